This design comes from an exercise in tuning for small area on the open sky130 flow, not from production work. Only simulation tests tie the RTL to the original design; equivalence was not proved. Order is by start time. A run may have started before the one above it ended, and the first run may already hold edits. The series may have gaps, and a smaller design here may also do less where the tests do not look.

**design.v**
```verilog
module ecg_qrs_detector #(
    parameter int DIN_W       = 59,
    parameter int MWI_LEN     = 32,
    parameter int REFRACT_LEN = 50,
    parameter int MAX_ABOVE   = 64
) (
    input  logic                    clk,
    input  logic                    rst,
    input  logic signed [DIN_W-1:0] din,
    input  logic                    din_valid,
    input  logic [31:0]             thresh,
    output logic [31:0]             mwi_out,
    output logic                    mwi_valid,
    output logic                    qrs_valid,
    output logic [31:0]             qrs_peak,
    output logic [31:0]             qrs_idx
);
    localparam int LOG_LEN = $clog2(MWI_LEN);
    localparam int SUM_W   = 32 + LOG_LEN;
    localparam int ACNT_W  = $clog2(MAX_ABOVE + 1);
    localparam int RCNT_W  = $clog2(REFRACT_LEN + 1);
    function automatic logic signed [15:0] sat16(input logic signed [DIN_W-1:0] v);
        logic signed [DIN_W-1:0] hi;
        logic signed [DIN_W-1:0] lo;
        hi = 32767;
        lo = -32768;
        if (v > hi)      sat16 = 16'sh7fff;
        else if (v < lo) sat16 = 16'sh8000;
        else             sat16 = v[15:0];
    endfunction
    function automatic logic signed [15:0] deriv5(input logic signed [15:0] x0,
                                                  input logic signed [15:0] x1,
                                                  input logic signed [15:0] x3,
                                                  input logic signed [15:0] x4);
        logic signed [18:0] acc;
        acc = (19'(x0) <<< 1) + 19'(x1) - 19'(x3) - (19'(x4) <<< 1);
        acc = acc >>> 3;
        deriv5 = acc[15:0];
    endfunction
    logic signed [15:0] x_sat;
    logic signed [15:0] xd [4];      
    logic [31:0]        idx_cnt;
    logic signed [15:0] d_p0;
    logic [31:0]        idx_p0;
    logic               vld_p0;
    assign x_sat = sat16(din);
    always_ff @(posedge clk or posedge rst) begin
        if (rst) begin
            for (int i = 0; i < 4; i++) xd[i] <= '0;
            idx_cnt <= '0;
            d_p0    <= '0;
            idx_p0  <= '0;
            vld_p0  <= 1'b0;
        end else begin
            vld_p0 <= din_valid;
            if (din_valid) begin
                d_p0    <= deriv5(x_sat, xd[0], xd[2], xd[3]);
                xd[0]   <= x_sat;
                xd[1]   <= xd[0];
                xd[2]   <= xd[1];
                xd[3]   <= xd[2];
                idx_p0  <= idx_cnt;
                idx_cnt <= idx_cnt + 32'd1;
            end
        end
    end
    logic signed [31:0] sq_full;
    logic [31:0]        s_p1;
    logic [31:0]        idx_p1;
    logic               vld_p1;
    assign sq_full = d_p0 * d_p0;
    always_ff @(posedge clk or posedge rst) begin
        if (rst) begin
            s_p1   <= '0;
            idx_p1 <= '0;
            vld_p1 <= 1'b0;
        end else begin
            vld_p1 <= vld_p0;
            if (vld_p0) begin
                s_p1   <= sq_full;
                idx_p1 <= idx_p0;
            end
        end
    end
    logic [31:0]        ring [MWI_LEN];
    logic [LOG_LEN-1:0] wptr;
    logic [SUM_W-1:0]   sum;
    logic [SUM_W-1:0]   sum_next;
    logic [31:0]        idx_p2;
    assign sum_next = sum + {{LOG_LEN{1'b0}}, s_p1} - {{LOG_LEN{1'b0}}, ring[wptr]};
    always_ff @(posedge clk or posedge rst) begin
        if (rst) begin
            for (int i = 0; i < MWI_LEN; i++) ring[i] <= '0;
            wptr      <= '0;
            sum       <= '0;
            mwi_out   <= '0;
            mwi_valid <= 1'b0;
            idx_p2    <= '0;
        end else begin
            mwi_valid <= vld_p1;
            if (vld_p1) begin
                ring[wptr] <= s_p1;
                wptr       <= wptr + 1'b1;
                sum        <= sum_next;
                mwi_out    <= sum_next[SUM_W-1:LOG_LEN];
                idx_p2     <= idx_p1;
            end
        end
    end
    typedef enum logic [1:0] {SEARCH, ABOVE, REFRACT} state_t;
    state_t            state;
    state_t            state_nxt;
    logic [ACNT_W-1:0] acnt;
    logic [RCNT_W-1:0] rcnt;
    logic [31:0]       peak;
    logic [31:0]       pidx;
    logic              above_thr;
    logic              detect;
    logic [31:0]       peak_fin;
    logic [31:0]       pidx_fin;
    assign above_thr = (mwi_out > thresh);
    always_ff @(posedge clk or posedge rst) begin
        if (rst) state <= SEARCH;
        else     state <= state_nxt;
    end
    always_comb begin
        state_nxt = state;
        if (mwi_valid) begin
            case (state)
                SEARCH:  if (above_thr) state_nxt = ABOVE;
                ABOVE:   if (!above_thr || acnt == (MAX_ABOVE - 1)) state_nxt = REFRACT;
                REFRACT: if (rcnt == 1) state_nxt = SEARCH;
                default: state_nxt = SEARCH;
            endcase
        end
    end
    always_comb begin
        detect   = mwi_valid && (state == ABOVE) &&
                   (!above_thr || acnt == (MAX_ABOVE - 1));
        peak_fin = peak;
        pidx_fin = pidx;
        if (above_thr && mwi_out > peak) begin
            peak_fin = mwi_out;
            pidx_fin = idx_p2;
        end
    end
    always_ff @(posedge clk or posedge rst) begin
        if (rst) begin
            acnt      <= '0;
            rcnt      <= '0;
            peak      <= '0;
            pidx      <= '0;
            qrs_valid <= 1'b0;
            qrs_peak  <= '0;
            qrs_idx   <= '0;
        end else begin
            qrs_valid <= detect;
            if (detect) begin
                qrs_peak <= peak_fin;
                qrs_idx  <= pidx_fin;
            end
            if (mwi_valid) begin
                case (state)
                    SEARCH: begin
                        if (above_thr) begin
                            peak <= mwi_out;
                            pidx <= idx_p2;
                            acnt <= 1;
                        end
                    end
                    ABOVE: begin
                        peak <= peak_fin;
                        pidx <= pidx_fin;
                        acnt <= acnt + 1'b1;
                        if (detect) rcnt <= REFRACT_LEN;
                    end
                    REFRACT: rcnt <= rcnt - 1'b1;
                    default: ;
                endcase
            end
        end
    end
endmodule
```
**run.sh**
```bash
#!/bin/bash
# synth_recipe.tcl (not shown) runs the flow's synth.tcl, then flattens the netlist and writes it again
# the make line also repeats each setting of config.mk as NAME=value (left out here)
make -C /OpenROAD-flow-scripts/flow DESIGN_CONFIG=/design/flow/config.mk WORK_HOME=/design/flow/orfs CLKGATE_MAP_FILE= SYNTH_SCRIPT=/design/flow/synth_recipe.tcl finish
```
**config.mk**
```make
export PLATFORM = sky130hd
export DESIGN_NAME = ecg_qrs_detector
export DESIGN_NICKNAME = ecg_qrs_detector
export VERILOG_FILES = /design/flow/design.v
export SDC_FILE = /design/flow/constraint.sdc
export NUM_CORES = 4
export LEC_CHECK = 0
export CAP_MARGIN = 20
export CORE_MARGIN = 2
export CORE_UTILIZATION = 40
export SLEW_MARGIN = 20
```
**constraint.sdc**
```tcl
create_clock -name core_clock -period 10.0 [get_ports {clk}]
set_input_delay 2.0000 -clock core_clock [delete_from_list [all_inputs] [get_ports {clk}]]
set_output_delay 2.0000 -clock core_clock [all_outputs]
set_load 0.01 [all_outputs]
```
==> results of run 1 <==
[metal layers]
metal | up-vias | global-route usage
met5 | - | 0
li1 | 21800 | -
met2 | 1814 | 0.378
met4 | 2 | 0.0786
met1 | 26400 | 0.329
met3 | 410 | 0.0355
[final timing paths]
check / from / to / slack, ps
max: d_p0[15] / s_p1[31] / 2140
min: idx_cnt[31] / idx_cnt[31] / 480
max reg2reg: d_p0[15] / s_p1[31] / 2140
min reg2reg: idx_cnt[31] / idx_cnt[31] / 480
max in group asynchronous: rst / ring[27][0] / 6260
min in group asynchronous: rst / qrs_idx[21] / 1610
[metrics by stage]
stage               hold WS, ps  worst slack [ps]
floorplan                   352            -11650
global placement            457              2290
detailed placement          470              2100
CTS                         480              2120
global route                497              1510
finish                      480              2140
[sequential cells by signal (all words and copies together), names as in the netlist, 2 cells and up]
signal    cells
ring        992
xd           64
idx_cnt      32
idx_p0       32
idx_p1       32
idx_p2       32
mwi_out      32
peak         32
pidx         32
qrs_idx      32
qrs_peak     32
s_p1         31
d_p0         16
acnt          7
rcnt          6
sum           5
wptr          5
state         2
[worst register-to-register path: cells and delay by family, from the launching register on]
| family | cells | cell delay [ps] |
|---|---|---|
| flops | 1 | 710 |
| compound gates | 6 | 1480 |
| fa+ha+maj | 7 | 3790 |
| simple gates | 4 | 740 |
| buf+inv | 3 | 740 |
| mux | 1 | 270 |
| xor+xnor | 1 | 80 |
[logic make-up (layout without fill, tap and decap cells)]
group | count (synthesis) | count (layout) | share of synthesized area
AOI/OAI and AO/OA | 993 | 993 | 0.0912
xor gates and xnor gates | 128 | 128 | 0.0150
adders and majority gates | 521 | 521 | 0.117
buffers and inverters | 939 | 1120 | 0.0496
DFF | 1420 | 1420 | 0.477
muxes | 1273 | 1273 | 0.193
other | 1 | 5 | 0.0000503
and+or+nand+nor | 925 | 925 | 0.0573
[final cells by class]
class | instances | area, µm²
Antenna cell | 4 | 10.0
Clock buffer | 219 | 4450
Clock inverter | 60 | 910
Fill cell | 16900 | 101000
Inverter | 521 | 1960
Multi-Input combinational cell | 3841 | 35600
Sequential cell | 1420 | 35500
Tap cell | 2480 | 3100
Timing Repair Buffer | 320 | 2970
[cells in the final DEF, fill, tap and decap left out, types with 16 or more instances in the layout]
cell                n
a221oi_1          120
a21o_1             53
nor2b_1            20
nand3_1            55
a222oi_1           48
clkbuf_8           33
nand4_1            86
and3_1             16
xnor2_1            95
mux2i_1           142
nor2_4             23
mux2_4             50
buf_4             122
o21ai_0           247
ha_1              223
nand2b_1           20
mux2_2           1075
inv_1             518
clkbuf_1           31
nor2_1            193
clkinv_2           27
a22o_1             65
xor2_1             33
clkdlybuf4s50_1   190
a21oi_1           195
nor3_1             27
and2_1             34
dfrtp_1          1414
a22oi_1           125
nand2_1           346
o22ai_1            16
fa_1              296
nor4_1             17
clkbuf_16         155
==> flow_summary_export.csv, run 1 <==
group,metric,value,unit
outcome,status,"no timing/DRC/antenna violations",
logic_synthesis,synthDominantCellAreaShare,0.477,
logic_synthesis,ys.flop_type,"dfrtp_1",
global_route,grt_pass1_vias,51600,
timing,setup_tns,0,ps
setup_path,path_delay_family,"adder cells",
timing,fin_crit,7860,ps
detailed_routing,route.met3.wl,15.1,mm
cts,cts_tree,"done",
setup_path,slowest_delay,840,ps
placement,dpl.hpwl,141,mm
logic_synthesis,yosysSeqAreaShare,0.477,
cts,cts_hold_buf,0,
logic_synthesis,syn_inst,6200,
setup_path,cp.depth,22,
setup_path,critical_path_class,"flop to flop",
timing,hold_viol,0,
floorplan,chipHeight,436,µm
detailed_routing,vias_per_cell,5.69,
cts,numClockSinks,1420,
logic_synthesis,yosysWarnings,3,
hold_path,hold_depth,1,
cts,clkLatencyLatePin,810,ps
floorplan,rows,158,
final_layout,drive_gt1_frac,0.250,
detailed_routing,dr.pass1.iters,9,
timing,tightest_slew,1250,ps
detailed_routing,top_layer_used,"met5",
detailed_routing,wl,225,mm
setup_path,reg2regPathDepth,22,
setup_path,arrival,8540,ps
hold_path,hold_class,"flop to flop",
setup_path,crit_fanout,17,
cts,cts_setup_buffers,0,
final_layout,final_area,84600,µm²
global_route,grt_pass1_wl,339,mm
logic_synthesis,synth_edf_count,0,
setup_path,cp-start-kind,"flop",
logic_synthesis,synth.avg_cell_area,12.0,µm²
global_route,grtUsageTotal,0.236,
setup_path,worstPathRequired,10680,ps
placement,place_area,79200,µm²
logic_synthesis,synth_seq_cells,1420,
setup_path,path_buf_inv,3,
cts,cts-resized-gates,0,
floorplan,initial_core_util,0.402,
timing,setup_viol,0,
floorplan,num_io_pins,192,
logic_synthesis,ys_types,78,
final_layout,area_growth,13.5,%
floorplan,dieWidth,436,µm
logic_synthesis,synthTopCellsByCount,"1420 x dfrtp_1, 1075 x mux2_2, 519 x inv_1",
floorplan,dieArea,190000,µm²
detailed_routing,drcViolationCount,0,
global_route,grt_overflow_total,0,
cts,cts_buffer_depth,3,
detailed_routing,met1_length,98.3,mm
timing,grt_setup_unrepaired,"false",
detailed_routing,ant_nets,0,
timing,finClkSkew,70.4,ps
final_layout,nets,6874,
run,max-cap-violations,0,
global_route,antenna_found_initial,2,
cts,cts_made_buffers,155,
setup_path,crit_chain,"clkinv_1, nor2_1, fa_1, fa_1, fa_1, fa_1, fa_1, inv_1, fa_1, inv_1, ha_1, a21oi_1, nor2b_1, o21ai_0, nand2b_1, a21oi_1, nor2_1, a221oi_1, a21oi_1, a21oi_1, xnor2_1, mux2_2",
timing,fmax,127,MHz
detailed_routing,vias,50500,
setup_path,endpoint_kind,"flop",
detailed_routing,wl_met2,104,mm
logic_synthesis,ys_async_sr_fraction,1.00,
timing,max_slew_margin,0.161,
setup_path,crit_slowest_cell,"fa_1",
timing,finalMaxSlewViolations,0,
placement,dpl.cell_count,8582,
timing,period_share,0.786,
logic_synthesis,synth_area_leaders,"dfrtp_1 48%, mux2_2 16%, fa_1 8.0%, ha_1 3.8%, inv_1 2.6%",
setup_path,cpMostUsedCell,"fa_1",
logic_synthesis,syn_area,74500,µm²
cts,clkTransAtPathRegs,70,ps
floorplan,coreArea,185000,µm²
cts,root_buffer,"clkbuf_16",
logic_synthesis,synth_top_area_cell,"dfrtp_1",
final_layout,final_cells,8865,
placement,place.gp.congestion,0.867,
final_layout,finish.utilization,0.457,
cts,h-tree-depth,4,
global_route,grt_max_degree,162,
logic_synthesis,synth.most_common_cell,"dfrtp_1",
detailed_routing,drtIter0Drc,5384,
detailed_routing,post_drt_wl_per_cell,25.4,µm
placement,io_buffers,191,
Power of run 1 is not shown: default switching activity piles up to over one toggle a cycle in this logic, so the estimate is an artifact.
==> inputs of run 2 (changes only) <==
==> design.v (replaced) <==
module ecg_qrs_detector #(
    parameter int DIN_W       = 59,
    parameter int MWI_LEN     = 32,
    parameter int REFRACT_LEN = 50,
    parameter int MAX_ABOVE   = 64
) (
    input  logic                    clk,
    input  logic                    rst,
    input  logic signed [DIN_W-1:0] din,
    input  logic                    din_valid,
    input  logic [31:0]             thresh,
    output logic [31:0]             mwi_out,
    output logic                    mwi_valid,
    output logic                    qrs_valid,
    output logic [31:0]             qrs_peak,
    output logic [31:0]             qrs_idx
);
    logic               ovf;
    logic signed [15:0] x_sat;
    logic signed [15:0] xd [4];      
    logic signed [18:0] acc;
    logic [14:0]        dmag;
    logic [14:0]        d_p0;        
    logic               vld_p0;
    assign ovf   = din[DIN_W-1] ? ~&din[DIN_W-2:15] : |din[DIN_W-2:15];
    assign x_sat = ovf ? {din[DIN_W-1], {15{~din[DIN_W-1]}}} : din[15:0];
    wire s0_0;
    wire s0_1;
    wire s0_2;
    wire s0_3;
    wire s0_4;
    wire s0_5;
    wire s0_6;
    wire s0_7;
    wire s0_8;
    wire s0_9;
    wire s0_10;
    wire s0_11;
    wire s0_12;
    wire s0_13;
    wire s0_14;
    wire s0_15;
    wire s0_16;
    wire s0_17;
    wire s0_18;
    wire s0_19;
    wire s0_20;
    wire s0_21;
    wire s0_22;
    wire s0_23;
    wire s0_24;
    wire s0_25;
    wire s0_26;
    wire s0_27;
    wire s0_28;
    wire s0_29;
    wire s0_30;
    wire s0_31;
    wire s0_32;
    wire s0_33;
    wire s0_34;
    wire s0_35;
    wire s0_36;
    wire s0_37;
    wire s0_38;
    wire s0_39;
    wire s0_40;
    wire s0_41;
    wire s0_42;
    wire s0_43;
    wire s0_44;
    wire s0_45;
    wire s0_46;
    wire s0_47;
    wire s0_48;
    wire s0_49;
    wire s0_50;
    wire s0_51;
    wire s0_52;
    wire s0_53;
    wire s0_54;
    wire s0_55;
    wire s0_56;
    wire s0_57;
    wire s0_58;
    wire s0_59;
    wire s0_60;
    wire s0_61;
    wire s0_62;
    wire s0_63;
    wire s0_64;
    wire s0_65;
    wire s0_66;
    wire s0_67;
    wire s0_68;
    wire s0_69;
    wire s0_70;
    wire s0_71;
    wire s0_72;
    wire s0_73;
    wire s0_74;
    wire s0_75;
    wire s0_76;
    wire s0_77;
    wire s0_78;
    wire s0_79;
    wire s0_80;
    wire s0_81;
    wire s0_82;
    wire s0_83;
    wire s0_84;
    wire s0_85;
    wire s0_86;
    wire s0_87;
    wire s0_88;
    wire s0_89;
    wire s0_90;
    wire s0_91;
    wire s0_92;
    wire s0_93;
    wire s0_94;
    wire s0_95;
    wire s0_96;
    wire s0_97;
    wire s0_98;
    wire s0_99;
    wire s0_100;
    wire s0_101;
    wire s0_102;
    wire s0_103;
    wire s0_104;
    wire s0_105;
    wire s0_106;
    wire s0_107;
    wire s0_108;
    wire s0_109;
    wire s0_110;
    wire s0_111;
    wire s0_112;
    wire s0_113;
    wire s0_114;
    wire s0_115;
    wire s0_116;
    wire s0_117;
    wire s0_118;
    wire s0_119;
    wire s0_120;
    wire s0_121;
    wire s0_122;
    wire s0_123;
    wire s0_124;
    wire s0_125;
    wire s0_126;
    wire s0_127;
    wire s0_128;
    wire s0_129;
    wire s0_130;
    assign s0_0 = ~xd[2][0];
    assign s0_1 = xd[0][0] ^ s0_0 ^ 1'b1;
    assign s0_2 = (xd[0][0] & s0_0) | (xd[0][0] & 1'b1) | (s0_0 & 1'b1);
    assign s0_3 = ~(~xd[3][0]);
    assign s0_4 = ~xd[2][1];
    assign s0_5 = xd[0][1] ^ s0_4 ^ s0_3;
    assign s0_6 = (xd[0][1] & s0_4) | (xd[0][1] & s0_3) | (s0_4 & s0_3);
    assign s0_7 = s0_2 ^ s0_5 ^ x_sat[0];
    assign s0_8 = (s0_2 & s0_5) | (s0_2 & x_sat[0]) | (s0_5 & x_sat[0]);
    assign s0_9 = ~xd[3][1];
    assign s0_10 = ~xd[2][2];
    assign s0_11 = s0_9 ^ xd[0][2] ^ s0_10;
    assign s0_12 = (s0_9 & xd[0][2]) | (s0_9 & s0_10) | (xd[0][2] & s0_10);
    assign s0_13 = ~xd[3][0];
    assign s0_14 = s0_13 ^ s0_6 ^ s0_11;
    assign s0_15 = (s0_13 & s0_6) | (s0_13 & s0_11) | (s0_6 & s0_11);
    assign s0_16 = s0_14 ^ x_sat[1] ^ s0_8;
    assign s0_17 = (s0_14 & x_sat[1]) | (s0_14 & s0_8) | (x_sat[1] & s0_8);
    assign s0_18 = ~xd[3][2];
    assign s0_19 = ~xd[2][3];
    assign s0_20 = s0_18 ^ xd[0][3] ^ s0_19;
    assign s0_21 = (s0_18 & xd[0][3]) | (s0_18 & s0_19) | (xd[0][3] & s0_19);
    assign s0_22 = s0_12 ^ s0_20 ^ s0_15;
    assign s0_23 = (s0_12 & s0_20) | (s0_12 & s0_15) | (s0_20 & s0_15);
    assign s0_24 = s0_22 ^ x_sat[2] ^ s0_17;
    assign s0_25 = (s0_22 & x_sat[2]) | (s0_22 & s0_17) | (x_sat[2] & s0_17);
    assign s0_26 = ~xd[3][3];
    assign s0_27 = ~xd[2][4];
    assign s0_28 = s0_26 ^ xd[0][4] ^ s0_27;
    assign s0_29 = (s0_26 & xd[0][4]) | (s0_26 & s0_27) | (xd[0][4] & s0_27);
    assign s0_30 = s0_21 ^ s0_28 ^ s0_23;
    assign s0_31 = (s0_21 & s0_28) | (s0_21 & s0_23) | (s0_28 & s0_23);
    assign s0_32 = x_sat[3] ^ s0_30 ^ s0_25;
    assign s0_33 = (x_sat[3] & s0_30) | (x_sat[3] & s0_25) | (s0_30 & s0_25);
    assign s0_34 = ~xd[3][4];
    assign s0_35 = ~xd[2][5];
    assign s0_36 = s0_34 ^ xd[0][5] ^ s0_35;
    assign s0_37 = (s0_34 & xd[0][5]) | (s0_34 & s0_35) | (xd[0][5] & s0_35);
    assign s0_38 = s0_29 ^ s0_36 ^ x_sat[4];
    assign s0_39 = (s0_29 & s0_36) | (s0_29 & x_sat[4]) | (s0_36 & x_sat[4]);
    assign s0_40 = s0_31 ^ s0_38 ^ s0_33;
    assign s0_41 = (s0_31 & s0_38) | (s0_31 & s0_33) | (s0_38 & s0_33);
    assign s0_42 = ~xd[3][5];
    assign s0_43 = ~xd[2][6];
    assign s0_44 = s0_42 ^ xd[0][6] ^ s0_43;
    assign s0_45 = (s0_42 & xd[0][6]) | (s0_42 & s0_43) | (xd[0][6] & s0_43);
    assign s0_46 = s0_37 ^ s0_44 ^ x_sat[5];
    assign s0_47 = (s0_37 & s0_44) | (s0_37 & x_sat[5]) | (s0_44 & x_sat[5]);
    assign s0_48 = s0_39 ^ s0_46 ^ s0_41;
    assign s0_49 = (s0_39 & s0_46) | (s0_39 & s0_41) | (s0_46 & s0_41);
    assign s0_50 = ~xd[3][6];
    assign s0_51 = ~xd[2][7];
    assign s0_52 = s0_50 ^ xd[0][7] ^ s0_51;
    assign s0_53 = (s0_50 & xd[0][7]) | (s0_50 & s0_51) | (xd[0][7] & s0_51);
    assign s0_54 = s0_45 ^ s0_52 ^ x_sat[6];
    assign s0_55 = (s0_45 & s0_52) | (s0_45 & x_sat[6]) | (s0_52 & x_sat[6]);
    assign s0_56 = s0_47 ^ s0_54 ^ s0_49;
    assign s0_57 = (s0_47 & s0_54) | (s0_47 & s0_49) | (s0_54 & s0_49);
    assign s0_58 = ~xd[3][7];
    assign s0_59 = ~xd[2][8];
    assign s0_60 = s0_58 ^ xd[0][8] ^ s0_59;
    assign s0_61 = (s0_58 & xd[0][8]) | (s0_58 & s0_59) | (xd[0][8] & s0_59);
    assign s0_62 = s0_53 ^ s0_60 ^ x_sat[7];
    assign s0_63 = (s0_53 & s0_60) | (s0_53 & x_sat[7]) | (s0_60 & x_sat[7]);
    assign s0_64 = s0_55 ^ s0_62 ^ s0_57;
    assign s0_65 = (s0_55 & s0_62) | (s0_55 & s0_57) | (s0_62 & s0_57);
    assign s0_66 = ~xd[3][8];
    assign s0_67 = ~xd[2][9];
    assign s0_68 = s0_66 ^ xd[0][9] ^ s0_67;
    assign s0_69 = (s0_66 & xd[0][9]) | (s0_66 & s0_67) | (xd[0][9] & s0_67);
    assign s0_70 = s0_61 ^ s0_68 ^ x_sat[8];
    assign s0_71 = (s0_61 & s0_68) | (s0_61 & x_sat[8]) | (s0_68 & x_sat[8]);
    assign s0_72 = s0_63 ^ s0_70 ^ s0_65;
    assign s0_73 = (s0_63 & s0_70) | (s0_63 & s0_65) | (s0_70 & s0_65);
    assign s0_74 = ~xd[3][9];
    assign s0_75 = ~xd[2][10];
    assign s0_76 = s0_74 ^ xd[0][10] ^ s0_75;
    assign s0_77 = (s0_74 & xd[0][10]) | (s0_74 & s0_75) | (xd[0][10] & s0_75);
    assign s0_78 = s0_69 ^ s0_76 ^ x_sat[9];
    assign s0_79 = (s0_69 & s0_76) | (s0_69 & x_sat[9]) | (s0_76 & x_sat[9]);
    assign s0_80 = s0_71 ^ s0_78 ^ s0_73;
    assign s0_81 = (s0_71 & s0_78) | (s0_71 & s0_73) | (s0_78 & s0_73);
    assign s0_82 = ~xd[3][10];
    assign s0_83 = ~xd[2][11];
    assign s0_84 = s0_82 ^ xd[0][11] ^ s0_83;
    assign s0_85 = (s0_82 & xd[0][11]) | (s0_82 & s0_83) | (xd[0][11] & s0_83);
    assign s0_86 = s0_77 ^ s0_84 ^ x_sat[10];
    assign s0_87 = (s0_77 & s0_84) | (s0_77 & x_sat[10]) | (s0_84 & x_sat[10]);
    assign s0_88 = s0_79 ^ s0_86 ^ s0_81;
    assign s0_89 = (s0_79 & s0_86) | (s0_79 & s0_81) | (s0_86 & s0_81);
    assign s0_90 = ~xd[3][11];
    assign s0_91 = ~xd[2][12];
    assign s0_92 = s0_90 ^ xd[0][12] ^ s0_91;
    assign s0_93 = (s0_90 & xd[0][12]) | (s0_90 & s0_91) | (xd[0][12] & s0_91);
    assign s0_94 = s0_85 ^ s0_92 ^ x_sat[11];
    assign s0_95 = (s0_85 & s0_92) | (s0_85 & x_sat[11]) | (s0_92 & x_sat[11]);
    assign s0_96 = s0_87 ^ s0_94 ^ s0_89;
    assign s0_97 = (s0_87 & s0_94) | (s0_87 & s0_89) | (s0_94 & s0_89);
    assign s0_98 = ~xd[3][12];
    assign s0_99 = ~xd[2][13];
    assign s0_100 = s0_98 ^ xd[0][13] ^ s0_99;
    assign s0_101 = (s0_98 & xd[0][13]) | (s0_98 & s0_99) | (xd[0][13] & s0_99);
    assign s0_102 = s0_93 ^ s0_100 ^ x_sat[12];
    assign s0_103 = (s0_93 & s0_100) | (s0_93 & x_sat[12]) | (s0_100 & x_sat[12]);
    assign s0_104 = s0_95 ^ s0_102 ^ s0_97;
    assign s0_105 = (s0_95 & s0_102) | (s0_95 & s0_97) | (s0_102 & s0_97);
    assign s0_106 = ~xd[3][13];
    assign s0_107 = ~xd[2][14];
    assign s0_108 = s0_106 ^ xd[0][14] ^ s0_107;
    assign s0_109 = (s0_106 & xd[0][14]) | (s0_106 & s0_107) | (xd[0][14] & s0_107);
    assign s0_110 = s0_101 ^ s0_108 ^ x_sat[13];
    assign s0_111 = (s0_101 & s0_108) | (s0_101 & x_sat[13]) | (s0_108 & x_sat[13]);
    assign s0_112 = s0_103 ^ s0_110 ^ s0_105;
    assign s0_113 = (s0_103 & s0_110) | (s0_103 & s0_105) | (s0_110 & s0_105);
    assign s0_114 = ~xd[3][14];
    assign s0_115 = ~xd[0][15];
    assign s0_116 = s0_114 ^ s0_115 ^ xd[2][15];
    assign s0_117 = (s0_114 & s0_115) | (s0_114 & xd[2][15]) | (s0_115 & xd[2][15]);
    assign s0_118 = s0_109 ^ s0_116 ^ x_sat[14];
    assign s0_119 = (s0_109 & s0_116) | (s0_109 & x_sat[14]) | (s0_116 & x_sat[14]);
    assign s0_120 = s0_111 ^ s0_118 ^ s0_113;
    assign s0_121 = (s0_111 & s0_118) | (s0_111 & s0_113) | (s0_118 & s0_113);
    assign s0_122 = ~(xd[3][15]);
    assign s0_123 = ~x_sat[15];
    assign s0_124 = s0_122 ^ s0_117 ^ s0_123;
    assign s0_125 = (s0_122 & s0_117) | (s0_122 & s0_123) | (s0_117 & s0_123);
    assign s0_126 = s0_119 ^ s0_124 ^ s0_121;
    assign s0_127 = (s0_119 & s0_124) | (s0_119 & s0_121) | (s0_124 & s0_121);
    assign s0_128 = xd[3][15] ^ s0_125 ^ s0_127;
    assign s0_129 = (xd[3][15] & s0_125) | (xd[3][15] & s0_127) | (s0_125 & s0_127);
    assign s0_130 = ~s0_129;
    assign acc = {s0_130, s0_128, s0_126, s0_120, s0_112, s0_104, s0_96, s0_88, s0_80, s0_72, s0_64, s0_56, s0_48, s0_40, s0_32, s0_24, s0_16, s0_7, s0_1};
    assign dmag  = acc[18] ? 15'(~acc[17:3] + 15'd1) : acc[17:3];
    always_ff @(posedge clk or posedge rst) begin
        if (rst) begin
            for (int i = 0; i < 4; i++) xd[i] <= '0;
            vld_p0 <= 1'b0;
        end else begin
            vld_p0 <= din_valid;
            if (din_valid) begin
                xd[0] <= x_sat;
                xd[1] <= xd[0];
                xd[2] <= xd[1];
                xd[3] <= xd[2];
            end
        end
    end
    always_ff @(posedge clk) d_p0 <= dmag;
    logic [14:0]        win [MWI_LEN];    
    logic               full;             
    logic [14:0]        a_in, b_in;
    logic signed [30:0] delta;
    logic signed [30:0] delta_p1;
    logic               vld_p1;
    assign a_in  = d_p0 & {15{vld_p0}};
    assign b_in  = win[MWI_LEN-1] & {15{vld_p0 & full}};
    wire s1_0;
    wire s1_1;
    wire s1_2;
    wire s1_3;
    wire s1_4;
    wire s1_5;
    wire s1_6;
    wire s1_7;
    wire s1_8;
    wire s1_9;
    wire s1_10;
    wire s1_11;
    wire s1_12;
    wire s1_13;
    wire s1_14;
    wire s1_15;
    wire s1_16;
    wire s1_17;
    wire s1_18;
    wire s1_19;
    wire s1_20;
    wire s1_21;
    wire s1_22;
    wire s1_23;
    wire s1_24;
    wire s1_25;
    wire s1_26;
    wire s1_27;
    wire s1_28;
    wire s1_29;
    wire s1_30;
    wire s1_31;
    wire s1_32;
    wire s1_33;
    wire s1_34;
    wire s1_35;
    wire s1_36;
    wire s1_37;
    wire s1_38;
    wire s1_39;
    wire s1_40;
    wire s1_41;
    wire s1_42;
    wire s1_43;
    wire s1_44;
    wire s1_45;
    wire s1_46;
    wire s1_47;
    wire s1_48;
    wire s1_49;
    wire s1_50;
    wire s1_51;
    wire s1_52;
    wire s1_53;
    wire s1_54;
    wire s1_55;
    wire s1_56;
    wire s1_57;
    wire s1_58;
    wire s1_59;
    wire s1_60;
    wire s1_61;
    wire s1_62;
    wire s1_63;
    wire s1_64;
    wire s1_65;
    wire s1_66;
    wire s1_67;
    wire s1_68;
    wire s1_69;
    wire s1_70;
    wire s1_71;
    wire s1_72;
    wire s1_73;
    wire s1_74;
    wire s1_75;
    wire s1_76;
    wire s1_77;
    wire s1_78;
    wire s1_79;
    wire s1_80;
    wire s1_81;
    wire s1_82;
    wire s1_83;
    wire s1_84;
    wire s1_85;
    wire s1_86;
    wire s1_87;
    wire s1_88;
    wire s1_89;
    wire s1_90;
    wire s1_91;
    wire s1_92;
    wire s1_93;
    wire s1_94;
    wire s1_95;
    wire s1_96;
    wire s1_97;
    wire s1_98;
    wire s1_99;
    wire s1_100;
    wire s1_101;
    wire s1_102;
    wire s1_103;
    wire s1_104;
    wire s1_105;
    wire s1_106;
    wire s1_107;
    wire s1_108;
    wire s1_109;
    wire s1_110;
    wire s1_111;
    wire s1_112;
    wire s1_113;
    wire s1_114;
    wire s1_115;
    wire s1_116;
    wire s1_117;
    wire s1_118;
    wire s1_119;
    wire s1_120;
    wire s1_121;
    wire s1_122;
    wire s1_123;
    wire s1_124;
    wire s1_125;
    wire s1_126;
    wire s1_127;
    wire s1_128;
    wire s1_129;
    wire s1_130;
    wire s1_131;
    wire s1_132;
    wire s1_133;
    wire s1_134;
    wire s1_135;
    wire s1_136;
    wire s1_137;
    wire s1_138;
    wire s1_139;
    wire s1_140;
    wire s1_141;
    wire s1_142;
    wire s1_143;
    wire s1_144;
    wire s1_145;
    wire s1_146;
    wire s1_147;
    wire s1_148;
    wire s1_149;
    wire s1_150;
    wire s1_151;
    wire s1_152;
    wire s1_153;
    wire s1_154;
    wire s1_155;
    wire s1_156;
    wire s1_157;
    wire s1_158;
    wire s1_159;
    wire s1_160;
    wire s1_161;
    wire s1_162;
    wire s1_163;
    wire s1_164;
    wire s1_165;
    wire s1_166;
    wire s1_167;
    wire s1_168;
    wire s1_169;
    wire s1_170;
    wire s1_171;
    wire s1_172;
    wire s1_173;
    wire s1_174;
    wire s1_175;
    wire s1_176;
    wire s1_177;
    wire s1_178;
    wire s1_179;
    wire s1_180;
    wire s1_181;
    wire s1_182;
    wire s1_183;
    wire s1_184;
    wire s1_185;
    wire s1_186;
    wire s1_187;
    wire s1_188;
    wire s1_189;
    wire s1_190;
    wire s1_191;
    wire s1_192;
    wire s1_193;
    wire s1_194;
    wire s1_195;
    wire s1_196;
    wire s1_197;
    wire s1_198;
    wire s1_199;
    wire s1_200;
    wire s1_201;
    wire s1_202;
    wire s1_203;
    wire s1_204;
    wire s1_205;
    wire s1_206;
    wire s1_207;
    wire s1_208;
    wire s1_209;
    wire s1_210;
    wire s1_211;
    wire s1_212;
    wire s1_213;
    wire s1_214;
    wire s1_215;
    wire s1_216;
    wire s1_217;
    wire s1_218;
    wire s1_219;
    wire s1_220;
    wire s1_221;
    wire s1_222;
    wire s1_223;
    wire s1_224;
    wire s1_225;
    wire s1_226;
    wire s1_227;
    wire s1_228;
    wire s1_229;
    wire s1_230;
    wire s1_231;
    wire s1_232;
    wire s1_233;
    wire s1_234;
    wire s1_235;
    wire s1_236;
    wire s1_237;
    wire s1_238;
    wire s1_239;
    wire s1_240;
    wire s1_241;
    wire s1_242;
    wire s1_243;
    wire s1_244;
    wire s1_245;
    wire s1_246;
    wire s1_247;
    wire s1_248;
    wire s1_249;
    wire s1_250;
    wire s1_251;
    wire s1_252;
    wire s1_253;
    wire s1_254;
    wire s1_255;
    wire s1_256;
    wire s1_257;
    wire s1_258;
    wire s1_259;
    wire s1_260;
    wire s1_261;
    wire s1_262;
    wire s1_263;
    wire s1_264;
    wire s1_265;
    wire s1_266;
    wire s1_267;
    wire s1_268;
    wire s1_269;
    wire s1_270;
    wire s1_271;
    wire s1_272;
    wire s1_273;
    wire s1_274;
    wire s1_275;
    wire s1_276;
    wire s1_277;
    wire s1_278;
    wire s1_279;
    wire s1_280;
    wire s1_281;
    wire s1_282;
    wire s1_283;
    wire s1_284;
    wire s1_285;
    wire s1_286;
    wire s1_287;
    wire s1_288;
    wire s1_289;
    wire s1_290;
    wire s1_291;
    wire s1_292;
    wire s1_293;
    wire s1_294;
    wire s1_295;
    wire s1_296;
    wire s1_297;
    wire s1_298;
    wire s1_299;
    wire s1_300;
    wire s1_301;
    wire s1_302;
    wire s1_303;
    wire s1_304;
    wire s1_305;
    wire s1_306;
    wire s1_307;
    wire s1_308;
    wire s1_309;
    wire s1_310;
    wire s1_311;
    wire s1_312;
    wire s1_313;
    wire s1_314;
    wire s1_315;
    wire s1_316;
    wire s1_317;
    wire s1_318;
    wire s1_319;
    wire s1_320;
    wire s1_321;
    wire s1_322;
    wire s1_323;
    wire s1_324;
    wire s1_325;
    wire s1_326;
    wire s1_327;
    wire s1_328;
    wire s1_329;
    wire s1_330;
    wire s1_331;
    wire s1_332;
    wire s1_333;
    wire s1_334;
    wire s1_335;
    wire s1_336;
    wire s1_337;
    wire s1_338;
    wire s1_339;
    wire s1_340;
    wire s1_341;
    wire s1_342;
    wire s1_343;
    wire s1_344;
    wire s1_345;
    wire s1_346;
    wire s1_347;
    wire s1_348;
    wire s1_349;
    wire s1_350;
    wire s1_351;
    wire s1_352;
    wire s1_353;
    wire s1_354;
    wire s1_355;
    wire s1_356;
    wire s1_357;
    wire s1_358;
    wire s1_359;
    wire s1_360;
    wire s1_361;
    wire s1_362;
    wire s1_363;
    wire s1_364;
    wire s1_365;
    wire s1_366;
    wire s1_367;
    wire s1_368;
    wire s1_369;
    wire s1_370;
    wire s1_371;
    wire s1_372;
    wire s1_373;
    wire s1_374;
    wire s1_375;
    wire s1_376;
    wire s1_377;
    wire s1_378;
    wire s1_379;
    wire s1_380;
    wire s1_381;
    wire s1_382;
    wire s1_383;
    wire s1_384;
    wire s1_385;
    wire s1_386;
    wire s1_387;
    wire s1_388;
    wire s1_389;
    wire s1_390;
    wire s1_391;
    wire s1_392;
    wire s1_393;
    wire s1_394;
    wire s1_395;
    wire s1_396;
    wire s1_397;
    wire s1_398;
    wire s1_399;
    wire s1_400;
    wire s1_401;
    wire s1_402;
    wire s1_403;
    wire s1_404;
    wire s1_405;
    wire s1_406;
    wire s1_407;
    wire s1_408;
    wire s1_409;
    wire s1_410;
    wire s1_411;
    wire s1_412;
    wire s1_413;
    wire s1_414;
    wire s1_415;
    wire s1_416;
    wire s1_417;
    wire s1_418;
    wire s1_419;
    wire s1_420;
    wire s1_421;
    wire s1_422;
    wire s1_423;
    wire s1_424;
    wire s1_425;
    wire s1_426;
    wire s1_427;
    wire s1_428;
    wire s1_429;
    wire s1_430;
    wire s1_431;
    wire s1_432;
    wire s1_433;
    wire s1_434;
    wire s1_435;
    wire s1_436;
    wire s1_437;
    wire s1_438;
    wire s1_439;
    wire s1_440;
    wire s1_441;
    wire s1_442;
    wire s1_443;
    wire s1_444;
    wire s1_445;
    wire s1_446;
    wire s1_447;
    wire s1_448;
    wire s1_449;
    wire s1_450;
    wire s1_451;
    wire s1_452;
    wire s1_453;
    wire s1_454;
    wire s1_455;
    wire s1_456;
    wire s1_457;
    wire s1_458;
    wire s1_459;
    wire s1_460;
    wire s1_461;
    wire s1_462;
    wire s1_463;
    wire s1_464;
    wire s1_465;
    wire s1_466;
    wire s1_467;
    wire s1_468;
    wire s1_469;
    wire s1_470;
    wire s1_471;
    wire s1_472;
    wire s1_473;
    wire s1_474;
    wire s1_475;
    wire s1_476;
    wire s1_477;
    wire s1_478;
    wire s1_479;
    wire s1_480;
    wire s1_481;
    wire s1_482;
    wire s1_483;
    wire s1_484;
    wire s1_485;
    wire s1_486;
    wire s1_487;
    wire s1_488;
    wire s1_489;
    wire s1_490;
    wire s1_491;
    wire s1_492;
    wire s1_493;
    wire s1_494;
    wire s1_495;
    wire s1_496;
    wire s1_497;
    wire s1_498;
    wire s1_499;
    wire s1_500;
    wire s1_501;
    wire s1_502;
    wire s1_503;
    wire s1_504;
    wire s1_505;
    wire s1_506;
    wire s1_507;
    wire s1_508;
    wire s1_509;
    wire s1_510;
    wire s1_511;
    wire s1_512;
    wire s1_513;
    wire s1_514;
    wire s1_515;
    wire s1_516;
    wire s1_517;
    wire s1_518;
    wire s1_519;
    wire s1_520;
    wire s1_521;
    wire s1_522;
    wire s1_523;
    wire s1_524;
    wire s1_525;
    wire s1_526;
    wire s1_527;
    wire s1_528;
    wire s1_529;
    wire s1_530;
    wire s1_531;
    wire s1_532;
    wire s1_533;
    wire s1_534;
    wire s1_535;
    wire s1_536;
    wire s1_537;
    wire s1_538;
    wire s1_539;
    wire s1_540;
    wire s1_541;
    wire s1_542;
    wire s1_543;
    wire s1_544;
    wire s1_545;
    wire s1_546;
    wire s1_547;
    wire s1_548;
    wire s1_549;
    wire s1_550;
    wire s1_551;
    wire s1_552;
    wire s1_553;
    wire s1_554;
    wire s1_555;
    wire s1_556;
    wire s1_557;
    wire s1_558;
    wire s1_559;
    wire s1_560;
    wire s1_561;
    wire s1_562;
    wire s1_563;
    wire s1_564;
    wire s1_565;
    wire s1_566;
    wire s1_567;
    wire s1_568;
    wire s1_569;
    wire s1_570;
    wire s1_571;
    wire s1_572;
    wire s1_573;
    wire s1_574;
    wire s1_575;
    wire s1_576;
    wire s1_577;
    wire s1_578;
    wire s1_579;
    wire s1_580;
    wire s1_581;
    wire s1_582;
    wire s1_583;
    wire s1_584;
    wire s1_585;
    wire s1_586;
    wire s1_587;
    wire s1_588;
    wire s1_589;
    wire s1_590;
    wire s1_591;
    wire s1_592;
    wire s1_593;
    wire s1_594;
    wire s1_595;
    wire s1_596;
    wire s1_597;
    wire s1_598;
    wire s1_599;
    wire s1_600;
    wire s1_601;
    wire s1_602;
    wire s1_603;
    wire s1_604;
    wire s1_605;
    wire s1_606;
    wire s1_607;
    wire s1_608;
    wire s1_609;
    wire s1_610;
    wire s1_611;
    wire s1_612;
    wire s1_613;
    wire s1_614;
    wire s1_615;
    wire s1_616;
    wire s1_617;
    wire s1_618;
    wire s1_619;
    wire s1_620;
    wire s1_621;
    wire s1_622;
    wire s1_623;
    wire s1_624;
    wire s1_625;
    wire s1_626;
    wire s1_627;
    wire s1_628;
    wire s1_629;
    wire s1_630;
    wire s1_631;
    wire s1_632;
    wire s1_633;
    wire s1_634;
    wire s1_635;
    wire s1_636;
    wire s1_637;
    wire s1_638;
    wire s1_639;
    wire s1_640;
    wire s1_641;
    wire s1_642;
    wire s1_643;
    wire s1_644;
    wire s1_645;
    wire s1_646;
    wire s1_647;
    wire s1_648;
    wire s1_649;
    wire s1_650;
    wire s1_651;
    wire s1_652;
    wire s1_653;
    wire s1_654;
    wire s1_655;
    wire s1_656;
    wire s1_657;
    wire s1_658;
    wire s1_659;
    wire s1_660;
    wire s1_661;
    wire s1_662;
    wire s1_663;
    wire s1_664;
    wire s1_665;
    wire s1_666;
    wire s1_667;
    wire s1_668;
    wire s1_669;
    wire s1_670;
    wire s1_671;
    wire s1_672;
    wire s1_673;
    wire s1_674;
    wire s1_675;
    wire s1_676;
    wire s1_677;
    wire s1_678;
    wire s1_679;
    wire s1_680;
    wire s1_681;
    wire s1_682;
    wire s1_683;
    wire s1_684;
    wire s1_685;
    wire s1_686;
    wire s1_687;
    wire s1_688;
    wire s1_689;
    wire s1_690;
    wire s1_691;
    wire s1_692;
    wire s1_693;
    wire s1_694;
    wire s1_695;
    wire s1_696;
    wire s1_697;
    wire s1_698;
    wire s1_699;
    wire s1_700;
    wire s1_701;
    wire s1_702;
    wire s1_703;
    wire s1_704;
    wire s1_705;
    wire s1_706;
    wire s1_707;
    wire s1_708;
    wire s1_709;
    wire s1_710;
    wire s1_711;
    wire s1_712;
    wire s1_713;
    wire s1_714;
    wire s1_715;
    wire s1_716;
    wire s1_717;
    wire s1_718;
    wire s1_719;
    wire s1_720;
    wire s1_721;
    wire s1_722;
    wire s1_723;
    wire s1_724;
    wire s1_725;
    wire s1_726;
    wire s1_727;
    wire s1_728;
    wire s1_729;
    wire s1_730;
    wire s1_731;
    wire s1_732;
    wire s1_733;
    wire s1_734;
    wire s1_735;
    wire s1_736;
    wire s1_737;
    wire s1_738;
    wire s1_739;
    wire s1_740;
    wire s1_741;
    wire s1_742;
    wire s1_743;
    wire s1_744;
    wire s1_745;
    wire s1_746;
    wire s1_747;
    assign s1_0 = ~b_in[0];
    assign s1_1 = a_in[0] ^ s1_0 ^ 1'b1;
    assign s1_2 = (a_in[0] & s1_0) | (a_in[0] & 1'b1) | (s1_0 & 1'b1);
    assign s1_3 = ~(a_in[1]);
    assign s1_4 = ~b_in[1];
    assign s1_5 = (a_in[0] & a_in[1]);
    assign s1_6 = s1_4 ^ s1_3 ^ s1_5;
    assign s1_7 = (s1_4 & s1_3) | (s1_4 & s1_5) | (s1_3 & s1_5);
    assign s1_8 = ~(a_in[1]);
    assign s1_9 = (a_in[0] & a_in[2]);
    assign s1_10 = ~(b_in[0] & b_in[2]);
    assign s1_11 = s1_8 ^ s1_9 ^ s1_10;
    assign s1_12 = (s1_8 & s1_9) | (s1_8 & s1_10) | (s1_9 & s1_10);
    assign s1_13 = ~(a_in[2]);
    assign s1_14 = ~b_in[2];
    assign s1_15 = s1_14 ^ a_in[1] ^ s1_13;
    assign s1_16 = (s1_14 & a_in[1]) | (s1_14 & s1_13) | (a_in[1] & s1_13);
    assign s1_17 = (a_in[0] & a_in[3]);
    assign s1_18 = ~(b_in[0] & b_in[3]);
    assign s1_19 = (a_in[1] & a_in[2]);
    assign s1_20 = s1_17 ^ s1_18 ^ s1_19;
    assign s1_21 = (s1_17 & s1_18) | (s1_17 & s1_19) | (s1_18 & s1_19);
    assign s1_22 = ~(b_in[1] & b_in[2]);
    assign s1_23 = s1_22 ^ s1_12 ^ s1_15;
    assign s1_24 = (s1_22 & s1_12) | (s1_22 & s1_15) | (s1_12 & s1_15);
    assign s1_25 = ~(a_in[2]);
    assign s1_26 = (a_in[0] & a_in[4]);
    assign s1_27 = ~(b_in[0] & b_in[4]);
    assign s1_28 = s1_25 ^ s1_26 ^ s1_27;
    assign s1_29 = (s1_25 & s1_26) | (s1_25 & s1_27) | (s1_26 & s1_27);
    assign s1_30 = (a_in[1] & a_in[3]);
    assign s1_31 = ~(b_in[1] & b_in[3]);
    assign s1_32 = s1_30 ^ s1_31 ^ s1_16;
    assign s1_33 = (s1_30 & s1_31) | (s1_30 & s1_16) | (s1_31 & s1_16);
    assign s1_34 = s1_21 ^ s1_28 ^ s1_24;
    assign s1_35 = (s1_21 & s1_28) | (s1_21 & s1_24) | (s1_28 & s1_24);
    assign s1_36 = ~(a_in[3]);
    assign s1_37 = ~b_in[3];
    assign s1_38 = s1_37 ^ a_in[2] ^ s1_36;
    assign s1_39 = (s1_37 & a_in[2]) | (s1_37 & s1_36) | (a_in[2] & s1_36);
    assign s1_40 = (a_in[0] & a_in[5]);
    assign s1_41 = ~(b_in[0] & b_in[5]);
    assign s1_42 = (a_in[1] & a_in[4]);
    assign s1_43 = s1_40 ^ s1_41 ^ s1_42;
    assign s1_44 = (s1_40 & s1_41) | (s1_40 & s1_42) | (s1_41 & s1_42);
    assign s1_45 = ~(b_in[1] & b_in[4]);
    assign s1_46 = (a_in[2] & a_in[3]);
    assign s1_47 = ~(b_in[2] & b_in[3]);
    assign s1_48 = s1_45 ^ s1_46 ^ s1_47;
    assign s1_49 = (s1_45 & s1_46) | (s1_45 & s1_47) | (s1_46 & s1_47);
    assign s1_50 = s1_29 ^ s1_38 ^ s1_43;
    assign s1_51 = (s1_29 & s1_38) | (s1_29 & s1_43) | (s1_38 & s1_43);
    assign s1_52 = s1_48 ^ s1_33 ^ s1_50;
    assign s1_53 = (s1_48 & s1_33) | (s1_48 & s1_50) | (s1_33 & s1_50);
    assign s1_54 = ~(a_in[3]);
    assign s1_55 = (a_in[0] & a_in[6]);
    assign s1_56 = ~(b_in[0] & b_in[6]);
    assign s1_57 = s1_54 ^ s1_55 ^ s1_56;
    assign s1_58 = (s1_54 & s1_55) | (s1_54 & s1_56) | (s1_55 & s1_56);
    assign s1_59 = (a_in[1] & a_in[5]);
    assign s1_60 = ~(b_in[1] & b_in[5]);
    assign s1_61 = (a_in[2] & a_in[4]);
    assign s1_62 = s1_59 ^ s1_60 ^ s1_61;
    assign s1_63 = (s1_59 & s1_60) | (s1_59 & s1_61) | (s1_60 & s1_61);
    assign s1_64 = ~(b_in[2] & b_in[4]);
    assign s1_65 = s1_64 ^ s1_39 ^ s1_44;
    assign s1_66 = (s1_64 & s1_39) | (s1_64 & s1_44) | (s1_39 & s1_44);
    assign s1_67 = s1_49 ^ s1_57 ^ s1_62;
    assign s1_68 = (s1_49 & s1_57) | (s1_49 & s1_62) | (s1_57 & s1_62);
    assign s1_69 = s1_65 ^ s1_51 ^ s1_67;
    assign s1_70 = (s1_65 & s1_51) | (s1_65 & s1_67) | (s1_51 & s1_67);
    assign s1_71 = ~(a_in[4]);
    assign s1_72 = ~b_in[4];
    assign s1_73 = s1_72 ^ a_in[3] ^ s1_71;
    assign s1_74 = (s1_72 & a_in[3]) | (s1_72 & s1_71) | (a_in[3] & s1_71);
    assign s1_75 = (a_in[0] & a_in[7]);
    assign s1_76 = ~(b_in[0] & b_in[7]);
    assign s1_77 = (a_in[1] & a_in[6]);
    assign s1_78 = s1_75 ^ s1_76 ^ s1_77;
    assign s1_79 = (s1_75 & s1_76) | (s1_75 & s1_77) | (s1_76 & s1_77);
    assign s1_80 = ~(b_in[1] & b_in[6]);
    assign s1_81 = (a_in[2] & a_in[5]);
    assign s1_82 = ~(b_in[2] & b_in[5]);
    assign s1_83 = s1_80 ^ s1_81 ^ s1_82;
    assign s1_84 = (s1_80 & s1_81) | (s1_80 & s1_82) | (s1_81 & s1_82);
    assign s1_85 = (a_in[3] & a_in[4]);
    assign s1_86 = ~(b_in[3] & b_in[4]);
    assign s1_87 = s1_85 ^ s1_86 ^ s1_58;
    assign s1_88 = (s1_85 & s1_86) | (s1_85 & s1_58) | (s1_86 & s1_58);
    assign s1_89 = s1_63 ^ s1_73 ^ s1_78;
    assign s1_90 = (s1_63 & s1_73) | (s1_63 & s1_78) | (s1_73 & s1_78);
    assign s1_91 = s1_83 ^ s1_66 ^ s1_87;
    assign s1_92 = (s1_83 & s1_66) | (s1_83 & s1_87) | (s1_66 & s1_87);
    assign s1_93 = s1_68 ^ s1_89 ^ s1_70;
    assign s1_94 = (s1_68 & s1_89) | (s1_68 & s1_70) | (s1_89 & s1_70);
    assign s1_95 = ~(a_in[4]);
    assign s1_96 = (a_in[0] & a_in[8]);
    assign s1_97 = ~(b_in[0] & b_in[8]);
    assign s1_98 = s1_95 ^ s1_96 ^ s1_97;
    assign s1_99 = (s1_95 & s1_96) | (s1_95 & s1_97) | (s1_96 & s1_97);
    assign s1_100 = (a_in[1] & a_in[7]);
    assign s1_101 = ~(b_in[1] & b_in[7]);
    assign s1_102 = (a_in[2] & a_in[6]);
    assign s1_103 = s1_100 ^ s1_101 ^ s1_102;
    assign s1_104 = (s1_100 & s1_101) | (s1_100 & s1_102) | (s1_101 & s1_102);
    assign s1_105 = ~(b_in[2] & b_in[6]);
    assign s1_106 = (a_in[3] & a_in[5]);
    assign s1_107 = ~(b_in[3] & b_in[5]);
    assign s1_108 = s1_105 ^ s1_106 ^ s1_107;
    assign s1_109 = (s1_105 & s1_106) | (s1_105 & s1_107) | (s1_106 & s1_107);
    assign s1_110 = s1_74 ^ s1_79 ^ s1_84;
    assign s1_111 = (s1_74 & s1_79) | (s1_74 & s1_84) | (s1_79 & s1_84);
    assign s1_112 = s1_98 ^ s1_103 ^ s1_108;
    assign s1_113 = (s1_98 & s1_103) | (s1_98 & s1_108) | (s1_103 & s1_108);
    assign s1_114 = s1_88 ^ s1_110 ^ s1_90;
    assign s1_115 = (s1_88 & s1_110) | (s1_88 & s1_90) | (s1_110 & s1_90);
    assign s1_116 = s1_112 ^ s1_92 ^ s1_114;
    assign s1_117 = (s1_112 & s1_92) | (s1_112 & s1_114) | (s1_92 & s1_114);
    assign s1_118 = ~(a_in[5]);
    assign s1_119 = ~b_in[5];
    assign s1_120 = s1_119 ^ a_in[4] ^ s1_118;
    assign s1_121 = (s1_119 & a_in[4]) | (s1_119 & s1_118) | (a_in[4] & s1_118);
    assign s1_122 = (a_in[0] & a_in[9]);
    assign s1_123 = ~(b_in[0] & b_in[9]);
    assign s1_124 = (a_in[1] & a_in[8]);
    assign s1_125 = s1_122 ^ s1_123 ^ s1_124;
    assign s1_126 = (s1_122 & s1_123) | (s1_122 & s1_124) | (s1_123 & s1_124);
    assign s1_127 = ~(b_in[1] & b_in[8]);
    assign s1_128 = (a_in[2] & a_in[7]);
    assign s1_129 = ~(b_in[2] & b_in[7]);
    assign s1_130 = s1_127 ^ s1_128 ^ s1_129;
    assign s1_131 = (s1_127 & s1_128) | (s1_127 & s1_129) | (s1_128 & s1_129);
    assign s1_132 = (a_in[3] & a_in[6]);
    assign s1_133 = ~(b_in[3] & b_in[6]);
    assign s1_134 = (a_in[4] & a_in[5]);
    assign s1_135 = s1_132 ^ s1_133 ^ s1_134;
    assign s1_136 = (s1_132 & s1_133) | (s1_132 & s1_134) | (s1_133 & s1_134);
    assign s1_137 = ~(b_in[4] & b_in[5]);
    assign s1_138 = s1_137 ^ s1_99 ^ s1_104;
    assign s1_139 = (s1_137 & s1_99) | (s1_137 & s1_104) | (s1_99 & s1_104);
    assign s1_140 = s1_109 ^ s1_120 ^ s1_125;
    assign s1_141 = (s1_109 & s1_120) | (s1_109 & s1_125) | (s1_120 & s1_125);
    assign s1_142 = s1_130 ^ s1_135 ^ s1_111;
    assign s1_143 = (s1_130 & s1_135) | (s1_130 & s1_111) | (s1_135 & s1_111);
    assign s1_144 = s1_138 ^ s1_113 ^ s1_140;
    assign s1_145 = (s1_138 & s1_113) | (s1_138 & s1_140) | (s1_113 & s1_140);
    assign s1_146 = s1_115 ^ s1_142 ^ s1_144;
    assign s1_147 = (s1_115 & s1_142) | (s1_115 & s1_144) | (s1_142 & s1_144);
    assign s1_148 = ~(a_in[5]);
    assign s1_149 = (a_in[0] & a_in[10]);
    assign s1_150 = ~(b_in[0] & b_in[10]);
    assign s1_151 = s1_148 ^ s1_149 ^ s1_150;
    assign s1_152 = (s1_148 & s1_149) | (s1_148 & s1_150) | (s1_149 & s1_150);
    assign s1_153 = (a_in[1] & a_in[9]);
    assign s1_154 = ~(b_in[1] & b_in[9]);
    assign s1_155 = (a_in[2] & a_in[8]);
    assign s1_156 = s1_153 ^ s1_154 ^ s1_155;
    assign s1_157 = (s1_153 & s1_154) | (s1_153 & s1_155) | (s1_154 & s1_155);
    assign s1_158 = ~(b_in[2] & b_in[8]);
    assign s1_159 = (a_in[3] & a_in[7]);
    assign s1_160 = ~(b_in[3] & b_in[7]);
    assign s1_161 = s1_158 ^ s1_159 ^ s1_160;
    assign s1_162 = (s1_158 & s1_159) | (s1_158 & s1_160) | (s1_159 & s1_160);
    assign s1_163 = (a_in[4] & a_in[6]);
    assign s1_164 = ~(b_in[4] & b_in[6]);
    assign s1_165 = s1_163 ^ s1_164 ^ s1_121;
    assign s1_166 = (s1_163 & s1_164) | (s1_163 & s1_121) | (s1_164 & s1_121);
    assign s1_167 = s1_126 ^ s1_131 ^ s1_136;
    assign s1_168 = (s1_126 & s1_131) | (s1_126 & s1_136) | (s1_131 & s1_136);
    assign s1_169 = s1_151 ^ s1_156 ^ s1_161;
    assign s1_170 = (s1_151 & s1_156) | (s1_151 & s1_161) | (s1_156 & s1_161);
    assign s1_171 = s1_139 ^ s1_165 ^ s1_167;
    assign s1_172 = (s1_139 & s1_165) | (s1_139 & s1_167) | (s1_165 & s1_167);
    assign s1_173 = s1_141 ^ s1_169 ^ s1_143;
    assign s1_174 = (s1_141 & s1_169) | (s1_141 & s1_143) | (s1_169 & s1_143);
    assign s1_175 = s1_145 ^ s1_171 ^ s1_173;
    assign s1_176 = (s1_145 & s1_171) | (s1_145 & s1_173) | (s1_171 & s1_173);
    assign s1_177 = ~(a_in[6]);
    assign s1_178 = ~b_in[6];
    assign s1_179 = s1_178 ^ a_in[5] ^ s1_177;
    assign s1_180 = (s1_178 & a_in[5]) | (s1_178 & s1_177) | (a_in[5] & s1_177);
    assign s1_181 = (a_in[0] & a_in[11]);
    assign s1_182 = ~(b_in[0] & b_in[11]);
    assign s1_183 = (a_in[1] & a_in[10]);
    assign s1_184 = s1_181 ^ s1_182 ^ s1_183;
    assign s1_185 = (s1_181 & s1_182) | (s1_181 & s1_183) | (s1_182 & s1_183);
    assign s1_186 = ~(b_in[1] & b_in[10]);
    assign s1_187 = (a_in[2] & a_in[9]);
    assign s1_188 = ~(b_in[2] & b_in[9]);
    assign s1_189 = s1_186 ^ s1_187 ^ s1_188;
    assign s1_190 = (s1_186 & s1_187) | (s1_186 & s1_188) | (s1_187 & s1_188);
    assign s1_191 = (a_in[3] & a_in[8]);
    assign s1_192 = ~(b_in[3] & b_in[8]);
    assign s1_193 = (a_in[4] & a_in[7]);
    assign s1_194 = s1_191 ^ s1_192 ^ s1_193;
    assign s1_195 = (s1_191 & s1_192) | (s1_191 & s1_193) | (s1_192 & s1_193);
    assign s1_196 = ~(b_in[4] & b_in[7]);
    assign s1_197 = (a_in[5] & a_in[6]);
    assign s1_198 = ~(b_in[5] & b_in[6]);
    assign s1_199 = s1_196 ^ s1_197 ^ s1_198;
    assign s1_200 = (s1_196 & s1_197) | (s1_196 & s1_198) | (s1_197 & s1_198);
    assign s1_201 = s1_152 ^ s1_157 ^ s1_162;
    assign s1_202 = (s1_152 & s1_157) | (s1_152 & s1_162) | (s1_157 & s1_162);
    assign s1_203 = s1_179 ^ s1_184 ^ s1_189;
    assign s1_204 = (s1_179 & s1_184) | (s1_179 & s1_189) | (s1_184 & s1_189);
    assign s1_205 = s1_194 ^ s1_199 ^ s1_166;
    assign s1_206 = (s1_194 & s1_199) | (s1_194 & s1_166) | (s1_199 & s1_166);
    assign s1_207 = s1_168 ^ s1_201 ^ s1_170;
    assign s1_208 = (s1_168 & s1_201) | (s1_168 & s1_170) | (s1_201 & s1_170);
    assign s1_209 = s1_203 ^ s1_205 ^ s1_172;
    assign s1_210 = (s1_203 & s1_205) | (s1_203 & s1_172) | (s1_205 & s1_172);
    assign s1_211 = s1_207 ^ s1_174 ^ s1_209;
    assign s1_212 = (s1_207 & s1_174) | (s1_207 & s1_209) | (s1_174 & s1_209);
    assign s1_213 = ~(a_in[6]);
    assign s1_214 = (a_in[0] & a_in[12]);
    assign s1_215 = ~(b_in[0] & b_in[12]);
    assign s1_216 = s1_213 ^ s1_214 ^ s1_215;
    assign s1_217 = (s1_213 & s1_214) | (s1_213 & s1_215) | (s1_214 & s1_215);
    assign s1_218 = (a_in[1] & a_in[11]);
    assign s1_219 = ~(b_in[1] & b_in[11]);
    assign s1_220 = (a_in[2] & a_in[10]);
    assign s1_221 = s1_218 ^ s1_219 ^ s1_220;
    assign s1_222 = (s1_218 & s1_219) | (s1_218 & s1_220) | (s1_219 & s1_220);
    assign s1_223 = ~(b_in[2] & b_in[10]);
    assign s1_224 = (a_in[3] & a_in[9]);
    assign s1_225 = ~(b_in[3] & b_in[9]);
    assign s1_226 = s1_223 ^ s1_224 ^ s1_225;
    assign s1_227 = (s1_223 & s1_224) | (s1_223 & s1_225) | (s1_224 & s1_225);
    assign s1_228 = (a_in[4] & a_in[8]);
    assign s1_229 = ~(b_in[4] & b_in[8]);
    assign s1_230 = (a_in[5] & a_in[7]);
    assign s1_231 = s1_228 ^ s1_229 ^ s1_230;
    assign s1_232 = (s1_228 & s1_229) | (s1_228 & s1_230) | (s1_229 & s1_230);
    assign s1_233 = ~(b_in[5] & b_in[7]);
    assign s1_234 = s1_233 ^ s1_180 ^ s1_185;
    assign s1_235 = (s1_233 & s1_180) | (s1_233 & s1_185) | (s1_180 & s1_185);
    assign s1_236 = s1_190 ^ s1_195 ^ s1_200;
    assign s1_237 = (s1_190 & s1_195) | (s1_190 & s1_200) | (s1_195 & s1_200);
    assign s1_238 = s1_216 ^ s1_221 ^ s1_226;
    assign s1_239 = (s1_216 & s1_221) | (s1_216 & s1_226) | (s1_221 & s1_226);
    assign s1_240 = s1_231 ^ s1_202 ^ s1_234;
    assign s1_241 = (s1_231 & s1_202) | (s1_231 & s1_234) | (s1_202 & s1_234);
    assign s1_242 = s1_236 ^ s1_204 ^ s1_238;
    assign s1_243 = (s1_236 & s1_204) | (s1_236 & s1_238) | (s1_204 & s1_238);
    assign s1_244 = s1_206 ^ s1_208 ^ s1_240;
    assign s1_245 = (s1_206 & s1_208) | (s1_206 & s1_240) | (s1_208 & s1_240);
    assign s1_246 = s1_242 ^ s1_210 ^ s1_244;
    assign s1_247 = (s1_242 & s1_210) | (s1_242 & s1_244) | (s1_210 & s1_244);
    assign s1_248 = ~(a_in[7]);
    assign s1_249 = ~b_in[7];
    assign s1_250 = s1_249 ^ a_in[6] ^ s1_248;
    assign s1_251 = (s1_249 & a_in[6]) | (s1_249 & s1_248) | (a_in[6] & s1_248);
    assign s1_252 = (a_in[0] & a_in[13]);
    assign s1_253 = ~(b_in[0] & b_in[13]);
    assign s1_254 = (a_in[1] & a_in[12]);
    assign s1_255 = s1_252 ^ s1_253 ^ s1_254;
    assign s1_256 = (s1_252 & s1_253) | (s1_252 & s1_254) | (s1_253 & s1_254);
    assign s1_257 = ~(b_in[1] & b_in[12]);
    assign s1_258 = (a_in[2] & a_in[11]);
    assign s1_259 = ~(b_in[2] & b_in[11]);
    assign s1_260 = s1_257 ^ s1_258 ^ s1_259;
    assign s1_261 = (s1_257 & s1_258) | (s1_257 & s1_259) | (s1_258 & s1_259);
    assign s1_262 = (a_in[3] & a_in[10]);
    assign s1_263 = ~(b_in[3] & b_in[10]);
    assign s1_264 = (a_in[4] & a_in[9]);
    assign s1_265 = s1_262 ^ s1_263 ^ s1_264;
    assign s1_266 = (s1_262 & s1_263) | (s1_262 & s1_264) | (s1_263 & s1_264);
    assign s1_267 = ~(b_in[4] & b_in[9]);
    assign s1_268 = (a_in[5] & a_in[8]);
    assign s1_269 = ~(b_in[5] & b_in[8]);
    assign s1_270 = s1_267 ^ s1_268 ^ s1_269;
    assign s1_271 = (s1_267 & s1_268) | (s1_267 & s1_269) | (s1_268 & s1_269);
    assign s1_272 = (a_in[6] & a_in[7]);
    assign s1_273 = ~(b_in[6] & b_in[7]);
    assign s1_274 = s1_272 ^ s1_273 ^ s1_217;
    assign s1_275 = (s1_272 & s1_273) | (s1_272 & s1_217) | (s1_273 & s1_217);
    assign s1_276 = s1_222 ^ s1_227 ^ s1_232;
    assign s1_277 = (s1_222 & s1_227) | (s1_222 & s1_232) | (s1_227 & s1_232);
    assign s1_278 = s1_250 ^ s1_255 ^ s1_260;
    assign s1_279 = (s1_250 & s1_255) | (s1_250 & s1_260) | (s1_255 & s1_260);
    assign s1_280 = s1_265 ^ s1_270 ^ s1_235;
    assign s1_281 = (s1_265 & s1_270) | (s1_265 & s1_235) | (s1_270 & s1_235);
    assign s1_282 = s1_237 ^ s1_274 ^ s1_276;
    assign s1_283 = (s1_237 & s1_274) | (s1_237 & s1_276) | (s1_274 & s1_276);
    assign s1_284 = s1_239 ^ s1_278 ^ s1_241;
    assign s1_285 = (s1_239 & s1_278) | (s1_239 & s1_241) | (s1_278 & s1_241);
    assign s1_286 = s1_280 ^ s1_243 ^ s1_282;
    assign s1_287 = (s1_280 & s1_243) | (s1_280 & s1_282) | (s1_243 & s1_282);
    assign s1_288 = s1_245 ^ s1_284 ^ s1_286;
    assign s1_289 = (s1_245 & s1_284) | (s1_245 & s1_286) | (s1_284 & s1_286);
    assign s1_290 = ~(a_in[7]);
    assign s1_291 = (a_in[0] & a_in[14]);
    assign s1_292 = ~(b_in[0] & b_in[14]);
    assign s1_293 = s1_290 ^ s1_291 ^ s1_292;
    assign s1_294 = (s1_290 & s1_291) | (s1_290 & s1_292) | (s1_291 & s1_292);
    assign s1_295 = (a_in[1] & a_in[13]);
    assign s1_296 = ~(b_in[1] & b_in[13]);
    assign s1_297 = (a_in[2] & a_in[12]);
    assign s1_298 = s1_295 ^ s1_296 ^ s1_297;
    assign s1_299 = (s1_295 & s1_296) | (s1_295 & s1_297) | (s1_296 & s1_297);
    assign s1_300 = ~(b_in[2] & b_in[12]);
    assign s1_301 = (a_in[3] & a_in[11]);
    assign s1_302 = ~(b_in[3] & b_in[11]);
    assign s1_303 = s1_300 ^ s1_301 ^ s1_302;
    assign s1_304 = (s1_300 & s1_301) | (s1_300 & s1_302) | (s1_301 & s1_302);
    assign s1_305 = (a_in[4] & a_in[10]);
    assign s1_306 = ~(b_in[4] & b_in[10]);
    assign s1_307 = (a_in[5] & a_in[9]);
    assign s1_308 = s1_305 ^ s1_306 ^ s1_307;
    assign s1_309 = (s1_305 & s1_306) | (s1_305 & s1_307) | (s1_306 & s1_307);
    assign s1_310 = ~(b_in[5] & b_in[9]);
    assign s1_311 = (a_in[6] & a_in[8]);
    assign s1_312 = ~(b_in[6] & b_in[8]);
    assign s1_313 = s1_310 ^ s1_311 ^ s1_312;
    assign s1_314 = (s1_310 & s1_311) | (s1_310 & s1_312) | (s1_311 & s1_312);
    assign s1_315 = s1_251 ^ s1_256 ^ s1_261;
    assign s1_316 = (s1_251 & s1_256) | (s1_251 & s1_261) | (s1_256 & s1_261);
    assign s1_317 = s1_266 ^ s1_271 ^ s1_293;
    assign s1_318 = (s1_266 & s1_271) | (s1_266 & s1_293) | (s1_271 & s1_293);
    assign s1_319 = s1_298 ^ s1_303 ^ s1_308;
    assign s1_320 = (s1_298 & s1_303) | (s1_298 & s1_308) | (s1_303 & s1_308);
    assign s1_321 = s1_313 ^ s1_275 ^ s1_277;
    assign s1_322 = (s1_313 & s1_275) | (s1_313 & s1_277) | (s1_275 & s1_277);
    assign s1_323 = s1_315 ^ s1_279 ^ s1_317;
    assign s1_324 = (s1_315 & s1_279) | (s1_315 & s1_317) | (s1_279 & s1_317);
    assign s1_325 = s1_319 ^ s1_281 ^ s1_283;
    assign s1_326 = (s1_319 & s1_281) | (s1_319 & s1_283) | (s1_281 & s1_283);
    assign s1_327 = s1_321 ^ s1_323 ^ s1_285;
    assign s1_328 = (s1_321 & s1_323) | (s1_321 & s1_285) | (s1_323 & s1_285);
    assign s1_329 = s1_287 ^ s1_325 ^ s1_327;
    assign s1_330 = (s1_287 & s1_325) | (s1_287 & s1_327) | (s1_325 & s1_327);
    assign s1_331 = ~b_in[8];
    assign s1_332 = a_in[8] ^ s1_331 ^ a_in[7];
    assign s1_333 = (a_in[8] & s1_331) | (a_in[8] & a_in[7]) | (s1_331 & a_in[7]);
    assign s1_334 = (a_in[1] & a_in[14]);
    assign s1_335 = ~(b_in[1] & b_in[14]);
    assign s1_336 = (a_in[2] & a_in[13]);
    assign s1_337 = s1_334 ^ s1_335 ^ s1_336;
    assign s1_338 = (s1_334 & s1_335) | (s1_334 & s1_336) | (s1_335 & s1_336);
    assign s1_339 = ~(b_in[2] & b_in[13]);
    assign s1_340 = (a_in[3] & a_in[12]);
    assign s1_341 = ~(b_in[3] & b_in[12]);
    assign s1_342 = s1_339 ^ s1_340 ^ s1_341;
    assign s1_343 = (s1_339 & s1_340) | (s1_339 & s1_341) | (s1_340 & s1_341);
    assign s1_344 = (a_in[4] & a_in[11]);
    assign s1_345 = ~(b_in[4] & b_in[11]);
    assign s1_346 = (a_in[5] & a_in[10]);
    assign s1_347 = s1_344 ^ s1_345 ^ s1_346;
    assign s1_348 = (s1_344 & s1_345) | (s1_344 & s1_346) | (s1_345 & s1_346);
    assign s1_349 = ~(b_in[5] & b_in[10]);
    assign s1_350 = (a_in[6] & a_in[9]);
    assign s1_351 = ~(b_in[6] & b_in[9]);
    assign s1_352 = s1_349 ^ s1_350 ^ s1_351;
    assign s1_353 = (s1_349 & s1_350) | (s1_349 & s1_351) | (s1_350 & s1_351);
    assign s1_354 = (a_in[7] & a_in[8]);
    assign s1_355 = ~(b_in[7] & b_in[8]);
    assign s1_356 = s1_354 ^ s1_355 ^ s1_332;
    assign s1_357 = (s1_354 & s1_355) | (s1_354 & s1_332) | (s1_355 & s1_332);
    assign s1_358 = s1_294 ^ s1_299 ^ s1_304;
    assign s1_359 = (s1_294 & s1_299) | (s1_294 & s1_304) | (s1_299 & s1_304);
    assign s1_360 = s1_309 ^ s1_314 ^ s1_337;
    assign s1_361 = (s1_309 & s1_314) | (s1_309 & s1_337) | (s1_314 & s1_337);
    assign s1_362 = s1_342 ^ s1_347 ^ s1_352;
    assign s1_363 = (s1_342 & s1_347) | (s1_342 & s1_352) | (s1_347 & s1_352);
    assign s1_364 = s1_316 ^ s1_356 ^ s1_358;
    assign s1_365 = (s1_316 & s1_356) | (s1_316 & s1_358) | (s1_356 & s1_358);
    assign s1_366 = s1_318 ^ s1_320 ^ s1_360;
    assign s1_367 = (s1_318 & s1_320) | (s1_318 & s1_360) | (s1_320 & s1_360);
    assign s1_368 = s1_362 ^ s1_322 ^ s1_324;
    assign s1_369 = (s1_362 & s1_322) | (s1_362 & s1_324) | (s1_322 & s1_324);
    assign s1_370 = s1_364 ^ s1_366 ^ s1_326;
    assign s1_371 = (s1_364 & s1_366) | (s1_364 & s1_326) | (s1_366 & s1_326);
    assign s1_372 = s1_368 ^ s1_328 ^ s1_370;
    assign s1_373 = (s1_368 & s1_328) | (s1_368 & s1_370) | (s1_328 & s1_370);
    assign s1_374 = (a_in[2] & a_in[14]);
    assign s1_375 = ~(b_in[2] & b_in[14]);
    assign s1_376 = (a_in[3] & a_in[13]);
    assign s1_377 = s1_374 ^ s1_375 ^ s1_376;
    assign s1_378 = (s1_374 & s1_375) | (s1_374 & s1_376) | (s1_375 & s1_376);
    assign s1_379 = ~(b_in[3] & b_in[13]);
    assign s1_380 = (a_in[4] & a_in[12]);
    assign s1_381 = ~(b_in[4] & b_in[12]);
    assign s1_382 = s1_379 ^ s1_380 ^ s1_381;
    assign s1_383 = (s1_379 & s1_380) | (s1_379 & s1_381) | (s1_380 & s1_381);
    assign s1_384 = (a_in[5] & a_in[11]);
    assign s1_385 = ~(b_in[5] & b_in[11]);
    assign s1_386 = (a_in[6] & a_in[10]);
    assign s1_387 = s1_384 ^ s1_385 ^ s1_386;
    assign s1_388 = (s1_384 & s1_385) | (s1_384 & s1_386) | (s1_385 & s1_386);
    assign s1_389 = ~(b_in[6] & b_in[10]);
    assign s1_390 = (a_in[7] & a_in[9]);
    assign s1_391 = ~(b_in[7] & b_in[9]);
    assign s1_392 = s1_389 ^ s1_390 ^ s1_391;
    assign s1_393 = (s1_389 & s1_390) | (s1_389 & s1_391) | (s1_390 & s1_391);
    assign s1_394 = s1_333 ^ s1_338 ^ s1_343;
    assign s1_395 = (s1_333 & s1_338) | (s1_333 & s1_343) | (s1_338 & s1_343);
    assign s1_396 = s1_348 ^ s1_353 ^ s1_377;
    assign s1_397 = (s1_348 & s1_353) | (s1_348 & s1_377) | (s1_353 & s1_377);
    assign s1_398 = s1_382 ^ s1_387 ^ s1_392;
    assign s1_399 = (s1_382 & s1_387) | (s1_382 & s1_392) | (s1_387 & s1_392);
    assign s1_400 = s1_357 ^ s1_359 ^ s1_394;
    assign s1_401 = (s1_357 & s1_359) | (s1_357 & s1_394) | (s1_359 & s1_394);
    assign s1_402 = s1_361 ^ s1_363 ^ s1_396;
    assign s1_403 = (s1_361 & s1_363) | (s1_361 & s1_396) | (s1_363 & s1_396);
    assign s1_404 = s1_398 ^ s1_365 ^ s1_367;
    assign s1_405 = (s1_398 & s1_365) | (s1_398 & s1_367) | (s1_365 & s1_367);
    assign s1_406 = s1_400 ^ s1_402 ^ s1_369;
    assign s1_407 = (s1_400 & s1_402) | (s1_400 & s1_369) | (s1_402 & s1_369);
    assign s1_408 = s1_404 ^ s1_371 ^ s1_406;
    assign s1_409 = (s1_404 & s1_371) | (s1_404 & s1_406) | (s1_371 & s1_406);
    assign s1_410 = ~b_in[9];
    assign s1_411 = (a_in[3] & a_in[14]);
    assign s1_412 = a_in[9] ^ s1_410 ^ s1_411;
    assign s1_413 = (a_in[9] & s1_410) | (a_in[9] & s1_411) | (s1_410 & s1_411);
    assign s1_414 = ~(b_in[3] & b_in[14]);
    assign s1_415 = (a_in[4] & a_in[13]);
    assign s1_416 = ~(b_in[4] & b_in[13]);
    assign s1_417 = s1_414 ^ s1_415 ^ s1_416;
    assign s1_418 = (s1_414 & s1_415) | (s1_414 & s1_416) | (s1_415 & s1_416);
    assign s1_419 = (a_in[5] & a_in[12]);
    assign s1_420 = ~(b_in[5] & b_in[12]);
    assign s1_421 = (a_in[6] & a_in[11]);
    assign s1_422 = s1_419 ^ s1_420 ^ s1_421;
    assign s1_423 = (s1_419 & s1_420) | (s1_419 & s1_421) | (s1_420 & s1_421);
    assign s1_424 = ~(b_in[6] & b_in[11]);
    assign s1_425 = (a_in[7] & a_in[10]);
    assign s1_426 = ~(b_in[7] & b_in[10]);
    assign s1_427 = s1_424 ^ s1_425 ^ s1_426;
    assign s1_428 = (s1_424 & s1_425) | (s1_424 & s1_426) | (s1_425 & s1_426);
    assign s1_429 = (a_in[8] & a_in[9]);
    assign s1_430 = ~(b_in[8] & b_in[9]);
    assign s1_431 = s1_429 ^ s1_430 ^ s1_378;
    assign s1_432 = (s1_429 & s1_430) | (s1_429 & s1_378) | (s1_430 & s1_378);
    assign s1_433 = s1_383 ^ s1_388 ^ s1_393;
    assign s1_434 = (s1_383 & s1_388) | (s1_383 & s1_393) | (s1_388 & s1_393);
    assign s1_435 = s1_412 ^ s1_417 ^ s1_422;
    assign s1_436 = (s1_412 & s1_417) | (s1_412 & s1_422) | (s1_417 & s1_422);
    assign s1_437 = s1_427 ^ s1_395 ^ s1_431;
    assign s1_438 = (s1_427 & s1_395) | (s1_427 & s1_431) | (s1_395 & s1_431);
    assign s1_439 = s1_433 ^ s1_397 ^ s1_399;
    assign s1_440 = (s1_433 & s1_397) | (s1_433 & s1_399) | (s1_397 & s1_399);
    assign s1_441 = s1_435 ^ s1_401 ^ s1_403;
    assign s1_442 = (s1_435 & s1_401) | (s1_435 & s1_403) | (s1_401 & s1_403);
    assign s1_443 = s1_437 ^ s1_439 ^ s1_405;
    assign s1_444 = (s1_437 & s1_439) | (s1_437 & s1_405) | (s1_439 & s1_405);
    assign s1_445 = s1_441 ^ s1_407 ^ s1_443;
    assign s1_446 = (s1_441 & s1_407) | (s1_441 & s1_443) | (s1_407 & s1_443);
    assign s1_447 = (a_in[4] & a_in[14]);
    assign s1_448 = ~(b_in[4] & b_in[14]);
    assign s1_449 = (a_in[5] & a_in[13]);
    assign s1_450 = s1_447 ^ s1_448 ^ s1_449;
    assign s1_451 = (s1_447 & s1_448) | (s1_447 & s1_449) | (s1_448 & s1_449);
    assign s1_452 = ~(b_in[5] & b_in[13]);
    assign s1_453 = (a_in[6] & a_in[12]);
    assign s1_454 = ~(b_in[6] & b_in[12]);
    assign s1_455 = s1_452 ^ s1_453 ^ s1_454;
    assign s1_456 = (s1_452 & s1_453) | (s1_452 & s1_454) | (s1_453 & s1_454);
    assign s1_457 = (a_in[7] & a_in[11]);
    assign s1_458 = ~(b_in[7] & b_in[11]);
    assign s1_459 = (a_in[8] & a_in[10]);
    assign s1_460 = s1_457 ^ s1_458 ^ s1_459;
    assign s1_461 = (s1_457 & s1_458) | (s1_457 & s1_459) | (s1_458 & s1_459);
    assign s1_462 = ~(b_in[8] & b_in[10]);
    assign s1_463 = s1_462 ^ s1_413 ^ s1_418;
    assign s1_464 = (s1_462 & s1_413) | (s1_462 & s1_418) | (s1_413 & s1_418);
    assign s1_465 = s1_423 ^ s1_428 ^ s1_450;
    assign s1_466 = (s1_423 & s1_428) | (s1_423 & s1_450) | (s1_428 & s1_450);
    assign s1_467 = s1_455 ^ s1_460 ^ s1_432;
    assign s1_468 = (s1_455 & s1_460) | (s1_455 & s1_432) | (s1_460 & s1_432);
    assign s1_469 = s1_434 ^ s1_463 ^ s1_436;
    assign s1_470 = (s1_434 & s1_463) | (s1_434 & s1_436) | (s1_463 & s1_436);
    assign s1_471 = s1_465 ^ s1_438 ^ s1_440;
    assign s1_472 = (s1_465 & s1_438) | (s1_465 & s1_440) | (s1_438 & s1_440);
    assign s1_473 = s1_467 ^ s1_469 ^ s1_442;
    assign s1_474 = (s1_467 & s1_469) | (s1_467 & s1_442) | (s1_469 & s1_442);
    assign s1_475 = s1_471 ^ s1_444 ^ s1_473;
    assign s1_476 = (s1_471 & s1_444) | (s1_471 & s1_473) | (s1_444 & s1_473);
    assign s1_477 = ~b_in[10];
    assign s1_478 = (a_in[5] & a_in[14]);
    assign s1_479 = a_in[10] ^ s1_477 ^ s1_478;
    assign s1_480 = (a_in[10] & s1_477) | (a_in[10] & s1_478) | (s1_477 & s1_478);
    assign s1_481 = ~(b_in[5] & b_in[14]);
    assign s1_482 = (a_in[6] & a_in[13]);
    assign s1_483 = ~(b_in[6] & b_in[13]);
    assign s1_484 = s1_481 ^ s1_482 ^ s1_483;
    assign s1_485 = (s1_481 & s1_482) | (s1_481 & s1_483) | (s1_482 & s1_483);
    assign s1_486 = (a_in[7] & a_in[12]);
    assign s1_487 = ~(b_in[7] & b_in[12]);
    assign s1_488 = (a_in[8] & a_in[11]);
    assign s1_489 = s1_486 ^ s1_487 ^ s1_488;
    assign s1_490 = (s1_486 & s1_487) | (s1_486 & s1_488) | (s1_487 & s1_488);
    assign s1_491 = ~(b_in[8] & b_in[11]);
    assign s1_492 = (a_in[9] & a_in[10]);
    assign s1_493 = ~(b_in[9] & b_in[10]);
    assign s1_494 = s1_491 ^ s1_492 ^ s1_493;
    assign s1_495 = (s1_491 & s1_492) | (s1_491 & s1_493) | (s1_492 & s1_493);
    assign s1_496 = s1_451 ^ s1_456 ^ s1_461;
    assign s1_497 = (s1_451 & s1_456) | (s1_451 & s1_461) | (s1_456 & s1_461);
    assign s1_498 = s1_479 ^ s1_484 ^ s1_489;
    assign s1_499 = (s1_479 & s1_484) | (s1_479 & s1_489) | (s1_484 & s1_489);
    assign s1_500 = s1_494 ^ s1_464 ^ s1_496;
    assign s1_501 = (s1_494 & s1_464) | (s1_494 & s1_496) | (s1_464 & s1_496);
    assign s1_502 = s1_466 ^ s1_498 ^ s1_468;
    assign s1_503 = (s1_466 & s1_498) | (s1_466 & s1_468) | (s1_498 & s1_468);
    assign s1_504 = s1_470 ^ s1_500 ^ s1_472;
    assign s1_505 = (s1_470 & s1_500) | (s1_470 & s1_472) | (s1_500 & s1_472);
    assign s1_506 = s1_502 ^ s1_474 ^ s1_504;
    assign s1_507 = (s1_502 & s1_474) | (s1_502 & s1_504) | (s1_474 & s1_504);
    assign s1_508 = (a_in[6] & a_in[14]);
    assign s1_509 = ~(b_in[6] & b_in[14]);
    assign s1_510 = (a_in[7] & a_in[13]);
    assign s1_511 = s1_508 ^ s1_509 ^ s1_510;
    assign s1_512 = (s1_508 & s1_509) | (s1_508 & s1_510) | (s1_509 & s1_510);
    assign s1_513 = ~(b_in[7] & b_in[13]);
    assign s1_514 = (a_in[8] & a_in[12]);
    assign s1_515 = ~(b_in[8] & b_in[12]);
    assign s1_516 = s1_513 ^ s1_514 ^ s1_515;
    assign s1_517 = (s1_513 & s1_514) | (s1_513 & s1_515) | (s1_514 & s1_515);
    assign s1_518 = (a_in[9] & a_in[11]);
    assign s1_519 = ~(b_in[9] & b_in[11]);
    assign s1_520 = s1_518 ^ s1_519 ^ s1_480;
    assign s1_521 = (s1_518 & s1_519) | (s1_518 & s1_480) | (s1_519 & s1_480);
    assign s1_522 = s1_485 ^ s1_490 ^ s1_495;
    assign s1_523 = (s1_485 & s1_490) | (s1_485 & s1_495) | (s1_490 & s1_495);
    assign s1_524 = s1_511 ^ s1_516 ^ s1_497;
    assign s1_525 = (s1_511 & s1_516) | (s1_511 & s1_497) | (s1_516 & s1_497);
    assign s1_526 = s1_520 ^ s1_522 ^ s1_499;
    assign s1_527 = (s1_520 & s1_522) | (s1_520 & s1_499) | (s1_522 & s1_499);
    assign s1_528 = s1_501 ^ s1_524 ^ s1_526;
    assign s1_529 = (s1_501 & s1_524) | (s1_501 & s1_526) | (s1_524 & s1_526);
    assign s1_530 = s1_503 ^ s1_528 ^ s1_505;
    assign s1_531 = (s1_503 & s1_528) | (s1_503 & s1_505) | (s1_528 & s1_505);
    assign s1_532 = ~b_in[11];
    assign s1_533 = (a_in[7] & a_in[14]);
    assign s1_534 = a_in[11] ^ s1_532 ^ s1_533;
    assign s1_535 = (a_in[11] & s1_532) | (a_in[11] & s1_533) | (s1_532 & s1_533);
    assign s1_536 = ~(b_in[7] & b_in[14]);
    assign s1_537 = (a_in[8] & a_in[13]);
    assign s1_538 = ~(b_in[8] & b_in[13]);
    assign s1_539 = s1_536 ^ s1_537 ^ s1_538;
    assign s1_540 = (s1_536 & s1_537) | (s1_536 & s1_538) | (s1_537 & s1_538);
    assign s1_541 = (a_in[9] & a_in[12]);
    assign s1_542 = ~(b_in[9] & b_in[12]);
    assign s1_543 = (a_in[10] & a_in[11]);
    assign s1_544 = s1_541 ^ s1_542 ^ s1_543;
    assign s1_545 = (s1_541 & s1_542) | (s1_541 & s1_543) | (s1_542 & s1_543);
    assign s1_546 = ~(b_in[10] & b_in[11]);
    assign s1_547 = s1_546 ^ s1_512 ^ s1_517;
    assign s1_548 = (s1_546 & s1_512) | (s1_546 & s1_517) | (s1_512 & s1_517);
    assign s1_549 = s1_534 ^ s1_539 ^ s1_544;
    assign s1_550 = (s1_534 & s1_539) | (s1_534 & s1_544) | (s1_539 & s1_544);
    assign s1_551 = s1_521 ^ s1_523 ^ s1_547;
    assign s1_552 = (s1_521 & s1_523) | (s1_521 & s1_547) | (s1_523 & s1_547);
    assign s1_553 = s1_549 ^ s1_525 ^ s1_527;
    assign s1_554 = (s1_549 & s1_525) | (s1_549 & s1_527) | (s1_525 & s1_527);
    assign s1_555 = s1_551 ^ s1_553 ^ s1_529;
    assign s1_556 = (s1_551 & s1_553) | (s1_551 & s1_529) | (s1_553 & s1_529);
    assign s1_557 = (a_in[8] & a_in[14]);
    assign s1_558 = ~(b_in[8] & b_in[14]);
    assign s1_559 = (a_in[9] & a_in[13]);
    assign s1_560 = s1_557 ^ s1_558 ^ s1_559;
    assign s1_561 = (s1_557 & s1_558) | (s1_557 & s1_559) | (s1_558 & s1_559);
    assign s1_562 = ~(b_in[9] & b_in[13]);
    assign s1_563 = (a_in[10] & a_in[12]);
    assign s1_564 = ~(b_in[10] & b_in[12]);
    assign s1_565 = s1_562 ^ s1_563 ^ s1_564;
    assign s1_566 = (s1_562 & s1_563) | (s1_562 & s1_564) | (s1_563 & s1_564);
    assign s1_567 = s1_535 ^ s1_540 ^ s1_545;
    assign s1_568 = (s1_535 & s1_540) | (s1_535 & s1_545) | (s1_540 & s1_545);
    assign s1_569 = s1_560 ^ s1_565 ^ s1_548;
    assign s1_570 = (s1_560 & s1_565) | (s1_560 & s1_548) | (s1_565 & s1_548);
    assign s1_571 = s1_567 ^ s1_550 ^ s1_552;
    assign s1_572 = (s1_567 & s1_550) | (s1_567 & s1_552) | (s1_550 & s1_552);
    assign s1_573 = s1_569 ^ s1_554 ^ s1_571;
    assign s1_574 = (s1_569 & s1_554) | (s1_569 & s1_571) | (s1_554 & s1_571);
    assign s1_575 = ~b_in[12];
    assign s1_576 = (a_in[9] & a_in[14]);
    assign s1_577 = a_in[12] ^ s1_575 ^ s1_576;
    assign s1_578 = (a_in[12] & s1_575) | (a_in[12] & s1_576) | (s1_575 & s1_576);
    assign s1_579 = ~(b_in[9] & b_in[14]);
    assign s1_580 = (a_in[10] & a_in[13]);
    assign s1_581 = ~(b_in[10] & b_in[13]);
    assign s1_582 = s1_579 ^ s1_580 ^ s1_581;
    assign s1_583 = (s1_579 & s1_580) | (s1_579 & s1_581) | (s1_580 & s1_581);
    assign s1_584 = (a_in[11] & a_in[12]);
    assign s1_585 = ~(b_in[11] & b_in[12]);
    assign s1_586 = s1_584 ^ s1_585 ^ s1_561;
    assign s1_587 = (s1_584 & s1_585) | (s1_584 & s1_561) | (s1_585 & s1_561);
    assign s1_588 = s1_566 ^ s1_577 ^ s1_582;
    assign s1_589 = (s1_566 & s1_577) | (s1_566 & s1_582) | (s1_577 & s1_582);
    assign s1_590 = s1_568 ^ s1_586 ^ s1_588;
    assign s1_591 = (s1_568 & s1_586) | (s1_568 & s1_588) | (s1_586 & s1_588);
    assign s1_592 = s1_570 ^ s1_590 ^ s1_572;
    assign s1_593 = (s1_570 & s1_590) | (s1_570 & s1_572) | (s1_590 & s1_572);
    assign s1_594 = (a_in[10] & a_in[14]);
    assign s1_595 = ~(b_in[10] & b_in[14]);
    assign s1_596 = (a_in[11] & a_in[13]);
    assign s1_597 = s1_594 ^ s1_595 ^ s1_596;
    assign s1_598 = (s1_594 & s1_595) | (s1_594 & s1_596) | (s1_595 & s1_596);
    assign s1_599 = ~(b_in[11] & b_in[13]);
    assign s1_600 = s1_599 ^ s1_578 ^ s1_583;
    assign s1_601 = (s1_599 & s1_578) | (s1_599 & s1_583) | (s1_578 & s1_583);
    assign s1_602 = s1_597 ^ s1_587 ^ s1_600;
    assign s1_603 = (s1_597 & s1_587) | (s1_597 & s1_600) | (s1_587 & s1_600);
    assign s1_604 = s1_589 ^ s1_591 ^ s1_602;
    assign s1_605 = (s1_589 & s1_591) | (s1_589 & s1_602) | (s1_591 & s1_602);
    assign s1_606 = ~b_in[13];
    assign s1_607 = (a_in[11] & a_in[14]);
    assign s1_608 = a_in[13] ^ s1_606 ^ s1_607;
    assign s1_609 = (a_in[13] & s1_606) | (a_in[13] & s1_607) | (s1_606 & s1_607);
    assign s1_610 = ~(b_in[11] & b_in[14]);
    assign s1_611 = (a_in[12] & a_in[13]);
    assign s1_612 = ~(b_in[12] & b_in[13]);
    assign s1_613 = s1_610 ^ s1_611 ^ s1_612;
    assign s1_614 = (s1_610 & s1_611) | (s1_610 & s1_612) | (s1_611 & s1_612);
    assign s1_615 = s1_598 ^ s1_608 ^ s1_613;
    assign s1_616 = (s1_598 & s1_608) | (s1_598 & s1_613) | (s1_608 & s1_613);
    assign s1_617 = s1_601 ^ s1_615 ^ s1_603;
    assign s1_618 = (s1_601 & s1_615) | (s1_601 & s1_603) | (s1_615 & s1_603);
    assign s1_619 = (a_in[12] & a_in[14]);
    assign s1_620 = ~(b_in[12] & b_in[14]);
    assign s1_621 = s1_619 ^ s1_620 ^ s1_609;
    assign s1_622 = (s1_619 & s1_620) | (s1_619 & s1_609) | (s1_620 & s1_609);
    assign s1_623 = s1_614 ^ s1_621 ^ s1_616;
    assign s1_624 = (s1_614 & s1_621) | (s1_614 & s1_616) | (s1_621 & s1_616);
    assign s1_625 = ~b_in[14];
    assign s1_626 = (a_in[13] & a_in[14]);
    assign s1_627 = a_in[14] ^ s1_625 ^ s1_626;
    assign s1_628 = (a_in[14] & s1_625) | (a_in[14] & s1_626) | (s1_625 & s1_626);
    assign s1_629 = ~(b_in[13] & b_in[14]);
    assign s1_630 = s1_629 ^ s1_627 ^ s1_622;
    assign s1_631 = (s1_629 & s1_627) | (s1_629 & s1_622) | (s1_627 & s1_622);
    assign s1_632 = ~s1_2;
    assign s1_633 = ~(b_in[0] & b_in[1]);
    assign s1_634 = s1_633 ^ s1_6 ^ s1_2;
    assign s1_635 = (s1_633 & s1_6) | (s1_633 & s1_2) | (s1_6 & s1_2);
    assign s1_636 = s1_7 ^ s1_11 ^ s1_635;
    assign s1_637 = (s1_7 & s1_11) | (s1_7 & s1_635) | (s1_11 & s1_635);
    assign s1_638 = s1_20 ^ s1_23 ^ s1_637;
    assign s1_639 = (s1_20 & s1_23) | (s1_20 & s1_637) | (s1_23 & s1_637);
    assign s1_640 = s1_32 ^ s1_34 ^ s1_639;
    assign s1_641 = (s1_32 & s1_34) | (s1_32 & s1_639) | (s1_34 & s1_639);
    assign s1_642 = s1_35 ^ s1_52 ^ s1_641;
    assign s1_643 = (s1_35 & s1_52) | (s1_35 & s1_641) | (s1_52 & s1_641);
    assign s1_644 = s1_53 ^ s1_69 ^ s1_643;
    assign s1_645 = (s1_53 & s1_69) | (s1_53 & s1_643) | (s1_69 & s1_643);
    assign s1_646 = s1_91 ^ s1_93 ^ s1_645;
    assign s1_647 = (s1_91 & s1_93) | (s1_91 & s1_645) | (s1_93 & s1_645);
    assign s1_648 = s1_94 ^ s1_116 ^ s1_647;
    assign s1_649 = (s1_94 & s1_116) | (s1_94 & s1_647) | (s1_116 & s1_647);
    assign s1_650 = s1_117 ^ s1_146 ^ s1_649;
    assign s1_651 = (s1_117 & s1_146) | (s1_117 & s1_649) | (s1_146 & s1_649);
    assign s1_652 = s1_147 ^ s1_175 ^ s1_651;
    assign s1_653 = (s1_147 & s1_175) | (s1_147 & s1_651) | (s1_175 & s1_651);
    assign s1_654 = s1_176 ^ s1_211;
    assign s1_655 = s1_176 & s1_211;
    assign s1_656 = ~(s1_176 ^ s1_211);
    assign s1_657 = s1_176 | s1_211;
    assign s1_658 = s1_212 ^ s1_246 ^ s1_655;
    assign s1_659 = (s1_212 & s1_246) | (s1_212 & s1_655) | (s1_246 & s1_655);
    assign s1_660 = s1_212 ^ s1_246 ^ s1_657;
    assign s1_661 = (s1_212 & s1_246) | (s1_212 & s1_657) | (s1_246 & s1_657);
    assign s1_662 = s1_247 ^ s1_288 ^ s1_659;
    assign s1_663 = (s1_247 & s1_288) | (s1_247 & s1_659) | (s1_288 & s1_659);
    assign s1_664 = s1_247 ^ s1_288 ^ s1_661;
    assign s1_665 = (s1_247 & s1_288) | (s1_247 & s1_661) | (s1_288 & s1_661);
    assign s1_666 = s1_289 ^ s1_329 ^ s1_663;
    assign s1_667 = (s1_289 & s1_329) | (s1_289 & s1_663) | (s1_329 & s1_663);
    assign s1_668 = s1_289 ^ s1_329 ^ s1_665;
    assign s1_669 = (s1_289 & s1_329) | (s1_289 & s1_665) | (s1_329 & s1_665);
    assign s1_670 = s1_330 ^ s1_372 ^ s1_667;
    assign s1_671 = (s1_330 & s1_372) | (s1_330 & s1_667) | (s1_372 & s1_667);
    assign s1_672 = s1_330 ^ s1_372 ^ s1_669;
    assign s1_673 = (s1_330 & s1_372) | (s1_330 & s1_669) | (s1_372 & s1_669);
    assign s1_674 = s1_373 ^ s1_408 ^ s1_671;
    assign s1_675 = (s1_373 & s1_408) | (s1_373 & s1_671) | (s1_408 & s1_671);
    assign s1_676 = s1_373 ^ s1_408 ^ s1_673;
    assign s1_677 = (s1_373 & s1_408) | (s1_373 & s1_673) | (s1_408 & s1_673);
    assign s1_678 = s1_409 ^ s1_445 ^ s1_675;
    assign s1_679 = (s1_409 & s1_445) | (s1_409 & s1_675) | (s1_445 & s1_675);
    assign s1_680 = s1_409 ^ s1_445 ^ s1_677;
    assign s1_681 = (s1_409 & s1_445) | (s1_409 & s1_677) | (s1_445 & s1_677);
    assign s1_682 = s1_446 ^ s1_475 ^ s1_679;
    assign s1_683 = (s1_446 & s1_475) | (s1_446 & s1_679) | (s1_475 & s1_679);
    assign s1_684 = s1_446 ^ s1_475 ^ s1_681;
    assign s1_685 = (s1_446 & s1_475) | (s1_446 & s1_681) | (s1_475 & s1_681);
    assign s1_686 = s1_476 ^ s1_506 ^ s1_683;
    assign s1_687 = (s1_476 & s1_506) | (s1_476 & s1_683) | (s1_506 & s1_683);
    assign s1_688 = s1_476 ^ s1_506 ^ s1_685;
    assign s1_689 = (s1_476 & s1_506) | (s1_476 & s1_685) | (s1_506 & s1_685);
    assign s1_690 = s1_507 ^ s1_530 ^ s1_687;
    assign s1_691 = (s1_507 & s1_530) | (s1_507 & s1_687) | (s1_530 & s1_687);
    assign s1_692 = s1_507 ^ s1_530 ^ s1_689;
    assign s1_693 = (s1_507 & s1_530) | (s1_507 & s1_689) | (s1_530 & s1_689);
    assign s1_694 = s1_653 ? s1_656 : s1_654;
    assign s1_695 = s1_653 ? s1_660 : s1_658;
    assign s1_696 = s1_653 ? s1_664 : s1_662;
    assign s1_697 = s1_653 ? s1_668 : s1_666;
    assign s1_698 = s1_653 ? s1_672 : s1_670;
    assign s1_699 = s1_653 ? s1_676 : s1_674;
    assign s1_700 = s1_653 ? s1_680 : s1_678;
    assign s1_701 = s1_653 ? s1_684 : s1_682;
    assign s1_702 = s1_653 ? s1_688 : s1_686;
    assign s1_703 = s1_653 ? s1_692 : s1_690;
    assign s1_704 = s1_653 ? s1_693 : s1_691;
    assign s1_705 = s1_531 ^ s1_555;
    assign s1_706 = s1_531 & s1_555;
    assign s1_707 = ~(s1_531 ^ s1_555);
    assign s1_708 = s1_531 | s1_555;
    assign s1_709 = s1_556 ^ s1_573 ^ s1_706;
    assign s1_710 = (s1_556 & s1_573) | (s1_556 & s1_706) | (s1_573 & s1_706);
    assign s1_711 = s1_556 ^ s1_573 ^ s1_708;
    assign s1_712 = (s1_556 & s1_573) | (s1_556 & s1_708) | (s1_573 & s1_708);
    assign s1_713 = s1_574 ^ s1_592 ^ s1_710;
    assign s1_714 = (s1_574 & s1_592) | (s1_574 & s1_710) | (s1_592 & s1_710);
    assign s1_715 = s1_574 ^ s1_592 ^ s1_712;
    assign s1_716 = (s1_574 & s1_592) | (s1_574 & s1_712) | (s1_592 & s1_712);
    assign s1_717 = s1_593 ^ s1_604 ^ s1_714;
    assign s1_718 = (s1_593 & s1_604) | (s1_593 & s1_714) | (s1_604 & s1_714);
    assign s1_719 = s1_593 ^ s1_604 ^ s1_716;
    assign s1_720 = (s1_593 & s1_604) | (s1_593 & s1_716) | (s1_604 & s1_716);
    assign s1_721 = s1_605 ^ s1_617 ^ s1_718;
    assign s1_722 = (s1_605 & s1_617) | (s1_605 & s1_718) | (s1_617 & s1_718);
    assign s1_723 = s1_605 ^ s1_617 ^ s1_720;
    assign s1_724 = (s1_605 & s1_617) | (s1_605 & s1_720) | (s1_617 & s1_720);
    assign s1_725 = s1_618 ^ s1_623 ^ s1_722;
    assign s1_726 = (s1_618 & s1_623) | (s1_618 & s1_722) | (s1_623 & s1_722);
    assign s1_727 = s1_618 ^ s1_623 ^ s1_724;
    assign s1_728 = (s1_618 & s1_623) | (s1_618 & s1_724) | (s1_623 & s1_724);
    assign s1_729 = s1_624 ^ s1_630 ^ s1_726;
    assign s1_730 = (s1_624 & s1_630) | (s1_624 & s1_726) | (s1_630 & s1_726);
    assign s1_731 = s1_624 ^ s1_630 ^ s1_728;
    assign s1_732 = (s1_624 & s1_630) | (s1_624 & s1_728) | (s1_630 & s1_728);
    assign s1_733 = s1_628 ^ s1_631 ^ s1_730;
    assign s1_734 = (s1_628 & s1_631) | (s1_628 & s1_730) | (s1_631 & s1_730);
    assign s1_735 = s1_628 ^ s1_631 ^ s1_732;
    assign s1_736 = (s1_628 & s1_631) | (s1_628 & s1_732) | (s1_631 & s1_732);
    assign s1_737 = ~s1_734;
    assign s1_738 = ~s1_736;
    assign s1_739 = s1_704 ? s1_707 : s1_705;
    assign s1_740 = s1_704 ? s1_711 : s1_709;
    assign s1_741 = s1_704 ? s1_715 : s1_713;
    assign s1_742 = s1_704 ? s1_719 : s1_717;
    assign s1_743 = s1_704 ? s1_723 : s1_721;
    assign s1_744 = s1_704 ? s1_727 : s1_725;
    assign s1_745 = s1_704 ? s1_731 : s1_729;
    assign s1_746 = s1_704 ? s1_735 : s1_733;
    assign s1_747 = s1_704 ? s1_738 : s1_737;
    assign delta = {s1_747, s1_746, s1_745, s1_744, s1_743, s1_742, s1_741, s1_740, s1_739, s1_703, s1_702, s1_701, s1_700, s1_699, s1_698, s1_697, s1_696, s1_695, s1_694, s1_652, s1_650, s1_648, s1_646, s1_644, s1_642, s1_640, s1_638, s1_636, s1_634, s1_632, s1_1};
    always_ff @(posedge clk) begin
        if (vld_p0) begin
            win[0] <= d_p0;
            for (int i = 1; i < MWI_LEN; i++) win[i] <= win[i-1];
        end
    end
    always_ff @(posedge clk or posedge rst) begin
        if (rst) delta_p1 <= '0;
        else     delta_p1 <= delta;
    end
    logic [34:0] sum;
    logic [34:0] sum_next;
    logic        spend, spend_next;    
    logic [29:0] mwi;
    logic [31:0] idx;         
    logic        full_r;      
    logic        idx_last;
    always_ff @(posedge clk or posedge rst) begin
        if (rst) begin
            vld_p1    <= 1'b0;
            mwi_valid <= 1'b0;
            sum       <= '0;
            spend     <= 1'b0;
        end else begin
            vld_p1    <= vld_p0;
            mwi_valid <= vld_p1;
            sum       <= sum_next;
            spend     <= spend_next;
        end
    end
    wire s2_0;
    wire s2_1;
    wire s2_2;
    wire s2_3;
    wire s2_4;
    wire s2_5;
    wire s2_6;
    wire s2_7;
    wire s2_8;
    wire s2_9;
    wire s2_10;
    wire s2_11;
    wire s2_12;
    wire s2_13;
    wire s2_14;
    wire s2_15;
    wire s2_16;
    wire s2_17;
    wire s2_18;
    wire s2_19;
    wire s2_20;
    wire s2_21;
    wire s2_22;
    wire s2_23;
    wire s2_24;
    wire s2_25;
    wire s2_26;
    wire s2_27;
    wire s2_28;
    wire s2_29;
    wire s2_30;
    wire s2_31;
    wire s2_32;
    wire s2_33;
    wire s2_34;
    wire s2_35;
    wire s2_36;
    wire s2_37;
    wire s2_38;
    wire s2_39;
    wire s2_40;
    wire s2_41;
    wire s2_42;
    wire s2_43;
    wire s2_44;
    wire s2_45;
    wire s2_46;
    wire s2_47;
    wire s2_48;
    wire s2_49;
    wire s2_50;
    wire s2_51;
    wire s2_52;
    wire s2_53;
    wire s2_54;
    wire s2_55;
    wire s2_56;
    wire s2_57;
    wire s2_58;
    wire s2_59;
    wire s2_60;
    wire s2_61;
    wire s2_62;
    wire s2_63;
    wire s2_64;
    wire s2_65;
    wire s2_66;
    wire s2_67;
    wire s2_68;
    wire s2_69;
    wire s2_70;
    wire s2_71;
    wire s2_72;
    wire s2_73;
    wire s2_74;
    wire s2_75;
    wire s2_76;
    wire s2_77;
    wire s2_78;
    wire s2_79;
    wire s2_80;
    wire s2_81;
    wire s2_82;
    wire s2_83;
    wire s2_84;
    wire s2_85;
    wire s2_86;
    wire s2_87;
    wire s2_88;
    wire s2_89;
    wire s2_90;
    wire s2_91;
    wire s2_92;
    wire s2_93;
    wire s2_94;
    wire s2_95;
    wire s2_96;
    wire s2_97;
    wire s2_98;
    wire s2_99;
    wire s2_100;
    wire s2_101;
    wire s2_102;
    assign s2_0 = sum[0] ^ delta_p1[0];
    assign s2_1 = sum[0] & delta_p1[0];
    assign s2_2 = sum[1] ^ delta_p1[1] ^ s2_1;
    assign s2_3 = (sum[1] & delta_p1[1]) | (sum[1] & s2_1) | (delta_p1[1] & s2_1);
    assign s2_4 = sum[2] ^ delta_p1[2] ^ s2_3;
    assign s2_5 = (sum[2] & delta_p1[2]) | (sum[2] & s2_3) | (delta_p1[2] & s2_3);
    assign s2_6 = sum[3] ^ delta_p1[3] ^ s2_5;
    assign s2_7 = (sum[3] & delta_p1[3]) | (sum[3] & s2_5) | (delta_p1[3] & s2_5);
    assign s2_8 = sum[4] ^ delta_p1[4] ^ s2_7;
    assign s2_9 = (sum[4] & delta_p1[4]) | (sum[4] & s2_7) | (delta_p1[4] & s2_7);
    assign s2_10 = sum[5] ^ delta_p1[5] ^ s2_9;
    assign s2_11 = (sum[5] & delta_p1[5]) | (sum[5] & s2_9) | (delta_p1[5] & s2_9);
    assign s2_12 = sum[6] ^ delta_p1[6] ^ s2_11;
    assign s2_13 = (sum[6] & delta_p1[6]) | (sum[6] & s2_11) | (delta_p1[6] & s2_11);
    assign s2_14 = sum[7] ^ delta_p1[7] ^ s2_13;
    assign s2_15 = (sum[7] & delta_p1[7]) | (sum[7] & s2_13) | (delta_p1[7] & s2_13);
    assign s2_16 = sum[8] ^ delta_p1[8] ^ s2_15;
    assign s2_17 = (sum[8] & delta_p1[8]) | (sum[8] & s2_15) | (delta_p1[8] & s2_15);
    assign s2_18 = sum[9] ^ delta_p1[9] ^ s2_17;
    assign s2_19 = (sum[9] & delta_p1[9]) | (sum[9] & s2_17) | (delta_p1[9] & s2_17);
    assign s2_20 = sum[10] ^ delta_p1[10] ^ s2_19;
    assign s2_21 = (sum[10] & delta_p1[10]) | (sum[10] & s2_19) | (delta_p1[10] & s2_19);
    assign s2_22 = sum[11] ^ delta_p1[11] ^ s2_21;
    assign s2_23 = (sum[11] & delta_p1[11]) | (sum[11] & s2_21) | (delta_p1[11] & s2_21);
    assign s2_24 = sum[12] ^ delta_p1[12] ^ s2_23;
    assign s2_25 = (sum[12] & delta_p1[12]) | (sum[12] & s2_23) | (delta_p1[12] & s2_23);
    assign s2_26 = sum[13] ^ delta_p1[13] ^ s2_25;
    assign s2_27 = (sum[13] & delta_p1[13]) | (sum[13] & s2_25) | (delta_p1[13] & s2_25);
    assign s2_28 = sum[14] ^ delta_p1[14] ^ s2_27;
    assign s2_29 = (sum[14] & delta_p1[14]) | (sum[14] & s2_27) | (delta_p1[14] & s2_27);
    assign s2_30 = sum[15] ^ delta_p1[15] ^ s2_29;
    assign s2_31 = (sum[15] & delta_p1[15]) | (sum[15] & s2_29) | (delta_p1[15] & s2_29);
    assign s2_32 = sum[16] ^ delta_p1[16] ^ s2_31;
    assign s2_33 = (sum[16] & delta_p1[16]) | (sum[16] & s2_31) | (delta_p1[16] & s2_31);
    assign s2_34 = sum[17] ^ delta_p1[17] ^ s2_33;
    assign s2_35 = (sum[17] & delta_p1[17]) | (sum[17] & s2_33) | (delta_p1[17] & s2_33);
    assign s2_36 = sum[18] ^ delta_p1[18] ^ spend;
    assign s2_37 = (sum[18] & delta_p1[18]) | (sum[18] & spend) | (delta_p1[18] & spend);
    assign s2_38 = sum[19] ^ delta_p1[19] ^ s2_37;
    assign s2_39 = (sum[19] & delta_p1[19]) | (sum[19] & s2_37) | (delta_p1[19] & s2_37);
    assign s2_40 = sum[20] ^ delta_p1[20] ^ s2_39;
    assign s2_41 = (sum[20] & delta_p1[20]) | (sum[20] & s2_39) | (delta_p1[20] & s2_39);
    assign s2_42 = sum[21] ^ delta_p1[21] ^ s2_41;
    assign s2_43 = (sum[21] & delta_p1[21]) | (sum[21] & s2_41) | (delta_p1[21] & s2_41);
    assign s2_44 = sum[22] ^ delta_p1[22] ^ s2_43;
    assign s2_45 = (sum[22] & delta_p1[22]) | (sum[22] & s2_43) | (delta_p1[22] & s2_43);
    assign s2_46 = sum[23] ^ delta_p1[23] ^ s2_45;
    assign s2_47 = (sum[23] & delta_p1[23]) | (sum[23] & s2_45) | (delta_p1[23] & s2_45);
    assign s2_48 = sum[24] ^ delta_p1[24] ^ s2_47;
    assign s2_49 = (sum[24] & delta_p1[24]) | (sum[24] & s2_47) | (delta_p1[24] & s2_47);
    assign s2_50 = sum[25] ^ delta_p1[25] ^ s2_49;
    assign s2_51 = (sum[25] & delta_p1[25]) | (sum[25] & s2_49) | (delta_p1[25] & s2_49);
    assign s2_52 = sum[26] ^ delta_p1[26] ^ s2_51;
    assign s2_53 = (sum[26] & delta_p1[26]) | (sum[26] & s2_51) | (delta_p1[26] & s2_51);
    assign s2_54 = sum[27] ^ delta_p1[27] ^ s2_53;
    assign s2_55 = (sum[27] & delta_p1[27]) | (sum[27] & s2_53) | (delta_p1[27] & s2_53);
    assign s2_56 = sum[28] ^ delta_p1[28] ^ s2_55;
    assign s2_57 = (sum[28] & delta_p1[28]) | (sum[28] & s2_55) | (delta_p1[28] & s2_55);
    assign s2_58 = sum[29] ^ delta_p1[29] ^ s2_57;
    assign s2_59 = (sum[29] & delta_p1[29]) | (sum[29] & s2_57) | (delta_p1[29] & s2_57);
    assign s2_60 = sum[30] ^ delta_p1[30] ^ s2_59;
    assign s2_61 = (sum[30] & delta_p1[30]) | (sum[30] & s2_59) | (delta_p1[30] & s2_59);
    assign s2_62 = sum[31] ^ delta_p1[30] ^ s2_61;
    assign s2_63 = (sum[31] & delta_p1[30]) | (sum[31] & s2_61) | (delta_p1[30] & s2_61);
    assign s2_64 = sum[32] ^ delta_p1[30] ^ s2_63;
    assign s2_65 = (sum[32] & delta_p1[30]) | (sum[32] & s2_63) | (delta_p1[30] & s2_63);
    assign s2_66 = sum[33] ^ delta_p1[30] ^ s2_65;
    assign s2_67 = (sum[33] & delta_p1[30]) | (sum[33] & s2_65) | (delta_p1[30] & s2_65);
    assign s2_68 = sum[34] ^ delta_p1[30] ^ s2_67;
    assign s2_69 = (sum[34] & delta_p1[30]) | (sum[34] & s2_67) | (delta_p1[30] & s2_67);
    assign sum_next = {s2_68, s2_66, s2_64, s2_62, s2_60, s2_58, s2_56, s2_54, s2_52, s2_50, s2_48, s2_46, s2_44, s2_42, s2_40, s2_38, s2_36, s2_34, s2_32, s2_30, s2_28, s2_26, s2_24, s2_22, s2_20, s2_18, s2_16, s2_14, s2_12, s2_10, s2_8, s2_6, s2_4, s2_2, s2_0};
    assign spend_next = s2_35;
    assign s2_70 = sum[18] ^ spend;
    assign s2_71 = sum[18] & spend;
    assign s2_72 = sum[19] ^ s2_71;
    assign s2_73 = sum[19] & s2_71;
    assign s2_74 = sum[20] ^ s2_73;
    assign s2_75 = sum[20] & s2_73;
    assign s2_76 = sum[21] ^ s2_75;
    assign s2_77 = sum[21] & s2_75;
    assign s2_78 = sum[22] ^ s2_77;
    assign s2_79 = sum[22] & s2_77;
    assign s2_80 = sum[23] ^ s2_79;
    assign s2_81 = sum[23] & s2_79;
    assign s2_82 = sum[24] ^ s2_81;
    assign s2_83 = sum[24] & s2_81;
    assign s2_84 = sum[25] ^ s2_83;
    assign s2_85 = sum[25] & s2_83;
    assign s2_86 = sum[26] ^ s2_85;
    assign s2_87 = sum[26] & s2_85;
    assign s2_88 = sum[27] ^ s2_87;
    assign s2_89 = sum[27] & s2_87;
    assign s2_90 = sum[28] ^ s2_89;
    assign s2_91 = sum[28] & s2_89;
    assign s2_92 = sum[29] ^ s2_91;
    assign s2_93 = sum[29] & s2_91;
    assign s2_94 = sum[30] ^ s2_93;
    assign s2_95 = sum[30] & s2_93;
    assign s2_96 = sum[31] ^ s2_95;
    assign s2_97 = sum[31] & s2_95;
    assign s2_98 = sum[32] ^ s2_97;
    assign s2_99 = sum[32] & s2_97;
    assign s2_100 = sum[33] ^ s2_99;
    assign s2_101 = sum[33] & s2_99;
    assign s2_102 = sum[34] ^ s2_101;
    assign mwi = {s2_102, s2_100, s2_98, s2_96, s2_94, s2_92, s2_90, s2_88, s2_86, s2_84, s2_82, s2_80, s2_78, s2_76, s2_74, s2_72, s2_70, sum[17:5]};
    assign mwi_out = {2'b00, mwi};
    assign idx_last = &idx[4:0];
    assign full = full_r | (idx_last & (mwi_valid | vld_p1)) |
                  ((idx[4:0] == 5'd30) & mwi_valid & vld_p1);
    localparam logic [1:0] SEARCH = 2'd0, ABOVE = 2'd1, REFRACT = 2'd2;
    logic [1:0]  state;
    logic [5:0]  cnt;         
    logic [29:0] peak;
    logic [5:0]  plo;         
    logic        above_thr, gt_peak, term, detect, upd_above;
    logic [29:0] peak_fin;
    logic [31:0] pidx;
    assign above_thr = (thresh[31:30] == 2'b00) && (mwi > thresh[29:0]);
    assign gt_peak   = mwi > peak;
    assign term      = &cnt;
    assign detect    = mwi_valid && (state == ABOVE) && (!above_thr || term);
    assign upd_above = above_thr && gt_peak;
    assign peak_fin  = upd_above ? mwi : peak;
    assign pidx      = upd_above ? idx :
                       {idx[31:6] - 26'(plo > idx[5:0]), plo};
    always_ff @(posedge clk or posedge rst) begin
        if (rst) begin
            state     <= SEARCH;
            idx       <= '0;
            full_r    <= 1'b0;
            qrs_valid <= 1'b0;
            qrs_peak  <= '0;
            qrs_idx   <= '0;
        end else begin
            qrs_valid <= detect;
            if (detect) begin
                qrs_peak <= {2'b00, peak_fin};
                qrs_idx  <= pidx;
            end
            if (mwi_valid) begin
                idx <= idx + 32'd1;
                if (idx_last) full_r <= 1'b1;
                case (state)
                    SEARCH:  if (above_thr) state <= ABOVE;
                    ABOVE:   if (detect) state <= REFRACT;
                    default: if (term) state <= SEARCH;
                endcase
            end
        end
    end
    always_ff @(posedge clk) begin
        if (mwi_valid) begin
            case (state)
                SEARCH: begin
                    cnt <= 6'd1;
                    if (above_thr) begin
                        peak <= mwi;
                        plo  <= idx[5:0];
                    end
                end
                ABOVE: begin
                    cnt <= detect ? 6'd14 : cnt + 6'd1;
                    if (upd_above) begin
                        peak <= mwi;
                        plo  <= idx[5:0];
                    end
                end
                default: cnt <= cnt + 6'd1;
            endcase
        end
    end
endmodule
==> run 2 against run 1 <==
Net effect: still clean; wire length down 67%; fmax decreased by 15%; area after synthesis decreased by 50%; non-clock buffer count fell by 103; final area down 49%; via count fell by 59%; setup slack lost 1400 ps; flip-flop and latch count down 651; die area down 50%; sequential share of layout area up 8.9 points; clock skew shrank 15 ps; cell count down 53%; critical path type is now input port to flop; critical endpoint is now d_p0[6]; largest cell class is now flip-flops and latches.
==> flow_summary_export.csv, run 2 <==
group,metric,value,unit
outcome,status,"no timing/DRC/antenna violations",
hold_path,hold_class,"flop to flop",
setup_path,slowest_delay,580,ps
final_layout,regMostFlops,"win",
timing,grt_setup_unrepaired,"false",
final_layout,largest_register_ffs,480,
global_route,grtUsageTotal,0.160,
detailed_routing,dr.pass1.iters,6,
logic_synthesis,synth_top_area_cell,"edfxtp_1",
global_route,grt_overflow_total,0,
final_layout,largestRegisters,"win x480, xd x64, sum x35",
logic_synthesis,synthTopCellsByCount,"522 x edfxtp_1, 377 x inv_1, 283 x fa_1",
floorplan,chipHeight,308,µm
placement,dpl.hpwl,51.8,mm
setup_path,cpMostUsedCell,"fa_1",
placement,place.gp.congestion,0.870,
placement,io_buffers,187,
timing,finalMaxSlewViolations,0,
placement,place_ws,71.9,ps
detailed_routing,vias_per_cell,4.98,
hold_path,hold_depth,0,
floorplan,coreArea,91700,µm²
logic_synthesis,synth_edf_count,522,
timing,finClkSkew,55.5,ps
cts,cts_tree,"done",
detailed_routing,ant_nets,0,
cts,cts_buffer_depth,3,
timing,tightest_slew,1040,ps
final_layout,mostFrequentLayoutCells,"522 x edfxtp_1, 376 x inv_1, 271 x fa_1",
cts,h-tree-depth,3,
setup_path,arrival,9780,ps
final_layout,area_growth,15.7,%
setup_path,reg2regPathDepth,26,
cts,numClockSinks,769,
cts,clkLatencyLatePin,660,ps
timing,setup_tns,0,ps
detailed_routing,wl,74.4,mm
final_layout,nets,3367,
placement,place_area,40000,µm²
global_route,grt_pass1_wl,119,mm
timing,hold_viol,0,
detailed_routing,drcViolationCount,0,
floorplan,initial_core_util,0.403,
global_route,grt_pass1_vias,21900,
global_route,antenna_found_initial,4,
placement,dpl.cell_count,3981,
final_layout,nFillCells,8086,
final_layout,diodes,0,
timing,period_share,0.922,
logic_synthesis,ys.flop_type,"edfxtp_1",
logic_synthesis,synth_area_leaders,"edfxtp_1 42%, dfrtp_1 16%, fa_1 15%, inv_1 3.8%, ha_1 3.8%",
setup_path,crit_fanout,15,
logic_synthesis,yosysWarnings,3,
logic_synthesis,synth.avg_cell_area,13.6,µm²
cts,clkTransAtPathRegs,60,ps
final_layout,final_common_cell,"edfxtp_1",
final_layout,drive_gt1_frac,0.0788,
logic_synthesis,ys_types,72,
logic_synthesis,ys_async_sr_fraction,0.302,
final_layout,final_area,42800,µm²
floorplan,rows,111,
logic_synthesis,syn_area,37000,µm²
timing,fin_crit,9220,ps
setup_path,cp-start-kind,"input port",
cts,cts-resized-gates,0,
run,max-cap-violations,0,
timing,layout_setup_ws,779,ps
detailed_routing,vias,20600,
logic_synthesis,synth_seq_cells,769,
detailed_routing,post_drt_wl_per_cell,18.0,µm
cts,root_buffer,"clkbuf_16",
setup_path,critical_path_class,"input port to flop",
final_layout,final_cells,4130,
timing,setup_viol,0,
floorplan,dieArea,94900,µm²
logic_synthesis,synthDominantCellAreaShare,0.424,
final_layout,multi_input_area,13200,µm²
logic_synthesis,syn_inst,2715,
cts,cts_setup_buffers,0,
cts,cts_hold_buf,0,
final_layout,ff_latch_area,21800,µm²
setup_path,crit_slowest_cell,"fa_1",
logic_synthesis,synth.most_common_cell,"edfxtp_1",
logic_synthesis,yosysSeqAreaShare,0.589,
cts,cts_made_buffers,80,
setup_path,worstPathRequired,10560,ps
detailed_routing,drtIter0Drc,1433,
timing,fmax,108,MHz
setup_path,endpoint_kind,"flop",
floorplan,dieWidth,308,µm
global_route,grt_max_degree,112,
timing,max_slew_margin,0.298,
floorplan,num_io_pins,192,
run 2: cell types whose count changed in the layout (fill, tap and decap cells not counted), moves of 125 or more:
cell      previous run  this run
o21ai_0            247        29
mux2i_1            142         4
a22oi_1            125         0
inv_1              518       376
dfrtp_1           1414       231
nand2_1            346       218
edfxtp_1             0       522
mux2_2            1075        45
run 2: critical path: cells and delay by family:
| family | cells | cell delay, ps |
|---|---|---|
| AOI/OAI and AO/OA | 3 | 720 |
| xor gates and xnor gates | 1 | 150 |
| adders and majority gates | 17 | 5450 |
| buffers and inverters | 7 | 820 |
| and+or+nand+nor | 2 | 620 |
run 2: cells by family after synthesis:
logic type / count (synthesis) / share of synthesized area
flip-flops: 769 / 0.589
AND/OR/NAND/NOR: 620 / 0.0830
buffers and inverters: 516 / 0.0564
adder cells (fa/ha/maj): 397 / 0.192
AO/OA/AOI/OAI: 268 / 0.0421
XOR/XNOR: 92 / 0.0218
multiplexers: 52 / 0.0157
other: 1 / 0.000101
run 2: area by class of cell:
type / instances / share of cell area
Multi-Input combinational cell: 1433 / 0.309
Clock buffer: 101 / 0.0503
Timing Repair Buffer: 217 / 0.0494
Tap cell: 1186 / 0.0347
Inverter: 377 / 0.0333
Clock inverter: 47 / 0.0142
Sequential cell: 769 / 0.510
run 2: routing by layer:
layer  vias up  wire (µm)  GRT usage
met5         -         67          0
met4         4       2450     0.0597
met1     10500      32200      0.211
met3       178       3960     0.0320
li1       9420          -          -
met2       524      35700      0.263
run 2: stage by stage:
step,hold slack (ps),utilization
6_report,388,0.466
5_1_grt,397,0.466
4_1_cts,387,0.466
3_5_place_dp,381,0.436
3_3_place_gp,366,0.436
2_1_floorplan,354,-
run 2: final timing paths:
kind	startpoint	slack, ps	end
worst min-delay path	vld_p1	390	mwi_valid
max in group asynchronous	rst	6730	sum[12]
min in group asynchronous	rst	1860	sum[27]
worst max-delay path	din[34]	780	d_p0[6]
worst min register to register	vld_p1	390	mwi_valid
worst max register to register	idx[0]	1730	delta_p1[29]
Power of run 2 is left out for the same reason.
--- run 3: outline of the changes from run 2 ---
design.v: 2116 -> 1756 lines; modules unchanged: 0
  ecg_qrs_detector: edited, 2116 -> 1747 lines, shown in part
  ecg_fa: new, 5 lines
  ecg_ha: new, 4 lines
==> module ecg_qrs_detector, changes in run 3, first 34 of 1618 lines <==
@@ -156,135 +156,87 @@
     wire s0_129;
     wire s0_130;
     assign s0_0 = ~xd[2][0];
-    assign s0_1 = xd[0][0] ^ s0_0 ^ 1'b1;
-    assign s0_2 = (xd[0][0] & s0_0) | (xd[0][0] & 1'b1) | (s0_0 & 1'b1);
+    ecg_fa u_s0_1 (.a(xd[0][0]), .b(s0_0), .c(1'b1), .s(s0_1), .co(s0_2));
     assign s0_3 = ~(~xd[3][0]);
     assign s0_4 = ~xd[2][1];
-    assign s0_5 = xd[0][1] ^ s0_4 ^ s0_3;
-    assign s0_6 = (xd[0][1] & s0_4) | (xd[0][1] & s0_3) | (s0_4 & s0_3);
-    assign s0_7 = s0_2 ^ s0_5 ^ x_sat[0];
-    assign s0_8 = (s0_2 & s0_5) | (s0_2 & x_sat[0]) | (s0_5 & x_sat[0]);
+    ecg_fa u_s0_5 (.a(xd[0][1]), .b(s0_4), .c(s0_3), .s(s0_5), .co(s0_6));
+    ecg_fa u_s0_7 (.a(s0_2), .b(s0_5), .c(x_sat[0]), .s(s0_7), .co(s0_8));
     assign s0_9 = ~xd[3][1];
     assign s0_10 = ~xd[2][2];
-    assign s0_11 = s0_9 ^ xd[0][2] ^ s0_10;
-    assign s0_12 = (s0_9 & xd[0][2]) | (s0_9 & s0_10) | (xd[0][2] & s0_10);
+    ecg_fa u_s0_11 (.a(s0_9), .b(xd[0][2]), .c(s0_10), .s(s0_11), .co(s0_12));
     assign s0_13 = ~xd[3][0];
-    assign s0_14 = s0_13 ^ s0_6 ^ s0_11;
-    assign s0_15 = (s0_13 & s0_6) | (s0_13 & s0_11) | (s0_6 & s0_11);
-    assign s0_16 = s0_14 ^ x_sat[1] ^ s0_8;
-    assign s0_17 = (s0_14 & x_sat[1]) | (s0_14 & s0_8) | (x_sat[1] & s0_8);
+    ecg_fa u_s0_14 (.a(s0_13), .b(s0_6), .c(s0_11), .s(s0_14), .co(s0_15));
+    ecg_fa u_s0_16 (.a(s0_14), .b(x_sat[1]), .c(s0_8), .s(s0_16), .co(s0_17));
     assign s0_18 = ~xd[3][2];
     assign s0_19 = ~xd[2][3];
-    assign s0_20 = s0_18 ^ xd[0][3] ^ s0_19;
-    assign s0_21 = (s0_18 & xd[0][3]) | (s0_18 & s0_19) | (xd[0][3] & s0_19);
-    assign s0_22 = s0_12 ^ s0_20 ^ s0_15;
-    assign s0_23 = (s0_12 & s0_20) | (s0_12 & s0_15) | (s0_20 & s0_15);
-    assign s0_24 = s0_22 ^ x_sat[2] ^ s0_17;
==> module ecg_fa as of run 3 <==
module ecg_fa (input logic a, input logic b, input logic c,
               output logic s, output logic co);
    assign s  = a ^ b ^ c;
    assign co = (a & b) | (a & c) | (b & c);
endmodule
==> module ecg_ha as of run 3 <==
module ecg_ha (input logic a, input logic b, output logic s, output logic co);
    assign s  = a ^ b;
    assign co = a & b;
endmodule
--- a/config.mk
+++ b/config.mk
@@ -9,3 +9,4 @@
 export CORE_MARGIN = 2
 export CORE_UTILIZATION = 40
 export SLEW_MARGIN = 20
+export SYNTH_HIERARCHICAL = 1
==> run 3 against run 2 <==
Net effect: final area decreased by 0.56%; cell count decreased by 7.0%; global-route usage decreased by 0.66 points; clock skew decreased by 38 ps; still clean; setup slack got worse by 570 ps; critical path type unchanged.
==> flow_summary_export.csv, run 3 <==
group,metric,value,unit
detailed_routing,vias,19500,
final_layout,largest_register_ffs,480,
global_route,antenna_found_initial,1,
placement,dpl.hpwl,47.9,mm
logic_synthesis,syn_inst,2418,
setup_path,crit_path_start,"din[58]",
global_route,grt_pass1_wl,114,mm
floorplan,num_io_pins,192,
global_route,grt_overflow_total,0,
detailed_routing,vias_per_cell,5.08,
outcome,status,"no timing/DRC/antenna violations",
final_layout,largestRegisters,"win x480, xd x64, sum x35",
cts,clkLatencyLatePin,620,ps
setup_path,cp-endpoint,"d_p0[7]",
final_layout,mostFrequentLayoutCells,"522 x edfxtp_1, 272 x fa_1, 231 x dfrtp_1",
timing,hold_viol,0,
logic_synthesis,synth_edf_count,522,
final_layout,diodes,0,
timing,fmax,102,MHz
setup_path,r2r_setup_slack,1090,ps
global_route,grt_pass1_vias,20900,
setup_path,timing.rr.start,"idx[0]",
hold_path,hold_class,"flop to flop",
setup_path,critical_path_class,"input port to flop",
final_layout,nFillCells,7705,
timing,grt_setup_unrepaired,"false",
setup_path,reg2regPathDepth,27,
floorplan,dieArea,93500,µm²
floorplan,chipHeight,306,µm
placement,place.gp.congestion,0.836,
detailed_routing,drtIter0Drc,1428,
run,max-cap-violations,0,
final_layout,nets,3110,
logic_synthesis,synthTopCellsByCount,"522 x edfxtp_1, 321 x fa_1, 232 x dfrtp_1",
logic_synthesis,synth.avg_cell_area,15.1,µm²
placement,io_buffers,187,
logic_synthesis,synthDominantCellAreaShare,0.430,
timing,period_share,0.979,
logic_synthesis,synth.most_common_cell,"edfxtp_1",
global_route,grt_max_degree,100,
setup_path,arrival,10340,ps
logic_synthesis,ys.flop_type,"edfxtp_1",
detailed_routing,post_drt_wl_per_cell,18.4,µm
detailed_routing,ant_nets,0,
final_layout,final_common_cell,"edfxtp_1",
timing,fin_crit,9790,ps
final_layout,multi_input_area,13700,µm²
cts,clkTransAtPathRegs,60,ps
final_layout,final_area,42500,µm²
floorplan,rows,110,
logic_synthesis,syn_area,36400,µm²
floorplan,dieWidth,306,µm
logic_synthesis,ys_async_sr_fraction,0.302,
setup_path,worstPathRequired,10550,ps
cts,numClockSinks,769,
detailed_routing,dr.pass1.iters,5,
timing,finClkSkew,17.3,ps
setup_path,slowest_delay,450,ps
final_layout,ff_latch_area,21800,µm²
setup_path,cpMostUsedCell,"fa_2",
logic_synthesis,synth_top_area_cell,"edfxtp_1",
final_layout,area_growth,16.7,%
detailed_routing,wl,70.6,mm
global_route,grtUsageTotal,0.154,
cts,root_buffer,"clkbuf_16",
logic_synthesis,ys_types,59,
timing,hold_slack,405,ps
setup_path,endpoint_kind,"flop",
timing,tightest_slew,1020,ps
timing,max_slew_margin,0.320,
placement,place_area,39700,µm²
logic_synthesis,synth_area_leaders,"edfxtp_1 43%, fa_1 18%, dfrtp_1 16%, ha_1 3.2%, mux2_2 2.4%",
timing,finalMaxSlewViolations,0,
final_layout,regMostFlops,"win",
detailed_routing,drcViolationCount,0,
setup_path,r2r_end,"delta_p1[23]",
floorplan,initial_core_util,0.404,
setup_path,crit_slowest_cell,"clkdlybuf4s50_1",
final_layout,drive_gt1_frac,0.122,
logic_synthesis,yosysWarnings,11,
logic_synthesis,synth_seq_cells,769,
cts,cts_hold_buf,0,
setup_path,cp-start-kind,"input port",
cts,cts_buffer_depth,3,
cts,h-tree-depth,3,
setup_path,crit_fanout,4,
cts,cts_tree,"done",
timing,setup_viol,0,
floorplan,coreArea,90100,µm²
logic_synthesis,yosysSeqAreaShare,0.598,
cts,cts_made_buffers,80,
## run 3: changes by cell type after synthesis, moves of 32 or more
cell	delta
inv_1	-237
a21oi_1	-62
nor2_1	-44
fa_1	+38
mux2_2	+32
mux2i_1	+32
o21ai_1	-32
## run 3: critical path: cells and delay by family
kind | cells | cell delay (ps)
AO/OA/AOI/OAI | 3 | 720
XOR/XNOR | 1 | 140
adder cells (fa/ha/maj) | 17 | 6280
buffers and inverters | 2 | 610
AND/OR/NAND/NOR | 3 | 600
## run 3: area by class of cell
class / count / share of cell area
inverters: 140 / 0.0126
multi-input cells: 1375 / 0.323
repair buffers: 235 / 0.0526
flip-flops and latches: 769 / 0.512
clock buffers: 107 / 0.0512
well taps: 1176 / 0.0346
clock inverters: 40 / 0.0134
## run 3: stage by stage
step,TNS (ps),cells,utilization,worst slack [ps]
final,0,3842,0.472,211
after global routing,0,3842,0.472,39.3
after CTS,0,3841,0.471,7.16
after detailed placement,-11570,3692,0.440,-890
after global placement,-10640,3692,0.440,-838
after floorplan,-40100,2422,-,-2860
## run 3: worst min-delay path by stage
stage | start | cells after the start | to | slack [ps]
CTS | vld_p1 | 0 | mwi_valid | 400
global route | win[26][8] | 0 | win[27][8] | 420
global placement | vld_p1 | 0 | mwi_valid | 390
detailed placement | vld_p1 | 0 | mwi_valid | 390
floorplan | vld_p1 | 0 | mwi_valid | 380
finish | vld_p1 | 0 | mwi_valid | 400
## run 3: modules after synthesis (local to each module, per instance)
module | times used | cells inside | flip-flops and latches | area (µm²)
ecg_qrs_detector | 1 | 2078 | 769 | 29800
ecg_ha | 19 | 1 | 0 | 12.5
ecg_fa | 321 | 1 | 0 | 20.0
## run 3: cell families (layout without fill, tap and decap cells)
group	count (synthesis)	count (layout)	share of synthesized area
DFF	769	769	0.598
and+or+nand+nor	582	582	0.0802
adders and majority gates	415	415	0.209
buffers and inverters	278	522	0.0327
AOI/OAI and AO/OA	207	207	0.0337
muxes	117	117	0.0349
xor gates and xnor gates	48	48	0.0115
other	2	6	0.000206
## run 3: timing repair
item / 4_1_cts / 5_1_grt
endpoints found under the setup margin: 14 / 14
setup buffers: 2 / 1
resized for setup: 8 / 15
hold endpoints to repair: 0 / 0
pin swaps: 7 / 6
## run 3: routing by layer
metal  up-vias  track usage  routed length [µm]  part of all wire
met5         -            0                   0                 0
met1     10100        0.209               31000              0.44
met3       123       0.0304                3500             0.050
met2       463        0.251               34300              0.49
li1       8840            -                   -                 -
met4         0       0.0457                1800             0.025
Power of run 3 is left out for the same reason.
==> inputs of run 4 (changes only) <==
==> flow/run.sh (new file) <==
#!/bin/bash
# Layout flow: the standard flow (standard synthesis unchanged), with
# smaller port buffers and a clock tree built from smaller buffers, without
# dummy loads.
cp standard.sh standard_sh.txt
export SYNTH_HIERARCHICAL=1
export BUFFER_PORTS_ARGS="-buffer_cell sky130_fd_sc_hd__buf_1"
export CTS_ARGS="-sink_clustering_enable -repair_clock_nets -dont_use_dummy_load -buf_list {sky130_fd_sc_hd__clkbuf_4 sky130_fd_sc_hd__clkbuf_8}"
bash standard.sh > standard.log 2>&1
==> standard.sh (new file) <==
#!/bin/bash
# synth_recipe.tcl (not shown) runs the flow's synth.tcl, then flattens the netlist and writes it again
# the make line also repeats each setting of config.mk as NAME=value (left out here)
make -C /OpenROAD-flow-scripts/flow DESIGN_CONFIG=/design/flow/config.mk WORK_HOME=/design/flow/orfs CLKGATE_MAP_FILE= SYNTH_SCRIPT=/design/flow/synth_recipe.tcl "${@:-finish}"
removed: run.sh
==> run 4 against run 3 <==
Net effect: still clean on timing, DRC and antenna; synthesized cell count is the same; flip-flop and latch count is the same; core utilization shrank 2.7 points; first-iteration DRC count decreased by 3.4%; sequential share of layout area grew 3.1 points.
==> flow_summary_export.csv, run 4 <==
group,metric,value,unit
floorplan,dieArea,93500,µm²
timing,setup_viol,0,
floorplan,initial_core_util,0.404,
detailed_routing,ant_nets,0,
timing,hold_viol,0,
floorplan,coreArea,90100,µm²
final_layout,regMostFlops,"win",
hold_path,hold_depth,0,
final_layout,final_area,40100,µm²
placement,place_area,38400,µm²
final_layout,nets,3136,
setup_path,critical_path_class,"input port to flop",
logic_synthesis,syn_area,36400,µm²
floorplan,rows,110,
logic_synthesis,synth.most_common_cell,"edfxtp_1",
cts,h-tree-depth,3,
logic_synthesis,synth_edf_count,522,
detailed_routing,wl,70.9,mm
hold_path,holdPathEnd,"win[29][13]",
final_layout,largestRegisters,"win x480, xd x64, sum x35",
detailed_routing,post_drt_wl_per_cell,18.6,µm
setup_path,worstPathRequired,10580,ps
floorplan,chipHeight,306,µm
logic_synthesis,synthDominantCellAreaShare,0.430,
global_route,antenna_found_initial,1,
setup_path,endpoint_kind,"flop",
detailed_routing,vias_per_cell,5.16,
logic_synthesis,synth_seq_cells,769,
timing,tightest_slew,1050,ps
timing,finalMaxSlewViolations,0,
logic_synthesis,ys_async_sr_fraction,0.302,
setup_path,cp-start-kind,"input port",
logic_synthesis,syn_inst,2418,
timing,finClkSkew,117,ps
cts,cts_hold_buf,0,
cts,clkTransAtPathRegs,60,ps
timing,grt_setup_unrepaired,"false",
run,max-cap-violations,0,
detailed_routing,drcViolationCount,0,
hold_path,holdCritStartpoint,"win[28][13]",
final_layout,mostFrequentLayoutCells,"522 x edfxtp_1, 279 x fa_1, 231 x dfrtp_1",
timing,period_share,0.972,
detailed_routing,vias,19600,
global_route,grt_max_degree,185,
placement,dpl.hpwl,47.3,mm
cts,cts_made_buffers,119,
logic_synthesis,yosysWarnings,11,
setup_path,crit_fanout,14,
logic_synthesis,yosysSeqAreaShare,0.598,
global_route,grtUsageTotal,0.154,
final_layout,area_growth,10.1,%
cts,cts_buffer_depth,3,
placement,io_buffers,187,
global_route,grt_pass1_vias,21400,
logic_synthesis,synth.avg_cell_area,15.1,µm²
setup_path,crit_chain,"buf_1, nor4_1, nand4_1, o31ai_4, nor2_2, a21o_1, fa_1, fa_1, fa_1, fa_1, fa_1, fa_1, fa_1, fa_1, fa_1, fa_1, fa_1, fa_1, fa_1, fa_1, fa_2, fa_2, fa_2, mux2_2",
floorplan,num_io_pins,192,
detailed_routing,drtIter0Drc,1379,
timing,fin_crit,9720,ps
setup_path,timing.rr.start,"idx[0]",
timing,fmax,103,MHz
placement,place.gp.congestion,0.846,
logic_synthesis,synth_top_area_cell,"edfxtp_1",
setup_path,r2r_end,"delta_p1[24]",
logic_synthesis,synthTopCellsByCount,"522 x edfxtp_1, 321 x fa_1, 232 x dfrtp_1",
global_route,grt_overflow_total,0,
logic_synthesis,synth_area_leaders,"edfxtp_1 43%, fa_1 18%, dfrtp_1 16%, ha_1 3.2%, mux2_2 2.4%",
setup_path,reg2regPathDepth,27,
final_layout,drive_gt1_frac,0.113,
logic_synthesis,ys.flop_type,"edfxtp_1",
timing,max_slew_margin,0.298,
final_layout,final_common_cell,"edfxtp_1",
setup_path,r2r_setup_slack,1220,ps
setup_path,arrival,10300,ps
floorplan,dieWidth,306,µm
setup_path,crit_slowest_cell,"fa_2",
outcome,status,"no timing/DRC/antenna violations",
setup_path,slowest_delay,470,ps
hold_path,hold_class,"flop to flop",
timing,hold_slack,350,ps
final_layout,largest_register_ffs,480,
cts,cts_setup_buffers,0,
setup_path,cpMostUsedCell,"fa_1",
logic_synthesis,ys_types,59,
global_route,grt_pass1_wl,115,mm
detailed_routing,dr.pass1.iters,5,
cts,numClockSinks,769,
cts,clkLatencyLatePin,770,ps
cts,cts_tree,"done",
cts,root_buffer,"clkbuf_8",
## run 4: layout make-up
class / instances / area (µm²)
antenna: 4 / 10.0
clock buffer: 119 / 1640
fill: 7993 / 50100
inverter: 140 / 534
multi-input combinational: 1375 / 13700
sequential: 769 / 21800
tap: 1176 / 1470
timing repair buffer: 222 / 991
## run 4: Yosys stat by module, one instance, submodules excluded
module,flip-flops and latches,times used,cells inside
ecg_fa,0,321,1
ecg_ha,0,19,1
ecg_qrs_detector,769,1,2078
## run 4: worst max-delay path by stage
stage / endpoint / slack (ps) / cells after the start / from
after floorplan: delta_p1[23] / -2860 / 24 / vld_p0
after global placement: d_p0[7] / -400 / 25 / din[58]
after detailed placement: d_p0[7] / -560 / 25 / din[58]
after CTS: d_p0[1] / 270 / 24 / din[58]
after global routing: d_p0[14] / 10 / 25 / din[54]
final: d_p0[1] / 280 / 24 / din[54]
## run 4: worst max-delay path, delay by kind of cell
kind                       cells  cell delay [ps]
adders and majority gates     17             6720
AOI/OAI and AO/OA              2              520
muxes                          1              320
and+or+nand+nor                3              630
buffers and inverters          1               90
## run 4: cell families after synthesis
family / count (synthesis) / synth area share
AOI/OAI and AO/OA: 207 / 0.0337
DFF: 769 / 0.598
buffers and inverters: 278 / 0.0327
and+or+nand+nor: 582 / 0.0802
muxes: 117 / 0.0349
other: 2 / 0.000206
xor gates and xnor gates: 48 / 0.0115
adders and majority gates: 415 / 0.209
## run 4: per-stage QoR
stage	setup WS [ps]	cells	util	TNS [ps]
after global placement	-399	3682	0.426	-4450
after detailed placement	-556	3682	0.426	-6720
after CTS	270	3801	0.445	0
after global routing	11.4	3803	0.445	0
after floorplan	-2860	2422	-	-40100
final	281	3805	0.445	0
## run 4: repair_timing
| item | in CTS | in global routing |
|---|---|---|
| setup endpoints to repair | 0 | 8 |
| hold endpoints to repair | 0 | 0 |
| gates resized for setup | 0 | 1 |
## run 4: routing by layer
| layer | up-vias | part of all wire | GRT usage |
|---|---|---|---|
| met5 | - | 0 | 0 |
| met4 | 0 | 0.026 | 0.0527 |
| met3 | 157 | 0.053 | 0.0297 |
| met2 | 533 | 0.48 | 0.252 |
| met1 | 10100 | 0.44 | 0.208 |
| li1 | 8819 | - | - |
Power of run 4 is left out for the same reason.
==> run 5: too many edits to list; what changed since run 4 <==
design.v: 1756 -> 1744 lines; modules unchanged: 2
  ecg_qrs_detector: edited, 1747 -> 1735 lines, shown in part
==> module ecg_qrs_detector, changes in run 5, first 57 of 2830 lines <==
@@ -19,8 +19,7 @@
     logic signed [15:0] x_sat;
     logic signed [15:0] xd [4];      
     logic signed [18:0] acc;
-    logic [14:0]        dmag;
-    logic [14:0]        d_p0;        
+    logic signed [15:0] d_p0;        
     logic               vld_p0;
     assign ovf   = din[DIN_W-1] ? ~&din[DIN_W-2:15] : |din[DIN_W-2:15];
     assign x_sat = ovf ? {din[DIN_W-1], {15{~din[DIN_W-1]}}} : din[15:0];
@@ -155,91 +154,137 @@
     wire s0_128;
     wire s0_129;
     wire s0_130;
+    wire s0_131;
+    wire s0_132;
+    wire s0_133;
+    wire s0_134;
+    wire s0_135;
+    wire s0_136;
+    wire s0_137;
+    wire s0_138;
+    wire s0_139;
+    wire s0_140;
+    wire s0_141;
+    wire s0_142;
+    wire s0_143;
+    wire s0_144;
+    wire s0_145;
+    wire s0_146;
+    wire s0_147;
+    wire s0_148;
+    wire s0_149;
+    wire s0_150;
+    wire s0_151;
+    wire s0_152;
+    wire s0_153;
+    wire s0_154;
+    wire s0_155;
+    wire s0_156;
+    wire s0_157;
+    wire s0_158;
     assign s0_0 = ~xd[2][0];
     ecg_fa u_s0_1 (.a(xd[0][0]), .b(s0_0), .c(1'b1), .s(s0_1), .co(s0_2));
-    assign s0_3 = ~(~xd[3][0]);
+    assign s0_3 = ~xd[3][0];
     assign s0_4 = ~xd[2][1];
-    ecg_fa u_s0_5 (.a(xd[0][1]), .b(s0_4), .c(s0_3), .s(s0_5), .co(s0_6));
-    ecg_fa u_s0_7 (.a(s0_2), .b(s0_5), .c(x_sat[0]), .s(s0_7), .co(s0_8));
-    assign s0_9 = ~xd[3][1];
-    assign s0_10 = ~xd[2][2];
-    ecg_fa u_s0_11 (.a(s0_9), .b(xd[0][2]), .c(s0_10), .s(s0_11), .co(s0_12));
-    assign s0_13 = ~xd[3][0];
-    ecg_fa u_s0_14 (.a(s0_13), .b(s0_6), .c(s0_11), .s(s0_14), .co(s0_15));
-    ecg_fa u_s0_16 (.a(s0_14), .b(x_sat[1]), .c(s0_8), .s(s0_16), .co(s0_17));
-    assign s0_18 = ~xd[3][2];
-    assign s0_19 = ~xd[2][3];
==> flow/run.sh (replaced) <==
#!/bin/bash
# Layout flow: the standard flow (standard synthesis unchanged) with
# buf_1 port buffers and a clock tree of fewer, larger clusters without
# dummy loads. The whole ORFS output goes to standard.log (each step also
# keeps its own log under orfs/logs).
export BUFFER_PORTS_ARGS="-buffer_cell sky130_fd_sc_hd__buf_1"
export CTS_ARGS="-sink_clustering_enable -repair_clock_nets -dont_use_dummy_load -sink_clustering_size 26 -sink_clustering_max_diameter 80 -buf_list sky130_fd_sc_hd__clkbuf_16"
bash standard.sh > standard.log 2>&1
--- a/config.mk
+++ b/config.mk
@@ -7,6 +7,7 @@
 export LEC_CHECK = 0
 export CAP_MARGIN = 20
 export CORE_MARGIN = 2
-export CORE_UTILIZATION = 40
+export CORE_UTILIZATION = 55
+export PLACE_DENSITY = 0.7
 export SLEW_MARGIN = 20
 export SYNTH_HIERARCHICAL = 1
==> run 5 against run 4 <==
Net effect: setup slack better by 1000 ps; global-route usage is 4.8 points higher; non-clock buffer count is 11 lower; critical path depth is 6 higher; first-iteration DRC count is 32% higher; critical endpoint is now plo[4].
==> flow_summary_export.csv, run 5 <==
group,metric,value,unit
outcome,status,"no timing/DRC/antenna violations",
logic_synthesis,synthTopCellsByCount,"522 x edfxtp_1, 314 x fa_1, 244 x nand2_1",
cts,h-tree-depth,2,
cts,cts_buffer_depth,3,
floorplan,coreArea,64600,µm²
global_route,grt_max_degree,202,
final_layout,mostFrequentLayoutCells,"522 x edfxtp_1, 273 x fa_1, 241 x nand2_1",
logic_synthesis,synth_edf_count,522,
final_layout,drive_gt1_frac,0.0797,
cts,clkTransAtPathRegs,90,ps
floorplan,num_io_pins,192,
placement,dpl.hpwl,45.3,mm
cts,root_buffer,"clkbuf_16",
cts,cts_hold_buf,0,
global_route,grt_overflow_total,0,
placement,place_ws,1410,ps
setup_path,arrival,8880,ps
detailed_routing,vias_per_cell,5.68,
hold_path,hold_class,"flop to flop",
final_layout,largest_register_ffs,480,
placement,io_buffers,187,
setup_path,cp-start-kind,"flop",
setup_path,critical_path_class,"flop to flop",
setup_path,cpMostUsedCell,"ha_1",
logic_synthesis,synth_top_area_cell,"edfxtp_1",
timing,setup_viol,0,
global_route,antenna_found_initial,1,
logic_synthesis,yosysSeqAreaShare,0.594,
floorplan,initial_core_util,0.558,
timing,fin_crit,8690,ps
setup_path,endpoint_kind,"flop",
logic_synthesis,yosysWarnings,11,
final_layout,nets,3087,
floorplan,dieArea,67500,µm²
logic_synthesis,syn_area,36000,µm²
final_layout,area_growth,7.14,%
logic_synthesis,syn_inst,2419,
final_layout,largestRegisters,"win x480, xd x64, sum x35",
timing,finClkSkew,83.8,ps
timing,tightest_slew,1020,ps
timing,layout_setup_ws,1310,ps
detailed_routing,drtIter0Drc,1823,
setup_path,crit_fanout,56,
cts,clkLatencyLatePin,620,ps
setup_path,worstPathRequired,10190,ps
floorplan,rows,93,
global_route,grtUsageMet2,0.330,
global_route,grtUsageTotal,0.202,
run,max-cap-violations,0,
detailed_routing,drcViolationCount,0,
cts,cts_setup_buffers,0,
setup_path,crit_slowest_cell,"a21boi_0",
logic_synthesis,synth.avg_cell_area,14.9,µm²
timing,max_slew_margin,0.320,
detailed_routing,dr.pass1.iters,5,
global_route,grt_pass1_wl,107,mm
cts,numClockSinks,756,
global_route,top_usage_layer,"met2",
floorplan,dieWidth,260,µm
timing,finalMaxSlewViolations,0,
floorplan,chipHeight,260,µm
logic_synthesis,synth_seq_cells,756,
logic_synthesis,ys_types,59,
detailed_routing,wl,66.5,mm
global_route,use_met3,0.0306,
final_layout,regMostFlops,"win",
logic_synthesis,ys_async_sr_fraction,0.269,
logic_synthesis,synthDominantCellAreaShare,0.435,
cts,cts-resized-gates,0,
timing,fmax,115,MHz
placement,place.gp.congestion,0.856,
detailed_routing,vias,19400,
setup_path,slowest_delay,790,ps
detailed_routing,ant_nets,0,
global_route,gr-usage-met1,0.286,
logic_synthesis,synth_area_leaders,"edfxtp_1 44%, fa_1 17%, dfrtp_1 14%, ha_1 4.1%, nand2_1 2.5%",
final_layout,diodes,0,
timing,period_share,0.869,
logic_synthesis,ys.flop_type,"edfxtp_1",
global_route,grt_pass1_vias,20000,
detailed_routing,post_drt_wl_per_cell,19.5,µm
timing,hold_viol,0,
logic_synthesis,synth.most_common_cell,"edfxtp_1",
timing,grt_setup_unrepaired,"false",
cts,cts_tree,"done",
cts,cts_made_buffers,39,
final_layout,final_common_cell,"edfxtp_1",
run 5: changes by cell type after synthesis, sizes merged, moves of 10 or more:
cell    delta
a21oi     -39
a31oi     +27
clkbuf    -11
dfrtp     -29
dfxtp     +16
ha        +24
inv       -15
mux2i     -31
nand2     +48
nand3     +22
nor2      -16
xnor2     +10
xor2      -10
run 5: final timing paths:
check	startpoint	to	slack, ps	cells past startpoint
max	sum[13]	plo[4]	1310	30
min	win[8][14]	win[9][14]	330	0
max reg2reg	sum[13]	plo[4]	1310	30
min reg2reg	win[8][14]	win[9][14]	330	0
max in group asynchronous	rst	qrs_peak[9]	6810	3
min in group asynchronous	rst	xd[2][10]	1620	2
run 5: per-stage QoR:
| step | hold slack (ps) | std cells | cell area (µm²) | utilization | TNS [ps] |
|---|---|---|---|---|---|
| 6_report | 334 | 3414 | 38600 | 0.597 | 0 |
| 5_1_grt | 324 | 3414 | 38600 | 0.597 | 0 |
| 4_1_cts | 325 | 3414 | 38600 | 0.597 | 0 |
| 3_5_place_dp | 346 | 3375 | 37600 | 0.582 | 0 |
| 3_3_place_gp | 333 | 3375 | 37600 | 0.582 | 0 |
| 2_1_floorplan | 331 | 2445 | 36300 | - | -21660 |
run 5: metal layers:
| layer | wire, µm | vias up |
|---|---|---|
| met5 | 0 | - |
| met4 | 1720 | 0 |
| met3 | 4100 | 116 |
| met2 | 32300 | 614 |
| met1 | 28500 | 9958 |
| li1 | - | 8692 |
run 5: layout make-up:
class / count / area, µm²
inverter: 125 / 478
tap: 855 / 1070
fill: 4940 / 26000
timing repair buffer: 211 / 933
multi-input combinational: 1428 / 13700
clock buffer: 39 / 976
sequential: 756 / 21400
run 5: Yosys stat by module, one instance, submodules excluded:
module            flops+latches  cells inside  area, µm²  copies in the design
ecg_ha                        0             1       12.5                    45
ecg_qrs_detector            756          2060      29200                     1
ecg_fa                        0             1       20.0                   314
run 5: worst max-delay path, delay by kind of cell (launching register included):
family	cells	cell delay [ps]
AOI/OAI and AO/OA	3	1240
xor gates and xnor gates	1	370
adders and majority gates	22	4500
buffers and inverters	1	350
DFF	1	420
and+or+nand+nor	3	1430
run 5: logic make-up after synthesis:
family,synth area share
DFF,0.594
and+or+nand+nor,0.0882
AOI/OAI and AO/OA,0.0350
muxes,0.0239
adders and majority gates,0.216
other,0.000209
xor gates and xnor gates,0.0117
buffers and inverters,0.0318
Power of run 5 is not shown: the default activity estimate is doubtful for this run.
==> inputs of run 6 (changes only) <==
==> flow/run.sh (replaced) <==
#!/bin/bash
# Layout flow: the standard flow (standard synthesis unchanged) with
# buf_1 port buffers and a clock tree of fewer, larger clusters without
# dummy loads. The whole ORFS output goes to standard.log (each step also
# keeps its own log under orfs/logs).
export BUFFER_PORTS_ARGS="-buffer_cell sky130_fd_sc_hd__buf_1"
export CTS_ARGS="-sink_clustering_enable -repair_clock_nets -dont_use_dummy_load -sink_clustering_size 16 -sink_clustering_max_diameter 60 -buf_list sky130_fd_sc_hd__clkbuf_8"
bash standard.sh > standard.log 2>&1
==> run 6 against run 5 <==
Net effect: worst hold slack better by 28 ps; count of clock-buffer cells in the layout is 19 higher; die area stayed put; flip-flop and latch count stayed put; sequential share of layout area is 0.25 points higher; largest cell class unchanged; global-route usage hardly changed; synthesized cell count stayed put; setup slack better by 8.6 ps; highest routed layer unchanged; final area is 0.45% lower.
==> flow_summary_export.csv, run 6 <==
group,metric,value,unit
setup_path,path_buf_inv,1,
logic_synthesis,synthTopCellsByCount,"522 x edfxtp_1, 314 x fa_1, 244 x nand2_1",
final_layout,regMostFlops,"win",
detailed_routing,wl,66.8,mm
logic_synthesis,synth_area_leaders,"edfxtp_1 44%, fa_1 17%, dfrtp_1 14%, ha_1 4.1%, nand2_1 2.5%",
cts,cts_setup_buffers,0,
detailed_routing,top_layer_used,"met4",
final_layout,mostFrequentLayoutCells,"522 x edfxtp_1, 273 x fa_1, 241 x nand2_1",
floorplan,dieArea,67500,µm²
detailed_routing,vias_per_cell,5.65,
setup_path,slowest_delay,760,ps
final_layout,finish.utilization,0.595,
final_layout,final_common_cell,"edfxtp_1",
logic_synthesis,syn_area,36000,µm²
setup_path,crit_fanout,56,
setup_path,crit_slowest_cell,"a21boi_0",
cts,cts_hold_buf,0,
hold_path,hold_class,"flop to flop",
floorplan,chipHeight,260,µm
detailed_routing,post_drt_wl_per_cell,19.4,µm
timing,hold_slack,361,ps
cts,cts_tree,"done",
logic_synthesis,yosysSeqAreaShare,0.594,
logic_synthesis,ys_async_sr_fraction,0.269,
logic_synthesis,ys_types,59,
detailed_routing,dr.pass1.iters,6,
setup_path,endpoint_kind,"flop",
detailed_routing,met1_length,28.7,mm
logic_synthesis,yosysWarnings,11,
floorplan,num_io_pins,192,
floorplan,initial_core_util,0.558,
setup_path,arrival,8990,ps
floorplan,rows,93,
outcome,status,"no timing/DRC/antenna violations",
cts,clkLatencyLatePin,710,ps
setup_path,cpMostUsedCell,"ha_1",
final_layout,largest_register_ffs,480,
logic_synthesis,ys.flop_type,"edfxtp_1",
cts,h-tree-depth,2,
placement,io_buffers,187,
logic_synthesis,syn_inst,2419,
timing,max_slew_margin,0.317,
logic_synthesis,synth_top_area_cell,"edfxtp_1",
global_route,grt_pass1_wl,107,mm
logic_synthesis,synth.avg_cell_area,14.9,µm²
cts,cts-resized-gates,0,
run,max-cap-violations,0,
detailed_routing,route.met3.wl,4.18,mm
final_layout,largestRegisters,"win x480, xd x64, sum x35",
detailed_routing,vias,19400,
cts,clkTransAtPathRegs,100,ps
cts,cts_made_buffers,58,
detailed_routing,ant_nets,0,
global_route,grt_pass1_vias,20100,
global_route,antenna_found_initial,1,
cts,root_buffer,"clkbuf_8",
timing,hold_viol,0,
final_layout,nets,3106,
final_layout,area_growth,6.66,%
final_layout,drive_gt1_frac,0.0865,
timing,fmax,115,MHz
detailed_routing,wl_met2,32.2,mm
cts,numClockSinks,756,
floorplan,coreArea,64600,µm²
global_route,grtUsageTotal,0.202,
floorplan,dieWidth,260,µm
placement,dpl.hpwl,45.3,mm
placement,place.gp.congestion,0.856,
timing,finClkSkew,112,ps
timing,tightest_slew,1020,ps
cts,cts_buffer_depth,3,
logic_synthesis,synth.most_common_cell,"edfxtp_1",
global_route,grt_max_degree,202,
setup_path,path_delay_family,"adder cells",
logic_synthesis,synth_seq_cells,756,
timing,grt_setup_unrepaired,"false",
timing,period_share,0.869,
timing,finalMaxSlewViolations,0,
logic_synthesis,synth_edf_count,522,
timing,setup_viol,0,
setup_path,critical_path_class,"flop to flop",
global_route,grt_overflow_total,0,
logic_synthesis,synthDominantCellAreaShare,0.435,
setup_path,cp-start-kind,"flop",
timing,fin_crit,8690,ps
setup_path,worstPathRequired,10310,ps
detailed_routing,drcViolationCount,0,
detailed_routing,drtIter0Drc,1661,
==> run 6: cell families after synthesis <==
family / share of synthesized area
other: 0.000209
multiplexers: 0.0239
AND/OR/NAND/NOR: 0.0882
flip-flops: 0.594
buffers and inverters: 0.0318
adder cells (fa/ha/maj): 0.216
XOR/XNOR: 0.0117
AO/OA/AOI/OAI: 0.0350
==> run 6: worst reg2reg max path: cells and delay by family, from the launching register on <==
| family | cells | cell delay [ps] |
|---|---|---|
| xor+xnor | 1 | 380 |
| fa+ha+maj | 22 | 4520 |
| compound gates | 3 | 1230 |
| simple gates | 3 | 1430 |
| flops | 1 | 420 |
| buf+inv | 1 | 360 |
==> run 6: modules after synthesis, one instance, submodules excluded <==
module            copies in the design  cells inside
ecg_ha                              45             1
ecg_fa                             314             1
ecg_qrs_detector                     1          2060
==> run 6: per-stage QoR <==
stage               std cells  setup TNS [ps]  setup WS, ps  area, µm²
CTS                      3433               0          1350      38400
finish                   3434               0          1310      38400
detailed placement       3375               0          1410      37600
floorplan                2445          -21660         -1830      36300
global placement         3375               0          1590      37600
global route             3434               0           798      38400
==> run 6: metal layers <==
metal	track usage	up-vias
li1	-	8711
met1	0.285	9962
met2	0.327	591
met3	0.0355	125
met4	0.0581	0
met5	0	-
==> run 6: worst paths after layout <==
check / depth (start not counted) / slack [ps] / startpoint / to
setup reg to reg: 30 / 1310 / sum[13] / plo[4]
hold reg to reg: 0 / 360 / vld_p0 / vld_p1
setup / recovery: 30 / 1310 / sum[13] / plo[4]
hold / removal: 0 / 360 / vld_p0 / vld_p1
max in group asynchronous: 3 / 6870 / rst / qrs_peak[8]
min in group asynchronous: 2 / 1540 / rst / xd[0][11]
==> run 6: final cells by class <==
cell class / instances / area (µm²)
fill: 4987 / 26200
sequential: 756 / 21400
multi-input combinational: 1428 / 13700
tap: 855 / 1070
timing repair buffer: 211 / 933
clock buffer: 58 / 798
inverter: 125 / 478
antenna: 1 / 2.50
Power of run 6 is not shown: the default activity estimate is doubtful for this run.
==> inputs of run 7 (changes only) <==
==> design.v (replaced) <==
module ecg_qrs_detector #(
    parameter int DIN_W       = 59,
    parameter int MWI_LEN     = 32,
    parameter int REFRACT_LEN = 50,
    parameter int MAX_ABOVE   = 64
) (
    input  logic                    clk,
    input  logic                    rst,
    input  logic signed [DIN_W-1:0] din,
    input  logic                    din_valid,
    input  logic [31:0]             thresh,
    output logic [31:0]             mwi_out,
    output logic                    mwi_valid,
    output logic                    qrs_valid,
    output logic [31:0]             qrs_peak,
    output logic [31:0]             qrs_idx
);
    logic               ovf;
    logic signed [15:0] x_sat;
    logic signed [15:0] xd [4];      
    logic signed [18:0] acc;
    logic signed [15:0] d_p0;        
    logic               acc_pc, dpc;
    logic               vld_p0;
    assign ovf   = din[DIN_W-1] ? ~&din[DIN_W-2:15] : |din[DIN_W-2:15];
    assign x_sat = ovf ? {din[DIN_W-1], {15{~din[DIN_W-1]}}} : din[15:0];
    wire s0_0;
    wire s0_1;
    wire s0_2;
    wire s0_3;
    wire s0_4;
    wire s0_5;
    wire s0_6;
    wire s0_7;
    wire s0_8;
    wire s0_9;
    wire s0_10;
    wire s0_11;
    wire s0_12;
    wire s0_13;
    wire s0_14;
    wire s0_15;
    wire s0_16;
    wire s0_17;
    wire s0_18;
    wire s0_19;
    wire s0_20;
    wire s0_21;
    wire s0_22;
    wire s0_23;
    wire s0_24;
    wire s0_25;
    wire s0_26;
    wire s0_27;
    wire s0_28;
    wire s0_29;
    wire s0_30;
    wire s0_31;
    wire s0_32;
    wire s0_33;
    wire s0_34;
    wire s0_35;
    wire s0_36;
    wire s0_37;
    wire s0_38;
    wire s0_39;
    wire s0_40;
    wire s0_41;
    wire s0_42;
    wire s0_43;
    wire s0_44;
    wire s0_45;
    wire s0_46;
    wire s0_47;
    wire s0_48;
    wire s0_49;
    wire s0_50;
    wire s0_51;
    wire s0_52;
    wire s0_53;
    wire s0_54;
    wire s0_55;
    wire s0_56;
    wire s0_57;
    wire s0_58;
    wire s0_59;
    wire s0_60;
    wire s0_61;
    wire s0_62;
    wire s0_63;
    wire s0_64;
    wire s0_65;
    wire s0_66;
    wire s0_67;
    wire s0_68;
    wire s0_69;
    wire s0_70;
    wire s0_71;
    wire s0_72;
    wire s0_73;
    wire s0_74;
    wire s0_75;
    wire s0_76;
    wire s0_77;
    wire s0_78;
    wire s0_79;
    wire s0_80;
    wire s0_81;
    wire s0_82;
    wire s0_83;
    wire s0_84;
    wire s0_85;
    wire s0_86;
    wire s0_87;
    wire s0_88;
    wire s0_89;
    wire s0_90;
    wire s0_91;
    wire s0_92;
    wire s0_93;
    wire s0_94;
    wire s0_95;
    wire s0_96;
    wire s0_97;
    wire s0_98;
    wire s0_99;
    wire s0_100;
    wire s0_101;
    wire s0_102;
    wire s0_103;
    wire s0_104;
    wire s0_105;
    wire s0_106;
    wire s0_107;
    wire s0_108;
    wire s0_109;
    wire s0_110;
    wire s0_111;
    wire s0_112;
    wire s0_113;
    wire s0_114;
    wire s0_115;
    wire s0_116;
    wire s0_117;
    wire s0_118;
    wire s0_119;
    wire s0_120;
    wire s0_121;
    wire s0_122;
    wire s0_123;
    wire s0_124;
    wire s0_125;
    wire s0_126;
    wire s0_127;
    wire s0_128;
    wire s0_129;
    wire s0_130;
    wire s0_131;
    wire s0_132;
    assign s0_0 = ~xm2[0];
    assign s0_1 = ~(xm0[0] ^ s0_0);
    assign s0_2 = xm0[0] | s0_0;
    assign s0_3 = ~xm3[0];
    assign s0_4 = ~xm2[1];
    ecg_fa u_s0_5 (.a(s0_3), .b(xm0[1]), .c(s0_4), .s(s0_5), .co(s0_6));
    assign s0_7 = ~xm3[1];
    assign s0_8 = ~xm2[2];
    ecg_fa u_s0_9 (.a(s0_7), .b(xm0[2]), .c(s0_8), .s(s0_9), .co(s0_10));
    assign s0_11 = ~xm3[2];
    assign s0_12 = ~xm2[3];
    ecg_fa u_s0_13 (.a(s0_11), .b(xm0[3]), .c(s0_12), .s(s0_13), .co(s0_14));
    assign s0_15 = ~xm3[3];
    assign s0_16 = ~xm2[4];
    ecg_fa u_s0_17 (.a(s0_15), .b(xm0[4]), .c(s0_16), .s(s0_17), .co(s0_18));
    assign s0_19 = ~xm3[4];
    assign s0_20 = ~xm2[5];
    ecg_fa u_s0_21 (.a(s0_19), .b(xm0[5]), .c(s0_20), .s(s0_21), .co(s0_22));
    assign s0_23 = ~xm3[5];
    assign s0_24 = ~xm2[6];
    ecg_fa u_s0_25 (.a(s0_23), .b(xm0[6]), .c(s0_24), .s(s0_25), .co(s0_26));
    assign s0_27 = ~xm3[6];
    assign s0_28 = ~xm2[7];
    ecg_fa u_s0_29 (.a(s0_27), .b(xm0[7]), .c(s0_28), .s(s0_29), .co(s0_30));
    assign s0_31 = ~xm3[7];
    assign s0_32 = ~xm2[8];
    ecg_fa u_s0_33 (.a(s0_31), .b(xm0[8]), .c(s0_32), .s(s0_33), .co(s0_34));
    assign s0_35 = ~xm3[8];
    assign s0_36 = ~xm2[9];
    ecg_fa u_s0_37 (.a(s0_35), .b(xm0[9]), .c(s0_36), .s(s0_37), .co(s0_38));
    assign s0_39 = ~xm3[9];
    assign s0_40 = ~xm2[10];
    ecg_fa u_s0_41 (.a(s0_39), .b(xm0[10]), .c(s0_40), .s(s0_41), .co(s0_42));
    assign s0_43 = ~xm3[10];
    assign s0_44 = ~xm2[11];
    ecg_fa u_s0_45 (.a(s0_43), .b(xm0[11]), .c(s0_44), .s(s0_45), .co(s0_46));
    assign s0_47 = ~xm3[11];
    assign s0_48 = ~xm2[12];
    ecg_fa u_s0_49 (.a(s0_47), .b(xm0[12]), .c(s0_48), .s(s0_49), .co(s0_50));
    assign s0_51 = ~xm3[12];
    assign s0_52 = ~xm2[13];
    ecg_fa u_s0_53 (.a(s0_51), .b(xm0[13]), .c(s0_52), .s(s0_53), .co(s0_54));
    assign s0_55 = ~xm3[13];
    assign s0_56 = ~xm2[14];
    ecg_fa u_s0_57 (.a(s0_55), .b(xm0[14]), .c(s0_56), .s(s0_57), .co(s0_58));
    assign s0_59 = ~xm3[14];
    assign s0_60 = ~xm0[15];
    ecg_fa u_s0_61 (.a(s0_59), .b(s0_60), .c(xm2[15]), .s(s0_61), .co(s0_62));
    assign s0_63 = ~x_sat[15];
    assign s0_64 = ~(xm3[15] ^ s0_63);
    assign s0_65 = xm3[15] | s0_63;
    assign s0_66 = ~(s0_2 ^ s0_5);
    assign s0_67 = s0_2 | s0_5;
    ecg_fa u_s0_68 (.a(s0_6), .b(s0_9), .c(x_sat[1]), .s(s0_68), .co(s0_69));
    ecg_fa u_s0_70 (.a(s0_10), .b(s0_13), .c(x_sat[2]), .s(s0_70), .co(s0_71));
    ecg_fa u_s0_72 (.a(s0_14), .b(s0_17), .c(x_sat[3]), .s(s0_72), .co(s0_73));
    ecg_fa u_s0_74 (.a(s0_18), .b(s0_21), .c(x_sat[4]), .s(s0_74), .co(s0_75));
    ecg_fa u_s0_76 (.a(s0_22), .b(s0_25), .c(x_sat[5]), .s(s0_76), .co(s0_77));
    ecg_fa u_s0_78 (.a(s0_26), .b(s0_29), .c(x_sat[6]), .s(s0_78), .co(s0_79));
    ecg_fa u_s0_80 (.a(s0_30), .b(s0_33), .c(x_sat[7]), .s(s0_80), .co(s0_81));
    ecg_fa u_s0_82 (.a(s0_34), .b(s0_37), .c(x_sat[8]), .s(s0_82), .co(s0_83));
    ecg_fa u_s0_84 (.a(s0_38), .b(s0_41), .c(x_sat[9]), .s(s0_84), .co(s0_85));
    ecg_fa u_s0_86 (.a(s0_42), .b(s0_45), .c(x_sat[10]), .s(s0_86), .co(s0_87));
    ecg_fa u_s0_88 (.a(s0_46), .b(s0_49), .c(x_sat[11]), .s(s0_88), .co(s0_89));
    ecg_fa u_s0_90 (.a(s0_50), .b(s0_53), .c(x_sat[12]), .s(s0_90), .co(s0_91));
    ecg_fa u_s0_92 (.a(s0_54), .b(s0_57), .c(x_sat[13]), .s(s0_92), .co(s0_93));
    ecg_fa u_s0_94 (.a(s0_58), .b(s0_61), .c(x_sat[14]), .s(s0_94), .co(s0_95));
    ecg_fa u_s0_96 (.a(s0_62), .b(s0_64), .c(s0_95), .s(s0_96), .co(s0_97));
    ecg_ha u_s0_98 (.a(s0_66), .b(x_sat[0]), .s(s0_98), .co(s0_99));
    ecg_fa u_s0_100 (.a(s0_67), .b(s0_68), .c(s0_99), .s(s0_100), .co(s0_101));
    ecg_fa u_s0_102 (.a(s0_69), .b(s0_70), .c(s0_101), .s(s0_102), .co(s0_103));
    ecg_fa u_s0_104 (.a(s0_71), .b(s0_72), .c(s0_103), .s(s0_104), .co(s0_105));
    ecg_fa u_s0_106 (.a(s0_73), .b(s0_74), .c(s0_105), .s(s0_106), .co(s0_107));
    ecg_fa u_s0_108 (.a(s0_75), .b(s0_76), .c(s0_107), .s(s0_108), .co(s0_109));
    ecg_fa u_s0_110 (.a(s0_77), .b(s0_78), .c(s0_109), .s(s0_110), .co(s0_111));
    ecg_fa u_s0_112 (.a(s0_79), .b(s0_80), .c(s0_111), .s(s0_112), .co(s0_113));
    ecg_fa u_s0_114 (.a(s0_81), .b(s0_82), .c(s0_113), .s(s0_114), .co(s0_115));
    ecg_ha u_s0_116 (.a(s0_83), .b(s0_84), .s(s0_116), .co(s0_117));
    ecg_fa u_s0_118 (.a(s0_85), .b(s0_86), .c(s0_117), .s(s0_118), .co(s0_119));
    ecg_fa u_s0_120 (.a(s0_87), .b(s0_88), .c(s0_119), .s(s0_120), .co(s0_121));
    ecg_fa u_s0_122 (.a(s0_89), .b(s0_90), .c(s0_121), .s(s0_122), .co(s0_123));
    ecg_fa u_s0_124 (.a(s0_91), .b(s0_92), .c(s0_123), .s(s0_124), .co(s0_125));
    ecg_fa u_s0_126 (.a(s0_93), .b(s0_94), .c(s0_125), .s(s0_126), .co(s0_127));
    ecg_ha u_s0_128 (.a(s0_96), .b(s0_127), .s(s0_128), .co(s0_129));
    ecg_fa u_s0_130 (.a(s0_97), .b(s0_65), .c(s0_129), .s(s0_130), .co(s0_131));
    assign s0_132 = ~s0_131;
    assign acc = {s0_132, s0_130, s0_128, s0_126, s0_124, s0_122, s0_120, s0_118, s0_116, s0_114, s0_112, s0_110, s0_108, s0_106, s0_104, s0_102, s0_100, s0_98, s0_1};
    assign acc_pc = s0_115;
    logic [3:0]         xv;
    logic signed [15:0] xm0, xm2, xm3;
    assign xm0 = xd[0] & {16{xv[0]}};
    assign xm2 = xd[2] & {16{xv[2]}};
    assign xm3 = xd[3] & {16{xv[3]}};
    always_ff @(posedge clk or posedge rst) begin
        if (rst) begin
            xv     <= '0;
            vld_p0 <= 1'b0;
        end else begin
            vld_p0 <= din_valid;
            if (din_valid) xv <= {xv[2:0], 1'b1};
        end
    end
    always_ff @(posedge clk) begin
        if (din_valid) begin
            xd[0] <= x_sat;
            xd[1] <= xd[0];
            xd[2] <= xd[1];
            xd[3] <= xd[2];
        end
    end
    always_ff @(posedge clk) begin
        d_p0 <= acc[18:3];
        dpc  <= acc_pc;
    end
    logic [14:0] d_p1n;            
    logic        vld_p1;
    logic [15:0] d_s1;
    logic [9:0]  d_c;
    assign d_s1[6:0] = d_p0[6:0];
    assign d_c[0]    = dpc;
    for (genvar i = 0; i < 9; i++) begin : g_dinc
        assign d_s1[i+7] = d_p0[i+7] ^ d_c[i];
        assign d_c[i+1]  = d_p0[i+7] & d_c[i];
    end
    always_ff @(posedge clk) d_p1n <= ~(d_s1[15] ? 15'(-d_s1) : d_s1[14:0]);
    logic [14:0] win [MWI_LEN];    
    logic        full;             
    logic [14:0] a_in, b_in;
    logic [34:0] sum;              
    logic [34:0] sum_next;
    logic [2:0]  spend, spend_next;
    logic [29:0] mwi;
    logic [31:0] idx;              
    logic        full_r;           
    logic        idx_last;
    always_ff @(posedge clk) begin
        if (vld_p1) begin
            win[0] <= ~d_p1n;
            for (int i = 1; i < MWI_LEN; i++) win[i] <= win[i-1];
        end
    end
    assign a_in = ~d_p1n & {15{vld_p1}};
    assign b_in = win[MWI_LEN-1] & {15{vld_p1 & full}};
    wire [14:0] na = ~a_in;
    wire [14:0] nb = ~b_in;
    wire s2_0;
    wire s2_1;
    wire s2_2;
    wire s2_3;
    wire s2_4;
    wire s2_5;
    wire s2_6;
    wire s2_7;
    wire s2_8;
    wire s2_9;
    wire s2_10;
    wire s2_11;
    wire s2_12;
    wire s2_13;
    wire s2_14;
    wire s2_15;
    wire s2_16;
    wire s2_17;
    wire s2_18;
    wire s2_19;
    wire s2_20;
    wire s2_21;
    wire s2_22;
    wire s2_23;
    wire s2_24;
    wire s2_25;
    wire s2_26;
    wire s2_27;
    wire s2_28;
    wire s2_29;
    wire s2_30;
    wire s2_31;
    wire s2_32;
    wire s2_33;
    wire s2_34;
    wire s2_35;
    wire s2_36;
    wire s2_37;
    wire s2_38;
    wire s2_39;
    wire s2_40;
    wire s2_41;
    wire s2_42;
    wire s2_43;
    wire s2_44;
    wire s2_45;
    wire s2_46;
    wire s2_47;
    wire s2_48;
    wire s2_49;
    wire s2_50;
    wire s2_51;
    wire s2_52;
    wire s2_53;
    wire s2_54;
    wire s2_55;
    wire s2_56;
    wire s2_57;
    wire s2_58;
    wire s2_59;
    wire s2_60;
    wire s2_61;
    wire s2_62;
    wire s2_63;
    wire s2_64;
    wire s2_65;
    wire s2_66;
    wire s2_67;
    wire s2_68;
    wire s2_69;
    wire s2_70;
    wire s2_71;
    wire s2_72;
    wire s2_73;
    wire s2_74;
    wire s2_75;
    wire s2_76;
    wire s2_77;
    wire s2_78;
    wire s2_79;
    wire s2_80;
    wire s2_81;
    wire s2_82;
    wire s2_83;
    wire s2_84;
    wire s2_85;
    wire s2_86;
    wire s2_87;
    wire s2_88;
    wire s2_89;
    wire s2_90;
    wire s2_91;
    wire s2_92;
    wire s2_93;
    wire s2_94;
    wire s2_95;
    wire s2_96;
    wire s2_97;
    wire s2_98;
    wire s2_99;
    wire s2_100;
    wire s2_101;
    wire s2_102;
    wire s2_103;
    wire s2_104;
    wire s2_105;
    wire s2_106;
    wire s2_107;
    wire s2_108;
    wire s2_109;
    wire s2_110;
    wire s2_111;
    wire s2_112;
    wire s2_113;
    wire s2_114;
    wire s2_115;
    wire s2_116;
    wire s2_117;
    wire s2_118;
    wire s2_119;
    wire s2_120;
    wire s2_121;
    wire s2_122;
    wire s2_123;
    wire s2_124;
    wire s2_125;
    wire s2_126;
    wire s2_127;
    wire s2_128;
    wire s2_129;
    wire s2_130;
    wire s2_131;
    wire s2_132;
    wire s2_133;
    wire s2_134;
    wire s2_135;
    wire s2_136;
    wire s2_137;
    wire s2_138;
    wire s2_139;
    wire s2_140;
    wire s2_141;
    wire s2_142;
    wire s2_143;
    wire s2_144;
    wire s2_145;
    wire s2_146;
    wire s2_147;
    wire s2_148;
    wire s2_149;
    wire s2_150;
    wire s2_151;
    wire s2_152;
    wire s2_153;
    wire s2_154;
    wire s2_155;
    wire s2_156;
    wire s2_157;
    wire s2_158;
    wire s2_159;
    wire s2_160;
    wire s2_161;
    wire s2_162;
    wire s2_163;
    wire s2_164;
    wire s2_165;
    wire s2_166;
    wire s2_167;
    wire s2_168;
    wire s2_169;
    wire s2_170;
    wire s2_171;
    wire s2_172;
    wire s2_173;
    wire s2_174;
    wire s2_175;
    wire s2_176;
    wire s2_177;
    wire s2_178;
    wire s2_179;
    wire s2_180;
    wire s2_181;
    wire s2_182;
    wire s2_183;
    wire s2_184;
    wire s2_185;
    wire s2_186;
    wire s2_187;
    wire s2_188;
    wire s2_189;
    wire s2_190;
    wire s2_191;
    wire s2_192;
    wire s2_193;
    wire s2_194;
    wire s2_195;
    wire s2_196;
    wire s2_197;
    wire s2_198;
    wire s2_199;
    wire s2_200;
    wire s2_201;
    wire s2_202;
    wire s2_203;
    wire s2_204;
    wire s2_205;
    wire s2_206;
    wire s2_207;
    wire s2_208;
    wire s2_209;
    wire s2_210;
    wire s2_211;
    wire s2_212;
    wire s2_213;
    wire s2_214;
    wire s2_215;
    wire s2_216;
    wire s2_217;
    wire s2_218;
    wire s2_219;
    wire s2_220;
    wire s2_221;
    wire s2_222;
    wire s2_223;
    wire s2_224;
    wire s2_225;
    wire s2_226;
    wire s2_227;
    wire s2_228;
    wire s2_229;
    wire s2_230;
    wire s2_231;
    wire s2_232;
    wire s2_233;
    wire s2_234;
    wire s2_235;
    wire s2_236;
    wire s2_237;
    wire s2_238;
    wire s2_239;
    wire s2_240;
    wire s2_241;
    wire s2_242;
    wire s2_243;
    wire s2_244;
    wire s2_245;
    wire s2_246;
    wire s2_247;
    wire s2_248;
    wire s2_249;
    wire s2_250;
    wire s2_251;
    wire s2_252;
    wire s2_253;
    wire s2_254;
    wire s2_255;
    wire s2_256;
    wire s2_257;
    wire s2_258;
    wire s2_259;
    wire s2_260;
    wire s2_261;
    wire s2_262;
    wire s2_263;
    wire s2_264;
    wire s2_265;
    wire s2_266;
    wire s2_267;
    wire s2_268;
    wire s2_269;
    wire s2_270;
    wire s2_271;
    wire s2_272;
    wire s2_273;
    wire s2_274;
    wire s2_275;
    wire s2_276;
    wire s2_277;
    wire s2_278;
    wire s2_279;
    wire s2_280;
    wire s2_281;
    wire s2_282;
    wire s2_283;
    wire s2_284;
    wire s2_285;
    wire s2_286;
    wire s2_287;
    wire s2_288;
    wire s2_289;
    wire s2_290;
    wire s2_291;
    wire s2_292;
    wire s2_293;
    wire s2_294;
    wire s2_295;
    wire s2_296;
    wire s2_297;
    wire s2_298;
    wire s2_299;
    wire s2_300;
    wire s2_301;
    wire s2_302;
    wire s2_303;
    wire s2_304;
    wire s2_305;
    wire s2_306;
    wire s2_307;
    wire s2_308;
    wire s2_309;
    wire s2_310;
    wire s2_311;
    wire s2_312;
    wire s2_313;
    wire s2_314;
    wire s2_315;
    wire s2_316;
    wire s2_317;
    wire s2_318;
    wire s2_319;
    wire s2_320;
    wire s2_321;
    wire s2_322;
    wire s2_323;
    wire s2_324;
    wire s2_325;
    wire s2_326;
    wire s2_327;
    wire s2_328;
    wire s2_329;
    wire s2_330;
    wire s2_331;
    wire s2_332;
    wire s2_333;
    wire s2_334;
    wire s2_335;
    wire s2_336;
    wire s2_337;
    wire s2_338;
    wire s2_339;
    wire s2_340;
    wire s2_341;
    wire s2_342;
    wire s2_343;
    wire s2_344;
    wire s2_345;
    wire s2_346;
    wire s2_347;
    wire s2_348;
    wire s2_349;
    wire s2_350;
    wire s2_351;
    wire s2_352;
    wire s2_353;
    wire s2_354;
    wire s2_355;
    wire s2_356;
    wire s2_357;
    wire s2_358;
    wire s2_359;
    wire s2_360;
    wire s2_361;
    wire s2_362;
    wire s2_363;
    wire s2_364;
    wire s2_365;
    wire s2_366;
    wire s2_367;
    wire s2_368;
    wire s2_369;
    wire s2_370;
    wire s2_371;
    wire s2_372;
    wire s2_373;
    wire s2_374;
    wire s2_375;
    wire s2_376;
    wire s2_377;
    wire s2_378;
    wire s2_379;
    wire s2_380;
    wire s2_381;
    wire s2_382;
    wire s2_383;
    wire s2_384;
    wire s2_385;
    wire s2_386;
    wire s2_387;
    wire s2_388;
    wire s2_389;
    wire s2_390;
    wire s2_391;
    wire s2_392;
    wire s2_393;
    wire s2_394;
    wire s2_395;
    wire s2_396;
    wire s2_397;
    wire s2_398;
    wire s2_399;
    wire s2_400;
    wire s2_401;
    wire s2_402;
    wire s2_403;
    wire s2_404;
    wire s2_405;
    wire s2_406;
    wire s2_407;
    wire s2_408;
    wire s2_409;
    wire s2_410;
    wire s2_411;
    wire s2_412;
    wire s2_413;
    wire s2_414;
    wire s2_415;
    wire s2_416;
    wire s2_417;
    wire s2_418;
    wire s2_419;
    wire s2_420;
    wire s2_421;
    wire s2_422;
    wire s2_423;
    wire s2_424;
    wire s2_425;
    wire s2_426;
    wire s2_427;
    wire s2_428;
    wire s2_429;
    wire s2_430;
    wire s2_431;
    wire s2_432;
    wire s2_433;
    wire s2_434;
    wire s2_435;
    wire s2_436;
    wire s2_437;
    wire s2_438;
    wire s2_439;
    wire s2_440;
    wire s2_441;
    wire s2_442;
    wire s2_443;
    wire s2_444;
    wire s2_445;
    wire s2_446;
    wire s2_447;
    wire s2_448;
    wire s2_449;
    wire s2_450;
    wire s2_451;
    wire s2_452;
    wire s2_453;
    wire s2_454;
    wire s2_455;
    wire s2_456;
    wire s2_457;
    wire s2_458;
    wire s2_459;
    wire s2_460;
    wire s2_461;
    wire s2_462;
    wire s2_463;
    wire s2_464;
    wire s2_465;
    wire s2_466;
    wire s2_467;
    wire s2_468;
    wire s2_469;
    wire s2_470;
    wire s2_471;
    wire s2_472;
    wire s2_473;
    wire s2_474;
    wire s2_475;
    wire s2_476;
    wire s2_477;
    wire s2_478;
    wire s2_479;
    wire s2_480;
    wire s2_481;
    wire s2_482;
    wire s2_483;
    wire s2_484;
    wire s2_485;
    wire s2_486;
    wire s2_487;
    wire s2_488;
    wire s2_489;
    wire s2_490;
    wire s2_491;
    wire s2_492;
    wire s2_493;
    wire s2_494;
    wire s2_495;
    wire s2_496;
    wire s2_497;
    wire s2_498;
    wire s2_499;
    wire s2_500;
    wire s2_501;
    wire s2_502;
    wire s2_503;
    wire s2_504;
    wire s2_505;
    wire s2_506;
    wire s2_507;
    wire s2_508;
    wire s2_509;
    wire s2_510;
    wire s2_511;
    wire s2_512;
    wire s2_513;
    wire s2_514;
    wire s2_515;
    wire s2_516;
    wire s2_517;
    wire s2_518;
    wire s2_519;
    wire s2_520;
    wire s2_521;
    wire s2_522;
    wire s2_523;
    wire s2_524;
    wire s2_525;
    wire s2_526;
    wire s2_527;
    wire s2_528;
    wire s2_529;
    wire s2_530;
    wire s2_531;
    wire s2_532;
    wire s2_533;
    wire s2_534;
    wire s2_535;
    wire s2_536;
    wire s2_537;
    wire s2_538;
    wire s2_539;
    wire s2_540;
    wire s2_541;
    wire s2_542;
    wire s2_543;
    wire s2_544;
    wire s2_545;
    wire s2_546;
    wire s2_547;
    wire s2_548;
    wire s2_549;
    wire s2_550;
    wire s2_551;
    wire s2_552;
    wire s2_553;
    wire s2_554;
    wire s2_555;
    wire s2_556;
    wire s2_557;
    wire s2_558;
    wire s2_559;
    wire s2_560;
    wire s2_561;
    wire s2_562;
    wire s2_563;
    wire s2_564;
    wire s2_565;
    wire s2_566;
    wire s2_567;
    wire s2_568;
    wire s2_569;
    wire s2_570;
    wire s2_571;
    wire s2_572;
    wire s2_573;
    wire s2_574;
    wire s2_575;
    wire s2_576;
    wire s2_577;
    wire s2_578;
    wire s2_579;
    wire s2_580;
    wire s2_581;
    wire s2_582;
    wire s2_583;
    wire s2_584;
    wire s2_585;
    wire s2_586;
    wire s2_587;
    wire s2_588;
    wire s2_589;
    wire s2_590;
    wire s2_591;
    wire s2_592;
    wire s2_593;
    wire s2_594;
    wire s2_595;
    wire s2_596;
    wire s2_597;
    wire s2_598;
    wire s2_599;
    wire s2_600;
    wire s2_601;
    wire s2_602;
    wire s2_603;
    wire s2_604;
    wire s2_605;
    wire s2_606;
    wire s2_607;
    wire s2_608;
    wire s2_609;
    wire s2_610;
    wire s2_611;
    wire s2_612;
    wire s2_613;
    wire s2_614;
    wire s2_615;
    wire s2_616;
    wire s2_617;
    wire s2_618;
    wire s2_619;
    wire s2_620;
    wire s2_621;
    wire s2_622;
    wire s2_623;
    wire s2_624;
    wire s2_625;
    wire s2_626;
    wire s2_627;
    wire s2_628;
    wire s2_629;
    wire s2_630;
    wire s2_631;
    wire s2_632;
    wire s2_633;
    wire s2_634;
    wire s2_635;
    wire s2_636;
    wire s2_637;
    wire s2_638;
    wire s2_639;
    wire s2_640;
    wire s2_641;
    wire s2_642;
    wire s2_643;
    wire s2_644;
    wire s2_645;
    wire s2_646;
    wire s2_647;
    wire s2_648;
    wire s2_649;
    wire s2_650;
    wire s2_651;
    wire s2_652;
    wire s2_653;
    wire s2_654;
    wire s2_655;
    wire s2_656;
    wire s2_657;
    wire s2_658;
    wire s2_659;
    wire s2_660;
    wire s2_661;
    wire s2_662;
    wire s2_663;
    wire s2_664;
    wire s2_665;
    wire s2_666;
    wire s2_667;
    wire s2_668;
    wire s2_669;
    wire s2_670;
    wire s2_671;
    wire s2_672;
    wire s2_673;
    wire s2_674;
    wire s2_675;
    wire s2_676;
    wire s2_677;
    wire s2_678;
    wire s2_679;
    wire s2_680;
    wire s2_681;
    wire s2_682;
    wire s2_683;
    wire s2_684;
    wire s2_685;
    wire s2_686;
    wire s2_687;
    wire s2_688;
    wire s2_689;
    wire s2_690;
    wire s2_691;
    wire s2_692;
    wire s2_693;
    wire s2_694;
    wire s2_695;
    wire s2_696;
    wire s2_697;
    wire s2_698;
    wire s2_699;
    wire s2_700;
    wire s2_701;
    wire s2_702;
    wire s2_703;
    wire s2_704;
    wire s2_705;
    wire s2_706;
    wire s2_707;
    wire s2_708;
    wire s2_709;
    wire s2_710;
    wire s2_711;
    wire s2_712;
    wire s2_713;
    wire s2_714;
    wire s2_715;
    wire s2_716;
    wire s2_717;
    wire s2_718;
    wire s2_719;
    wire s2_720;
    wire s2_721;
    wire s2_722;
    wire s2_723;
    wire s2_724;
    wire s2_725;
    wire s2_726;
    wire s2_727;
    wire s2_728;
    wire s2_729;
    wire s2_730;
    wire s2_731;
    wire s2_732;
    wire s2_733;
    wire s2_734;
    wire s2_735;
    wire s2_736;
    wire s2_737;
    wire s2_738;
    wire s2_739;
    wire s2_740;
    wire s2_741;
    wire s2_742;
    wire s2_743;
    wire s2_744;
    wire s2_745;
    wire s2_746;
    wire s2_747;
    wire s2_748;
    wire s2_749;
    wire s2_750;
    wire s2_751;
    wire s2_752;
    wire s2_753;
    wire s2_754;
    wire s2_755;
    wire s2_756;
    wire s2_757;
    wire s2_758;
    wire s2_759;
    wire s2_760;
    wire s2_761;
    wire s2_762;
    wire s2_763;
    wire s2_764;
    wire s2_765;
    wire s2_766;
    wire s2_767;
    wire s2_768;
    wire s2_769;
    wire s2_770;
    wire s2_771;
    wire s2_772;
    wire s2_773;
    wire s2_774;
    wire s2_775;
    wire s2_776;
    wire s2_777;
    wire s2_778;
    wire s2_779;
    wire s2_780;
    wire s2_781;
    wire s2_782;
    wire s2_783;
    wire s2_784;
    wire s2_785;
    wire s2_786;
    wire s2_787;
    wire s2_788;
    wire s2_789;
    wire s2_790;
    wire s2_791;
    wire s2_792;
    wire s2_793;
    wire s2_794;
    wire s2_795;
    wire s2_796;
    wire s2_797;
    wire s2_798;
    wire s2_799;
    wire s2_800;
    wire s2_801;
    wire s2_802;
    wire s2_803;
    wire s2_804;
    assign s2_0 = ~sum[10];
    assign s2_1 = ~(sum[12] ^ a_in[6]);
    assign s2_2 = sum[12] | a_in[6];
    assign s2_3 = ~(na[0] | na[11]);
    ecg_ha u_s2_4 (.a(nb[6]), .b(s2_3), .s(s2_4), .co(s2_5));
    assign s2_6 = ~(na[0] | na[12]);
    assign s2_7 = ~(sum[13] ^ s2_6);
    assign s2_8 = sum[13] | s2_6;
    assign s2_9 = (nb[0] | nb[12]);
    assign s2_10 = ~(na[1] | na[11]);
    ecg_ha u_s2_11 (.a(s2_9), .b(s2_10), .s(s2_11), .co(s2_12));
    assign s2_13 = ~(sum[14] ^ a_in[7]);
    assign s2_14 = sum[14] | a_in[7];
    assign s2_15 = ~(na[0] | na[13]);
    assign s2_16 = (nb[0] | nb[13]);
    ecg_fa u_s2_17 (.a(nb[7]), .b(s2_15), .c(s2_16), .s(s2_17), .co(s2_18));
    assign s2_19 = ~(na[1] | na[12]);
    assign s2_20 = (nb[1] | nb[12]);
    assign s2_21 = ~(na[2] | na[11]);
    ecg_fa u_s2_22 (.a(s2_19), .b(s2_20), .c(s2_21), .s(s2_22), .co(s2_23));
    assign s2_24 = (nb[2] | nb[11]);
    assign s2_25 = ~(na[3] | na[10]);
    ecg_ha u_s2_26 (.a(s2_24), .b(s2_25), .s(s2_26), .co(s2_27));
    assign s2_28 = ~(na[0] | na[14]);
    assign s2_29 = ~(sum[15] ^ s2_28);
    assign s2_30 = sum[15] | s2_28;
    assign s2_31 = (nb[0] | nb[14]);
    assign s2_32 = ~(na[1] | na[13]);
    assign s2_33 = (nb[1] | nb[13]);
    ecg_fa u_s2_34 (.a(s2_31), .b(s2_32), .c(s2_33), .s(s2_34), .co(s2_35));
    assign s2_36 = ~(na[2] | na[12]);
    assign s2_37 = (nb[2] | nb[12]);
    assign s2_38 = ~(na[3] | na[11]);
    ecg_fa u_s2_39 (.a(s2_36), .b(s2_37), .c(s2_38), .s(s2_39), .co(s2_40));
    assign s2_41 = (nb[3] | nb[11]);
    assign s2_42 = ~(na[4] | na[10]);
    ecg_ha u_s2_43 (.a(s2_41), .b(s2_42), .s(s2_43), .co(s2_44));
    ecg_fa u_s2_45 (.a(sum[16]), .b(a_in[8]), .c(nb[8]), .s(s2_45), .co(s2_46));
    assign s2_47 = ~(na[1] | na[14]);
    assign s2_48 = (nb[1] | nb[14]);
    assign s2_49 = ~(na[2] | na[13]);
    ecg_fa u_s2_50 (.a(s2_47), .b(s2_48), .c(s2_49), .s(s2_50), .co(s2_51));
    assign s2_52 = (nb[2] | nb[13]);
    assign s2_53 = ~(na[3] | na[12]);
    assign s2_54 = (nb[3] | nb[12]);
    ecg_fa u_s2_55 (.a(s2_52), .b(s2_53), .c(s2_54), .s(s2_55), .co(s2_56));
    assign s2_57 = ~(na[4] | na[11]);
    assign s2_58 = (nb[4] | nb[11]);
    assign s2_59 = ~(na[5] | na[10]);
    ecg_fa u_s2_60 (.a(s2_57), .b(s2_58), .c(s2_59), .s(s2_60), .co(s2_61));
    assign s2_62 = ~(na[2] | na[14]);
    assign s2_63 = (nb[2] | nb[14]);
    ecg_fa u_s2_64 (.a(sum[17]), .b(s2_62), .c(s2_63), .s(s2_64), .co(s2_65));
    assign s2_66 = ~(na[3] | na[13]);
    assign s2_67 = (nb[3] | nb[13]);
    assign s2_68 = ~(na[4] | na[12]);
    ecg_fa u_s2_69 (.a(s2_66), .b(s2_67), .c(s2_68), .s(s2_69), .co(s2_70));
    ecg_fa u_s2_71 (.a(sum[18]), .b(a_in[9]), .c(nb[9]), .s(s2_71), .co(s2_72));
    assign s2_73 = ~(na[3] | na[14]);
    assign s2_74 = (nb[3] | nb[14]);
    assign s2_75 = ~(na[4] | na[13]);
    ecg_fa u_s2_76 (.a(s2_73), .b(s2_74), .c(s2_75), .s(s2_76), .co(s2_77));
    assign s2_78 = ~sum[6];
    assign s2_79 = ~(sum[8] ^ a_in[4]);
    assign s2_80 = sum[8] | a_in[4];
    assign s2_81 = ~(na[0] | na[7]);
    ecg_ha u_s2_82 (.a(nb[4]), .b(s2_81), .s(s2_82), .co(s2_83));
    assign s2_84 = ~(na[0] | na[8]);
    assign s2_85 = ~(sum[9] ^ s2_84);
    assign s2_86 = sum[9] | s2_84;
    assign s2_87 = (nb[0] | nb[8]);
    assign s2_88 = ~(na[1] | na[7]);
    ecg_ha u_s2_89 (.a(s2_87), .b(s2_88), .s(s2_89), .co(s2_90));
    ecg_fa u_s2_91 (.a(s2_0), .b(a_in[5]), .c(nb[5]), .s(s2_91), .co(s2_92));
    assign s2_93 = ~(na[0] | na[9]);
    assign s2_94 = (nb[0] | nb[9]);
    assign s2_95 = ~(na[1] | na[8]);
    ecg_fa u_s2_96 (.a(s2_93), .b(s2_94), .c(s2_95), .s(s2_96), .co(s2_97));
    assign s2_98 = (nb[1] | nb[8]);
    assign s2_99 = ~(na[2] | na[7]);
    assign s2_100 = (nb[2] | nb[7]);
    ecg_fa u_s2_101 (.a(s2_98), .b(s2_99), .c(s2_100), .s(s2_101), .co(s2_102));
    assign s2_103 = ~(sum[10] ^ sum[11]);
    assign s2_104 = sum[10] | sum[11];
    assign s2_105 = ~(na[0] | na[10]);
    assign s2_106 = (nb[0] | nb[10]);
    assign s2_107 = ~(na[1] | na[9]);
    ecg_fa u_s2_108 (.a(s2_105), .b(s2_106), .c(s2_107), .s(s2_108), .co(s2_109));
    assign s2_110 = (nb[1] | nb[9]);
    assign s2_111 = ~(na[2] | na[8]);
    assign s2_112 = (nb[2] | nb[8]);
    ecg_fa u_s2_113 (.a(s2_110), .b(s2_111), .c(s2_112), .s(s2_113), .co(s2_114));
    assign s2_115 = ~(na[3] | na[7]);
    assign s2_116 = (nb[3] | nb[7]);
    ecg_ha u_s2_117 (.a(s2_115), .b(s2_116), .s(s2_117), .co(s2_118));
    assign s2_119 = (nb[0] | nb[11]);
    assign s2_120 = ~(na[1] | na[10]);
    assign s2_121 = (nb[1] | nb[10]);
    ecg_fa u_s2_122 (.a(s2_119), .b(s2_120), .c(s2_121), .s(s2_122), .co(s2_123));
    assign s2_124 = ~(na[2] | na[9]);
    assign s2_125 = (nb[2] | nb[9]);
    assign s2_126 = ~(na[3] | na[8]);
    ecg_fa u_s2_127 (.a(s2_124), .b(s2_125), .c(s2_126), .s(s2_127), .co(s2_128));
    assign s2_129 = (nb[3] | nb[8]);
    assign s2_130 = ~(na[4] | na[7]);
    assign s2_131 = (nb[4] | nb[7]);
    ecg_fa u_s2_132 (.a(s2_129), .b(s2_130), .c(s2_131), .s(s2_132), .co(s2_133));
    assign s2_134 = ~(na[5] | na[6]);
    assign s2_135 = (nb[5] | nb[6]);
    ecg_fa u_s2_136 (.a(s2_134), .b(s2_135), .c(s2_1), .s(s2_136), .co(s2_137));
    assign s2_138 = (nb[1] | nb[11]);
    assign s2_139 = ~(na[2] | na[10]);
    assign s2_140 = (nb[2] | nb[10]);
    ecg_fa u_s2_141 (.a(s2_138), .b(s2_139), .c(s2_140), .s(s2_141), .co(s2_142));
    assign s2_143 = ~(na[3] | na[9]);
    assign s2_144 = (nb[3] | nb[9]);
    assign s2_145 = ~(na[4] | na[8]);
    ecg_fa u_s2_146 (.a(s2_143), .b(s2_144), .c(s2_145), .s(s2_146), .co(s2_147));
    assign s2_148 = (nb[4] | nb[8]);
    assign s2_149 = ~(na[5] | na[7]);
    assign s2_150 = (nb[5] | nb[7]);
    ecg_fa u_s2_151 (.a(s2_148), .b(s2_149), .c(s2_150), .s(s2_151), .co(s2_152));
    ecg_fa u_s2_153 (.a(s2_2), .b(s2_5), .c(s2_11), .s(s2_153), .co(s2_154));
    assign s2_155 = (nb[3] | nb[10]);
    assign s2_156 = ~(na[4] | na[9]);
    assign s2_157 = (nb[4] | nb[9]);
    ecg_fa u_s2_158 (.a(s2_155), .b(s2_156), .c(s2_157), .s(s2_158), .co(s2_159));
    assign s2_160 = ~(na[5] | na[8]);
    assign s2_161 = (nb[5] | nb[8]);
    assign s2_162 = ~(na[6] | na[7]);
    ecg_fa u_s2_163 (.a(s2_160), .b(s2_161), .c(s2_162), .s(s2_163), .co(s2_164));
    assign s2_165 = (nb[6] | nb[7]);
    ecg_fa u_s2_166 (.a(s2_165), .b(s2_13), .c(s2_12), .s(s2_166), .co(s2_167));
    ecg_fa u_s2_168 (.a(s2_8), .b(s2_26), .c(s2_17), .s(s2_168), .co(s2_169));
    assign s2_170 = (nb[4] | nb[10]);
    assign s2_171 = ~(na[5] | na[9]);
    assign s2_172 = (nb[5] | nb[9]);
    ecg_fa u_s2_173 (.a(s2_170), .b(s2_171), .c(s2_172), .s(s2_173), .co(s2_174));
    assign s2_175 = ~(na[6] | na[8]);
    assign s2_176 = (nb[6] | nb[8]);
    ecg_fa u_s2_177 (.a(s2_175), .b(s2_176), .c(s2_14), .s(s2_177), .co(s2_178));
    ecg_fa u_s2_179 (.a(s2_27), .b(s2_43), .c(s2_29), .s(s2_179), .co(s2_180));
    ecg_fa u_s2_181 (.a(s2_18), .b(s2_23), .c(s2_34), .s(s2_181), .co(s2_182));
    assign s2_183 = (nb[5] | nb[10]);
    assign s2_184 = ~(na[6] | na[9]);
    assign s2_185 = (nb[6] | nb[9]);
    ecg_fa u_s2_186 (.a(s2_183), .b(s2_184), .c(s2_185), .s(s2_186), .co(s2_187));
    assign s2_188 = ~(na[7] | na[8]);
    assign s2_189 = (nb[7] | nb[8]);
    ecg_fa u_s2_190 (.a(s2_188), .b(s2_189), .c(s2_44), .s(s2_190), .co(s2_191));
    ecg_fa u_s2_192 (.a(s2_30), .b(s2_45), .c(s2_35), .s(s2_192), .co(s2_193));
    ecg_fa u_s2_194 (.a(s2_40), .b(s2_50), .c(s2_55), .s(s2_194), .co(s2_195));
    assign s2_196 = (nb[4] | nb[12]);
    assign s2_197 = ~(na[5] | na[11]);
    assign s2_198 = (nb[5] | nb[11]);
    ecg_fa u_s2_199 (.a(s2_196), .b(s2_197), .c(s2_198), .s(s2_199), .co(s2_200));
    assign s2_201 = ~(na[6] | na[10]);
    assign s2_202 = (nb[6] | nb[10]);
    assign s2_203 = ~(na[7] | na[9]);
    ecg_fa u_s2_204 (.a(s2_201), .b(s2_202), .c(s2_203), .s(s2_204), .co(s2_205));
    assign s2_206 = (nb[7] | nb[9]);
    ecg_fa u_s2_207 (.a(s2_206), .b(s2_46), .c(s2_51), .s(s2_207), .co(s2_208));
    ecg_fa u_s2_209 (.a(s2_56), .b(s2_61), .c(s2_64), .s(s2_209), .co(s2_210));
    assign s2_211 = (nb[4] | nb[13]);
    assign s2_212 = ~(na[5] | na[12]);
    assign s2_213 = (nb[5] | nb[12]);
    ecg_fa u_s2_214 (.a(s2_211), .b(s2_212), .c(s2_213), .s(s2_214), .co(s2_215));
    assign s2_216 = ~(na[6] | na[11]);
    assign s2_217 = (nb[6] | nb[11]);
    assign s2_218 = ~(na[7] | na[10]);
    ecg_fa u_s2_219 (.a(s2_216), .b(s2_217), .c(s2_218), .s(s2_219), .co(s2_220));
    assign s2_221 = (nb[7] | nb[10]);
    assign s2_222 = ~(na[8] | na[9]);
    assign s2_223 = (nb[8] | nb[9]);
    ecg_fa u_s2_224 (.a(s2_221), .b(s2_222), .c(s2_223), .s(s2_224), .co(s2_225));
    ecg_fa u_s2_226 (.a(s2_71), .b(s2_65), .c(s2_70), .s(s2_226), .co(s2_227));
    assign s2_228 = ~(na[4] | na[14]);
    assign s2_229 = (nb[4] | nb[14]);
    ecg_fa u_s2_230 (.a(sum[19]), .b(s2_228), .c(s2_229), .s(s2_230), .co(s2_231));
    assign s2_232 = ~(na[5] | na[13]);
    assign s2_233 = (nb[5] | nb[13]);
    assign s2_234 = ~(na[6] | na[12]);
    ecg_fa u_s2_235 (.a(s2_232), .b(s2_233), .c(s2_234), .s(s2_235), .co(s2_236));
    assign s2_237 = (nb[6] | nb[12]);
    assign s2_238 = ~(na[7] | na[11]);
    assign s2_239 = (nb[7] | nb[11]);
    ecg_fa u_s2_240 (.a(s2_237), .b(s2_238), .c(s2_239), .s(s2_240), .co(s2_241));
    assign s2_242 = ~(na[8] | na[10]);
    assign s2_243 = (nb[8] | nb[10]);
    ecg_fa u_s2_244 (.a(s2_242), .b(s2_243), .c(s2_72), .s(s2_244), .co(s2_245));
    ecg_fa u_s2_246 (.a(sum[20]), .b(a_in[10]), .c(nb[10]), .s(s2_246), .co(s2_247));
    assign s2_248 = ~(na[5] | na[14]);
    assign s2_249 = (nb[5] | nb[14]);
    assign s2_250 = ~(na[6] | na[13]);
    ecg_fa u_s2_251 (.a(s2_248), .b(s2_249), .c(s2_250), .s(s2_251), .co(s2_252));
    assign s2_253 = (nb[6] | nb[13]);
    assign s2_254 = ~(na[7] | na[12]);
    assign s2_255 = (nb[7] | nb[12]);
    ecg_fa u_s2_256 (.a(s2_253), .b(s2_254), .c(s2_255), .s(s2_256), .co(s2_257));
    assign s2_258 = ~(na[8] | na[11]);
    assign s2_259 = (nb[8] | nb[11]);
    assign s2_260 = ~(na[9] | na[10]);
    ecg_fa u_s2_261 (.a(s2_258), .b(s2_259), .c(s2_260), .s(s2_261), .co(s2_262));
    assign s2_263 = ~(na[6] | na[14]);
    assign s2_264 = (nb[6] | nb[14]);
    ecg_fa u_s2_265 (.a(sum[21]), .b(s2_263), .c(s2_264), .s(s2_265), .co(s2_266));
    assign s2_267 = ~(na[7] | na[13]);
    assign s2_268 = (nb[7] | nb[13]);
    assign s2_269 = ~(na[8] | na[12]);
    ecg_fa u_s2_270 (.a(s2_267), .b(s2_268), .c(s2_269), .s(s2_270), .co(s2_271));
    ecg_fa u_s2_272 (.a(sum[22]), .b(a_in[11]), .c(nb[11]), .s(s2_272), .co(s2_273));
    assign s2_274 = ~(na[7] | na[14]);
    assign s2_275 = (nb[7] | nb[14]);
    assign s2_276 = ~(na[8] | na[13]);
    ecg_fa u_s2_277 (.a(s2_274), .b(s2_275), .c(s2_276), .s(s2_277), .co(s2_278));
    assign s2_279 = ~(sum[4] ^ a_in[2]);
    assign s2_280 = sum[4] | a_in[2];
    assign s2_281 = ~sum[5];
    ecg_fa u_s2_282 (.a(s2_78), .b(a_in[3]), .c(nb[3]), .s(s2_282), .co(s2_283));
    assign s2_284 = ~(na[0] | na[5]);
    assign s2_285 = (nb[0] | nb[5]);
    assign s2_286 = ~(na[1] | na[4]);
    ecg_fa u_s2_287 (.a(s2_284), .b(s2_285), .c(s2_286), .s(s2_287), .co(s2_288));
    assign s2_289 = ~(sum[6] ^ sum[7]);
    assign s2_290 = sum[6] | sum[7];
    assign s2_291 = ~(na[0] | na[6]);
    assign s2_292 = (nb[0] | nb[6]);
    assign s2_293 = ~(na[1] | na[5]);
    ecg_fa u_s2_294 (.a(s2_291), .b(s2_292), .c(s2_293), .s(s2_294), .co(s2_295));
    assign s2_296 = (nb[1] | nb[5]);
    assign s2_297 = ~(na[2] | na[4]);
    ecg_ha u_s2_298 (.a(s2_296), .b(s2_297), .s(s2_298), .co(s2_299));
    assign s2_300 = (nb[0] | nb[7]);
    assign s2_301 = ~(na[1] | na[6]);
    assign s2_302 = (nb[1] | nb[6]);
    ecg_fa u_s2_303 (.a(s2_300), .b(s2_301), .c(s2_302), .s(s2_303), .co(s2_304));
    assign s2_305 = ~(na[2] | na[5]);
    assign s2_306 = (nb[2] | nb[5]);
    assign s2_307 = ~(na[3] | na[4]);
    ecg_fa u_s2_308 (.a(s2_305), .b(s2_306), .c(s2_307), .s(s2_308), .co(s2_309));
    assign s2_310 = (nb[3] | nb[4]);
    ecg_fa u_s2_311 (.a(s2_310), .b(s2_79), .c(s2_82), .s(s2_311), .co(s2_312));
    assign s2_313 = (nb[1] | nb[7]);
    assign s2_314 = ~(na[2] | na[6]);
    assign s2_315 = (nb[2] | nb[6]);
    ecg_fa u_s2_316 (.a(s2_313), .b(s2_314), .c(s2_315), .s(s2_316), .co(s2_317));
    assign s2_318 = ~(na[3] | na[5]);
    assign s2_319 = (nb[3] | nb[5]);
    ecg_fa u_s2_320 (.a(s2_318), .b(s2_319), .c(s2_80), .s(s2_320), .co(s2_321));
    ecg_fa u_s2_322 (.a(s2_83), .b(s2_89), .c(s2_85), .s(s2_322), .co(s2_323));
    assign s2_324 = ~(na[3] | na[6]);
    assign s2_325 = (nb[3] | nb[6]);
    assign s2_326 = ~(na[4] | na[5]);
    ecg_fa u_s2_327 (.a(s2_324), .b(s2_325), .c(s2_326), .s(s2_327), .co(s2_328));
    assign s2_329 = (nb[4] | nb[5]);
    ecg_fa u_s2_330 (.a(s2_329), .b(s2_90), .c(s2_86), .s(s2_330), .co(s2_331));
    ecg_fa u_s2_332 (.a(s2_91), .b(s2_96), .c(s2_101), .s(s2_332), .co(s2_333));
    assign s2_334 = ~(na[4] | na[6]);
    assign s2_335 = (nb[4] | nb[6]);
    ecg_fa u_s2_336 (.a(s2_103), .b(s2_334), .c(s2_335), .s(s2_336), .co(s2_337));
    ecg_fa u_s2_338 (.a(s2_92), .b(s2_117), .c(s2_97), .s(s2_338), .co(s2_339));
    ecg_fa u_s2_340 (.a(s2_102), .b(s2_108), .c(s2_113), .s(s2_340), .co(s2_341));
    ecg_fa u_s2_342 (.a(s2_104), .b(s2_118), .c(s2_4), .s(s2_342), .co(s2_343));
    ecg_fa u_s2_344 (.a(s2_109), .b(s2_114), .c(s2_122), .s(s2_344), .co(s2_345));
    ecg_fa u_s2_346 (.a(s2_127), .b(s2_132), .c(s2_136), .s(s2_346), .co(s2_347));
    ecg_fa u_s2_348 (.a(s2_7), .b(s2_123), .c(s2_128), .s(s2_348), .co(s2_349));
    ecg_fa u_s2_350 (.a(s2_133), .b(s2_141), .c(s2_146), .s(s2_350), .co(s2_351));
    ecg_fa u_s2_352 (.a(s2_151), .b(s2_137), .c(s2_153), .s(s2_352), .co(s2_353));
    ecg_fa u_s2_354 (.a(s2_142), .b(s2_147), .c(s2_152), .s(s2_354), .co(s2_355));
    ecg_fa u_s2_356 (.a(s2_158), .b(s2_163), .c(s2_22), .s(s2_356), .co(s2_357));
    ecg_fa u_s2_358 (.a(s2_166), .b(s2_154), .c(s2_168), .s(s2_358), .co(s2_359));
    ecg_fa u_s2_360 (.a(s2_159), .b(s2_164), .c(s2_173), .s(s2_360), .co(s2_361));
    ecg_fa u_s2_362 (.a(s2_39), .b(s2_177), .c(s2_167), .s(s2_362), .co(s2_363));
    ecg_fa u_s2_364 (.a(s2_179), .b(s2_169), .c(s2_181), .s(s2_364), .co(s2_365));
    ecg_fa u_s2_366 (.a(s2_174), .b(s2_178), .c(s2_186), .s(s2_366), .co(s2_367));
    ecg_fa u_s2_368 (.a(s2_60), .b(s2_190), .c(s2_180), .s(s2_368), .co(s2_369));
    ecg_fa u_s2_370 (.a(s2_182), .b(s2_192), .c(s2_194), .s(s2_370), .co(s2_371));
    ecg_fa u_s2_372 (.a(s2_187), .b(s2_199), .c(s2_204), .s(s2_372), .co(s2_373));
    ecg_fa u_s2_374 (.a(s2_69), .b(s2_191), .c(s2_193), .s(s2_374), .co(s2_375));
    ecg_fa u_s2_376 (.a(s2_195), .b(s2_207), .c(s2_209), .s(s2_376), .co(s2_377));
    ecg_fa u_s2_378 (.a(s2_200), .b(s2_205), .c(s2_214), .s(s2_378), .co(s2_379));
    ecg_fa u_s2_380 (.a(s2_219), .b(s2_224), .c(s2_76), .s(s2_380), .co(s2_381));
    ecg_fa u_s2_382 (.a(s2_208), .b(s2_210), .c(s2_226), .s(s2_382), .co(s2_383));
    ecg_fa u_s2_384 (.a(s2_215), .b(s2_220), .c(s2_225), .s(s2_384), .co(s2_385));
    ecg_fa u_s2_386 (.a(s2_77), .b(s2_230), .c(s2_235), .s(s2_386), .co(s2_387));
    ecg_fa u_s2_388 (.a(s2_240), .b(s2_244), .c(s2_227), .s(s2_388), .co(s2_389));
    assign s2_390 = (nb[9] | nb[10]);
    ecg_fa u_s2_391 (.a(s2_390), .b(s2_246), .c(s2_231), .s(s2_391), .co(s2_392));
    ecg_fa u_s2_393 (.a(s2_236), .b(s2_241), .c(s2_251), .s(s2_393), .co(s2_394));
    ecg_fa u_s2_395 (.a(s2_256), .b(s2_261), .c(s2_245), .s(s2_395), .co(s2_396));
    assign s2_397 = (nb[8] | nb[12]);
    assign s2_398 = ~(na[9] | na[11]);
    assign s2_399 = (nb[9] | nb[11]);
    ecg_fa u_s2_400 (.a(s2_397), .b(s2_398), .c(s2_399), .s(s2_400), .co(s2_401));
    ecg_fa u_s2_402 (.a(s2_247), .b(s2_252), .c(s2_257), .s(s2_402), .co(s2_403));
    ecg_fa u_s2_404 (.a(s2_262), .b(s2_265), .c(s2_270), .s(s2_404), .co(s2_405));
    assign s2_406 = (nb[8] | nb[13]);
    assign s2_407 = ~(na[9] | na[12]);
    assign s2_408 = (nb[9] | nb[12]);
    ecg_fa u_s2_409 (.a(s2_406), .b(s2_407), .c(s2_408), .s(s2_409), .co(s2_410));
    assign s2_411 = ~(na[10] | na[11]);
    assign s2_412 = (nb[10] | nb[11]);
    ecg_fa u_s2_413 (.a(s2_411), .b(s2_412), .c(s2_272), .s(s2_413), .co(s2_414));
    ecg_fa u_s2_415 (.a(s2_266), .b(s2_271), .c(s2_277), .s(s2_415), .co(s2_416));
    assign s2_417 = ~(na[8] | na[14]);
    assign s2_418 = (nb[8] | nb[14]);
    ecg_fa u_s2_419 (.a(sum[23]), .b(s2_417), .c(s2_418), .s(s2_419), .co(s2_420));
    assign s2_421 = ~(na[9] | na[13]);
    assign s2_422 = (nb[9] | nb[13]);
    assign s2_423 = ~(na[10] | na[12]);
    ecg_fa u_s2_424 (.a(s2_421), .b(s2_422), .c(s2_423), .s(s2_424), .co(s2_425));
    assign s2_426 = (nb[10] | nb[12]);
    ecg_fa u_s2_427 (.a(s2_426), .b(s2_273), .c(s2_278), .s(s2_427), .co(s2_428));
    ecg_fa u_s2_429 (.a(sum[24]), .b(a_in[12]), .c(nb[12]), .s(s2_429), .co(s2_430));
    assign s2_431 = ~(na[9] | na[14]);
    assign s2_432 = (nb[9] | nb[14]);
    assign s2_433 = ~(na[10] | na[13]);
    ecg_fa u_s2_434 (.a(s2_431), .b(s2_432), .c(s2_433), .s(s2_434), .co(s2_435));
    assign s2_436 = (nb[10] | nb[13]);
    assign s2_437 = ~(na[11] | na[12]);
    assign s2_438 = (nb[11] | nb[12]);
    ecg_fa u_s2_439 (.a(s2_436), .b(s2_437), .c(s2_438), .s(s2_439), .co(s2_440));
    assign s2_441 = ~(na[10] | na[14]);
    assign s2_442 = (nb[10] | nb[14]);
    ecg_fa u_s2_443 (.a(sum[25]), .b(s2_441), .c(s2_442), .s(s2_443), .co(s2_444));
    ecg_fa u_s2_445 (.a(sum[26]), .b(a_in[13]), .c(nb[13]), .s(s2_445), .co(s2_446));
    assign s2_447 = ~(sum[2] ^ a_in[1]);
    assign s2_448 = sum[2] | a_in[1];
    assign s2_449 = ~sum[3];
    assign s2_450 = ~(na[0] | na[3]);
    assign s2_451 = (nb[0] | nb[3]);
    ecg_fa u_s2_452 (.a(nb[2]), .b(s2_450), .c(s2_451), .s(s2_452), .co(s2_453));
    assign s2_454 = ~(na[1] | na[2]);
    assign s2_455 = (nb[1] | nb[2]);
    ecg_ha u_s2_456 (.a(s2_454), .b(s2_455), .s(s2_456), .co(s2_457));
    assign s2_458 = ~(na[0] | na[4]);
    assign s2_459 = (nb[0] | nb[4]);
    ecg_fa u_s2_460 (.a(s2_281), .b(s2_458), .c(s2_459), .s(s2_460), .co(s2_461));
    assign s2_462 = ~(na[1] | na[3]);
    assign s2_463 = (nb[1] | nb[3]);
    ecg_fa u_s2_464 (.a(s2_462), .b(s2_463), .c(s2_280), .s(s2_464), .co(s2_465));
    assign s2_466 = (nb[1] | nb[4]);
    assign s2_467 = ~(na[2] | na[3]);
    ecg_fa u_s2_468 (.a(sum[5]), .b(s2_466), .c(s2_467), .s(s2_468), .co(s2_469));
    assign s2_470 = (nb[2] | nb[3]);
    ecg_fa u_s2_471 (.a(s2_470), .b(s2_282), .c(s2_287), .s(s2_471), .co(s2_472));
    assign s2_473 = (nb[2] | nb[4]);
    ecg_fa u_s2_474 (.a(s2_289), .b(s2_473), .c(s2_283), .s(s2_474), .co(s2_475));
    ecg_fa u_s2_476 (.a(s2_298), .b(s2_288), .c(s2_294), .s(s2_476), .co(s2_477));
    ecg_fa u_s2_478 (.a(s2_290), .b(s2_299), .c(s2_295), .s(s2_478), .co(s2_479));
    ecg_fa u_s2_480 (.a(s2_303), .b(s2_308), .c(s2_311), .s(s2_480), .co(s2_481));
    ecg_fa u_s2_482 (.a(s2_304), .b(s2_309), .c(s2_316), .s(s2_482), .co(s2_483));
    ecg_fa u_s2_484 (.a(s2_320), .b(s2_312), .c(s2_322), .s(s2_484), .co(s2_485));
    ecg_fa u_s2_486 (.a(s2_317), .b(s2_321), .c(s2_327), .s(s2_486), .co(s2_487));
    ecg_fa u_s2_488 (.a(s2_323), .b(s2_330), .c(s2_332), .s(s2_488), .co(s2_489));
    ecg_fa u_s2_490 (.a(s2_328), .b(s2_336), .c(s2_331), .s(s2_490), .co(s2_491));
    ecg_fa u_s2_492 (.a(s2_333), .b(s2_338), .c(s2_340), .s(s2_492), .co(s2_493));
    ecg_fa u_s2_494 (.a(s2_337), .b(s2_342), .c(s2_339), .s(s2_494), .co(s2_495));
    ecg_fa u_s2_496 (.a(s2_341), .b(s2_344), .c(s2_346), .s(s2_496), .co(s2_497));
    ecg_fa u_s2_498 (.a(s2_343), .b(s2_345), .c(s2_348), .s(s2_498), .co(s2_499));
    ecg_fa u_s2_500 (.a(s2_350), .b(s2_347), .c(s2_352), .s(s2_500), .co(s2_501));
    ecg_fa u_s2_502 (.a(s2_349), .b(s2_351), .c(s2_354), .s(s2_502), .co(s2_503));
    ecg_fa u_s2_504 (.a(s2_356), .b(s2_353), .c(s2_358), .s(s2_504), .co(s2_505));
    ecg_fa u_s2_506 (.a(s2_355), .b(s2_357), .c(s2_360), .s(s2_506), .co(s2_507));
    ecg_fa u_s2_508 (.a(s2_362), .b(s2_359), .c(s2_364), .s(s2_508), .co(s2_509));
    ecg_fa u_s2_510 (.a(s2_361), .b(s2_366), .c(s2_363), .s(s2_510), .co(s2_511));
    ecg_fa u_s2_512 (.a(s2_368), .b(s2_365), .c(s2_370), .s(s2_512), .co(s2_513));
    ecg_fa u_s2_514 (.a(s2_367), .b(s2_372), .c(s2_369), .s(s2_514), .co(s2_515));
    ecg_fa u_s2_516 (.a(s2_374), .b(s2_371), .c(s2_376), .s(s2_516), .co(s2_517));
    ecg_fa u_s2_518 (.a(s2_373), .b(s2_378), .c(s2_380), .s(s2_518), .co(s2_519));
    ecg_fa u_s2_520 (.a(s2_375), .b(s2_377), .c(s2_382), .s(s2_520), .co(s2_521));
    ecg_fa u_s2_522 (.a(s2_379), .b(s2_381), .c(s2_384), .s(s2_522), .co(s2_523));
    ecg_fa u_s2_524 (.a(s2_386), .b(s2_383), .c(s2_388), .s(s2_524), .co(s2_525));
    ecg_fa u_s2_526 (.a(s2_385), .b(s2_387), .c(s2_391), .s(s2_526), .co(s2_527));
    ecg_fa u_s2_528 (.a(s2_393), .b(s2_395), .c(s2_389), .s(s2_528), .co(s2_529));
    ecg_fa u_s2_530 (.a(s2_400), .b(s2_392), .c(s2_394), .s(s2_530), .co(s2_531));
    ecg_fa u_s2_532 (.a(s2_402), .b(s2_404), .c(s2_396), .s(s2_532), .co(s2_533));
    ecg_fa u_s2_534 (.a(s2_401), .b(s2_409), .c(s2_413), .s(s2_534), .co(s2_535));
    ecg_fa u_s2_536 (.a(s2_403), .b(s2_405), .c(s2_415), .s(s2_536), .co(s2_537));
    ecg_fa u_s2_538 (.a(s2_410), .b(s2_419), .c(s2_424), .s(s2_538), .co(s2_539));
    ecg_fa u_s2_540 (.a(s2_414), .b(s2_416), .c(s2_427), .s(s2_540), .co(s2_541));
    ecg_fa u_s2_542 (.a(s2_429), .b(s2_420), .c(s2_425), .s(s2_542), .co(s2_543));
    ecg_fa u_s2_544 (.a(s2_434), .b(s2_439), .c(s2_428), .s(s2_544), .co(s2_545));
    assign s2_546 = ~(na[11] | na[13]);
    assign s2_547 = (nb[11] | nb[13]);
    ecg_fa u_s2_548 (.a(s2_546), .b(s2_547), .c(s2_430), .s(s2_548), .co(s2_549));
    ecg_fa u_s2_550 (.a(s2_435), .b(s2_440), .c(s2_443), .s(s2_550), .co(s2_551));
    assign s2_552 = ~(na[11] | na[14]);
    assign s2_553 = (nb[11] | nb[14]);
    assign s2_554 = ~(na[12] | na[13]);
    ecg_fa u_s2_555 (.a(s2_552), .b(s2_553), .c(s2_554), .s(s2_555), .co(s2_556));
    assign s2_557 = (nb[12] | nb[13]);
    ecg_fa u_s2_558 (.a(s2_557), .b(s2_445), .c(s2_444), .s(s2_558), .co(s2_559));
    assign s2_560 = ~(na[12] | na[14]);
    assign s2_561 = (nb[12] | nb[14]);
    ecg_fa u_s2_562 (.a(sum[27]), .b(s2_560), .c(s2_561), .s(s2_562), .co(s2_563));
    ecg_fa u_s2_564 (.a(sum[28]), .b(a_in[14]), .c(nb[14]), .s(s2_564), .co(s2_565));
    assign s2_566 = ~sum[0];
    assign s2_567 = ~(na[0] | na[1]);
    ecg_ha u_s2_568 (.a(nb[1]), .b(s2_567), .s(s2_568), .co(s2_569));
    assign s2_570 = ~(na[0] | na[2]);
    assign s2_571 = (nb[0] | nb[2]);
    ecg_fa u_s2_572 (.a(s2_449), .b(s2_570), .c(s2_571), .s(s2_572), .co(s2_573));
    ecg_fa u_s2_574 (.a(sum[3]), .b(s2_279), .c(s2_456), .s(s2_574), .co(s2_575));
    ecg_fa u_s2_576 (.a(s2_457), .b(s2_453), .c(s2_460), .s(s2_576), .co(s2_577));
    ecg_fa u_s2_578 (.a(s2_461), .b(s2_465), .c(s2_468), .s(s2_578), .co(s2_579));
    ecg_fa u_s2_580 (.a(s2_469), .b(s2_474), .c(s2_472), .s(s2_580), .co(s2_581));
    ecg_fa u_s2_582 (.a(s2_475), .b(s2_477), .c(s2_478), .s(s2_582), .co(s2_583));
    ecg_fa u_s2_584 (.a(s2_479), .b(s2_482), .c(s2_481), .s(s2_584), .co(s2_585));
    ecg_fa u_s2_586 (.a(s2_483), .b(s2_486), .c(s2_485), .s(s2_586), .co(s2_587));
    ecg_fa u_s2_588 (.a(s2_487), .b(s2_490), .c(s2_489), .s(s2_588), .co(s2_589));
    ecg_fa u_s2_590 (.a(s2_491), .b(s2_494), .c(s2_493), .s(s2_590), .co(s2_591));
    ecg_fa u_s2_592 (.a(s2_495), .b(s2_498), .c(s2_497), .s(s2_592), .co(s2_593));
    ecg_fa u_s2_594 (.a(s2_499), .b(s2_502), .c(s2_501), .s(s2_594), .co(s2_595));
    ecg_fa u_s2_596 (.a(s2_503), .b(s2_506), .c(s2_505), .s(s2_596), .co(s2_597));
    ecg_fa u_s2_598 (.a(s2_507), .b(s2_510), .c(s2_509), .s(s2_598), .co(s2_599));
    ecg_fa u_s2_600 (.a(s2_511), .b(s2_514), .c(s2_513), .s(s2_600), .co(s2_601));
    ecg_fa u_s2_602 (.a(s2_518), .b(s2_515), .c(s2_517), .s(s2_602), .co(s2_603));
    ecg_fa u_s2_604 (.a(s2_519), .b(s2_522), .c(s2_521), .s(s2_604), .co(s2_605));
    ecg_fa u_s2_606 (.a(s2_523), .b(s2_526), .c(s2_525), .s(s2_606), .co(s2_607));
    ecg_fa u_s2_608 (.a(s2_527), .b(s2_530), .c(s2_532), .s(s2_608), .co(s2_609));
    ecg_fa u_s2_610 (.a(s2_534), .b(s2_531), .c(s2_536), .s(s2_610), .co(s2_611));
    ecg_fa u_s2_612 (.a(s2_538), .b(s2_535), .c(s2_537), .s(s2_612), .co(s2_613));
    ecg_fa u_s2_614 (.a(s2_539), .b(s2_542), .c(s2_541), .s(s2_614), .co(s2_615));
    ecg_fa u_s2_616 (.a(s2_548), .b(s2_543), .c(s2_550), .s(s2_616), .co(s2_617));
    ecg_fa u_s2_618 (.a(s2_555), .b(s2_549), .c(s2_551), .s(s2_618), .co(s2_619));
    ecg_fa u_s2_620 (.a(s2_446), .b(s2_556), .c(s2_562), .s(s2_620), .co(s2_621));
    assign s2_622 = ~(na[13] | na[14]);
    assign s2_623 = (nb[13] | nb[14]);
    ecg_fa u_s2_624 (.a(s2_622), .b(s2_623), .c(s2_564), .s(s2_624), .co(s2_625));
    ecg_ha u_s2_626 (.a(s2_566), .b(a_in[0]), .s(s2_626), .co(s2_627));
    assign s2_628 = ~(sum[0] ^ sum[1]);
    assign s2_629 = sum[0] | sum[1];
    assign s2_630 = (nb[0] | nb[1]);
    ecg_fa u_s2_631 (.a(s2_630), .b(s2_447), .c(s2_568), .s(s2_631), .co(s2_632));
    ecg_fa u_s2_633 (.a(s2_448), .b(s2_569), .c(s2_572), .s(s2_633), .co(s2_634));
    ecg_fa u_s2_635 (.a(s2_573), .b(s2_452), .c(s2_574), .s(s2_635), .co(s2_636));
    ecg_fa u_s2_637 (.a(s2_464), .b(s2_575), .c(s2_576), .s(s2_637), .co(s2_638));
    ecg_fa u_s2_639 (.a(s2_577), .b(s2_578), .c(s2_471), .s(s2_639), .co(s2_640));
    ecg_fa u_s2_641 (.a(s2_579), .b(s2_476), .c(s2_580), .s(s2_641), .co(s2_642));
    ecg_fa u_s2_643 (.a(s2_480), .b(s2_581), .c(s2_582), .s(s2_643), .co(s2_644));
    ecg_fa u_s2_645 (.a(s2_484), .b(s2_583), .c(s2_584), .s(s2_645), .co(s2_646));
    ecg_fa u_s2_647 (.a(s2_488), .b(s2_585), .c(s2_586), .s(s2_647), .co(s2_648));
    ecg_fa u_s2_649 (.a(s2_492), .b(s2_587), .c(s2_588), .s(s2_649), .co(s2_650));
    ecg_fa u_s2_651 (.a(s2_496), .b(s2_589), .c(s2_590), .s(s2_651), .co(s2_652));
    ecg_fa u_s2_653 (.a(s2_500), .b(s2_591), .c(s2_592), .s(s2_653), .co(s2_654));
    ecg_fa u_s2_655 (.a(s2_593), .b(s2_504), .c(s2_594), .s(s2_655), .co(s2_656));
    ecg_fa u_s2_657 (.a(s2_508), .b(s2_595), .c(s2_596), .s(s2_657), .co(s2_658));
    ecg_fa u_s2_659 (.a(s2_512), .b(s2_597), .c(s2_598), .s(s2_659), .co(s2_660));
    ecg_fa u_s2_661 (.a(s2_516), .b(s2_599), .c(s2_600), .s(s2_661), .co(s2_662));
    ecg_fa u_s2_663 (.a(s2_520), .b(s2_601), .c(s2_602), .s(s2_663), .co(s2_664));
    ecg_fa u_s2_665 (.a(s2_524), .b(s2_603), .c(s2_604), .s(s2_665), .co(s2_666));
    ecg_fa u_s2_667 (.a(s2_528), .b(s2_605), .c(s2_606), .s(s2_667), .co(s2_668));
    ecg_fa u_s2_669 (.a(s2_529), .b(s2_608), .c(s2_607), .s(s2_669), .co(s2_670));
    ecg_fa u_s2_671 (.a(s2_533), .b(s2_610), .c(s2_609), .s(s2_671), .co(s2_672));
    ecg_fa u_s2_673 (.a(s2_540), .b(s2_611), .c(s2_612), .s(s2_673), .co(s2_674));
    ecg_fa u_s2_675 (.a(s2_544), .b(s2_613), .c(s2_614), .s(s2_675), .co(s2_676));
    ecg_fa u_s2_677 (.a(s2_545), .b(s2_616), .c(s2_615), .s(s2_677), .co(s2_678));
    ecg_fa u_s2_679 (.a(s2_558), .b(s2_617), .c(s2_618), .s(s2_679), .co(s2_680));
    ecg_fa u_s2_681 (.a(s2_559), .b(s2_620), .c(s2_619), .s(s2_681), .co(s2_682));
    ecg_fa u_s2_683 (.a(s2_563), .b(s2_624), .c(s2_621), .s(s2_683), .co(s2_684));
    ecg_fa u_s2_685 (.a(sum[29]), .b(s2_565), .c(s2_625), .s(s2_685), .co(s2_686));
    assign s2_687 = ~sum[30];
    assign s2_688 = ~sum[31];
    assign s2_689 = ~sum[32];
    assign s2_690 = ~sum[33];
    assign s2_691 = ~sum[34];
    ecg_ha u_s2_692 (.a(s2_626), .b(nb[0]), .s(s2_692), .co(s2_693));
    ecg_fa u_s2_694 (.a(s2_627), .b(s2_628), .c(s2_693), .s(s2_694), .co(s2_695));
    ecg_fa u_s2_696 (.a(s2_629), .b(s2_631), .c(s2_695), .s(s2_696), .co(s2_697));
    ecg_fa u_s2_698 (.a(s2_632), .b(s2_633), .c(s2_697), .s(s2_698), .co(s2_699));
    ecg_fa u_s2_700 (.a(s2_634), .b(s2_635), .c(s2_699), .s(s2_700), .co(s2_701));
    ecg_fa u_s2_702 (.a(s2_636), .b(s2_637), .c(s2_701), .s(s2_702), .co(s2_703));
    ecg_fa u_s2_704 (.a(s2_638), .b(s2_639), .c(s2_703), .s(s2_704), .co(s2_705));
    ecg_fa u_s2_706 (.a(s2_640), .b(s2_641), .c(s2_705), .s(s2_706), .co(s2_707));
    ecg_fa u_s2_708 (.a(s2_642), .b(s2_643), .c(s2_707), .s(s2_708), .co(s2_709));
    ecg_fa u_s2_710 (.a(s2_644), .b(s2_645), .c(s2_709), .s(s2_710), .co(s2_711));
    ecg_fa u_s2_712 (.a(s2_646), .b(s2_647), .c(s2_711), .s(s2_712), .co(s2_713));
    ecg_fa u_s2_714 (.a(s2_648), .b(s2_649), .c(s2_713), .s(s2_714), .co(s2_715));
    ecg_fa u_s2_716 (.a(s2_650), .b(s2_651), .c(s2_715), .s(s2_716), .co(s2_717));
    ecg_fa u_s2_718 (.a(s2_652), .b(s2_653), .c(spend[0]), .s(s2_718), .co(s2_719));
    ecg_fa u_s2_720 (.a(s2_654), .b(s2_655), .c(s2_719), .s(s2_720), .co(s2_721));
    ecg_fa u_s2_722 (.a(s2_656), .b(s2_657), .c(s2_721), .s(s2_722), .co(s2_723));
    ecg_fa u_s2_724 (.a(s2_658), .b(s2_659), .c(s2_723), .s(s2_724), .co(s2_725));
    ecg_fa u_s2_726 (.a(s2_660), .b(s2_661), .c(s2_725), .s(s2_726), .co(s2_727));
    ecg_fa u_s2_728 (.a(s2_662), .b(s2_663), .c(s2_727), .s(s2_728), .co(s2_729));
    ecg_fa u_s2_730 (.a(s2_664), .b(s2_665), .c(s2_729), .s(s2_730), .co(s2_731));
    ecg_fa u_s2_732 (.a(s2_666), .b(s2_667), .c(s2_731), .s(s2_732), .co(s2_733));
    ecg_fa u_s2_734 (.a(s2_668), .b(s2_669), .c(spend[1]), .s(s2_734), .co(s2_735));
    ecg_fa u_s2_736 (.a(s2_670), .b(s2_671), .c(s2_735), .s(s2_736), .co(s2_737));
    ecg_fa u_s2_738 (.a(s2_672), .b(s2_673), .c(s2_737), .s(s2_738), .co(s2_739));
    ecg_fa u_s2_740 (.a(s2_674), .b(s2_675), .c(s2_739), .s(s2_740), .co(s2_741));
    ecg_fa u_s2_742 (.a(s2_676), .b(s2_677), .c(s2_741), .s(s2_742), .co(s2_743));
    ecg_fa u_s2_744 (.a(s2_678), .b(s2_679), .c(s2_743), .s(s2_744), .co(s2_745));
    ecg_fa u_s2_746 (.a(s2_680), .b(s2_681), .c(s2_745), .s(s2_746), .co(s2_747));
    ecg_fa u_s2_748 (.a(s2_682), .b(s2_683), .c(spend[2]), .s(s2_748), .co(s2_749));
    ecg_fa u_s2_750 (.a(s2_684), .b(s2_685), .c(s2_749), .s(s2_750), .co(s2_751));
    ecg_fa u_s2_752 (.a(s2_686), .b(s2_687), .c(s2_751), .s(s2_752), .co(s2_753));
    ecg_fa u_s2_754 (.a(sum[30]), .b(s2_688), .c(s2_753), .s(s2_754), .co(s2_755));
    ecg_fa u_s2_756 (.a(sum[31]), .b(s2_689), .c(s2_755), .s(s2_756), .co(s2_757));
    ecg_fa u_s2_758 (.a(sum[32]), .b(s2_690), .c(s2_757), .s(s2_758), .co(s2_759));
    ecg_fa u_s2_760 (.a(sum[33]), .b(s2_691), .c(s2_759), .s(s2_760), .co(s2_761));
    assign sum_next = {s2_760, s2_758, s2_756, s2_754, s2_752, s2_750, s2_748, s2_746, s2_744, s2_742, s2_740, s2_738, s2_736, s2_734, s2_732, s2_730, s2_728, s2_726, s2_724, s2_722, s2_720, s2_718, s2_716, s2_714, s2_712, s2_710, s2_708, s2_706, s2_704, s2_702, s2_700, s2_698, s2_696, s2_694, s2_692};
    assign spend_next = {s2_747, s2_733, s2_717};
    ecg_ha u_s2_762 (.a(sum[13]), .b(spend[0]), .s(s2_762), .co(s2_763));
    ecg_ha u_s2_764 (.a(sum[14]), .b(s2_763), .s(s2_764), .co(s2_765));
    ecg_ha u_s2_766 (.a(sum[15]), .b(s2_765), .s(s2_766), .co(s2_767));
    ecg_ha u_s2_768 (.a(sum[16]), .b(s2_767), .s(s2_768), .co(s2_769));
    ecg_ha u_s2_770 (.a(sum[17]), .b(s2_769), .s(s2_770), .co(s2_771));
    ecg_ha u_s2_772 (.a(sum[18]), .b(s2_771), .s(s2_772), .co(s2_773));
    ecg_ha u_s2_774 (.a(sum[19]), .b(s2_773), .s(s2_774), .co(s2_775));
    ecg_ha u_s2_776 (.a(sum[20]), .b(s2_775), .s(s2_776), .co(s2_777));
    ecg_fa u_s2_778 (.a(sum[21]), .b(spend[1]), .c(s2_777), .s(s2_778), .co(s2_779));
    ecg_ha u_s2_780 (.a(sum[22]), .b(s2_779), .s(s2_780), .co(s2_781));
    ecg_ha u_s2_782 (.a(sum[23]), .b(s2_781), .s(s2_782), .co(s2_783));
    ecg_ha u_s2_784 (.a(sum[24]), .b(s2_783), .s(s2_784), .co(s2_785));
    ecg_ha u_s2_786 (.a(sum[25]), .b(s2_785), .s(s2_786), .co(s2_787));
    ecg_ha u_s2_788 (.a(sum[26]), .b(s2_787), .s(s2_788), .co(s2_789));
    ecg_ha u_s2_790 (.a(sum[27]), .b(s2_789), .s(s2_790), .co(s2_791));
    ecg_fa u_s2_792 (.a(sum[28]), .b(spend[2]), .c(s2_791), .s(s2_792), .co(s2_793));
    ecg_ha u_s2_794 (.a(sum[29]), .b(s2_793), .s(s2_794), .co(s2_795));
    ecg_ha u_s2_796 (.a(sum[30]), .b(s2_795), .s(s2_796), .co(s2_797));
    ecg_ha u_s2_798 (.a(sum[31]), .b(s2_797), .s(s2_798), .co(s2_799));
    ecg_ha u_s2_800 (.a(sum[32]), .b(s2_799), .s(s2_800), .co(s2_801));
    ecg_ha u_s2_802 (.a(sum[33]), .b(s2_801), .s(s2_802), .co(s2_803));
    assign s2_804 = sum[34] ^ s2_803;
    assign mwi = {s2_804, s2_802, s2_800, s2_798, s2_796, s2_794, s2_792, s2_790, s2_788, s2_786, s2_784, s2_782, s2_780, s2_778, s2_776, s2_774, s2_772, s2_770, s2_768, s2_766, s2_764, s2_762, sum[12:5]};
    always_ff @(posedge clk or posedge rst) begin
        if (rst) begin
            vld_p1    <= 1'b0;
            mwi_valid <= 1'b0;
            sum       <= '0;
            spend     <= '0;
        end else begin
            vld_p1    <= vld_p0;
            mwi_valid <= vld_p1;
            sum       <= sum_next;
            spend     <= spend_next;
        end
    end
    assign mwi_out = {2'b00, mwi};
    assign idx_last = &idx[4:0];
    assign full = full_r | (idx_last & mwi_valid);
    localparam logic [1:0] SEARCH = 2'd0, ABOVE = 2'd1, REFRACT = 2'd2;
    logic [1:0]  state;
    logic [5:0]  cnt;         
    logic [29:0] peak;
    logic [5:0]  plo;         
    logic        above_thr, gt_peak, term, detect, upd_above;
    logic [29:0] peak_fin;
    logic [31:0] pidx;
    logic [30:0] gt_thr, gt_pk;
    logic [32:0] idx_c;
    logic [31:0] idx_inc;
    logic [26:0] pidx_b;
    logic [25:0] pidx_hi;
    logic [6:0]  cnt_c;
    logic [5:0]  cnt_inc;
    logic [6:0]  plo_b;
    assign gt_thr[0] = 1'b0;
    assign gt_pk[0]  = 1'b0;
    for (genvar i = 0; i < 30; i++) begin : g_cmp
        assign gt_thr[i+1] = (mwi[i] & ~thresh[i]) | (~(mwi[i] ^ thresh[i]) & gt_thr[i]);
        assign gt_pk[i+1]  = (mwi[i] & ~peak[i])   | (~(mwi[i] ^ peak[i])   & gt_pk[i]);
    end
    assign idx_c[0] = mwi_valid;
    for (genvar i = 0; i < 32; i++) begin : g_idx
        assign idx_inc[i] = idx[i] ^ idx_c[i];
        assign idx_c[i+1] = idx[i] & idx_c[i];
    end
    assign cnt_c[0] = 1'b1;
    for (genvar i = 0; i < 6; i++) begin : g_cnt
        assign cnt_inc[i] = cnt[i] ^ cnt_c[i];
        assign cnt_c[i+1] = cnt[i] & cnt_c[i];
    end
    assign plo_b[0] = 1'b0;
    for (genvar i = 0; i < 6; i++) begin : g_plo
        assign plo_b[i+1] = (~idx[i] & plo[i]) | (~(idx[i] ^ plo[i]) & plo_b[i]);
    end
    assign pidx_b[0] = plo_b[6];
    for (genvar i = 0; i < 26; i++) begin : g_pidx
        assign pidx_hi[i]  = idx[i+6] ^ pidx_b[i];
        assign pidx_b[i+1] = ~idx[i+6] & pidx_b[i];
    end
    assign above_thr = (thresh[31:30] == 2'b00) && gt_thr[30];
    assign gt_peak   = gt_pk[30];
    assign term      = &cnt;
    assign detect    = mwi_valid && (state == ABOVE) && (!above_thr || term);
    assign upd_above = above_thr && gt_peak;
    assign peak_fin  = upd_above ? mwi : peak;
    assign pidx      = upd_above ? idx :
                       {pidx_hi, plo};
    always_ff @(posedge clk or posedge rst) begin
        if (rst) begin
            state     <= SEARCH;
            idx       <= '0;
            full_r    <= 1'b0;
            qrs_valid <= 1'b0;
            qrs_peak  <= '0;
            qrs_idx   <= '0;
        end else begin
            qrs_valid <= detect;
            idx       <= idx_inc;
            if (detect) begin
                qrs_peak <= {2'b00, peak_fin};
                qrs_idx  <= pidx;
            end
            if (mwi_valid) begin
                if (idx_last) full_r <= 1'b1;
                case (state)
                    SEARCH:  if (above_thr) state <= ABOVE;
                    ABOVE:   if (detect) state <= REFRACT;
                    default: if (term) state <= SEARCH;
                endcase
            end
        end
    end
    always_ff @(posedge clk) begin
        if (mwi_valid) begin
            case (state)
                SEARCH: begin
                    cnt <= 6'd1;
                    if (above_thr) begin
                        peak <= mwi;
                        plo  <= idx[5:0];
                    end
                end
                ABOVE: begin
                    cnt <= detect ? 6'd14 : cnt_inc;
                    if (upd_above) begin
                        peak <= mwi;
                        plo  <= idx[5:0];
                    end
                end
                default: cnt <= cnt_inc;
            endcase
        end
    end
endmodule
module ecg_fa (input logic a, input logic b, input logic c,
               output logic s, output logic co);
    assign s  = a ^ b ^ c;
    assign co = (a & b) | (a & c) | (b & c);
endmodule
module ecg_ha (input logic a, input logic b, output logic s, output logic co);
    assign s  = a ^ b;
    assign co = a & b;
endmodule
==> run 7 against run 6 <==
Net effect: sequential share of layout area increased by 2.4 points; via count fell by 6.5%; non-clock buffer count shrank 5; die area fell by 2.2%; setup slack improved by 520 ps; area after synthesis is 2.2% lower; critical path depth did not move; global-route usage is 0.44 points higher; flip-flop and latch count rose by 5; clock skew decreased by 32 ps; fmax grew 6.4%; critical path type unchanged.
==> flow_summary_export.csv, run 7 <==
group,metric,value,unit
outcome,status,"no timing/DRC/antenna violations",
logic_synthesis,synth_seq_cells,761,
setup_path,crit_slowest_cell,"nand3b_1",
detailed_routing,dr.pass1.iters,6,
timing,max_slew_margin,0.329,
cts,clkLatencyLatePin,700,ps
cts,cts_made_buffers,59,
cts,clkTransAtPathRegs,90,ps
cts,cts-resized-gates,0,
logic_synthesis,synth-compound-area-share,0.0365,
logic_synthesis,yosysWarnings,11,
timing,setup_tns,0,ps
detailed_routing,ant_nets,0,
final_layout,drive_gt1_frac,0.0792,
timing,fin_crit,8160,ps
logic_synthesis,synthTopCellsByCount,"586 x edfxtp_1, 294 x fa_1, 180 x inv_1",
setup_path,slowest_delay,650,ps
logic_synthesis,synth_comb_area_leader,"adder cells",
floorplan,coreArea,63200,µm²
final_layout,final_area,37600,µm²
global_route,grt_max_degree,206,
setup_path,path_delay_family,"adder cells",
run,max-cap-violations,0,
final_layout,largest_register_ffs,480,
logic_synthesis,synth.avg_cell_area,15.7,µm²
logic_synthesis,yosys-mux-area-fraction,0.0103,
logic_synthesis,synth_area_leaders,"edfxtp_1 50%, fa_1 17%, dfrtp_1 10%, ha_1 6.4%, inv_1 1.9%",
setup_path,arrival,8560,ps
logic_synthesis,synth_edf_count,586,
setup_path,worstPathRequired,10390,ps
logic_synthesis,ys_types,60,
setup_path,path_buf_inv,1,
logic_synthesis,synthDominantCellAreaShare,0.500,
logic_synthesis,syn_area,35200,µm²
final_layout,diodes,0,
timing,grt_setup_unrepaired,"false",
cts,cts_setup_buffers,0,
final_layout,largestRegisters,"win x480, xd x64, sum x35",
final_layout,regMostFlops,"win",
placement,place.gp.congestion,0.922,
floorplan,rows,92,
timing,finClkSkew,80.5,ps
logic_synthesis,synth_fa_ha_area_frac,0.231,
logic_synthesis,yosys.area_share.xor_xnor,0.00448,
logic_synthesis,yosysSeqAreaShare,0.620,
setup_path,cp-start-kind,"flop",
placement,dpl.hpwl,46.2,mm
timing,hold_viol,0,
cts,cts_hold_buf,0,
detailed_routing,vias_per_cell,5.59,
cts,numClockSinks,761,
final_layout,final_cells,3244,
placement,io_buffers,187,
cts,h-tree-depth,2,
floorplan,initial_core_util,0.557,
detailed_routing,drcViolationCount,0,
setup_path,critical_path_class,"flop to flop",
floorplan,dieWidth,257,µm
final_layout,nFillCells,4773,
global_route,antenna_found_initial,1,
global_route,grt_overflow_total,0,
final_layout,finish.utilization,0.594,
final_layout,area_growth,6.70,%
floorplan,chipHeight,257,µm
final_layout,final_common_cell,"edfxtp_1",
detailed_routing,drtIter0Drc,1426,
cts,cts_buffer_depth,3,
floorplan,dieArea,66100,µm²
setup_path,cpMostUsedCell,"ha_1",
timing,setup_viol,0,
placement,dpl.cell_count,3184,
timing,tightest_slew,1010,ps
detailed_routing,wl,66.4,mm
final_layout,nets,2967,
logic_synthesis,synth.most_common_cell,"edfxtp_1",
detailed_routing,vias,18100,
setup_path,endpoint_kind,"flop",
timing,period_share,0.816,
logic_synthesis,ys_async_sr_fraction,0.188,
global_route,grt_pass1_wl,106,mm
cts,root_buffer,"clkbuf_8",
logic_synthesis,syn_inst,2238,
logic_synthesis,yosys.area_share.simple,0.0627,
timing,finalMaxSlewViolations,0,
cts,cts_tree,"done",
placement,place_area,36700,µm²
global_route,grt_pass1_vias,19200,
detailed_routing,post_drt_wl_per_cell,20.5,µm
logic_synthesis,ys.flop_type,"edfxtp_1",
setup_path,crit_fanout,16,
global_route,grtUsageTotal,0.207,
final_layout,mostFrequentLayoutCells,"586 x edfxtp_1, 246 x fa_1, 186 x buf_1",
timing,fmax,122,MHz
floorplan,num_io_pins,192,
hold_path,hold_class,"flop to flop",
logic_synthesis,synth_top_area_cell,"edfxtp_1",
-- run 7: path summary, 6_finish.rpt --
check	end	cells after the start	start	slack (ps)
min reg2reg	win[27][3]	0	win[26][3]	380
min	win[27][3]	0	win[26][3]	380
min in group asynchronous	sum[1]	2	rst	1450
max	peak[12]	30	spend[0]	1840
max reg2reg	peak[12]	30	spend[0]	1840
max in group asynchronous	full_r	3	rst	7150
-- run 7: metal layers --
layer	up-vias	GRT usage	wire length, µm
li1	8046	-	-
met1	9411	0.293	28800
met2	523	0.327	31600
met3	136	0.0423	4020
met4	4	0.0625	1960
met5	-	0	22
-- run 7: per-module statistics from Yosys (local to each module, per instance) --
module | area (µm²) | copies in the design | flops+latches | cells
ecg_fa | 20.0 | 294 | 0 | 1
ecg_qrs_detector | 28900 | 1 | 761 | 1910
ecg_ha | 12.5 | 34 | 0 | 1
-- run 7: area by class of cell --
| class | count | area [µm²] | area share |
|---|---|---|---|
| well taps | 846 | 1060 | 0.0282 |
| repair buffers | 206 | 886 | 0.0236 |
| multi-input cells | 1192 | 12300 | 0.328 |
| flip-flops and latches | 761 | 21800 | 0.581 |
| inverters | 180 | 681 | 0.0181 |
| clock buffers | 59 | 812 | 0.0216 |
-- run 7: kinds of logic (layout without fill, tap and decap cells) --
group,Yosys count,in the layout
AND/OR/NAND/NOR,498,498
buffers and inverters,288,445
flip-flops,761,761
AO/OA/AOI/OAI,166,166
adder cells (fa/ha/maj),473,473
other,1,4
multiplexers,33,33
XOR/XNOR,18,18
-- run 7: metrics by stage --
step / setup WS (ps) / hold slack, ps
2_1_floorplan: -2320 / 331
3_3_place_gp: 2050 / 336
3_5_place_dp: 1890 / 338
4_1_cts: 1810 / 380
5_1_grt: 1260 / 388
6_report: 1840 / 375
-- run 7: worst reg2reg max path, delay by kind of cell (launching register included) --
family,cells,cell delay [ps]
AOI/OAI and AO/OA,4,1190
xor gates and xnor gates,1,380
adders and majority gates,22,4520
buffers and inverters,1,400
DFF,1,410
muxes,1,370
and+or+nand+nor,1,650
Power of run 7 is not shown: the default activity estimate is doubtful for this run.
==> inputs of run 8 (changes only) <==
==> flow/run.sh (replaced) <==
#!/bin/bash
# Layout flow: the standard flow (standard synthesis unchanged) with
# buf_1 port buffers and a clock tree of fewer, larger clusters without
# dummy loads. The whole ORFS output goes to standard.log (each step also
# keeps its own log under orfs/logs).
export BUFFER_PORTS_ARGS="-buffer_cell sky130_fd_sc_hd__buf_1"
export CTS_ARGS="-sink_clustering_enable -repair_clock_nets -dont_use_dummy_load -sink_clustering_size 19 -sink_clustering_max_diameter 60 -buf_list sky130_fd_sc_hd__clkbuf_8"
bash standard.sh > standard.log 2>&1
--- a/config.mk
+++ b/config.mk
@@ -7,7 +7,7 @@
 export LEC_CHECK = 0
 export CAP_MARGIN = 20
 export CORE_MARGIN = 2
-export CORE_UTILIZATION = 55
-export PLACE_DENSITY = 0.7
+export CORE_UTILIZATION = 65
+export PLACE_DENSITY = 0.8
 export SLEW_MARGIN = 20
 export SYNTH_HIERARCHICAL = 1
==> run 8 against run 7 <==
Net effect: flip-flop and latch count stayed put; worst hold slack worse by 37 ps; wire length is 0.47% lower; non-clock buffer count is 1 higher; synthesized cell count stayed put; final area is 0.81% lower; die area is 15% lower; area after synthesis stayed put; sequential share of layout area is 0.48 points higher; via count is 0.65% higher; highest routed layer unchanged.
==> flow_summary_export.csv, run 8 <==
group,metric,value,unit
setup_path,crit_slowest_cell,"a21boi_0",
timing,setup_viol,0,
floorplan,chipHeight,237,µm
global_route,grt_pass1_wl,105,mm
logic_synthesis,yosysWarnings,11,
final_layout,largest_register_ffs,480,
cts,numClockSinks,761,
hold_path,hold_depth,0,
global_route,grtUsageTotal,0.245,
setup_path,worstPathRequired,10250,ps
final_layout,final_common_cell,"edfxtp_1",
final_layout,drive_gt1_frac,0.0769,
global_route,antenna_found_initial,1,
logic_synthesis,synth_area_leaders,"edfxtp_1 50%, fa_1 17%, dfrtp_1 10%, ha_1 6.4%, inv_1 1.9%",
detailed_routing,vias,18200,
logic_synthesis,synth.avg_cell_area,15.7,µm²
logic_synthesis,synth_edf_count,586,
timing,period_share,0.810,
detailed_routing,ant_nets,0,
timing,setup_tns,0,ps
run,max-cap-violations,0,
global_route,grt_overflow_total,0,
logic_synthesis,synth_top_area_cell,"edfxtp_1",
detailed_routing,dr.pass1.iters,5,
floorplan,dieArea,56000,µm²
detailed_routing,drcViolationCount,0,
hold_path,holdPathEnd,"vld_p1",
detailed_routing,top_layer_used,"met5",
setup_path,reg2regPathDepth,31,
timing,hold_viol,0,
timing,finClkSkew,79.4,ps
cts,cts_tree,"done",
logic_synthesis,ys_types,60,
cts,clkLatencyLatePin,690,ps
final_layout,regMostFlops,"win",
logic_synthesis,synth.most_common_cell,"edfxtp_1",
timing,max_slew_margin,0.258,
global_route,grt_max_degree,98,
setup_path,arrival,8350,ps
detailed_routing,met1_length,27.6,mm
setup_path,timing.rr.start,"spend[0]",
timing,grt_setup_unrepaired,"false",
final_layout,ff_latch_area,21800,µm²
floorplan,coreArea,53700,µm²
cts,cts_setup_buffers,0,
floorplan,initial_core_util,0.656,
cts,cts_buffer_depth,3,
final_layout,diodes,0,
logic_synthesis,ys_async_sr_fraction,0.188,
final_layout,nFillCells,3556,
logic_synthesis,synth_seq_cells,761,
final_layout,area_growth,5.83,%
setup_path,r2r_setup_slack,1900,ps
logic_synthesis,synthTopCellsByCount,"586 x edfxtp_1, 294 x fa_1, 180 x inv_1",
detailed_routing,route.met3.wl,4.73,mm
setup_path,cp-start-kind,"flop",
placement,io_buffers,187,
floorplan,dieWidth,237,µm
final_layout,mostFrequentLayoutCells,"586 x edfxtp_1, 246 x fa_1, 186 x buf_1",
setup_path,endpoint_kind,"flop",
detailed_routing,wl_met2,31.4,mm
detailed_routing,post_drt_wl_per_cell,21.4,µm
cts,cts_made_buffers,52,
placement,place.gp.congestion,0.919,
hold_path,holdCritStartpoint,"vld_p0",
cts,h-tree-depth,2,
hold_path,hold_class,"flop to flop",
cts,cts_hold_buf,0,
logic_synthesis,yosysSeqAreaShare,0.620,
timing,layout_setup_ws,1900,ps
setup_path,r2r_end,"plo[4]",
detailed_routing,vias_per_cell,5.91,
logic_synthesis,syn_inst,2238,
timing,tightest_slew,1110,ps
global_route,grt_pass1_vias,19400,
timing,fmax,123,MHz
cts,cts-resized-gates,0,
detailed_routing,drtIter0Drc,1645,
floorplan,rows,85,
logic_synthesis,ys.flop_type,"edfxtp_1",
timing,hold_slack,339,ps
logic_synthesis,synthDominantCellAreaShare,0.500,
final_layout,multi_input_area,12300,µm²
logic_synthesis,syn_area,35200,µm²
setup_path,slowest_delay,830,ps
cts,root_buffer,"clkbuf_8",
setup_path,cpMostUsedCell,"ha_1",
setup_path,crit_fanout,31,
final_layout,finish.utilization,0.694,
final_layout,nets,2961,
timing,fin_crit,8100,ps
floorplan,num_io_pins,192,
cts,clkTransAtPathRegs,120,ps
outcome,status,"no timing/DRC/antenna violations",
final_layout,largestRegisters,"win x480, xd x64, sum x35",
placement,place_ws,1950,ps
timing,finalMaxSlewViolations,0,
placement,dpl.hpwl,46.9,mm
setup_path,critical_path_class,"flop to flop",
detailed_routing,wl,66.1,mm
-- run 8: cell counts after synthesis --
No cell type changed its count.
-- run 8: critical path: cells and delay by family (launching register included) --
family / cells / cell delay, ps
buffers and inverters: 1 / 390
AO/OA/AOI/OAI: 3 / 1230
XOR/XNOR: 1 / 390
adder cells (fa/ha/maj): 22 / 4490
AND/OR/NAND/NOR: 4 / 760
flip-flops: 1 / 420
-- run 8: final cells by class --
class	instances	share of cell area
tap	696	0.0234
timing repair buffer	207	0.0232
clock buffer	52	0.0192
inverter	180	0.0183
sequential	761	0.586
multi-input combinational	1192	0.330
-- run 8: Yosys stat by module, one instance, submodules excluded --
| module | cells inside | cell area, µm² |
|---|---|---|
| ecg_ha | 1 | 12.5 |
| ecg_fa | 1 | 20.0 |
| ecg_qrs_detector | 1910 | 28900 |
-- run 8: how the worst max path moves through the flow --
| stage | startpoint | endpoint | slack (ps) | cells past startpoint |
|---|---|---|---|---|
| global route | spend[0] | plo[4] | 1460 | 31 |
| CTS | spend[0] | plo[4] | 1900 | 31 |
| floorplan | vld_p1 | sum[20] | -2320 | 18 |
| global placement | spend[0] | peak[1] | 2060 | 31 |
| finish | spend[0] | plo[4] | 1900 | 31 |
| detailed placement | din[15] | d_p0[6] | 1950 | 15 |
-- run 8: metal layers --
metal | GRT usage | up-vias
met3 | 0.0487 | 147
met1 | 0.347 | 9389
li1 | - | 8035
met2 | 0.385 | 665
met5 | 0 | -
met4 | 0.0905 | 2
-- run 8: cells by family (layout without fill, tap and decap cells) --
family                     Yosys count  in the layout  synth area share
AOI/OAI and AO/OA                  166            166            0.0365
xor gates and xnor gates            18             18           0.00448
adders and majority gates          473            473             0.231
buffers and inverters              288            439            0.0356
DFF                                761            761             0.620
muxes                               33             33            0.0103
other                                1              4          0.000107
and+or+nand+nor                    498            498            0.0627
-- run 8: stage by stage --
step                      std cells  cell area, µm²
final                          3088           37300
after floorplan                2241           35400
after detailed placement       3036           36500
after CTS                      3088           37300
after global routing           3088           37300
after global placement         3034           36500
Power of run 8 is left out: the tool's default activity adds up to more than one toggle a clock period on the data nets, which glitch-free logic cannot reach.
==> inputs of run 9 (changes only) <==
--- a/design.v
+++ b/design.v
@@ -1666,12 +1666,16 @@
     logic [6:0]  cnt_c;
     logic [5:0]  cnt_inc;
     logic [6:0]  plo_b;
-    assign gt_thr[0] = 1'b0;
-    assign gt_pk[0]  = 1'b0;
+    logic [30:0] ge_thr, ge_pk;
+    wire  [29:0] nmwi = ~mwi;
+    assign ge_thr[0] = 1'b1;
+    assign ge_pk[0]  = 1'b1;
     for (genvar i = 0; i < 30; i++) begin : g_cmp
-        assign gt_thr[i+1] = (mwi[i] & ~thresh[i]) | (~(mwi[i] ^ thresh[i]) & gt_thr[i]);
-        assign gt_pk[i+1]  = (mwi[i] & ~peak[i])   | (~(mwi[i] ^ peak[i])   & gt_pk[i]);
+        assign ge_thr[i+1] = (thresh[i] & nmwi[i]) | (thresh[i] & ge_thr[i]) | (nmwi[i] & ge_thr[i]);
+        assign ge_pk[i+1]  = (peak[i] & nmwi[i])   | (peak[i] & ge_pk[i])    | (nmwi[i] & ge_pk[i]);
     end
+    assign gt_thr[30] = ~ge_thr[30];
+    assign gt_pk[30]  = ~ge_pk[30];
     assign idx_c[0] = mwi_valid;
     for (genvar i = 0; i < 32; i++) begin : g_idx
         assign idx_inc[i] = idx[i] ^ idx_c[i];
@@ -1682,14 +1686,15 @@
         assign cnt_inc[i] = cnt[i] ^ cnt_c[i];
         assign cnt_c[i+1] = cnt[i] & cnt_c[i];
     end
-    assign plo_b[0] = 1'b0;
+    wire [5:0] nplo = ~plo;
+    assign plo_b[0] = 1'b1;
     for (genvar i = 0; i < 6; i++) begin : g_plo
-        assign plo_b[i+1] = (~idx[i] & plo[i]) | (~(idx[i] ^ plo[i]) & plo_b[i]);
+        assign plo_b[i+1] = (idx[i] & nplo[i]) | (idx[i] & plo_b[i]) | (nplo[i] & plo_b[i]);
     end
     assign pidx_b[0] = plo_b[6];
     for (genvar i = 0; i < 26; i++) begin : g_pidx
-        assign pidx_hi[i]  = idx[i+6] ^ pidx_b[i];
-        assign pidx_b[i+1] = ~idx[i+6] & pidx_b[i];
+        assign pidx_hi[i]  = ~(idx[i+6] ^ pidx_b[i]);
+        assign pidx_b[i+1] = idx[i+6] | pidx_b[i];
     end
     assign above_thr = (thresh[31:30] == 2'b00) && gt_thr[30];
     assign gt_peak   = gt_pk[30];
==> flow/run.sh (replaced) <==
#!/bin/bash
# Layout flow: the standard flow (standard synthesis unchanged) with
# buf_1 port buffers and a clock tree of fewer, larger clusters without
# dummy loads. The whole ORFS output goes to standard.log (each step also
# keeps its own log under orfs/logs).
export BUFFER_PORTS_ARGS="-buffer_cell sky130_fd_sc_hd__buf_1"
export CTS_ARGS="-sink_clustering_enable -repair_clock_nets -dont_use_dummy_load -sink_clustering_size 18 -sink_clustering_max_diameter 60 -buf_list sky130_fd_sc_hd__clkbuf_8"
bash standard.sh > standard.log 2>&1
==> run 9 against run 8 <==
Net effect: setup slack better by 9.0 ps; register-to-register slack improved by 70 ps; via count is 2.3% lower; critical path depth fell by 7; critical path type is now flop to primary output; largest cell class unchanged.
==> flow_summary_export.csv, run 9 <==
group,metric,value,unit
floorplan,dieWidth,235,µm
final_layout,diodes,0,
setup_path,endpoint_kind,"primary output",
logic_synthesis,yosysWarnings,11,
setup_path,reg2regPathDepth,31,
timing,period_share,0.809,
timing,tightest_slew,1020,ps
logic_synthesis,yosysSeqAreaShare,0.628,
logic_synthesis,synth_fa_ha_area_frac,0.216,
logic_synthesis,ys_async_sr_fraction,0.188,
placement,dpl.hpwl,44.8,mm
global_route,grtUsageTotal,0.239,
logic_synthesis,synth-compound-area-share,0.0347,
outcome,status,"no timing/DRC/antenna violations",
hold_path,hold_class,"flop to flop",
logic_synthesis,syn_area,34700,µm²
setup_path,critical_path_class,"flop to primary output",
cts,numClockSinks,761,
setup_path,crit_path_start,"spend[0]",
detailed_routing,post_drt_wl_per_cell,21.2,µm
detailed_routing,drtIter0Drc,1440,
setup_path,crit_fanout,6,
global_route,grt_pass1_vias,18900,
timing,fin_crit,8090,ps
logic_synthesis,ys_types,68,
final_layout,regMostFlops,"win",
timing,hold_viol,0,
timing,max_slew_margin,0.321,
logic_synthesis,synth_seq_cells,761,
placement,io_buffers,187,
cts,cts_setup_buffers,0,
cts,cts_buffer_depth,3,
logic_synthesis,synthTopCellsByCount,"586 x edfxtp_1, 294 x fa_1, 214 x nand2_1",
cts,root_buffer,"clkbuf_8",
detailed_routing,wl,64.5,mm
logic_synthesis,synthDominantCellAreaShare,0.507,
floorplan,chipHeight,235,µm
logic_synthesis,synth.avg_cell_area,15.8,µm²
global_route,grt_overflow_total,0,
floorplan,rows,84,
timing,finClkSkew,86.2,ps
final_layout,largest_register_ffs,480,
cts,cts_tree,"done",
logic_synthesis,ys.flop_type,"edfxtp_1",
final_layout,multi_input_area,11900,µm²
setup_path,cp-start-kind,"flop",
detailed_routing,vias,17800,
setup_path,worstPathRequired,8000,ps
logic_synthesis,syn_inst,2199,
timing,hold_slack,371,ps
logic_synthesis,synth_top_area_cell,"edfxtp_1",
final_layout,nFillCells,3429,
logic_synthesis,synth_comb_area_leader,"adder cells",
final_layout,mostFrequentLayoutCells,"586 x edfxtp_1, 267 x fa_1, 212 x nand2_1",
final_layout,largestRegisters,"win x480, xd x64, sum x35",
logic_synthesis,yosys-mux-area-fraction,0.0174,
setup_path,cp-endpoint,"mwi_out[29]",
floorplan,num_io_pins,192,
detailed_routing,vias_per_cell,5.86,
cts,cts_hold_buf,0,
timing,grt_setup_unrepaired,"false",
final_layout,final_common_cell,"edfxtp_1",
timing,finalMaxSlewViolations,0,
final_layout,area_growth,5.81,%
floorplan,dieArea,55300,µm²
timing,fmax,124,MHz
setup_path,r2r_end,"peak[5]",
floorplan,initial_core_util,0.659,
logic_synthesis,synth_area_leaders,"edfxtp_1 51%, fa_1 17%, dfrtp_1 10%, ha_1 4.2%, nand2_1 2.3%",
detailed_routing,drcViolationCount,0,
cts,cts_made_buffers,54,
final_layout,ff_latch_area,21800,µm²
run,max-cap-violations,0,
setup_path,timing.rr.start,"spend[0]",
detailed_routing,ant_nets,0,
floorplan,coreArea,52700,µm²
detailed_routing,dr.pass1.iters,5,
final_layout,nets,2857,
logic_synthesis,synth_edf_count,586,
cts,h-tree-depth,2,
final_layout,drive_gt1_frac,0.0630,
global_route,grt_pass1_wl,103,mm
cts,cts-resized-gates,0,
placement,place.gp.congestion,0.941,
timing,setup_viol,0,
logic_synthesis,yosys.area_share.simple,0.0655,
cts,clkTransAtPathRegs,100,ps
global_route,antenna_found_initial,0,
logic_synthesis,yosys.area_share.xor_xnor,0.00454,
global_route,grt_max_degree,124,
setup_path,arrival,6090,ps
setup_path,r2r_setup_slack,1970,ps
logic_synthesis,synth.most_common_cell,"edfxtp_1",
cts,clkLatencyLatePin,690,ps
-- run 9: per-module statistics from Yosys, one instance, submodules excluded --
module | flip-flops and latches | area [µm²]
ecg_qrs_detector | 761 | 28400
ecg_fa | 0 | 20.0
ecg_ha | 0 | 12.5
-- run 9: layout make-up --
cell class / instances / area share
clock buffer: 54 / 0.0202
inverter: 149 / 0.0154
sequential: 761 / 0.594
tap: 688 / 0.0234
timing repair buffer: 205 / 0.0238
multi-input combinational: 1182 / 0.323
-- run 9: per-layer routing --
metal  up-vias  wire, µm  track usage
li1       7904         -            -
met1      9183     26800        0.334
met2       572     31200        0.382
met3       159      4200       0.0480
met4         0      2260       0.0859
met5         -         0            0
-- run 9: worst max-delay path: stages (launching register included) --
cell     delay [ps]
dfrtp_1         420
ha_1            200
ha_1            180
ha_1            180
ha_1            180
ha_1            180
ha_1            190
ha_1            180
ha_1            210
fa_1            380
ha_1            190
ha_1            180
ha_1            180
ha_1            180
ha_1            190
ha_1            190
fa_1            360
ha_1            200
ha_1            180
ha_1            190
ha_1            190
ha_1            190
xnor2_1         340
inv_1           200
buf_1           180
-- run 9: per-stage QoR --
step | instances | cell area (µm²) | setup slack, ps | setup TNS (ps) | utilization
3_3_place_gp | 2983 | 35900 | 2170 | 0 | 0.682
2_1_floorplan | 2202 | 34900 | -2310 | -35810 | -
4_1_cts | 3037 | 36700 | 1900 | 0 | 0.697
3_5_place_dp | 2983 | 35900 | 2060 | 0 | 0.682
6_report | 3039 | 36700 | 1910 | 0 | 0.698
5_1_grt | 3039 | 36700 | 1550 | 0 | 0.698
-- run 9: worst min path at each step --
stage	from	end	slack (ps)	cells past startpoint
floorplan	vld_p0	vld_p1	330	0
global placement	vld_p0	vld_p1	360	0
detailed placement	vld_p0	vld_p1	350	0
CTS	vld_p0	vld_p1	380	0
global route	vld_p0	vld_p1	380	0
finish	vld_p0	vld_p1	370	0
-- run 9: cells by family after synthesis --
logic type,Yosys count
compound gates,167
flops,761
simple gates,510
fa+ha+maj,427
mux,56
buf+inv,259
xor+xnor,18
other cells,1
Power of run 9 is left out for the same reason.
==> inputs of run 10 (changes only) <==
--- a/design.v
+++ b/design.v
@@ -278,8 +278,7 @@
     assign d_s1[6:0] = d_p0[6:0];
     assign d_c[0]    = dpc;
     for (genvar i = 0; i < 9; i++) begin : g_dinc
-        assign d_s1[i+7] = d_p0[i+7] ^ d_c[i];
-        assign d_c[i+1]  = d_p0[i+7] & d_c[i];
+        ecg_ha u_ha (.a(d_p0[i+7]), .b(d_c[i]), .s(d_s1[i+7]), .co(d_c[i+1]));
     end
     always_ff @(posedge clk) d_p1n <= ~(d_s1[15] ? 15'(-d_s1) : d_s1[14:0]);
     logic [14:0] win [MWI_LEN];    
@@ -1678,8 +1677,7 @@
     assign gt_pk[30]  = ~ge_pk[30];
     assign idx_c[0] = mwi_valid;
     for (genvar i = 0; i < 32; i++) begin : g_idx
-        assign idx_inc[i] = idx[i] ^ idx_c[i];
-        assign idx_c[i+1] = idx[i] & idx_c[i];
+        ecg_ha u_ha (.a(idx[i]), .b(idx_c[i]), .s(idx_inc[i]), .co(idx_c[i+1]));
     end
     assign cnt_c[0] = 1'b1;
     for (genvar i = 0; i < 6; i++) begin : g_cnt
--- a/flow/run.sh
+++ b/flow/run.sh
@@ -4,5 +4,8 @@
 # dummy loads. The whole ORFS output goes to standard.log (each step also
 # keeps its own log under orfs/logs).
 export BUFFER_PORTS_ARGS="-buffer_cell sky130_fd_sc_hd__buf_1"
+# skip the floorplan-stage timing repair on wire-load estimates; remove the
+# synthesis buffers instead (placement-stage repair re-buffers as needed)
+export REMOVE_ABC_BUFFERS=1
 export CTS_ARGS="-sink_clustering_enable -repair_clock_nets -dont_use_dummy_load -sink_clustering_size 18 -sink_clustering_max_diameter 60 -buf_list sky130_fd_sc_hd__clkbuf_8"
 bash standard.sh > standard.log 2>&1
==> run 10 against run 9 <==
Net effect: fmax is 0.48% higher; global-route usage is 0.19 points lower; core utilization is 0.15 points lower; setup slack better by 39 ps; die area hardly changed; critical path type unchanged.
==> flow_summary_export.csv, run 10 <==
group,metric,value,unit
final_layout,area_growth,5.66,%
final_layout,multi_input_area,11800,µm²
timing,tightest_slew,1060,ps
logic_synthesis,ys.flop_type,"edfxtp_1",
final_layout,nFillCells,3435,
global_route,grt_pass1_vias,18800,
timing,hold_viol,0,
logic_synthesis,syn_inst,2188,
timing,finalMaxSlewViolations,0,
cts,root_buffer,"clkbuf_8",
logic_synthesis,synthDominantCellAreaShare,0.507,
floorplan,dieArea,55200,µm²
final_layout,regMostFlops,"win",
detailed_routing,ant_nets,0,
hold_path,hold_depth,0,
setup_path,crit_chain,"ha_1, ha_1, ha_1, ha_1, ha_1, ha_1, ha_1, ha_1, fa_1, ha_1, ha_1, ha_1, ha_1, ha_1, ha_1, fa_1, ha_1, ha_1, ha_1, ha_1, ha_1, xnor2_1, inv_1, buf_1",
detailed_routing,drcViolationCount,0,
global_route,grt_max_degree,228,
final_layout,final_common_cell,"edfxtp_1",
detailed_routing,dr.pass1.iters,6,
cts,cts_hold_buf,0,
floorplan,initial_core_util,0.659,
setup_path,critical_path_class,"flop to primary output",
logic_synthesis,synthTopCellsByCount,"586 x edfxtp_1, 294 x fa_1, 211 x nand2_1",
final_layout,mostFrequentLayoutCells,"586 x edfxtp_1, 294 x fa_1, 211 x nand2_1",
global_route,grtUsageTotal,0.237,
timing,setup_viol,0,
placement,place_area,35900,µm²
final_layout,ff_latch_area,21800,µm²
final_layout,drive_gt1_frac,0.0379,
setup_path,worstPathRequired,8000,ps
final_layout,largestRegisters,"win x480, xd x64, sum x35",
cts,numClockSinks,761,
final_layout,nets,2854,
timing,grt_setup_unrepaired,"false",
placement,dpl.hpwl,44.2,mm
floorplan,dieWidth,235,µm
global_route,grt_overflow_total,0,
placement,dpl.cell_count,2980,
placement,io_buffers,187,
logic_synthesis,synth.avg_cell_area,15.9,µm²
setup_path,cpMostUsedCell,"ha_1",
cts,h-tree-depth,2,
detailed_routing,vias,17700,
timing,period_share,0.805,
logic_synthesis,synth_top_area_cell,"edfxtp_1",
cts,cts_made_buffers,53,
setup_path,endpoint_kind,"primary output",
final_layout,final_area,36700,µm²
timing,setup_tns,0,ps
detailed_routing,post_drt_wl_per_cell,21.0,µm
hold_path,holdPathEnd,"win[6][12]",
setup_path,reg2regPathDepth,29,
logic_synthesis,synth_seq_cells,761,
setup_path,r2r_setup_slack,2180,ps
hold_path,holdCritStartpoint,"win[5][12]",
cts,cts_setup_buffers,0,
logic_synthesis,yosysSeqAreaShare,0.629,
global_route,antenna_found_initial,3,
timing,fin_crit,8050,ps
hold_path,hold_class,"flop to flop",
logic_synthesis,synth_edf_count,586,
cts,cts_tree,"done",
run,max-cap-violations,0,
logic_synthesis,syn_area,34700,µm²
logic_synthesis,yosysWarnings,11,
cts,cts-resized-gates,0,
cts,clkLatencyLatePin,670,ps
detailed_routing,vias_per_cell,5.84,
setup_path,r2r_end,"plo[1]",
setup_path,arrival,6050,ps
cts,clkTransAtPathRegs,90,ps
final_layout,largest_register_ffs,480,
setup_path,timing.rr.start,"sum[13]",
timing,max_slew_margin,0.296,
setup_path,crit_slowest_cell,"dfrtp_1",
logic_synthesis,ys_types,59,
logic_synthesis,synth.most_common_cell,"edfxtp_1",
detailed_routing,wl,63.7,mm
outcome,status,"no timing/DRC/antenna violations",
floorplan,rows,84,
timing,fmax,124,MHz
setup_path,crit_fanout,5,
final_layout,final_cells,3037,
setup_path,slowest_delay,400,ps
floorplan,coreArea,52700,µm²
logic_synthesis,ys_async_sr_fraction,0.188,
floorplan,num_io_pins,192,
floorplan,chipHeight,235,µm
timing,finClkSkew,70.9,ps
logic_synthesis,synth_area_leaders,"edfxtp_1 51%, fa_1 17%, dfrtp_1 10%, ha_1 4.3%, nand2_1 2.3%",
global_route,grt_pass1_wl,102,mm
setup_path,cp-start-kind,"flop",
cts,cts_buffer_depth,3,
final_layout,finish.utilization,0.696,
detailed_routing,drtIter0Drc,1581,
placement,place.gp.congestion,0.897,
==> run 10: cell count changes in the layout (fill, tap and decap cells not counted), moves of 15 or more <==
cell,before,now
fa_2,27,0
fa_1,267,294
o21ai_0,37,9
nand3_1,67,32
mux2_2,22,4
o21ai_1,1,53
mux2_1,0,34
mux2i_1,31,46
o311ai_0,33,0
==> run 10: how the worst max path moves through the flow <==
stage,slack (ps),cells past startpoint,to,startpoint
2_1_floorplan,-9440,15,sum[20],vld_p1
3_3_place_gp,2390,19,sum[27],mwi_valid
3_5_place_dp,2230,19,sum[27],mwi_valid
4_1_cts,1900,24,mwi_out[29],sum[13]
5_1_grt,1640,24,mwi_out[29],sum[13]
6_report,1950,24,mwi_out[29],sum[13]
==> run 10: modules after synthesis (local to each module, per instance) <==
module	times used	cells
ecg_ha	75	1
ecg_qrs_detector	1	1819
ecg_fa	294	1
==> run 10: cells by family (layout without fill, tap and decap cells) <==
group           count (synthesis)  after routing  share of synthesized area
flops                         761            761                      0.629
simple gates                  475            475                     0.0599
fa+ha+maj                     430            430                      0.218
buf+inv                       258            413                     0.0328
compound gates                163            163                     0.0311
mux                            84             84                     0.0256
xor+xnor                       16             16                    0.00404
other cells                     1              7                   0.000108
==> run 10: routing by layer <==
metal,routed length (µm),part of all wire,vias to the layer above,track usage
li1,-,-,7830,-
met1,26700,0.42,9194,0.336
met2,31000,0.49,589,0.381
met3,4170,0.065,123,0.0445
met4,1880,0.030,0,0.0771
met5,0,0,-,0
==> run 10: critical path, delay by kind of cell (launching register included) <==
family | cells | cell delay, ps
buffers and inverters | 2 | 310
adders and majority gates | 21 | 4300
DFF | 1 | 400
xor gates and xnor gates | 1 | 380
==> run 10: through the flow <==
stage / hold WS, ps / setup slack, ps
CTS: 334 / 1900
global route: 340 / 1640
detailed placement: 337 / 2230
finish: 349 / 1950
global placement: 336 / 2390
floorplan: 331 / -9440
==> run 10: cell type report <==
| type | count | area share |
|---|---|---|
| Sequential cell | 761 | 0.595 |
| Multi-Input combinational cell | 1172 | 0.321 |
| Timing Repair Buffer | 206 | 0.0241 |
| Tap cell | 688 | 0.0235 |
| Clock buffer | 53 | 0.0199 |
| Inverter | 154 | 0.0159 |
| Antenna cell | 3 | 0.000205 |
Power of run 10 is not shown: the default activity estimate is doubtful for this run.
==> inputs of run 11 (changes only) <==
--- a/flow/run.sh
+++ b/flow/run.sh
@@ -7,5 +7,5 @@
 # skip the floorplan-stage timing repair on wire-load estimates; remove the
 # synthesis buffers instead (placement-stage repair re-buffers as needed)
 export REMOVE_ABC_BUFFERS=1
-export CTS_ARGS="-sink_clustering_enable -repair_clock_nets -dont_use_dummy_load -sink_clustering_size 18 -sink_clustering_max_diameter 60 -buf_list sky130_fd_sc_hd__clkbuf_8"
+export CTS_ARGS="-sink_clustering_enable -repair_clock_nets -dont_use_dummy_load -sink_clustering_size 9 -sink_clustering_max_diameter 40 -buf_list sky130_fd_sc_hd__clkbuf_4"
 bash standard.sh > standard.log 2>&1
==> run 11 against run 10 <==
Net effect: wire length is 1.6% higher; count of clock-buffer cells in the layout is 54 higher; fmax is 1.9% lower; register-to-register slack worse by 20 ps; core utilization is 0.15 points higher; die area stayed put; area after synthesis stayed put; non-clock buffer count stayed put; critical path type unchanged; largest cell class unchanged; highest routed layer unchanged.
==> flow_summary_export.csv, run 11 <==
group,metric,value,unit
logic_synthesis,synthDominantCellAreaShare,0.507,
setup_path,worstPathRequired,8000,ps
timing,tightest_slew,1060,ps
timing,setup_tns,0,ps
hold_path,hold_depth,0,
logic_synthesis,synth.avg_cell_area,15.9,µm²
detailed_routing,drtIter0Drc,1376,
logic_synthesis,synth_seq_cells,761,
final_layout,mostFrequentLayoutCells,"586 x edfxtp_1, 294 x fa_1, 211 x nand2_1",
placement,dpl.cell_count,2980,
final_layout,nets,2908,
final_layout,area_growth,5.88,%
logic_synthesis,synth.most_common_cell,"edfxtp_1",
global_route,antenna_found_initial,4,
logic_synthesis,ys.flop_type,"edfxtp_1",
detailed_routing,dr.pass1.iters,6,
cts,numClockSinks,761,
timing,finClkSkew,92.7,ps
timing,grt_setup_unrepaired,"false",
cts,cts_setup_buffers,0,
cts,cts_made_buffers,107,
detailed_routing,wl,64.7,mm
logic_synthesis,synth_top_area_cell,"edfxtp_1",
setup_path,crit_fanout,5,
cts,clkLatencyLatePin,880,ps
detailed_routing,post_drt_wl_per_cell,20.9,µm
setup_path,slowest_delay,410,ps
timing,fin_crit,8210,ps
floorplan,coreArea,52700,µm²
detailed_routing,vias_per_cell,5.84,
placement,place_ws,2230,ps
setup_path,reg2regPathDepth,29,
placement,io_buffers,187,
setup_path,arrival,6210,ps
cts,clkTransAtPathRegs,100,ps
floorplan,num_io_pins,192,
logic_synthesis,synthTopCellsByCount,"586 x edfxtp_1, 294 x fa_1, 211 x nand2_1",
logic_synthesis,syn_inst,2188,
logic_synthesis,yosysSeqAreaShare,0.629,
setup_path,cpMostUsedCell,"ha_1",
setup_path,path_delay_family,"adder cells",
logic_synthesis,yosysWarnings,11,
timing,layout_setup_ws,1790,ps
final_layout,regMostFlops,"win",
logic_synthesis,ys_types,59,
detailed_routing,vias,18100,
setup_path,critical_path_class,"flop to primary output",
global_route,grtUsageTotal,0.243,
cts,h-tree-depth,3,
setup_path,endpoint_kind,"primary output",
timing,setup_viol,0,
timing,fmax,122,MHz
cts,root_buffer,"clkbuf_4",
setup_path,cp.depth,24,
final_layout,drive_gt1_frac,0.0596,
logic_synthesis,synth_area_leaders,"edfxtp_1 51%, fa_1 17%, dfrtp_1 10%, ha_1 4.3%, nand2_1 2.3%",
placement,place.gp.congestion,0.897,
global_route,grt_pass1_vias,19200,
timing,hold_viol,0,
timing,max_slew_margin,0.290,
global_route,grt_max_degree,228,
global_route,grt_overflow_total,0,
logic_synthesis,syn_area,34700,µm²
floorplan,dieArea,55200,µm²
cts,cts-resized-gates,0,
final_layout,largest_register_ffs,480,
setup_path,crit_chain,"ha_1, ha_1, ha_1, ha_1, ha_1, ha_1, ha_1, ha_1, fa_1, ha_1, ha_1, ha_1, ha_1, ha_1, ha_1, fa_1, ha_1, ha_1, ha_1, ha_1, ha_1, xnor2_1, inv_1, buf_1",
cts,cts_tree,"done",
detailed_routing,ant_nets,0,
final_layout,final_cells,3092,
final_layout,largestRegisters,"win x480, xd x64, sum x35",
timing,finalMaxSlewViolations,0,
global_route,grt_pass1_wl,104,mm
hold_path,hold_class,"flop to flop",
floorplan,dieWidth,235,µm
cts,cts_buffer_depth,3,
detailed_routing,drcViolationCount,0,
floorplan,rows,84,
final_layout,final_common_cell,"edfxtp_1",
setup_path,cp-start-kind,"flop",
outcome,status,"no timing/DRC/antenna violations",
floorplan,initial_core_util,0.659,
floorplan,chipHeight,235,µm
logic_synthesis,ys_async_sr_fraction,0.188,
setup_path,path_buf_inv,2,
timing,hold_slack,354,ps
logic_synthesis,synth_edf_count,586,
placement,dpl.hpwl,44.2,mm
run,max-cap-violations,0,
cts,cts_hold_buf,0,
timing,period_share,0.821,
setup_path,crit_slowest_cell,"dfrtp_1",
-- run 11: cell counts after synthesis --
No cell type changed its count.
-- run 11: metrics by stage --
step                      cell area [µm²]   util
after floorplan                     34100      -
after global placement              35900  0.681
after detailed placement            35900  0.681
after CTS                           36700  0.697
after global routing                36700  0.697
final                               36700  0.697
-- run 11: area by class of cell --
type	count	area (µm²)
Antenna cell	4	10.0
Clock buffer	107	803
Fill cell	3510	15900
Inverter	154	583
Multi-Input combinational cell	1172	11800
Sequential cell	761	21800
Tap cell	688	861
Timing Repair Buffer	206	882
-- run 11: worst register-to-register path: cells and delay by family, from the launching register on --
family,cells,cell delay (ps)
adder cells (fa/ha/maj),22,4850
AO/OA/AOI/OAI,5,1320
buffers and inverters,1,760
flip-flops,1,410
AND/OR/NAND/NOR,1,130
-- run 11: kinds of logic after synthesis --
group                    count (synthesis)  share of synthesized area
flip-flops                             761                      0.629
XOR/XNOR                                16                    0.00404
other                                    1                   0.000108
adder cells (fa/ha/maj)                430                      0.218
AO/OA/AOI/OAI                          163                     0.0311
AND/OR/NAND/NOR                        475                     0.0599
buffers and inverters                  258                     0.0328
multiplexers                            84                     0.0256
-- run 11: layer usage --
metal	GRT usage	share of wire
met2	0.381	0.48
met5	0	0
met1	0.342	0.42
met3	0.0516	0.068
met4	0.0898	0.025
-- run 11: path summary, 6_finish.rpt --
path,end,slack (ps),start
setup / recovery,mwi_out[29],1790,sum[13]
hold / removal,vld_p1,350,vld_p0
setup reg to reg,plo[5],2160,sum[13]
hold reg to reg,vld_p1,350,vld_p0
max in group asynchronous,qrs_peak[12],7380,rst
min in group asynchronous,idx[12],1290,rst
-- run 11: per-module statistics from Yosys, one instance, submodules excluded --
| module | cell area [µm²] | flip-flops and latches |
|---|---|---|
| ecg_qrs_detector | 27900 | 761 |
| ecg_fa | 20.0 | 0 |
| ecg_ha | 12.5 | 0 |
Power of run 11 is not shown: the default activity estimate is doubtful for this run.
==> inputs of run 12 (changes only) <==
--- a/flow/run.sh
+++ b/flow/run.sh
@@ -7,5 +7,5 @@
 # skip the floorplan-stage timing repair on wire-load estimates; remove the
 # synthesis buffers instead (placement-stage repair re-buffers as needed)
 export REMOVE_ABC_BUFFERS=1
-export CTS_ARGS="-sink_clustering_enable -repair_clock_nets -dont_use_dummy_load -sink_clustering_size 9 -sink_clustering_max_diameter 40 -buf_list sky130_fd_sc_hd__clkbuf_4"
+export CTS_ARGS="-sink_clustering_enable -repair_clock_nets -dont_use_dummy_load -sink_clustering_size 22 -sink_clustering_max_diameter 50 -buf_list sky130_fd_sc_hd__clkbuf_8"
 bash standard.sh > standard.log 2>&1
--- a/config.mk
+++ b/config.mk
@@ -7,7 +7,7 @@
 export LEC_CHECK = 0
 export CAP_MARGIN = 20
 export CORE_MARGIN = 2
-export CORE_UTILIZATION = 65
-export PLACE_DENSITY = 0.8
+export CORE_UTILIZATION = 75
+export PLACE_DENSITY = 0.88
 export SLEW_MARGIN = 20
 export SYNTH_HIERARCHICAL = 1
==> run 12 against run 11 <==
Net effect: critical path depth is 6 lower; critical path type is now flop to flop; still clean on timing, DRC and antenna; wire length grew 4.1%; highest routed layer unchanged; fmax is 0.21% higher.
==> flow_summary_export.csv, run 12 <==
group,metric,value,unit
logic_synthesis,ys_types,59,
logic_synthesis,yosysWarnings,11,
cts,cts_hold_buf,0,
floorplan,dieArea,48000,µm²
hold_path,hold_class,"flop to flop",
logic_synthesis,yosysSeqAreaShare,0.629,
setup_path,cpMostUsedCell,"fa_1",
floorplan,initial_core_util,0.763,
floorplan,coreArea,45500,µm²
final_layout,regMostFlops,"win",
floorplan,chipHeight,219,µm
timing,setup_viol,0,
timing,hold_viol,0,
logic_synthesis,synth.most_common_cell,"edfxtp_1",
final_layout,drive_gt1_frac,0.0363,
setup_path,worstPathRequired,10530,ps
detailed_routing,dr.pass1.iters,5,
global_route,grtUsageTotal,0.294,
detailed_routing,vias_per_cell,6.19,
logic_synthesis,synthDominantCellAreaShare,0.507,
final_layout,diodes,0,
timing,period_share,0.819,
final_layout,ff_latch_area,21800,µm²
detailed_routing,wl,67.4,mm
logic_synthesis,ys_async_sr_fraction,0.188,
final_layout,largest_register_ffs,480,
run,max-cap-violations,0,
cts,cts_tree,"done",
global_route,grt_pass1_vias,19100,
timing,finClkSkew,70.0,ps
timing,tightest_slew,1030,ps
detailed_routing,post_drt_wl_per_cell,22.9,µm
final_layout,mostFrequentLayoutCells,"586 x edfxtp_1, 294 x fa_1, 211 x nand2_1",
cts,numClockSinks,761,
cts,clkTransAtPathRegs,120,ps
placement,place.gp.congestion,0.922,
timing,hold_slack,334,ps
outcome,status,"no timing/DRC/antenna violations",
placement,io_buffers,187,
timing,fmax,122,MHz
global_route,grt_pass1_wl,104,mm
logic_synthesis,syn_area,34700,µm²
cts,cts_setup_buffers,0,
detailed_routing,ant_nets,0,
logic_synthesis,syn_inst,2188,
timing,fin_crit,8190,ps
detailed_routing,vias,18200,
floorplan,num_io_pins,192,
final_layout,nets,2850,
final_layout,multi_input_area,11800,µm²
detailed_routing,drtIter0Drc,1863,
cts,root_buffer,"clkbuf_8",
global_route,grt_max_degree,193,
setup_path,crit_slowest_cell,"and2_1",
final_layout,nFillCells,2414,
setup_path,arrival,8730,ps
final_layout,area_growth,5.22,%
setup_path,slowest_delay,890,ps
final_layout,largestRegisters,"win x480, xd x64, sum x35",
timing,grt_setup_unrepaired,"false",
cts,cts_buffer_depth,3,
cts,clkLatencyLatePin,700,ps
cts,cts-resized-gates,0,
global_route,antenna_found_initial,1,
logic_synthesis,synth_area_leaders,"edfxtp_1 51%, fa_1 17%, dfrtp_1 10%, ha_1 4.3%, nand2_1 2.3%",
timing,finalMaxSlewViolations,0,
cts,cts_made_buffers,54,
timing,max_slew_margin,0.312,
placement,dpl.hpwl,48.0,mm
setup_path,critical_path_class,"flop to flop",
logic_synthesis,synthTopCellsByCount,"586 x edfxtp_1, 294 x fa_1, 211 x nand2_1",
logic_synthesis,ys.flop_type,"edfxtp_1",
cts,h-tree-depth,2,
setup_path,crit_chain,"nand4_1, o21bai_1, and2_1, buf_4, nand2_1, ha_1, fa_1, fa_1, fa_1, fa_1, fa_1, fa_1, fa_1, fa_1, fa_1, fa_1, fa_1, fa_1",
setup_path,cp-start-kind,"flop",
setup_path,path_buf_inv,1,
global_route,grt_overflow_total,0,
detailed_routing,drcViolationCount,0,
setup_path,path_delay_family,"adder cells",
logic_synthesis,synth_seq_cells,761,
logic_synthesis,synth_top_area_cell,"edfxtp_1",
floorplan,rows,78,
logic_synthesis,synth_edf_count,586,
logic_synthesis,synth.avg_cell_area,15.9,µm²
floorplan,dieWidth,219,µm
setup_path,crit_fanout,20,
setup_path,endpoint_kind,"flop",
final_layout,final_common_cell,"edfxtp_1",
run 12: cell counts after synthesis:
Identical to the previous run, type by type.
run 12: kinds of logic (layout without fill, tap and decap cells):
family	Yosys count	in the layout	synth area share
fa+ha+maj	430	430	0.218
other cells	1	4	0.000108
mux	84	84	0.0256
buf+inv	258	409	0.0328
simple gates	475	475	0.0599
compound gates	163	163	0.0311
xor+xnor	16	16	0.00404
flops	761	761	0.629
run 12: routing by layer:
metal | wire length [µm] | GRT usage | up-vias
met5 | 0 | 0 | -
met4 | 2800 | 0.116 | 0
met1 | 26100 | 0.393 | 9404
met2 | 33500 | 0.485 | 794
li1 | - | - | 7822
met3 | 4970 | 0.0599 | 198
run 12: final timing paths:
| path | start | to | slack (ps) | cells after the start |
|---|---|---|---|---|
| setup / recovery | mwi_valid | sum[12] | 1810 | 18 |
| hold / removal | vld_p0 | vld_p1 | 330 | 0 |
| setup reg to reg | mwi_valid | sum[12] | 1810 | 18 |
| hold reg to reg | vld_p0 | vld_p1 | 330 | 0 |
| max in group asynchronous | rst | sum[16] | 7140 | 3 |
| min in group asynchronous | rst | vld_p1 | 1480 | 2 |
run 12: area by class of cell:
| type | instances | share of cell area |
|---|---|---|
| Tap cell | 600 | 0.0206 |
| Clock buffer | 54 | 0.0204 |
| Sequential cell | 761 | 0.598 |
| Timing Repair Buffer | 201 | 0.0228 |
| Inverter | 154 | 0.0160 |
| Multi-Input combinational cell | 1172 | 0.322 |
run 12: Yosys stat by module (local to each module, per instance):
module            area [µm²]  copies in the design
ecg_qrs_detector       27900                     1
ecg_fa                  20.0                   294
ecg_ha                  12.5                    75
run 12: stage by stage:
stage | utilization | area (µm²) | worst slack [ps] | setup TNS, ps | cells
3_3_place_gp | 0.786 | 35800 | 2080 | 0 | 2888
5_1_grt | 0.803 | 36500 | 1570 | 0 | 2942
2_1_floorplan | - | 34100 | -9440 | -859800 | 2087
4_1_cts | 0.803 | 36500 | 1870 | 0 | 2942
6_report | 0.803 | 36500 | 1810 | 0 | 2942
3_5_place_dp | 0.786 | 35800 | 1890 | 0 | 2888
Power of run 12 is not shown: the default activity estimate is doubtful for this run.
==> inputs of run 13 (changes only) <==
--- a/flow/run.sh
+++ b/flow/run.sh
@@ -7,5 +7,5 @@
 # skip the floorplan-stage timing repair on wire-load estimates; remove the
 # synthesis buffers instead (placement-stage repair re-buffers as needed)
 export REMOVE_ABC_BUFFERS=1
-export CTS_ARGS="-sink_clustering_enable -repair_clock_nets -dont_use_dummy_load -sink_clustering_size 22 -sink_clustering_max_diameter 50 -buf_list sky130_fd_sc_hd__clkbuf_8"
+export CTS_ARGS="-sink_clustering_enable -repair_clock_nets -dont_use_dummy_load -sink_clustering_size 18 -sink_clustering_max_diameter 100 -buf_list sky130_fd_sc_hd__clkbuf_8"
 bash standard.sh > standard.log 2>&1
--- a/config.mk
+++ b/config.mk
@@ -7,7 +7,7 @@
 export LEC_CHECK = 0
 export CAP_MARGIN = 20
 export CORE_MARGIN = 2
-export CORE_UTILIZATION = 75
-export PLACE_DENSITY = 0.88
+export CORE_UTILIZATION = 65
+export PLACE_DENSITY = 0.8
 export SLEW_MARGIN = 20
 export SYNTH_HIERARCHICAL = 1
==> run 13 against run 12 <==
Net effect: final area rose by 0.22%; highest routed layer unchanged; area after synthesis stayed put; worst hold slack improved by 29 ps; die area rose by 15%; still clean; non-clock buffer count increased by 5; fmax grew 2.7%; global-route usage shrank 5.6 points; critical path depth is 6 higher; flip-flop and latch count unchanged; critical path type is now flop to primary output.
==> flow_summary_export.csv, run 13 <==
group,metric,value,unit
timing,finClkSkew,66.3,ps
logic_synthesis,synth_top_area_cell,"edfxtp_1",
logic_synthesis,synth_seq_cells,761,
timing,max_slew_margin,0.290,
global_route,grt_pass1_vias,18800,
detailed_routing,ant_nets,0,
final_layout,nets,2849,
final_layout,final_area,36600,µm²
final_layout,nFillCells,3451,
logic_synthesis,ys.flop_type,"edfxtp_1",
floorplan,coreArea,52700,µm²
final_layout,regMostFlops,"win",
floorplan,initial_core_util,0.659,
placement,place.gp.congestion,0.897,
setup_path,cp-start-kind,"flop",
placement,place_area,35900,µm²
cts,h-tree-depth,2,
timing,setup_tns,0,ps
detailed_routing,vias_per_cell,5.84,
logic_synthesis,yosysWarnings,11,
detailed_routing,post_drt_wl_per_cell,21.0,µm
final_layout,largestRegisters,"win x480, xd x64, sum x35",
hold_path,hold_class,"flop to flop",
placement,dpl.hpwl,44.2,mm
logic_synthesis,syn_area,34700,µm²
logic_synthesis,synth.avg_cell_area,15.9,µm²
logic_synthesis,synthDominantCellAreaShare,0.507,
detailed_routing,drtIter0Drc,1511,
detailed_routing,wl,63.8,mm
logic_synthesis,syn_inst,2188,
logic_synthesis,synth_area_leaders,"edfxtp_1 51%, fa_1 17%, dfrtp_1 10%, ha_1 4.3%, nand2_1 2.3%",
global_route,grt_overflow_total,0,
cts,cts_tree,"done",
cts,cts-resized-gates,0,
final_layout,area_growth,5.45,%
logic_synthesis,synth.most_common_cell,"edfxtp_1",
logic_synthesis,synthTopCellsByCount,"586 x edfxtp_1, 294 x fa_1, 211 x nand2_1",
floorplan,dieArea,55200,µm²
timing,hold_slack,362,ps
cts,clkTransAtPathRegs,110,ps
setup_path,arrival,5980,ps
setup_path,critical_path_class,"flop to primary output",
logic_synthesis,ys_async_sr_fraction,0.188,
timing,hold_viol,0,
cts,clkLatencyLatePin,670,ps
timing,fin_crit,7980,ps
floorplan,dieWidth,235,µm
final_layout,ff_latch_area,21800,µm²
final_layout,mostFrequentLayoutCells,"586 x edfxtp_1, 294 x fa_1, 211 x nand2_1",
floorplan,num_io_pins,192,
floorplan,chipHeight,235,µm
cts,cts_hold_buf,0,
timing,finalMaxSlewViolations,0,
final_layout,drive_gt1_frac,0.0359,
final_layout,final_common_cell,"edfxtp_1",
final_layout,largest_register_ffs,480,
cts,cts_made_buffers,48,
logic_synthesis,ys_types,59,
detailed_routing,drcViolationCount,0,
cts,numClockSinks,761,
timing,tightest_slew,1060,ps
global_route,grt_max_degree,228,
timing,setup_viol,0,
setup_path,crit_fanout,5,
placement,io_buffers,187,
global_route,antenna_found_initial,3,
cts,root_buffer,"clkbuf_8",
final_layout,multi_input_area,11800,µm²
detailed_routing,vias,17700,
logic_synthesis,synth_edf_count,586,
detailed_routing,dr.pass1.iters,5,
outcome,status,"no timing/DRC/antenna violations",
setup_path,worstPathRequired,8000,ps
timing,grt_setup_unrepaired,"false",
setup_path,endpoint_kind,"primary output",
timing,period_share,0.798,
cts,cts_buffer_depth,3,
floorplan,rows,84,
timing,fmax,125,MHz
global_route,grtUsageTotal,0.238,
cts,cts_setup_buffers,0,
run,max-cap-violations,0,
global_route,grt_pass1_wl,102,mm
logic_synthesis,yosysSeqAreaShare,0.629,
==> run 13: cell counts after synthesis <==
Identical to the previous run, type by type.
==> run 13: metal layers <==
| metal | global-route usage | up-vias | wire (µm) |
|---|---|---|---|
| li1 | - | 7810 | - |
| met4 | 0.0759 | 0 | 1820 |
| met2 | 0.381 | 591 | 31100 |
| met5 | 0 | - | 0 |
| met1 | 0.340 | 9188 | 26900 |
| met3 | 0.0409 | 123 | 3980 |
==> run 13: cell families after synthesis <==
family,Yosys count,share of synthesized area
DFF,761,0.629
other,1,0.000108
xor gates and xnor gates,16,0.00404
muxes,84,0.0256
adders and majority gates,430,0.218
and+or+nand+nor,475,0.0599
buffers and inverters,258,0.0328
AOI/OAI and AO/OA,163,0.0311
==> run 13: per-stage QoR <==
stage          setup WS (ps)  std cells  utilization
2_1_floorplan          -9440       2087            -
3_3_place_gp            2390       2980        0.681
3_5_place_dp            2230       2980        0.681
4_1_cts                 1960       3028        0.694
5_1_grt                 1700       3031        0.695
6_report                2020       3031        0.695
==> run 13: Yosys stat by module, one instance, submodules excluded <==
| module | times used | cell area [µm²] | flops+latches |
|---|---|---|---|
| ecg_fa | 294 | 20.0 | 0 |
| ecg_qrs_detector | 1 | 27900 | 761 |
| ecg_ha | 75 | 12.5 | 0 |
==> run 13: area by class of cell <==
type                       instances  area share
multi-input combinational       1172       0.322
timing repair buffer             206      0.0241
antenna                            2    0.000137
clock buffer                      48      0.0181
inverter                         154      0.0159
tap                              688      0.0235
sequential                       761       0.597
==> run 13: critical path: stages (launching register included) <==
cell and delay, ps:
dfrtp_1 410, ha_1 210, ha_1 190, ha_1 180
ha_1 180, ha_1 190, ha_1 180, ha_1 200
ha_1 200, fa_1 360, ha_1 190, ha_1 180
ha_1 180, ha_1 190, ha_1 180, ha_1 190
fa_1 360, ha_1 190, ha_1 180, ha_1 180
ha_1 180, ha_1 180, xnor2_1 370, inv_1 140
buf_1 170
==> run 13: worst paths after layout <==
check,start,to,slack [ps],cells after the start
max,sum[13],mwi_out[29],2020,24
min,vld_p0,vld_p1,360,0
max reg2reg,sum[13],plo[5],2250,29
min reg2reg,vld_p0,vld_p1,360,0
max in group asynchronous,rst,sum[13],7210,3
min in group asynchronous,rst,qrs_idx[16],1530,2
Power of run 13 is not shown: the default activity estimate is doubtful for this run.

==> re-timing with driven ports <==
The flow's constraints put no driver on any port. The routed layouts listed below were extracted and timed again, unchanged, in two steps. Step 1 sets driving cells, clkbuf_16 on the clock port and buf_2 on the other inputs (assumed; they add their load-dependent delay and slew). Step 2 also shifts input and output timing later by t, the mid clock arrival at the registers, as if the neighbouring blocks saw the same clock. Slacks: ideal ports / drivers / drivers and shift; pairs: ideal ports / drivers.
run	shift t [ns]	setup slack, ns	hold WS [ns]	worst setup path at the end	slew at the worst register clock pin (ns)
run 1	0.885	2.138 / 2.138 / 2.138	0.480 / 0.480 / 0.480	register to register	0.07 / 0.07
run 2	0.697	0.779 / 0.819 / 0.122	0.388 / 0.388 / 0.388	input to register	0.06 / 0.06
run 3	0.683	0.211 / 0.250 / -0.433	0.405 / 0.405 / 0.405	input to register	0.06 / 0.06
run 4	0.776	0.281 / 0.318 / -0.459	0.350 / 0.350 / 0.350	input to register	0.06 / 0.06
run 5	0.627	1.306 / 1.306 / 1.306	0.334 / 0.334 / 0.334	register to register	0.10 / 0.10
run 6	0.718	1.315 / 1.315 / 1.315	0.361 / 0.361 / 0.361	register to register	0.10 / 0.10
run 7	0.714	1.836 / 1.836 / 1.836	0.375 / 0.375 / 0.375	register to register	0.11 / 0.11
run 8	0.699	1.900 / 1.900 / 1.900	0.339 / 0.339 / 0.339	register to register	0.12 / 0.12
run 9	0.689	1.910 / 1.859 / 1.972	0.371 / 0.371 / 0.371	register to register	0.12 / 0.12
run 10	0.688	1.948 / 1.898 / 2.182	0.349 / 0.349 / 0.349	register to register	0.11 / 0.11
run 11	0.891	1.790 / 1.738 / 2.161	0.354 / 0.354 / 0.354	register to register	0.10 / 0.10
run 12	0.714	1.807 / 1.807 / 1.807	0.334 / 0.334 / 0.334	register to register	0.12 / 0.12
run 13	0.692	2.019 / 1.967 / 2.245	0.362 / 0.362 / 0.362	register to register	0.12 / 0.12
With both steps, setup timing fails in run 3 and run 4, where it was met with ideal ports. For run 4, which loses most, drivers alone change the setup slack by +0.037 ns; drivers and shift together by -0.740 ns.
